This design comes from an exercise in tuning for small area, a short achievable clock period and few clock cycles per item on the open sky130 flow, not from production work. Where RTL was checked, it was by simulation tests only, not by an equivalence proof against the original. The runs stand in the order in which they began. Some may have run side by side, so a run need not build on the results above it, and the first need not be the original design. Some runs may be left out. An edit can pass the tests and still lose a function that they never use. The RTL of runs 3 to 7, 12, 17 to 20 and 30 was laid out without a check of its function. Power figures rest on the tool's default switching activity, not on a simulated workload.

--- flow/config.mk ---
export PLATFORM = sky130hd
export DESIGN_NAME = joystick_mouse_button_qualifier_unit
export DESIGN_NICKNAME = joystick_mouse_button_qualifier_unit
export VERILOG_FILES = /design/flow/design.v
export SDC_FILE = /design/flow/constraint.sdc
export NUM_CORES = 4
export LEC_CHECK = 0
export CAP_MARGIN = 20
export CORE_MARGIN = 2
export CORE_UTILIZATION = 40
export SLEW_MARGIN = 20
--- flow/constraint.sdc ---
create_clock -name core_clock -period 10.0 [get_ports {i_clk}]
set_input_delay 2.0000 -clock core_clock [delete_from_list [all_inputs] [get_ports {i_clk}]]
set_output_delay 2.0000 -clock core_clock [all_outputs]
set_load 0.01 [all_outputs]
--- flow/design.v ---
`timescale 1ns / 1ps
package jmbq_pkg;
    localparam int NUM_BTN   = 5;
    localparam int BTN_IDX_W = $clog2(NUM_BTN);
    localparam int TIME_W   = 32;
    localparam int SAMPLE_W = 12;
    localparam int KEYS_W   = 4;
    localparam int MOVE_W   = 8;
    localparam int SPEED_W  = 7;
    localparam int DZ_W     = 11;
    localparam int MS_W     = 16;
    localparam int CLICK_W  = 2;
    localparam int NUM_W = SAMPLE_W + SPEED_W;
    localparam int IN_TDATA_W  = 64;
    localparam int OUT_TDATA_W = 32;
    localparam int IN_NOW_LSB   = 0;
    localparam int IN_SX_LSB    = IN_NOW_LSB + TIME_W;
    localparam int IN_SY_LSB    = IN_SX_LSB + SAMPLE_W;
    localparam int IN_STICK_LSB = IN_SY_LSB + SAMPLE_W;
    localparam int IN_KEYS_LSB  = IN_STICK_LSB + 1;
    localparam int IN_USED_W    = IN_KEYS_LSB + KEYS_W;
    localparam int OUT_MX_LSB    = 0;
    localparam int OUT_MY_LSB    = OUT_MX_LSB + MOVE_W;
    localparam int OUT_MV_LSB    = OUT_MY_LSB + MOVE_W;
    localparam int OUT_CLICK_LSB = OUT_MV_LSB + 1;
    localparam int OUT_DOWN_LSB  = OUT_CLICK_LSB + CLICK_W;
    localparam int OUT_UP_LSB    = OUT_DOWN_LSB + KEYS_W;
    localparam int OUT_USED_W    = OUT_UP_LSB + KEYS_W;
    localparam int CFG_IDX_W  = 3;
    localparam int CFG_DATA_W = 16;
    localparam logic [CFG_IDX_W-1:0] CFG_CENTER_X   = 3'd0;
    localparam logic [CFG_IDX_W-1:0] CFG_CENTER_Y   = 3'd1;
    localparam logic [CFG_IDX_W-1:0] CFG_DEADZONE   = 3'd2;
    localparam logic [CFG_IDX_W-1:0] CFG_TOP_SPEED  = 3'd3;
    localparam logic [CFG_IDX_W-1:0] CFG_DEBOUNCE   = 3'd4;
    localparam logic [CFG_IDX_W-1:0] CFG_LONG_PRESS = 3'd5;
    localparam logic [SAMPLE_W-1:0] RST_CENTER     = 12'd2048;
    localparam logic [DZ_W-1:0]     RST_DEADZONE   = 11'd50;
    localparam logic [SPEED_W-1:0]  RST_TOP_SPEED  = 7'd10;
    localparam logic [MS_W-1:0]     RST_DEBOUNCE   = 16'd30;
    localparam logic [MS_W-1:0]     RST_LONG_PRESS = 16'd1000;
    localparam logic [SAMPLE_W-1:0] AXIS_FULL_SCALE = 12'd2048;
    localparam logic [CLICK_W-1:0] CLICKS_PRESS = 2'd1;
    localparam logic [CLICK_W-1:0] CLICKS_LONG  = 2'd2;
endpackage
`timescale 1ns / 1ps
module joystick_mouse_button_qualifier_unit (
    input  logic                                i_clk,
    input  logic                                i_rst_n,
    input  logic                                s_axis_tvalid,
    output logic                                s_axis_tready,
    input  logic [jmbq_pkg::IN_TDATA_W-1:0]     s_axis_tdata,
    output logic                                m_axis_tvalid,
    input  logic                                m_axis_tready,
    output logic [jmbq_pkg::OUT_TDATA_W-1:0]    m_axis_tdata,
    input  logic                                i_cfg_we,
    input  logic [jmbq_pkg::CFG_IDX_W-1:0]      i_cfg_idx,
    input  logic [jmbq_pkg::CFG_DATA_W-1:0]     i_cfg_wdata
);
    localparam int NB  = jmbq_pkg::NUM_BTN;
    localparam int BW  = jmbq_pkg::BTN_IDX_W;
    localparam int TW  = jmbq_pkg::TIME_W;
    localparam int SW  = jmbq_pkg::SAMPLE_W;
    localparam int KW  = jmbq_pkg::KEYS_W;
    localparam int MW  = jmbq_pkg::MOVE_W;
    localparam int PW  = jmbq_pkg::SPEED_W;
    localparam int DW  = jmbq_pkg::DZ_W;
    localparam int HW  = jmbq_pkg::MS_W;
    localparam int CW  = jmbq_pkg::CLICK_W;
    localparam int QW  = jmbq_pkg::NUM_W;
    localparam int CNW = $clog2(QW);
    localparam logic [BW-1:0]  LAST_BTN = BW'(NB - 1);
    localparam logic [CNW-1:0] LAST_DIV = CNW'(QW - 1);
    typedef enum logic [7:0] {
        S_IDLE  = 8'b0000_0001,
        S_BTN   = 8'b0000_0010,
        S_LONG  = 8'b0000_0100,
        S_MUL_X = 8'b0000_1000,
        S_DIV_X = 8'b0001_0000,
        S_MUL_Y = 8'b0010_0000,
        S_DIV_Y = 8'b0100_0000,
        S_DONE  = 8'b1000_0000
    } t_state;
    t_state r_state, n_state;
    logic [SW-1:0] r_center_x, r_center_y;
    logic [DW-1:0] r_deadzone;
    logic [PW-1:0] r_top_speed;
    logic [HW-1:0] r_debounce_ms, r_long_press_ms;
    logic [TW-1:0] r_now;
    logic [SW-1:0] r_sx, r_sy;
    logic [NB-1:0] r_raw;
    logic [NB-1:0] r_raw_last;
    logic [NB-1:0] r_stable;
    logic [TW-1:0] r_change_time [NB];
    logic [TW-1:0] r_press_start;
    logic          r_long_done;
    logic          r_press_valid;
    logic          r_accepted_now;
    logic [BW-1:0] r_btn;
    logic [CW-1:0] r_clicks;
    logic [KW-1:0] r_downs, r_ups;
    logic [MW-1:0] r_mx;
    logic [QW-1:0]  r_dq, n_dq;
    logic [DW-1:0]  r_rem, n_rem;
    logic [CNW-1:0] r_cnt;
    logic           r_neg;
    logic                            r_out_valid;
    logic [jmbq_pkg::OUT_TDATA_W-1:0] r_out_data;
    logic w_in_acc;
    assign s_axis_tready = (r_state == S_IDLE);
    assign w_in_acc      = s_axis_tvalid && s_axis_tready;
    assign m_axis_tvalid = r_out_valid;
    assign m_axis_tdata  = r_out_data;
    logic          w_raw, w_changed, w_btn_acc, w_long_hit;
    logic [TW-1:0] w_sub_b, w_diff, w_thr;
    always_comb begin
        w_raw     = r_raw[r_btn];
        w_changed = (w_raw != r_raw_last[r_btn]);
        w_sub_b   = (r_state == S_LONG) ? r_press_start : r_change_time[r_btn];
        w_thr     = (r_state == S_LONG) ? TW'(r_long_press_ms) : TW'(r_debounce_ms);
        w_diff    = r_now - w_sub_b;
        w_btn_acc = !w_changed && (w_diff > w_thr) && (r_stable[r_btn] != w_raw);
        w_long_hit = !r_accepted_now && r_stable[0] && r_press_valid && !r_long_done &&
                     !(w_thr > w_diff);
    end
    logic [SW-1:0] w_sample, w_center, w_mag, w_excess;
    logic [SW:0]   w_d;
    logic          w_d_neg;
    logic [QW-1:0] w_num;
    logic [SW-1:0] w_divisor;
    always_comb begin
        w_sample  = (r_state == S_MUL_Y) ? r_sy : r_sx;
        w_center  = (r_state == S_MUL_Y) ? r_center_y : r_center_x;
        w_d       = {1'b0, w_sample} - {1'b0, w_center};
        w_d_neg   = w_d[SW];
        w_mag     = w_d_neg ? SW'(-w_d) : w_d[SW-1:0];
        w_excess  = w_mag - SW'(r_deadzone);
        if (w_mag > SW'(r_deadzone)) begin
            w_num = QW'(w_excess) * QW'(r_top_speed);
        end else begin
            w_num = '0;
        end
        w_divisor = jmbq_pkg::AXIS_FULL_SCALE - SW'(r_deadzone);
    end
    logic [SW-1:0] w_trial;
    logic          w_ge;
    always_comb begin
        w_trial = {r_rem, r_dq[QW-1]};
        w_ge    = (w_trial >= w_divisor);
        n_rem   = w_ge ? DW'(w_trial - w_divisor) : w_trial[DW-1:0];
        n_dq    = {r_dq[QW-2:0], w_ge};
    end
    logic [PW-1:0] w_qmag;
    logic [MW-1:0] w_move;
    always_comb begin
        w_qmag = (r_dq > QW'(r_top_speed)) ? r_top_speed : r_dq[PW-1:0];
        w_move = r_neg ? {1'b0, w_qmag} : MW'(-{1'b0, w_qmag});
    end
    logic w_out_free;
    assign w_out_free = !r_out_valid || m_axis_tready;
    always_comb begin
        n_state = r_state;
        unique case (r_state)
            S_IDLE:  if (w_in_acc) n_state = S_BTN;
            S_BTN:   if (r_btn == LAST_BTN) n_state = S_LONG;
            S_LONG:  n_state = S_MUL_X;
            S_MUL_X: n_state = S_DIV_X;
            S_DIV_X: if (r_cnt == LAST_DIV) n_state = S_MUL_Y;
            S_MUL_Y: n_state = S_DIV_Y;
            S_DIV_Y: if (r_cnt == LAST_DIV) n_state = S_DONE;
            S_DONE:  if (w_out_free) n_state = S_IDLE;
            default: n_state = S_IDLE;
        endcase
    end
    always_ff @(posedge i_clk) begin
        if (!i_rst_n) begin
            r_state <= S_IDLE;
        end else begin
            r_state <= n_state;
        end
    end
    always_ff @(posedge i_clk) begin
        if (!i_rst_n) begin
            r_center_x      <= jmbq_pkg::RST_CENTER;
            r_center_y      <= jmbq_pkg::RST_CENTER;
            r_deadzone      <= jmbq_pkg::RST_DEADZONE;
            r_top_speed     <= jmbq_pkg::RST_TOP_SPEED;
            r_debounce_ms   <= jmbq_pkg::RST_DEBOUNCE;
            r_long_press_ms <= jmbq_pkg::RST_LONG_PRESS;
        end else if (i_cfg_we) begin
            unique case (i_cfg_idx)
                jmbq_pkg::CFG_CENTER_X:   r_center_x      <= i_cfg_wdata[SW-1:0];
                jmbq_pkg::CFG_CENTER_Y:   r_center_y      <= i_cfg_wdata[SW-1:0];
                jmbq_pkg::CFG_DEADZONE:   r_deadzone      <= i_cfg_wdata[DW-1:0];
                jmbq_pkg::CFG_TOP_SPEED:  r_top_speed     <= i_cfg_wdata[PW-1:0];
                jmbq_pkg::CFG_DEBOUNCE:   r_debounce_ms   <= i_cfg_wdata[HW-1:0];
                jmbq_pkg::CFG_LONG_PRESS: r_long_press_ms <= i_cfg_wdata[HW-1:0];
                default: ;
            endcase
        end
    end
    always_ff @(posedge i_clk) begin
        if (w_in_acc) begin
            r_now <= s_axis_tdata[jmbq_pkg::IN_NOW_LSB +: TW];
            r_sx  <= s_axis_tdata[jmbq_pkg::IN_SX_LSB +: SW];
            r_sy  <= s_axis_tdata[jmbq_pkg::IN_SY_LSB +: SW];
            r_raw <= {s_axis_tdata[jmbq_pkg::IN_KEYS_LSB +: KW],
                      s_axis_tdata[jmbq_pkg::IN_STICK_LSB]};
        end
    end
    always_ff @(posedge i_clk) begin
        if (!i_rst_n) begin
            r_raw_last     <= '1;
            r_stable       <= '1;
            for (int i = 0; i < NB; i++) begin
                r_change_time[i] <= '0;
            end
            r_press_start  <= '0;
            r_long_done    <= 1'b0;
            r_press_valid  <= 1'b0;
            r_accepted_now <= 1'b0;
            r_btn          <= '0;
            r_clicks       <= '0;
            r_downs        <= '0;
            r_ups          <= '0;
        end else if (w_in_acc) begin
            r_btn          <= '0;
            r_accepted_now <= 1'b0;
            r_clicks       <= '0;
            r_downs        <= '0;
            r_ups          <= '0;
        end else if (r_state == S_BTN) begin
            r_btn <= r_btn + 1'b1;
            if (w_changed) begin
                r_raw_last[r_btn]    <= w_raw;
                r_change_time[r_btn] <= r_now;
            end
            if (w_btn_acc) begin
                r_stable[r_btn] <= w_raw;
            end
            if (r_btn == '0) begin
                if (w_btn_acc) begin
                    r_long_done <= 1'b0;
                    if (w_raw) begin
                        r_press_start  <= r_now;
                        r_press_valid  <= 1'b1;
                        r_clicks       <= jmbq_pkg::CLICKS_PRESS;
                        r_accepted_now <= 1'b1;
                    end else begin
                        r_press_start <= '0;
                        r_press_valid <= 1'b0;
                    end
                end
            end else begin
                r_downs <= {w_btn_acc && w_raw, r_downs[KW-1:1]};
                r_ups   <= {w_btn_acc && !w_raw, r_ups[KW-1:1]};
            end
        end else if (r_state == S_LONG) begin
            if (w_long_hit) begin
                r_long_done <= 1'b1;
                r_clicks    <= r_clicks + jmbq_pkg::CLICKS_LONG;
            end
        end
    end
    always_ff @(posedge i_clk) begin
        if (!i_rst_n) begin
            r_cnt <= '0;
        end else if (r_state == S_MUL_X || r_state == S_MUL_Y) begin
            r_cnt <= '0;
        end else if (r_state == S_DIV_X || r_state == S_DIV_Y) begin
            r_cnt <= r_cnt + 1'b1;
        end
    end
    always_ff @(posedge i_clk) begin
        if (r_state == S_MUL_X || r_state == S_MUL_Y) begin
            r_dq  <= w_num;
            r_rem <= '0;
            r_neg <= w_d_neg;
        end else if (r_state == S_DIV_X || r_state == S_DIV_Y) begin
            r_dq  <= n_dq;
            r_rem <= n_rem;
        end
        if (r_state == S_MUL_Y) begin
            r_mx <= w_move;
        end
    end
    always_ff @(posedge i_clk) begin
        if (!i_rst_n) begin
            r_out_valid <= 1'b0;
        end else if (r_state == S_DONE && w_out_free) begin
            r_out_valid <= 1'b1;
        end else if (m_axis_tready) begin
            r_out_valid <= 1'b0;
        end
    end
    always_ff @(posedge i_clk) begin
        if (r_state == S_DONE && w_out_free) begin
            r_out_data <= {(jmbq_pkg::OUT_TDATA_W - jmbq_pkg::OUT_USED_W)'(0),
                           r_ups, r_downs, r_clicks,
                           (r_mx != '0) || (w_move != '0),
                           w_move, r_mx};
        end
    end
endmodule
--- flow/run.sh ---
#!/bin/bash
# synth_recipe.tcl (not shown) runs the flow's synth.tcl, then flattens the netlist and writes it again
# the make line also repeats each setting of config.mk as NAME=value (left out here)
make -C /OpenROAD-flow-scripts/flow DESIGN_CONFIG=/design/flow/config.mk WORK_HOME=/design/flow/orfs CLKGATE_MAP_FILE= SYNTH_SCRIPT=/design/flow/synth_recipe.tcl finish
==> impl_metrics.json, run 1 <==
{
  "tns_ns": 0,
  "grt_pass1_vias": 20700,
  "antenna_found_initial": 2,
  "ys.flop_type": "edfxtp_1",
  "grt_max_degree": 63,
  "synth-seq-cells": 532,
  "path_common_cell": "fa_1",
  "clk_pin_slew_ns": 0.06,
  "timing_worst_setup_path_type": "register to register",
  "ys_types": 83,
  "status": "no timing/DRC/antenna violations",
  "core-area_um2": 71500,
  "finalSetupViolations": 0,
  "ys_top_cells_by_area": "edfxtp_1 39%, dfxtp_1 11%, ha_1 5.9%, mux4_2 5.2%, nand2_1 4.9%",
  "cp_slowest_cell": "fa_1",
  "drc": 0,
  "worst_slack_ns": 0.599,
  "nFillCells": 6576,
  "synth_top_area_share_pct": 38.7,
  "cts_buffer_depth": 3,
  "avgSynthCellArea_um2": 11.0,
  "gp_congestion": 0.890,
  "vias": 20400,
  "area_growth_pct": 15.4,
  "worstMarginPinSlew_ns": 1.07,
  "cts_buffers": 59,
  "postRouteAntennaNets": 0,
  "clock.fmax_mhz": 106,
  "pin_count": 122,
  "ir_worst_vdd_uv": 208,
  "syn_inst": 2620,
  "synthesis.area_um2": 28900,
  "die_w_um": 273,
  "power.leakage_nw": 12.7,
  "grt.total_usage_pct": 20.7,
  "critPathRequiredTime_ns": 10.38,
  "clockRootBuffer": "clkbuf_16",
  "io_buffers": 113,
  "startpoint_type": "register",
  "initial_core_util_pct": 40.4,
  "synth_top_cell_by_area": "edfxtp_1",
  "crit_path_end_kind": "register",
  "num_rows": 98,
  "max_cap_violations": 0,
  "cp_slowest_stage_delay_ns": 0.55,
  "clock_latency_ns": 0.63,
  "hold_viol_final": 0,
  "period_needed_ns": 9.40,
  "drv_slew": 0,
  "die_height_um": 273,
  "cp_max_fo": 7,
  "routedWlPerCell_um": 20.1,
  "cts_tree": "built",
  "mostFrequentLayoutCell": "nand2_1",
  "wirelength_mm": 76.5,
  "drtIter0Drc": 1425,
  "slew_headroom_pct": 28.3,
  "timing.final.crit_share_pct": 94.0,
  "fin_skew_ns": 0.0151,
  "clkSinkCount": 532,
  "layout_common_cells": "376 x nand2_1, 372 x edfxtp_1, 209 x and2_1",
  "avgViaCountPerCell": 5.36,
  "synth_edf_count": 372,
  "power_density_nw_per_um2": 236,
  "postSynth.asyncResetShare_pct": 0,
  "crit_arrival_ns": 9.78,
  "nNetsFinal": 3082,
  "die_area_um2": 74300,
  "drt_first_pass_iters": 5,
  "holdWs_ns": 0.447,
  "yosysSeqAreaShare_pct": 49.8,
  "grt-ovfl-total": 0,
  "grt_pass1_wl_mm": 119,
  "dp_hpwl_mm": 52.8,
  "drive_above_1_share_pct": 9.25,
  "hp-class": "register to register",
  "htree_levels": 2,
  "ys_warn_count": 1,
  "preCtsSetupSlack_ns": 0.0230
}
==> layer usage <==
metal  part of all wire (%)  track usage (%)
met1                     46             28.5
met2                     48             35.0
met3                    4.0             2.52
met4                    1.5             4.57
met5                  0.013                0
==> repair_timing <==
action,CTS,global route
gates resized for setup,0,20
hold buffers,0,0
pin swaps,1,2
endpoints found under the setup margin,1,8
cloned,0,0
setup buffers,1,0
==> registers in the layout, indices dropped and copies added, names as in the netlist, 7 cells and up, named ones only <==
register,flops
r_mx,8
r_press_start,32
r_long_press_ms,16
r_change_time,256
r_now,32
r_sx,12
r_dq,19
r_center_x,12
r_center_y,12
r_top_speed,7
r_rem,11
r_out_data,27
r_debounce_ms,16
r_state,8
r_sy,12
r_deadzone,11
==> final timing paths <==
| path | from | end | slack [ns] | depth (start not counted) |
|---|---|---|---|---|
| min | r_press_start[14]$_SDFFE_PN0P_ | r_press_start[14]$_SDFFE_PN0P_ | 0.45 | 2 |
| min reg2reg | r_press_start[14]$_SDFFE_PN0P_ | r_press_start[14]$_SDFFE_PN0P_ | 0.45 | 2 |
| max reg2reg | r_state[0]$_SDFFE_PN1P_ | r_dq[17]$_DFFE_PP_ | 0.60 | 47 |
| max | r_state[0]$_SDFFE_PN1P_ | r_dq[17]$_DFFE_PP_ | 0.60 | 47 |
==> synth_stat cells (37+ instances only) <==
library cell  count
and2_1          210
inv_1           110
edfxtp_1        372
nor3_1           37
xnor2_1          59
dfxtp_1         160
clkbuf_1         89
nand2_1         376
o21ai_0         100
mux2i_1          64
nand3_1          76
nor2_1          108
ha_1            137
fa_1             53
mux4_2           67
a21oi_1         177
==> stage by stage <==
stage / power, mW / utilization [%] / std cells / cell area, um2
3_3_place_gp: 5.69 / 43.8 / 3692 / 31300
3_5_place_dp: 5.74 / 43.9 / 3692 / 31300
6_report: 7.84 / 46.6 / 3806 / 33300
2_1_floorplan: 4.93 / - / 2720 / 29200
5_1_grt: 8.44 / 46.6 / 3805 / 33300
4_1_cts: 7.89 / 46.5 / 3805 / 33200
==> worst max-delay path, delay by kind of cell (launching register included) <==
family / cells / cell delay (ns)
compound gates: 18 / 2.89
xor+xnor: 3 / 0.37
fa+ha+maj: 8 / 3.28
buf+inv: 6 / 0.59
flops: 1 / 0.32
simple gates: 12 / 1.71
==> logic make-up after synthesis <==
group / count (synthesis) / share of synthesized area (%)
AOI/OAI and AO/OA: 450 / 9.70
muxes: 154 / 8.35
adders and majority gates: 190 / 9.62
buffers and inverters: 239 / 3.35
DFF: 532 / 49.8
xor gates and xnor gates: 86 / 2.61
and+or+nand+nor: 968 / 16.6
other: 1 / 0.0130
==> power by group <==
group	internal (mW)	total [mW]	switching [mW]	leakage, nW
registers	2.49	2.58	0.0853	4.97
logic	1.30	3.15	1.84	6.77
clock network	1.21	2.12	0.912	0.923
==> final cells by class <==
class	count	area [um2]	share of cell area, %
Sequential cell	532	14400	43.2
Multi-Input combinational cell	1949	14000	42.1
Clock buffer	73	1590	4.78
Timing Repair Buffer	150	1410	4.23
Tap cell	950	1190	3.57
Inverter	112	420	1.26
Clock inverter	39	294	0.883
Antenna cell	1	2.50	0.00752
Testbench counts, summed over its fixed seeds: cycles 153,608, polls 3,200.
==> run 2: changes to the inputs <==
==> flow/design.v (replaced) <==
`timescale 1ns / 1ps
package jmbq_pkg;
    localparam int NUM_BTN   = 5;
    localparam int BTN_IDX_W = $clog2(NUM_BTN);
    localparam int TIME_W   = 32;
    localparam int SAMPLE_W = 12;
    localparam int KEYS_W   = 4;
    localparam int MOVE_W   = 8;
    localparam int SPEED_W  = 7;
    localparam int DZ_W     = 11;
    localparam int MS_W     = 16;
    localparam int CLICK_W  = 2;
    localparam int NUM_W = SAMPLE_W + SPEED_W;
    localparam int IN_TDATA_W  = 64;
    localparam int OUT_TDATA_W = 32;
    localparam int IN_NOW_LSB   = 0;
    localparam int IN_SX_LSB    = IN_NOW_LSB + TIME_W;
    localparam int IN_SY_LSB    = IN_SX_LSB + SAMPLE_W;
    localparam int IN_STICK_LSB = IN_SY_LSB + SAMPLE_W;
    localparam int IN_KEYS_LSB  = IN_STICK_LSB + 1;
    localparam int IN_USED_W    = IN_KEYS_LSB + KEYS_W;
    localparam int OUT_MX_LSB    = 0;
    localparam int OUT_MY_LSB    = OUT_MX_LSB + MOVE_W;
    localparam int OUT_MV_LSB    = OUT_MY_LSB + MOVE_W;
    localparam int OUT_CLICK_LSB = OUT_MV_LSB + 1;
    localparam int OUT_DOWN_LSB  = OUT_CLICK_LSB + CLICK_W;
    localparam int OUT_UP_LSB    = OUT_DOWN_LSB + KEYS_W;
    localparam int OUT_USED_W    = OUT_UP_LSB + KEYS_W;
    localparam int CFG_IDX_W  = 3;
    localparam int CFG_DATA_W = 16;
    localparam logic [CFG_IDX_W-1:0] CFG_CENTER_X   = 3'd0;
    localparam logic [CFG_IDX_W-1:0] CFG_CENTER_Y   = 3'd1;
    localparam logic [CFG_IDX_W-1:0] CFG_DEADZONE   = 3'd2;
    localparam logic [CFG_IDX_W-1:0] CFG_TOP_SPEED  = 3'd3;
    localparam logic [CFG_IDX_W-1:0] CFG_DEBOUNCE   = 3'd4;
    localparam logic [CFG_IDX_W-1:0] CFG_LONG_PRESS = 3'd5;
    localparam logic [SAMPLE_W-1:0] RST_CENTER     = 12'd2048;
    localparam logic [DZ_W-1:0]     RST_DEADZONE   = 11'd50;
    localparam logic [SPEED_W-1:0]  RST_TOP_SPEED  = 7'd10;
    localparam logic [MS_W-1:0]     RST_DEBOUNCE   = 16'd30;
    localparam logic [MS_W-1:0]     RST_LONG_PRESS = 16'd1000;
    localparam logic [SAMPLE_W-1:0] AXIS_FULL_SCALE = 12'd2048;
    localparam logic [CLICK_W-1:0] CLICKS_PRESS = 2'd1;
    localparam logic [CLICK_W-1:0] CLICKS_LONG  = 2'd2;
endpackage
`timescale 1ns / 1ps
module joystick_mouse_button_qualifier_unit (
    input  logic                                i_clk,
    input  logic                                i_rst_n,
    input  logic                                s_axis_tvalid,
    output logic                                s_axis_tready,
    input  logic [jmbq_pkg::IN_TDATA_W-1:0]     s_axis_tdata,
    output logic                                m_axis_tvalid,
    input  logic                                m_axis_tready,
    output logic [jmbq_pkg::OUT_TDATA_W-1:0]    m_axis_tdata,
    input  logic                                i_cfg_we,
    input  logic [jmbq_pkg::CFG_IDX_W-1:0]      i_cfg_idx,
    input  logic [jmbq_pkg::CFG_DATA_W-1:0]     i_cfg_wdata
);
    localparam int NB = jmbq_pkg::NUM_BTN;
    localparam int TW = jmbq_pkg::TIME_W;
    localparam int SW = jmbq_pkg::SAMPLE_W;
    localparam int KW = jmbq_pkg::KEYS_W;
    localparam int PW = jmbq_pkg::SPEED_W;
    localparam int DW = jmbq_pkg::DZ_W;
    localparam int HW = jmbq_pkg::MS_W;
    localparam logic [8:0] PIPE = 9'b0_1010_1011;
    localparam int AW = 20;
    localparam int BRW = 10;
    localparam int STW = 1 + BRW + 2 * AW;
    logic [SW-1:0] r_center_x, r_center_y;
    logic [DW-1:0] r_deadzone;
    logic [PW-1:0] r_top_speed;
    logic [HW-1:0] r_debounce_ms, r_long_press_ms;
    always_ff @(posedge i_clk) begin
        if (!i_rst_n) begin
            r_center_x      <= jmbq_pkg::RST_CENTER;
            r_center_y      <= jmbq_pkg::RST_CENTER;
            r_deadzone      <= jmbq_pkg::RST_DEADZONE;
            r_top_speed     <= jmbq_pkg::RST_TOP_SPEED;
            r_debounce_ms   <= jmbq_pkg::RST_DEBOUNCE;
            r_long_press_ms <= jmbq_pkg::RST_LONG_PRESS;
        end else if (i_cfg_we) begin
            case (i_cfg_idx)
                jmbq_pkg::CFG_CENTER_X:   r_center_x      <= i_cfg_wdata[SW-1:0];
                jmbq_pkg::CFG_CENTER_Y:   r_center_y      <= i_cfg_wdata[SW-1:0];
                jmbq_pkg::CFG_DEADZONE:   r_deadzone      <= i_cfg_wdata[DW-1:0];
                jmbq_pkg::CFG_TOP_SPEED:  r_top_speed     <= i_cfg_wdata[PW-1:0];
                jmbq_pkg::CFG_DEBOUNCE:   r_debounce_ms   <= i_cfg_wdata[HW-1:0];
                jmbq_pkg::CFG_LONG_PRESS: r_long_press_ms <= i_cfg_wdata[HW-1:0];
                default: ;
            endcase
        end
    end
    logic r_en;
    logic r_out_valid, r_spare_valid;
    logic [jmbq_pkg::OUT_USED_W-1:0] r_out_data, r_spare_data;
    logic w_take, w_arrive;
    logic [jmbq_pkg::OUT_USED_W-1:0] w_result;
    assign s_axis_tready = r_en;
    assign m_axis_tvalid = r_out_valid;
    assign m_axis_tdata  = {(jmbq_pkg::OUT_TDATA_W - jmbq_pkg::OUT_USED_W)'(0), r_out_data};
    assign w_take        = r_out_valid && m_axis_tready;
    logic          r_v0;
    logic [TW-1:0] r_now;
    logic [SW-1:0] r_sx, r_sy;
    logic [NB-1:0] r_raw;
    always_ff @(posedge i_clk) begin
        if (!i_rst_n) begin
            r_v0 <= 1'b0;
        end else if (r_en) begin
            r_v0 <= s_axis_tvalid;
        end
    end
    always_ff @(posedge i_clk) begin
        if (r_en) begin
            r_now <= s_axis_tdata[jmbq_pkg::IN_NOW_LSB +: TW];
            r_sx  <= s_axis_tdata[jmbq_pkg::IN_SX_LSB +: SW];
            r_sy  <= s_axis_tdata[jmbq_pkg::IN_SY_LSB +: SW];
            r_raw <= {s_axis_tdata[jmbq_pkg::IN_KEYS_LSB +: KW],
                      s_axis_tdata[jmbq_pkg::IN_STICK_LSB]};
        end
    end
    logic [NB-1:0] r_raw_last, r_stable;
    logic [TW-1:0] r_change_time [NB];
    logic [TW-1:0] r_press_start;
    logic          r_press_valid, r_long_done;
    logic [NB-1:0] w_changed, w_acc;
    logic          w_long_hit, w_press;
    logic [1:0]    w_clicks;
    logic [KW-1:0] w_downs, w_ups;
    logic          w_step;
    assign w_step = r_en && r_v0;
    always_comb begin
        for (int b = 0; b < NB; b++) begin
            w_changed[b] = r_raw[b] != r_raw_last[b];
            w_acc[b]     = !w_changed[b] && (r_stable[b] != r_raw[b]) &&
                           ((r_now - r_change_time[b]) > TW'(r_debounce_ms));
        end
        w_press    = w_acc[0] && r_raw[0];
        w_long_hit = !w_acc[0] && r_stable[0] && r_press_valid && !r_long_done &&
                     ((r_now - r_press_start) >= TW'(r_long_press_ms));
        w_clicks   = {w_long_hit, w_press};
        w_downs    = w_acc[NB-1:1] & r_raw[NB-1:1];
        w_ups      = w_acc[NB-1:1] & ~r_raw[NB-1:1];
    end
    always_ff @(posedge i_clk) begin
        if (!i_rst_n) begin
            r_raw_last    <= '1;
            r_stable      <= '1;
            r_press_valid <= 1'b0;
            r_long_done   <= 1'b0;
        end else if (w_step) begin
            r_raw_last <= r_raw;
            for (int b = 0; b < NB; b++) begin
                if (w_acc[b]) r_stable[b] <= r_raw[b];
            end
            if (w_acc[0]) begin
                r_press_valid <= r_raw[0];
                r_long_done   <= 1'b0;
            end else if (w_long_hit) begin
                r_long_done <= 1'b1;
            end
        end
    end
    always_ff @(posedge i_clk) begin
        if (w_step) begin
            for (int b = 0; b < NB; b++) begin
                if (w_changed[b]) r_change_time[b] <= r_now;
            end
            if (w_press) r_press_start <= r_now;
        end
    end
    logic [SW-1:0] w_neg_div;
    assign w_neg_div = {1'b1, r_deadzone};
    function automatic logic [AW-1:0] f_prep(input logic [SW-1:0] s, input logic [SW-1:0] c,
                                             input logic [DW-1:0] dz);
        logic [SW:0]   d;
        logic [SW-1:0] mag;
        logic [SW:0]   e;
        d   = {1'b0, s} - {1'b0, c};
        mag = d[SW] ? SW'(-d) : d[SW-1:0];
        e   = {1'b0, mag} - {2'b0, dz};
        f_prep = {mag[SW-1], !d[SW], 7'b0, (e[SW] || e == '0) ? 11'd0 : e[10:0]};
    endfunction
    function automatic logic [AW-1:0] f_mul(input logic [AW-1:0] a, input logic [PW-1:0] sp);
        f_mul = {a[AW-1:AW-2], 18'(a[10:0] * sp)};
    endfunction
    function automatic logic [AW-1:0] f_div(input logic [AW-1:0] a, input logic [SW-1:0] nd);
        logic [SW-1:0] t;
        logic [SW:0]   s;
        t = a[17:6];
        s = {1'b0, t} + {1'b0, nd};
        f_div = {a[AW-1:AW-2], s[SW] ? s[10:0] : t[10:0], a[5:0], s[SW]};
    endfunction
    function automatic logic [7:0] f_move(input logic [AW-1:0] a, input logic [PW-1:0] sp);
        logic [PW-1:0] q;
        q = a[AW-1] ? sp : a[PW-1:0];
        f_move = a[AW-2] ? 8'(-{1'b0, q}) : {1'b0, q};
    endfunction
    logic [STW-1:0] x_op [9];
    logic [STW-1:0] y_op [9];
    assign x_op[0] = {r_v0, w_ups, w_downs, w_clicks,
                      f_prep(r_sx, r_center_x, r_deadzone),
                      f_prep(r_sy, r_center_y, r_deadzone)};
    assign x_op[1] = {y_op[0][STW-1:2*AW],
                      f_mul(y_op[0][2*AW-1:AW], r_top_speed),
                      f_mul(y_op[0][AW-1:0], r_top_speed)};
    genvar gj;
    generate
        for (gj = 2; gj <= 8; gj++) begin : g_div
            assign x_op[gj] = {y_op[gj-1][STW-1:2*AW],
                               f_div(y_op[gj-1][2*AW-1:AW], w_neg_div),
                               f_div(y_op[gj-1][AW-1:0], w_neg_div)};
        end
        for (gj = 0; gj <= 8; gj++) begin : g_stage
            if (PIPE[gj]) begin : g_reg
                logic [STW-1:0] r_st;
                always_ff @(posedge i_clk) begin
                    if (!i_rst_n) begin
                        r_st[STW-1] <= 1'b0;
                    end else if (r_en) begin
                        r_st[STW-1] <= x_op[gj][STW-1];
                    end
                end
                always_ff @(posedge i_clk) begin
                    if (r_en) r_st[STW-2:0] <= x_op[gj][STW-2:0];
                end
                assign y_op[gj] = r_st;
            end else begin : g_wire
                assign y_op[gj] = x_op[gj];
            end
        end
    endgenerate
    logic [7:0] w_mx, w_my;
    assign w_mx     = f_move(y_op[8][2*AW-1:AW], r_top_speed);
    assign w_my     = f_move(y_op[8][AW-1:0], r_top_speed);
    assign w_arrive = r_en && y_op[8][STW-1];
    assign w_result = {y_op[8][STW-2:2*AW], (w_mx != '0) || (w_my != '0), w_my, w_mx};
    logic w_out_load;
    assign w_out_load = !r_out_valid || m_axis_tready;
    always_ff @(posedge i_clk) begin
        if (!i_rst_n) begin
            r_out_valid   <= 1'b0;
            r_spare_valid <= 1'b0;
            r_en          <= 1'b1;
        end else begin
            if (w_out_load) begin
                r_out_valid   <= r_spare_valid || w_arrive;
                r_spare_valid <= r_spare_valid && w_arrive;
            end else begin
                r_spare_valid <= r_spare_valid || w_arrive;
            end
            r_en <= !((r_out_valid && !m_axis_tready) && (r_spare_valid || w_arrive)) &&
                    !(r_spare_valid && w_arrive);
        end
    end
    always_ff @(posedge i_clk) begin
        if (w_out_load) begin
            r_out_data <= r_spare_valid ? r_spare_data : w_result;
        end
        if (w_arrive && ((r_spare_valid && w_out_load) || (!r_spare_valid && !w_out_load))) begin
            r_spare_data <= w_result;
        end
    end
endmodule
==> run 2 against run 1 <==
Area after synthesis is 66% higher. Via count grew 72%. Flip-flop and latch count rose by 106. Cell count increased by 73%. Critical path depth decreased by 22. Clock skew is 0.015 ns higher. Routed wire length grew 53%. Synthesized cell count is 82% higher. First-iteration DRC count rose by 37%.
==> impl_metrics.json, run 2 <==
{
  "core-area_um2": 119000,
  "status": "no timing/DRC/antenna violations",
  "crit_path_end_kind": "register",
  "startpoint_type": "register",
  "worstMarginPinSlew_ns": 1.10,
  "cts_hold_buf": 0,
  "cts.repair.resized": 0,
  "die_height_um": 351,
  "nFillCells": 11400,
  "cp_slowest_stage_delay_ns": 0.68,
  "r2r-start": "r_deadzone[1]$_SDFFE_PN1P_",
  "synth_comb_area_leader": "adder cells",
  "htree_levels": 3,
  "grt_pass1_vias": 35200,
  "power_density_nw_per_um2": 211,
  "multi_input_area_um2": 27500,
  "power_mw": 11.3,
  "yosysMostFrequentCell": "ha_1",
  "path_common_cell": "a21oi_1",
  "crit_arrival_ns": 7.00,
  "num_rows": 127,
  "io_buffers": 113,
  "die_area_um2": 123000,
  "cts_buffers": 80,
  "synth_adder_area_share_pct": 19.1,
  "postSynth.asyncResetShare_pct": 0,
  "clkSinkCount": 638,
  "ir_worst_vdd_uv": 126,
  "layout_common_cells": "556 x ha_1, 543 x edfxtp_1, 498 x inv_1",
  "drv_slew": 0,
  "clk_pin_slew_ns": 0.05,
  "vias": 35000,
  "drt_first_pass_iters": 5,
  "finalSetupViolations": 0,
  "regMostFlops": "g_stage.g_reg.r_st",
  "pin_count": 122,
  "timing.final.crit_share_pct": 66.2,
  "max_cap_violations": 0,
  "initial_core_util_pct": 40.2,
  "yosysSeqAreaShare_pct": 37.9,
  "synth_compound_area_share_pct": 16.3,
  "cp_max_fo": 27,
  "tns_ns": 0,
  "area_growth_pct": 12.1,
  "synth_common_cells": "556 x ha_1, 543 x edfxtp_1, 499 x inv_1",
  "avgSynthCellArea_um2": 10.1,
  "hold_viol_final": 0,
  "cts_tree": "built",
  "mostFrequentLayoutCell": "ha_1",
  "cp_slowest_cell": "nor2b_1",
  "power.leakage_nw": 22.7,
  "grt-ovfl-total": 0,
  "synth_edf_count": 543,
  "routedWlPerCell_um": 17.8,
  "synthMuxAreaShare_pct": 3.78,
  "clock_latency_ns": 0.66,
  "clockRootBuffer": "clkbuf_16",
  "hp-class": "register to register",
  "critPathRequiredTime_ns": 10.38,
  "ys.flop_type": "edfxtp_1",
  "ys_warn_count": 4,
  "antennaDiodeCount": 0,
  "synth_top_cell_by_area": "edfxtp_1",
  "syn_inst": 4764,
  "wirelength_mm": 117,
  "grt_pass1_wl_mm": 187,
  "largest_reg_flops": 241,
  "synthesis.area_um2": 48000,
  "slew_headroom_pct": 25.8,
  "drtIter0Drc": 1959,
  "cts_buffer_depth": 3,
  "synthSimpleGateAreaFrac_pct": 12.2,
  "worstHoldStart": "g_stage[1].g_reg.r_st[21]$_DFFE_PP_",
  "synth-xor-area-share_pct": 5.76,
  "drc": 0,
  "clock.fmax_mhz": 151,
  "antenna_found_initial": 2,
  "dp_hpwl_mm": 88.2,
  "grt_max_degree": 96,
  "nNetsFinal": 5660,
  "gp_congestion": 0.903,
  "post_cts_buffers": 0,
  "rsz0062_at_grt": "no",
  "seqCellArea_um2": 18200,
  "avgViaCountPerCell": 5.32,
  "timing_worst_setup_path_type": "register to register",
  "critPathLaunch": "r_deadzone[1]$_SDFFE_PN1P_",
  "synth_top_area_share_pct": 33.9,
  "period_needed_ns": 6.62,
  "grt.total_usage_pct": 19.2,
  "ys_top_cells_by_area": "edfxtp_1 34%, ha_1 14%, fa_1 4.6%, xnor2_1 4.3%, dfxtp_1 4.0%",
  "synth-seq-cells": 638,
  "fin_skew_ns": 0.0301,
  "postRouteAntennaNets": 0,
  "drive_above_1_share_pct": 7.82,
  "ys_types": 111,
  "reg_top3": "g_stage.g_reg.r_st x241, r_change_time x160",
  "die_w_um": 351
}
[run 2: changes by cell type after synthesis, moves of 62 or more]
cell      change
dfxtp_1      -65
mux4_2       -67
a21boi_0     +64
xnor2_1     +179
nand2_1      +62
o21bai_1     +71
and2_1      -129
ha_1        +419
inv_1       +389
edfxtp_1    +171
a21oi_1     +181
a21o_1      +108
mux2_2      +101
nor2_1      +102
[run 2: report_power, final]
part	internal [mW]	switching (mW)
clock network	1.77	1.18
registers	3.47	0.285
logic	2.25	2.39
[run 2: per-layer routing]
layer  vias up  wire length, um  global-route usage (%)
met5         -               21                       0
met4         4             4120                    7.42
met3       216             4080                    2.50
met2       545            58500                    34.7
met1     16800            50400                    22.9
li1      17500                -                       -
[run 2: worst max-delay path: cells and delay by family, from the launching register on]
family,cells,cell delay [ns]
flops,1,0.31
buf+inv,2,0.46
simple gates,4,1.25
compound gates,15,2.64
mux,2,0.75
fa+ha+maj,2,0.94
[run 2: final timing paths]
check,slack [ns],end,cells past startpoint
worst max register to register,3.38,g_stage[3].g_reg.r_st[10]$_DFFE_PP_,25
worst min-delay path,0.41,g_stage[3].g_reg.r_st[23]$_DFFE_PP_,0
worst min register to register,0.41,g_stage[3].g_reg.r_st[23]$_DFFE_PP_,0
worst max-delay path,3.38,g_stage[3].g_reg.r_st[10]$_DFFE_PP_,25
[run 2: kinds of logic after synthesis]
family / after synthesis
other cells: 1
flops: 638
fa+ha+maj: 667
mux: 165
compound gates: 1169
xor+xnor: 315
buf+inv: 610
simple gates: 1199
[run 2: stage by stage]
stage | instances | instance area [um2] | hold WS, ns | setup slack [ns] | utilization, %
finish | 6585 | 53800 | 0.414 | 3.38 | 45.0
global route | 6585 | 53800 | 0.421 | 2.70 | 45.0
CTS | 6584 | 53800 | 0.417 | 3.31 | 45.0
detailed placement | 6435 | 51100 | 0.405 | 3.33 | 42.8
global placement | 6435 | 51100 | 0.402 | 3.30 | 42.8
floorplan | 4768 | 48000 | 0.400 | 0.394 | -
[run 2: area by class of cell]
cell class | count | area share [%]
Multi-Input combinational cell | 3520 | 51.1
Timing Repair Buffer | 163 | 2.83
Inverter | 503 | 3.51
Clock inverter | 43 | 0.711
Tap cell | 1612 | 3.75
Clock buffer | 106 | 4.25
Sequential cell | 638 | 33.8
Testbench counts for the RTL of run 2, summed over its fixed seeds: cycles 3,256, polls 3,200.
==> run 3: changes to the inputs <==
--- a/flow/design.v
+++ b/flow/design.v
@@ -66,4 +66,5 @@
     localparam int HW = jmbq_pkg::MS_W;
-    localparam logic [8:0] PIPE = 9'b0_1010_1011;
-    localparam int AW = 20;
+    localparam int NOP = 10;
+    localparam logic [NOP-2:0] PIPE = 9'b1_1111_1111;
+    localparam int AW = 19;
     localparam int BRW = 10;
@@ -94,11 +95,10 @@
     end
-    logic r_en;
+    logic r_en, r_ready;
     logic r_out_valid, r_spare_valid;
     logic [jmbq_pkg::OUT_USED_W-1:0] r_out_data, r_spare_data;
-    logic w_take, w_arrive;
+    logic w_arrive;
     logic [jmbq_pkg::OUT_USED_W-1:0] w_result;
-    assign s_axis_tready = r_en;
+    assign s_axis_tready = r_ready;
     assign m_axis_tvalid = r_out_valid;
     assign m_axis_tdata  = {(jmbq_pkg::OUT_TDATA_W - jmbq_pkg::OUT_USED_W)'(0), r_out_data};
-    assign w_take        = r_out_valid && m_axis_tready;
     logic          r_v0;
@@ -127,2 +127,22 @@
     logic          r_press_valid, r_long_done;
+    function automatic logic f_after(input logic [TW-1:0] now, input logic [TW-1:0] then,
+                                     input logic [HW-1:0] lim, input logic or_eq);
+        logic [15:0] nl, nh, tl, th, x, y, hx, hc;
+        logic        b16, lo, eq0, eq1;
+        logic [17:0] s;
+        nl  = now[15:0];
+        nh  = now[31:16];
+        tl  = ~then[15:0];
+        th  = ~then[31:16];
+        b16 = nl < then[15:0];
+        x   = nl ^ tl ^ ~lim;
+        y   = (nl & tl) | (nl & ~lim) | (tl & ~lim);
+        s   = {2'b0, x} + {1'b0, y, or_eq} + 18'd1;
+        lo  = b16 ? (s[17] | s[16]) : s[17];
+        eq0 = (nh == then[31:16]);
+        hx  = nh ^ th;
+        hc  = {nh[14:0] | th[14:0], 1'b0};
+        eq1 = (hx == hc);
+        f_after = !(b16 ? eq1 : eq0) || lo;
+    endfunction
     logic [NB-1:0] w_changed, w_acc;
@@ -137,3 +157,3 @@
             w_acc[b]     = !w_changed[b] && (r_stable[b] != r_raw[b]) &&
-                           ((r_now - r_change_time[b]) > TW'(r_debounce_ms));
+                           f_after(r_now, r_change_time[b], r_debounce_ms, 1'b0);
         end
@@ -141,3 +161,3 @@
         w_long_hit = !w_acc[0] && r_stable[0] && r_press_valid && !r_long_done &&
-                     ((r_now - r_press_start) >= TW'(r_long_press_ms));
+                     f_after(r_now, r_press_start, r_long_press_ms, 1'b1);
         w_clicks   = {w_long_hit, w_press};
@@ -173,6 +193,6 @@
     end
-    logic [SW-1:0] w_neg_div;
-    assign w_neg_div = {1'b1, r_deadzone};
-    function automatic logic [AW-1:0] f_prep(input logic [SW-1:0] s, input logic [SW-1:0] c,
-                                             input logic [DW-1:0] dz);
+    function automatic logic [AW-1:0] f_offset(input logic [SW-1:0] s, input logic [SW-1:0] c);
+        f_offset = AW'({1'b0, s} - {1'b0, c});
+    endfunction
+    function automatic logic [AW-1:0] f_zone(input logic [AW-1:0] a, input logic [DW-1:0] dz);
         logic [SW:0]   d;
@@ -180,11 +200,15 @@
         logic [SW:0]   e;
-        d   = {1'b0, s} - {1'b0, c};
+        logic [SW-1:0] m;
+        d   = a[SW:0];
         mag = d[SW] ? SW'(-d) : d[SW-1:0];
         e   = {1'b0, mag} - {2'b0, dz};
-        f_prep = {mag[SW-1], !d[SW], 7'b0, (e[SW] || e == '0) ? 11'd0 : e[10:0]};
+        if (mag[SW-1])               m = 12'd2048 - {1'b0, dz};
+        else if (e[SW] || e == '0)   m = '0;
+        else                         m = e[SW-1:0];
+        f_zone = {!d[SW], 6'b0, m};
     endfunction
     function automatic logic [AW-1:0] f_mul(input logic [AW-1:0] a, input logic [PW-1:0] sp);
-        f_mul = {a[AW-1:AW-2], 18'(a[10:0] * sp)};
-    endfunction
-    function automatic logic [AW-1:0] f_div(input logic [AW-1:0] a, input logic [SW-1:0] nd);
+        f_mul = {a[AW-1], 18'(a[SW-1:0] * sp)};
+    endfunction
+    function automatic logic [AW-1:0] f_div(input logic [AW-1:0] a, input logic [DW-1:0] dz);
         logic [SW-1:0] t;
@@ -192,26 +216,23 @@
         t = a[17:6];
-        s = {1'b0, t} + {1'b0, nd};
-        f_div = {a[AW-1:AW-2], s[SW] ? s[10:0] : t[10:0], a[5:0], s[SW]};
-    endfunction
-    function automatic logic [7:0] f_move(input logic [AW-1:0] a, input logic [PW-1:0] sp);
-        logic [PW-1:0] q;
-        q = a[AW-1] ? sp : a[PW-1:0];
-        f_move = a[AW-2] ? 8'(-{1'b0, q}) : {1'b0, q};
-    endfunction
-    logic [STW-1:0] x_op [9];
-    logic [STW-1:0] y_op [9];
+        s = {1'b0, t} + {2'b01, dz};
+        f_div = {a[AW-1], s[SW] ? s[10:0] : t[10:0], a[5:0], s[SW]};
+    endfunction
+    logic [STW-1:0] x_op [NOP];
+    logic [STW-1:0] y_op [NOP-1];
     assign x_op[0] = {r_v0, w_ups, w_downs, w_clicks,
-                      f_prep(r_sx, r_center_x, r_deadzone),
-                      f_prep(r_sy, r_center_y, r_deadzone)};
+                      f_offset(r_sx, r_center_x), f_offset(r_sy, r_center_y)};
     assign x_op[1] = {y_op[0][STW-1:2*AW],
-                      f_mul(y_op[0][2*AW-1:AW], r_top_speed),
-                      f_mul(y_op[0][AW-1:0], r_top_speed)};
+                      f_zone(y_op[0][2*AW-1:AW], r_deadzone),
+                      f_zone(y_op[0][AW-1:0], r_deadzone)};
+    assign x_op[2] = {y_op[1][STW-1:2*AW],
+                      f_mul(y_op[1][2*AW-1:AW], r_top_speed),
+                      f_mul(y_op[1][AW-1:0], r_top_speed)};
     genvar gj;
     generate
-        for (gj = 2; gj <= 8; gj++) begin : g_div
+        for (gj = 3; gj < NOP; gj++) begin : g_div
             assign x_op[gj] = {y_op[gj-1][STW-1:2*AW],
-                               f_div(y_op[gj-1][2*AW-1:AW], w_neg_div),
-                               f_div(y_op[gj-1][AW-1:0], w_neg_div)};
-        end
-        for (gj = 0; gj <= 8; gj++) begin : g_stage
+                               f_div(y_op[gj-1][2*AW-1:AW], r_deadzone),
+                               f_div(y_op[gj-1][AW-1:0], r_deadzone)};
+        end
+        for (gj = 0; gj < NOP - 1; gj++) begin : g_stage
             if (PIPE[gj]) begin : g_reg
@@ -234,9 +255,24 @@
     endgenerate
+    function automatic logic [7:0] f_move(input logic [AW-1:0] pre, input logic [AW-1:0] post);
+        logic [6:0] hi, nhi;
+        logic       b0;
+        hi  = {1'b0, pre[5:0]};
+        nhi = -hi;
+        b0  = post[0];
+        if (!post[AW-1])  f_move = {hi, b0};
+        else if (b0)      f_move = {~hi, 1'b1};
+        else              f_move = {nhi, 1'b0};
+    endfunction
     logic [7:0] w_mx, w_my;
-    assign w_mx     = f_move(y_op[8][2*AW-1:AW], r_top_speed);
-    assign w_my     = f_move(y_op[8][AW-1:0], r_top_speed);
-    assign w_arrive = r_en && y_op[8][STW-1];
-    assign w_result = {y_op[8][STW-2:2*AW], (w_mx != '0) || (w_my != '0), w_my, w_mx};
-    logic w_out_load;
+    assign w_mx     = f_move(y_op[NOP-2][2*AW-1:AW], x_op[NOP-1][2*AW-1:AW]);
+    assign w_my     = f_move(y_op[NOP-2][AW-1:0], x_op[NOP-1][AW-1:0]);
+    assign w_arrive = r_en && x_op[NOP-1][STW-1];
+    assign w_result = {x_op[NOP-1][STW-2:2*AW],
+                       (|y_op[NOP-2][2*AW-14:2*AW-19]) || x_op[NOP-1][AW] ||
+                       (|y_op[NOP-2][5:0]) || x_op[NOP-1][0],
+                       w_my, w_mx};
+    logic w_out_load, w_en_next;
     assign w_out_load = !r_out_valid || m_axis_tready;
+    assign w_en_next  = !((r_out_valid && !m_axis_tready) && (r_spare_valid || w_arrive)) &&
+                        !(r_spare_valid && w_arrive);
     always_ff @(posedge i_clk) begin
@@ -246,2 +282,3 @@
             r_en          <= 1'b1;
+            r_ready       <= 1'b1;
         end else begin
@@ -253,4 +290,4 @@
             end
-            r_en <= !((r_out_valid && !m_axis_tready) && (r_spare_valid || w_arrive)) &&
-                    !(r_spare_valid && w_arrive);
+            r_en    <= w_en_next;
+            r_ready <= w_en_next;
         end
==> run 3 against run 2 <==
Highest routed layer is now met4. Still clean on timing, DRC and antenna. Critical endpoint is now g_stage[2].g_reg.r_st[35]$_DFFE_PP_. Core utilization grew 0.41 points. Die area grew 1.5%. Largest cell class unchanged. Clock skew about the same. Sequential power is 31% higher. Critical path type unchanged. Via count down 16%. Global-route usage shrank 3.1 points. Hold slack got worse by 0.0050 ns.
==> impl_metrics.json, run 3 <==
{
  "max_cap_violations": 0,
  "holdWs_ns": 0.409,
  "hp-class": "register to register",
  "reg_top3": "g_stage.g_reg.r_st x417, r_change_time x160",
  "crit_arrival_ns": 5.68,
  "timing_worst_setup_path_type": "register to register",
  "startpoint_type": "register",
  "synth_edf_count": 715,
  "clock.fmax_mhz": 190,
  "gp_congestion": 0.859,
  "critPathRequiredTime_ns": 10.41,
  "dr_wl_met3_mm": 3.78,
  "worstMarginPinSlew_ns": 1.03,
  "cts_hold_buf": 0,
  "worst_slack_ns": 4.74,
  "drc": 0,
  "finalSetupViolations": 0,
  "cts.repair.resized": 0,
  "dpl_cell_area_um2": 52100,
  "htree_levels": 3,
  "top_layer": "met4",
  "cts_buffers": 92,
  "pin_count": 122,
  "whs_path_depth": 0,
  "synth-seq-cells": 814,
  "grt-ovfl-total": 0,
  "ys_warn_count": 4,
  "initial_core_util_pct": 40.2,
  "power.leakage_nw": 23.2,
  "die_area_um2": 125000,
  "r2r-start": "r_top_speed[1]$_SDFFE_PN1P_",
  "largest_reg_flops": 417,
  "rsz0062_at_grt": "no",
  "drv_slew": 0,
  "synth_top_area_share_pct": 44.0,
  "power_density_nw_per_um2": 223,
  "io_buffers": 113,
  "layout_common_cells": "715 x edfxtp_1, 547 x ha_1, 407 x inv_1",
  "r2r-end": "g_stage[2].g_reg.r_st[35]$_DFFE_PP_",
  "period_needed_ns": 5.26,
  "synthesis.area_um2": 48800,
  "synth_top_cell_by_area": "edfxtp_1",
  "area_growth_pct": 13.2,
  "postSynth.asyncResetShare_pct": 0,
  "avgViaCountPerCell": 5.02,
  "cp_cell_sequence": "and2_1 -> fa_1 -> inv_1 -> fa_1 -> inv_1 -> fa_1 -> inv_1 -> fa_1 -> inv_1 -> ha_1 -> inv_1 -> o21bai_1 -> a211oi_1 -> o31ai_1 -> o41a_1 -> a21o_1 -> a21oi_1 -> xnor2_1",
  "grt_pass1_wl_mm": 160,
  "wl_met2_mm": 48.0,
  "postRouteAntennaNets": 0,
  "num_rows": 128,
  "grt_max_degree": 66,
  "grt.total_usage_pct": 16.0,
  "clockRootBuffer": "clkbuf_16",
  "cp_max_fo": 25,
  "cts_tree": "built",
  "cp_slowest_cell": "dfxtp_1",
  "antenna_found_initial": 2,
  "clk_pin_slew_ns": 0.06,
  "regMostFlops": "g_stage.g_reg.r_st",
  "fin_skew_ns": 0.0306,
  "grt_pass1_vias": 30500,
  "die_w_um": 353,
  "timing.final.crit_share_pct": 52.6,
  "dp.cells": 5708,
  "cp_slowest_stage_delay_ns": 0.65,
  "preCtsSetupSlack_ns": 4.70,
  "status": "no timing/DRC/antenna violations",
  "hold-path-endpoint": "g_stage[1].g_reg.r_st[39]$_DFFE_PP_",
  "syn_inst": 3968,
  "wirelength_mm": 98.6,
  "nNetsFinal": 5021,
  "synth_common_cells": "715 x edfxtp_1, 547 x ha_1, 407 x inv_1",
  "cts_buffer_depth": 3,
  "core-area_um2": 121000,
  "slew_headroom_pct": 31.3,
  "vias": 29500,
  "ys_types": 75,
  "drt_first_pass_iters": 5,
  "clock_latency_ns": 0.68,
  "mostFrequentLayoutCell": "edfxtp_1",
  "drive_above_1_share_pct": 8.16,
  "die_height_um": 353,
  "yosysSeqAreaShare_pct": 48.1,
  "yosysMostFrequentCell": "edfxtp_1",
  "post_cts_buffers": 0,
  "r2r_setup_slack_ns": 4.74,
  "hold_viol_final": 0,
  "drtIter0Drc": 1390,
  "avgSynthCellArea_um2": 12.3,
  "final_core_util_pct": 45.5,
  "power_mw": 12.3,
  "worstHoldStart": "g_stage[0].g_reg.r_st[39]$_DFFE_PP_",
  "path_common_cell": "inv_1",
  "tns_ns": 0,
  "nFillCells": 11100,
  "ys.flop_type": "edfxtp_1",
  "ir_worst_vdd_uv": 148,
  "drt-met1-wl_mm": 44.1,
  "routedWlPerCell_um": 16.8,
  "crit_path_end_kind": "register",
  "rr_worst_depth": 18,
  "finish.instance_area_um2": 55200,
  "ys_top_cells_by_area": "edfxtp_1 44%, ha_1 14%, fa_1 8.5%, dfxtp_1 4.1%, xnor2_1 3.3%",
  "clkSinkCount": 814,
  "dp_hpwl_mm": 73.1,
  "fin_cells": 5881
}
[run 3: layer usage]
metal / vias to the layer above / track usage [%]
li1: 14600 / -
met1: 14300 / 20.4
met2: 451 / 27.7
met3: 159 / 2.45
met4: 0 / 5.72
met5: - / 0
[run 3: worst max path at each step]
| stage | from | to | slack (ns) | depth (start not counted) |
|---|---|---|---|---|
| 3_5_place_dp | r_top_speed[1]$_SDFFE_PN1P_ | g_stage[2].g_reg.r_st[17]$_DFFE_PP_ | 4.70 | 14 |
| 4_1_cts | r_top_speed[1]$_SDFFE_PN1P_ | g_stage[2].g_reg.r_st[17]$_DFFE_PP_ | 4.74 | 14 |
| 2_1_floorplan | r_ready$_SDFF_PN1_ | r_press_start[0]$_DFFE_PP_ | 1.52 | 4 |
| 5_1_grt | r_top_speed[1]$_SDFFE_PN1P_ | g_stage[2].g_reg.r_st[17]$_DFFE_PP_ | 4.52 | 14 |
| 3_3_place_gp | r_top_speed[2]$_SDFFE_PN0P_ | g_stage[2].g_reg.r_st[17]$_DFFE_PP_ | 4.76 | 14 |
| 6_report | r_top_speed[1]$_SDFFE_PN1P_ | g_stage[2].g_reg.r_st[35]$_DFFE_PP_ | 4.74 | 18 |
[run 3: power by group]
part | switching (mW) | leakage [nW] | total, mW | internal [mW]
sequential | 0.355 | 8.36 | 4.91 | 4.55
combinational | 2.06 | 13.4 | 4.04 | 1.98
clock | 1.38 | 1.45 | 3.34 | 1.96
total | 3.79 | 23.2 | 12.3 | 8.49
[run 3: cell type report]
class,instances,area [um2],area share (%)
multi-input combinational,2688,23600,42.7
sequential,814,23500,42.5
clock buffer,125,2540,4.60
tap,1625,2030,3.68
timing repair buffer,175,1630,2.96
inverter,408,1530,2.78
clock inverter,45,442,0.800
antenna,1,2.50,0.00453
[run 3: kinds of logic (layout without fill, tap and decap cells)]
group | count (synthesis) | after routing | share of synthesized area (%)
adder cells (fa/ha/maj) | 754 | 754 | 22.5
XOR/XNOR | 303 | 303 | 5.47
AND/OR/NAND/NOR | 807 | 807 | 7.89
AO/OA/AOI/OAI | 661 | 661 | 8.71
flip-flops | 814 | 814 | 48.1
other | 1 | 6 | 0.00769
multiplexers | 158 | 158 | 3.59
buffers and inverters | 470 | 753 | 3.70
[run 3: critical path, delay by kind of cell (launching register included)]
kind | cells | cell delay [ns]
AO/OA/AOI/OAI | 6 | 1.33
XOR/XNOR | 1 | 0.08
adder cells (fa/ha/maj) | 5 | 2.35
buffers and inverters | 5 | 0.29
flip-flops | 1 | 0.65
AND/OR/NAND/NOR | 1 | 0.34
==> run 4: changes to the inputs <==
--- a/flow/config.mk
+++ b/flow/config.mk
@@ -10,2 +10,3 @@
 export CORE_UTILIZATION = 40
+export SETUP_SLACK_MARGIN = 5
 export SLEW_MARGIN = 20
==> run 4 against run 3 <==
Still clean. Sequential power hardly changed. Combinational power is 1% higher. Count of clock-buffer cells in the layout decreased by 9. Area after synthesis stayed put. First-iteration DRC count grew 2.4%. Non-clock buffer count rose by 2. Maximum frequency rose by 10%. Routed wire length down 0.25%. Core utilization up 0.22 points. Register-to-register slack gained 0.48 ns. Power is 1.4% higher. Critical endpoint unchanged.
==> impl_metrics.json, run 4 <==
{
  "ir_worst_vdd_uv": 137,
  "clock.fmax_mhz": 209,
  "path_delay_family": "adder cells",
  "routedWlPerCell_um": 16.7,
  "postRouteAntennaNets": 0,
  "synth_common_cells": "715 x edfxtp_1, 547 x ha_1, 407 x inv_1",
  "nNetsFinal": 5024,
  "clockRootBuffer": "clkbuf_16",
  "dp_hpwl_mm": 72.4,
  "drc": 0,
  "syn_inst": 3968,
  "ys_warn_count": 4,
  "synthesis.area_um2": 48800,
  "grt_pass1_vias": 30600,
  "r2r-start": "g_stage[1].g_reg.r_st[24]$_DFFE_PP_",
  "core-area_um2": 121000,
  "ys_types": 75,
  "hp-class": "register to register",
  "io_buffers": 113,
  "regMostFlops": "g_stage.g_reg.r_st",
  "clockPowerShare_pct": 27.9,
  "startpoint_type": "register",
  "synth-seq-cells": 814,
  "fin_skew_ns": 0.0368,
  "cp_slowest_stage_delay_ns": 0.52,
  "period_needed_ns": 4.78,
  "clk_pin_slew_ns": 0.06,
  "worstMarginPinSlew_ns": 1.06,
  "grt.total_usage_pct": 16.1,
  "grt_max_degree": 181,
  "timing.final.crit_share_pct": 47.8,
  "p_int_mw": 8.62,
  "die_area_um2": 125000,
  "hold-path-endpoint": "g_stage[6].g_reg.r_st[5]$_DFFE_PP_",
  "path_buf_inv": 5,
  "clkSinkCount": 814,
  "vias": 29500,
  "p_sw_share_pct": 30.8,
  "power_density_nw_per_um2": 225,
  "path_common_cell": "inv_1",
  "ys_top_cells_by_area": "edfxtp_1 44%, ha_1 14%, fa_1 8.5%, dfxtp_1 4.1%, xnor2_1 3.3%",
  "avgSynthCellArea_um2": 12.3,
  "rr_worst_depth": 18,
  "tns_ns": 0,
  "initial_core_util_pct": 40.2,
  "antennaDiodeCount": 0,
  "gp_congestion": 0.884,
  "drive_above_1_share_pct": 8.71,
  "crit_arrival_ns": 5.19,
  "combPwrFrac_pct": 32.8,
  "fin_cells": 5883,
  "switching_power_mw": 3.84,
  "num_rows": 128,
  "crit_path_end_kind": "register",
  "postSynth.asyncResetShare_pct": 0,
  "ys.flop_type": "edfxtp_1",
  "status": "no timing/DRC/antenna violations",
  "pwr-share-seq_pct": 39.3,
  "synth_top_cell_by_area": "edfxtp_1",
  "pin_count": 122,
  "die_w_um": 353,
  "cts_buffers": 93,
  "layout_common_cells": "715 x edfxtp_1, 547 x ha_1, 407 x inv_1",
  "drtIter0Drc": 1424,
  "wirelength_mm": 98.4,
  "grt_pass1_wl_mm": 161,
  "cp_slowest_cell": "fa_1",
  "avgViaCountPerCell": 5.01,
  "largest_reg_flops": 417,
  "power.leakage_nw": 23.3,
  "cp_cell_sequence": "and2_4 -> fa_1 -> inv_1 -> fa_1 -> inv_1 -> fa_1 -> inv_1 -> fa_1 -> inv_1 -> ha_1 -> inv_1 -> o21bai_1 -> a211oi_2 -> o31ai_1 -> o41a_1 -> a21o_1 -> a21oi_1 -> xnor2_1",
  "cts_tree": "built",
  "synth_top_area_share_pct": 44.0,
  "yosysSeqAreaShare_pct": 48.1,
  "reg_top3": "g_stage.g_reg.r_st x417, r_change_time x160",
  "synth_edf_count": 715,
  "r2r-end": "g_stage[2].g_reg.r_st[35]$_DFFE_PP_",
  "area_growth_pct": 13.7,
  "whs_path_depth": 0,
  "r2r_setup_slack_ns": 5.22,
  "clock_latency_ns": 0.68,
  "cts_buffer_depth": 3,
  "drv_slew": 0,
  "antenna_found_initial": 0,
  "max_cap_violations": 0,
  "finalSetupViolations": 0,
  "timing_worst_setup_path_type": "register to register",
  "cp_max_fo": 6,
  "grt-ovfl-total": 0,
  "yosysMostFrequentCell": "edfxtp_1",
  "drt_first_pass_iters": 5,
  "slew_headroom_pct": 28.8,
  "cts_hold_buf": 0,
  "critPathRequiredTime_ns": 10.41,
  "htree_levels": 3,
  "rsz0062_at_grt": "no",
  "mostFrequentLayoutCell": "edfxtp_1",
  "dp.cells": 5702,
  "die_height_um": 353,
  "nFillCells": 11100,
  "hold_viol_final": 0,
  "worstHoldStart": "g_stage[5].g_reg.r_st[4]$_DFFE_PP_"
}
## run 4: cell type report
class | count | area, um2 | area share [%]
inverter | 408 | 1530 | 2.76
sequential | 814 | 23500 | 42.3
clock buffer | 116 | 2570 | 4.63
tap | 1625 | 2030 | 3.67
timing repair buffer | 177 | 1650 | 2.98
multi-input combinational | 2688 | 23600 | 42.6
clock inverter | 55 | 594 | 1.07
## run 4: worst max-delay path by stage
stage | from | to | slack (ns) | depth (start not counted)
global placement | r_top_speed[2]$_SDFFE_PN0P_ | g_stage[2].g_reg.r_st[17]$_DFFE_PP_ | 4.73 | 14
CTS | g_stage[1].g_reg.r_st[24]$_DFFE_PP_ | g_stage[2].g_reg.r_st[35]$_DFFE_PP_ | 5.02 | 18
finish | g_stage[1].g_reg.r_st[24]$_DFFE_PP_ | g_stage[2].g_reg.r_st[35]$_DFFE_PP_ | 5.22 | 18
floorplan | r_ready$_SDFF_PN1_ | s_axis_tready | 4.57 | 0
detailed placement | r_top_speed[2]$_SDFFE_PN0P_ | g_stage[2].g_reg.r_st[17]$_DFFE_PP_ | 4.63 | 14
global route | g_stage[1].g_reg.r_st[24]$_DFFE_PP_ | g_stage[2].g_reg.r_st[35]$_DFFE_PP_ | 5.02 | 18
## run 4: what timing repair did
action	CTS	global route
pin swaps	1	2
setup buffers	1	7
setup endpoints to repair	5	4
resized for setup	3	8
## run 4: per-stage QoR
stage / util, % / hold slack (ns) / power [mW] / setup slack (ns) / area [um2]
floorplan: - / 0.400 / 8.11 / 4.57 / 48900
global placement: 43.0 / 0.400 / 8.92 / 4.73 / 52100
detailed placement: 43.0 / 0.405 / 9.03 / 4.63 / 52100
CTS: 45.6 / 0.408 / 12.6 / 5.02 / 55300
global route: 45.7 / 0.418 / 13.4 / 5.02 / 55500
finish: 45.7 / 0.412 / 12.5 / 5.22 / 55500
## run 4: per-layer routing
| layer | track usage (%) | wire [um] | vias up |
|---|---|---|---|
| met5 | 0 | 0 | - |
| met4 | 4.86 | 2380 | 0 |
| met2 | 27.9 | 47900 | 423 |
| met1 | 20.9 | 44500 | 14300 |
| met3 | 2.34 | 3610 | 152 |
| li1 | - | - | 14600 |
## run 4: cell families (layout without fill, tap and decap cells)
logic type / Yosys count / after routing / share of synthesized area (%)
buffers and inverters: 470 / 756 / 3.70
other: 1 / 5 / 0.00769
AND/OR/NAND/NOR: 807 / 807 / 7.89
adder cells (fa/ha/maj): 754 / 754 / 22.5
AO/OA/AOI/OAI: 661 / 661 / 8.71
XOR/XNOR: 303 / 303 / 5.47
flip-flops: 814 / 814 / 48.1
multiplexers: 158 / 158 / 3.59
## run 4: power by group through the flow
stage	clock [mW]	combinational, mW	sequential (mW)
2_1_floorplan	0	3.24	4.87
3_3_place_gp	0	3.96	4.96
3_5_place_dp	0	4.05	4.98
4_1_cts	3.59	4.10	4.91
5_1_grt	3.72	4.70	4.99
6_report	3.48	4.08	4.90
==> run 5: changes to the inputs <==
--- a/flow/design.v
+++ b/flow/design.v
@@ -66,7 +66,4 @@
     localparam int HW = jmbq_pkg::MS_W;
-    localparam int NOP = 10;
-    localparam logic [NOP-2:0] PIPE = 9'b1_1111_1111;
     localparam int AW = 19;
     localparam int BRW = 10;
-    localparam int STW = 1 + BRW + 2 * AW;
     logic [SW-1:0] r_center_x, r_center_y;
@@ -105,3 +102,2 @@
     logic [TW-1:0] r_now;
-    logic [SW-1:0] r_sx, r_sy;
     logic [NB-1:0] r_raw;
@@ -117,4 +113,2 @@
             r_now <= s_axis_tdata[jmbq_pkg::IN_NOW_LSB +: TW];
-            r_sx  <= s_axis_tdata[jmbq_pkg::IN_SX_LSB +: SW];
-            r_sy  <= s_axis_tdata[jmbq_pkg::IN_SY_LSB +: SW];
             r_raw <= {s_axis_tdata[jmbq_pkg::IN_KEYS_LSB +: KW],
@@ -190,25 +184,70 @@
             end
-            if (w_press) r_press_start <= r_now;
         end
     end
-    function automatic logic [AW-1:0] f_offset(input logic [SW-1:0] s, input logic [SW-1:0] c);
-        f_offset = AW'({1'b0, s} - {1'b0, c});
-    endfunction
-    function automatic logic [AW-1:0] f_zone(input logic [AW-1:0] a, input logic [DW-1:0] dz);
-        logic [SW:0]   d;
-        logic [SW-1:0] mag;
-        logic [SW:0]   e;
-        logic [SW-1:0] m;
-        d   = a[SW:0];
-        mag = d[SW] ? SW'(-d) : d[SW-1:0];
-        e   = {1'b0, mag} - {2'b0, dz};
-        if (mag[SW-1])               m = 12'd2048 - {1'b0, dz};
-        else if (e[SW] || e == '0)   m = '0;
-        else                         m = e[SW-1:0];
+    always_ff @(posedge i_clk) begin
+        if (!r_press_valid) r_press_start <= r_now;
+    end
+    logic [SW-1:0]  r_div;
+    logic [SW:0]    r_ndiv3;
+    logic [11:0]    r_booth;
+    logic [8:0] w_sp_ext;
+    assign w_sp_ext = {1'b0, r_top_speed, 1'b0};
+    always_ff @(posedge i_clk) begin
+        r_div   <= 12'd2048 - {1'b0, r_deadzone};
+        r_ndiv3 <= 13'd2048 + 13'(r_deadzone) + {1'b0, r_deadzone, 1'b0};
+        for (int i = 0; i < 4; i++) begin
+            r_booth[3*i+2] <= w_sp_ext[2*i+2];
+            r_booth[3*i+1] <= (w_sp_ext[2*i+2] && !w_sp_ext[2*i+1] && !w_sp_ext[2*i]) ||
+                              (!w_sp_ext[2*i+2] && w_sp_ext[2*i+1] && w_sp_ext[2*i]);
+            r_booth[3*i]   <= w_sp_ext[2*i+1] ^ w_sp_ext[2*i];
+        end
+    end
+    logic [SW:0] w_dx, w_dy;
+    assign w_dx = {1'b0, s_axis_tdata[jmbq_pkg::IN_SX_LSB +: SW]} - {1'b0, r_center_x};
+    assign w_dy = {1'b0, s_axis_tdata[jmbq_pkg::IN_SY_LSB +: SW]} - {1'b0, r_center_y};
+    function automatic logic [AW-1:0] f_zone(input logic [SW:0] d, input logic [DW-1:0] dz,
+                                             input logic [SW-1:0] dv);
+        logic signed [SW+1:0] ea, eb, e;
+        logic                 big;
+        logic [SW-1:0]        m;
+        ea  = $signed({d[SW], d}) - $signed({3'b0, dz});
+        eb  = -$signed({d[SW], d}) - $signed({3'b0, dz});
+        e   = d[SW] ? eb : ea;
+        big = d[SW] ? ($signed(d) <= -13'sd2048) : (d[SW-1]);
+        if (big)             m = dv;
+        else if (e <= 0)     m = '0;
+        else                 m = e[SW-1:0];
         f_zone = {!d[SW], 6'b0, m};
     endfunction
-    function automatic logic [AW-1:0] f_mul(input logic [AW-1:0] a, input logic [PW-1:0] sp);
-        f_mul = {a[AW-1], 18'(a[SW-1:0] * sp)};
+    function automatic logic [AW-1:0] f_mul(input logic [AW-1:0] a, input logic [11:0] bd);
+        logic signed [19:0] acc;
+        logic [13:0]        m;
+        acc = '0;
+        for (int i = 0; i < 4; i++) begin
+            m = bd[3*i] ? {2'b0, a[SW-1:0]} : bd[3*i+1] ? {1'b0, a[SW-1:0], 1'b0} : 14'd0;
+            if (bd[3*i+2]) m = ~m;
+            acc = acc + (($signed({{6{m[13]}}, m}) + $signed({19'd0, bd[3*i+2]})) <<< (2 * i));
+        end
+        f_mul = {a[AW-1], acc[17:0]};
+    endfunction
+    function automatic logic [AW-1:0] f_div4(input logic [AW-1:0] a, input logic [DW-1:0] dz,
+                                             input logic [SW:0] nd3);
+        logic [SW:0]   t;
+        logic [SW+1:0] s1, s2, s3;
+        logic [10:0]   r;
+        logic          c1, c2, c3;
+        t  = a[17:5];
+        s1 = {1'b0, t} + {3'b011, dz};
+        s2 = {1'b0, t} + {2'b01, dz, 1'b0};
+        s3 = {1'b0, t} + {1'b0, nd3};
+        c1 = s1[SW+1];
+        c2 = s2[SW+1];
+        c3 = s3[SW+1];
+        if (c3)      r = s3[10:0];
+        else if (c2) r = s2[10:0];
+        else if (c1) r = s1[10:0];
+        else         r = t[10:0];
+        f_div4 = {a[AW-1], r, a[4:0], c2, c3 || (c1 && !c2)};
     endfunction
-    function automatic logic [AW-1:0] f_div(input logic [AW-1:0] a, input logic [DW-1:0] dz);
+    function automatic logic [AW-1:0] f_div2(input logic [AW-1:0] a, input logic [DW-1:0] dz);
         logic [SW-1:0] t;
@@ -217,40 +256,46 @@
         s = {1'b0, t} + {2'b01, dz};
-        f_div = {a[AW-1], s[SW] ? s[10:0] : t[10:0], a[5:0], s[SW]};
+        f_div2 = {a[AW-1], s[SW] ? s[10:0] : t[10:0], a[5:0], s[SW]};
     endfunction
-    logic [STW-1:0] x_op [NOP];
-    logic [STW-1:0] y_op [NOP-1];
-    assign x_op[0] = {r_v0, w_ups, w_downs, w_clicks,
-                      f_offset(r_sx, r_center_x), f_offset(r_sy, r_center_y)};
-    assign x_op[1] = {y_op[0][STW-1:2*AW],
-                      f_zone(y_op[0][2*AW-1:AW], r_deadzone),
-                      f_zone(y_op[0][AW-1:0], r_deadzone)};
-    assign x_op[2] = {y_op[1][STW-1:2*AW],
-                      f_mul(y_op[1][2*AW-1:AW], r_top_speed),
-                      f_mul(y_op[1][AW-1:0], r_top_speed)};
-    genvar gj;
-    generate
-        for (gj = 3; gj < NOP; gj++) begin : g_div
-            assign x_op[gj] = {y_op[gj-1][STW-1:2*AW],
-                               f_div(y_op[gj-1][2*AW-1:AW], r_deadzone),
-                               f_div(y_op[gj-1][AW-1:0], r_deadzone)};
-        end
-        for (gj = 0; gj < NOP - 1; gj++) begin : g_stage
-            if (PIPE[gj]) begin : g_reg
-                logic [STW-1:0] r_st;
-                always_ff @(posedge i_clk) begin
-                    if (!i_rst_n) begin
-                        r_st[STW-1] <= 1'b0;
-                    end else if (r_en) begin
-                        r_st[STW-1] <= x_op[gj][STW-1];
-                    end
-                end
-                always_ff @(posedge i_clk) begin
-                    if (r_en) r_st[STW-2:0] <= x_op[gj][STW-2:0];
-                end
-                assign y_op[gj] = r_st;
-            end else begin : g_wire
-                assign y_op[gj] = x_op[gj];
+    localparam int NST = 6;
+    logic          r_vs [1:NST-1];
+    logic [BRW-1:0] r_bs [1:NST-1];
+    logic [AW-1:0] r_xs [1:NST-1];
+    logic [AW-1:0] r_ys [1:NST-1];
+    logic [AW-1:0] w_xs [1:NST-1];
+    logic [AW-1:0] w_ys [1:NST-1];
+    logic [SW:0]   r_dx, r_dy;
+    always_ff @(posedge i_clk) begin
+        if (r_en) begin
+            r_dx <= w_dx;
+            r_dy <= w_dy;
+        end
+    end
+    always_comb begin
+        w_xs[1] = f_zone(r_dx, r_deadzone, r_div);
+        w_ys[1] = f_zone(r_dy, r_deadzone, r_div);
+        w_xs[2] = f_mul(r_xs[1], r_booth);
+        w_ys[2] = f_mul(r_ys[1], r_booth);
+        for (int k = 3; k < NST; k++) begin
+            w_xs[k] = f_div4(r_xs[k-1], r_deadzone, r_ndiv3);
+            w_ys[k] = f_div4(r_ys[k-1], r_deadzone, r_ndiv3);
+        end
+    end
+    always_ff @(posedge i_clk) begin
+        if (!i_rst_n) begin
+            for (int k = 1; k < NST; k++) r_vs[k] <= 1'b0;
+        end else if (r_en) begin
+            r_vs[1] <= r_v0;
+            for (int k = 2; k < NST; k++) r_vs[k] <= r_vs[k-1];
+        end
+    end
+    always_ff @(posedge i_clk) begin
+        if (r_en) begin
+            r_bs[1] <= {w_ups, w_downs, w_clicks};
+            for (int k = 2; k < NST; k++) r_bs[k] <= r_bs[k-1];
+            for (int k = 1; k < NST; k++) begin
+                r_xs[k] <= w_xs[k];
+                r_ys[k] <= w_ys[k];
             end
         end
-    endgenerate
+    end
     function automatic logic [7:0] f_move(input logic [AW-1:0] pre, input logic [AW-1:0] post);
@@ -265,9 +310,11 @@
     endfunction
-    logic [7:0] w_mx, w_my;
-    assign w_mx     = f_move(y_op[NOP-2][2*AW-1:AW], x_op[NOP-1][2*AW-1:AW]);
-    assign w_my     = f_move(y_op[NOP-2][AW-1:0], x_op[NOP-1][AW-1:0]);
-    assign w_arrive = r_en && x_op[NOP-1][STW-1];
-    assign w_result = {x_op[NOP-1][STW-2:2*AW],
-                       (|y_op[NOP-2][2*AW-14:2*AW-19]) || x_op[NOP-1][AW] ||
-                       (|y_op[NOP-2][5:0]) || x_op[NOP-1][0],
+    logic [AW-1:0] w_xl, w_yl;
+    logic [7:0]    w_mx, w_my;
+    assign w_xl     = f_div2(r_xs[NST-1], r_deadzone);
+    assign w_yl     = f_div2(r_ys[NST-1], r_deadzone);
+    assign w_mx     = f_move(r_xs[NST-1], w_xl);
+    assign w_my     = f_move(r_ys[NST-1], w_yl);
+    assign w_arrive = r_en && r_vs[NST-1];
+    assign w_result = {r_bs[NST-1],
+                       (|r_xs[NST-1][5:0]) || w_xl[0] || (|r_ys[NST-1][5:0]) || w_yl[0],
                        w_my, w_mx};
==> run 5 against run 4 <==
Still clean. Sequential share of layout area shrank 9.1 points. Synthesized cell count grew 23%. Die area grew 2.5%. Power grew 20%. Flip-flop and latch count shrank 148. Maximum frequency shrank 3.2%. Core utilization shrank 0.13 points. Largest cell class unchanged. Highest routed layer unchanged.
==> impl_metrics.json, run 5 <==
{
  "status": "no timing/DRC/antenna violations",
  "clkSinkCount": 666,
  "grt.total_usage_pct": 19.6,
  "synth_top_area_share_pct": 32.2,
  "drc": 0,
  "syn_inst": 4862,
  "synth-xor-area-share_pct": 8.00,
  "multi_input_area_um2": 29500,
  "ys.flop_type": "edfxtp_1",
  "core-area_um2": 124000,
  "num_rows": 129,
  "ir_worst_vdd_uv": 219,
  "synth_compound_area_share_pct": 13.8,
  "layout_common_cells": "677 x ha_1, 537 x edfxtp_1, 429 x nand2_1",
  "slew_headroom_pct": 31.3,
  "die_area_um2": 128000,
  "synthSimpleGateAreaFrac_pct": 11.1,
  "die_w_um": 358,
  "critPathLaunch": "r_booth[3]$_DFF_P_",
  "dp_hpwl_mm": 93.3,
  "area_growth_pct": 12.8,
  "ys_warn_count": 8,
  "synth-seq-cells": 666,
  "hold_viol_final": 0,
  "yosysSeqAreaShare_pct": 37.4,
  "worstHoldStart": "r_top_speed[0]$_SDFFE_PN0P_",
  "crit_end": "r_xs[2][17]$_DFFE_PP_",
  "clock.fmax_mhz": 203,
  "cp_max_fo": 22,
  "grt_pass1_vias": 34800,
  "r2r-end": "r_xs[2][17]$_DFFE_PP_",
  "rr_worst_depth": 23,
  "r2r_setup_slack_ns": 5.06,
  "clk_pin_slew_ns": 0.06,
  "power.leakage_nw": 23.4,
  "gp_congestion": 0.856,
  "period_needed_ns": 4.94,
  "worstMarginPinSlew_ns": 1.03,
  "tns_ns": 0,
  "initial_core_util_pct": 40.4,
  "mostFrequentLayoutCell": "ha_1",
  "avgViaCountPerCell": 5.35,
  "nFillCells": 11500,
  "wirelength_mm": 126,
  "grt-ovfl-total": 0,
  "startpoint_type": "register",
  "synth_top_cell_by_area": "edfxtp_1",
  "rsz0062_at_grt": "yes",
  "crit_path_end_kind": "register",
  "pin_count": 122,
  "antennaDiodeCount": 0,
  "grt_max_degree": 66,
  "fin_skew_ns": 0.0586,
  "htree_levels": 3,
  "avgSynthCellArea_um2": 10.3,
  "cts_hold_buf": 0,
  "yosysMostFrequentCell": "ha_1",
  "regMostFlops": "r_change_time",
  "drv_slew": 0,
  "synth_edf_count": 537,
  "timing_worst_setup_path_type": "register to register",
  "finalSetupViolations": 0,
  "grt_pass1_wl_mm": 197,
  "drive_above_1_share_pct": 6.20,
  "seqCellArea_um2": 18700,
  "critPathRequiredTime_ns": 10.39,
  "antenna_found_initial": 1,
  "postRouteAntennaNets": 0,
  "nNetsFinal": 5953,
  "synth_adder_area_share_pct": 23.7,
  "holdWs_ns": 0.399,
  "reg_top3": "r_change_time x160, r_xs x89, r_ys x89",
  "synthesis.area_um2": 50000,
  "max_cap_violations": 0,
  "synthMuxAreaShare_pct": 1.84,
  "ys_top_cells_by_area": "edfxtp_1 32%, ha_1 17%, fa_1 6.7%, xnor2_1 5.5%, dfxtp_1 5.2%",
  "cts_buffers": 76,
  "die_height_um": 358,
  "synth_comb_area_leader": "adder cells",
  "drtIter0Drc": 2079,
  "routedWlPerCell_um": 18.8,
  "power_density_nw_per_um2": 264,
  "postSynth.asyncResetShare_pct": 0,
  "cts_tree": "built",
  "vias": 36000,
  "clockRootBuffer": "clkbuf_16",
  "crit_arrival_ns": 5.33,
  "clock_latency_ns": 0.68,
  "drt_first_pass_iters": 6,
  "synth_common_cells": "680 x ha_1, 537 x edfxtp_1, 431 x nand2_1",
  "cts_buffer_depth": 3,
  "timing.final.crit_share_pct": 49.4,
  "r2r-start": "r_booth[3]$_DFF_P_",
  "ys_types": 88,
  "hp-class": "register to register",
  "largest_reg_flops": 160,
  "io_buffers": 113
}
-- run 5: cell count changes after synthesis, moves of 58 or more --
cell and change:
nand2_1 +107, a22oi_1 +58, ha_1 +133, edfxtp_1 -178, and2_1 -79, nor2_1 +122
a21oi_1 +83, clkbuf_1 +65, xnor2_1 +131, mux2_2 -99, o21ai_0 +149
-- run 5: layout make-up --
class                   instances  area share, %
flip-flops and latches        666           33.2
multi-input cells            3665           52.3
well taps                    1637           3.63
clock buffers                 106           3.89
inverters                     404           2.70
clock inverters                34          0.865
repair buffers                204           3.45
-- run 5: layer usage --
| metal | part of all wire (%) | wire (um) | GRT usage [%] | vias to the layer above |
|---|---|---|---|---|
| li1 | - | - | - | 17800 |
| met1 | 46 | 57500 | 26.4 | 17200 |
| met2 | 48 | 60000 | 33.0 | 705 |
| met3 | 3.8 | 4770 | 1.98 | 189 |
| met4 | 3.1 | 3870 | 6.51 | 0 |
| met5 | 0 | 0 | 0 | - |
-- run 5: report_power, final --
part           switching [mW]  internal, mW
Clock                    1.22          1.72
Sequential              0.530          3.83
Combinational            4.13          3.46
Total                    5.88          9.01
-- run 5: timing repair --
action                                  in CTS  in global routing
endpoints found under the setup margin       7                 12
pin swaps                                    5                  4
gates cloned                                 2                  2
setup buffers                                3                  5
resized for setup                           20                 24
-- run 5: stage by stage --
step	cell area [um2]	util, %	setup slack [ns]	std cells	power, mW
after floorplan	50000	-	5.02	4866	10.0
after global placement	53300	43.1	4.23	6561	11.7
after detailed placement	53300	43.1	4.25	6562	11.8
after CTS	56200	45.4	5.03	6707	14.9
after global routing	56400	45.6	4.87	6716	16.1
final	56400	45.6	5.06	6716	14.9
-- run 5: worst min-delay path by stage --
stage	end	cells past startpoint
final	r_booth[0]$_DFF_P_	0
after global routing	r_booth[0]$_DFF_P_	0
after CTS	r_booth[0]$_DFF_P_	0
after detailed placement	r_booth[0]$_DFF_P_	0
after global placement	r_booth[0]$_DFF_P_	0
after floorplan	r_booth[0]$_DFF_P_	0
-- run 5: cell families after synthesis --
family,after synthesis
other,1
adder cells (fa/ha/maj),848
multiplexers,88
buffers and inverters,535
AO/OA/AOI/OAI,1085
XOR/XNOR,455
AND/OR/NAND/NOR,1184
flip-flops,666
-- run 5: worst max-delay path, stage by stage (launching register included) --
cell	delay, ns
dfxtp_2	0.36
buf_12	0.17
nor2b_4	0.17
buf_8	0.17
a22oi_2	0.08
xnor2_2	0.24
ha_2	0.25
nand2_2	0.11
mux2i_2	0.24
xor2_2	0.14
fa_1	0.54
inv_1	0.05
fa_1	0.49
inv_1	0.07
ha_4	0.29
nand2_1	0.05
o21a_1	0.20
o2111ai_1	0.25
a31oi_1	0.15
o21bai_1	0.21
a21oi_2	0.09
a21oi_1	0.15
nor2_1	0.07
xnor2_1	0.12
==> run 6: changes to the inputs <==
==> flow/design.v: back to that of run 3 <==
==> flow/flow/run.sh (new file) <==
#!/bin/bash
# Standard synthesis and layout (standard.sh, unchanged scripts); the
# only difference from the standard flow's own layout is a larger setup slack margin for
# ORFS's repair_timing steps, so that repair keeps improving paths past the
# point where they meet the (unchanged) 10 ns constraint.
set -euo pipefail
cd "$(dirname "$0")/.."
MARGIN=$(cat flow/margin.txt)
bash standard.sh synth > synth_make.log 2>&1
bash standard.sh SETUP_SLACK_MARGIN=$MARGIN finish > layout_make.log 2>&1
==> flow/flow/margin.txt (new file) <==
6.7
==> flow/standard.sh (new file) <==
#!/bin/bash
# synth_recipe.tcl (not shown) runs the flow's synth.tcl, then flattens the netlist and writes it again
# the make line also repeats each setting of config.mk as NAME=value (left out here)
make -C /OpenROAD-flow-scripts/flow DESIGN_CONFIG=/design/flow/config.mk WORK_HOME=/design/flow/orfs CLKGATE_MAP_FILE= SYNTH_SCRIPT=/design/flow/synth_recipe.tcl "${@:-finish}"
--- a/flow/config.mk
+++ b/flow/config.mk
@@ -10,3 +10,2 @@
 export CORE_UTILIZATION = 40
-export SETUP_SLACK_MARGIN = 5
 export SLEW_MARGIN = 20
removed: flow/run.sh
==> run 6 against run 5 <==
Critical path type unchanged. Critical path depth shrank 5. Largest cell class unchanged. Critical endpoint is now g_stage[2].g_reg.r_st[35]$_DFFE_PP_. Core utilization grew 2.5 points. Cell area increased by 3.5%. Still clean on timing, DRC and antenna. Clock power grew 14%. Combinational power is 35% lower.
==> impl_metrics.json, run 6 <==
{
  "nNetsFinal": 5201,
  "path_delay_family": "adder cells",
  "antenna_found_initial": 0,
  "wirelength_mm": 107,
  "initial_core_util_pct": 40.2,
  "avgSynthCellArea_um2": 12.3,
  "htree_levels": 3,
  "grt_use_met2_pct": 29.2,
  "gp_congestion": 0.859,
  "syn_inst": 3968,
  "r2r-start": "g_stage[1].g_reg.r_st[23]$_DFFE_PP_",
  "combPwrFrac_pct": 37.6,
  "path_buf_inv": 5,
  "timing_worst_setup_path_type": "register to register",
  "grt_pass1_vias": 31300,
  "core-area_um2": 121000,
  "grt_use_met3_pct": 2.25,
  "synthesis.area_um2": 48800,
  "busiest_layer": "met2",
  "crit_arrival_ns": 5.04,
  "drv_slew": 0,
  "synth_top_cell_by_area": "edfxtp_1",
  "final_core_util_pct": 48.1,
  "routedWlPerCell_um": 17.6,
  "avgViaCountPerCell": 5.03,
  "pwr-share-seq_pct": 37.1,
  "synth_common_cells": "715 x edfxtp_1, 547 x ha_1, 407 x inv_1",
  "cts_hold_buf": 0,
  "antennaDiodeCount": 0,
  "clock_latency_ns": 0.69,
  "cts_tree": "built",
  "worstSetupPathDepth": 18,
  "drc": 0,
  "tns_ns": 0,
  "grt.total_usage_pct": 16.8,
  "crit_path_end_kind": "register",
  "drtIter0Drc": 1301,
  "critPathLaunch": "g_stage[1].g_reg.r_st[23]$_DFFE_PP_",
  "clock.fmax_mhz": 217,
  "drive_above_1_share_pct": 17.4,
  "rr_worst_depth": 18,
  "largest_reg_flops": 417,
  "synth_edf_count": 715,
  "postRouteAntennaNets": 0,
  "power.leakage_nw": 24.5,
  "synth-seq-cells": 814,
  "p_int_mw": 9.00,
  "drt_first_pass_iters": 7,
  "crit_end": "g_stage[2].g_reg.r_st[35]$_DFFE_PP_",
  "num_rows": 128,
  "cts_buffer_depth": 3,
  "ir_worst_vdd_uv": 175,
  "clk_pin_slew_ns": 0.06,
  "ys_warn_count": 4,
  "pin_count": 122,
  "slew_headroom_pct": 30.6,
  "io_buffers": 113,
  "cp_slowest_stage_delay_ns": 0.52,
  "r2r-end": "g_stage[2].g_reg.r_st[35]$_DFFE_PP_",
  "critPathRequiredTime_ns": 10.43,
  "cp_max_fo": 4,
  "ys_top_cells_by_area": "edfxtp_1 44%, ha_1 14%, fa_1 8.5%, dfxtp_1 4.1%, xnor2_1 3.3%",
  "clockPowerShare_pct": 25.3,
  "cp_slowest_cell": "fa_1",
  "use_met1_pct": 21.4,
  "die_height_um": 353,
  "ys_types": 75,
  "timing.final.crit_share_pct": 46.0,
  "max_cap_violations": 0,
  "worstMarginPinSlew_ns": 1.04,
  "fin_skew_ns": 0.0617,
  "synth_top_area_share_pct": 44.0,
  "clkSinkCount": 814,
  "finalSetupViolations": 0,
  "grt_pass1_wl_mm": 167,
  "cts_buffers": 92,
  "vias": 30500,
  "hold_viol_final": 0,
  "yosysSeqAreaShare_pct": 48.1,
  "period_needed_ns": 4.60,
  "grt-ovfl-total": 0,
  "area_growth_pct": 19.7,
  "path_common_cell": "fa_1",
  "p_sw_share_pct": 31.9,
  "postSynth.asyncResetShare_pct": 0,
  "startpoint_type": "register",
  "power_density_nw_per_um2": 226,
  "clockRootBuffer": "clkbuf_16",
  "reg_top3": "g_stage.g_reg.r_st x417, r_change_time x160",
  "grt_max_degree": 82,
  "ys.flop_type": "edfxtp_1",
  "hp-class": "register to register",
  "r2r_setup_slack_ns": 5.40,
  "layout_common_cells": "715 x edfxtp_1, 529 x ha_1, 386 x inv_1",
  "mostFrequentLayoutCell": "edfxtp_1",
  "yosysMostFrequentCell": "edfxtp_1",
  "cp_cell_sequence": "and2_4 -> fa_1 -> inv_2 -> fa_1 -> inv_1 -> fa_1 -> inv_1 -> fa_1 -> inv_2 -> ha_4 -> inv_4 -> o21bai_4 -> a211oi_4 -> o31ai_2 -> o41a_1 -> a21o_1 -> a21oi_2 -> xnor2_1",
  "die_area_um2": 125000,
  "switching_power_mw": 4.21,
  "rsz0062_at_grt": "yes",
  "power_mw": 13.2,
  "dp_hpwl_mm": 73.8,
  "status": "no timing/DRC/antenna violations",
  "regMostFlops": "g_stage.g_reg.r_st",
  "die_w_um": 353
}
-- run 6: cell count changes after synthesis, sizes merged, moves of 102 or more --
cell    delta
edfxtp   +178
nand2    -107
nor2     -122
mux2     +102
ha       -133
xnor2    -131
o21ai    -149
-- run 6: worst reg2reg max path, stage by stage, from the launching register on --
cell and delay (ns):
edfxtp_1 0.48, and2_4 0.22, fa_1 0.52, inv_2 0.04, fa_1 0.52, inv_1 0.05, fa_1 0.47, inv_1 0.05
fa_1 0.49, inv_2 0.05, ha_4 0.23, inv_4 0.06, o21bai_4 0.08, a211oi_4 0.24, o31ai_2 0.10, o41a_1 0.33
a21o_1 0.20, a21oi_2 0.15, xnor2_1 0.07
-- run 6: cells by family after synthesis --
logic type	synth area share, %
flops	48.1
simple gates	7.89
fa+ha+maj	22.5
compound gates	8.71
buf+inv	3.70
xor+xnor	5.47
mux	3.59
other cells	0.00769
-- run 6: layout make-up --
| class | instances | area [um2] |
|---|---|---|
| fill | 10800 | 63100 |
| multi-input combinational | 2692 | 24800 |
| sequential | 814 | 23500 |
| timing repair buffer | 351 | 3410 |
| clock buffer | 117 | 2410 |
| tap | 1625 | 2030 |
| inverter | 408 | 1580 |
| clock inverter | 51 | 568 |
-- run 6: routing by layer --
| layer | up-vias | share of wire [%] |
|---|---|---|
| li1 | 15000 | - |
| met1 | 14800 | 44 |
| met2 | 431 | 49 |
| met3 | 180 | 3.5 |
| met4 | 0 | 2.9 |
| met5 | - | 0 |
-- run 6: stage by stage --
step / std cells / setup WS [ns] / instance area (um2) / hold WS [ns]
finish: 6058 / 5.40 / 58300 / 0.411
floorplan: 3972 / 4.57 / 49100 / 0.400
global placement: 5691 / 4.93 / 52300 / 0.401
CTS: 5963 / 5.39 / 56700 / 0.413
global route: 6058 / 5.26 / 58300 / 0.422
detailed placement: 5691 / 4.87 / 52300 / 0.405
-- run 6: worst min-delay path by stage --
stage	cells past startpoint	start	endpoint	slack, ns
floorplan	0	g_stage[0].g_reg.r_st[38]$_DFFE_PP_	g_stage[1].g_reg.r_st[38]$_DFFE_PP_	0.40
global placement	0	g_stage[2].g_reg.r_st[47]$_DFFE_PP_	g_stage[3].g_reg.r_st[47]$_DFFE_PP_	0.40
detailed placement	0	g_stage[0].g_reg.r_st[44]$_DFFE_PP_	g_stage[1].g_reg.r_st[44]$_DFFE_PP_	0.40
CTS	0	g_stage[2].g_reg.r_st[24]$_DFFE_PP_	g_stage[3].g_reg.r_st[25]$_DFFE_PP_	0.41
global route	0	g_stage[4].g_reg.r_st[47]$_DFFE_PP_	g_stage[5].g_reg.r_st[47]$_DFFE_PP_	0.42
finish	0	g_stage[7].g_reg.r_st[24]$_DFFE_PP_	g_stage[8].g_reg.r_st[25]$_DFFE_PP_	0.41
-- run 6: power by group through the flow --
stage                     Clock [mW]  Sequential, mW  Combinational [mW]
after floorplan                    0            4.88                3.37
after global placement             0            4.97                4.10
after detailed placement           0            4.99                4.20
after CTS                       3.44            4.90                4.64
after global routing            3.57            4.98                5.61
final                           3.34            4.90                4.97
-- run 6: repair_timing --
item,in CTS,in global routing
pin swaps,47,88
setup buffers,99,84
gates cloned,5,10
endpoints found under the setup margin,522,433
gates resized for setup,277,176
==> run 7: changes to the inputs <==
--- a/flow/design.v
+++ b/flow/design.v
@@ -66,7 +66,4 @@
     localparam int HW = jmbq_pkg::MS_W;
-    localparam int NOP = 10;
-    localparam logic [NOP-2:0] PIPE = 9'b1_1111_1111;
     localparam int AW = 19;
     localparam int BRW = 10;
-    localparam int STW = 1 + BRW + 2 * AW;
     logic [SW-1:0] r_center_x, r_center_y;
@@ -105,3 +102,2 @@
     logic [TW-1:0] r_now;
-    logic [SW-1:0] r_sx, r_sy;
     logic [NB-1:0] r_raw;
@@ -117,4 +113,2 @@
             r_now <= s_axis_tdata[jmbq_pkg::IN_NOW_LSB +: TW];
-            r_sx  <= s_axis_tdata[jmbq_pkg::IN_SX_LSB +: SW];
-            r_sy  <= s_axis_tdata[jmbq_pkg::IN_SY_LSB +: SW];
             r_raw <= {s_axis_tdata[jmbq_pkg::IN_KEYS_LSB +: KW],
@@ -190,10 +184,25 @@
             end
-            if (w_press) r_press_start <= r_now;
         end
     end
-    function automatic logic [AW-1:0] f_offset(input logic [SW-1:0] s, input logic [SW-1:0] c);
-        f_offset = AW'({1'b0, s} - {1'b0, c});
-    endfunction
-    function automatic logic [AW-1:0] f_zone(input logic [AW-1:0] a, input logic [DW-1:0] dz);
-        logic [SW:0]   d;
+    always_ff @(posedge i_clk) begin
+        if (!r_press_valid) r_press_start <= r_now;
+    end
+    logic [SW-1:0]  r_div;
+    logic [11:0]    r_booth;
+    logic [8:0]     w_sp_ext;
+    assign w_sp_ext = {1'b0, r_top_speed, 1'b0};
+    always_ff @(posedge i_clk) begin
+        r_div <= 12'd2048 - {1'b0, r_deadzone};
+        for (int i = 0; i < 4; i++) begin
+            r_booth[3*i+2] <= w_sp_ext[2*i+2];
+            r_booth[3*i+1] <= (w_sp_ext[2*i+2] && !w_sp_ext[2*i+1] && !w_sp_ext[2*i]) ||
+                              (!w_sp_ext[2*i+2] && w_sp_ext[2*i+1] && w_sp_ext[2*i]);
+            r_booth[3*i]   <= w_sp_ext[2*i+1] ^ w_sp_ext[2*i];
+        end
+    end
+    logic [SW:0] w_dx, w_dy;
+    assign w_dx = {1'b0, s_axis_tdata[jmbq_pkg::IN_SX_LSB +: SW]} - {1'b0, r_center_x};
+    assign w_dy = {1'b0, s_axis_tdata[jmbq_pkg::IN_SY_LSB +: SW]} - {1'b0, r_center_y};
+    function automatic logic [AW-1:0] f_zone(input logic [SW:0] d, input logic [DW-1:0] dz,
+                                             input logic [SW-1:0] dv);
         logic [SW-1:0] mag;
@@ -201,6 +210,5 @@
         logic [SW-1:0] m;
-        d   = a[SW:0];
         mag = d[SW] ? SW'(-d) : d[SW-1:0];
         e   = {1'b0, mag} - {2'b0, dz};
-        if (mag[SW-1])               m = 12'd2048 - {1'b0, dz};
+        if (mag[SW-1])               m = dv;
         else if (e[SW] || e == '0)   m = '0;
@@ -209,4 +217,18 @@
     endfunction
-    function automatic logic [AW-1:0] f_mul(input logic [AW-1:0] a, input logic [PW-1:0] sp);
-        f_mul = {a[AW-1], 18'(a[SW-1:0] * sp)};
+    function automatic logic [AW-1:0] f_mul(input logic [AW-1:0] a, input logic [11:0] bd);
+        logic [17:0] row [4];
+        logic [13:0] m;
+        logic [17:0] ext, s1, c1, s2, c2;
+        for (int i = 0; i < 4; i++) begin
+            m = bd[3*i] ? {2'b0, a[SW-1:0]} : bd[3*i+1] ? {1'b0, a[SW-1:0], 1'b0} : 14'd0;
+            if (bd[3*i+2]) m = ~m;
+            ext = {{4{m[13]}}, m};
+            row[i] = ext << (2 * i);
+            if (i > 0) row[i][2*i-2] = bd[3*(i-1)+2];
+        end
+        s1 = row[0] ^ row[1] ^ row[2];
+        c1 = ((row[0] & row[1]) | (row[0] & row[2]) | (row[1] & row[2])) << 1;
+        s2 = s1 ^ c1 ^ row[3];
+        c2 = ((s1 & c1) | (s1 & row[3]) | (c1 & row[3])) << 1;
+        f_mul = {a[AW-1], s2 + c2};
     endfunction
@@ -219,38 +241,44 @@
     endfunction
-    logic [STW-1:0] x_op [NOP];
-    logic [STW-1:0] y_op [NOP-1];
-    assign x_op[0] = {r_v0, w_ups, w_downs, w_clicks,
-                      f_offset(r_sx, r_center_x), f_offset(r_sy, r_center_y)};
-    assign x_op[1] = {y_op[0][STW-1:2*AW],
-                      f_zone(y_op[0][2*AW-1:AW], r_deadzone),
-                      f_zone(y_op[0][AW-1:0], r_deadzone)};
-    assign x_op[2] = {y_op[1][STW-1:2*AW],
-                      f_mul(y_op[1][2*AW-1:AW], r_top_speed),
-                      f_mul(y_op[1][AW-1:0], r_top_speed)};
-    genvar gj;
-    generate
-        for (gj = 3; gj < NOP; gj++) begin : g_div
-            assign x_op[gj] = {y_op[gj-1][STW-1:2*AW],
-                               f_div(y_op[gj-1][2*AW-1:AW], r_deadzone),
-                               f_div(y_op[gj-1][AW-1:0], r_deadzone)};
-        end
-        for (gj = 0; gj < NOP - 1; gj++) begin : g_stage
-            if (PIPE[gj]) begin : g_reg
-                logic [STW-1:0] r_st;
-                always_ff @(posedge i_clk) begin
-                    if (!i_rst_n) begin
-                        r_st[STW-1] <= 1'b0;
-                    end else if (r_en) begin
-                        r_st[STW-1] <= x_op[gj][STW-1];
-                    end
-                end
-                always_ff @(posedge i_clk) begin
-                    if (r_en) r_st[STW-2:0] <= x_op[gj][STW-2:0];
-                end
-                assign y_op[gj] = r_st;
-            end else begin : g_wire
-                assign y_op[gj] = x_op[gj];
+    localparam int NST = 9;
+    logic           r_vs [1:NST-1];
+    logic [BRW-1:0] r_bs [1:NST-1];
+    logic [AW-1:0]  r_xs [1:NST-1];
+    logic [AW-1:0]  r_ys [1:NST-1];
+    logic [AW-1:0]  w_xs [1:NST-1];
+    logic [AW-1:0]  w_ys [1:NST-1];
+    logic [SW:0]    r_dx, r_dy;
+    always_ff @(posedge i_clk) begin
+        if (r_en) begin
+            r_dx <= w_dx;
+            r_dy <= w_dy;
+        end
+    end
+    always_comb begin
+        w_xs[1] = f_zone(r_dx, r_deadzone, r_div);
+        w_ys[1] = f_zone(r_dy, r_deadzone, r_div);
+        w_xs[2] = f_mul(r_xs[1], r_booth);
+        w_ys[2] = f_mul(r_ys[1], r_booth);
+        for (int k = 3; k < NST; k++) begin
+            w_xs[k] = f_div(r_xs[k-1], r_deadzone);
+            w_ys[k] = f_div(r_ys[k-1], r_deadzone);
+        end
+    end
+    always_ff @(posedge i_clk) begin
+        if (!i_rst_n) begin
+            for (int k = 1; k < NST; k++) r_vs[k] <= 1'b0;
+        end else if (r_en) begin
+            r_vs[1] <= r_v0;
+            for (int k = 2; k < NST; k++) r_vs[k] <= r_vs[k-1];
+        end
+    end
+    always_ff @(posedge i_clk) begin
+        if (r_en) begin
+            r_bs[1] <= {w_ups, w_downs, w_clicks};
+            for (int k = 2; k < NST; k++) r_bs[k] <= r_bs[k-1];
+            for (int k = 1; k < NST; k++) begin
+                r_xs[k] <= w_xs[k];
+                r_ys[k] <= w_ys[k];
             end
         end
-    endgenerate
+    end
     function automatic logic [7:0] f_move(input logic [AW-1:0] pre, input logic [AW-1:0] post);
@@ -265,9 +293,11 @@
     endfunction
-    logic [7:0] w_mx, w_my;
-    assign w_mx     = f_move(y_op[NOP-2][2*AW-1:AW], x_op[NOP-1][2*AW-1:AW]);
-    assign w_my     = f_move(y_op[NOP-2][AW-1:0], x_op[NOP-1][AW-1:0]);
-    assign w_arrive = r_en && x_op[NOP-1][STW-1];
-    assign w_result = {x_op[NOP-1][STW-2:2*AW],
-                       (|y_op[NOP-2][2*AW-14:2*AW-19]) || x_op[NOP-1][AW] ||
-                       (|y_op[NOP-2][5:0]) || x_op[NOP-1][0],
+    logic [AW-1:0] w_xl, w_yl;
+    logic [7:0]    w_mx, w_my;
+    assign w_xl     = f_div(r_xs[NST-1], r_deadzone);
+    assign w_yl     = f_div(r_ys[NST-1], r_deadzone);
+    assign w_mx     = f_move(r_xs[NST-1], w_xl);
+    assign w_my     = f_move(r_ys[NST-1], w_yl);
+    assign w_arrive = r_en && r_vs[NST-1];
+    assign w_result = {r_bs[NST-1],
+                       (|r_xs[NST-1][5:0]) || w_xl[0] || (|r_ys[NST-1][5:0]) || w_yl[0],
                        w_my, w_mx};
==> run 7 against run 6 <==
Still clean on timing, DRC and antenna. Sequential share of layout area decreased by 0.80 points. Power increased by 18%. Synthesized cell count increased by 5.7%. Setup slack improved by 0.66 ns.
==> impl_metrics.json, run 7 <==
{
  "status": "no timing/DRC/antenna violations",
  "max_cap_violations": 0,
  "clk_pin_slew_ns": 0.06,
  "regMostFlops": "r_change_time",
  "power_density_nw_per_um2": 268,
  "cts_hold_buf": 0,
  "layout_common_cells": "681 x edfxtp_1, 488 x ha_1, 415 x nand2_1",
  "cts_tree": "built",
  "avgSynthCellArea_um2": 11.5,
  "wirelength_mm": 113,
  "synth_common_cells": "681 x edfxtp_1, 519 x ha_1, 423 x nand2_1",
  "hp-class": "register to register",
  "worstMarginPinSlew_ns": 1.03,
  "vias": 32600,
  "timing_worst_setup_path_type": "register to register",
  "clock_latency_ns": 0.66,
  "final_core_util_pct": 48.4,
  "synth_top_cell_by_area": "edfxtp_1",
  "avgViaCountPerCell": 5.20,
  "drc": 0,
  "die_height_um": 352,
  "worst_slack_ns": 6.05,
  "slew_headroom_pct": 30.9,
  "finalSetupViolations": 0,
  "ys_types": 76,
  "mostFrequentLayoutCell": "edfxtp_1",
  "synthSimpleGateAreaFrac_pct": 8.97,
  "drive_above_1_share_pct": 16.1,
  "clock.fmax_mhz": 253,
  "area_growth_pct": 19.9,
  "r2r_setup_slack_ns": 6.05,
  "routedWlPerCell_um": 18.0,
  "period_needed_ns": 3.95,
  "pin_count": 122,
  "critPathRequiredTime_ns": 10.40,
  "grt.total_usage_pct": 17.9,
  "synth_edf_count": 681,
  "rsz0062_at_grt": "yes",
  "ir_worst_vdd_uv": 199,
  "rr_worst_depth": 19,
  "yosysSeqAreaShare_pct": 47.2,
  "dp_hpwl_mm": 76.6,
  "startpoint_type": "register",
  "r2r-start": "r_booth[3]$_DFF_P_",
  "synth_comb_area_leader": "adder cells",
  "postSynth.asyncResetShare_pct": 0,
  "syn_inst": 4196,
  "num_rows": 127,
  "dpl_cell_area_um2": 52000,
  "synth-seq-cells": 802,
  "antennaDiodeCount": 0,
  "largest_reg_flops": 160,
  "reg_top3": "r_change_time x160, r_xs x146, r_ys x146",
  "synth_top_area_share_pct": 42.2,
  "io_buffers": 113,
  "synthMuxAreaShare_pct": 1.57,
  "power.leakage_nw": 23.7,
  "synth_compound_area_share_pct": 11.7,
  "antenna_found_initial": 1,
  "grt_pass1_vias": 32500,
  "cts_buffers": 91,
  "grt_pass1_wl_mm": 178,
  "drv_slew": 0,
  "gp_congestion": 0.875,
  "die_w_um": 352,
  "drt_first_pass_iters": 5,
  "ys_top_cells_by_area": "edfxtp_1 42%, ha_1 13%, fa_1 6.7%, dfxtp_1 5.0%, xnor2_1 4.4%",
  "crit_path_end_kind": "register",
  "drtIter0Drc": 1995,
  "preCtsSetupSlack_ns": 5.20,
  "htree_levels": 3,
  "crit_arrival_ns": 4.35,
  "synth-xor-area-share_pct": 6.60,
  "r2r-end": "r_ys[2][17]$_DFFE_PP_",
  "synthesis.area_um2": 48400,
  "grt_max_degree": 180,
  "initial_core_util_pct": 40.4,
  "ys_warn_count": 10,
  "postRouteAntennaNets": 0,
  "cp_max_fo": 6,
  "crit_end": "r_ys[2][17]$_DFFE_PP_",
  "finish.instance_area_um2": 58100,
  "core-area_um2": 120000,
  "yosysMostFrequentCell": "edfxtp_1",
  "critPathLaunch": "r_booth[3]$_DFF_P_",
  "clockRootBuffer": "clkbuf_16",
  "synth_adder_area_share_pct": 20.1,
  "timing.final.crit_share_pct": 39.5,
  "ys.flop_type": "edfxtp_1",
  "grt-ovfl-total": 0,
  "fin_skew_ns": 0.0256,
  "tns_ns": 0,
  "nNetsFinal": 5348,
  "hold_viol_final": 0,
  "cts_buffer_depth": 3,
  "clkSinkCount": 802,
  "die_area_um2": 124000
}
==> run 7: routing by layer <==
metal	vias to the layer above	track usage (%)	wire length (um)
li1	16000	-	-
met1	15800	24.1	51200
met5	-	0	0
met3	195	2.47	4760
met4	0	5.61	3460
met2	671	30.0	53400
==> run 7: logic make-up (layout without fill, tap and decap cells) <==
group / Yosys count / after routing
AO/OA/AOI/OAI: 838 / 838
XOR/XNOR: 365 / 365
adder cells (fa/ha/maj): 680 / 680
buffers and inverters: 482 / 937
flip-flops: 802 / 802
multiplexers: 70 / 70
other: 1 / 5
AND/OR/NAND/NOR: 958 / 961
==> run 7: area by class of cell <==
| class | instances | area (um2) |
|---|---|---|
| Clock buffer | 120 | 2520 |
| Clock inverter | 51 | 558 |
| Fill cell | 10600 | 61900 |
| Inverter | 379 | 1490 |
| Multi-Input combinational cell | 2919 | 25000 |
| Sequential cell | 802 | 22900 |
| Tap cell | 1612 | 2020 |
| Timing Repair Buffer | 387 | 3580 |
==> run 7: how the worst min path moves through the flow <==
stage | start | end | slack [ns] | depth (start not counted)
6_report | r_xs[5][5]$_DFFE_PP_ | r_xs[6][6]$_DFFE_PP_ | 0.40 | 0
2_1_floorplan | r_top_speed[0]$_SDFFE_PN0P_ | r_booth[0]$_DFF_P_ | 0.35 | 0
3_3_place_gp | r_bs[1][8]$_DFFE_PP_ | r_bs[2][8]$_DFFE_PP_ | 0.40 | 0
5_1_grt | r_bs[2][4]$_DFFE_PP_ | r_bs[3][4]$_DFFE_PP_ | 0.41 | 0
3_5_place_dp | r_bs[2][2]$_DFFE_PP_ | r_bs[3][2]$_DFFE_PP_ | 0.40 | 0
4_1_cts | r_bs[2][4]$_DFFE_PP_ | r_bs[3][4]$_DFFE_PP_ | 0.41 | 0
==> run 7: through the flow <==
stage | cells | hold WS (ns) | total power, mW
floorplan | 4200 | 0.351 | 9.84
global placement | 5858 | 0.401 | 10.9
detailed placement | 5860 | 0.405 | 11.0
CTS | 6198 | 0.405 | 15.3
global route | 6270 | 0.405 | 16.7
finish | 6270 | 0.403 | 15.6
==> run 7: critical path: stages (launching register included) <==
cell	delay [ns]
dfxtp_4	0.35
buf_12	0.13
nor2b_4	0.13
buf_12	0.14
buf_8	0.13
buf_6	0.12
a22oi_1	0.07
xnor2_1	0.18
fa_1	0.53
inv_1	0.05
fa_1	0.47
inv_1	0.07
ha_4	0.19
or3_4	0.38
o21ai_2	0.08
nor3_2	0.07
a2111oi_2	0.22
buf_4	0.18
a21oi_1	0.07
xnor2_1	0.13
==> run 7: power by group <==
part           internal [mW]  switching (mW)  total [mW]
registers               4.70           0.435        5.14
logic                   3.46            3.53        6.99
clock network           2.04            1.39        3.43
==> run 7: timing repair <==
action / 4_1_cts / 5_1_grt
resized for setup: 224 / 148
pin swaps: 86 / 70
setup endpoints to repair: 265 / 251
gates cloned: 4 / 1
setup buffers: 163 / 68
==> run 8: changes to the inputs <==
--- a/flow/design.v
+++ b/flow/design.v
@@ -190,14 +190,18 @@
     logic [SW-1:0]  r_div;
-    logic [11:0]    r_booth;
+    logic [11:0]    w_booth, r_booth_x, r_booth_yn;
     logic [8:0]     w_sp_ext;
     assign w_sp_ext = {1'b0, r_top_speed, 1'b0};
-    always_ff @(posedge i_clk) begin
-        r_div <= 12'd2048 - {1'b0, r_deadzone};
+    always_comb begin
         for (int i = 0; i < 4; i++) begin
-            r_booth[3*i+2] <= w_sp_ext[2*i+2];
-            r_booth[3*i+1] <= (w_sp_ext[2*i+2] && !w_sp_ext[2*i+1] && !w_sp_ext[2*i]) ||
-                              (!w_sp_ext[2*i+2] && w_sp_ext[2*i+1] && w_sp_ext[2*i]);
-            r_booth[3*i]   <= w_sp_ext[2*i+1] ^ w_sp_ext[2*i];
+            w_booth[3*i+2] = w_sp_ext[2*i+2];
+            w_booth[3*i+1] = (w_sp_ext[2*i+2] && !w_sp_ext[2*i+1] && !w_sp_ext[2*i]) ||
+                             (!w_sp_ext[2*i+2] && w_sp_ext[2*i+1] && w_sp_ext[2*i]);
+            w_booth[3*i]   = w_sp_ext[2*i+1] ^ w_sp_ext[2*i];
         end
     end
+    always_ff @(posedge i_clk) begin
+        r_div      <= 12'd2048 - {1'b0, r_deadzone};
+        r_booth_x  <= w_booth;
+        r_booth_yn <= ~w_booth;
+    end
     logic [SW:0] w_dx, w_dy;
@@ -258,4 +262,4 @@
         w_ys[1] = f_zone(r_dy, r_deadzone, r_div);
-        w_xs[2] = f_mul(r_xs[1], r_booth);
-        w_ys[2] = f_mul(r_ys[1], r_booth);
+        w_xs[2] = f_mul(r_xs[1], r_booth_x);
+        w_ys[2] = f_mul(r_ys[1], ~r_booth_yn);
         for (int k = 3; k < NST; k++) begin
==> run 8 against run 7 <==
Die area up 0.92%. Still clean on timing, DRC and antenna. Synthesized cell count is 0.31% lower. Count of clock-buffer cells in the layout unchanged. Non-clock buffer count down 78. First-iteration DRC count is 9.6% lower. Hold slack barely moved. Area after synthesis grew 0.93%. Setup slack improved by 0.14 ns. Combinational power shrank 1%. Cell area shrank 0.34%. Maximum frequency is 3.6% higher.
==> impl_metrics.json, run 8 <==
{
  "antennaDiodeCount": 0,
  "synth_top_cell_by_area": "edfxtp_1",
  "ys_top_cells_by_area": "edfxtp_1 42%, ha_1 13%, fa_1 6.6%, dfxtp_1 5.4%, xnor2_1 4.8%",
  "layout_common_cells": "681 x edfxtp_1, 497 x ha_1, 383 x inv_1",
  "max_cap_violations": 0,
  "hold_viol_final": 0,
  "htree_levels": 3,
  "drive_above_1_share_pct": 16.0,
  "grt_pass1_wl_mm": 175,
  "synth_top_area_share_pct": 41.8,
  "synth_edf_count": 681,
  "cts_tree": "built",
  "tns_ns": 0,
  "worstMarginPinSlew_ns": 1.04,
  "area_growth_pct": 18.4,
  "wirelength_mm": 110,
  "dp.cells": 5872,
  "hp-class": "register to register",
  "die_area_um2": 125000,
  "timing_worst_setup_path_type": "register to register",
  "drv_slew": 0,
  "nNetsFinal": 5275,
  "fin_cells": 6208,
  "cp_max_fo": 6,
  "dp_hpwl_mm": 76.3,
  "crit_arrival_ns": 4.21,
  "ys_types": 81,
  "synth-xor-area-share_pct": 6.30,
  "regMostFlops": "r_change_time",
  "largest_reg_flops": 160,
  "initial_core_util_pct": 40.2,
  "synthMuxAreaShare_pct": 3.61,
  "drtIter0Drc": 1803,
  "crit_path_end_kind": "register",
  "postSynth.asyncResetShare_pct": 0,
  "clock.fmax_mhz": 263,
  "ir_worst_vdd_uv": 208,
  "synth_comb_area_leader": "adder cells",
  "clock_latency_ns": 0.67,
  "pin_count": 122,
  "ys.flop_type": "edfxtp_1",
  "gp_congestion": 0.835,
  "power_density_nw_per_um2": 269,
  "syn_inst": 4183,
  "power.leakage_nw": 23.3,
  "synth_compound_area_share_pct": 9.96,
  "reg_top3": "r_change_time x160, r_xs x146, r_ys x146",
  "grt_pass1_vias": 32700,
  "cp_slowest_cell": "fa_1",
  "timing.final.crit_share_pct": 38.1,
  "synthSimpleGateAreaFrac_pct": 9.08,
  "antenna_found_initial": 2,
  "cp_cell_sequence": "buf_4 -> a22oi_1 -> xnor2_1 -> fa_1 -> inv_1 -> fa_1 -> inv_2 -> ha_4 -> nand3_1 -> nand2_1 -> a41o_1 -> nor4_2 -> nor3_1 -> buf_4 -> a211oi_4 -> a21oi_2 -> xnor2_1",
  "critPathRequiredTime_ns": 10.40,
  "synth_adder_area_share_pct": 19.9,
  "mostFrequentLayoutCell": "edfxtp_1",
  "fin_skew_ns": 0.0317,
  "avgViaCountPerCell": 5.17,
  "cts_hold_buf": 0,
  "cp_slowest_stage_delay_ns": 0.52,
  "synth-seq-cells": 813,
  "grt-ovfl-total": 0,
  "clkSinkCount": 813,
  "synth_common_cells": "681 x edfxtp_1, 520 x ha_1, 403 x inv_1",
  "postRouteAntennaNets": 0,
  "yosysMostFrequentCell": "edfxtp_1",
  "drt_first_pass_iters": 8,
  "cts_buffers": 92,
  "rsz0062_at_grt": "yes",
  "core-area_um2": 122000,
  "slew_headroom_pct": 30.8,
  "drc": 0,
  "vias": 32100,
  "cts_buffer_depth": 3,
  "avgSynthCellArea_um2": 11.7,
  "final_core_util_pct": 47.6,
  "die_w_um": 354,
  "clk_pin_slew_ns": 0.06,
  "ys_warn_count": 10,
  "routedWlPerCell_um": 17.7,
  "startpoint_type": "register",
  "die_height_um": 354,
  "yosysSeqAreaShare_pct": 47.2,
  "io_buffers": 113,
  "status": "no timing/DRC/antenna violations",
  "synthesis.area_um2": 48900,
  "clockRootBuffer": "clkbuf_16",
  "num_rows": 128,
  "finalSetupViolations": 0,
  "grt_max_degree": 177,
  "period_needed_ns": 3.81,
  "grt.total_usage_pct": 17.5
}
[run 8: changes by cell type after synthesis, sizes merged, moves of 21 or more]
cell   before  now
nor2b      37   84
nand2     423  343
o21ai     213  182
xnor2     245  267
xor2      120   84
a22oi      72   31
nor2      182  161
mux2       47  138
inv       379  408
[run 8: critical path, delay by kind of cell (launching register included)]
family	cells	cell delay, ns
fa+ha+maj	3	1.26
compound gates	4	0.79
flops	1	0.47
buf+inv	4	0.44
simple gates	4	0.34
xor+xnor	2	0.25
[run 8: layout make-up]
| class | instances | area, um2 |
|---|---|---|
| Sequential cell | 813 | 23200 |
| Tap cell | 1625 | 2030 |
| Clock inverter | 51 | 624 |
| Timing Repair Buffer | 309 | 2650 |
| Multi-Input combinational cell | 2881 | 25200 |
| Clock buffer | 120 | 2580 |
| Fill cell | 10800 | 63700 |
| Inverter | 409 | 1590 |
[run 8: cell families after synthesis]
logic type                 after synthesis
other                                    1
and+or+nand+nor                        930
adders and majority gates              681
xor gates and xnor gates               351
DFF                                    813
muxes                                  159
buffers and inverters                  494
AOI/OAI and AO/OA                      754
[run 8: timing repair]
action	CTS	global route
gates cloned	0	1
gates resized for setup	229	165
pin swaps	60	68
endpoints found under the setup margin	252	251
setup buffers	108	55
[run 8: where the power goes]
part	leakage, nW	internal, mW	switching (mW)
clock network	1.57	2.16	1.40
registers	8.18	4.76	0.373
logic	13.6	3.44	3.46
total	23.3	10.4	5.24
[run 8: layer usage]
| metal | share of wire (%) | global-route usage, % |
|---|---|---|
| met5 | 0.015 | 0 |
| met4 | 2.7 | 5.13 |
| met3 | 3.1 | 2.34 |
| met2 | 49 | 30.6 |
| met1 | 45 | 22.5 |
[run 8: final timing paths]
kind / depth (start not counted) / end / slack (ns) / startpoint
setup / recovery: 17 / r_xs[2][17]$_DFFE_PP_ / 6.19 / r_xs[1][6]$_DFFE_PP_
hold / removal: 0 / r_ys[8][6]$_DFFE_PP_ / 0.40 / r_ys[7][5]$_DFFE_PP_
setup reg to reg: 17 / r_xs[2][17]$_DFFE_PP_ / 6.19 / r_xs[1][6]$_DFFE_PP_
hold reg to reg: 0 / r_ys[8][6]$_DFFE_PP_ / 0.40 / r_ys[7][5]$_DFFE_PP_
[run 8: stage by stage]
step / hold WS [ns] / power, mW / worst slack, ns / instance area, um2
6_report: 0.403 / 15.6 / 6.19 / 57900
5_1_grt: 0.418 / 16.8 / 6.04 / 57900
4_1_cts: 0.404 / 15.2 / 6.21 / 56800
3_5_place_dp: 0.405 / 11.0 / 5.47 / 52300
3_3_place_gp: 0.402 / 10.9 / 5.47 / 52300
2_1_floorplan: 0.344 / 9.85 / 4.80 / 49400
Testbench counts for the RTL of run 8, summed over its fixed seeds: cycles 3,280, polls 3,200.
==> run 9: changes to the inputs <==
--- a/flow/config.mk
+++ b/flow/config.mk
@@ -10,2 +10,3 @@
 export CORE_UTILIZATION = 40
+export CTS_BUF_LIST = sky130_fd_sc_hd__clkbuf_8
 export SLEW_MARGIN = 20
==> run 9 against run 8 <==
Maximum frequency shrank 0.11%. Flip-flop and latch count is the same. Hold slack gained 0.0023 ns. Still clean. Critical endpoint unchanged. Via count grew 0.78%. Sequential power is essentially flat.
==> impl_metrics.json, run 9 <==
{
  "status": "no timing/DRC/antenna violations",
  "clockRootBuffer": "clkbuf_8",
  "drive_above_1_share_pct": 16.2,
  "drtIter0Drc": 1770,
  "dp_hpwl_mm": 76.3,
  "power.leakage_nw": 23.4,
  "layout_common_cells": "681 x edfxtp_1, 498 x ha_1, 438 x inv_1",
  "synth_top_cell_by_area": "edfxtp_1",
  "yosysSeqAreaShare_pct": 47.2,
  "grt.total_usage_pct": 17.7,
  "antenna_found_initial": 3,
  "worstMarginPinSlew_ns": 1.04,
  "max_cap_violations": 0,
  "drv_slew": 0,
  "die_w_um": 354,
  "regMostFlops": "r_change_time",
  "routedWlPerCell_um": 17.4,
  "syn_inst": 4183,
  "ys_top_cells_by_area": "edfxtp_1 42%, ha_1 13%, fa_1 6.6%, dfxtp_1 5.4%, xnor2_1 4.8%",
  "path_delay_family": "adder cells",
  "finalSetupViolations": 0,
  "period_needed_ns": 3.81,
  "tns_ns": 0,
  "ir_worst_vdd_uv": 203,
  "initial_core_util_pct": 40.2,
  "grt_pass1_vias": 33200,
  "num_rows": 128,
  "synth-seq-cells": 813,
  "rsz0062_at_grt": "yes",
  "path_buf_inv": 3,
  "critPathRequiredTime_ns": 10.58,
  "cts_tree": "built",
  "finish.instance_area_um2": 57400,
  "reg_top3": "r_change_time x160, r_xs x146, r_ys x146",
  "grt_pass1_wl_mm": 175,
  "grt-ovfl-total": 0,
  "r2r_setup_slack_ns": 6.19,
  "cp_max_fo": 6,
  "mostFrequentLayoutCell": "edfxtp_1",
  "htree_levels": 4,
  "cts_hold_buf": 0,
  "synth_edf_count": 681,
  "fin_skew_ns": 0.0481,
  "avgSynthCellArea_um2": 11.7,
  "power_density_nw_per_um2": 261,
  "preCtsSetupSlack_ns": 5.47,
  "final_core_util_pct": 47.2,
  "cts_buffers": 147,
  "drt_first_pass_iters": 5,
  "timing_worst_setup_path_type": "register to register",
  "cp_slowest_stage_delay_ns": 0.55,
  "postSynth.asyncResetShare_pct": 0,
  "clk_pin_slew_ns": 0.06,
  "slew_headroom_pct": 30.7,
  "nNetsFinal": 5324,
  "ys_warn_count": 10,
  "wirelength_mm": 110,
  "area_growth_pct": 17.3,
  "ys.flop_type": "edfxtp_1",
  "postRouteAntennaNets": 0,
  "gp_congestion": 0.835,
  "worst_slack_ns": 6.19,
  "power_mw": 15.0,
  "clock.fmax_mhz": 262,
  "startpoint_type": "register",
  "cp_cell_sequence": "a22oi_2 -> xnor2_1 -> fa_1 -> inv_1 -> fa_1 -> inv_2 -> ha_4 -> nand3_1 -> nand2_1 -> a41o_1 -> nor4_2 -> nor3_1 -> buf_4 -> a211oi_4 -> a21oi_2 -> xnor2_1",
  "largest_reg_flops": 160,
  "hp-class": "register to register",
  "synth_common_cells": "681 x edfxtp_1, 520 x ha_1, 403 x inv_1",
  "dp.cells": 5872,
  "grt_max_degree": 177,
  "avgViaCountPerCell": 5.13,
  "fin_cells": 6304,
  "die_height_um": 354,
  "clock_latency_ns": 0.87,
  "holdWs_ns": 0.406,
  "drc": 0,
  "vias": 32300,
  "core-area_um2": 122000,
  "clkSinkCount": 813,
  "synthesis.area_um2": 48900,
  "cp_slowest_cell": "edfxtp_1",
  "cts_buffer_depth": 3,
  "timing.final.crit_share_pct": 38.1,
  "hold_viol_final": 0,
  "crit_arrival_ns": 4.40,
  "pin_count": 122,
  "yosysMostFrequentCell": "edfxtp_1",
  "die_area_um2": 125000,
  "synth_top_area_share_pct": 41.8,
  "io_buffers": 113,
  "dpl_cell_area_um2": 52300,
  "ys_types": 81,
  "crit_path_end_kind": "register"
}
==> run 9: changes by cell type in the layout (fill, tap and decap cells not counted), sizes merged, moves of 2 or more <==
cell,before,now
clkinvlp,17,12
clkdlybuf4s15,3,0
buf,223,221
diode,0,3
bufinv,13,2
clkdlybuf4s50,75,77
inv,402,463
clkinv,28,38
clkbuf,125,166
==> run 9: logic make-up after synthesis <==
group                    Yosys count  synth area share [%]
other                              1               0.00767
adder cells (fa/ha/maj)          681                  19.9
flip-flops                       813                  47.2
AO/OA/AOI/OAI                    754                  9.96
buffers and inverters            494                  3.89
XOR/XNOR                         351                  6.30
AND/OR/NAND/NOR                  930                  9.08
multiplexers                     159                  3.61
==> run 9: layer usage <==
metal	vias up	part of all wire [%]	wire, um	GRT usage [%]
met1	15700	44	48600	22.3
met2	547	49	53800	30.2
met3	168	4.1	4450	3.18
met4	2	2.7	2930	6.52
met5	-	0.015	16	0
li1	15900	-	-	-
==> run 9: power breakdown <==
group	total (mW)	internal, mW	switching (mW)
sequential	5.13	4.76	0.372
combinational	6.83	3.39	3.44
clock	2.99	1.57	1.43
==> run 9: timing repair <==
action / 4_1_cts / 5_1_grt
endpoints found under the setup margin: 249 / 210
pin swaps: 45 / 62
gates resized for setup: 221 / 159
setup buffers: 98 / 60
==> run 9: area by class of cell <==
cell class / instances / area [um2]
inverter: 409 / 1590
clock inverter: 106 / 557
fill: 10900 / 64200
clock buffer: 164 / 2260
tap: 1625 / 2030
multi-input combinational: 2880 / 25200
timing repair buffer: 304 / 2570
sequential: 813 / 23200
antenna: 3 / 7.51
==> run 9: final timing paths <==
| path | startpoint | endpoint | cells after the start |
|---|---|---|---|
| worst max-delay path | r_xs[1][4]$_DFFE_PP_ | r_xs[2][17]$_DFFE_PP_ | 16 |
| worst min-delay path | r_ys[2][0]$_DFFE_PP_ | r_ys[3][1]$_DFFE_PP_ | 0 |
| worst max register to register | r_xs[1][4]$_DFFE_PP_ | r_xs[2][17]$_DFFE_PP_ | 16 |
| worst min register to register | r_ys[2][0]$_DFFE_PP_ | r_ys[3][1]$_DFFE_PP_ | 0 |
==> run 10: changes to the inputs <==
==> flow/flow/margin.txt (replaced) <==
6.15
--- a/flow/config.mk
+++ b/flow/config.mk
@@ -9,4 +9,3 @@
 export CORE_MARGIN = 2
-export CORE_UTILIZATION = 40
-export CTS_BUF_LIST = sky130_fd_sc_hd__clkbuf_8
+export CORE_UTILIZATION = 60
 export SLEW_MARGIN = 20
==> run 10 against run 9 <==
Clock skew fell by 0.0098 ns. Setup slack got worse by 0.086 ns. Routed wire length fell by 7.5%. Cell area fell by 3.6%.
==> impl_metrics.json, run 10 <==
{
  "tns_ns": 0,
  "cts_buffers": 87,
  "layout_common_cells": "681 x edfxtp_1, 510 x ha_1, 400 x inv_1",
  "grt_pass1_vias": 31700,
  "largest_reg_flops": 160,
  "crit_arrival_ns": 4.27,
  "startpoint_type": "register",
  "die_height_um": 289,
  "cts_tree": "built",
  "holdWs_ns": 0.409,
  "synth_top_area_share_pct": 41.8,
  "use_met1_pct": 32.8,
  "num_rows": 104,
  "grt_use_met2_pct": 42.1,
  "dp.cells": 5318,
  "grt.total_usage_pct": 24.6,
  "regMostFlops": "r_change_time",
  "gp_congestion": 0.891,
  "drt_first_pass_iters": 5,
  "timing.final.crit_share_pct": 39.0,
  "clock_latency_ns": 0.67,
  "core-area_um2": 80500,
  "clk_pin_slew_ns": 0.06,
  "hp-class": "register to register",
  "vias": 31600,
  "worstMarginPinSlew_ns": 1.08,
  "cp_max_fo": 4,
  "timing_worst_setup_path_type": "register to register",
  "drc": 0,
  "wirelength_mm": 102,
  "synth-seq-cells": 813,
  "preCtsSetupSlack_ns": 5.25,
  "nNetsFinal": 5174,
  "mostFrequentLayoutCell": "edfxtp_1",
  "period_needed_ns": 3.90,
  "grt_use_met3_pct": 2.83,
  "cts_buffer_depth": 3,
  "initial_core_util_pct": 60.7,
  "drtIter0Drc": 1788,
  "clockRootBuffer": "clkbuf_16",
  "ys.flop_type": "edfxtp_1",
  "ys_warn_count": 10,
  "status": "no timing/DRC/antenna violations",
  "finalSetupViolations": 0,
  "cts_hold_buf": 0,
  "cp_slowest_stage_delay_ns": 0.52,
  "busiest_layer": "met2",
  "nFillCells": 6003,
  "drv_slew": 0,
  "dpl_cell_area_um2": 51400,
  "routedWlPerCell_um": 18.3,
  "rsz0062_at_grt": "yes",
  "antenna_found_initial": 1,
  "area_growth_pct": 13.1,
  "crit_path_end_kind": "register",
  "final_core_util_pct": 68.7,
  "synthesis.area_um2": 48900,
  "cp_slowest_cell": "edfxtp_1",
  "yosysMostFrequentCell": "edfxtp_1",
  "synth_common_cells": "681 x edfxtp_1, 520 x ha_1, 403 x inv_1",
  "die_area_um2": 83800,
  "io_buffers": 113,
  "path_buf_inv": 3,
  "fin_skew_ns": 0.0383,
  "power.leakage_nw": 22.6,
  "postSynth.asyncResetShare_pct": 0,
  "postRouteAntennaNets": 0,
  "cp_cell_sequence": "buf_4 -> a22oi_2 -> xnor2_1 -> fa_1 -> inv_1 -> fa_1 -> inv_1 -> ha_4 -> a21oi_2 -> o21ai_2 -> a41o_1 -> nor4_2 -> nor3_2 -> a211oi_2 -> a21oi_1 -> xnor2_1",
  "hold_viol_final": 0,
  "ir_worst_vdd_uv": 274,
  "fin_cells": 5540,
  "yosysSeqAreaShare_pct": 47.2,
  "grt_pass1_wl_mm": 162,
  "ys_top_cells_by_area": "edfxtp_1 42%, ha_1 13%, fa_1 6.6%, dfxtp_1 5.4%, xnor2_1 4.8%",
  "critPathRequiredTime_ns": 10.37,
  "finish.instance_area_um2": 55300,
  "synth_top_cell_by_area": "edfxtp_1",
  "clkSinkCount": 813,
  "path_delay_family": "adder cells",
  "avgViaCountPerCell": 5.70,
  "htree_levels": 3,
  "reg_top3": "r_change_time x160, r_xs x146, r_ys x146",
  "die_w_um": 289,
  "worst_slack_ns": 6.10,
  "drive_above_1_share_pct": 9.85,
  "grt-ovfl-total": 0,
  "max_cap_violations": 0,
  "avgSynthCellArea_um2": 11.7,
  "synth_edf_count": 681,
  "clock.fmax_mhz": 256,
  "ys_types": 81,
  "grt_max_degree": 75,
  "power_mw": 14.7,
  "power_density_nw_per_um2": 265,
  "dp_hpwl_mm": 73.6,
  "syn_inst": 4183,
  "pin_count": 122,
  "slew_headroom_pct": 27.8
}
## run 10: final timing paths
path | startpoint | end | slack (ns) | depth (start not counted)
setup / recovery | r_xs[1][4]$_DFFE_PP_ | r_xs[2][17]$_DFFE_PP_ | 6.10 | 16
hold reg to reg | r_ys[5][4]$_DFFE_PP_ | r_ys[6][5]$_DFFE_PP_ | 0.41 | 0
setup reg to reg | r_xs[1][4]$_DFFE_PP_ | r_xs[2][17]$_DFFE_PP_ | 6.10 | 16
hold / removal | r_ys[5][4]$_DFFE_PP_ | r_ys[6][5]$_DFFE_PP_ | 0.41 | 0
## run 10: where the power goes
part	internal (mW)	leakage (nW)	total [mW]	switching, mW
logic	3.03	12.9	6.18	3.15
clock network	1.96	1.46	3.35	1.38
registers	4.76	8.18	5.14	0.381
## run 10: cells by family (layout without fill, tap and decap cells)
group	count (synthesis)	in the layout	synth area share (%)
AOI/OAI and AO/OA	754	754	9.96
xor gates and xnor gates	351	351	6.30
adders and majority gates	681	681	19.9
buffers and inverters	494	785	3.89
DFF	813	813	47.2
muxes	159	159	3.61
other	1	7	0.00767
and+or+nand+nor	930	930	9.08
## run 10: metal layers
layer  vias up  routed length [um]
li1      15600                   -
met1     15300               45900
met2       559               49400
met3       149                3760
met4         0                2600
met5         -                   0
## run 10: timing repair
action	in CTS	in global routing
setup buffers	30	28
pin swaps	12	18
endpoints found under the hold margin	0	0
gates cloned	0	0
gates resized for setup	55	54
endpoints found under the setup margin	88	110
## run 10: final cells by class
cell class                 count  area, um2  area share, %
clock inverter                53        694           1.26
inverter                     409       1550           2.80
clock buffer                 109       2330           4.22
tap                         1060       1330           2.40
sequential                   813      23100           41.8
timing repair buffer         214       1910           3.45
antenna                        2       5.00        0.00905
multi-input combinational   2880      24400           44.0
==> run 11: changes to the inputs <==
--- a/flow/config.mk
+++ b/flow/config.mk
@@ -9,3 +9,3 @@
 export CORE_MARGIN = 2
-export CORE_UTILIZATION = 60
+export CORE_UTILIZATION = 40
 export SLEW_MARGIN = 20
==> run 11 against run 10 <==
Still clean. Setup slack improved by 0.036 ns. Die area up 49%. Non-clock buffer count up 21. First-iteration DRC count is 17% higher. Core utilization down 22 points. Count of clock-buffer cells in the layout increased by 9. Area after synthesis unchanged. Sequential power is essentially flat. Critical endpoint is now r_ys[2][17]$_DFFE_PP_. Largest cell class unchanged.
==> impl_metrics.json, run 11 <==
{
  "status": "no timing/DRC/antenna violations",
  "fin_cells": 6140,
  "ys_top_cells_by_area": "edfxtp_1 42%, ha_1 13%, fa_1 6.6%, dfxtp_1 5.4%, xnor2_1 4.8%",
  "power_density_nw_per_um2": 262,
  "synth_common_cells": "681 x edfxtp_1, 520 x ha_1, 403 x inv_1",
  "critPathLaunch": "r_ys[1][2]$_DFFE_PP_",
  "grt-ovfl-total": 0,
  "grt.total_usage_pct": 17.3,
  "ys_types": 81,
  "gp_congestion": 0.814,
  "ys.flop_type": "edfxtp_1",
  "synth_top_area_share_pct": 41.8,
  "drc": 0,
  "num_rows": 128,
  "area_growth_pct": 15.3,
  "drt_first_pass_iters": 5,
  "drtIter0Drc": 2091,
  "crit_arrival_ns": 4.26,
  "die_area_um2": 125000,
  "synth_top_cell_by_area": "edfxtp_1",
  "clkSinkCount": 813,
  "hp-class": "register to register",
  "io_buffers": 113,
  "dpl_cell_area_um2": 52000,
  "crit_end": "r_ys[2][17]$_DFFE_PP_",
  "pin_count": 122,
  "cts_hold_buf": 0,
  "hold_viol_final": 0,
  "dp.cells": 5875,
  "syn_inst": 4183,
  "ys_warn_count": 10,
  "synth-seq-cells": 813,
  "antenna_found_initial": 1,
  "drive_above_1_share_pct": 10.8,
  "power.leakage_nw": 22.7,
  "yosysMostFrequentCell": "edfxtp_1",
  "ir_worst_vdd_uv": 174,
  "yosysSeqAreaShare_pct": 47.2,
  "reg_top3": "r_change_time x160, r_xs x146, r_ys x146",
  "grt_max_degree": 79,
  "initial_core_util_pct": 40.2,
  "timing_worst_setup_path_type": "register to register",
  "wirelength_mm": 107,
  "core-area_um2": 122000,
  "clock.fmax_mhz": 259,
  "avgSynthCellArea_um2": 11.7,
  "largest_reg_flops": 160,
  "period_needed_ns": 3.86,
  "slew_headroom_pct": 27.3,
  "postSynth.asyncResetShare_pct": 0,
  "postRouteAntennaNets": 0,
  "die_w_um": 354,
  "layout_common_cells": "681 x edfxtp_1, 513 x ha_1, 397 x inv_1",
  "r2r-start": "r_ys[1][2]$_DFFE_PP_",
  "avgViaCountPerCell": 5.15,
  "mostFrequentLayoutCell": "edfxtp_1",
  "fin_skew_ns": 0.0329,
  "rr_worst_depth": 15,
  "cp_max_fo": 4,
  "cts_buffers": 95,
  "grt_pass1_wl_mm": 172,
  "grt_pass1_vias": 32400,
  "tns_ns": 0,
  "synthesis.area_um2": 48900,
  "antennaDiodeCount": 0,
  "power_mw": 14.8,
  "cts_buffer_depth": 3,
  "r2r_setup_slack_ns": 6.14,
  "rsz0062_at_grt": "yes",
  "vias": 31600,
  "synth_edf_count": 681,
  "finish.instance_area_um2": 56400,
  "worstMarginPinSlew_ns": 1.09,
  "drv_slew": 0,
  "cts_tree": "built",
  "dp_hpwl_mm": 76.6,
  "htree_levels": 3,
  "finalSetupViolations": 0,
  "critPathRequiredTime_ns": 10.40,
  "clock_latency_ns": 0.68,
  "routedWlPerCell_um": 17.5,
  "timing.final.crit_share_pct": 38.6,
  "clk_pin_slew_ns": 0.06,
  "regMostFlops": "r_change_time",
  "crit_path_end_kind": "register",
  "clockRootBuffer": "clkbuf_16",
  "r2r-end": "r_ys[2][17]$_DFFE_PP_",
  "max_cap_violations": 0,
  "startpoint_type": "register",
  "die_height_um": 354,
  "nNetsFinal": 5203,
  "holdWs_ns": 0.380
}
run 11: cells by family (layout without fill, tap and decap cells):
family                     count (synthesis)  in the layout  share of synthesized area (%)
buffers and inverters                    494            822                           3.89
other                                      1              5                        0.00767
xor gates and xnor gates                 351            351                           6.30
DFF                                      813            813                           47.2
and+or+nand+nor                          930            930                           9.08
muxes                                    159            159                           3.61
adders and majority gates                681            681                           19.9
AOI/OAI and AO/OA                        754            754                           9.96
run 11: cell type report:
type	count	area [um2]
Inverter	409	1550
Clock buffer	118	2540
Sequential cell	813	23100
Multi-Input combinational cell	2880	24400
Timing Repair Buffer	235	2080
Tap cell	1625	2030
Clock inverter	60	589
Fill cell	11000	65200
run 11: where the power goes:
part / internal, mW / total [mW] / switching, mW
Sequential: 4.76 / 5.13 / 0.374
Clock: 2.02 / 3.46 / 1.44
Combinational: 2.99 / 6.16 / 3.17
run 11: how the worst min path moves through the flow:
stage                           startpoint                   end  slack [ns]  cells past startpoint
5_1_grt        r_top_speed[0]$_SDFFE_PN0P_  r_booth_x[0]$_DFF_P_        0.39                      0
2_1_floorplan  r_top_speed[0]$_SDFFE_PN0P_  r_booth_x[0]$_DFF_P_        0.35                      0
4_1_cts        r_top_speed[0]$_SDFFE_PN0P_  r_booth_x[0]$_DFF_P_        0.38                      0
3_5_place_dp   r_top_speed[0]$_SDFFE_PN0P_  r_booth_x[0]$_DFF_P_        0.38                      0
3_3_place_gp   r_top_speed[0]$_SDFFE_PN0P_  r_booth_x[0]$_DFF_P_        0.38                      0
6_report       r_top_speed[0]$_SDFFE_PN0P_  r_booth_x[0]$_DFF_P_        0.38                      0
run 11: critical path, cell delays in order, from the launching register on:
cell and delay [ns]:
edfxtp_1 0.42, inv_2 0.11, o22ai_2 0.11, xnor2_2 0.16
fa_1 0.50, inv_1 0.05, fa_1 0.44, ha_1 0.33
a31o_2 0.28, a21oi_4 0.19, o2111ai_2 0.18, nand2_2 0.13
o21ai_2 0.09, a311o_1 0.38, a21oi_2 0.15, xnor2_1 0.08
run 11: per-stage QoR:
step                setup slack [ns]  util, %
detailed placement              5.16     42.8
global placement                5.15     42.8
CTS                             6.02     45.9
global route                    5.97     46.4
finish                          6.14     46.4
floorplan                       4.80        -
run 11: repair_timing:
item | in CTS | in global routing
cloned | 0 | 0
endpoints found under the setup margin | 104 | 109
pin swaps | 19 | 40
setup buffers | 54 | 33
gates resized for setup | 61 | 74
run 11: layer usage:
layer | share of wire (%) | GRT usage [%] | vias up
li1 | - | - | 15600
met1 | 44 | 22.1 | 15300
met2 | 49 | 30.0 | 547
met3 | 3.7 | 2.42 | 173
met4 | 3.0 | 5.59 | 2
met5 | 0.012 | 0 | -
==> run 12: changes to the inputs <==
--- a/flow/design.v
+++ b/flow/design.v
@@ -67,2 +67,3 @@
     localparam int AW = 19;
+    localparam int MW = 32;
     localparam int BRW = 10;
@@ -221,3 +222,3 @@
     endfunction
-    function automatic logic [AW-1:0] f_mul(input logic [AW-1:0] a, input logic [11:0] bd);
+    function automatic logic [MW-1:0] f_mul(input logic [AW-1:0] a, input logic [11:0] bd);
         logic [17:0] row [4];
@@ -225,2 +226,3 @@
         logic [17:0] ext, s1, c1, s2, c2;
+        logic [6:0]  lo;
         for (int i = 0; i < 4; i++) begin
@@ -236,3 +238,21 @@
         c2 = ((s1 & c1) | (s1 & row[3]) | (c1 & row[3])) << 1;
-        f_mul = {a[AW-1], s2 + c2};
+        lo = {1'b0, s2[5:0]} + {1'b0, c2[5:0]};
+        f_mul = {a[AW-1], s2[17:6], c2[17:6], lo};
+    endfunction
+    function automatic logic [AW-1:0] f_div_first(input logic [MW-1:0] a,
+                                                  input logic [DW-1:0] dz);
+        logic [SW-1:0] sh, ch, nd, xs, xc;
+        logic [SW:0]   tt;
+        logic [SW+1:0] x;
+        logic          cin, ge;
+        sh  = a[30:19];
+        ch  = a[18:7];
+        cin = a[6];
+        nd  = {1'b1, dz};
+        tt  = {1'b0, sh} + {1'b0, ch} + {12'd0, cin};
+        xs  = sh ^ ch ^ nd;
+        xc  = (sh & ch) | (sh & nd) | (ch & nd);
+        x   = {2'b0, xs} + {1'b0, xc, 1'b0} + {13'd0, cin};
+        ge  = tt[SW] ? x[SW+1] : (x[SW+1] | x[SW]);
+        f_div_first = {a[MW-1], ge ? x[10:0] : tt[10:0], a[5:0], ge};
     endfunction
@@ -259,2 +279,3 @@
     end
+    logic [MW-1:0]  r_mx, r_my;
     always_comb begin
@@ -262,5 +283,7 @@
         w_ys[1] = f_zone(r_dy, r_deadzone, r_div);
-        w_xs[2] = f_mul(r_xs[1], r_booth_x);
-        w_ys[2] = f_mul(r_ys[1], ~r_booth_yn);
-        for (int k = 3; k < NST; k++) begin
+        w_xs[2] = '0;
+        w_ys[2] = '0;
+        w_xs[3] = f_div_first(r_mx, r_deadzone);
+        w_ys[3] = f_div_first(r_my, r_deadzone);
+        for (int k = 4; k < NST; k++) begin
             w_xs[k] = f_div(r_xs[k-1], r_deadzone);
@@ -282,5 +305,9 @@
             for (int k = 1; k < NST; k++) begin
-                r_xs[k] <= w_xs[k];
-                r_ys[k] <= w_ys[k];
+                if (k != 2) begin
+                    r_xs[k] <= w_xs[k];
+                    r_ys[k] <= w_ys[k];
+                end
             end
+            r_mx <= f_mul(r_xs[1], r_booth_x);
+            r_my <= f_mul(r_ys[1], ~r_booth_yn);
         end
==> flow/flow/margin.txt (replaced) <==
6.55
==> run 12 against run 11 <==
Cell count increased by 0.73%. Register-to-register slack improved by 0.17 ns. Highest routed layer is now met4. Combinational power decreased by 8.1%. Still clean. Routed wire length increased by 2.1%. Hold slack improved by 0.0071 ns. Die area increased by 2.4%. Sequential share of layout area decreased by 0.33 points. Clock skew decreased by 0.0018 ns. Non-clock buffer count increased by 37. Maximum frequency increased by 4.7%. Clock power increased by about 10%.
==> impl_metrics.json, run 12 <==
{
  "routedWlPerCell_um": 17.7,
  "synth_edf_count": 707,
  "nNetsFinal": 5265,
  "antennaDiodeCount": 0,
  "drive_above_1_share_pct": 13.5,
  "antenna_found_initial": 0,
  "power_density_nw_per_um2": 252,
  "whs_path_depth": 0,
  "ys.flop_type": "edfxtp_1",
  "wirelength_mm": 110,
  "yosysMostFrequentCell": "edfxtp_1",
  "cts_buffers": 95,
  "num_rows": 129,
  "grt_max_degree": 175,
  "drv_slew": 0,
  "rsz0062_at_grt": "yes",
  "slew_headroom_pct": 29.0,
  "dp.cells": 5880,
  "period_needed_ns": 3.69,
  "die_area_um2": 128000,
  "timing.final.crit_share_pct": 36.9,
  "clock.fmax_mhz": 271,
  "drc": 0,
  "area_growth_pct": 17.2,
  "synth_top_area_share_pct": 42.4,
  "regMostFlops": "r_change_time",
  "clock_latency_ns": 0.69,
  "pin_count": 122,
  "power_mw": 14.8,
  "ys_types": 81,
  "clockRootBuffer": "clkbuf_16",
  "layout_common_cells": "707 x edfxtp_1, 512 x ha_1, 345 x nand2_1",
  "io_buffers": 113,
  "largest_reg_flops": 160,
  "cts_buffer_depth": 3,
  "ir_worst_vdd_uv": 170,
  "cp_max_fo": 6,
  "cts_tree": "built",
  "preCtsSetupSlack_ns": 5.49,
  "gp_congestion": 0.855,
  "postRouteAntennaNets": 0,
  "crit_arrival_ns": 4.12,
  "vias": 32300,
  "synthesis.area_um2": 50100,
  "dp_hpwl_mm": 77.6,
  "synth_common_cells": "707 x edfxtp_1, 524 x ha_1, 357 x nand2_1",
  "clk_pin_slew_ns": 0.06,
  "tns_ns": 0,
  "grt_pass1_vias": 32800,
  "fin_skew_ns": 0.0312,
  "r2r-end": "r_xs[1][6]$_DFFE_PP_",
  "finalSetupViolations": 0,
  "postSynth.asyncResetShare_pct": 0,
  "r2r-start": "r_dx[0]$_DFFE_PP_",
  "ys_top_cells_by_area": "edfxtp_1 42%, ha_1 13%, fa_1 7.5%, dfxtp_1 5.3%, xnor2_1 3.9%",
  "yosysSeqAreaShare_pct": 47.7,
  "grt_pass1_wl_mm": 174,
  "fin_cells": 6185,
  "avgViaCountPerCell": 5.23,
  "initial_core_util_pct": 40.4,
  "cts_hold_buf": 0,
  "synth_top_cell_by_area": "edfxtp_1",
  "drtIter0Drc": 1733,
  "status": "no timing/DRC/antenna violations",
  "worst_slack_ns": 6.31,
  "grt.total_usage_pct": 17.2,
  "drt_first_pass_iters": 5,
  "worstHoldStart": "r_top_speed[0]$_SDFFE_PN0P_",
  "grt-ovfl-total": 0,
  "mostFrequentLayoutCell": "edfxtp_1",
  "clkSinkCount": 839,
  "avgSynthCellArea_um2": 12.0,
  "critPathRequiredTime_ns": 10.43,
  "die_w_um": 358,
  "hold_viol_final": 0,
  "crit_path_end_kind": "register",
  "synth-seq-cells": 839,
  "worstMarginPinSlew_ns": 1.06,
  "reg_top3": "r_change_time x160, r_xs x127, r_ys x127",
  "syn_inst": 4181,
  "hp-class": "register to register",
  "rr_worst_depth": 15,
  "r2r_setup_slack_ns": 6.31,
  "ys_warn_count": 10,
  "max_cap_violations": 0,
  "startpoint_type": "register",
  "die_height_um": 358,
  "core-area_um2": 124000,
  "power.leakage_nw": 23.7,
  "htree_levels": 3,
  "timing_worst_setup_path_type": "register to register",
  "hold-path-endpoint": "r_booth_x[0]$_DFF_P_"
}
==> run 12: repair_timing <==
item / CTS / global route
pin swaps: 32 / 40
endpoints found under the setup margin: 228 / 161
cloned: 1 / 2
setup buffers: 80 / 42
resized for setup: 132 / 111
==> run 12: kinds of logic (layout without fill, tap and decap cells) <==
family                     Yosys count  after routing  share of synthesized area [%]
adders and majority gates          711            711                           20.6
DFF                                839            839                           47.7
buffers and inverters              443            804                           3.39
muxes                              163            163                           3.58
other                                1              5                        0.00749
xor gates and xnor gates           343            343                           6.00
AOI/OAI and AO/OA                  764            764                           9.90
and+or+nand+nor                    917            919                           8.85
==> run 12: power by group <==
| part | switching (mW) | internal, mW |
|---|---|---|
| logic | 2.83 | 2.83 |
| registers | 0.428 | 4.89 |
| clock network | 1.48 | 2.35 |
| total | 4.73 | 10.1 |
==> run 12: worst max path at each step <==
stage                                  from                             to  slack (ns)  cells after the start
after floorplan             r_en$_SDFF_PN1_  r_change_time[0][0]$_DFFE_PP_        4.55                      3
after global placement     s_axis_tdata[44]             r_dy[12]$_DFFE_PP_        5.50                     12
after detailed placement   s_axis_tdata[44]             r_dy[12]$_DFFE_PP_        5.49                     12
after CTS                 r_dx[0]$_DFFE_PP_           r_xs[1][6]$_DFFE_PP_        6.18                     14
after global routing      r_dx[0]$_DFFE_PP_           r_xs[1][6]$_DFFE_PP_        6.18                     15
final                     r_dx[0]$_DFFE_PP_           r_xs[1][6]$_DFFE_PP_        6.31                     15
==> run 12: final cells by class <==
type                       instances  area [um2]
clock buffer                     116        2590
clock inverter                    63         883
fill                           11000       65300
inverter                         353        1370
multi-input combinational       2905       25300
sequential                       839       23900
tap                             1637        2050
timing repair buffer             272        2560
==> run 12: per-stage QoR <==
step / hold slack (ns) / instance area, um2 / utilization, %
final: 0.387 / 58700 / 47.3
after global routing: 0.395 / 58700 / 47.3
after CTS: 0.385 / 57900 / 46.7
after detailed placement: 0.375 / 53400 / 43.1
after global placement: 0.371 / 53400 / 43.1
after floorplan: 0.351 / 50300 / -
==> run 12: critical path, stage by stage (launching register included) <==
cell      delay (ns)
edfxtp_1        0.40
inv_2           0.11
ha_4            0.14
nand2_2         0.05
or3_4           0.35
buf_4           0.15
nand2_1         0.07
xnor2_1         0.12
ha_1            0.28
or2_1           0.26
a21o_1          0.21
a41o_1          0.26
or2_1           0.26
o41ai_4         0.44
a211oi_4        0.10
a22o_1          0.24
==> run 12: metal layers <==
layer	vias up	wire, um	GRT usage [%]
met5	-	0	0
met4	0	3380	5.32
met3	180	3640	2.59
met2	558	54800	30.3
met1	15800	47900	21.7
li1	15800	-	-
==> run 13: changes to the inputs <==
--- a/flow/design.v
+++ b/flow/design.v
@@ -67,3 +67,2 @@
     localparam int AW = 19;
-    localparam int MW = 32;
     localparam int BRW = 10;
@@ -222,3 +221,3 @@
     endfunction
-    function automatic logic [MW-1:0] f_mul(input logic [AW-1:0] a, input logic [11:0] bd);
+    function automatic logic [AW-1:0] f_mul(input logic [AW-1:0] a, input logic [11:0] bd);
         logic [17:0] row [4];
@@ -226,3 +225,2 @@
         logic [17:0] ext, s1, c1, s2, c2;
-        logic [6:0]  lo;
         for (int i = 0; i < 4; i++) begin
@@ -238,21 +236,3 @@
         c2 = ((s1 & c1) | (s1 & row[3]) | (c1 & row[3])) << 1;
-        lo = {1'b0, s2[5:0]} + {1'b0, c2[5:0]};
-        f_mul = {a[AW-1], s2[17:6], c2[17:6], lo};
-    endfunction
-    function automatic logic [AW-1:0] f_div_first(input logic [MW-1:0] a,
-                                                  input logic [DW-1:0] dz);
-        logic [SW-1:0] sh, ch, nd, xs, xc;
-        logic [SW:0]   tt;
-        logic [SW+1:0] x;
-        logic          cin, ge;
-        sh  = a[30:19];
-        ch  = a[18:7];
-        cin = a[6];
-        nd  = {1'b1, dz};
-        tt  = {1'b0, sh} + {1'b0, ch} + {12'd0, cin};
-        xs  = sh ^ ch ^ nd;
-        xc  = (sh & ch) | (sh & nd) | (ch & nd);
-        x   = {2'b0, xs} + {1'b0, xc, 1'b0} + {13'd0, cin};
-        ge  = tt[SW] ? x[SW+1] : (x[SW+1] | x[SW]);
-        f_div_first = {a[MW-1], ge ? x[10:0] : tt[10:0], a[5:0], ge};
+        f_mul = {a[AW-1], s2 + c2};
     endfunction
@@ -279,3 +259,2 @@
     end
-    logic [MW-1:0]  r_mx, r_my;
     always_comb begin
@@ -283,7 +262,5 @@
         w_ys[1] = f_zone(r_dy, r_deadzone, r_div);
-        w_xs[2] = '0;
-        w_ys[2] = '0;
-        w_xs[3] = f_div_first(r_mx, r_deadzone);
-        w_ys[3] = f_div_first(r_my, r_deadzone);
-        for (int k = 4; k < NST; k++) begin
+        w_xs[2] = f_mul(r_xs[1], r_booth_x);
+        w_ys[2] = f_mul(r_ys[1], ~r_booth_yn);
+        for (int k = 3; k < NST; k++) begin
             w_xs[k] = f_div(r_xs[k-1], r_deadzone);
@@ -305,9 +282,5 @@
             for (int k = 1; k < NST; k++) begin
-                if (k != 2) begin
-                    r_xs[k] <= w_xs[k];
-                    r_ys[k] <= w_ys[k];
-                end
+                r_xs[k] <= w_xs[k];
+                r_ys[k] <= w_ys[k];
             end
-            r_mx <= f_mul(r_xs[1], r_booth_x);
-            r_my <= f_mul(r_ys[1], ~r_booth_yn);
         end
==> flow/flow/margin.txt (replaced) <==
6.15
--- a/flow/config.mk
+++ b/flow/config.mk
@@ -10,2 +10,4 @@
 export CORE_UTILIZATION = 40
+export CTS_CLUSTER_DIAMETER = 132
+export CTS_CLUSTER_SIZE = 24
 export SLEW_MARGIN = 20
==> run 13 against run 12 <==
Clock power fell by 51%. Still clean on timing, DRC and antenna. Combinational power increased by about 10%. Highest routed layer is now met5. Hold slack better by 0.0025 ns. Power is 10% lower. Sequential power shrank 4%. Largest power group unchanged. Critical path type unchanged. Critical endpoint is now r_xs[2][17]$_DFFE_PP_. Cell area down 7.1%. First-iteration DRC count increased by 12%.
==> impl_metrics.json, run 13 <==
{
  "drt_first_pass_iters": 5,
  "worstMarginPinSlew_ns": 1.07,
  "synth_edf_count": 681,
  "crit_arrival_ns": 4.22,
  "power_density_nw_per_um2": 243,
  "postSynth.asyncResetShare_pct": 0,
  "seqCellArea_um2": 23100,
  "dp_hpwl_mm": 76.6,
  "combPwrFrac_pct": 47.1,
  "io_buffers": 113,
  "largest_reg_flops": 160,
  "htree_levels": 2,
  "nFillCells": 11100,
  "antenna_found_initial": 1,
  "tns_ns": 0,
  "vias": 31300,
  "initial_core_util_pct": 40.2,
  "clock.fmax_mhz": 260,
  "clockPowerShare_pct": 14.2,
  "slew_headroom_pct": 28.4,
  "critPathRequiredTime_ns": 10.37,
  "synth_top_cell_by_area": "edfxtp_1",
  "finalSetupViolations": 0,
  "cp_slowest_stage_delay_ns": 0.57,
  "cts_tree": "built",
  "yosysMostFrequentCell": "edfxtp_1",
  "hold_viol_final": 0,
  "yosysSeqAreaShare_pct": 47.2,
  "final_core_util_pct": 44.8,
  "hp-class": "register to register",
  "gp_congestion": 0.814,
  "crit_path_end_kind": "register",
  "r2r_setup_slack_ns": 6.15,
  "timing_worst_setup_path_type": "register to register",
  "dpl_cell_area_um2": 52000,
  "preCtsSetupSlack_ns": 5.16,
  "clkSinkCount": 813,
  "critPathLaunch": "r_xs[1][2]$_DFFE_PP_",
  "drtIter0Drc": 1944,
  "synth_common_cells": "681 x edfxtp_1, 520 x ha_1, 403 x inv_1",
  "status": "no timing/DRC/antenna violations",
  "cts_hold_buf": 0,
  "synthesis.area_um2": 48900,
  "timing.final.crit_share_pct": 38.5,
  "avgSynthCellArea_um2": 11.7,
  "worstHoldStart": "r_top_speed[0]$_SDFFE_PN0P_",
  "num_rows": 128,
  "fin_skew_ns": 0.0320,
  "cts_buffer_depth": 3,
  "grt.total_usage_pct": 17.0,
  "clockRootBuffer": "clkbuf_16",
  "switching_power_mw": 4.65,
  "die_w_um": 354,
  "drv_slew": 0,
  "grt_pass1_vias": 31800,
  "ys.flop_type": "edfxtp_1",
  "cp_cell_sequence": "buf_4 -> nand2_1 -> o21ai_1 -> xnor2_1 -> fa_1 -> inv_1 -> fa_1 -> inv_2 -> ha_4 -> a21oi_2 -> o21ai_2 -> a41o_1 -> nor4_2 -> nor3_2 -> a211oi_2 -> a21oi_1 -> xnor2_1",
  "syn_inst": 4183,
  "synth_top_area_share_pct": 41.8,
  "avgViaCountPerCell": 5.18,
  "max_cap_violations": 0,
  "p_sw_share_pct": 35.1,
  "routedWlPerCell_um": 17.6,
  "clk_pin_slew_ns": 0.10,
  "grt_pass1_wl_mm": 170,
  "reg_top3": "r_change_time x160, r_xs x146, r_ys x146",
  "grt-ovfl-total": 0,
  "postRouteAntennaNets": 0,
  "multi_input_area_um2": 24400,
  "r2r-start": "r_xs[1][2]$_DFFE_PP_",
  "die_height_um": 354,
  "drc": 0,
  "pin_count": 122,
  "holdWs_ns": 0.390,
  "wirelength_mm": 106,
  "mostFrequentLayoutCell": "edfxtp_1",
  "drive_above_1_share_pct": 9.09,
  "cts_buffers": 40,
  "ys_top_cells_by_area": "edfxtp_1 42%, ha_1 13%, fa_1 6.6%, dfxtp_1 5.4%, xnor2_1 4.8%",
  "ir_worst_vdd_uv": 151,
  "ys_warn_count": 10,
  "antennaDiodeCount": 0,
  "grt_max_degree": 79,
  "synth-seq-cells": 813,
  "regMostFlops": "r_change_time",
  "startpoint_type": "register",
  "rsz0062_at_grt": "yes",
  "worst_slack_ns": 6.15,
  "die_area_um2": 125000,
  "finish.instance_area_um2": 54500,
  "p_int_mw": 8.61,
  "power.leakage_nw": 21.8,
  "cp_max_fo": 4,
  "ys_types": 81,
  "area_growth_pct": 11.4,
  "layout_common_cells": "681 x edfxtp_1, 509 x ha_1, 397 x inv_1",
  "clock_latency_ns": 0.64,
  "nNetsFinal": 5157,
  "pwr-share-seq_pct": 38.6,
  "cp_slowest_cell": "fa_1",
  "core-area_um2": 122000,
  "period_needed_ns": 3.85
}
run 13: critical path: cells and delay by family (launching register included):
kind,cells,cell delay [ns]
xor gates and xnor gates,2,0.31
AOI/OAI and AO/OA,6,0.91
adders and majority gates,3,1.29
DFF,1,0.46
and+or+nand+nor,3,0.32
buffers and inverters,3,0.29
run 13: timing repair:
item,CTS,global route
setup endpoints to repair,110,102
gates resized for setup,67,70
setup buffers,70,26
pin swaps,28,30
run 13: logic make-up after synthesis:
kind of cell / share of synthesized area, %
buffers and inverters: 3.89
xor gates and xnor gates: 6.30
adders and majority gates: 19.9
AOI/OAI and AO/OA: 9.96
muxes: 3.61
DFF: 47.2
and+or+nand+nor: 9.08
other: 0.00767
run 13: metrics by stage:
| step | instances | power, mW |
|---|---|---|
| 4_1_cts | 6010 | 13.0 |
| 3_3_place_gp | 5875 | 10.6 |
| 2_1_floorplan | 4187 | 9.58 |
| 3_5_place_dp | 5875 | 10.7 |
| 6_report | 6036 | 13.3 |
| 5_1_grt | 6036 | 14.4 |
run 13: worst paths after layout:
kind | end | cells after the start
max reg2reg | r_xs[2][17]$_DFFE_PP_ | 17
min | r_booth_x[0]$_DFF_P_ | 0
min reg2reg | r_booth_x[0]$_DFF_P_ | 0
max | r_xs[2][17]$_DFFE_PP_ | 17
run 13: power groups by stage:
stage                     Combinational, mW  Sequential [mW]  Clock (mW)
final                                  6.25             5.12        1.89
after detailed placement               5.50             5.24           0
after floorplan                        4.51             5.08           0
after global placement                 5.38             5.21           0
after global routing                   7.09             5.21        2.07
after CTS                              5.86             5.13        1.97
run 13: area by class of cell:
type	instances	share of cell area (%)
inverters	409	2.85
repair buffers	244	3.95
flip-flops and latches	813	42.5
clock inverters	3	0.0551
multi-input cells	2880	44.9
clock buffers	62	2.07
well taps	1625	3.73
run 13: metal layers:
metal	track usage [%]	vias to the layer above	wire, um
met5	0	-	13
met4	4.88	2	2820
met3	1.74	126	3620
met2	30.1	481	52900
met1	21.9	15200	47000
li1	-	15500	-
Testbench counts for the RTL of run 13, summed over its fixed seeds: cycles 3,280, polls 3,200.
==> run 14: changes to the inputs <==
--- a/flow/design.v
+++ b/flow/design.v
@@ -67,2 +67,3 @@
     localparam int AW = 19;
+    localparam int MW = 32;
     localparam int BRW = 10;
@@ -209,15 +210,18 @@
     assign w_dy = {1'b0, s_axis_tdata[jmbq_pkg::IN_SY_LSB +: SW]} - {1'b0, r_center_y};
-    function automatic logic [AW-1:0] f_zone(input logic [SW:0] d, input logic [DW-1:0] dz,
-                                             input logic [SW-1:0] dv);
+    function automatic logic [AW-1:0] f_mag(input logic [SW:0] d);
         logic [SW-1:0] mag;
+        mag = d[SW] ? SW'(-d) : d[SW-1:0];
+        f_mag = {!d[SW], 5'b0, mag[SW-1], mag};
+    endfunction
+    function automatic logic [AW-1:0] f_zone(input logic [AW-1:0] a, input logic [DW-1:0] dz,
+                                             input logic [SW-1:0] dv);
         logic [SW:0]   e;
         logic [SW-1:0] m;
-        mag = d[SW] ? SW'(-d) : d[SW-1:0];
-        e   = {1'b0, mag} - {2'b0, dz};
-        if (mag[SW-1])               m = dv;
+        e = {1'b0, a[SW-1:0]} - {2'b0, dz};
+        if (a[SW])                   m = dv;
         else if (e[SW] || e == '0)   m = '0;
         else                         m = e[SW-1:0];
-        f_zone = {!d[SW], 6'b0, m};
+        f_zone = {a[AW-1], 6'b0, m};
     endfunction
-    function automatic logic [AW-1:0] f_mul(input logic [AW-1:0] a, input logic [11:0] bd);
+    function automatic logic [MW-1:0] f_mul(input logic [AW-1:0] a, input logic [11:0] bd);
         logic [17:0] row [4];
@@ -225,2 +229,3 @@
         logic [17:0] ext, s1, c1, s2, c2;
+        logic [6:0]  lo;
         for (int i = 0; i < 4; i++) begin
@@ -236,3 +241,7 @@
         c2 = ((s1 & c1) | (s1 & row[3]) | (c1 & row[3])) << 1;
-        f_mul = {a[AW-1], s2 + c2};
+        lo = {1'b0, s2[5:0]} + {1'b0, c2[5:0]};
+        f_mul = {a[AW-1], s2[17:6], c2[17:6], lo};
+    endfunction
+    function automatic logic [AW-1:0] f_sum(input logic [MW-1:0] a);
+        f_sum = {a[MW-1], a[30:19] + a[18:7] + {11'd0, a[6]}, a[5:0]};
     endfunction
@@ -245,3 +254,3 @@
     endfunction
-    localparam int NST = 9;
+    localparam int NST = 11;
     logic           r_vs [1:NST-1];
@@ -259,8 +268,13 @@
     end
+    logic [MW-1:0]  r_mx, r_my;
     always_comb begin
-        w_xs[1] = f_zone(r_dx, r_deadzone, r_div);
-        w_ys[1] = f_zone(r_dy, r_deadzone, r_div);
-        w_xs[2] = f_mul(r_xs[1], r_booth_x);
-        w_ys[2] = f_mul(r_ys[1], ~r_booth_yn);
-        for (int k = 3; k < NST; k++) begin
+        w_xs[1] = f_mag(r_dx);
+        w_ys[1] = f_mag(r_dy);
+        w_xs[2] = f_zone(r_xs[1], r_deadzone, r_div);
+        w_ys[2] = f_zone(r_ys[1], r_deadzone, r_div);
+        w_xs[3] = '0;
+        w_ys[3] = '0;
+        w_xs[4] = f_sum(r_mx);
+        w_ys[4] = f_sum(r_my);
+        for (int k = 5; k < NST; k++) begin
             w_xs[k] = f_div(r_xs[k-1], r_deadzone);
@@ -282,5 +296,9 @@
             for (int k = 1; k < NST; k++) begin
-                r_xs[k] <= w_xs[k];
-                r_ys[k] <= w_ys[k];
+                if (k != 3) begin
+                    r_xs[k] <= w_xs[k];
+                    r_ys[k] <= w_ys[k];
+                end
             end
+            r_mx <= f_mul(r_xs[2], r_booth_x);
+            r_my <= f_mul(r_ys[2], ~r_booth_yn);
         end
==> flow/flow/margin.txt (replaced) <==
6.55
--- a/flow/config.mk
+++ b/flow/config.mk
@@ -10,4 +10,2 @@
 export CORE_UTILIZATION = 40
-export CTS_CLUSTER_DIAMETER = 132
-export CTS_CLUSTER_SIZE = 24
 export SLEW_MARGIN = 20
==> run 14 against run 13 <==
Hold slack gained 0.017 ns. Still clean. Via count grew 3.5%. Maximum frequency grew 14%.
==> impl_metrics.json, run 14 <==
{
  "status": "no timing/DRC/antenna violations",
  "die_w_um": 365,
  "initial_core_util_pct": 40.3,
  "tns_ns": 0,
  "drv_slew": 0,
  "core-area_um2": 129000,
  "startpoint_type": "input pin",
  "rsz0062_at_grt": "yes",
  "timing_worst_setup_path_type": "input pin to register",
  "hp-class": "register to register",
  "cts_buffer_depth": 3,
  "reg_top3": "r_change_time x160, r_xs x159, r_ys x159",
  "regMostFlops": "r_change_time",
  "slew_headroom_pct": 28.0,
  "grt-ovfl-total": 0,
  "area_growth_pct": 14.8,
  "worstMarginPinSlew_ns": 1.08,
  "synthMuxAreaShare_pct": 3.42,
  "layout_common_cells": "791 x edfxtp_1, 512 x ha_1, 376 x nand2_1",
  "pin_count": 122,
  "hold_viol_final": 0,
  "antennaDiodeCount": 0,
  "timing.final.crit_share_pct": 33.9,
  "vias": 32400,
  "grt_max_degree": 149,
  "fin_skew_ns": 0.0317,
  "ys_types": 81,
  "clk_pin_slew_ns": 0.06,
  "synth_top_cell_by_area": "edfxtp_1",
  "power_density_nw_per_um2": 238,
  "yosysSeqAreaShare_pct": 50.7,
  "gp_congestion": 0.828,
  "synthesis.area_um2": 52100,
  "yosysMostFrequentCell": "edfxtp_1",
  "die_height_um": 365,
  "finalSetupViolations": 0,
  "wirelength_mm": 111,
  "htree_levels": 3,
  "clock.fmax_mhz": 295,
  "synthSimpleGateAreaFrac_pct": 8.68,
  "cts_tree": "built",
  "antenna_found_initial": 0,
  "grt_pass1_wl_mm": 175,
  "period_needed_ns": 3.39,
  "nNetsFinal": 5258,
  "mostFrequentLayoutCell": "edfxtp_1",
  "drt_first_pass_iters": 5,
  "die_area_um2": 133000,
  "cts_hold_buf": 0,
  "synth_adder_area_share_pct": 18.8,
  "crit_path_end_kind": "register",
  "synth_comb_area_leader": "adder cells",
  "clockRootBuffer": "clkbuf_16",
  "avgViaCountPerCell": 5.12,
  "drtIter0Drc": 1732,
  "grt_pass1_vias": 32900,
  "critPathRequiredTime_ns": 10.42,
  "num_rows": 132,
  "ys_top_cells_by_area": "edfxtp_1 46%, ha_1 12%, fa_1 6.3%, dfxtp_1 5.1%, xnor2_1 3.8%",
  "finish.instance_area_um2": 59900,
  "cp_max_fo": 4,
  "clkSinkCount": 925,
  "max_cap_violations": 0,
  "synth-seq-cells": 925,
  "postRouteAntennaNets": 0,
  "power_mw": 14.2,
  "postSynth.asyncResetShare_pct": 0,
  "crit_arrival_ns": 3.81,
  "drc": 0,
  "grt.total_usage_pct": 16.6,
  "io_buffers": 113,
  "synth_common_cells": "791 x edfxtp_1, 518 x ha_1, 388 x nand2_1",
  "nFillCells": 11700,
  "synth-xor-area-share_pct": 5.78,
  "dpl_cell_area_um2": 55500,
  "ys_warn_count": 10,
  "drive_above_1_share_pct": 11.3,
  "clock_latency_ns": 0.70,
  "dp_hpwl_mm": 77.1,
  "synth_edf_count": 791,
  "avgSynthCellArea_um2": 12.3,
  "ys.flop_type": "edfxtp_1",
  "routedWlPerCell_um": 17.5,
  "cts_buffers": 103,
  "synth_top_area_share_pct": 45.6,
  "syn_inst": 4253,
  "synth_compound_area_share_pct": 9.26,
  "largest_reg_flops": 160,
  "power.leakage_nw": 24.0,
  "ir_worst_vdd_uv": 157
}
[run 14: cell types whose count changed after synthesis, moves of 34 or more]
cell / change
nand2_1: +45
a21oi_1: -39
inv_1: -42
xor2_1: +34
o21ai_0: +91
o21ai_1: -59
xnor2_1: -42
edfxtp_1: +110
mux2_1: -50
mux2_2: +49
[run 14: cell families (layout without fill, tap and decap cells)]
group,Yosys count,in the layout
compound gates,750,750
mux,161,161
fa+ha+maj,683,683
simple gates,934,944
flops,925,925
xor+xnor,343,343
other cells,1,5
buf+inv,456,766
[run 14: per-layer routing]
metal	track usage [%]	wire length, um
met5	0	0
met3	2.60	3870
met2	28.5	53800
met1	21.7	49800
met4	4.70	3030
[run 14: layout make-up]
type	count	area (um2)	share of cell area [%]
flip-flops and latches	925	26400	44.2
clock buffers	142	2870	4.79
repair buffers	207	1910	3.20
multi-input cells	2886	24500	40.9
well taps	1742	2180	3.64
clock inverters	53	546	0.911
inverters	364	1420	2.37
[run 14: final timing paths]
check,start,end,slack (ns),cells past startpoint
max,s_axis_tdata[42],r_dx[10]$_DFFE_PP_,6.61,6
min,r_ys[7][3]$_DFFE_PP_,r_ys[8][4]$_DFFE_PP_,0.41,0
max reg2reg,r_booth_yn[5]$_DFF_P_,r_my[6]$_DFFE_PP_,6.64,8
min reg2reg,r_ys[7][3]$_DFFE_PP_,r_ys[8][4]$_DFFE_PP_,0.41,0
[run 14: metrics by stage]
| step | utilization [%] | hold slack [ns] | instances | setup slack [ns] |
|---|---|---|---|---|
| 2_1_floorplan | - | 0.351 | 4257 | 4.06 |
| 3_3_place_gp | 42.9 | 0.389 | 6059 | 5.34 |
| 3_5_place_dp | 42.9 | 0.400 | 6059 | 5.26 |
| 4_1_cts | 45.8 | 0.407 | 6284 | 6.55 |
| 5_1_grt | 46.2 | 0.418 | 6319 | 6.49 |
| 6_report | 46.2 | 0.407 | 6319 | 6.61 |
[run 14: critical path, stage by stage]
cell and delay, ns:
clkdlybuf4s50_1 0.54, ha_1 0.40, nand2b_1 0.16, nor3_1 0.07, a2111oi_2 0.47, o311ai_4 0.16
[run 14: power breakdown]
| part | internal [mW] | switching, mW |
|---|---|---|
| Sequential | 5.41 | 0.448 |
| Combinational | 2.27 | 2.33 |
| Clock | 2.20 | 1.58 |
| Total | 9.88 | 4.35 |
[run 14: timing repair]
action | CTS | global route
setup buffers | 30 | 25
endpoints found under the setup margin | 292 | 234
pin swaps | 18 | 26
gates cloned | 0 | 10
resized for setup | 86 | 97
Testbench counts for the RTL of run 14, summed over its fixed seeds: cycles 3,296, polls 3,200.
==> run 15: changes to the inputs <==
--- a/flow/config.mk
+++ b/flow/config.mk
@@ -10,2 +10,4 @@
 export CORE_UTILIZATION = 40
+export CTS_CLUSTER_DIAMETER = 132
+export CTS_CLUSTER_SIZE = 28
 export SLEW_MARGIN = 20
==> run 15 against run 14 <==
Still clean. Synthesized cell count unchanged. Sequential share of layout area up 1.8 points. Clock power down 48%.
==> impl_metrics.json, run 15 <==
{
  "layout_common_cells": "791 x edfxtp_1, 512 x ha_1, 376 x nand2_1",
  "period_needed_ns": 3.37,
  "rr_worst_depth": 8,
  "whs_path_depth": 0,
  "routedWlPerCell_um": 17.6,
  "cp_cell_sequence": "clkdlybuf4s50_1 -> ha_1 -> o21ai_1 -> a21boi_2 -> o21ai_2 -> a21boi_2 -> o21ai_2 -> a21o_1 -> o311ai_2",
  "crit_arrival_ns": 3.74,
  "synth_top_area_share_pct": 45.6,
  "timing_worst_setup_path_type": "input pin to register",
  "ys.flop_type": "edfxtp_1",
  "die_area_um2": 133000,
  "largest_reg_flops": 160,
  "grt_max_degree": 149,
  "critPathRequiredTime_ns": 10.38,
  "cts_buffers": 39,
  "io_buffers": 113,
  "ys_types": 81,
  "max_cap_violations": 0,
  "die_w_um": 365,
  "path_delay_family": "compound AO/OA/AOI/OAI gates",
  "ys_warn_count": 10,
  "drt_first_pass_iters": 5,
  "ys_top_cells_by_area": "edfxtp_1 46%, ha_1 12%, fa_1 6.3%, dfxtp_1 5.1%, xnor2_1 3.8%",
  "vias": 31800,
  "cts_tree": "built",
  "cp_slowest_stage_delay_ns": 0.44,
  "avgViaCountPerCell": 5.15,
  "postRouteAntennaNets": 0,
  "slew_headroom_pct": 28.1,
  "avgSynthCellArea_um2": 12.3,
  "power.leakage_nw": 22.9,
  "antennaDiodeCount": 0,
  "postSynth.asyncResetShare_pct": 0,
  "wirelength_mm": 109,
  "syn_inst": 4253,
  "drive_above_1_share_pct": 9.00,
  "cts_buffer_depth": 3,
  "yosysSeqAreaShare_pct": 50.7,
  "synth-seq-cells": 925,
  "drc": 0,
  "initial_core_util_pct": 40.3,
  "path_buf_inv": 1,
  "grt_pass1_wl_mm": 172,
  "worstMarginPinSlew_ns": 1.08,
  "preCtsSetupSlack_ns": 5.26,
  "cp_slowest_cell": "clkdlybuf4s50_1",
  "yosysMostFrequentCell": "edfxtp_1",
  "drtIter0Drc": 1899,
  "clk_pin_slew_ns": 0.11,
  "synthesis.area_um2": 52100,
  "tns_ns": 0,
  "ir_worst_vdd_uv": 141,
  "grt_pass1_vias": 32200,
  "status": "no timing/DRC/antenna violations",
  "dp_hpwl_mm": 77.1,
  "grt-ovfl-total": 0,
  "finalSetupViolations": 0,
  "pin_count": 122,
  "num_rows": 132,
  "htree_levels": 2,
  "die_height_um": 365,
  "clockRootBuffer": "clkbuf_16",
  "hold_viol_final": 0,
  "nNetsFinal": 5191,
  "worstSetupPathDepth": 9,
  "startpoint_type": "input pin",
  "cts_hold_buf": 0,
  "fin_skew_ns": 0.0610,
  "cp_max_fo": 3,
  "crit_path_end_kind": "register",
  "grt.total_usage_pct": 16.2,
  "timing.final.crit_share_pct": 33.7,
  "synth_top_cell_by_area": "edfxtp_1",
  "clock.fmax_mhz": 297,
  "clock_latency_ns": 0.65,
  "rsz0062_at_grt": "yes",
  "drv_slew": 0,
  "synth_edf_count": 791,
  "reg_top3": "r_change_time x160, r_xs x159, r_ys x159",
  "hp-class": "register to register",
  "core-area_um2": 129000,
  "area_growth_pct": 10.3,
  "antenna_found_initial": 0,
  "worst_slack_ns": 6.63,
  "synth_common_cells": "791 x edfxtp_1, 518 x ha_1, 388 x nand2_1",
  "gp_congestion": 0.828,
  "regMostFlops": "r_change_time",
  "clkSinkCount": 925,
  "power_density_nw_per_um2": 215,
  "mostFrequentLayoutCell": "edfxtp_1"
}
## run 15: cell counts after synthesis
No cell type changed its count.
## run 15: area by class of cell
cell class                      instances  area (um2)
Clock buffer                           60        1080
Clock inverter                          5        55.1
Fill cell                           11900       72000
Inverter                              364        1420
Multi-Input combinational cell       2887       24500
Sequential cell                       925       26400
Tap cell                             1742        2180
Timing Repair Buffer                  203        1860
## run 15: stage by stage
| step | cells | area, um2 | power (mW) | utilization, % | hold slack [ns] |
|---|---|---|---|---|---|
| 2_1_floorplan | 4257 | 52300 | 9.33 | - | 0.351 |
| 3_3_place_gp | 6059 | 55500 | 10.2 | 42.9 | 0.389 |
| 3_5_place_dp | 6059 | 55500 | 10.4 | 42.9 | 0.400 |
| 4_1_cts | 6150 | 57000 | 12.4 | 44.0 | 0.424 |
| 5_1_grt | 6186 | 57500 | 13.4 | 44.4 | 0.432 |
| 6_report | 6186 | 57500 | 12.4 | 44.4 | 0.420 |
## run 15: final timing paths
path	from	endpoint	slack (ns)
max	s_axis_tdata[47]	r_dy[10]$_DFFE_PP_	6.63
min	r_bs[7][6]$_DFFE_PP_	r_bs[8][6]$_DFFE_PP_	0.42
max reg2reg	r_booth_yn[5]$_DFF_P_	r_my[6]$_DFFE_PP_	6.66
min reg2reg	r_bs[7][6]$_DFFE_PP_	r_bs[8][6]$_DFFE_PP_	0.42
## run 15: logic make-up (layout without fill, tap and decap cells)
family | count (synthesis) | count (layout) | synth area share, %
buffers and inverters | 456 | 632 | 3.37
and+or+nand+nor | 934 | 945 | 8.68
muxes | 161 | 161 | 3.42
other | 1 | 5 | 0.00719
xor gates and xnor gates | 343 | 343 | 5.78
DFF | 925 | 925 | 50.7
adders and majority gates | 683 | 683 | 18.8
AOI/OAI and AO/OA | 750 | 750 | 9.26
## run 15: metal layers
metal | vias to the layer above | part of all wire [%] | track usage, %
li1 | 15800 | - | -
met2 | 410 | 50 | 28.5
met4 | 0 | 2.1 | 3.82
met1 | 15500 | 45 | 21.6
met5 | - | 0 | 0
met3 | 114 | 2.9 | 1.56
## run 15: power by group
group	internal, mW	total (mW)	switching (mW)
Clock	0.766	1.95	1.19
Combinational	2.26	4.59	2.33
Sequential	5.40	5.84	0.448
Total	8.42	12.4	3.96
## run 15: repair_timing
item                                    in CTS  in global routing
pin swaps                                   15                 24
gates cloned                                 0                 11
endpoints found under the setup margin     294                232
setup buffers                               26                 25
gates resized for setup                     86                 99
==> run 16: changes to the inputs <==
--- a/flow/config.mk
+++ b/flow/config.mk
@@ -11,3 +11,3 @@
 export CTS_CLUSTER_DIAMETER = 132
-export CTS_CLUSTER_SIZE = 28
+export CTS_CLUSTER_SIZE = 24
 export SLEW_MARGIN = 20
==> run 16 against run 15 <==
Setup slack got worse by 0.039 ns. Sequential share of layout area is 0.18 points lower. Register-to-register slack gained 0.05 ns. Global-route usage hardly changed. Routed wire length increased by 0.37%. Combinational power about the same. Hold slack lost 0.0042 ns. Power increased by 1.2%.
==> impl_metrics.json, run 16 <==
{
  "grt_pass1_vias": 32300,
  "timing_worst_setup_path_type": "input pin to register",
  "critPathRequiredTime_ns": 10.41,
  "synth_top_cell_by_area": "edfxtp_1",
  "grt_pass1_wl_mm": 173,
  "vias": 31900,
  "cts_hold_buf": 0,
  "critPathLaunch": "s_axis_tdata[44]",
  "syn_inst": 4253,
  "die_w_um": 365,
  "clock.fmax_mhz": 294,
  "synth-seq-cells": 925,
  "r2r-start": "r_now[4]$_DFFE_PP_",
  "hold_viol_final": 0,
  "tns_ns": 0,
  "hp-class": "register to register",
  "crit_arrival_ns": 3.82,
  "finish.instance_area_um2": 57700,
  "grt-ovfl-total": 0,
  "dpl_cell_area_um2": 55500,
  "die_area_um2": 133000,
  "grt.total_usage_pct": 16.2,
  "postSynth.asyncResetShare_pct": 0,
  "cts_tree": "built",
  "yosysMostFrequentCell": "edfxtp_1",
  "grt_max_degree": 149,
  "drtIter0Drc": 1831,
  "layout_common_cells": "791 x edfxtp_1, 512 x ha_1, 376 x nand2_1",
  "ys_types": 81,
  "power.leakage_nw": 23.0,
  "ys_warn_count": 10,
  "largest_reg_flops": 160,
  "status": "no timing/DRC/antenna violations",
  "period_needed_ns": 3.41,
  "synth_top_area_share_pct": 45.6,
  "ir_worst_vdd_uv": 114,
  "gp_congestion": 0.828,
  "timing.final.crit_share_pct": 34.1,
  "wirelength_mm": 109,
  "cts_buffer_depth": 3,
  "initial_core_util_pct": 40.3,
  "synth_common_cells": "791 x edfxtp_1, 518 x ha_1, 388 x nand2_1",
  "crit_end": "r_dy[6]$_DFFE_PP_",
  "drt_first_pass_iters": 5,
  "antennaDiodeCount": 0,
  "clk_pin_slew_ns": 0.09,
  "reg_top3": "r_change_time x160, r_xs x159, r_ys x159",
  "rr_worst_depth": 11,
  "die_height_um": 365,
  "worstMarginPinSlew_ns": 1.05,
  "drt-met1-wl_mm": 49.6,
  "max_cap_violations": 0,
  "routedWlPerCell_um": 17.6,
  "clockRootBuffer": "clkbuf_16",
  "cp_max_fo": 2,
  "rsz0062_at_grt": "yes",
  "synth_edf_count": 791,
  "finalSetupViolations": 0,
  "slew_headroom_pct": 29.5,
  "postRouteAntennaNets": 0,
  "wl_met2_mm": 54.1,
  "ys.flop_type": "edfxtp_1",
  "cts_buffers": 45,
  "htree_levels": 2,
  "nFillCells": 11900,
  "pin_count": 122,
  "top_layer": "met4",
  "synthesis.area_um2": 52100,
  "fin_skew_ns": 0.0520,
  "area_growth_pct": 10.8,
  "regMostFlops": "r_change_time",
  "nNetsFinal": 5201,
  "antenna_found_initial": 0,
  "r2r-end": "r_bs[1][1]$_DFFE_PP_",
  "dr_wl_met3_mm": 3.24,
  "clkSinkCount": 925,
  "avgSynthCellArea_um2": 12.3,
  "r2r_setup_slack_ns": 6.71,
  "drv_slew": 0,
  "yosysSeqAreaShare_pct": 50.7,
  "crit_path_end_kind": "register",
  "drive_above_1_share_pct": 9.20,
  "ys_top_cells_by_area": "edfxtp_1 46%, ha_1 12%, fa_1 6.3%, dfxtp_1 5.1%, xnor2_1 3.8%",
  "startpoint_type": "input pin",
  "power_density_nw_per_um2": 217,
  "io_buffers": 113,
  "drc": 0,
  "num_rows": 132,
  "avgViaCountPerCell": 5.15,
  "core-area_um2": 129000,
  "dp_hpwl_mm": 77.1,
  "clock_latency_ns": 0.67,
  "mostFrequentLayoutCell": "edfxtp_1"
}
[run 16: kinds of logic (layout without fill, tap and decap cells)]
| kind of cell | after synthesis | after routing | share of synthesized area [%] |
|---|---|---|---|
| and+or+nand+nor | 934 | 945 | 8.68 |
| DFF | 925 | 925 | 50.7 |
| AOI/OAI and AO/OA | 750 | 750 | 9.26 |
| adders and majority gates | 683 | 683 | 18.8 |
| buffers and inverters | 456 | 646 | 3.37 |
| xor gates and xnor gates | 343 | 343 | 5.78 |
| muxes | 161 | 161 | 3.42 |
| other | 1 | 5 | 0.00719 |
[run 16: layout make-up]
cell class,count,area (um2),share of cell area (%)
Clock inverter,6,51.3,0.0888
Tap cell,1742,2180,3.77
Sequential cell,925,26400,45.8
Clock buffer,69,1260,2.18
Timing Repair Buffer,207,1910,3.31
Inverter,364,1420,2.46
Multi-Input combinational cell,2887,24500,42.4
[run 16: where the power goes]
group,internal (mW),switching [mW],total (mW)
registers,5.40,0.448,5.85
clock network,0.886,1.22,2.10
logic,2.26,2.33,4.59
[run 16: critical path, stage by stage]
cell and delay, ns:
clkdlybuf4s15_2 0.23, inv_8 0.04, ha_4 0.15, fa_2 0.39
nor2b_1 0.13, o21ai_1 0.10, a21boi_2 0.16, o21ai_2 0.08
a21boi_2 0.18, buf_4 0.13, buf_4 0.09, buf_4 0.09
nor2_1 0.03
[run 16: through the flow]
stage          hold slack, ns  instances  setup slack (ns)  total power, mW  util, %
3_5_place_dp            0.400       6059              5.26             10.4     42.9
2_1_floorplan           0.351       4257              4.06             9.33        -
5_1_grt                 0.424       6200              6.49             13.5     44.6
6_report                0.415       6200              6.59             12.5     44.6
4_1_cts                 0.416       6163              6.54             12.5     44.2
3_3_place_gp            0.389       6059              5.34             10.2     42.9
[run 16: per-layer routing]
layer	global-route usage (%)	up-vias
li1	-	15800
met1	21.6	15600
met2	28.5	414
met3	1.62	110
met4	3.91	0
met5	0	-
[run 16: worst min path at each step]
stage | start | to | slack (ns) | cells after the start
after floorplan | r_top_speed[0]$_SDFFE_PN0P_ | r_booth_x[0]$_DFF_P_ | 0.35 | 0
after global placement | r_top_speed[0]$_SDFFE_PN0P_ | r_booth_x[0]$_DFF_P_ | 0.39 | 0
after detailed placement | r_top_speed[0]$_SDFFE_PN0P_ | r_booth_x[0]$_DFF_P_ | 0.40 | 0
after CTS | r_top_speed[0]$_SDFFE_PN0P_ | r_booth_x[0]$_DFF_P_ | 0.42 | 0
after global routing | r_ys[7][0]$_DFFE_PP_ | r_ys[8][1]$_DFFE_PP_ | 0.42 | 0
final | r_xs[5][0]$_DFFE_PP_ | r_xs[6][1]$_DFFE_PP_ | 0.42 | 0
[run 16: timing repair]
item / 4_1_cts / 5_1_grt
pin swaps: 17 / 24
setup buffers: 29 / 26
endpoints found under the setup margin: 294 / 238
cloned: 0 / 11
gates resized for setup: 88 / 92
hold endpoints to repair: 0 / 0
==> run 17: changes to the inputs <==
--- a/flow/design.v
+++ b/flow/design.v
@@ -207,9 +207,9 @@
     end
-    logic [SW:0] w_dx, w_dy;
-    assign w_dx = {1'b0, s_axis_tdata[jmbq_pkg::IN_SX_LSB +: SW]} - {1'b0, r_center_x};
-    assign w_dy = {1'b0, s_axis_tdata[jmbq_pkg::IN_SY_LSB +: SW]} - {1'b0, r_center_y};
-    function automatic logic [AW-1:0] f_mag(input logic [SW:0] d);
+    function automatic logic [AW-1:0] f_mag(input logic [SW-1:0] s, input logic [SW-1:0] c);
+        logic [SW:0]   a, b;
         logic [SW-1:0] mag;
-        mag = d[SW] ? SW'(-d) : d[SW-1:0];
-        f_mag = {!d[SW], 5'b0, mag[SW-1], mag};
+        a   = {1'b0, s} - {1'b0, c};
+        b   = {1'b0, c} - {1'b0, s};
+        mag = a[SW] ? b[SW-1:0] : a[SW-1:0];
+        f_mag = {!a[SW], 5'b0, mag[SW-1], mag};
     endfunction
@@ -261,7 +261,7 @@
     logic [AW-1:0]  w_ys [1:NST-1];
-    logic [SW:0]    r_dx, r_dy;
+    logic [SW-1:0]  r_sx, r_sy;
     always_ff @(posedge i_clk) begin
         if (r_en) begin
-            r_dx <= w_dx;
-            r_dy <= w_dy;
+            r_sx <= s_axis_tdata[jmbq_pkg::IN_SX_LSB +: SW];
+            r_sy <= s_axis_tdata[jmbq_pkg::IN_SY_LSB +: SW];
         end
@@ -270,4 +270,4 @@
     always_comb begin
-        w_xs[1] = f_mag(r_dx);
-        w_ys[1] = f_mag(r_dy);
+        w_xs[1] = f_mag(r_sx, r_center_x);
+        w_ys[1] = f_mag(r_sy, r_center_y);
         w_xs[2] = f_zone(r_xs[1], r_deadzone, r_div);
==> run 17 against run 16 <==
Cell count is 3.2% lower. Largest power group unchanged. Combinational power down 8.7%. Sequential share of layout area increased by 0.32 points. Die area down 0.93%. Flip-flop and latch count decreased by 2. Global-route usage about the same. Still clean on timing, DRC and antenna. Clock power hardly changed. Setup slack got worse by 0.054 ns. Maximum frequency down 1.6%. Area after synthesis is 0.94% lower.
==> impl_metrics.json, run 17 <==
{
  "status": "no timing/DRC/antenna violations",
  "clk_pin_slew_ns": 0.11,
  "regMostFlops": "r_change_time",
  "routedWlPerCell_um": 17.8,
  "ys_warn_count": 10,
  "startpoint_type": "register",
  "clkSinkCount": 923,
  "preCtsSetupSlack_ns": 5.29,
  "seqCellArea_um2": 26400,
  "avgSynthCellArea_um2": 12.5,
  "initial_core_util_pct": 40.4,
  "power.leakage_nw": 23.4,
  "pin_count": 122,
  "drc": 0,
  "ys.flop_type": "edfxtp_1",
  "final_core_util_pct": 44.8,
  "holdWs_ns": 0.377,
  "hold-path-endpoint": "r_booth_x[0]$_DFF_P_",
  "synth_common_cells": "789 x edfxtp_1, 538 x ha_1, 360 x inv_1",
  "drtIter0Drc": 1579,
  "r2r-start": "r_now[6]$_DFFE_PP_",
  "rsz0062_at_grt": "yes",
  "timing.final.crit_share_pct": 34.6,
  "nFillCells": 11600,
  "reg_top3": "r_change_time x160, r_xs x159, r_ys x159",
  "synth-seq-cells": 923,
  "r2r_setup_slack_ns": 6.54,
  "largest_reg_flops": 160,
  "grt_pass1_vias": 30700,
  "cts_tree": "built",
  "drive_above_1_share_pct": 9.22,
  "hold_viol_final": 0,
  "yosysMostFrequentCell": "edfxtp_1",
  "avgViaCountPerCell": 5.11,
  "finalSetupViolations": 0,
  "hp-class": "register to register",
  "period_needed_ns": 3.46,
  "cp_max_fo": 5,
  "ys_types": 84,
  "die_area_um2": 132000,
  "synth_top_cell_by_area": "edfxtp_1",
  "synth_top_area_share_pct": 45.9,
  "drt_first_pass_iters": 6,
  "power_density_nw_per_um2": 210,
  "area_growth_pct": 10.8,
  "synthesis.area_um2": 51600,
  "clock.fmax_mhz": 289,
  "die_height_um": 363,
  "yosysSeqAreaShare_pct": 51.1,
  "cts_hold_buf": 0,
  "ys_top_cells_by_area": "edfxtp_1 46%, ha_1 13%, fa_1 6.5%, dfxtp_1 5.2%, xnor2_1 3.7%",
  "slew_headroom_pct": 27.0,
  "dp.cells": 5860,
  "crit_path_end_kind": "register",
  "tns_ns": 0,
  "postRouteAntennaNets": 0,
  "mostFrequentLayoutCell": "edfxtp_1",
  "syn_inst": 4123,
  "worst_slack_ns": 6.54,
  "grt_pass1_wl_mm": 168,
  "critPathRequiredTime_ns": 10.39,
  "dpl_cell_area_um2": 54900,
  "nNetsFinal": 5106,
  "antenna_found_initial": 3,
  "clockRootBuffer": "clkbuf_16",
  "cts_buffers": 44,
  "grt-ovfl-total": 0,
  "fin_cells": 5999,
  "finish.instance_area_um2": 57200,
  "power_mw": 12.0,
  "crit_arrival_ns": 3.85,
  "fin_skew_ns": 0.0547,
  "path_buf_inv": 1,
  "cp_slowest_cell": "fa_1",
  "dp_hpwl_mm": 77.5,
  "worstMarginPinSlew_ns": 1.10,
  "cp_slowest_stage_delay_ns": 0.45,
  "grt_max_degree": 86,
  "vias": 30700,
  "num_rows": 131,
  "max_cap_violations": 0,
  "htree_levels": 2,
  "r2r-end": "r_bs[1][5]$_DFFE_PP_",
  "path_delay_family": "compound AO/OA/AOI/OAI gates",
  "worstHoldStart": "r_top_speed[0]$_SDFFE_PN0P_",
  "die_w_um": 363,
  "core-area_um2": 128000,
  "wirelength_mm": 107,
  "whs_path_depth": 0,
  "ir_worst_vdd_uv": 141,
  "gp_congestion": 0.835,
  "postSynth.asyncResetShare_pct": 0,
  "drv_slew": 0,
  "cp_cell_sequence": "buf_12 -> fa_1 -> ha_1 -> a21o_1 -> a211oi_4 -> o211ai_1 -> a21oi_2 -> o21ai_2 -> a211oi_2 -> a21oi_4 -> and4b_1",
  "cts_buffer_depth": 3,
  "clock_latency_ns": 0.67,
  "io_buffers": 113,
  "antennaDiodeCount": 0,
  "rr_worst_depth": 11,
  "grt.total_usage_pct": 16.2,
  "layout_common_cells": "789 x edfxtp_1, 538 x ha_1, 353 x inv_1",
  "multi_input_area_um2": 23900,
  "synth_edf_count": 789,
  "timing_worst_setup_path_type": "register to register"
}
-- run 17: changes by cell type in the layout (fill, tap and decap cells not counted), sizes merged, moves of 21 or more --
cell	change
a21o	+47
a21oi	+54
buf	+23
nand2	-66
nor2b	-26
nor3	-35
o21ai	-35
o21bai	+34
or3	-21
-- run 17: cell families (layout without fill, tap and decap cells) --
family                     count (synthesis)  count (layout)  share of synthesized area (%)
AOI/OAI and AO/OA                        785             786                           9.58
xor gates and xnor gates                 355             355                           6.02
adders and majority gates                705             705                           19.5
buffers and inverters                    454             663                           3.39
DFF                                      923             923                           51.1
muxes                                    186             186                           3.96
other                                      1               5                        0.00726
and+or+nand+nor                          714             714                           6.46
-- run 17: final cells by class --
cell class	instances	share of cell area, %
clock buffer	67	2.17
sequential	923	46.1
timing repair buffer	230	3.81
tap	1662	3.63
multi-input combinational	2751	41.8
clock inverter	3	0.0525
inverter	363	2.42
-- run 17: worst max path at each step --
stage	from	to	slack, ns	depth (start not counted)
floorplan	r_en$_SDFF_PN1_	s_axis_tready	4.08	0
detailed placement	r_deadzone[1]$_SDFFE_PN1P_	r_xs[10][15]$_DFFE_PP_	5.29	11
finish	r_now[6]$_DFFE_PP_	r_bs[1][5]$_DFFE_PP_	6.54	11
CTS	r_debounce_ms[1]$_SDFFE_PN1P_	r_bs[1][5]$_DFFE_PP_	6.44	12
global route	r_now[6]$_DFFE_PP_	r_bs[1][5]$_DFFE_PP_	6.44	11
global placement	r_deadzone[1]$_SDFFE_PN1P_	r_xs[9][10]$_DFFE_PP_	5.37	11
-- run 17: repair_timing --
| item | 4_1_cts | 5_1_grt |
|---|---|---|
| pin swaps | 10 | 38 |
| setup endpoints to repair | 247 | 177 |
| resized for setup | 73 | 73 |
| cloned | 1 | 1 |
| setup buffers | 39 | 26 |
-- run 17: metal layers --
layer  part of all wire [%]  wire length (um)  vias up  global-route usage, %
met4                    2.4              2610        6                   4.52
li1                       -                 -    15200                      -
met2                     48             51500      470                   27.8
met1                     46             49100    14900                   21.7
met3                    3.5              3700      120                   1.73
met5                  0.036                38        -                      0
-- run 17: where the power goes --
| part | internal, mW | switching, mW |
|---|---|---|
| clock network | 0.867 | 1.20 |
| logic | 2.13 | 2.06 |
| registers | 5.33 | 0.407 |
==> run 18: changes to the inputs <==
--- a/flow/design.v
+++ b/flow/design.v
@@ -122,21 +122,19 @@
     logic          r_press_valid, r_long_done;
-    function automatic logic f_after(input logic [TW-1:0] now, input logic [TW-1:0] then,
-                                     input logic [HW-1:0] lim, input logic or_eq);
-        logic [15:0] nl, nh, tl, th, x, y, hx, hc;
-        logic        b16, lo, eq0, eq1;
-        logic [17:0] s;
-        nl  = now[15:0];
-        nh  = now[31:16];
-        tl  = ~then[15:0];
-        th  = ~then[31:16];
-        b16 = nl < then[15:0];
-        x   = nl ^ tl ^ ~lim;
-        y   = (nl & tl) | (nl & ~lim) | (tl & ~lim);
-        s   = {2'b0, x} + {1'b0, y, or_eq} + 18'd1;
-        lo  = b16 ? (s[17] | s[16]) : s[17];
-        eq0 = (nh == then[31:16]);
-        hx  = nh ^ th;
-        hc  = {nh[14:0] | th[14:0], 1'b0};
-        eq1 = (hx == hc);
-        f_after = !(b16 ? eq1 : eq0) || lo;
+    logic [15:0] r_now_hm1;
+    logic [16:0] r_w_deb, r_w_long;
+    always_ff @(posedge i_clk) begin
+        if (r_en) begin
+            r_now_hm1 <= s_axis_tdata[31:16] - 16'd1;
+            r_w_deb   <= {1'b1, s_axis_tdata[15:0]} - {1'b0, r_debounce_ms} - 17'd1;
+            r_w_long  <= {1'b1, s_axis_tdata[15:0]} - {1'b0, r_long_press_ms};
+        end
+    end
+    function automatic logic f_after(input logic [TW-1:0] now, input logic [15:0] now_hm1,
+                                     input logic [16:0] w, input logic [TW-1:0] then);
+        logic b16, g, lo, hi_zero;
+        b16     = now[15:0] < then[15:0];
+        g       = w[15:0] >= then[15:0];
+        lo      = b16 ? (w[16] | g) : (w[16] & g);
+        hi_zero = b16 ? (now_hm1 == then[31:16]) : (now[31:16] == then[31:16]);
+        f_after = !hi_zero || lo;
     endfunction
@@ -152,3 +150,3 @@
             w_acc[b]     = !w_changed[b] && (r_stable[b] != r_raw[b]) &&
-                           f_after(r_now, r_change_time[b], r_debounce_ms, 1'b0);
+                           f_after(r_now, r_now_hm1, r_w_deb, r_change_time[b]);
         end
@@ -156,3 +154,3 @@
         w_long_hit = !w_acc[0] && r_stable[0] && r_press_valid && !r_long_done &&
-                     f_after(r_now, r_press_start, r_long_press_ms, 1'b1);
+                     f_after(r_now, r_now_hm1, r_w_long, r_press_start);
         w_clicks   = {w_long_hit, w_press};
==> run 18 against run 17 <==
Die area is 3.4% higher. Global-route usage increased by 1.3 points. Sequential power is 6.3% higher. Clock power rose by 6%. Core utilization increased by 1.4 points. Area after synthesis grew 3.4%. Critical endpoint unchanged. Largest cell class unchanged. Register-to-register slack lost 0.32 ns. Highest routed layer unchanged. Cell area up 7.2%.
==> impl_metrics.json, run 18 <==
{
  "cp_max_fo": 4,
  "path_buf_inv": 1,
  "grt-ovfl-total": 0,
  "mostFrequentLayoutCell": "edfxtp_1",
  "vias": 34900,
  "htree_levels": 2,
  "power_mw": 12.8,
  "initial_core_util_pct": 40.2,
  "fin_skew_ns": 0.0240,
  "drc": 0,
  "pin_count": 122,
  "drt_first_pass_iters": 8,
  "finalSetupViolations": 0,
  "synth_adder_area_share_pct": 14.1,
  "yosysSeqAreaShare_pct": 52.2,
  "synth_compound_area_share_pct": 11.7,
  "largest_reg_flops": 160,
  "hp-class": "register to register",
  "crit_end": "r_bs[1][5]$_DFFE_PP_",
  "clkSinkCount": 973,
  "cts_tree": "built",
  "rr_worst_depth": 11,
  "ys_types": 80,
  "worstSetupPathDepth": 11,
  "avgViaCountPerCell": 5.25,
  "grt_max_degree": 189,
  "clk_pin_slew_ns": 0.10,
  "startpoint_type": "register",
  "r2r-start": "r_now[15]$_DFFE_PP_",
  "clockRootBuffer": "clkbuf_16",
  "crit_path_end_kind": "register",
  "finish.instance_area_um2": 61300,
  "ys_warn_count": 10,
  "synth_comb_area_leader": "adder cells",
  "antenna_found_initial": 3,
  "critPathLaunch": "r_now[15]$_DFFE_PP_",
  "ir_worst_vdd_uv": 123,
  "syn_inst": 4576,
  "yosysMostFrequentCell": "edfxtp_1",
  "wirelength_mm": 123,
  "synth-xor-area-share_pct": 5.59,
  "period_needed_ns": 3.78,
  "grt_pass1_wl_mm": 189,
  "postSynth.asyncResetShare_pct": 0,
  "reg_top3": "r_change_time x160, r_xs x159, r_ys x159",
  "synth_top_cell_by_area": "edfxtp_1",
  "avgSynthCellArea_um2": 11.7,
  "tns_ns": 0,
  "cp_slowest_stage_delay_ns": 0.56,
  "synth-seq-cells": 973,
  "status": "no timing/DRC/antenna violations",
  "r2r-end": "r_bs[1][5]$_DFFE_PP_",
  "cp_cell_sequence": "ha_4 -> nand4_1 -> a211oi_2 -> o21ai_2 -> buf_4 -> a21oi_1 -> o311ai_1 -> a2111o_1 -> or4b_4 -> or3_4 -> and4b_2",
  "dpl_cell_area_um2": 56900,
  "grt.total_usage_pct": 17.5,
  "die_w_um": 369,
  "antennaDiodeCount": 0,
  "slew_headroom_pct": 20.4,
  "synthMuxAreaShare_pct": 4.04,
  "drtIter0Drc": 2782,
  "timing.final.crit_share_pct": 37.8,
  "dp_hpwl_mm": 83.3,
  "ys.flop_type": "edfxtp_1",
  "synth_edf_count": 839,
  "core-area_um2": 133000,
  "gp_congestion": 0.899,
  "num_rows": 134,
  "postRouteAntennaNets": 0,
  "layout_common_cells": "839 x edfxtp_1, 457 x inv_1, 449 x ha_1",
  "power.leakage_nw": 24.6,
  "routedWlPerCell_um": 18.5,
  "power_density_nw_per_um2": 209,
  "synthesis.area_um2": 53400,
  "worstMarginPinSlew_ns": 1.19,
  "synthSimpleGateAreaFrac_pct": 8.21,
  "clock.fmax_mhz": 264,
  "ys_top_cells_by_area": "edfxtp_1 47%, ha_1 11%, dfxtp_1 5.0%, xnor2_1 4.1%, inv_1 3.2%",
  "regMostFlops": "r_change_time",
  "crit_arrival_ns": 4.24,
  "nFillCells": 12000,
  "hold_viol_final": 0,
  "nNetsFinal": 5489,
  "drv_slew": 0,
  "area_growth_pct": 14.9,
  "cts_buffers": 46,
  "timing_worst_setup_path_type": "register to register",
  "cp_slowest_cell": "or4b_4",
  "io_buffers": 113,
  "synth_top_area_share_pct": 47.2,
  "r2r_setup_slack_ns": 6.22,
  "grt_pass1_vias": 34100,
  "drive_above_1_share_pct": 14.3,
  "rsz0062_at_grt": "yes",
  "max_cap_violations": 0,
  "die_area_um2": 136000,
  "synth_common_cells": "839 x edfxtp_1, 483 x ha_1, 461 x inv_1",
  "critPathRequiredTime_ns": 10.45,
  "clock_latency_ns": 0.68,
  "path_delay_family": "simple AND/OR/NAND/NOR gates",
  "die_height_um": 369,
  "cts_buffer_depth": 3
}
==> run 18: cell count changes after synthesis, moves of 44 or more <==
| cell | change |
|---|---|
| nor3_1 | +44 |
| ha_1 | -55 |
| nand2_1 | +46 |
| a21boi_0 | +48 |
| edfxtp_1 | +50 |
| inv_1 | +101 |
| o21ai_0 | +85 |
| nor2_1 | +85 |
| fa_1 | -93 |
==> run 18: where the power goes <==
part	switching [mW]	internal, mW	leakage (nW)	total [mW]
Sequential	0.505	5.59	9.93	6.10
Clock	1.31	0.888	0.635	2.20
Combinational	2.22	2.33	14.0	4.55
Total	4.04	8.81	24.6	12.8
==> run 18: cell type report <==
class / count / area, um2 / share of cell area (%)
flip-flops and latches: 973 / 27900 / 45.5
multi-input cells: 3023 / 25000 / 40.8
repair buffers: 335 / 3140 / 5.12
well taps: 1768 / 2210 / 3.61
inverters: 465 / 1770 / 2.88
clock buffers: 73 / 1260 / 2.06
clock inverters: 4 / 67.6 / 0.110
==> run 18: layer usage <==
layer / part of all wire, % / GRT usage, % / vias to the layer above
li1: - / - / 17100
met1: 46 / 24.3 / 16900
met2: 47 / 28.9 / 779
met3: 4.8 / 2.18 / 160
met4: 2.5 / 4.71 / 2
met5: 0.011 / 0 / -
==> run 18: timing repair <==
action / CTS / global route
gates resized for setup: 228 / 250
hold buffers: 0 / 0
pin swaps: 78 / 102
setup buffers: 91 / 76
endpoints found under the setup margin: 253 / 196
cloned: 3 / 10
endpoints found under the hold margin: 0 / 0
==> run 18: kinds of logic after synthesis <==
| group | count (synthesis) |
|---|---|
| flops | 973 |
| compound gates | 970 |
| simple gates | 950 |
| buf+inv | 587 |
| fa+ha+maj | 557 |
| xor+xnor | 341 |
| mux | 197 |
| other cells | 1 |
==> run 18: per-stage QoR <==
step           util (%)  setup WS [ns]  hold WS, ns  cells
2_1_floorplan         -           3.68        0.351   4580
3_5_place_dp       42.8           4.79        0.374   6382
3_3_place_gp       42.8           4.86        0.367   6382
4_1_cts            44.8           6.25        0.383   6553
6_report           46.1           6.22        0.382   6641
5_1_grt            46.1           6.09        0.388   6641
==> run 18: worst min path at each step <==
stage,cells past startpoint,slack [ns],endpoint,start
2_1_floorplan,0,0.35,r_booth_x[0]$_DFF_P_,r_top_speed[0]$_SDFFE_PN0P_
3_3_place_gp,0,0.37,r_booth_x[0]$_DFF_P_,r_top_speed[0]$_SDFFE_PN0P_
3_5_place_dp,0,0.37,r_booth_x[0]$_DFF_P_,r_top_speed[0]$_SDFFE_PN0P_
4_1_cts,0,0.38,r_booth_x[0]$_DFF_P_,r_top_speed[0]$_SDFFE_PN0P_
5_1_grt,0,0.39,r_booth_x[0]$_DFF_P_,r_top_speed[0]$_SDFFE_PN0P_
6_report,0,0.38,r_booth_x[0]$_DFF_P_,r_top_speed[0]$_SDFFE_PN0P_
==> run 19: changes to the inputs <==
--- a/flow/design.v
+++ b/flow/design.v
@@ -67,3 +67,3 @@
     localparam int AW = 19;
-    localparam int MW = 32;
+    localparam int MW = 26;
     localparam int BRW = 10;
@@ -227,3 +227,3 @@
         logic [17:0] ext, s1, c1, s2, c2;
-        logic [6:0]  lo;
+        logic [12:0] lo;
         for (int i = 0; i < 4; i++) begin
@@ -239,7 +239,7 @@
         c2 = ((s1 & c1) | (s1 & row[3]) | (c1 & row[3])) << 1;
-        lo = {1'b0, s2[5:0]} + {1'b0, c2[5:0]};
-        f_mul = {a[AW-1], s2[17:6], c2[17:6], lo};
+        lo = {1'b0, s2[11:0]} + {1'b0, c2[11:0]};
+        f_mul = {a[AW-1], s2[17:12], c2[17:12], lo};
     endfunction
     function automatic logic [AW-1:0] f_sum(input logic [MW-1:0] a);
-        f_sum = {a[MW-1], a[30:19] + a[18:7] + {11'd0, a[6]}, a[5:0]};
+        f_sum = {a[MW-1], a[24:19] + a[18:13] + {5'd0, a[12]}, a[11:0]};
     endfunction
@@ -252,3 +252,3 @@
     endfunction
-    localparam int NST = 11;
+    localparam int NST = 10;
     logic           r_vs [1:NST-1];
@@ -274,4 +274,4 @@
         w_ys[3] = '0;
-        w_xs[4] = f_sum(r_mx);
-        w_ys[4] = f_sum(r_my);
+        w_xs[4] = f_div(f_sum(r_mx), r_deadzone);
+        w_ys[4] = f_div(f_sum(r_my), r_deadzone);
         for (int k = 5; k < NST; k++) begin
==> run 19 against run 18 <==
Still clean. Power is 3.7% higher. Combinational power up 22%. Critical path depth increased by 2. First-iteration DRC count down 16%. Cell area fell by 4.5%. Non-clock buffer count shrank 14. Critical path type is now input pin to register. Largest cell class unchanged.
==> impl_metrics.json, run 19 <==
{
  "wirelength_mm": 114,
  "cp_max_fo": 3,
  "pin_count": 122,
  "dp.cells": 6168,
  "drc": 0,
  "timing_worst_setup_path_type": "input pin to register",
  "die_area_um2": 131000,
  "syn_inst": 4475,
  "gp_congestion": 0.873,
  "synth_edf_count": 779,
  "io_buffers": 113,
  "vias": 33500,
  "postRouteAntennaNets": 0,
  "tns_ns": 0,
  "status": "no timing/DRC/antenna violations",
  "die_height_um": 362,
  "whs_path_depth": 0,
  "drv_slew": 0,
  "grt_pass1_vias": 32900,
  "layout_common_cells": "779 x edfxtp_1, 462 x inv_1, 456 x ha_1",
  "holdWs_ns": 0.397,
  "hold_viol_final": 0,
  "rr_worst_depth": 17,
  "clock_latency_ns": 0.68,
  "die_w_um": 362,
  "grt_pass1_wl_mm": 178,
  "grt-ovfl-total": 0,
  "avgViaCountPerCell": 5.22,
  "clock.fmax_mhz": 271,
  "crit_arrival_ns": 4.11,
  "yosysMostFrequentCell": "edfxtp_1",
  "initial_core_util_pct": 40.3,
  "synth_top_area_share_pct": 45.5,
  "ys.flop_type": "edfxtp_1",
  "postSynth.asyncResetShare_pct": 0,
  "cts_tree": "built",
  "ys_top_cells_by_area": "edfxtp_1 46%, ha_1 12%, dfxtp_1 5.2%, xnor2_1 4.6%, inv_1 3.4%",
  "synth_top_cell_by_area": "edfxtp_1",
  "fin_skew_ns": 0.0268,
  "power_density_nw_per_um2": 227,
  "synth_common_cells": "779 x edfxtp_1, 483 x ha_1, 465 x inv_1",
  "r2r-end": "r_my[11]$_DFFE_PP_",
  "drive_above_1_share_pct": 13.0,
  "cts_buffer_depth": 3,
  "power.leakage_nw": 23.9,
  "nNetsFinal": 5366,
  "startpoint_type": "input pin",
  "regMostFlops": "r_change_time",
  "clockRootBuffer": "clkbuf_16",
  "dpl_cell_area_um2": 54800,
  "grt.total_usage_pct": 16.9,
  "max_cap_violations": 0,
  "hp-class": "register to register",
  "drtIter0Drc": 2335,
  "antenna_found_initial": 2,
  "reg_top3": "r_change_time x160, r_xs x140, r_ys x140",
  "ir_worst_vdd_uv": 157,
  "num_rows": 131,
  "period_needed_ns": 3.69,
  "mostFrequentLayoutCell": "edfxtp_1",
  "area_growth_pct": 14.0,
  "rsz0062_at_grt": "yes",
  "dp_hpwl_mm": 77.4,
  "power_mw": 13.3,
  "htree_levels": 2,
  "cts_buffers": 44,
  "yosysSeqAreaShare_pct": 50.7,
  "r2r-start": "r_booth_yn[0]$_DFF_P_",
  "routedWlPerCell_um": 17.7,
  "grt_max_degree": 161,
  "avgSynthCellArea_um2": 11.5,
  "crit_path_end_kind": "register",
  "clkSinkCount": 912,
  "drt_first_pass_iters": 6,
  "ys_warn_count": 10,
  "timing.final.crit_share_pct": 36.9,
  "slew_headroom_pct": 29.0,
  "ys_types": 91,
  "finalSetupViolations": 0,
  "core-area_um2": 128000,
  "worstMarginPinSlew_ns": 1.06,
  "synthesis.area_um2": 51400,
  "fin_cells": 6413,
  "clk_pin_slew_ns": 0.10,
  "hold-path-endpoint": "r_bs[9][7]$_DFFE_PP_",
  "r2r_setup_slack_ns": 6.46,
  "worstHoldStart": "r_bs[8][7]$_DFFE_PP_",
  "critPathRequiredTime_ns": 10.43,
  "synth-seq-cells": 912,
  "finish.instance_area_um2": 58600,
  "largest_reg_flops": 160
}
[run 19: changes by cell type after synthesis, sizes merged, moves of 9 or more]
cell	change
xnor2	+23
o21a	+10
edfxtp	-60
a22oi	-9
nor2	-27
mux2	-23
o31ai	+11
o22ai	-11
o21ai	-32
xor2	+9
nor2b	+13
a21oi	+26
[run 19: how the worst max path moves through the flow]
stage                          start  slack [ns]  cells past startpoint                             to
2_1_floorplan        r_en$_SDFF_PN1_        4.03                      3  r_change_time[0][0]$_DFFE_PP_
3_3_place_gp         s_axis_tdata[0]        4.77                     13          r_w_deb[16]$_DFFE_PP_
3_5_place_dp         s_axis_tdata[0]        4.73                     13          r_w_deb[16]$_DFFE_PP_
4_1_cts              s_axis_tdata[0]        6.37                     13          r_w_deb[16]$_DFFE_PP_
5_1_grt        r_booth_yn[0]$_DFF_P_        6.21                     17             r_my[11]$_DFFE_PP_
6_report             s_axis_tdata[0]        6.31                     13          r_w_deb[16]$_DFFE_PP_
[run 19: timing repair]
action | in CTS | in global routing
pin swaps | 64 | 68
gates resized for setup | 210 | 170
setup buffers | 106 | 53
hold buffers | 0 | 0
setup endpoints to repair | 501 | 395
cloned | 2 | 5
[run 19: logic make-up (layout without fill, tap and decap cells)]
kind of cell    Yosys count  count (layout)  synth area share (%)
simple gates            915             916                  8.33
mux                     180             180                  3.81
xor+xnor                373             373                  6.36
fa+ha+maj               557             557                  14.6
buf+inv                 598             867                  4.44
compound gates          939             940                  11.7
flops                   912             912                  50.7
other cells               1               6               0.00730
[run 19: cell type report]
type,count,area (um2)
fill,11600,68900
sequential,912,26100
multi-input combinational,2971,24500
timing repair buffer,321,2880
tap,1662,2080
inverter,471,1790
clock buffer,70,1200
clock inverter,5,78.8
antenna,1,2.50
[run 19: layer usage]
metal / vias up / wire length [um] / global-route usage, %
met4: 0 / 2960 / 4.89
met5: - / 0 / 0
met1: 16200 / 53800 / 23.5
li1: 16500 / - / -
met2: 657 / 52400 / 28.1
met3: 152 / 4620 / 1.64
[run 19: power by group]
| group | total, mW | switching (mW) | internal, mW |
|---|---|---|---|
| Clock | 2.07 | 1.22 | 0.847 |
| Combinational | 5.56 | 2.73 | 2.83 |
| Sequential | 5.70 | 0.455 | 5.25 |
| Total | 13.3 | 4.41 | 8.92 |
[run 19: metrics by stage]
| step | util, % | setup slack (ns) |
|---|---|---|
| after floorplan | - | 4.03 |
| after global placement | 42.9 | 4.77 |
| after detailed placement | 42.9 | 4.73 |
| after CTS | 45.1 | 6.37 |
| after global routing | 46.0 | 6.21 |
| final | 46.0 | 6.31 |
[run 19: worst max-delay path, stage by stage]
cell and delay (ns):
buf_12 0.12, ha_4 0.16, fa_2 0.34, a21oi_2 0.12
nor2_1 0.06, nor2_2 0.12, o21bai_1 0.09, a21oi_2 0.17
o21bai_1 0.10, a41o_1 0.27, o41ai_4 0.27, o21a_1 0.20
o21ai_1 0.09
==> run 20: changes to the inputs <==
==> flow/design.v: back to that of run 17 <==
--- a/flow/config.mk
+++ b/flow/config.mk
@@ -13 +13,2 @@
 export SLEW_MARGIN = 20
+export TNS_END_PERCENT = 30
==> run 20 against run 19 <==
Largest cell class unchanged. Critical endpoint is now m_axis_tvalid. Maximum frequency is 2.5% higher. Global-route usage shrank 0.65 points. Sequential share of layout area grew 1.6 points. Highest routed layer is now met5. Combinational power is 23% lower. Routed wire length is 5.0% lower. Area after synthesis rose by 0.47%. First-iteration DRC count down 24%. Count of clock-buffer cells in the layout up 8. Sequential power is 1% higher.
==> impl_metrics.json, run 20 <==
{
  "path_buf_inv": 1,
  "clock.fmax_mhz": 278,
  "clkSinkCount": 923,
  "yosysMostFrequentCell": "edfxtp_1",
  "io_buffers": 113,
  "clockRootBuffer": "clkbuf_16",
  "fin_cells": 6003,
  "antenna_found_initial": 3,
  "postSynth.asyncResetShare_pct": 0,
  "rsz0062_at_grt": "yes",
  "gp_congestion": 0.877,
  "timing_worst_setup_path_type": "register to primary output",
  "ys_warn_count": 10,
  "grt.total_usage_pct": 16.3,
  "power.leakage_nw": 23.4,
  "mostFrequentLayoutCell": "edfxtp_1",
  "timing.final.crit_share_pct": 36.0,
  "dp.cells": 5862,
  "cp_slowest_stage_delay_ns": 0.55,
  "cp_slowest_cell": "clkdlybuf4s50_1",
  "syn_inst": 4123,
  "drtIter0Drc": 1783,
  "core-area_um2": 128000,
  "power_mw": 12.2,
  "grt-ovfl-total": 0,
  "crit_arrival_ns": 1.60,
  "initial_core_util_pct": 40.4,
  "ys_top_cells_by_area": "edfxtp_1 46%, ha_1 13%, fa_1 6.5%, dfxtp_1 5.2%, xnor2_1 3.7%",
  "drc": 0,
  "startpoint_type": "register",
  "cp_cell_sequence": "clkdlybuf4s50_1",
  "ir_worst_vdd_uv": 142,
  "wirelength_mm": 108,
  "cts_hold_buf": 0,
  "clk_pin_slew_ns": 0.10,
  "cts_buffers": 45,
  "period_needed_ns": 3.60,
  "num_rows": 131,
  "slew_headroom_pct": 29.6,
  "reg_top3": "r_change_time x160, r_xs x159, r_ys x159",
  "power_density_nw_per_um2": 213,
  "antennaDiodeCount": 0,
  "pin_count": 122,
  "synthesis.area_um2": 51600,
  "vias": 30600,
  "synth_edf_count": 789,
  "critPathRequiredTime_ns": 8.00,
  "htree_levels": 2,
  "cts_buffer_depth": 3,
  "drv_slew": 0,
  "status": "no timing/DRC/antenna violations",
  "dp_hpwl_mm": 78.4,
  "drive_above_1_share_pct": 8.71,
  "synth_top_area_share_pct": 45.9,
  "routedWlPerCell_um": 18.0,
  "avgSynthCellArea_um2": 12.5,
  "grt_pass1_wl_mm": 170,
  "grt_max_degree": 138,
  "die_height_um": 363,
  "fin_skew_ns": 0.0280,
  "synth_top_cell_by_area": "edfxtp_1",
  "drt_first_pass_iters": 5,
  "cp_max_fo": 2,
  "grt_pass1_vias": 30700,
  "largest_reg_flops": 160,
  "yosysSeqAreaShare_pct": 51.1,
  "die_area_um2": 132000,
  "nFillCells": 11600,
  "cts_tree": "built",
  "clock_latency_ns": 0.67,
  "path_delay_family": "buffers and inverters",
  "postRouteAntennaNets": 0,
  "avgViaCountPerCell": 5.10,
  "holdWs_ns": 0.412,
  "ys.flop_type": "edfxtp_1",
  "ys_types": 84,
  "area_growth_pct": 10.8,
  "worstMarginPinSlew_ns": 1.06,
  "hold_viol_final": 0,
  "layout_common_cells": "789 x edfxtp_1, 538 x ha_1, 354 x inv_1",
  "tns_ns": 0,
  "synth_common_cells": "789 x edfxtp_1, 538 x ha_1, 360 x inv_1",
  "max_cap_violations": 0,
  "die_w_um": 363,
  "regMostFlops": "r_change_time",
  "nNetsFinal": 5098,
  "crit_path_end_kind": "primary output",
  "finalSetupViolations": 0,
  "hp-class": "register to register",
  "synth-seq-cells": 923,
  "worst_slack_ns": 6.40,
  "preCtsSetupSlack_ns": 5.75
}
==> run 20: changes by cell type after synthesis, sizes merged, moves of 26 or more <==
cell / before / now
xor2: 101 / 134
nor3: 75 / 38
xnor2: 272 / 221
a21boi: 46 / 6
nand2: 374 / 333
ha: 483 / 538
nor2b: 69 / 40
a21o: 82 / 112
nor2: 179 / 121
o21ai: 235 / 179
clkbuf: 97 / 59
fa: 74 / 167
o21bai: 13 / 39
inv: 469 / 361
==> run 20: path summary, 6_finish.rpt <==
kind	from	endpoint	depth (start not counted)	slack, ns
worst max-delay path	r_out_valid$_SDFFE_PN0N_	m_axis_tvalid	1	6.40
worst min-delay path	r_top_speed[0]$_SDFFE_PN0P_	r_booth_x[0]$_DFF_P_	0	0.41
worst max register to register	r_now[15]$_DFFE_PP_	r_press_valid$_SDFFE_PN0P_	13	6.51
worst min register to register	r_top_speed[0]$_SDFFE_PN0P_	r_booth_x[0]$_DFF_P_	0	0.41
==> run 20: cell families (layout without fill, tap and decap cells) <==
| logic type | count (synthesis) | in the layout | share of synthesized area [%] |
|---|---|---|---|
| flip-flops | 923 | 923 | 51.1 |
| XOR/XNOR | 355 | 355 | 6.02 |
| AND/OR/NAND/NOR | 714 | 714 | 6.46 |
| buffers and inverters | 454 | 668 | 3.39 |
| multiplexers | 186 | 186 | 3.96 |
| AO/OA/AOI/OAI | 785 | 785 | 9.58 |
| other | 1 | 5 | 0.00726 |
| adder cells (fa/ha/maj) | 705 | 705 | 19.5 |
==> run 20: per-stage QoR <==
stage          instance area, um2  util (%)
3_5_place_dp                54900      43.0
4_1_cts                     56800      44.4
2_1_floorplan               51700         -
3_3_place_gp                54900      43.0
6_report                    57200      44.7
5_1_grt                     57200      44.7
==> run 20: routing by layer <==
| layer | vias up | share of wire [%] | global-route usage [%] |
|---|---|---|---|
| li1 | 15200 | - | - |
| met1 | 14900 | 45 | 21.7 |
| met2 | 462 | 49 | 28.1 |
| met3 | 113 | 3.5 | 1.77 |
| met4 | 4 | 2.4 | 4.36 |
| met5 | - | 0.022 | 0 |
==> run 20: power by group <==
part	internal, mW	switching (mW)
clock	0.896	1.27
sequential	5.33	0.422
combinational	2.17	2.10
==> run 20: timing repair <==
item / 4_1_cts / 5_1_grt
setup endpoints to repair: 203 / 222
cloned: 0 / 3
hold endpoints to repair: 0 / 0
setup buffers: 36 / 16
pin swaps: 10 / 14
resized for setup: 49 / 61
==> run 20: area by class of cell <==
type | count | area [um2] | share of cell area [%]
Sequential cell | 923 | 26400 | 46.1
Inverter | 363 | 1390 | 2.43
Clock inverter | 5 | 103 | 0.179
Timing Repair Buffer | 222 | 2150 | 3.77
Multi-Input combinational cell | 2750 | 23800 | 41.6
Tap cell | 1662 | 2080 | 3.64
Clock buffer | 78 | 1270 | 2.22
==> run 21: changes to the inputs <==
--- a/flow/design.v
+++ b/flow/design.v
@@ -67,3 +67,3 @@
     localparam int AW = 19;
-    localparam int MW = 32;
+    localparam int MW = 26;
     localparam int BRW = 10;
@@ -229,3 +229,3 @@
         logic [17:0] ext, s1, c1, s2, c2;
-        logic [6:0]  lo;
+        logic [12:0] lo;
         for (int i = 0; i < 4; i++) begin
@@ -241,7 +241,7 @@
         c2 = ((s1 & c1) | (s1 & row[3]) | (c1 & row[3])) << 1;
-        lo = {1'b0, s2[5:0]} + {1'b0, c2[5:0]};
-        f_mul = {a[AW-1], s2[17:6], c2[17:6], lo};
+        lo = {1'b0, s2[11:0]} + {1'b0, c2[11:0]};
+        f_mul = {a[AW-1], s2[17:12], c2[17:12], lo};
     endfunction
     function automatic logic [AW-1:0] f_sum(input logic [MW-1:0] a);
-        f_sum = {a[MW-1], a[30:19] + a[18:7] + {11'd0, a[6]}, a[5:0]};
+        f_sum = {a[MW-1], a[24:19] + a[18:13] + {5'd0, a[12]}, a[11:0]};
     endfunction
@@ -254,3 +254,3 @@
     endfunction
-    localparam int NST = 11;
+    localparam int NST = 10;
     logic           r_vs [1:NST-1];
@@ -276,4 +276,4 @@
         w_ys[3] = '0;
-        w_xs[4] = f_sum(r_mx);
-        w_ys[4] = f_sum(r_my);
+        w_xs[4] = f_div(f_sum(r_mx), r_deadzone);
+        w_ys[4] = f_div(f_sum(r_my), r_deadzone);
         for (int k = 5; k < NST; k++) begin
--- a/flow/config.mk
+++ b/flow/config.mk
@@ -13,2 +13 @@
 export SLEW_MARGIN = 20
-export TNS_END_PERCENT = 30
==> run 21 against run 20 <==
Flip-flop and latch count fell by 61. Register-to-register slack improved by 0.04 ns. Hold slack got worse by 0.028 ns. Critical path depth rose by 13. Largest cell class unchanged.
==> impl_metrics.json, run 21 <==
{
  "status": "no timing/DRC/antenna violations",
  "cts_tree": "built",
  "clk_pin_slew_ns": 0.10,
  "mostFrequentLayoutCell": "edfxtp_1",
  "postSynth.asyncResetShare_pct": 0,
  "power_density_nw_per_um2": 229,
  "clkSinkCount": 862,
  "crit_arrival_ns": 3.83,
  "cp_cell_sequence": "a21oi_1 -> xnor2_1 -> fa_1 -> inv_2 -> fa_1 -> ha_4 -> a31oi_4 -> nor2b_1 -> o21a_1 -> o21ai_1 -> nand2b_1 -> a21oi_2 -> o21ai_1 -> xor2_1",
  "cp_slowest_stage_delay_ns": 0.55,
  "grt.total_usage_pct": 17.2,
  "antenna_found_initial": 6,
  "nFillCells": 11300,
  "core-area_um2": 124000,
  "nNetsFinal": 5214,
  "postRouteAntennaNets": 0,
  "yosysMostFrequentCell": "edfxtp_1",
  "syn_inst": 4133,
  "io_buffers": 113,
  "switching_power_mw": 4.27,
  "area_growth_pct": 13.4,
  "clock.fmax_mhz": 290,
  "reg_top3": "r_change_time x160, r_xs x140, r_ys x140",
  "drv_slew": 0,
  "ys.flop_type": "edfxtp_1",
  "drtIter0Drc": 1744,
  "hold_viol_final": 0,
  "rsz0062_at_grt": "yes",
  "drc": 0,
  "synth_top_cell_by_area": "edfxtp_1",
  "num_rows": 129,
  "synth_common_cells": "729 x edfxtp_1, 538 x ha_1, 389 x inv_1",
  "hp-class": "register to register",
  "ys_top_cells_by_area": "edfxtp_1 44%, ha_1 13%, fa_1 6.7%, dfxtp_1 5.3%, xnor2_1 4.1%",
  "dp_hpwl_mm": 76.9,
  "cts_buffers": 42,
  "pin_count": 122,
  "die_height_um": 358,
  "power.leakage_nw": 23.3,
  "timing.final.crit_share_pct": 34.5,
  "startpoint_type": "register",
  "gp_congestion": 0.860,
  "combPwrFrac_pct": 43.8,
  "clockRootBuffer": "clkbuf_16",
  "tns_ns": 0,
  "grt-ovfl-total": 0,
  "die_w_um": 358,
  "grt_max_degree": 179,
  "synthesis.area_um2": 50100,
  "ys_warn_count": 10,
  "fin_skew_ns": 0.0570,
  "layout_common_cells": "729 x edfxtp_1, 529 x ha_1, 365 x inv_1",
  "critPathRequiredTime_ns": 10.39,
  "synth-seq-cells": 862,
  "htree_levels": 2,
  "finalSetupViolations": 0,
  "path_buf_inv": 1,
  "avgSynthCellArea_um2": 12.1,
  "wirelength_mm": 110,
  "vias": 30900,
  "cp_max_fo": 5,
  "p_int_mw": 8.76,
  "drt_first_pass_iters": 6,
  "clockPowerShare_pct": 15.1,
  "synth_edf_count": 729,
  "largest_reg_flops": 160,
  "routedWlPerCell_um": 18.2,
  "p_sw_share_pct": 32.8,
  "cp_slowest_cell": "fa_1",
  "final_core_util_pct": 45.9,
  "regMostFlops": "r_change_time",
  "cts_buffer_depth": 3,
  "avgViaCountPerCell": 5.09,
  "die_area_um2": 128000,
  "cts_hold_buf": 0,
  "pwr-share-seq_pct": 41.0,
  "grt_pass1_wl_mm": 172,
  "crit_path_end_kind": "register",
  "path_delay_family": "adder cells",
  "grt_pass1_vias": 30900,
  "timing_worst_setup_path_type": "register to register",
  "max_cap_violations": 0,
  "ys_types": 86,
  "slew_headroom_pct": 28.5,
  "drive_above_1_share_pct": 13.0,
  "initial_core_util_pct": 40.4,
  "ir_worst_vdd_uv": 139,
  "worstMarginPinSlew_ns": 1.07,
  "clock_latency_ns": 0.67,
  "period_needed_ns": 3.45,
  "yosysSeqAreaShare_pct": 49.0,
  "synth_top_area_share_pct": 43.7
}
## run 21: cell count changes in the layout (fill, tap and decap cells not counted), moves of 15 or more
cell,change
edfxtp_1,-60
nand3b_1,+15
dfxtp_1,-20
xor2_1,-16
dlygate4sd2_1,+25
clkdlybuf4s50_1,-25
buf_4,+95
## run 21: path summary, 6_finish.rpt
| path | from | to | slack, ns | cells after the start |
|---|---|---|---|---|
| setup / recovery | r_ys[2][1]$_DFFE_PP_ | r_my[11]$_DFFE_PP_ | 6.55 | 14 |
| hold / removal | r_top_speed[0]$_SDFFE_PN0P_ | r_booth_x[0]$_DFF_P_ | 0.38 | 0 |
| setup reg to reg | r_ys[2][1]$_DFFE_PP_ | r_my[11]$_DFFE_PP_ | 6.55 | 14 |
| hold reg to reg | r_top_speed[0]$_SDFFE_PN0P_ | r_booth_x[0]$_DFF_P_ | 0.38 | 0 |
## run 21: metal layers
metal  track usage [%]  routed length (um)  vias to the layer above
met4              4.49                2830                        4
met2              29.4               53400                      471
met3              2.30                4170                      137
met5                 0                  25                        -
li1                  -                   -                    15400
met1              22.9               50000                    15000
## run 21: final cells by class
class | count | area, um2 | share of cell area [%]
Antenna cell | 2 | 5.00 | 0.00880
Timing Repair Buffer | 335 | 3020 | 5.31
Tap cell | 1637 | 2050 | 3.60
Inverter | 395 | 1550 | 2.73
Sequential cell | 862 | 24600 | 43.3
Clock inverter | 3 | 33.8 | 0.0594
Clock buffer | 66 | 1180 | 2.08
Multi-Input combinational cell | 2785 | 24400 | 42.9
## run 21: cell families after synthesis
family,Yosys count,synth area share [%]
flip-flops,862,49.0
AO/OA/AOI/OAI,788,9.82
AND/OR/NAND/NOR,756,7.25
adder cells (fa/ha/maj),706,20.1
buffers and inverters,491,3.76
XOR/XNOR,353,6.17
multiplexers,176,3.87
other,1,0.00748
## run 21: repair_timing
item                                   in CTS  in global routing
resized for setup                         125                119
setup endpoints to repair                 247                157
gates cloned                                1                  3
endpoints found under the hold margin       0                  0
pin swaps                                  31                 65
setup buffers                             105                 71
## run 21: worst register-to-register path: stages (launching register included)
cell and delay (ns):
edfxtp_1 0.52, a21oi_1 0.21, xnor2_1 0.10, fa_1 0.51, inv_2 0.05, fa_1 0.55
ha_4 0.23, a31oi_4 0.15, nor2b_1 0.07, o21a_1 0.20, o21ai_1 0.13, nand2b_1 0.08
a21oi_2 0.17, o21ai_1 0.09, xor2_1 0.14
## run 21: power by group through the flow
stage / Clock, mW / Combinational, mW / Sequential (mW)
final: 1.97 / 5.71 / 5.35
after CTS: 2.05 / 5.37 / 5.35
after detailed placement: 0 / 5.00 / 5.47
after global routing: 2.17 / 6.42 / 5.43
after global placement: 0 / 4.90 / 5.45
after floorplan: 0 / 4.07 / 5.31
## run 21: metrics by stage
step | worst slack (ns) | instance area, um2 | hold slack (ns) | cells | power (mW)
finish | 6.55 | 56800 | 0.384 | 6085 | 13.0
global route | 6.41 | 56800 | 0.412 | 6084 | 14.0
CTS | 6.53 | 55800 | 0.388 | 6009 | 12.8
detailed placement | 5.24 | 53400 | 0.383 | 5834 | 10.5
global placement | 5.28 | 53400 | 0.369 | 5834 | 10.3
floorplan | 4.48 | 50400 | 0.344 | 4137 | 9.39
Testbench counts for the RTL of run 21, summed over its fixed seeds: cycles 3,288, polls 3,200.
==> run 22: changes to the inputs <==
==> flow/flow/margin.txt (replaced) <==
6.3
==> run 22 against run 21 <==
Still clean on timing, DRC and antenna. Clock power about the same. Synthesized cell count unchanged. Hold slack improved by 0.010 ns. First-iteration DRC count decreased by 0.57%. Non-clock buffer count decreased by 111.
==> impl_metrics.json, run 22 <==
{
  "wl_met2_mm": 51.8,
  "grt_pass1_wl_mm": 165,
  "synth_common_cells": "729 x edfxtp_1, 538 x ha_1, 389 x inv_1",
  "gp_congestion": 0.845,
  "initial_core_util_pct": 40.4,
  "fin_skew_ns": 0.0594,
  "power.leakage_nw": 22.7,
  "fin_cells": 5976,
  "cts_hold_buf": 0,
  "clk_pin_slew_ns": 0.09,
  "timing_worst_setup_path_type": "input pin to register",
  "dr_wl_met3_mm": 3.48,
  "dp.cells": 5841,
  "routedWlPerCell_um": 17.6,
  "avgSynthCellArea_um2": 12.1,
  "finish.instance_area_um2": 55500,
  "worst_slack_ns": 6.37,
  "timing.final.crit_share_pct": 36.3,
  "crit_path_end_kind": "register",
  "cp_slowest_stage_delay_ns": 0.61,
  "synthesis.area_um2": 50100,
  "synth_top_cell_by_area": "edfxtp_1",
  "area_growth_pct": 10.8,
  "crit_arrival_ns": 3.88,
  "final_core_util_pct": 44.8,
  "htree_levels": 2,
  "ir_worst_vdd_uv": 165,
  "preCtsSetupSlack_ns": 5.42,
  "hold-path-endpoint": "r_booth_x[0]$_DFF_P_",
  "drive_above_1_share_pct": 8.85,
  "yosysMostFrequentCell": "edfxtp_1",
  "core-area_um2": 124000,
  "postRouteAntennaNets": 0,
  "syn_inst": 4133,
  "tns_ns": 0,
  "io_buffers": 113,
  "worstMarginPinSlew_ns": 1.13,
  "startpoint_type": "input pin",
  "vias": 30400,
  "die_w_um": 358,
  "yosysSeqAreaShare_pct": 49.0,
  "mostFrequentLayoutCell": "edfxtp_1",
  "top_layer": "met5",
  "num_rows": 129,
  "pin_count": 122,
  "hold_viol_final": 0,
  "rr_worst_depth": 11,
  "critPathRequiredTime_ns": 10.26,
  "grt_max_degree": 168,
  "layout_common_cells": "729 x edfxtp_1, 536 x ha_1, 384 x inv_1",
  "period_needed_ns": 3.63,
  "clockRootBuffer": "clkbuf_16",
  "largest_reg_flops": 160,
  "cp_max_fo": 32,
  "ys_top_cells_by_area": "edfxtp_1 44%, ha_1 13%, fa_1 6.7%, dfxtp_1 5.3%, xnor2_1 4.1%",
  "die_height_um": 358,
  "cp_slowest_cell": "a21oi_4",
  "reg_top3": "r_change_time x160, r_xs x140, r_ys x140",
  "clock_latency_ns": 0.67,
  "clock.fmax_mhz": 276,
  "synth_edf_count": 729,
  "r2r_setup_slack_ns": 6.42,
  "dpl_cell_area_um2": 53400,
  "grt.total_usage_pct": 16.4,
  "slew_headroom_pct": 24.2,
  "synth-seq-cells": 862,
  "nNetsFinal": 5103,
  "rsz0062_at_grt": "yes",
  "grt-ovfl-total": 0,
  "holdWs_ns": 0.394,
  "max_cap_violations": 0,
  "die_area_um2": 128000,
  "regMostFlops": "r_change_time",
  "avgViaCountPerCell": 5.08,
  "cts_tree": "built",
  "finalSetupViolations": 0,
  "r2r-start": "r_deadzone[1]$_SDFFE_PN1P_",
  "drt_first_pass_iters": 5,
  "drtIter0Drc": 1734,
  "worstHoldStart": "r_top_speed[0]$_SDFFE_PN0P_",
  "cts_buffers": 42,
  "hp-class": "register to register",
  "antenna_found_initial": 6,
  "synth_top_area_share_pct": 43.7,
  "ys_warn_count": 10,
  "drt-met1-wl_mm": 47.2,
  "cp_cell_sequence": "clkdlybuf4s50_1 -> nand2b_2 -> buf_4 -> nand2_1 -> a21oi_4",
  "postSynth.asyncResetShare_pct": 0,
  "whs_path_depth": 0,
  "grt_pass1_vias": 30700,
  "power_mw": 12.5,
  "drv_slew": 0,
  "dp_hpwl_mm": 78.7,
  "cts_buffer_depth": 3,
  "r2r-end": "r_out_data[15]$_DFFE_PN_",
  "status": "no timing/DRC/antenna violations",
  "drc": 0,
  "power_density_nw_per_um2": 224,
  "ys_types": 86,
  "clkSinkCount": 862,
  "wirelength_mm": 105,
  "ys.flop_type": "edfxtp_1"
}
==> run 22: cell counts after synthesis <==
No cell type changed its count.
==> run 22: power breakdown <==
group          total, mW  internal (mW)  switching [mW]  leakage [nW]
Sequential          5.35           4.98           0.365          8.74
Combinational       5.11           2.59            2.52          13.4
Clock               1.99          0.846            1.15         0.599
==> run 22: kinds of logic (layout without fill, tap and decap cells) <==
logic type	after synthesis	count (layout)	share of synthesized area (%)
DFF	862	862	49.0
AOI/OAI and AO/OA	788	789	9.82
and+or+nand+nor	756	756	7.25
adders and majority gates	706	706	20.1
buffers and inverters	491	690	3.76
xor gates and xnor gates	353	353	6.17
muxes	176	176	3.87
other	1	7	0.00748
==> run 22: area by class of cell <==
cell class              instances  area [um2]
multi-input cells            2785       24000
clock buffers                  68        1210
repair buffers                224        2140
inverters                     395        1500
diodes                          2        5.00
flip-flops and latches        862       24600
well taps                    1637        2050
fillers                     11300       68500
clock inverters                 3        38.8
==> run 22: critical path: cells and delay by family <==
| kind | cells | cell delay (ns) |
|---|---|---|
| AOI/OAI and AO/OA | 1 | 0.61 |
| buffers and inverters | 2 | 0.86 |
| and+or+nand+nor | 2 | 0.39 |
==> run 22: routing by layer <==
| metal | GRT usage, % | vias to the layer above |
|---|---|---|
| li1 | - | 15200 |
| met3 | 2.08 | 124 |
| met5 | 0 | - |
| met2 | 29.1 | 384 |
| met4 | 4.65 | 4 |
| met1 | 21.0 | 14700 |
==> run 22: timing repair <==
action	4_1_cts	5_1_grt
pin swaps	4	15
setup buffers	42	19
gates cloned	1	0
endpoints found under the setup margin	170	116
hold endpoints to repair	0	0
gates resized for setup	50	44
==> run 22: how the worst max path moves through the flow <==
stage | slack (ns) | startpoint | cells after the start | to
floorplan | 4.48 | r_en$_SDFF_PN1_ | 0 | s_axis_tready
global placement | 5.43 | r_booth_yn[0]$_DFF_P_ | 17 | r_my[12]$_DFFE_PP_
detailed placement | 5.42 | r_booth_yn[0]$_DFF_P_ | 17 | r_my[12]$_DFFE_PP_
CTS | 5.96 | r_en$_SDFF_PN1_ | 1 | s_axis_tready
global route | 6.27 | r_ys[2][2]$_DFFE_PP_ | 16 | r_my[12]$_DFFE_PP_
finish | 6.37 | m_axis_tready | 5 | r_spare_data[21]$_DFFE_PP_
==> run 23: changes to the inputs <==
==> flow/flow/margin.txt (replaced) <==
6.8
==> run 23 against run 22 <==
Still clean on timing, DRC and antenna. Register-to-register slack better by 0.15 ns. Cell count up 3.7%. Power up 11%. Area after synthesis unchanged. Clock skew down 0.021 ns. Global-route usage up 0.57 points. Core utilization up 2.6 points. Routed wire length up 5.4%. Synthesized cell count unchanged. Critical path type is now register to register.
==> impl_metrics.json, run 23 <==
{
  "drive_above_1_share_pct": 19.2,
  "antenna_found_initial": 1,
  "synthesis.area_um2": 50100,
  "path_common_cell": "a21oi_2",
  "syn_inst": 4133,
  "clkSinkCount": 862,
  "combPwrFrac_pct": 46.8,
  "rsz0062_at_grt": "yes",
  "startpoint_type": "register",
  "hp-class": "register to register",
  "grt.total_usage_pct": 17.0,
  "regMostFlops": "r_change_time",
  "clock.fmax_mhz": 291,
  "synth-seq-cells": 862,
  "io_buffers": 113,
  "p_sw_share_pct": 32.9,
  "fin_skew_ns": 0.0387,
  "dp_hpwl_mm": 75.9,
  "ys_top_cells_by_area": "edfxtp_1 44%, ha_1 13%, fa_1 6.7%, dfxtp_1 5.3%, xnor2_1 4.1%",
  "wirelength_mm": 111,
  "reg_top3": "r_change_time x160, r_xs x140, r_ys x140",
  "timing_worst_setup_path_type": "register to register",
  "cp_slowest_cell": "fa_1",
  "period_needed_ns": 3.43,
  "hold-path-endpoint": "r_booth_x[0]$_DFF_P_",
  "layout_common_cells": "729 x edfxtp_1, 521 x ha_1, 353 x inv_1",
  "dp.cells": 5838,
  "ys.flop_type": "edfxtp_1",
  "pin_count": 122,
  "synth_top_cell_by_area": "edfxtp_1",
  "avgViaCountPerCell": 5.12,
  "nNetsFinal": 5320,
  "postRouteAntennaNets": 0,
  "mostFrequentLayoutCell": "edfxtp_1",
  "cp_max_fo": 3,
  "drt_first_pass_iters": 5,
  "synth_top_area_share_pct": 43.7,
  "crit_arrival_ns": 3.84,
  "grt_max_degree": 184,
  "yosysSeqAreaShare_pct": 49.0,
  "slew_headroom_pct": 30.6,
  "synth_common_cells": "729 x edfxtp_1, 538 x ha_1, 389 x inv_1",
  "finalSetupViolations": 0,
  "area_growth_pct": 17.2,
  "grt-ovfl-total": 0,
  "clock_latency_ns": 0.66,
  "timing.final.crit_share_pct": 34.3,
  "die_height_um": 358,
  "vias": 31700,
  "drtIter0Drc": 1659,
  "worstMarginPinSlew_ns": 1.04,
  "worstHoldStart": "r_top_speed[0]$_SDFFE_PN0P_",
  "num_rows": 129,
  "power_density_nw_per_um2": 235,
  "cts_tree": "built",
  "power.leakage_nw": 24.2,
  "hold_viol_final": 0,
  "grt_pass1_wl_mm": 173,
  "initial_core_util_pct": 40.4,
  "worst_slack_ns": 6.57,
  "whs_path_depth": 0,
  "htree_levels": 2,
  "holdWs_ns": 0.377,
  "crit_path_end_kind": "register",
  "fin_cells": 6200,
  "tns_ns": 0,
  "core-area_um2": 124000,
  "drv_slew": 0,
  "r2r_setup_slack_ns": 6.57,
  "ys_warn_count": 10,
  "max_cap_violations": 0,
  "routedWlPerCell_um": 17.9,
  "cp_cell_sequence": "nor2b_1 -> buf_4 -> nand2_1 -> o21ai_2 -> xnor2_1 -> fa_1 -> inv_1 -> fa_1 -> ha_4 -> a21o_1 -> a21oi_2 -> o21bai_1 -> a21oi_2 -> o21bai_1 -> a21oi_2 -> nor2b_1 -> o21ai_1 -> nand2b_1",
  "ys_types": 86,
  "path_buf_inv": 2,
  "clockRootBuffer": "clkbuf_16",
  "rr_worst_depth": 18,
  "critPathRequiredTime_ns": 10.40,
  "die_w_um": 358,
  "cp_slowest_stage_delay_ns": 0.49,
  "cts_buffers": 42,
  "clk_pin_slew_ns": 0.10,
  "gp_congestion": 0.887,
  "preCtsSetupSlack_ns": 4.93,
  "ir_worst_vdd_uv": 168,
  "postSynth.asyncResetShare_pct": 0,
  "synth_edf_count": 729,
  "grt_pass1_vias": 31900,
  "path_delay_family": "adder cells",
  "cts_buffer_depth": 3,
  "r2r-start": "r_booth_yn[0]$_DFF_P_",
  "largest_reg_flops": 160,
  "yosysMostFrequentCell": "edfxtp_1",
  "die_area_um2": 128000,
  "avgSynthCellArea_um2": 12.1,
  "switching_power_mw": 4.55,
  "pwr-share-seq_pct": 38.7,
  "drc": 0,
  "final_core_util_pct": 47.4,
  "p_int_mw": 9.26,
  "clockPowerShare_pct": 14.5,
  "r2r-end": "r_my[12]$_DFFE_PP_",
  "status": "no timing/DRC/antenna violations"
}
run 23: layer usage:
layer  global-route usage [%]  up-vias  share of wire [%]
met5                        0        -                  0
met4                     4.31        0                2.5
met3                     2.14      143                3.1
met2                     29.8      451                 50
met1                     22.2    15500                 45
li1                         -    15600                  -
run 23: through the flow:
stage | total power, mW | instance area [um2]
floorplan | 9.44 | 50400
global placement | 10.3 | 53500
detailed placement | 10.5 | 53500
CTS | 13.0 | 56400
global route | 14.8 | 58700
finish | 13.8 | 58700
run 23: timing repair:
item | CTS | global route
endpoints found under the setup margin | 297 | 220
hold buffers | 0 | 0
endpoints found under the hold margin | 0 | 0
pin swaps | 88 | 168
gates resized for setup | 306 | 351
setup buffers | 142 | 124
cloned | 4 | 12
run 23: worst max-delay path by stage:
| stage | from | endpoint | cells past startpoint |
|---|---|---|---|
| floorplan | r_en$_SDFF_PN1_ | s_axis_tready | 0 |
| global placement | m_axis_tready | r_spare_data[10]$_DFFE_PP_ | 4 |
| detailed placement | m_axis_tready | r_spare_data[11]$_DFFE_PP_ | 4 |
| CTS | r_booth_yn[0]$_DFF_P_ | r_my[12]$_DFFE_PP_ | 18 |
| global route | r_booth_yn[0]$_DFF_P_ | r_my[12]$_DFFE_PP_ | 18 |
| finish | r_booth_yn[0]$_DFF_P_ | r_my[12]$_DFFE_PP_ | 18 |
run 23: worst register-to-register path: cells and delay by family, from the launching register on:
kind / cells / cell delay, ns
buf+inv: 2 / 0.20
xor+xnor: 1 / 0.14
compound gates: 8 / 0.94
simple gates: 4 / 0.31
flops: 1 / 0.35
fa+ha+maj: 3 / 1.25
run 23: logic make-up after synthesis:
family	synth area share, %
AO/OA/AOI/OAI	9.82
XOR/XNOR	6.17
adder cells (fa/ha/maj)	20.1
buffers and inverters	3.76
flip-flops	49.0
multiplexers	3.87
other	0.00748
AND/OR/NAND/NOR	7.25
run 23: cell type report:
class / instances / area, um2
fill: 11000 / 65200
multi-input combinational: 2787 / 25400
sequential: 862 / 24600
timing repair buffer: 439 / 3890
tap: 1637 / 2050
inverter: 395 / 1540
clock buffer: 71 / 1160
clock inverter: 7 / 71.3
antenna: 2 / 5.00
run 23: power groups by stage:
| stage | registers (mW) | clock network [mW] | logic [mW] |
|---|---|---|---|
| 2_1_floorplan | 5.31 | 0 | 4.12 |
| 6_report | 5.35 | 2.00 | 6.47 |
| 4_1_cts | 5.34 | 2.08 | 5.54 |
| 5_1_grt | 5.43 | 2.20 | 7.21 |
| 3_3_place_gp | 5.43 | 0 | 4.91 |
| 3_5_place_dp | 5.45 | 0 | 5.02 |
==> run 24: changes to the inputs <==
==> flow/flow/margin.txt (replaced) <==
6.55
--- a/flow/config.mk
+++ b/flow/config.mk
@@ -12,2 +12,3 @@
 export CTS_CLUSTER_SIZE = 24
+export PLACE_DENSITY = 0.75
 export SLEW_MARGIN = 20
==> run 24 against run 23 <==
Still clean. Via count shrank 0.12%. Area after synthesis is the same. Sequential power is essentially flat. Cell count shrank 2.4%. Critical path type unchanged. Largest cell class is now registers. Largest power group unchanged. Highest routed layer is now met5.
==> impl_metrics.json, run 24 <==
{
  "status": "no timing/DRC/antenna violations",
  "synth_top_area_share_pct": 43.7,
  "p_sw_share_pct": 32.9,
  "hp-class": "register to register",
  "startpoint_type": "register",
  "timing.final.crit_share_pct": 34.6,
  "io_buffers": 113,
  "p_int_mw": 8.62,
  "die_area_um2": 128000,
  "ys_top_cells_by_area": "edfxtp_1 44%, ha_1 13%, fa_1 6.7%, dfxtp_1 5.3%, xnor2_1 4.1%",
  "cp_max_fo": 5,
  "cts_buffers": 42,
  "reg_top3": "r_change_time x160, r_xs x140, r_ys x140",
  "tns_ns": 0,
  "cp_slowest_stage_delay_ns": 0.52,
  "synth_common_cells": "729 x edfxtp_1, 538 x ha_1, 389 x inv_1",
  "routedWlPerCell_um": 17.8,
  "critPathRequiredTime_ns": 10.55,
  "drtIter0Drc": 2157,
  "synth_edf_count": 729,
  "initial_core_util_pct": 40.4,
  "core-area_um2": 124000,
  "cp_cell_sequence": "buf_4 -> fa_1 -> ha_1 -> a21o_1 -> a21o_1 -> a2111oi_4 -> o21ai_1 -> a21oi_2 -> nor2b_1 -> a2bb2oi_4 -> and3b_1 -> o31ai_1",
  "ys_types": 86,
  "timing_worst_setup_path_type": "register to register",
  "vias": 31700,
  "slew_headroom_pct": 27.6,
  "ir_worst_vdd_uv": 160,
  "syn_inst": 4133,
  "cts_hold_buf": 0,
  "cp_slowest_cell": "edfxtp_1",
  "grt_max_degree": 171,
  "pwr-share-seq_pct": 41.8,
  "wirelength_mm": 108,
  "fin_cells": 6051,
  "largest_reg_flops": 160,
  "synth-seq-cells": 862,
  "worstMarginPinSlew_ns": 1.09,
  "ys_warn_count": 10,
  "switching_power_mw": 4.23,
  "path_common_cell": "a21o_1",
  "yosysMostFrequentCell": "edfxtp_1",
  "grt_pass1_vias": 31800,
  "rsz0062_at_grt": "yes",
  "nNetsFinal": 5172,
  "dp_hpwl_mm": 77.4,
  "max_cap_violations": 0,
  "layout_common_cells": "729 x edfxtp_1, 534 x ha_1, 371 x inv_1",
  "avgSynthCellArea_um2": 12.1,
  "drc": 0,
  "crit_path_end_kind": "register",
  "drt_first_pass_iters": 5,
  "combPwrFrac_pct": 42.8,
  "period_needed_ns": 3.46,
  "die_w_um": 358,
  "ys.flop_type": "edfxtp_1",
  "power_density_nw_per_um2": 228,
  "area_growth_pct": 12.4,
  "clockPowerShare_pct": 15.4,
  "power_mw": 12.8,
  "grt_pass1_wl_mm": 169,
  "antenna_found_initial": 4,
  "htree_levels": 2,
  "finalSetupViolations": 0,
  "clkSinkCount": 862,
  "clock.fmax_mhz": 289,
  "synth_top_cell_by_area": "edfxtp_1",
  "mostFrequentLayoutCell": "edfxtp_1",
  "postRouteAntennaNets": 0,
  "worst_slack_ns": 6.54,
  "clk_pin_slew_ns": 0.10,
  "cts_buffer_depth": 3,
  "cts_tree": "built",
  "clock_latency_ns": 0.66,
  "synthesis.area_um2": 50100,
  "preCtsSetupSlack_ns": 5.37,
  "die_height_um": 358,
  "power.leakage_nw": 23.1,
  "nFillCells": 11000,
  "regMostFlops": "r_change_time",
  "pin_count": 122,
  "avgViaCountPerCell": 5.24,
  "fin_skew_ns": 0.0369,
  "postSynth.asyncResetShare_pct": 0,
  "drv_slew": 0,
  "grt-ovfl-total": 0,
  "gp_congestion": 0.867,
  "dp.cells": 5839,
  "hold_viol_final": 0,
  "clockRootBuffer": "clkbuf_16",
  "seqCellArea_um2": 24600,
  "num_rows": 129,
  "drive_above_1_share_pct": 11.5,
  "crit_arrival_ns": 4.01,
  "multi_input_area_um2": 24200,
  "r2r_setup_slack_ns": 6.54,
  "grt.total_usage_pct": 16.6,
  "yosysSeqAreaShare_pct": 49.0
}
[run 24: cell counts after synthesis]
Identical to the previous run, type by type.
[run 24: worst max-delay path, delay by kind of cell (launching register included)]
family,cells,cell delay [ns]
AOI/OAI and AO/OA,7,1.51
buffers and inverters,1,0.20
adders and majority gates,2,0.77
and+or+nand+nor,2,0.33
DFF,1,0.52
[run 24: what timing repair did]
item / in CTS / in global routing
gates resized for setup: 103 / 106
pin swaps: 12 / 43
setup buffers: 69 / 58
cloned: 1 / 3
endpoints found under the setup margin: 325 / 256
[run 24: area by class of cell]
cell class                 instances  area share, %
clock buffer                      73           2.15
clock inverter                     5         0.0977
tap                             1637           3.64
sequential                       862           43.7
timing repair buffer             293           4.67
multi-input combinational       2785           43.0
antenna                            1        0.00444
inverter                         395           2.71
[run 24: metrics by stage]
step	hold slack (ns)	utilization, %	cell area, um2
2_1_floorplan	0.344	-	50400
3_3_place_gp	0.391	43.1	53400
3_5_place_dp	0.402	43.1	53500
4_1_cts	0.395	44.8	55500
5_1_grt	0.415	45.4	56300
6_report	0.395	45.4	56300
[run 24: final timing paths]
check | end | cells past startpoint | startpoint
setup / recovery | r_stable[2]$_SDFFE_PN1P_ | 12 | r_now[1]$_DFFE_PP_
hold / removal | r_bs[2][3]$_DFFE_PP_ | 0 | r_bs[1][3]$_DFFE_PP_
setup reg to reg | r_stable[2]$_SDFFE_PN1P_ | 12 | r_now[1]$_DFFE_PP_
hold reg to reg | r_bs[2][3]$_DFFE_PP_ | 0 | r_bs[1][3]$_DFFE_PP_
[run 24: cells by family (layout without fill, tap and decap cells)]
logic type	Yosys count	count (layout)	share of synthesized area, %
flip-flops	862	862	49.0
buffers and inverters	491	766	3.76
other	1	6	0.00748
XOR/XNOR	353	353	6.17
adder cells (fa/ha/maj)	706	706	20.1
AND/OR/NAND/NOR	756	756	7.25
AO/OA/AOI/OAI	788	789	9.82
multiplexers	176	176	3.87
[run 24: per-layer routing]
layer	vias to the layer above	routed length, um	GRT usage, %
met4	6	3770	5.86
met1	15500	47500	21.7
met2	715	51800	28.2
met5	-	36	0
met3	172	4790	2.29
li1	15300	-	-
[run 24: power groups by stage]
stage	clock, mW	sequential [mW]	combinational, mW
final	1.98	5.37	5.50
after global routing	2.16	5.44	6.20
after global placement	0	5.44	4.83
after detailed placement	0	5.48	5.02
after floorplan	0	5.31	4.07
after CTS	2.04	5.37	5.23
==> run 25: changes to the inputs <==
--- a/flow/config.mk
+++ b/flow/config.mk
@@ -11,4 +11,3 @@
 export CTS_CLUSTER_DIAMETER = 132
-export CTS_CLUSTER_SIZE = 24
-export PLACE_DENSITY = 0.75
+export CTS_CLUSTER_SIZE = 26
 export SLEW_MARGIN = 20
==> run 25 against run 24 <==
Via count shrank 2.3%. Synthesized cell count stayed put. Critical path depth grew 3. Flip-flop and latch count stayed put. Area after synthesis unchanged.
==> impl_metrics.json, run 25 <==
{
  "grt_pass1_vias": 30900,
  "drt-met1-wl_mm": 50.1,
  "r2r-start": "r_xs[2][4]$_DFFE_PP_",
  "crit_arrival_ns": 3.86,
  "p_sw_share_pct": 32.8,
  "clockPowerShare_pct": 15.5,
  "syn_inst": 4133,
  "ir_worst_vdd_uv": 149,
  "die_w_um": 358,
  "clock.fmax_mhz": 289,
  "dr_wl_met3_mm": 4.01,
  "seqCellArea_um2": 24600,
  "finish.instance_area_um2": 56700,
  "max_cap_violations": 0,
  "startpoint_type": "register",
  "synth_top_area_share_pct": 43.7,
  "fin_skew_ns": 0.0498,
  "routedWlPerCell_um": 18.2,
  "cts_buffer_depth": 3,
  "htree_levels": 2,
  "clockRootBuffer": "clkbuf_16",
  "yosysSeqAreaShare_pct": 49.0,
  "timing_worst_setup_path_type": "register to register",
  "period_needed_ns": 3.46,
  "vias": 31000,
  "postRouteAntennaNets": 0,
  "clkSinkCount": 862,
  "ys_warn_count": 10,
  "grt-ovfl-total": 0,
  "combPwrFrac_pct": 43.1,
  "die_area_um2": 128000,
  "drc": 0,
  "area_growth_pct": 13.2,
  "rsz0062_at_grt": "yes",
  "cp_max_fo": 3,
  "ys_top_cells_by_area": "edfxtp_1 44%, ha_1 13%, fa_1 6.7%, dfxtp_1 5.3%, xnor2_1 4.1%",
  "avgViaCountPerCell": 5.09,
  "synth_common_cells": "729 x edfxtp_1, 538 x ha_1, 389 x inv_1",
  "ys_types": 86,
  "hp-class": "register to register",
  "finalSetupViolations": 0,
  "wl_met2_mm": 53.3,
  "grt.total_usage_pct": 17.1,
  "core-area_um2": 124000,
  "largest_reg_flops": 160,
  "power.leakage_nw": 23.3,
  "critPathRequiredTime_ns": 10.39,
  "synth_top_cell_by_area": "edfxtp_1",
  "pwr-share-seq_pct": 41.4,
  "grt_max_degree": 179,
  "slew_headroom_pct": 28.2,
  "drtIter0Drc": 1697,
  "reg_top3": "r_change_time x160, r_xs x140, r_ys x140",
  "initial_core_util_pct": 40.4,
  "mostFrequentLayoutCell": "edfxtp_1",
  "clk_pin_slew_ns": 0.10,
  "yosysMostFrequentCell": "edfxtp_1",
  "timing.final.crit_share_pct": 34.6,
  "nNetsFinal": 5198,
  "drv_slew": 0,
  "num_rows": 129,
  "avgSynthCellArea_um2": 12.1,
  "wirelength_mm": 110,
  "cts_tree": "built",
  "antenna_found_initial": 4,
  "power_density_nw_per_um2": 228,
  "regMostFlops": "r_change_time",
  "multi_input_area_um2": 24300,
  "status": "no timing/DRC/antenna violations",
  "worstMarginPinSlew_ns": 1.07,
  "nFillCells": 11300,
  "path_common_cell": "a21oi_2",
  "cp_slowest_stage_delay_ns": 0.51,
  "dp_hpwl_mm": 76.9,
  "crit_path_end_kind": "register",
  "cp_slowest_cell": "fa_1",
  "critPathLaunch": "r_xs[2][4]$_DFFE_PP_",
  "clock_latency_ns": 0.67,
  "worstHoldStart": "r_top_speed[0]$_SDFFE_PN0P_",
  "tns_ns": 0,
  "synth-seq-cells": 862,
  "cts_buffers": 40,
  "drive_above_1_share_pct": 12.5,
  "switching_power_mw": 4.23,
  "grt_pass1_wl_mm": 171,
  "drt_first_pass_iters": 5,
  "p_int_mw": 8.68,
  "dpl_cell_area_um2": 53400,
  "cp_cell_sequence": "a22oi_2 -> xnor2_2 -> fa_1 -> fa_1 -> inv_2 -> ha_4 -> a21o_1 -> a21oi_2 -> o21bai_1 -> a21oi_2 -> o21bai_1 -> a21oi_2 -> nor2b_1 -> o21ai_1 -> nand2b_1",
  "top_layer": "met5",
  "synthesis.area_um2": 50100,
  "pin_count": 122,
  "ys.flop_type": "edfxtp_1",
  "postSynth.asyncResetShare_pct": 0,
  "gp_congestion": 0.860,
  "die_height_um": 358,
  "io_buffers": 113,
  "hold_viol_final": 0,
  "layout_common_cells": "729 x edfxtp_1, 532 x ha_1, 368 x inv_1",
  "synth_edf_count": 729
}
run 25: layout make-up:
| cell class | count | share of cell area [%] |
|---|---|---|
| antenna | 4 | 0.0176 |
| clock buffer | 67 | 2.05 |
| clock inverter | 7 | 0.165 |
| inverter | 395 | 2.73 |
| multi-input combinational | 2785 | 42.9 |
| sequential | 862 | 43.4 |
| tap | 1637 | 3.61 |
| timing repair buffer | 321 | 5.19 |
run 25: final timing paths:
path | endpoint | slack, ns | cells after the start
worst max-delay path | r_mx[12]$_DFFE_PP_ | 6.54 | 15
worst max register to register | r_mx[12]$_DFFE_PP_ | 6.54 | 15
worst min-delay path | r_booth_x[0]$_DFF_P_ | 0.39 | 0
worst min register to register | r_booth_x[0]$_DFF_P_ | 0.39 | 0
run 25: power groups by stage:
stage	Clock (mW)	Combinational, mW	Sequential, mW
6_report	2.00	5.56	5.35
5_1_grt	2.19	6.27	5.43
4_1_cts	2.09	5.31	5.35
3_5_place_dp	0	5.00	5.47
3_3_place_gp	0	4.90	5.45
2_1_floorplan	0	4.07	5.31
run 25: through the flow:
| step | hold slack [ns] | worst slack (ns) | util (%) | power [mW] | std cells |
|---|---|---|---|---|---|
| CTS | 0.396 | 6.51 | 45.0 | 12.7 | 6008 |
| floorplan | 0.344 | 4.48 | - | 9.39 | 4137 |
| global route | 0.413 | 6.35 | 45.8 | 13.9 | 6075 |
| global placement | 0.369 | 5.28 | 43.1 | 10.3 | 5834 |
| finish | 0.390 | 6.54 | 45.8 | 12.9 | 6078 |
| detailed placement | 0.383 | 5.24 | 43.1 | 10.5 | 5834 |
run 25: worst max-delay path: cells and delay by family, from the launching register on:
family / cells / cell delay [ns]
fa+ha+maj: 3 / 1.26
flops: 1 / 0.49
buf+inv: 1 / 0.05
xor+xnor: 1 / 0.09
compound gates: 8 / 1.21
simple gates: 2 / 0.12
run 25: kinds of logic (layout without fill, tap and decap cells):
family	after synthesis	count (layout)	synth area share, %
compound gates	788	789	9.82
xor+xnor	353	353	6.17
fa+ha+maj	706	706	20.1
buf+inv	491	790	3.76
flops	862	862	49.0
mux	176	176	3.87
other cells	1	9	0.00748
simple gates	756	756	7.25
run 25: what timing repair did:
item	4_1_cts	5_1_grt
gates resized for setup	120	111
pin swaps	29	46
setup buffers	99	63
gates cloned	1	3
hold buffers	0	0
setup endpoints to repair	247	175
run 25: metal layers:
metal	track usage, %	vias up
met1	22.9	14900
met3	1.90	128
met4	4.95	2
met5	0	-
met2	29.4	521
li1	-	15400
==> run 26: changes to the inputs <==
==> flow/flow/run.sh (replaced) <==
#!/bin/bash
# Standard synthesis and layout (standard.sh, unchanged scripts); the
# differences from the standard flow's own layout are a larger setup slack margin for
# ORFS's repair_timing steps, so that repair keeps improving paths past the
# point where they meet the (unchanged) 10 ns constraint, and a plain buffer
# (sky130_fd_sc_hd__buf_2) as the cell that buffers every port.
set -euo pipefail
cd "$(dirname "$0")/.."
MARGIN=$(cat flow/margin.txt)
bash standard.sh synth > synth_make.log 2>&1
bash standard.sh SETUP_SLACK_MARGIN=$MARGIN "BUFFER_PORTS_ARGS=-buffer_cell sky130_fd_sc_hd__buf_2" finish > layout_make.log 2>&1
--- a/flow/config.mk
+++ b/flow/config.mk
@@ -9,5 +9,6 @@
 export CORE_MARGIN = 2
-export CORE_UTILIZATION = 40
+export CORE_UTILIZATION = 55
 export CTS_CLUSTER_DIAMETER = 132
-export CTS_CLUSTER_SIZE = 26
+export CTS_CLUSTER_SIZE = 24
+export PLACE_DENSITY = 0.85
 export SLEW_MARGIN = 20
==> run 26 against run 25 <==
Count of clock-buffer cells in the layout up 7. Non-clock buffer count down 10. Power grew 1.1%. Clock power fell by 3%. Cell area shrank 2.2%. Maximum frequency down 3.5%. Cell count fell by 7.7%. Via count grew 4.4%. Sequential power about the same. Still clean on timing, DRC and antenna. Routed wire length is 2.6% lower.
==> impl_metrics.json, run 26 <==
{
  "status": "no timing/DRC/antenna violations",
  "grt_pass1_vias": 32500,
  "clockRootBuffer": "clkbuf_16",
  "drt_first_pass_iters": 5,
  "yosysSeqAreaShare_pct": 49.0,
  "dp_hpwl_mm": 73.8,
  "hold_viol_final": 0,
  "tns_ns": 0,
  "pin_count": 122,
  "reg_top3": "r_change_time x160, r_xs x140, r_ys x140",
  "postSynth.asyncResetShare_pct": 0,
  "power_mw": 13.1,
  "drtIter0Drc": 2515,
  "synth_top_area_share_pct": 43.7,
  "grt-ovfl-total": 0,
  "regMostFlops": "r_change_time",
  "die_area_um2": 93500,
  "grt_pass1_wl_mm": 168,
  "multi_input_area_um2": 24300,
  "ir_worst_vdd_uv": 189,
  "num_rows": 110,
  "power.leakage_nw": 23.2,
  "routedWlPerCell_um": 19.2,
  "clkSinkCount": 862,
  "htree_levels": 2,
  "syn_inst": 4133,
  "cts_buffer_depth": 3,
  "synthesis.area_um2": 50100,
  "mostFrequentLayoutCell": "edfxtp_1",
  "worstMarginPinSlew_ns": 1.06,
  "nNetsFinal": 5190,
  "drv_slew": 0,
  "area_growth_pct": 10.7,
  "startpoint_type": "register",
  "largest_reg_flops": 160,
  "synth-seq-cells": 862,
  "grt.total_usage_pct": 22.4,
  "finalSetupViolations": 0,
  "clock_latency_ns": 0.63,
  "rsz0062_at_grt": "yes",
  "clock.fmax_mhz": 279,
  "hp-class": "register to register",
  "cp_max_fo": 51,
  "max_cap_violations": 0,
  "ys_warn_count": 10,
  "wirelength_mm": 108,
  "gp_congestion": 0.892,
  "timing.final.crit_share_pct": 35.9,
  "ys_types": 86,
  "synth_common_cells": "729 x edfxtp_1, 538 x ha_1, 389 x inv_1",
  "grt_max_degree": 181,
  "avgSynthCellArea_um2": 12.1,
  "layout_common_cells": "729 x edfxtp_1, 528 x ha_1, 367 x inv_1",
  "die_w_um": 306,
  "fin_cells": 5607,
  "ys_top_cells_by_area": "edfxtp_1 44%, ha_1 13%, fa_1 6.7%, dfxtp_1 5.3%, xnor2_1 4.1%",
  "dp.cells": 5375,
  "drc": 0,
  "timing_worst_setup_path_type": "register to primary output",
  "antenna_found_initial": 6,
  "r2r_setup_slack_ns": 6.47,
  "clk_pin_slew_ns": 0.09,
  "core-area_um2": 90100,
  "cts_hold_buf": 0,
  "io_buffers": 113,
  "cts_tree": "built",
  "critPathRequiredTime_ns": 8.00,
  "initial_core_util_pct": 55.6,
  "ys.flop_type": "edfxtp_1",
  "period_needed_ns": 3.59,
  "power_density_nw_per_um2": 235,
  "nFillCells": 6510,
  "final_core_util_pct": 61.5,
  "avgViaCountPerCell": 5.76,
  "crit_arrival_ns": 1.59,
  "slew_headroom_pct": 29.5,
  "seqCellArea_um2": 24600,
  "drive_above_1_share_pct": 14.9,
  "synth_edf_count": 729,
  "postRouteAntennaNets": 0,
  "cts_buffers": 42,
  "synth_top_cell_by_area": "edfxtp_1",
  "fin_skew_ns": 0.0459,
  "vias": 32300,
  "crit_path_end_kind": "primary output",
  "die_height_um": 306,
  "yosysMostFrequentCell": "edfxtp_1"
}
==> run 26: cell counts after synthesis <==
Identical to the previous run, type by type.
==> run 26: area by class of cell <==
cell class	count	share of cell area [%]
sequential	862	44.4
multi-input combinational	2785	43.9
inverter	395	2.78
timing repair buffer	311	4.09
clock buffer	74	2.15
clock inverter	3	0.0654
tap	1176	2.65
antenna	1	0.00451
==> run 26: critical path, cell delays in order (launching register included) <==
cell and delay [ns]:
dfxtp_4 0.45, buf_16 0.25, buf_2 0.20
==> run 26: worst paths after layout <==
| path | from | end | depth (start not counted) |
|---|---|---|---|
| max | r_en$_SDFF_PN1_ | s_axis_tready | 2 |
| min | r_top_speed[0]$_SDFFE_PN0P_ | r_booth_x[0]$_DFF_P_ | 0 |
| max reg2reg | r_booth_yn[3]$_DFF_P_ | r_my[10]$_DFFE_PP_ | 17 |
| min reg2reg | r_top_speed[0]$_SDFFE_PN0P_ | r_booth_x[0]$_DFF_P_ | 0 |
==> run 26: timing repair <==
item,in CTS,in global routing
setup endpoints to repair,192,160
gates resized for setup,79,120
gates cloned,1,3
pin swaps,25,66
setup buffers,81,69
==> run 26: cells by family (layout without fill, tap and decap cells) <==
kind of cell	after synthesis	in the layout	synth area share [%]
adders and majority gates	706	706	20.1
other	1	6	0.00748
and+or+nand+nor	756	756	7.25
AOI/OAI and AO/OA	788	789	9.82
xor gates and xnor gates	353	353	6.17
buffers and inverters	491	783	3.76
muxes	176	176	3.87
DFF	862	862	49.0
==> run 26: where the power goes <==
part           leakage (nW)  total, mW  switching [mW]  internal [mW]
clock                 0.584       1.94            1.12          0.828
combinational          13.8       5.75            2.89           2.85
sequential             8.74       5.36           0.380           4.98
total                  23.2       13.1            4.39           8.66
==> run 26: per-stage QoR <==
step	hold WS, ns	cell area (um2)	worst slack, ns
after floorplan	0.344	50400	4.48
after global placement	0.358	52300	5.62
after detailed placement	0.355	52300	5.76
after CTS	0.333	54500	6.25
after global routing	0.336	55500	6.31
final	0.340	55500	6.41
==> run 26: metal layers <==
layer / up-vias / global-route usage [%] / part of all wire, %
met3: 245 / 2.70 / 5.5
met2: 995 / 38.6 / 49
li1: 15400 / - / -
met1: 15700 / 28.8 / 41
met5: - / 0 / 0.062
met4: 10 / 8.87 / 3.6
==> run 27: changes to the inputs <==
--- a/flow/config.mk
+++ b/flow/config.mk
@@ -9,6 +9,6 @@
 export CORE_MARGIN = 2
-export CORE_UTILIZATION = 55
+export CORE_UTILIZATION = 40
 export CTS_CLUSTER_DIAMETER = 132
 export CTS_CLUSTER_SIZE = 24
-export PLACE_DENSITY = 0.85
+export PLACE_DENSITY = 0.75
 export SLEW_MARGIN = 20
==> run 27 against run 26 <==
Register-to-register slack improved by 0.02 ns. Clock power about the same. Highest routed layer unchanged. Largest cell class unchanged. First-iteration DRC count down 19%. Non-clock buffer count decreased by 31. Setup slack improved by 0.076 ns. Hold slack better by 0.064 ns. Sequential share of layout area fell by 0.091 points. Still clean on timing, DRC and antenna. Core utilization down 17 points.
==> impl_metrics.json, run 27 <==
{
  "ys_types": 86,
  "rsz0062_at_grt": "yes",
  "clockRootBuffer": "clkbuf_16",
  "wirelength_mm": 105,
  "avgSynthCellArea_um2": 12.1,
  "pin_count": 122,
  "hold_viol_final": 0,
  "ys_warn_count": 10,
  "synth_compound_area_share_pct": 9.82,
  "initial_core_util_pct": 40.4,
  "final_core_util_pct": 44.8,
  "r2r_setup_slack_ns": 6.49,
  "cp_slowest_cell": "fa_1",
  "io_buffers": 113,
  "mostFrequentLayoutCell": "edfxtp_1",
  "ys.flop_type": "edfxtp_1",
  "tns_ns": 0,
  "synth_adder_area_share_pct": 20.1,
  "avgViaCountPerCell": 5.22,
  "cp_cell_sequence": "nor2b_4 -> buf_4 -> buf_6 -> buf_4 -> nand2_1 -> o21ai_0 -> xnor2_1 -> fa_1 -> inv_1 -> fa_1 -> inv_1 -> ha_1 -> inv_1 -> o21bai_1 -> a21oi_2 -> nor2b_1 -> o21ai_1 -> nand2b_1",
  "power.leakage_nw": 23.0,
  "preCtsSetupSlack_ns": 5.48,
  "reg_top3": "r_change_time x160, r_xs x140, r_ys x140",
  "drive_above_1_share_pct": 13.8,
  "antenna_found_initial": 5,
  "cts_buffer_depth": 3,
  "ir_worst_vdd_uv": 160,
  "synth_top_cell_by_area": "edfxtp_1",
  "crit_arrival_ns": 3.87,
  "area_growth_pct": 10.9,
  "clkSinkCount": 862,
  "cts_tree": "built",
  "grt_max_degree": 173,
  "largest_reg_flops": 160,
  "drv_slew": 0,
  "grt_pass1_wl_mm": 167,
  "layout_common_cells": "729 x edfxtp_1, 531 x ha_1, 372 x inv_1",
  "fin_skew_ns": 0.0448,
  "drc": 0,
  "cp_max_fo": 5,
  "hp-class": "register to register",
  "holdWs_ns": 0.404,
  "grt_pass1_vias": 32000,
  "crit_path_end_kind": "register",
  "cp_slowest_stage_delay_ns": 0.52,
  "yosysSeqAreaShare_pct": 49.0,
  "clock.fmax_mhz": 285,
  "yosysMostFrequentCell": "edfxtp_1",
  "num_rows": 129,
  "synth_common_cells": "729 x edfxtp_1, 538 x ha_1, 389 x inv_1",
  "synth-xor-area-share_pct": 6.17,
  "die_w_um": 358,
  "drtIter0Drc": 2044,
  "synthMuxAreaShare_pct": 3.87,
  "finish.instance_area_um2": 55600,
  "slew_headroom_pct": 29.0,
  "power_density_nw_per_um2": 231,
  "regMostFlops": "r_change_time",
  "die_area_um2": 128000,
  "synth_top_area_share_pct": 43.7,
  "startpoint_type": "register",
  "gp_congestion": 0.877,
  "syn_inst": 4133,
  "die_height_um": 358,
  "path_common_cell": "inv_1",
  "dp_hpwl_mm": 77.4,
  "clock_latency_ns": 0.64,
  "timing.final.crit_share_pct": 35.1,
  "htree_levels": 2,
  "worst_slack_ns": 6.49,
  "ys_top_cells_by_area": "edfxtp_1 44%, ha_1 13%, fa_1 6.7%, dfxtp_1 5.3%, xnor2_1 4.1%",
  "synthSimpleGateAreaFrac_pct": 7.25,
  "timing_worst_setup_path_type": "register to register",
  "nNetsFinal": 5157,
  "max_cap_violations": 0,
  "nFillCells": 11000,
  "dpl_cell_area_um2": 52900,
  "fin_cells": 6035,
  "path_delay_family": "adder cells",
  "drt_first_pass_iters": 6,
  "synth_comb_area_leader": "adder cells",
  "grt-ovfl-total": 0,
  "postSynth.asyncResetShare_pct": 0,
  "core-area_um2": 124000,
  "synth-seq-cells": 862,
  "worstMarginPinSlew_ns": 1.06,
  "finalSetupViolations": 0,
  "postRouteAntennaNets": 0,
  "period_needed_ns": 3.51,
  "power_mw": 12.8,
  "synthesis.area_um2": 50100,
  "dp.cells": 5837,
  "cts_hold_buf": 0,
  "status": "no timing/DRC/antenna violations",
  "path_buf_inv": 6,
  "routedWlPerCell_um": 17.4,
  "synth_edf_count": 729,
  "critPathRequiredTime_ns": 10.36,
  "clk_pin_slew_ns": 0.09,
  "cts_buffers": 41,
  "grt.total_usage_pct": 16.2,
  "vias": 31500
}
-- run 27: kinds of logic after synthesis --
| logic type | count (synthesis) |
|---|---|
| compound gates | 788 |
| xor+xnor | 353 |
| fa+ha+maj | 706 |
| buf+inv | 491 |
| flops | 862 |
| mux | 176 |
| other cells | 1 |
| simple gates | 756 |
-- run 27: final timing paths --
kind                    startpoint              endpoint  cells after the start
min reg2reg   r_bs[2][7]$_DFFE_PP_  r_bs[3][7]$_DFFE_PP_                      0
min           r_bs[2][7]$_DFFE_PP_  r_bs[3][7]$_DFFE_PP_                      0
max          r_booth_yn[3]$_DFF_P_    r_my[12]$_DFFE_PP_                     18
max reg2reg  r_booth_yn[3]$_DFF_P_    r_my[12]$_DFFE_PP_                     18
-- run 27: metal layers --
metal / global-route usage [%] / routed length (um) / part of all wire [%]
met5: 0 / 47 / 0.045
met4: 5.41 / 3270 / 3.1
met3: 2.02 / 4850 / 4.6
met1: 21.4 / 46300 / 44
met2: 27.7 / 50500 / 48
-- run 27: cell type report --
class | instances | area, um2 | share of cell area (%)
clock inverters | 1 | 8.76 | 0.0158
inverters | 395 | 1510 | 2.72
diodes | 1 | 2.50 | 0.00450
flip-flops and latches | 862 | 24600 | 44.3
clock buffers | 75 | 1210 | 2.17
well taps | 1637 | 2050 | 3.68
multi-input cells | 2784 | 24200 | 43.6
repair buffers | 280 | 1960 | 3.52
-- run 27: worst register-to-register path, stage by stage, from the launching register on --
cell and delay, ns:
dfxtp_4 0.38, nor2b_4 0.14, buf_4 0.13, buf_6 0.12, buf_4 0.14, nand2_1 0.05, o21ai_0 0.10, xnor2_1 0.16
fa_1 0.52, inv_1 0.05, fa_1 0.49, inv_1 0.04, ha_1 0.34, inv_1 0.07, o21bai_1 0.09, a21oi_2 0.15
nor2b_1 0.07, o21ai_1 0.14, nand2b_1 0.06
-- run 27: power by group --
part | switching, mW | leakage, nW | internal [mW]
logic | 2.73 | 13.7 | 2.81
registers | 0.386 | 8.74 | 4.98
clock network | 1.11 | 0.578 | 0.827
-- run 27: repair_timing --
item / CTS / global route
setup buffers: 72 / 48
resized for setup: 71 / 94
pin swaps: 20 / 52
setup endpoints to repair: 195 / 161
cloned: 0 / 1
==> run 28: changes to the inputs <==
--- a/flow/config.mk
+++ b/flow/config.mk
@@ -12,3 +12,2 @@
 export CTS_CLUSTER_SIZE = 24
-export PLACE_DENSITY = 0.75
 export SLEW_MARGIN = 20
==> run 28 against run 27 <==
Via count shrank 1.9%. Count of clock-buffer cells in the layout down 9. Critical path depth decreased by 1. Largest power group unchanged. Largest cell class unchanged. Die area unchanged. Power grew 1.1%. Core utilization rose by 0.64 points. Clock power grew 2%. Combinational power increased by 2%.
==> impl_metrics.json, run 28 <==
{
  "die_w_um": 358,
  "slew_headroom_pct": 27.0,
  "cts_buffers": 42,
  "hp-class": "register to register",
  "synth_top_cell_by_area": "edfxtp_1",
  "grt.total_usage_pct": 17.0,
  "r2r-end": "r_my[10]$_DFFE_PP_",
  "synth_top_area_share_pct": 43.7,
  "clk_pin_slew_ns": 0.09,
  "drive_above_1_share_pct": 15.2,
  "gp_congestion": 0.867,
  "hold_viol_final": 0,
  "yosysSeqAreaShare_pct": 49.0,
  "rsz0062_at_grt": "yes",
  "startpoint_type": "register",
  "preCtsSetupSlack_ns": 5.24,
  "postSynth.asyncResetShare_pct": 0,
  "drv_slew": 0,
  "ys_warn_count": 10,
  "layout_common_cells": "729 x edfxtp_1, 529 x ha_1, 367 x inv_1",
  "fin_skew_ns": 0.0352,
  "timing_worst_setup_path_type": "register to register",
  "postRouteAntennaNets": 0,
  "r2r_setup_slack_ns": 6.55,
  "clkSinkCount": 862,
  "rr_worst_depth": 17,
  "critPathRequiredTime_ns": 10.39,
  "drt_first_pass_iters": 7,
  "die_height_um": 358,
  "nNetsFinal": 5200,
  "r2r-start": "r_ys[2][2]$_DFFE_PP_",
  "drtIter0Drc": 1755,
  "synth-seq-cells": 862,
  "vias": 30900,
  "cts_buffer_depth": 3,
  "ys_top_cells_by_area": "edfxtp_1 44%, ha_1 13%, fa_1 6.7%, dfxtp_1 5.3%, xnor2_1 4.1%",
  "dpl_cell_area_um2": 52900,
  "cp_slowest_stage_delay_ns": 0.51,
  "dp_hpwl_mm": 77.6,
  "num_rows": 129,
  "area_growth_pct": 12.5,
  "finish.instance_area_um2": 56400,
  "cp_cell_sequence": "buf_4 -> buf_6 -> nor2b_1 -> a21oi_1 -> xnor2_1 -> fa_1 -> inv_1 -> fa_1 -> inv_2 -> ha_4 -> inv_2 -> o21bai_1 -> a21oi_2 -> o21bai_1 -> a21oi_2 -> buf_4 -> xnor2_2",
  "synth_common_cells": "729 x edfxtp_1, 538 x ha_1, 389 x inv_1",
  "tns_ns": 0,
  "timing.final.crit_share_pct": 34.5,
  "crit_end": "r_my[10]$_DFFE_PP_",
  "routedWlPerCell_um": 18.0,
  "die_area_um2": 128000,
  "ys_types": 86,
  "syn_inst": 4133,
  "mostFrequentLayoutCell": "edfxtp_1",
  "core-area_um2": 124000,
  "path_delay_family": "adder cells",
  "path_buf_inv": 6,
  "power_density_nw_per_um2": 230,
  "wirelength_mm": 109,
  "power.leakage_nw": 23.3,
  "cts_tree": "built",
  "ir_worst_vdd_uv": 148,
  "synth_edf_count": 729,
  "drc": 0,
  "grt-ovfl-total": 0,
  "cp_slowest_cell": "fa_1",
  "grt_max_degree": 169,
  "max_cap_violations": 0,
  "crit_arrival_ns": 3.84,
  "critPathLaunch": "r_ys[2][2]$_DFFE_PP_",
  "worst_slack_ns": 6.55,
  "grt_pass1_wl_mm": 171,
  "clock.fmax_mhz": 290,
  "cp_max_fo": 3,
  "clock_latency_ns": 0.67,
  "grt_pass1_vias": 30300,
  "avgSynthCellArea_um2": 12.1,
  "initial_core_util_pct": 40.4,
  "reg_top3": "r_change_time x160, r_xs x140, r_ys x140",
  "avgViaCountPerCell": 5.09,
  "cts_hold_buf": 0,
  "power_mw": 13.0,
  "crit_path_end_kind": "register",
  "io_buffers": 113,
  "htree_levels": 2,
  "pin_count": 122,
  "largest_reg_flops": 160,
  "synthesis.area_um2": 50100,
  "regMostFlops": "r_change_time",
  "yosysMostFrequentCell": "edfxtp_1",
  "finalSetupViolations": 0,
  "status": "no timing/DRC/antenna violations",
  "worstMarginPinSlew_ns": 1.09,
  "clockRootBuffer": "clkbuf_16",
  "antenna_found_initial": 6,
  "ys.flop_type": "edfxtp_1",
  "period_needed_ns": 3.45,
  "worstSetupPathDepth": 17
}
[run 28: cell counts after synthesis]
Identical to the previous run, type by type.
[run 28: area by class of cell]
class	instances	area (um2)
Antenna cell	3	7.51
Multi-Input combinational cell	2785	24400
Timing Repair Buffer	321	2500
Tap cell	1637	2050
Clock inverter	5	58.8
Clock buffer	66	1170
Inverter	395	1550
Fill cell	11300	67600
Sequential cell	862	24600
[run 28: logic make-up (layout without fill, tap and decap cells)]
| family | after synthesis | in the layout | share of synthesized area, % |
|---|---|---|---|
| AND/OR/NAND/NOR | 756 | 756 | 7.25 |
| buffers and inverters | 491 | 787 | 3.76 |
| flip-flops | 862 | 862 | 49.0 |
| other | 1 | 8 | 0.00748 |
| XOR/XNOR | 353 | 353 | 6.17 |
| multiplexers | 176 | 176 | 3.87 |
| AO/OA/AOI/OAI | 788 | 789 | 9.82 |
| adder cells (fa/ha/maj) | 706 | 706 | 20.1 |
[run 28: worst min-delay path by stage]
stage / slack, ns / to / startpoint / cells past startpoint
2_1_floorplan: 0.34 / r_booth_x[0]$_DFF_P_ / r_top_speed[0]$_SDFFE_PN0P_ / 0
3_3_place_gp: 0.37 / r_booth_x[0]$_DFF_P_ / r_top_speed[0]$_SDFFE_PN0P_ / 0
3_5_place_dp: 0.36 / r_booth_x[0]$_DFF_P_ / r_top_speed[0]$_SDFFE_PN0P_ / 0
4_1_cts: 0.37 / r_booth_x[0]$_DFF_P_ / r_top_speed[0]$_SDFFE_PN0P_ / 0
5_1_grt: 0.39 / r_booth_x[0]$_DFF_P_ / r_top_speed[0]$_SDFFE_PN0P_ / 0
6_report: 0.37 / r_booth_x[0]$_DFF_P_ / r_top_speed[0]$_SDFFE_PN0P_ / 0
[run 28: repair_timing]
action | CTS | global route
setup endpoints to repair | 270 | 135
cloned | 3 | 3
setup buffers | 78 | 78
pin swaps | 32 | 49
gates resized for setup | 93 | 120
[run 28: metal layers]
layer  wire [um]  vias to the layer above  global-route usage (%)
li1            -                    15300                       -
met1       50200                    14900                    23.0
met2       52600                      517                    28.8
met3        3880                      137                    1.88
met4        2730                        4                    4.54
met5          26                        -                       0
[run 28: report_power, final]
group	internal [mW]	leakage (nW)	switching (mW)
clock network	0.826	0.590	1.16
registers	4.98	8.74	0.374
logic	2.91	14.0	2.74
[run 28: through the flow]
step / cells / util, % / hold slack (ns)
after floorplan: 4137 / - / 0.344
after global placement: 5836 / 42.6 / 0.366
after detailed placement: 5836 / 42.6 / 0.362
after CTS: 5988 / 44.5 / 0.367
after global routing: 6073 / 45.5 / 0.391
final: 6074 / 45.5 / 0.366
==> run 29: changes to the inputs <==
==> flow/flow/margin.txt (replaced) <==
6.45
==> run 29 against run 28 <==
Critical path depth grew 1. Combinational power down 6.0%. Hold slack better by 0.031 ns. Critical endpoint is now r_my[12]$_DFFE_PP_. Synthesized cell count unchanged. Maximum frequency is 2.2% lower. Core utilization is 0.78 points lower. Largest power group is now sequential cells.
==> impl_metrics.json, run 29 <==
{
  "status": "no timing/DRC/antenna violations",
  "worst_slack_ns": 6.47,
  "pwr-share-seq_pct": 42.3,
  "finish.instance_area_um2": 55400,
  "postRouteAntennaNets": 0,
  "ys_top_cells_by_area": "edfxtp_1 44%, ha_1 13%, fa_1 6.7%, dfxtp_1 5.3%, xnor2_1 4.1%",
  "area_growth_pct": 10.6,
  "avgViaCountPerCell": 5.11,
  "drc": 0,
  "clockPowerShare_pct": 15.7,
  "drv_slew": 0,
  "clock_latency_ns": 0.66,
  "power_mw": 12.7,
  "io_buffers": 113,
  "synthesis.area_um2": 50100,
  "power_density_nw_per_um2": 228,
  "antenna_found_initial": 6,
  "synthSimpleGateAreaFrac_pct": 7.25,
  "routedWlPerCell_um": 18.1,
  "gp_congestion": 0.857,
  "max_cap_violations": 0,
  "layout_common_cells": "729 x edfxtp_1, 534 x ha_1, 378 x inv_1",
  "cts_buffer_depth": 3,
  "synth_compound_area_share_pct": 9.82,
  "fin_skew_ns": 0.0500,
  "grt_max_degree": 158,
  "regMostFlops": "r_change_time",
  "p_sw_share_pct": 32.7,
  "nNetsFinal": 5122,
  "slew_headroom_pct": 30.6,
  "core-area_um2": 124000,
  "synth_top_area_share_pct": 43.7,
  "synth_adder_area_share_pct": 20.1,
  "preCtsSetupSlack_ns": 5.64,
  "dp.cells": 5838,
  "grt_pass1_vias": 30500,
  "clk_pin_slew_ns": 0.09,
  "num_rows": 129,
  "hp-class": "register to register",
  "cts_buffers": 42,
  "path_common_cell": "a21oi_2",
  "clock.fmax_mhz": 284,
  "reg_top3": "r_change_time x160, r_xs x140, r_ys x140",
  "cp_cell_sequence": "nor2b_4 -> buf_6 -> nand2_2 -> o21ai_2 -> xnor2_2 -> fa_1 -> inv_2 -> fa_1 -> ha_4 -> a21o_1 -> a21oi_2 -> o21bai_1 -> a21oi_2 -> o21bai_1 -> a21oi_2 -> nor2b_1 -> o21ai_1 -> nand2b_1",
  "finalSetupViolations": 0,
  "synth_common_cells": "729 x edfxtp_1, 538 x ha_1, 389 x inv_1",
  "initial_core_util_pct": 40.4,
  "die_height_um": 358,
  "grt_pass1_wl_mm": 171,
  "clkSinkCount": 862,
  "yosysMostFrequentCell": "edfxtp_1",
  "ys_warn_count": 10,
  "dp_hpwl_mm": 77.4,
  "drive_above_1_share_pct": 12.6,
  "path_buf_inv": 2,
  "synth_comb_area_leader": "adder cells",
  "die_area_um2": 128000,
  "ir_worst_vdd_uv": 173,
  "switching_power_mw": 4.14,
  "timing_worst_setup_path_type": "register to register",
  "period_needed_ns": 3.53,
  "cts_tree": "built",
  "startpoint_type": "register",
  "synth-xor-area-share_pct": 6.17,
  "wirelength_mm": 109,
  "die_w_um": 358,
  "p_int_mw": 8.51,
  "crit_arrival_ns": 3.93,
  "pin_count": 122,
  "rsz0062_at_grt": "yes",
  "ys_types": 86,
  "mostFrequentLayoutCell": "edfxtp_1",
  "cp_slowest_stage_delay_ns": 0.52,
  "drtIter0Drc": 1913,
  "synth_top_cell_by_area": "edfxtp_1",
  "dpl_cell_area_um2": 52800,
  "synth-seq-cells": 862,
  "synthMuxAreaShare_pct": 3.87,
  "postSynth.asyncResetShare_pct": 0,
  "grt-ovfl-total": 0,
  "final_core_util_pct": 44.7,
  "holdWs_ns": 0.397,
  "cp_max_fo": 5,
  "syn_inst": 4133,
  "tns_ns": 0,
  "hold_viol_final": 0,
  "critPathRequiredTime_ns": 10.40,
  "htree_levels": 2,
  "yosysSeqAreaShare_pct": 49.0,
  "fin_cells": 6000,
  "power.leakage_nw": 22.9,
  "ys.flop_type": "edfxtp_1",
  "worstMarginPinSlew_ns": 1.03,
  "timing.final.crit_share_pct": 35.3,
  "synth_edf_count": 729,
  "clockRootBuffer": "clkbuf_16",
  "combPwrFrac_pct": 41.9,
  "cp_slowest_cell": "fa_1",
  "path_delay_family": "adder cells",
  "drt_first_pass_iters": 6,
  "largest_reg_flops": 160,
  "avgSynthCellArea_um2": 12.1,
  "grt.total_usage_pct": 17.0,
  "vias": 30700,
  "crit_path_end_kind": "register"
}
-- run 29: cell families (layout without fill, tap and decap cells) --
group | after synthesis | after routing
adder cells (fa/ha/maj) | 706 | 706
other | 1 | 6
buffers and inverters | 491 | 716
XOR/XNOR | 353 | 353
AND/OR/NAND/NOR | 756 | 756
flip-flops | 862 | 862
AO/OA/AOI/OAI | 788 | 788
multiplexers | 176 | 176
-- run 29: routing by layer --
metal  up-vias  GRT usage [%]  wire length [um]
met5         -              0                38
met1     14900           23.1             50200
met4         6           4.05              2320
li1      15200              -                 -
met3       122           2.08              4300
met2       461           29.0             51800
-- run 29: worst paths after layout --
check	endpoint	cells after the start	slack, ns	from
min reg2reg	r_booth_x[0]$_DFF_P_	0	0.40	r_top_speed[0]$_SDFFE_PN0P_
max reg2reg	r_my[12]$_DFFE_PP_	18	6.47	r_booth_yn[0]$_DFF_P_
min	r_booth_x[0]$_DFF_P_	0	0.40	r_top_speed[0]$_SDFFE_PN0P_
max	r_my[12]$_DFFE_PP_	18	6.47	r_booth_yn[0]$_DFF_P_
-- run 29: power by group through the flow --
| stage | combinational (mW) | sequential, mW | clock [mW] |
|---|---|---|---|
| 2_1_floorplan | 4.01 | 5.31 | 0 |
| 4_1_cts | 5.17 | 5.36 | 2.08 |
| 6_report | 5.31 | 5.36 | 1.99 |
| 5_1_grt | 6.02 | 5.44 | 2.19 |
| 3_3_place_gp | 4.78 | 5.44 | 0 |
| 3_5_place_dp | 4.87 | 5.47 | 0 |
-- run 29: what timing repair did --
action / CTS / global route
setup endpoints to repair: 173 / 141
hold buffers: 0 / 0
resized for setup: 84 / 63
cloned: 1 / 0
pin swaps: 16 / 35
setup buffers: 54 / 27
-- run 29: area by class of cell --
class / instances / area, um2
fillers: 11500 / 68500
flip-flops and latches: 862 / 24600
well taps: 1637 / 2050
inverters: 395 / 1520
clock inverters: 3 / 36.3
diodes: 1 / 2.50
multi-input cells: 2784 / 24200
clock buffers: 74 / 1220
repair buffers: 244 / 1810
==> run 30: changes to the inputs <==
--- a/flow/design.v
+++ b/flow/design.v
@@ -207,19 +207,20 @@
     end
-    function automatic logic [AW-1:0] f_mag(input logic [SW-1:0] s, input logic [SW-1:0] c);
-        logic [SW:0]   a, b;
-        logic [SW-1:0] mag;
-        a   = {1'b0, s} - {1'b0, c};
-        b   = {1'b0, c} - {1'b0, s};
-        mag = a[SW] ? b[SW-1:0] : a[SW-1:0];
-        f_mag = {!a[SW], 5'b0, mag[SW-1], mag};
-    endfunction
-    function automatic logic [AW-1:0] f_zone(input logic [AW-1:0] a, input logic [DW-1:0] dz,
-                                             input logic [SW-1:0] dv);
-        logic [SW:0]   e;
+    function automatic logic [AW-1:0] f_zone(input logic [SW-1:0] s, input logic [SW-1:0] c,
+                                             input logic [DW-1:0] dz, input logic [SW-1:0] dv);
+        logic [SW+1:0] ea, eb, ea1, eb1;
+        logic          neg, zero, big;
         logic [SW-1:0] m;
-        e = {1'b0, a[SW-1:0]} - {2'b0, dz};
-        if (a[SW])                   m = dv;
-        else if (e[SW] || e == '0)   m = '0;
-        else                         m = e[SW-1:0];
-        f_zone = {a[AW-1], 6'b0, m};
+        ea  = {2'b0, s} - {2'b0, c} - {3'b0, dz};
+        eb  = {2'b0, c} - {2'b0, s} - {3'b0, dz};
+        ea1 = {2'b0, s} + ~{2'b0, c} + ~{3'b0, dz} + 14'd1;
+        eb1 = {2'b0, c} + ~{2'b0, s} + ~{3'b0, dz} + 14'd1;
+        neg = s < c;
+        big = neg ? (c[SW-1] && !s[SW-1] && (c[SW-2:0] >= s[SW-2:0]))
+                  : (s[SW-1] && !c[SW-1] && (s[SW-2:0] >= c[SW-2:0]));
+        zero = neg ? eb1[SW+1] : ea1[SW+1];
+        if (big)        m = dv;
+        else if (zero)  m = '0;
+        else if (neg)   m = eb[SW-1:0];
+        else            m = ea[SW-1:0];
+        f_zone = {!neg, 6'b0, m};
     endfunction
@@ -254,3 +255,3 @@
     endfunction
-    localparam int NST = 10;
+    localparam int NST = 9;
     logic           r_vs [1:NST-1];
@@ -270,11 +271,9 @@
     always_comb begin
-        w_xs[1] = f_mag(r_sx, r_center_x);
-        w_ys[1] = f_mag(r_sy, r_center_y);
-        w_xs[2] = f_zone(r_xs[1], r_deadzone, r_div);
-        w_ys[2] = f_zone(r_ys[1], r_deadzone, r_div);
-        w_xs[3] = '0;
-        w_ys[3] = '0;
-        w_xs[4] = f_div(f_sum(r_mx), r_deadzone);
-        w_ys[4] = f_div(f_sum(r_my), r_deadzone);
-        for (int k = 5; k < NST; k++) begin
+        w_xs[1] = f_zone(r_sx, r_center_x, r_deadzone, r_div);
+        w_ys[1] = f_zone(r_sy, r_center_y, r_deadzone, r_div);
+        w_xs[2] = '0;
+        w_ys[2] = '0;
+        w_xs[3] = f_div(f_sum(r_mx), r_deadzone);
+        w_ys[3] = f_div(f_sum(r_my), r_deadzone);
+        for (int k = 4; k < NST; k++) begin
             w_xs[k] = f_div(r_xs[k-1], r_deadzone);
@@ -296,3 +295,3 @@
             for (int k = 1; k < NST; k++) begin
-                if (k != 3) begin
+                if (k != 2) begin
                     r_xs[k] <= w_xs[k];
@@ -301,4 +300,4 @@
             end
-            r_mx <= f_mul(r_xs[2], r_booth_x);
-            r_my <= f_mul(r_ys[2], ~r_booth_yn);
+            r_mx <= f_mul(r_xs[1], r_booth_x);
+            r_my <= f_mul(r_ys[1], ~r_booth_yn);
         end
==> flow/flow/margin.txt (replaced) <==
6.6
==> run 30 against run 29 <==
Still clean on timing, DRC and antenna. Hold slack got worse by 0.014 ns. Routed wire length increased by 5.2%. Cell count increased by 3.9%. Count of clock-buffer cells in the layout decreased by 4. Core utilization increased by 0.95 points. Critical path type unchanged.
==> impl_metrics.json, run 30 <==
{
  "status": "no timing/DRC/antenna violations",
  "crit_arrival_ns": 4.01,
  "ys_types": 85,
  "finish.instance_area_um2": 57200,
  "period_needed_ns": 3.48,
  "synth-seq-cells": 825,
  "startpoint_type": "register",
  "grt.total_usage_pct": 17.8,
  "avgSynthCellArea_um2": 11.8,
  "wirelength_mm": 114,
  "synth_top_cell_by_area": "edfxtp_1",
  "ys.flop_type": "edfxtp_1",
  "rsz0062_at_grt": "yes",
  "cts_buffers": 41,
  "clock.fmax_mhz": 288,
  "nNetsFinal": 5419,
  "cts_hold_buf": 0,
  "critPathRequiredTime_ns": 10.53,
  "reg_top3": "r_change_time x160, r_xs x127, r_ys x127",
  "dpl_cell_area_um2": 53200,
  "cts_buffer_depth": 3,
  "die_area_um2": 129000,
  "timing_worst_setup_path_type": "register to register",
  "preCtsSetupSlack_ns": 5.42,
  "clockRootBuffer": "clkbuf_16",
  "holdWs_ns": 0.383,
  "fin_skew_ns": 0.0360,
  "synth_common_cells": "693 x edfxtp_1, 572 x ha_1, 376 x inv_1",
  "area_growth_pct": 13.7,
  "dp.cells": 5973,
  "dp_hpwl_mm": 80.9,
  "clk_pin_slew_ns": 0.10,
  "yosysMostFrequentCell": "edfxtp_1",
  "crit_end": "r_stable[4]$_SDFFE_PN1P_",
  "r2r_setup_slack_ns": 6.52,
  "ys_warn_count": 10,
  "worst_slack_ns": 6.52,
  "vias": 32100,
  "power_mw": 12.0,
  "combPwrFrac_pct": 41.2,
  "synth_top_area_share_pct": 41.4,
  "antennaDiodeCount": 0,
  "regMostFlops": "r_change_time",
  "fin_cells": 6233,
  "max_cap_violations": 0,
  "power.leakage_nw": 23.0,
  "clockPowerShare_pct": 16.3,
  "num_rows": 130,
  "r2r-end": "r_stable[4]$_SDFFE_PN1P_",
  "postSynth.asyncResetShare_pct": 0,
  "io_buffers": 113,
  "power_density_nw_per_um2": 209,
  "tns_ns": 0,
  "avgViaCountPerCell": 5.14,
  "htree_levels": 2,
  "syn_inst": 4267,
  "grt-ovfl-total": 0,
  "synth_edf_count": 693,
  "p_sw_share_pct": 33.6,
  "crit_path_end_kind": "register",
  "core-area_um2": 125000,
  "cts_tree": "built",
  "final_core_util_pct": 45.7,
  "routedWlPerCell_um": 18.4,
  "synthesis.area_um2": 50300,
  "postRouteAntennaNets": 0,
  "cp_max_fo": 7,
  "worstMarginPinSlew_ns": 1.10,
  "yosysSeqAreaShare_pct": 46.6,
  "grt_pass1_vias": 32000,
  "clkSinkCount": 825,
  "largest_reg_flops": 160,
  "finalSetupViolations": 0,
  "gp_congestion": 0.850,
  "layout_common_cells": "693 x edfxtp_1, 548 x ha_1, 347 x inv_1",
  "ys_top_cells_by_area": "edfxtp_1 41%, ha_1 14%, fa_1 8.3%, dfxtp_1 5.3%, xnor2_1 4.7%",
  "mostFrequentLayoutCell": "edfxtp_1",
  "pwr-share-seq_pct": 42.5,
  "r2r-start": "r_now[1]$_DFFE_PP_",
  "timing.final.crit_share_pct": 34.8,
  "p_int_mw": 7.94,
  "die_w_um": 359,
  "drv_slew": 0,
  "drc": 0,
  "rr_worst_depth": 15,
  "grt_pass1_wl_mm": 179,
  "clock_latency_ns": 0.66,
  "slew_headroom_pct": 26.0,
  "antenna_found_initial": 8,
  "initial_core_util_pct": 40.2,
  "pin_count": 122,
  "die_height_um": 359,
  "drtIter0Drc": 1821,
  "drive_above_1_share_pct": 16.0,
  "switching_power_mw": 4.01,
  "hp-class": "register to register",
  "critPathLaunch": "r_now[1]$_DFFE_PP_",
  "ir_worst_vdd_uv": 173,
  "grt_max_degree": 83,
  "drt_first_pass_iters": 5,
  "hold_viol_final": 0
}
==> run 30: power by group through the flow <==
stage               logic (mW)  registers [mW]  clock network, mW
floorplan                 3.71            5.06                  0
global placement          4.39            5.15                  0
detailed placement        4.49            5.17                  0
CTS                       4.69            5.08               2.03
global route              5.59            5.16               2.14
finish                    4.93            5.08               1.95
==> run 30: worst min path at each step <==
stage | to | startpoint | depth (start not counted) | slack [ns]
5_1_grt | r_booth_x[0]$_DFF_P_ | r_top_speed[0]$_SDFFE_PN0P_ | 0 | 0.40
4_1_cts | r_booth_x[0]$_DFF_P_ | r_top_speed[0]$_SDFFE_PN0P_ | 0 | 0.38
2_1_floorplan | r_booth_x[0]$_DFF_P_ | r_top_speed[0]$_SDFFE_PN0P_ | 0 | 0.34
6_report | r_booth_x[0]$_DFF_P_ | r_top_speed[0]$_SDFFE_PN0P_ | 0 | 0.38
3_5_place_dp | r_booth_x[0]$_DFF_P_ | r_top_speed[0]$_SDFFE_PN0P_ | 0 | 0.37
3_3_place_gp | r_booth_x[0]$_DFF_P_ | r_top_speed[0]$_SDFFE_PN0P_ | 0 | 0.36
==> run 30: what timing repair did <==
item,CTS,global route
setup endpoints to repair,297,109
pin swaps,40,99
resized for setup,172,155
setup buffers,94,84
cloned,1,3
==> run 30: critical path, stage by stage (launching register included) <==
cell and delay, ns:
edfxtp_1 0.43, buf_12 0.16, buf_4 0.13, buf_12 0.12
buf_4 0.14, ha_1 0.27, nor2b_1 0.13, nor3_1 0.18
o21ai_1 0.12, a31o_1 0.25, a311o_1 0.52, nor4_2 0.31
buf_4 0.21, a21oi_4 0.05, a31o_1 0.20, a21o_1 0.17
==> run 30: per-layer routing <==
layer  global-route usage, %  part of all wire [%]  vias to the layer above
met2                    30.1                    47                      510
met3                    2.24                   4.1                      148
met1                    24.0                    46                    15600
met5                       0                 0.066                        -
li1                        -                     -                    15800
met4                    4.81                   2.7                       14
==> run 30: cell families (layout without fill, tap and decap cells) <==
logic type      Yosys count  in the layout  share of synthesized area (%)
xor+xnor                367            367                           6.39
fa+ha+maj               781            781                           22.6
flops                   825            825                           46.6
mux                      91             91                           1.96
buf+inv                 485            794                           3.73
compound gates          885            887                           11.0
other cells               1              5                        0.00746
simple gates            832            833                           7.70
==> run 30: cell type report <==
type / instances / area, um2
Timing Repair Buffer: 335 / 2630
Inverter: 383 / 1530
Clock inverter: 6 / 75.1
Fill cell: 11400 / 68100
Multi-Input combinational cell: 2964 / 26200
Sequential cell: 825 / 23500
Tap cell: 1650 / 2060
Clock buffer: 70 / 1150
==> run 31: changes to the inputs <==
==> flow/design.v: back to that of run 21 <==
==> flow/flow/margin.txt (replaced) <==
6.65
==> run 31 against run 30 <==
Non-clock buffer count shrank 15. Count of clock-buffer cells in the layout grew 2. Critical path type is now register to primary output. Still clean on timing, DRC and antenna. Sequential power grew 4.9%. Synthesized cell count shrank 3.1%. Flip-flop and latch count grew 37. Cell count shrank 2.5%. Maximum frequency shrank 0.27%. Area after synthesis shrank 0.35%.
==> impl_metrics.json, run 31 <==
{
  "status": "no timing/DRC/antenna violations",
  "ys_top_cells_by_area": "edfxtp_1 44%, ha_1 13%, fa_1 6.7%, dfxtp_1 5.3%, xnor2_1 4.1%",
  "clkSinkCount": 862,
  "fin_cells": 6076,
  "power_mw": 12.9,
  "synth_edf_count": 729,
  "yosysSeqAreaShare_pct": 49.0,
  "dp_hpwl_mm": 77.9,
  "gp_congestion": 0.856,
  "grt.total_usage_pct": 16.9,
  "dr_wl_met3_mm": 2.78,
  "p_sw_share_pct": 32.6,
  "worstMarginPinSlew_ns": 1.08,
  "avgSynthCellArea_um2": 12.1,
  "die_area_um2": 128000,
  "layout_common_cells": "729 x edfxtp_1, 529 x ha_1, 365 x inv_1",
  "mostFrequentLayoutCell": "edfxtp_1",
  "clock.fmax_mhz": 287,
  "drt_first_pass_iters": 6,
  "pwr-share-seq_pct": 41.3,
  "postRouteAntennaNets": 0,
  "routedWlPerCell_um": 17.9,
  "grt-ovfl-total": 0,
  "clock_latency_ns": 0.63,
  "io_buffers": 113,
  "startpoint_type": "register",
  "antennaDiodeCount": 0,
  "synth_top_cell_by_area": "edfxtp_1",
  "hp-class": "register to register",
  "die_height_um": 358,
  "rr_worst_depth": 18,
  "synth-seq-cells": 862,
  "regMostFlops": "r_change_time",
  "synthSimpleGateAreaFrac_pct": 7.25,
  "grt_pass1_vias": 31800,
  "dp.cells": 5844,
  "nNetsFinal": 5200,
  "nFillCells": 11300,
  "initial_core_util_pct": 40.4,
  "combPwrFrac_pct": 43.6,
  "cts_tree": "built",
  "cts_hold_buf": 0,
  "area_growth_pct": 12.2,
  "drt-met1-wl_mm": 45.3,
  "power.leakage_nw": 23.2,
  "synth_top_area_share_pct": 43.7,
  "htree_levels": 2,
  "cp_max_fo": 1,
  "fin_skew_ns": 0.0240,
  "cp_slowest_cell": "edfxtp_1",
  "path_buf_inv": 1,
  "switching_power_mw": 4.21,
  "wirelength_mm": 109,
  "slew_headroom_pct": 27.7,
  "yosysMostFrequentCell": "edfxtp_1",
  "drc": 0,
  "clk_pin_slew_ns": 0.10,
  "hold_viol_final": 0,
  "vias": 31200,
  "synthesis.area_um2": 50100,
  "pin_count": 122,
  "crit_path_end_kind": "primary output",
  "syn_inst": 4133,
  "cp_slowest_stage_delay_ns": 0.63,
  "crit_arrival_ns": 1.49,
  "worstHoldStart": "r_top_speed[0]$_SDFFE_PN0P_",
  "critPathRequiredTime_ns": 8.00,
  "clockPowerShare_pct": 15.1,
  "drive_above_1_share_pct": 15.8,
  "p_int_mw": 8.70,
  "finalSetupViolations": 0,
  "timing.final.crit_share_pct": 34.9,
  "core-area_um2": 124000,
  "synth_compound_area_share_pct": 9.82,
  "cp_cell_sequence": "buf_2",
  "path_delay_family": "flip-flops",
  "power_density_nw_per_um2": 230,
  "r2r_setup_slack_ns": 6.57,
  "synth_comb_area_leader": "adder cells",
  "grt_max_degree": 169,
  "largest_reg_flops": 160,
  "antenna_found_initial": 8,
  "ys_types": 86,
  "synthMuxAreaShare_pct": 3.87,
  "ir_worst_vdd_uv": 169,
  "r2r-start": "r_booth_yn[0]$_DFF_P_",
  "avgViaCountPerCell": 5.13,
  "hold-path-endpoint": "r_booth_x[0]$_DFF_P_",
  "synth_common_cells": "729 x edfxtp_1, 538 x ha_1, 389 x inv_1",
  "synth_adder_area_share_pct": 20.1,
  "clockRootBuffer": "clkbuf_16",
  "die_w_um": 358,
  "wl_met2_mm": 56.9,
  "drtIter0Drc": 1557,
  "reg_top3": "r_change_time x160, r_xs x140, r_ys x140",
  "final_core_util_pct": 45.4,
  "cts_buffer_depth": 3,
  "max_cap_violations": 0,
  "top_layer": "met4",
  "ys.flop_type": "edfxtp_1",
  "synth-xor-area-share_pct": 6.17,
  "r2r-end": "r_my[12]$_DFFE_PP_",
  "grt_pass1_wl_mm": 170,
  "cts_buffers": 41,
  "num_rows": 129,
  "rsz0062_at_grt": "yes",
  "drv_slew": 0,
  "ys_warn_count": 10,
  "whs_path_depth": 0,
  "postSynth.asyncResetShare_pct": 0,
  "timing_worst_setup_path_type": "register to primary output",
  "tns_ns": 0,
  "period_needed_ns": 3.49
}
[run 31: changes by cell type after synthesis, moves of 17 or more]
cell | previous run | this run
o21bai_1 | 14 | 32
ha_1 | 572 | 538
edfxtp_1 | 693 | 729
mux2_2 | 60 | 136
fa_1 | 209 | 167
nor2_1 | 209 | 128
xnor2_1 | 270 | 235
o21ai_0 | 165 | 182
xor2_1 | 97 | 118
a21oi_1 | 322 | 236
o21ai_1 | 31 | 1
[run 31: kinds of logic (layout without fill, tap and decap cells)]
family                   count (synthesis)  count (layout)
flip-flops                             862             862
AO/OA/AOI/OAI                          788             788
AND/OR/NAND/NOR                        756             759
adder cells (fa/ha/maj)                706             706
buffers and inverters                  491             790
XOR/XNOR                               353             353
multiplexers                           176             176
other                                    1               5
[run 31: how the worst max path moves through the flow]
stage          cells after the start                     to  slack [ns]                        from
5_1_grt                           15     r_my[12]$_DFFE_PP_        6.37        r_ys[2][2]$_DFFE_PP_
4_1_cts                            1       m_axis_tdata[20]        6.47    r_out_data[20]$_DFFE_PN_
3_3_place_gp                      12  r_ys[9][10]$_DFFE_PP_        5.74  r_deadzone[1]$_SDFFE_PN1P_
6_report                           1       m_axis_tdata[24]        6.51    r_out_data[24]$_DFFE_PN_
3_5_place_dp                      12  r_ys[9][14]$_DFFE_PP_        5.68  r_deadzone[1]$_SDFFE_PN1P_
2_1_floorplan                      0          s_axis_tready        4.48             r_en$_SDFF_PN1_
[run 31: power groups by stage]
| stage | registers, mW | logic [mW] | clock network (mW) |
|---|---|---|---|
| CTS | 5.33 | 5.24 | 2.03 |
| global placement | 5.42 | 4.80 | 0 |
| detailed placement | 5.45 | 4.93 | 0 |
| finish | 5.33 | 5.63 | 1.95 |
| floorplan | 5.31 | 4.09 | 0 |
| global route | 5.42 | 6.34 | 2.14 |
[run 31: cell type report]
| class | instances | area [um2] | area share [%] |
|---|---|---|---|
| clock inverters | 3 | 41.3 | 0.0734 |
| well taps | 1637 | 2050 | 3.64 |
| inverters | 395 | 1530 | 2.73 |
| multi-input cells | 2787 | 24500 | 43.5 |
| repair buffers | 320 | 2370 | 4.22 |
| clock buffers | 72 | 1150 | 2.05 |
| flip-flops and latches | 862 | 24600 | 43.8 |
[run 31: metal layers]
layer	vias up	GRT usage, %
li1	15400	-
met5	-	0
met2	421	31.8
met1	15200	20.0
met4	0	5.49
met3	148	1.61
[run 31: repair_timing]
item	4_1_cts	5_1_grt
setup buffers	83	66
pin swaps	27	78
resized for setup	92	146
endpoints found under the setup margin	375	171
gates cloned	4	4
[run 31: stage by stage]
stage	setup WS (ns)	area [um2]	hold WS (ns)
floorplan	4.48	50400	0.344
global placement	5.74	53000	0.399
detailed placement	5.68	53000	0.399
CTS	6.47	55200	0.405
global route	6.37	56200	0.392
finish	6.51	56200	0.410
Testbench counts for the RTL of run 31, summed over its fixed seeds: cycles 3,288, polls 3,200.
==> run 32: changes to the inputs <==
--- a/flow/design.v
+++ b/flow/design.v
@@ -67,3 +67,3 @@
     localparam int AW = 19;
-    localparam int MW = 26;
+    localparam int MW = 28;
     localparam int BRW = 10;
@@ -229,3 +229,3 @@
         logic [17:0] ext, s1, c1, s2, c2;
-        logic [12:0] lo;
+        logic [10:0] lo;
         for (int i = 0; i < 4; i++) begin
@@ -241,7 +241,7 @@
         c2 = ((s1 & c1) | (s1 & row[3]) | (c1 & row[3])) << 1;
-        lo = {1'b0, s2[11:0]} + {1'b0, c2[11:0]};
-        f_mul = {a[AW-1], s2[17:12], c2[17:12], lo};
+        lo = {1'b0, s2[9:0]} + {1'b0, c2[9:0]};
+        f_mul = {a[AW-1], s2[17:10], c2[17:10], lo};
     endfunction
     function automatic logic [AW-1:0] f_sum(input logic [MW-1:0] a);
-        f_sum = {a[MW-1], a[24:19] + a[18:13] + {5'd0, a[12]}, a[11:0]};
+        f_sum = {a[MW-1], a[26:19] + a[18:11] + {7'd0, a[10]}, a[9:0]};
     endfunction
==> flow/flow/margin.txt (replaced) <==
6.5
==> run 32 against run 31 <==
Critical endpoint is now r_stable[0]$_SDFFE_PN1P_. Largest cell class is now multi-input gates. Area after synthesis grew 1.4%. Hold slack lost 0.047 ns. Flip-flop and latch count grew 4. Count of clock-buffer cells in the layout shrank 2. Sequential power grew 0.9%. Routed wire length grew 1.7%. Non-clock buffer count shrank 61.
==> impl_metrics.json, run 32 <==
{
  "status": "no timing/DRC/antenna violations",
  "grt_max_degree": 164,
  "synth-seq-cells": 866,
  "p_int_mw": 8.55,
  "period_needed_ns": 3.41,
  "clockPowerShare_pct": 16.2,
  "synth_top_area_share_pct": 43.3,
  "antenna_found_initial": 12,
  "worst_slack_ns": 6.59,
  "crit_arrival_ns": 3.97,
  "postRouteAntennaNets": 0,
  "synthesis.area_um2": 50800,
  "grt.total_usage_pct": 16.7,
  "htree_levels": 2,
  "p_sw_share_pct": 33.3,
  "wl_met2_mm": 54.1,
  "num_rows": 130,
  "ys_types": 97,
  "finalSetupViolations": 0,
  "cp_max_fo": 5,
  "synth_top_cell_by_area": "edfxtp_1",
  "pin_count": 122,
  "dp_hpwl_mm": 78.2,
  "cts_buffer_depth": 3,
  "avgSynthCellArea_um2": 12.1,
  "pwr-share-seq_pct": 42.0,
  "dpl_cell_area_um2": 53300,
  "timing_worst_setup_path_type": "register to register",
  "r2r_setup_slack_ns": 6.59,
  "fin_skew_ns": 0.0532,
  "power_density_nw_per_um2": 228,
  "switching_power_mw": 4.27,
  "drt-met1-wl_mm": 49.5,
  "clock.fmax_mhz": 293,
  "avgViaCountPerCell": 5.19,
  "drv_slew": 0,
  "die_area_um2": 130000,
  "clk_pin_slew_ns": 0.10,
  "max_cap_violations": 0,
  "clockRootBuffer": "clkbuf_16",
  "core-area_um2": 126000,
  "clkSinkCount": 866,
  "cts_buffers": 43,
  "grt-ovfl-total": 0,
  "die_height_um": 360,
  "yosysMostFrequentCell": "edfxtp_1",
  "initial_core_util_pct": 40.4,
  "power.leakage_nw": 23.0,
  "drt_first_pass_iters": 5,
  "final_core_util_pct": 44.7,
  "io_buffers": 113,
  "postSynth.asyncResetShare_pct": 0,
  "drive_above_1_share_pct": 13.3,
  "grt_pass1_vias": 31900,
  "ys.flop_type": "edfxtp_1",
  "holdWs_ns": 0.364,
  "hp-class": "register to register",
  "synth_edf_count": 733,
  "ir_worst_vdd_uv": 182,
  "layout_common_cells": "733 x edfxtp_1, 534 x ha_1, 369 x inv_1",
  "routedWlPerCell_um": 18.0,
  "cts_hold_buf": 0,
  "drc": 0,
  "largest_reg_flops": 160,
  "drtIter0Drc": 2078,
  "top_layer": "met5",
  "synth_common_cells": "733 x edfxtp_1, 538 x ha_1, 383 x inv_1",
  "timing.final.crit_share_pct": 34.1,
  "crit_path_end_kind": "register",
  "dp.cells": 5910,
  "yosysSeqAreaShare_pct": 48.6,
  "hold_viol_final": 0,
  "syn_inst": 4206,
  "clock_latency_ns": 0.68,
  "preCtsSetupSlack_ns": 5.09,
  "power_mw": 12.8,
  "worstMarginPinSlew_ns": 1.08,
  "nNetsFinal": 5217,
  "grt_pass1_wl_mm": 173,
  "regMostFlops": "r_change_time",
  "vias": 31800,
  "cts_tree": "built",
  "startpoint_type": "register",
  "wirelength_mm": 110,
  "ys_top_cells_by_area": "edfxtp_1 43%, ha_1 13%, fa_1 6.6%, dfxtp_1 5.2%, xnor2_1 3.7%",
  "combPwrFrac_pct": 41.8,
  "tns_ns": 0,
  "critPathRequiredTime_ns": 10.56,
  "gp_congestion": 0.853,
  "area_growth_pct": 10.7,
  "reg_top3": "r_change_time x160, r_xs x140, r_ys x140",
  "die_w_um": 360,
  "fin_cells": 6114,
  "finish.instance_area_um2": 56300,
  "ys_warn_count": 10,
  "dr_wl_met3_mm": 3.03,
  "mostFrequentLayoutCell": "edfxtp_1",
  "slew_headroom_pct": 27.5,
  "rsz0062_at_grt": "yes"
}
[run 32: changes by cell type after synthesis, moves of 18 or more]
cell / change
a21oi_1: -36
nor3_1: +27
a21o_1: -26
o21ai_0: +26
o21bai_1: -25
xnor2_1: -18
[run 32: worst max-delay path, stage by stage, from the launching register on]
cell and delay (ns):
dfxtp_1 0.38, clkinvlp_4 0.21, fa_1 0.51, ha_1 0.32
o2111ai_2 0.22, o221ai_2 0.14, a221o_1 0.34, a41oi_2 0.28
nand4_1 0.17, buf_6 0.17, o311ai_4 0.33, nor3_1 0.08
nand3b_1 0.15
[run 32: layer usage]
layer,global-route usage (%),up-vias
li1,-,15700
met3,1.62,157
met2,28.9,469
met5,0,-
met1,21.8,15400
met4,5.96,2
[run 32: final timing paths]
| path | from | to | depth (start not counted) |
|---|---|---|---|
| max | r_debounce_ms[8]$_SDFFE_PN0P_ | r_stable[0]$_SDFFE_PN1P_ | 12 |
| max reg2reg | r_debounce_ms[8]$_SDFFE_PN0P_ | r_stable[0]$_SDFFE_PN1P_ | 12 |
| min reg2reg | r_top_speed[0]$_SDFFE_PN0P_ | r_booth_x[0]$_DFF_P_ | 0 |
| min | r_top_speed[0]$_SDFFE_PN0P_ | r_booth_x[0]$_DFF_P_ | 0 |
[run 32: layout make-up]
| cell class | count | area, um2 |
|---|---|---|
| Clock inverter | 10 | 151 |
| Timing Repair Buffer | 259 | 1820 |
| Tap cell | 1650 | 2060 |
| Inverter | 389 | 1510 |
| Fill cell | 11600 | 69600 |
| Antenna cell | 5 | 12.5 |
| Clock buffer | 70 | 1190 |
| Multi-Input combinational cell | 2865 | 24800 |
| Sequential cell | 866 | 24700 |
[run 32: timing repair]
action	CTS	global route
endpoints found under the setup margin	417	309
gates resized for setup	65	93
setup buffers	46	66
gates cloned	1	6
pin swaps	7	24
[run 32: kinds of logic (layout without fill, tap and decap cells)]
family	Yosys count	after routing	synth area share, %
xor gates and xnor gates	332	332	5.72
buffers and inverters	486	728	3.80
and+or+nand+nor	856	861	8.34
adders and majority gates	706	706	19.8
DFF	866	866	48.6
AOI/OAI and AO/OA	785	787	9.93
muxes	174	174	3.79
other	1	10	0.00738
[run 32: power groups by stage]
stage	registers, mW	clock network [mW]	logic [mW]
after floorplan	5.33	0	4.02
after global placement	5.47	0	4.78
after detailed placement	5.49	0	4.88
after CTS	5.39	2.17	5.06
after global routing	5.47	2.27	6.07
final	5.38	2.08	5.36
Testbench counts for the RTL of run 32, summed over its fixed seeds: cycles 3,288, polls 3,200.
==> run 33: changes to the inputs <==
==> flow/flow/margin.txt (replaced) <==
6.6
==> run 33 against run 32 <==
Still clean on timing, DRC and antenna. Setup slack got worse by 0.010 ns. Flip-flop and latch count unchanged. Sequential power about the same.
==> impl_metrics.json, run 33 <==
{
  "grt.total_usage_pct": 16.8,
  "synth-seq-cells": 866,
  "cts_buffers": 42,
  "syn_inst": 4206,
  "postRouteAntennaNets": 0,
  "hp-class": "register to register",
  "slew_headroom_pct": 30.4,
  "area_growth_pct": 11.3,
  "fin_skew_ns": 0.0434,
  "synthesis.area_um2": 50800,
  "ys_types": 97,
  "drv_slew": 0,
  "mostFrequentLayoutCell": "edfxtp_1",
  "avgViaCountPerCell": 5.20,
  "cts_tree": "built",
  "largest_reg_flops": 160,
  "drc": 0,
  "die_area_um2": 130000,
  "path_delay_family": "compound AO/OA/AOI/OAI gates",
  "num_rows": 130,
  "initial_core_util_pct": 40.4,
  "drt_first_pass_iters": 6,
  "status": "no timing/DRC/antenna violations",
  "clock.fmax_mhz": 292,
  "grt_pass1_vias": 31900,
  "clock_latency_ns": 0.67,
  "timing.final.crit_share_pct": 34.2,
  "worstMarginPinSlew_ns": 1.04,
  "crit_path_end_kind": "register",
  "crit_arrival_ns": 3.94,
  "drtIter0Drc": 1965,
  "critPathRequiredTime_ns": 10.52,
  "io_buffers": 113,
  "clk_pin_slew_ns": 0.10,
  "grt_max_degree": 157,
  "layout_common_cells": "733 x edfxtp_1, 529 x ha_1, 366 x inv_1",
  "power_density_nw_per_um2": 228,
  "antenna_found_initial": 10,
  "clkSinkCount": 866,
  "htree_levels": 2,
  "timing_worst_setup_path_type": "register to register",
  "hold_viol_final": 0,
  "regMostFlops": "r_change_time",
  "startpoint_type": "register",
  "yosysSeqAreaShare_pct": 48.6,
  "cp_slowest_stage_delay_ns": 0.43,
  "postSynth.asyncResetShare_pct": 0,
  "period_needed_ns": 3.42,
  "rsz0062_at_grt": "yes",
  "grt_pass1_wl_mm": 174,
  "fin_cells": 6136,
  "die_w_um": 360,
  "ys_warn_count": 10,
  "path_buf_inv": 4,
  "cp_slowest_cell": "edfxtp_1",
  "grt-ovfl-total": 0,
  "cts_hold_buf": 0,
  "synth_common_cells": "733 x edfxtp_1, 538 x ha_1, 383 x inv_1",
  "reg_top3": "r_change_time x160, r_xs x140, r_ys x140",
  "ir_worst_vdd_uv": 164,
  "ys_top_cells_by_area": "edfxtp_1 43%, ha_1 13%, fa_1 6.6%, dfxtp_1 5.2%, xnor2_1 3.7%",
  "cp_cell_sequence": "buf_12 -> buf_4 -> fa_1 -> ha_1 -> o2111ai_2 -> o221ai_2 -> a221o_1 -> a41oi_2 -> nand4_1 -> buf_4 -> o311ai_4 -> buf_4 -> o41ai_2",
  "tns_ns": 0,
  "dp_hpwl_mm": 78.3,
  "nNetsFinal": 5244,
  "yosysMostFrequentCell": "edfxtp_1",
  "clockRootBuffer": "clkbuf_16",
  "cts_buffer_depth": 3,
  "synth_top_area_share_pct": 43.3,
  "routedWlPerCell_um": 18.1,
  "drive_above_1_share_pct": 14.9,
  "nFillCells": 11600,
  "synth_top_cell_by_area": "edfxtp_1",
  "dp.cells": 5911,
  "pin_count": 122,
  "gp_congestion": 0.850,
  "ys.flop_type": "edfxtp_1",
  "wirelength_mm": 111,
  "cp_max_fo": 5,
  "path_common_cell": "buf_4",
  "finalSetupViolations": 0,
  "power.leakage_nw": 23.1,
  "die_height_um": 360,
  "avgSynthCellArea_um2": 12.1,
  "core-area_um2": 126000,
  "max_cap_violations": 0,
  "synth_edf_count": 733,
  "vias": 31900
}
==> run 33: final timing paths <==
path,depth (start not counted),endpoint,slack [ns],start
min reg2reg,0,r_booth_x[0]$_DFF_P_,0.38,r_top_speed[0]$_SDFFE_PN0P_
max,13,r_press_valid$_SDFFE_PN0P_,6.58,r_now[7]$_DFFE_PP_
max reg2reg,13,r_press_valid$_SDFFE_PN0P_,6.58,r_now[7]$_DFFE_PP_
min,0,r_booth_x[0]$_DFF_P_,0.38,r_top_speed[0]$_SDFFE_PN0P_
==> run 33: power breakdown <==
| part | switching, mW | leakage [nW] | total [mW] | internal, mW |
|---|---|---|---|---|
| clock network | 1.17 | 0.600 | 2.00 | 0.835 |
| logic | 2.78 | 13.7 | 5.52 | 2.74 |
| registers | 0.382 | 8.77 | 5.38 | 5.00 |
==> run 33: kinds of logic (layout without fill, tap and decap cells) <==
logic type	after synthesis	after routing	share of synthesized area, %
flops	866	866	48.6
simple gates	856	865	8.34
compound gates	785	786	9.93
fa+ha+maj	706	706	19.8
buf+inv	486	751	3.80
xor+xnor	332	332	5.72
mux	174	174	3.79
other cells	1	6	0.00738
==> run 33: area by class of cell <==
| class | instances | area (um2) | share of cell area (%) |
|---|---|---|---|
| multi-input combinational | 2868 | 25000 | 44.1 |
| sequential | 866 | 24700 | 43.8 |
| tap | 1650 | 2060 | 3.65 |
| timing repair buffer | 284 | 2020 | 3.56 |
| inverter | 389 | 1510 | 2.68 |
| clock buffer | 73 | 1200 | 2.12 |
| clock inverter | 5 | 57.6 | 0.102 |
| antenna | 1 | 2.50 | 0.00443 |
==> run 33: per-stage QoR <==
step / utilization (%) / hold WS, ns / power (mW) / area, um2 / worst slack [ns]
2_1_floorplan: - / 0.351 / 9.36 / 50900 / 4.45
6_report: 44.9 / 0.375 / 12.9 / 56500 / 6.58
5_1_grt: 44.9 / 0.385 / 13.9 / 56500 / 6.48
4_1_cts: 44.2 / 0.374 / 12.7 / 55600 / 6.59
3_3_place_gp: 42.4 / 0.368 / 10.3 / 53400 / 5.43
3_5_place_dp: 42.4 / 0.369 / 10.4 / 53400 / 5.31
==> run 33: per-layer routing <==
layer / wire length (um) / up-vias / global-route usage [%]
met5: 0 / - / 0
li1: - / 15700 / -
met4: 2760 / 0 / 3.91
met3: 3500 / 141 / 1.82
met1: 49600 / 15500 / 21.7
met2: 55500 / 504 / 30.0
==> run 33: what timing repair did <==
action	in CTS	in global routing
gates cloned	2	8
pin swaps	20	52
endpoints found under the setup margin	514	174
gates resized for setup	100	142
setup buffers	80	56
==> run 34: changes to the inputs <==
==> flow/flow/margin.txt (replaced) <==
6.65
==> run 34 against run 33 <==
Critical path depth increased by 1. Combinational power rose by 3%. Highest routed layer unchanged. Non-clock buffer count up 42. First-iteration DRC count fell by 3.6%. Power rose by 1.4%. Sequential power hardly changed. Global-route usage is 0.15 points lower. Sequential share of layout area is 0.65 points lower. Die area unchanged. Synthesized cell count unchanged. Clock skew increased by 0.0016 ns.
==> impl_metrics.json, run 34 <==
{
  "ys_types": 97,
  "tns_ns": 0,
  "die_height_um": 360,
  "hold_viol_final": 0,
  "grt_max_degree": 78,
  "fin_skew_ns": 0.0449,
  "path_buf_inv": 5,
  "cp_slowest_cell": "fa_1",
  "die_w_um": 360,
  "critPathRequiredTime_ns": 10.61,
  "core-area_um2": 126000,
  "worstMarginPinSlew_ns": 1.17,
  "ir_worst_vdd_uv": 195,
  "clockPowerShare_pct": 15.6,
  "cts_tree": "built",
  "wirelength_mm": 111,
  "combPwrFrac_pct": 43.3,
  "postSynth.asyncResetShare_pct": 0,
  "antenna_found_initial": 8,
  "ys_top_cells_by_area": "edfxtp_1 43%, ha_1 13%, fa_1 6.6%, dfxtp_1 5.2%, xnor2_1 3.7%",
  "grt_pass1_wl_mm": 173,
  "cp_cell_sequence": "clkinvlp_4 -> buf_6 -> buf_6 -> fa_1 -> ha_4 -> and4_4 -> a221o_1 -> a41oi_2 -> nand4_1 -> buf_6 -> o311ai_4 -> buf_4 -> o21ai_1 -> nand3b_1",
  "cp_slowest_stage_delay_ns": 0.52,
  "dp_hpwl_mm": 78.2,
  "synth_top_cell_by_area": "edfxtp_1",
  "nNetsFinal": 5287,
  "grt.total_usage_pct": 16.6,
  "drive_above_1_share_pct": 16.2,
  "synth-seq-cells": 866,
  "gp_congestion": 0.851,
  "power.leakage_nw": 23.5,
  "vias": 32100,
  "grt-ovfl-total": 0,
  "dpl_cell_area_um2": 53400,
  "drc": 0,
  "startpoint_type": "register",
  "clock_latency_ns": 0.68,
  "synth_edf_count": 733,
  "p_sw_share_pct": 33.5,
  "cts_buffers": 43,
  "cts_buffer_depth": 3,
  "status": "no timing/DRC/antenna violations",
  "worst_slack_ns": 6.67,
  "largest_reg_flops": 160,
  "avgViaCountPerCell": 5.20,
  "nFillCells": 11500,
  "period_needed_ns": 3.33,
  "clkSinkCount": 866,
  "routedWlPerCell_um": 18.0,
  "power_mw": 13.1,
  "preCtsSetupSlack_ns": 5.39,
  "avgSynthCellArea_um2": 12.1,
  "pwr-share-seq_pct": 41.1,
  "mostFrequentLayoutCell": "edfxtp_1",
  "ys_warn_count": 10,
  "yosysMostFrequentCell": "edfxtp_1",
  "drt_first_pass_iters": 6,
  "regMostFlops": "r_change_time",
  "crit_path_end_kind": "register",
  "hp-class": "register to register",
  "cts_hold_buf": 0,
  "drv_slew": 0,
  "switching_power_mw": 4.38,
  "grt_pass1_vias": 32100,
  "multi_input_area_um2": 25200,
  "timing.final.crit_share_pct": 33.3,
  "seqCellArea_um2": 24700,
  "ys.flop_type": "edfxtp_1",
  "slew_headroom_pct": 22.0,
  "pin_count": 122,
  "finish.instance_area_um2": 57400,
  "postRouteAntennaNets": 0,
  "path_delay_family": "compound AO/OA/AOI/OAI gates",
  "synth_common_cells": "733 x edfxtp_1, 538 x ha_1, 383 x inv_1",
  "timing_worst_setup_path_type": "register to register",
  "clk_pin_slew_ns": 0.10,
  "synthesis.area_um2": 50800,
  "r2r_setup_slack_ns": 6.67,
  "reg_top3": "r_change_time x160, r_xs x140, r_ys x140",
  "clock.fmax_mhz": 300,
  "rsz0062_at_grt": "yes",
  "p_int_mw": 8.70,
  "max_cap_violations": 0,
  "path_common_cell": "buf_6",
  "power_density_nw_per_um2": 228,
  "cp_max_fo": 4,
  "crit_arrival_ns": 3.94,
  "num_rows": 130,
  "initial_core_util_pct": 40.4,
  "finalSetupViolations": 0,
  "htree_levels": 2,
  "die_area_um2": 130000,
  "drtIter0Drc": 1895,
  "layout_common_cells": "733 x edfxtp_1, 521 x ha_1, 365 x inv_1",
  "area_growth_pct": 13.0,
  "syn_inst": 4206,
  "clockRootBuffer": "clkbuf_16",
  "synth_top_area_share_pct": 43.3,
  "io_buffers": 113,
  "yosysSeqAreaShare_pct": 48.6
}
run 34: final timing paths:
path / startpoint / to / depth (start not counted)
worst max-delay path: r_debounce_ms[14]$_SDFFE_PN0P_ / r_stable[0]$_SDFFE_PN1P_ / 14
worst min-delay path: r_top_speed[0]$_SDFFE_PN0P_ / r_booth_x[0]$_DFF_P_ / 0
worst max register to register: r_debounce_ms[14]$_SDFFE_PN0P_ / r_stable[0]$_SDFFE_PN1P_ / 14
worst min register to register: r_top_speed[0]$_SDFFE_PN0P_ / r_booth_x[0]$_DFF_P_ / 0
run 34: logic make-up after synthesis:
kind of cell    synth area share [%]
fa+ha+maj                       19.8
simple gates                    8.34
buf+inv                         3.80
compound gates                  9.93
other cells                  0.00738
xor+xnor                        5.72
flops                           48.6
mux                             3.79
run 34: final cells by class:
| cell class | count | share of cell area [%] |
|---|---|---|
| inverters | 389 | 2.66 |
| flip-flops and latches | 866 | 43.1 |
| multi-input cells | 2868 | 43.9 |
| well taps | 1650 | 3.60 |
| clock inverters | 6 | 0.150 |
| diodes | 2 | 0.00872 |
| clock buffers | 74 | 2.11 |
| repair buffers | 326 | 4.48 |
run 34: metrics by stage:
step	util [%]	instances	hold slack, ns
global route	45.6	6181	0.418
global placement	42.4	5913	0.367
floorplan	-	4210	0.351
finish	45.6	6181	0.399
CTS	44.3	6064	0.414
detailed placement	42.4	5913	0.373
run 34: power groups by stage:
stage	Clock (mW)	Combinational [mW]	Sequential [mW]
after detailed placement	0	4.92	5.49
final	2.04	5.66	5.37
after global routing	2.24	6.38	5.47
after CTS	2.14	5.14	5.38
after global placement	0	4.82	5.47
after floorplan	0	4.04	5.33
run 34: metal layers:
metal  GRT usage, %  routed length [um]  vias up  part of all wire, %
li1               -                   -    15800                    -
met4           6.14                4160        0                  3.7
met5              0                   0        -                    0
met1           21.7               49800    15600                   45
met3           2.06                3370      186                  3.0
met2           28.3               53600      500                   48
run 34: repair_timing:
action | CTS | global route
setup endpoints to repair | 278 | 243
setup buffers | 68 | 103
gates cloned | 3 | 10
pin swaps | 20 | 90
resized for setup | 109 | 191

[separate check: timing with driven ports]
In the flow no input, the clock included, has a driving cell. The finished layouts below were timed again as built, in two steps. Step 1 sets driving cells, clkbuf_16 on the clock port and buf_2 on the other inputs (assumed; they add their load-dependent delay and slew). Step 2 times the ports against the registers' clock, not the clock port: input delays grow and output delays shrink by t, the midpoint of the rising clock arrivals with the driver on. Three values: no drivers, after step 1, after step 2; two values: the first two.
run	t, ns	setup slack, ns	clock arrival spread, ns	worst data-port slew with drivers (ns)	pins driven straight from the clock port
run 1	0.684	0.599 / 0.599 / 0.599	0.015 / 0.015	0.14	1
run 2	0.718	3.381 / 3.381 / 3.381	0.031 / 0.031	0.17	1
run 3	0.728	4.736 / 4.736 / 4.736	0.043 / 0.042	0.10	1
run 4	0.739	5.220 / 5.220 / 5.220	0.038 / 0.038	0.11	1
run 5	0.717	5.063 / 5.063 / 5.063	0.062 / 0.062	0.07	1
run 6	0.741	5.398 / 5.398 / 5.398	0.065 / 0.066	0.09	1
run 7	0.723	6.055 / 6.055 / 5.949	0.031 / 0.030	0.07	1
run 8	0.730	6.191 / 6.191 / 5.971	0.034 / 0.034	0.10	1
run 9	0.911	6.186 / 6.186 / 5.864	0.050 / 0.049	0.10	1
run 10	0.714	6.100 / 6.100 / 5.607	0.044 / 0.044	0.09	1
run 11	0.734	6.136 / 6.136 / 5.500	0.038 / 0.038	0.08	1
run 12	0.748	6.308 / 6.308 / 5.872	0.036 / 0.036	0.09	1
run 13	0.698	6.149 / 6.149 / 5.565	0.037 / 0.036	0.08	1
run 14	0.771	6.615 / 6.567 / 5.895	0.056 / 0.056	0.11	1
run 15	0.703	6.633 / 6.580 / 5.959	0.077 / 0.077	0.11	1
run 16	0.716	6.594 / 6.571 / 5.922	0.054 / 0.054	0.11	1
run 17	0.722	6.540 / 6.540 / 6.058	0.056 / 0.056	0.12	1
run 18	0.750	6.216 / 6.217 / 5.535	0.036 / 0.036	0.11	1
run 19	0.737	6.313 / 6.341 / 5.604	0.045 / 0.044	0.13	1
run 20	0.739	6.403 / 6.326 / 5.789	0.032 / 0.032	0.09	1
run 21	0.712	6.553 / 6.553 / 6.033	0.059 / 0.059	0.14	1
run 22	0.716	6.373 / 6.358 / 5.706	0.062 / 0.063	0.14	1
run 23	0.716	6.566 / 6.566 / 6.232	0.047 / 0.047	0.10	1
run 24	0.715	6.539 / 6.539 / 5.894	0.044 / 0.044	0.12	1
run 25	0.712	6.538 / 6.538 / 6.000	0.054 / 0.054	0.14	1
run 26	0.679	6.413 / 6.338 / 6.011	0.058 / 0.058	0.13	1
run 27	0.689	6.489 / 6.489 / 6.105	0.050 / 0.049	0.13	1
run 28	0.720	6.552 / 6.552 / 6.104	0.044 / 0.043	0.14	1
run 29	0.714	6.475 / 6.475 / 6.063	0.057 / 0.058	0.12	1
run 30	0.710	6.523 / 6.523 / 6.173	0.051 / 0.051	0.15	1
run 31	0.697	6.514 / 6.441 / 6.121	0.031 / 0.031	0.10	1
run 32	0.728	6.589 / 6.555 / 6.298	0.057 / 0.057	0.12	1
run 33	0.718	6.579 / 6.579 / 6.277	0.043 / 0.044	0.10	1
run 34	0.723	6.666 / 6.619 / 6.375	0.056 / 0.056	0.10	1
After both steps every run listed still meets setup and hold. For run 14, which loses most, drivers alone change the setup slack by -0.048 ns; drivers and shift together by -0.720 ns.
